This is an optimization exercise on Yosys and OpenROAD, whose aim is small area and a short achievable clock period, not a production implementation.
Where RTL was checked, it was by simulation tests only, not by an equivalence proof against the original.
Runs are listed by start time; runs that overlapped did not see each other's results, and the first one shown may already differ from the original design.
Some runs may be left out. An edit can pass the tests and still lose a function that they never use.
Function not checked in runs 3 to 6, 10 to 15, 17, 19, 25 to 28, 33, 34, 36 to 41, 47 and 48: the RTL went through the layout flow alone.

===== flow/config.mk =====
export PLATFORM = sky130hd
export DESIGN_NAME = csv_record_parse_and_hash
export DESIGN_NICKNAME = csv_record_parse_and_hash
export VERILOG_FILES = /design/flow/design.v
export SDC_FILE = /design/flow/constraint.sdc
export NUM_CORES = 4
export LEC_CHECK = 0
export CAP_MARGIN = 20
export CORE_MARGIN = 2
export CORE_UTILIZATION = 40
export SLEW_MARGIN = 20

===== flow/constraint.sdc =====
create_clock -name core_clock -period 5.5 [get_ports {clk}]
set_input_delay 1.1000 -clock core_clock [delete_from_list [all_inputs] [get_ports {clk}]]
set_output_delay 1.1000 -clock core_clock [all_outputs]
set_load 0.01 [all_outputs]

===== flow/design.v =====
package crph_pkg;
  localparam int NUM_BUCKETS_DEF = 400;
  localparam logic [1:0] STATUS_CITY   = 2'd0;
  localparam logic [1:0] STATUS_ACCEPT = 2'd1;
  localparam logic [1:0] STATUS_ERROR  = 2'd2;
  localparam logic [7:0] CH_ZERO  = 8'h30;
  localparam logic [7:0] CH_NINE  = 8'h39;
  localparam logic [7:0] CH_COMMA = 8'h2C;
  localparam logic [7:0] CH_QUOTE = 8'h22;
  localparam logic [7:0] CH_PAREN = 8'h28;
  localparam logic [19:0] RANK_MAX = 20'hFFFFF;
  localparam logic [31:0] POP_MAX  = 32'hFFFFFFFF;
  localparam logic [9:0]  LEN_MAX  = 10'd1023;
  typedef struct packed {
    logic [1:0]  status;
    logic [7:0]  city_byte;
    logic [19:0] rank;
    logic [31:0] population;
    logic [9:0]  city_length;
    logic [8:0]  index_by_length;
    logic [8:0]  index_by_sum;
    logic [8:0]  index_by_product;
  } result_t;
  function automatic int idx_width(input int ts);
    if (ts > 1) idx_width = $clog2(ts);
    else idx_width = 1;
  endfunction
endpackage
module crph_prod_mod #(
  parameter int NUM_BUCKETS = crph_pkg::NUM_BUCKETS_DEF
) (
  input  logic                                         clk,
  input  logic                                         rst_n,
  input  logic                                         load,
  input  logic [7:0]                                   op_a,
  input  logic [7:0]                                   op_b,
  output logic [crph_pkg::idx_width(NUM_BUCKETS)-1:0] idx_o
);
  localparam int IW = crph_pkg::idx_width(NUM_BUCKETS);
  localparam logic [16:0] RECIP = 17'(65536 / NUM_BUCKETS);
  localparam logic [15:0] TS16  = 16'(NUM_BUCKETS);
  logic [15:0] prod_r;
  logic [15:0] quot_r;
  logic [15:0] mult_r;
  logic [32:0] quot_full;
  logic [31:0] mult_full;
  logic [15:0] rem;
  logic [15:0] rem_fix;
  assign quot_full = 33'(prod_r) * 33'(RECIP);
  assign mult_full = 32'(quot_r) * 32'(TS16);
  always_ff @(posedge clk) begin
    if (load) begin
      prod_r <= 16'(op_a) * 16'(op_b);
    end
    quot_r <= quot_full[31:16];
    mult_r <= mult_full[15:0];
  end
  assign rem     = prod_r - mult_r;
  assign rem_fix = (rem >= TS16) ? (rem - TS16) : rem;
  assign idx_o   = IW'(rem_fix);
endmodule
module crph_parse #(
  parameter int NUM_BUCKETS = crph_pkg::NUM_BUCKETS_DEF
) (
  input  logic              clk,
  input  logic              rst_n,
  input  logic              in_valid,
  input  logic              in_ready,
  input  logic [7:0]        in_char,
  input  logic              in_last,
  output logic              res_valid,
  output crph_pkg::result_t res
);
  localparam int IW = crph_pkg::idx_width(NUM_BUCKETS);
  localparam logic [IW:0]   TS_W   = (IW+1)'(NUM_BUCKETS);
  localparam logic [IW-1:0] TS_M1  = IW'(NUM_BUCKETS - 1);
  localparam logic [3:0] S_START      = 4'd0;
  localparam logic [3:0] S_RANK       = 4'd1;
  localparam logic [3:0] S_OPEN_CITY  = 4'd2;
  localparam logic [3:0] S_CITY       = 4'd3;
  localparam logic [3:0] S_AFTER_CITY = 4'd4;
  localparam logic [3:0] S_POP_OPEN   = 4'd5;
  localparam logic [3:0] S_POP        = 4'd6;
  localparam logic [3:0] S_SKIP       = 4'd7;
  logic [3:0]    state_r,   state_nxt;
  logic [19:0]   rank_r,    rank_nxt;
  logic [31:0]   pop_r,     pop_nxt;
  logic [9:0]    len_r,     len_nxt;
  logic [IW-1:0] len_mod_r, len_mod_nxt;
  logic [IW-1:0] sum_r,     sum_nxt;
  logic [7:0]    first_r,   first_nxt;
  logic          acc;
  logic          is_digit;
  logic [3:0]    digit;
  logic [23:0]   rank_mul;
  logic [35:0]   pop_mul;
  logic [IW:0]   sum_add;
  logic          prod_load;
  logic [IW-1:0] prod_idx;
  logic          emit;
  logic [1:0]    status;
  logic [IW-1:0] byte_mod [256];
  for (genvar g = 0; g < 256; g++) begin : g_byte_mod
    assign byte_mod[g] = IW'(g % NUM_BUCKETS);
  end
  assign acc      = in_valid && in_ready;
  assign is_digit = (in_char >= crph_pkg::CH_ZERO) && (in_char <= crph_pkg::CH_NINE);
  assign digit    = 4'(in_char - crph_pkg::CH_ZERO);
  assign rank_mul = (24'(rank_r) << 3) + (24'(rank_r) << 1) + 24'(digit);
  assign pop_mul  = (36'(pop_r) << 3) + (36'(pop_r) << 1) + 36'(digit);
  assign sum_add  = (IW+1)'(sum_r) + (IW+1)'(byte_mod[in_char]);
  always_comb begin
    state_nxt   = state_r;
    rank_nxt    = rank_r;
    pop_nxt     = pop_r;
    len_nxt     = len_r;
    len_mod_nxt = len_mod_r;
    sum_nxt     = sum_r;
    first_nxt   = first_r;
    prod_load   = 1'b0;
    emit        = 1'b0;
    status      = crph_pkg::STATUS_CITY;
    if (acc) begin
      unique case (state_r)
        S_START: begin
          if (is_digit) begin
            rank_nxt  = 20'(digit);
            state_nxt = S_RANK;
          end else begin
            emit   = 1'b1;
            status = crph_pkg::STATUS_ERROR;
          end
        end
        S_RANK: begin
          if (is_digit) begin
            rank_nxt = (rank_mul > 24'(crph_pkg::RANK_MAX)) ? crph_pkg::RANK_MAX
                                                             : rank_mul[19:0];
          end else if (in_char == crph_pkg::CH_COMMA) begin
            state_nxt = S_OPEN_CITY;
          end else begin
            emit   = 1'b1;
            status = crph_pkg::STATUS_ERROR;
          end
        end
        S_OPEN_CITY: begin
          if (in_char == crph_pkg::CH_QUOTE) begin
            state_nxt = S_CITY;
          end else begin
            emit   = 1'b1;
            status = crph_pkg::STATUS_ERROR;
          end
        end
        S_CITY: begin
          if (in_char == crph_pkg::CH_QUOTE) begin
            state_nxt = S_AFTER_CITY;
          end else begin
            if (len_r == 10'd0) begin
              first_nxt = in_char;
            end
            prod_load = (len_r == 10'd1);
            if (len_r < crph_pkg::LEN_MAX) begin
              len_nxt     = len_r + 10'd1;
              len_mod_nxt = (len_mod_r == TS_M1) ? '0 : len_mod_r + IW'(1);
            end
            sum_nxt = (sum_add >= TS_W) ? IW'(sum_add - TS_W) : IW'(sum_add);
            emit    = 1'b1;
            status  = crph_pkg::STATUS_CITY;
          end
        end
        S_AFTER_CITY: begin
          if (in_char == crph_pkg::CH_COMMA) begin
            state_nxt = S_POP_OPEN;
          end else begin
            emit   = 1'b1;
            status = crph_pkg::STATUS_ERROR;
          end
        end
        S_POP_OPEN: begin
          if (in_char == crph_pkg::CH_QUOTE) begin
            state_nxt = S_POP;
          end else if (in_char == crph_pkg::CH_PAREN) begin
            pop_nxt = '0;
            emit    = 1'b1;
            status  = crph_pkg::STATUS_ACCEPT;
          end else begin
            emit   = 1'b1;
            status = crph_pkg::STATUS_ERROR;
          end
        end
        S_POP: begin
          if (is_digit) begin
            pop_nxt = (pop_mul > 36'(crph_pkg::POP_MAX)) ? crph_pkg::POP_MAX
                                                          : pop_mul[31:0];
          end else if (in_char == crph_pkg::CH_QUOTE) begin
            emit   = 1'b1;
            status = crph_pkg::STATUS_ACCEPT;
          end else if (in_char != crph_pkg::CH_COMMA) begin
            emit   = 1'b1;
            status = crph_pkg::STATUS_ERROR;
          end
        end
        S_SKIP: begin
        end
        default: begin
          emit   = 1'b1;
          status = crph_pkg::STATUS_ERROR;
        end
      endcase
      if (in_last && (state_r != S_SKIP) && (!emit || status == crph_pkg::STATUS_CITY)) begin
        emit   = 1'b1;
        status = crph_pkg::STATUS_ERROR;
      end
      if (in_last) begin
        state_nxt   = S_START;
        rank_nxt    = '0;
        pop_nxt     = '0;
        len_nxt     = '0;
        len_mod_nxt = '0;
        sum_nxt     = '0;
        first_nxt   = '0;
      end else if (emit && status != crph_pkg::STATUS_CITY) begin
        state_nxt = S_SKIP;
      end
    end
  end
  always_ff @(posedge clk) begin
    if (!rst_n) begin
      state_r   <= S_START;
      rank_r    <= '0;
      pop_r     <= '0;
      len_r     <= '0;
      len_mod_r <= '0;
      sum_r     <= '0;
      first_r   <= '0;
    end else begin
      state_r   <= state_nxt;
      rank_r    <= rank_nxt;
      pop_r     <= pop_nxt;
      len_r     <= len_nxt;
      len_mod_r <= len_mod_nxt;
      sum_r     <= sum_nxt;
      first_r   <= first_nxt;
    end
  end
  crph_prod_mod #(
    .NUM_BUCKETS (NUM_BUCKETS)
  ) u_prod_mod (
    .clk   (clk),
    .rst_n (rst_n),
    .load  (prod_load),
    .op_a  (first_r),
    .op_b  (in_char),
    .idx_o (prod_idx)
  );
  always_comb begin
    res        = '0;
    res.status = status;
    if (status == crph_pkg::STATUS_CITY) begin
      res.city_byte = in_char;
    end else if (status == crph_pkg::STATUS_ACCEPT) begin
      res.rank             = rank_r;
      res.population       = pop_r;
      res.city_length      = len_r;
      res.index_by_length  = 9'(16'(len_mod_r));
      res.index_by_sum     = 9'(16'(sum_r));
      res.index_by_product = (len_r < 10'd2) ? 9'd0 : 9'(16'(prod_idx));
    end
  end
  assign res_valid = emit;
endmodule
module crph_out_buf (
  input  logic              clk,
  input  logic              rst_n,
  input  logic              push,
  input  crph_pkg::result_t push_data,
  output logic              in_ready,
  output logic              out_valid,
  input  logic              out_ready,
  output crph_pkg::result_t out_data
);
  logic              out_valid_r;
  logic              skid_valid_r;
  crph_pkg::result_t out_data_r;
  crph_pkg::result_t skid_data_r;
  always_ff @(posedge clk) begin
    if (!rst_n) begin
      out_valid_r  <= 1'b0;
      skid_valid_r <= 1'b0;
    end else if (!out_valid_r || out_ready) begin
      if (skid_valid_r) begin
        out_valid_r  <= 1'b1;
        skid_valid_r <= 1'b0;
      end else begin
        out_valid_r <= push;
      end
    end else if (push) begin
      skid_valid_r <= 1'b1;
    end
  end
  always_ff @(posedge clk) begin
    if (!out_valid_r || out_ready) begin
      out_data_r <= skid_valid_r ? skid_data_r : push_data;
    end else if (push) begin
      skid_data_r <= push_data;
    end
  end
  assign in_ready  = !skid_valid_r;
  assign out_valid = out_valid_r;
  assign out_data  = out_data_r;
endmodule
module csv_record_parse_and_hash #(
  parameter int NUM_BUCKETS = crph_pkg::NUM_BUCKETS_DEF
) (
  input  logic         clk,
  input  logic         rst_n,
  input  logic         in_tvalid,
  output logic         in_tready,
  input  logic [7:0]   in_tdata,    
  input  logic         in_tlast,    
  output logic         out_tvalid,
  input  logic         out_tready,
  output logic [103:0] out_tdata,   
  output logic [1:0]   out_tuser    
);
  logic              res_valid;
  crph_pkg::result_t res;
  crph_pkg::result_t out_word;
  crph_parse #(
    .NUM_BUCKETS (NUM_BUCKETS)
  ) u_parse (
    .clk       (clk),
    .rst_n     (rst_n),
    .in_valid  (in_tvalid),
    .in_ready  (in_tready),
    .in_char   (in_tdata),
    .in_last   (in_tlast),
    .res_valid (res_valid),
    .res       (res)
  );
  crph_out_buf u_out_buf (
    .clk       (clk),
    .rst_n     (rst_n),
    .push      (res_valid),
    .push_data (res),
    .in_ready  (in_tready),
    .out_valid (out_tvalid),
    .out_ready (out_tready),
    .out_data  (out_word)
  );
  assign out_tuser = out_word.status;
  assign out_tdata = {7'd0,
                      out_word.index_by_product,
                      out_word.index_by_sum,
                      out_word.index_by_length,
                      out_word.city_length,
                      out_word.population,
                      out_word.rank,
                      out_word.city_byte};
endmodule

===== flow/run.sh =====
#!/bin/bash
# synth_recipe.tcl (not shown) runs the flow's synth.tcl, then flattens the netlist and writes it again
# the make line also repeats each setting of config.mk as NAME=value (left out here)
make -C /OpenROAD-flow-scripts/flow DESIGN_CONFIG=/design/flow/config.mk WORK_HOME=/design/flow/orfs CLKGATE_MAP_FILE= SYNTH_SCRIPT=/design/flow/synth_recipe.tcl finish

==> run_results.csv, run 1 <==
group,metric,value,unit
outcome,status,"finished clean",
routing,wl,47300,um
synthesis,ys_seq_area_share,40.6,%
placed_design,port_buffers,113,
synthesis,syn-instance-count,2008,
setup_path,cp-start-kind,"input port",
synthesis,synth_comb_area_leader,"adder cells",
clock_network,cts.clk_slew.worst_paths,0.06,ns
synthesis,syn-cell-area,21400,um2
grt,grt_pass1_vias,15100,
die,die-area,55400,um2
min_path,holdPathStages,0,
grt,antenna_found_initial,2,
flow_run,cap_viol_max_count,0,
synthesis,yosysWarnings,4,
sta,worst_slew_pin_slew,0.912,ns
routing,ant_nets,0,
setup_path,regToRegEndpoint,"u_parse.u_prod_mod.prod_r[14]",
sta,setup_tns,0,ns
routing,dr.pass1.iters,5,
sta,fin_worst_skew,0.0205,ns
placed_design,place.gp.congestion,0.868,
clock_network,cts-root-buf,"clkbuf_16",
setup_path,endpoint_kind,"register",
clock_network,clk_path_buf_depth,3,
cells_and_area,drive_above_1_share,6.70,%
setup_path,arrival,5.55,ns
synthesis,yosys.area_share.xor_xnor,4.19,%
cells_and_area,mostFrequentLayoutCells,"ha_1 (270), edfxtp_1 (214), inv_1 (165), and2_1 (142), a21o_1 (127)",
sta,timing.final.crit_share,95.9,%
synthesis,ys_types,87,
cells_and_area,fin_area,24700,um2
synthesis,yosys.area_share.simple,12.7,%
grt,gr-total-overflow,0,
routing,drt_iter0_drc,788,
die,fp.dieW,235,um
synthesis,synth.avg_cell_area,10.7,um2
synthesis,synth_edf_count,214,
routing,wl_per_cell,16.6,um
die,coreArea,52800,um2
synthesis,ys.flop_type,"edfxtp_1",
setup_path,critPathMaxFanout,8,
clock_network,htree_levels,2,
routing,via_per_inst,5.31,
clock_network,post_cts_buffers,0,
sta,drv_slew,0,
sta,final_hold_viol_count,0,
grt,grt_start_max_net_pins,82,
min_path,hold_path.class,"reg -> reg",
sta,slew_headroom,39.2,%
setup_path,required,5.78,ns
sta,final-setup-viol-count,0,
cells_and_area,syn_to_final_growth,15.4,%
grt,grt_usage,17.3,%
die,die_y,235,um
routing,via_count,15100,
synthesis,synthAdderAreaFrac,21.9,%
min_path,whs_endpoint,"u_parse.u_prod_mod.mult_r[6]",
setup_path,r2r_start,"u_parse.first_r[2]",
synthesis,async_flop_share,0,%
sta,fmax,190,MHz
placed_design,dp_hpwl,35400,um
setup_path,rrSetupSlack,0.90,ns
clock_network,cts_tree,"done",
cells_and_area,final_common_cell,"ha_1",
cells_and_area,nNetsFinal,2483,
min_path,hold_start,"u_parse.u_prod_mod.quot_r[2]",
clock_network,numCtsBuffers,36,
synthesis,ys_ff_latch,327,
routing,drc_errors,0,
synthesis,synth_compound_area_share,15.4,%
setup_path,reg2reg_depth,13,
sta,rsz0062_at_grt,"no",
sta,period_minus_slack,5.27,ns
die,row_count,84,
grt,grt_pass1_wl,78700,um
die,boundaryPins,121,
clock_network,cts_sinks,327,
clock_network,clkLatencyLatePin,0.54,ns
placed_design,placed_cell_area,23500,um2
die,start_util,40.6,%
cells_and_area,final_core_util,46.8,%
synthesis,synth.area.mux_share,0.789,%
setup_path,critical_path_class,"in -> reg",
-- how the worst max path moves through the flow --
stage,startpoint,endpoint
floorplan,in_tdata[7],u_parse.u_prod_mod.prod_r[14]
global placement,in_tdata[2],u_parse.u_prod_mod.prod_r[15]
detailed placement,in_tdata[2],u_parse.u_prod_mod.prod_r[15]
CTS,in_tdata[4],u_parse.u_prod_mod.prod_r[15]
global route,in_tdata[3],u_parse.u_prod_mod.prod_r[15]
finish,in_tdata[3],u_parse.u_prod_mod.prod_r[15]
-- area by class of cell --
class                      instances  area, um2
inverter                         165        619
multi-input combinational       1446      11800
clock inverter                    15        164
timing repair buffer             159       1510
clock buffer                      51       1040
antenna                            1       2.50
sequential                       327       8690
tap                              688        861
fill                            4859      28100
-- registers in the layout, summed over array words and instances, names as in the netlist, 3 cells and up --
| name | cells |
|---|---|
| u_parse.len_r | 10 |
| u_parse.u_prod_mod.quot_r | 8 |
| u_parse.state_r | 3 |
| u_parse.u_prod_mod.prod_r | 16 |
| u_out_buf.skid_data_r | 99 |
| u_parse.rank_r | 20 |
| u_parse.first_r | 8 |
| u_parse.len_mod_r | 9 |
| u_parse.u_prod_mod.mult_r | 12 |
| u_parse.pop_r | 32 |
| u_parse.sum_r | 9 |
| u_out_buf.out_data_r | 99 |
-- worst max-delay path, stage by stage --
cell and delay, ns:
clkdlybuf4s50_1 0.41, buf_4 0.18, and2_1 0.18, fa_1 0.42, fa_1 0.55, inv_1 0.06
fa_1 0.47, fa_1 0.55, inv_1 0.04, ha_1 0.32, o21ai_1 0.12, a21boi_0 0.14
o21ai_1 0.17, a21oi_1 0.12, nand4_1 0.12, nand3_1 0.11, o41a_1 0.35, xnor2_1 0.13
-- Yosys cell counts, types with 14 or more instances --
| library cell | number | area (um2) |
|---|---|---|
| ha_1 | 270 | 3380 |
| edfxtp_1 | 214 | 6430 |
| inv_1 | 165 | 619 |
| and2_1 | 142 | 888 |
| a21o_1 | 127 | 953 |
| nand2_1 | 118 | 443 |
| nor2_1 | 118 | 443 |
| dfxtp_1 | 113 | 2260 |
| a21oi_1 | 100 | 500 |
| fa_1 | 65 | 1300 |
| clkbuf_1 | 63 | 236 |
| xnor2_1 | 56 | 490 |
| a221o_1 | 46 | 460 |
| o21ai_0 | 45 | 225 |
| xor2_1 | 39 | 342 |
| nand3_1 | 35 | 175 |
| nor3_1 | 20 | 100 |
| o21ai_1 | 16 | 80.1 |
| nor2b_1 | 15 | 93.8 |
| nand2b_1 | 14 | 87.6 |
-- per-layer routing --
metal  vias up  global-route usage, %  part of all wire (%)
li1       7463                      -                     -
met5         -                      0                     0
met3        66                   2.30                   4.5
met2       338                   27.6                    44
met4         0                   4.79                   2.2
met1      7269                   24.6                    49
-- cells by family (layout without fill, tap and decap cells) --
| logic type | after synthesis | in the layout |
|---|---|---|
| compound gates | 462 | 462 |
| xor+xnor | 99 | 99 |
| fa+ha+maj | 335 | 335 |
| buf+inv | 241 | 390 |
| flops | 327 | 327 |
| mux | 14 | 14 |
| other cells | 1 | 8 |
| simple gates | 529 | 529 |
-- repair_timing --
item                       CTS  global route
hold buffers                 0             0
setup endpoints to repair    0             2
gates resized for setup      0             4
-- metrics by stage --
step / hold slack [ns] / cells / worst slack (ns)
6_report: 0.376 / 2852 / 0.228
3_3_place_gp: 0.373 / 2785 / -0.308
5_1_grt: 0.385 / 2852 / 0.00450
2_1_floorplan: 0.358 / 2014 / 0.295
3_5_place_dp: 0.373 / 2785 / -0.414
4_1_cts: 0.380 / 2851 / 0.130
Power of run 1 is not shown: the default activity estimate is doubtful for this run.
## Run 2: large edit since run 1, in outline
flow/design.v: 359 -> 433 lines; modules unchanged: 0
  csv_record_parse_and_hash: edited, 49 -> 405 lines, shown in part
  removed: crph_prod_mod, crph_parse, crph_out_buf
==> module csv_record_parse_and_hash, changes in run 2, first 56 of 429 lines <==
@@ -12,38 +12,394 @@
   output logic [103:0] out_tdata,   
   output logic [1:0]   out_tuser    
 );
-  logic              res_valid;
-  crph_pkg::result_t res;
-  crph_pkg::result_t out_word;
-  crph_parse #(
-    .NUM_BUCKETS (NUM_BUCKETS)
-  ) u_parse (
-    .clk       (clk),
-    .rst_n     (rst_n),
-    .in_valid  (in_tvalid),
-    .in_ready  (in_tready),
-    .in_char   (in_tdata),
-    .in_last   (in_tlast),
-    .res_valid (res_valid),
-    .res       (res)
-  );
-  crph_out_buf u_out_buf (
-    .clk       (clk),
-    .rst_n     (rst_n),
-    .push      (res_valid),
-    .push_data (res),
-    .in_ready  (in_tready),
-    .out_valid (out_tvalid),
-    .out_ready (out_tready),
-    .out_data  (out_word)
-  );
-  assign out_tuser = out_word.status;
-  assign out_tdata = {7'd0,
-                      out_word.index_by_product,
-                      out_word.index_by_sum,
-                      out_word.index_by_length,
-                      out_word.city_length,
-                      out_word.population,
-                      out_word.rank,
-                      out_word.city_byte};
+  localparam logic [2:0] S_START      = 3'd0;
+  localparam logic [2:0] S_RANK       = 3'd1;
+  localparam logic [2:0] S_OPEN_CITY  = 3'd2;
+  localparam logic [2:0] S_CITY       = 3'd3;
+  localparam logic [2:0] S_AFTER_CITY = 3'd4;
+  localparam logic [2:0] S_POP_OPEN   = 3'd5;
+  localparam logic [2:0] S_POP        = 3'd6;
+  localparam logic [2:0] S_SKIP       = 3'd7;
+  function automatic logic [4:0] sq_sum(input logic [5:0] x);
+    unique case (x)
+      6'd0: sq_sum = 5'd0;
+      6'd1: sq_sum = 5'd9;
+      6'd2: sq_sum = 5'd11;
+      6'd3: sq_sum = 5'd6;
+      6'd4: sq_sum = 5'd19;
+      6'd5: sq_sum = 5'd0;
+      6'd6: sq_sum = 5'd24;
+      6'd7: sq_sum = 5'd16;
--- a/flow/config.mk
+++ b/flow/config.mk
@@ -7,5 +7,6 @@
 export LEC_CHECK = 0
 export CAP_MARGIN = 20
 export CORE_MARGIN = 2
-export CORE_UTILIZATION = 40
+export CORE_UTILIZATION = 60
+export PLACE_DENSITY = 0.75
 export SLEW_MARGIN = 20
==> run_results.csv, run 2 <==
group,metric,value,unit
synthesis,ys_types,79,
cells_and_area,stdcell_count,1770,
routing,dr.pass1.iters,8,
synthesis,synth_edf_count,122,
setup_path,cp_slowest_stage_delay,0.71,ns
setup_path,required,5.66,ns
synthesis,synth_top_cell_area_share,28.3,%
routing,drc_errors,0,
min_path,hold_path.class,"reg -> reg",
placed_design,place.gp.congestion,0.906,
placed_design,dp_hpwl,23600,um
synthesis,yosysMostFrequentCell,"ha_1",
routing,wl_per_cell,17.5,um
grt,gr-total-overflow,0,
setup_path,critPathMaxFanout,14,
setup_path,critPathBufInv,2,
flow_run,cap_viol_max_count,0,
cells_and_area,final_common_cell,"ha_1",
synthesis,ys_ff_latch,163,
die,boundaryPins,121,
setup_path,path_delay_family,"simple AND/OR/NAND/NOR gates",
sta,rsz0062_at_grt,"no",
cells_and_area,largest_register_ffs,32,
sta,final_hold_viol_count,0,
synthesis,synth_top_area_cell,"edfxtp_1",
clock_network,post_cts_buffers,0,
die,fp.dieW,151,um
clock_network,cts_sinks,163,
cells_and_area,drive_above_1_share,7.69,%
clock_network,cts.clk_slew.worst_paths,0.07,ns
grt,grt_usage,27.6,%
cells_and_area,reg_top3,"q_pop (32), q_rank (20), rank (20)",
die,die-area,22800,um2
sta,layout_setup_ws,0.423,ns
placed_design,port_buffers,113,
clock_network,hold_buffers,0,
clock_network,cts-root-buf,"clkbuf_16",
die,start_util,61.5,%
synthesis,ys_seq_area_share,34.6,%
clock_network,clk_path_buf_depth,2,
routing,drt_iter0_drc,594,
cells_and_area,mostFrequentLayoutCells,"ha_1 (145), edfxtp_1 (122), nor2_1 (116), clkdlybuf4s50_1 (113), nand2_1 (110)",
synthesis,synth.avg_cell_area,9.40,um2
setup_path,cp-start-kind,"register",
clock_network,htree_levels,4,
placed_design,dp_slack,0.521,ns
setup_path,arrival,5.24,ns
sta,slew_headroom,35.9,%
routing,wl,31000,um
grt,grt_pass1_vias,10000,
synthesis,yosysWarnings,1,
synthesis,syn-cell-area,13000,um2
setup_path,endpoint_kind,"register",
synthesis,synth_commonest_cells,"ha_1 (145), edfxtp_1 (122), nor2_1 (116)",
clock_network,cts_tree,"done",
grt,antenna_found_initial,0,
sta,timing.final.crit_share,92.3,%
clock_network,numCtsBuffers,17,
setup_path,path_cells,"inv_1 -> ha_1 -> nor2b_1 -> o21ai_0 -> a21boi_0 -> nor2_1 -> mux4_2 -> inv_1 -> mux4_2 -> ha_1 -> nor2b_1 -> o21ai_0 -> a21oi_1 -> o21ai_0 -> nor2b_1 -> mux2i_1 -> mux2_2 -> mux2i_1",
routing,via_per_inst,5.92,
clock_network,cts.repair.resized,0,
clock_network,clkLatencyLatePin,0.43,ns
grt,grt_start_max_net_pins,71,
cells_and_area,nNetsFinal,1653,
cells_and_area,num_antenna_cells,0,
sta,worst_slew_pin_slew,0.955,ns
grt,grt_pass1_wl,49700,um
sta,fin_worst_skew,0.00818,ns
synthesis,ys.flop_type,"edfxtp_1",
setup_path,slowest_stage,"nor2_1",
die,row_count,53,
sta,fmax,197,MHz
synthesis,syn-instance-count,1379,
placed_design,dpl.cell_count,1738,
outcome,status,"finished clean",
sta,setup_tns,0,ns
routing,ant_nets,0,
sta,period_minus_slack,5.08,ns
die,coreArea,21100,um2
die,die_y,151,um
cells_and_area,top_register,"q_pop",
synthesis,netlist_top_cells_area,"edfxtp_1 (28%), ha_1 (14%), dfxtp_1 (6.3%), and2_1 (4.2%), nor2_1 (3.4%)",
routing,via_count,10500,
sta,drv_slew,0,
synthesis,async_flop_share,0,%
cells_and_area,syn_to_final_growth,15.5,%
setup_path,critical_path_class,"reg -> reg",
sta,final-setup-viol-count,0,
run 2: layout make-up:
type	count	area [um2]
clock buffers	19	454
clock inverters	13	125
fillers	1681	6120
inverters	87	327
multi-input cells	1075	7910
flip-flops and latches	163	4480
well taps	275	344
repair buffers	138	1320
run 2: worst register-to-register path: cells and delay by family, from the launching register on:
family	cells	cell delay [ns]
AND/OR/NAND/NOR	4	1.27
multiplexers	5	1.26
AO/OA/AOI/OAI	5	1.06
adder cells (fa/ha/maj)	2	0.56
flip-flops	1	0.44
buffers and inverters	2	0.23
run 2: path summary, 6_finish.rpt:
kind | slack (ns) | end | cells past startpoint | startpoint
setup / recovery | 0.42 | px[1] | 18 | acc_lo[1]
hold / removal | 0.43 | q_rank[9] | 0 | rank[9]
setup reg to reg | 0.42 | px[1] | 18 | acc_lo[1]
hold reg to reg | 0.43 | q_rank[9] | 0 | rank[9]
run 2: kinds of logic after synthesis:
| kind of cell | synth area share [%] |
|---|---|
| xor+xnor | 4.39 |
| fa+ha+maj | 16.0 |
| simple gates | 20.1 |
| compound gates | 14.4 |
| other cells | 0.0289 |
| buf+inv | 4.71 |
| flops | 34.6 |
| mux | 5.75 |
run 2: per-layer routing:
metal	vias to the layer above	global-route usage, %	part of all wire [%]
met5	-	0	0
met4	0	7.80	2.1
met3	49	4.43	5.9
met2	308	49.0	50
met1	4966	34.7	42
li1	5161	-	-
run 2: per-stage QoR:
stage,area (um2),hold slack (ns),util [%]
floorplan,13000,0.329,-
global placement,14400,0.403,68.2
detailed placement,14400,0.407,68.2
CTS,15000,0.418,70.9
global route,15000,0.424,71.0
finish,15000,0.428,71.0
Power of run 2 is not shown: the default activity estimate is doubtful for this run.
## Run 3: large edit since run 2, in outline
flow/design.v: 433 -> 456 lines; modules unchanged: 0
  csv_record_parse_and_hash: edited, 405 -> 428 lines, shown in part
==> module csv_record_parse_and_hash as of run 3, first 57 of 428 lines <==
module csv_record_parse_and_hash #(
  parameter int NUM_BUCKETS = crph_pkg::NUM_BUCKETS_DEF
) (
  input  logic         clk,
  input  logic         rst_n,
  input  logic         in_tvalid,
  output logic         in_tready,
  input  logic [7:0]   in_tdata,    
  input  logic         in_tlast,    
  output logic         out_tvalid,
  input  logic         out_tready,
  output logic [103:0] out_tdata,   
  output logic [1:0]   out_tuser    
);
  localparam logic [2:0] S_START      = 3'd0;
  localparam logic [2:0] S_RANK       = 3'd1;
  localparam logic [2:0] S_OPEN_CITY  = 3'd2;
  localparam logic [2:0] S_CITY       = 3'd3;
  localparam logic [2:0] S_AFTER_CITY = 3'd4;
  localparam logic [2:0] S_POP_OPEN   = 3'd5;
  localparam logic [2:0] S_POP        = 3'd6;
  localparam logic [2:0] S_SKIP       = 3'd7;
  logic        skid_v;           
  logic [7:0]  skid_b;
  logic        skid_l;
  logic        out_v;            
  logic        out_acc;          
  logic        out_err;          
  logic        out_pz;           
  logic [19:0] q_rank;           
  logic [31:0] q_pop;
  logic [2:0]  state;
  logic [19:0] rank;
  logic [15:0] acc_lo;
  logic [15:0] acc_hi;
  logic [3:0]  acc_c;            
  logic        acc_hp;           
  logic        acc_sat;          
  logic [9:0]  len;
  logic [8:0]  sum;
  logic [8:0]  px;               
  logic        cb_r;             
  logic        p2_r;             
  logic        p3_r;             
  logic        cpend;            
  logic       ob_free;
  logic [7:0] b;
  logic       last;
  logic       bv;
  logic       is_digit, is_comma, is_quote, is_paren;
  logic [3:0] digit;
  logic [2:0] state_nxt;
  logic       emit;
  logic       acc_word;
  logic       city_word;
  logic       commit;
  assign ob_free = !out_v || out_tready;
==> run_results.csv, run 3 <==
group,metric,value,unit
synthesis,synth_edf_count,123,
sta,rsz0062_at_grt,"no",
setup_path,cp-start-kind,"register",
min_path,holdPathStages,0,
clock_network,numCtsBuffers,17,
synthesis,syn-instance-count,1466,
clock_network,cts.clk_slew.worst_paths,0.07,ns
placed_design,dp_hpwl,25300,um
grt,grt_usage,28.5,%
synthesis,yosysWarnings,1,
cells_and_area,final_common_cell,"nand2_1",
synthesis,ys_seq_area_share,33.3,%
setup_path,rrSetupSlack,0.70,ns
synthesis,async_flop_share,0,%
setup_path,required,5.67,ns
clock_network,hold_buffers,0,
setup_path,critical_path_class,"reg -> reg",
clock_network,post_cts_buffers,0,
sta,layout_setup_ws,0.696,ns
routing,ant_nets,0,
cells_and_area,mostFrequentLayoutCells,"nand2_1 (143), nor2_1 (139), ha_1 (138), edfxtp_1 (123), clkdlybuf4s50_1 (113)",
die,start_util,60.9,%
min_path,hold_path.class,"reg -> reg",
cells_and_area,syn_to_final_growth,14.3,%
min_path,whs_endpoint,"p3_r",
cells_and_area,num_antenna_cells,0,
sta,timing.final.crit_share,87.3,%
cells_and_area,reg_top3,"q_pop (32), q_rank (20), rank (20)",
die,die-area,23300,um2
cells_and_area,final_core_util,69.6,%
routing,drt_iter0_drc,868,
sta,slew_headroom,30.3,%
grt,antenna_found_initial,0,
synthesis,synth.avg_cell_area,9.04,um2
placed_design,port_buffers,113,
synthesis,synth_top_cell_area_share,27.9,%
clock_network,clkLatencyLatePin,0.43,ns
setup_path,arrival,4.97,ns
grt,grt_start_max_net_pins,50,
setup_path,reg2reg_depth,16,
synthesis,ys.flop_type,"edfxtp_1",
setup_path,endpoint_kind,"register",
sta,finalHoldWorstSlack,0.379,ns
routing,via_count,11300,
synthesis,netlist_top_cells_area,"edfxtp_1 (28%), ha_1 (13%), dfxtp_1 (5.4%), and2_1 (4.4%), nand2_1 (4.0%)",
synthesis,ys_ff_latch,159,
placed_design,place.gp.congestion,0.913,
sta,fin_worst_skew,0.0148,ns
setup_path,r2r_start,"q_rank[5]",
synthesis,synth_top_area_cell,"edfxtp_1",
sta,period_minus_slack,4.80,ns
sta,final_hold_viol_count,0,
setup_path,critPathMaxFanout,7,
die,row_count,54,
sta,fmax,208,MHz
outcome,status,"finished clean",
routing,via_per_inst,6.13,
routing,drc_errors,0,
sta,worst_slew_pin_slew,1.05,ns
clock_network,htree_levels,4,
sta,final-setup-viol-count,0,
die,boundaryPins,121,
die,fp.dieW,153,um
min_path,hold_start,"p2_r",
sta,drv_slew,0,
sta,setup_tns,0,ns
cells_and_area,top_register,"q_pop",
synthesis,syn-cell-area,13300,um2
synthesis,ys_types,89,
clock_network,cts-root-buf,"clkbuf_16",
synthesis,synth_commonest_cells,"nand2_1 (143), nor2_1 (139), ha_1 (138)",
routing,wl_per_cell,18.1,um
clock_network,cts.repair.resized,0,
grt,gr-total-overflow,0,
flow_run,cap_viol_max_count,0,
cells_and_area,drive_above_1_share,6.35,%
grt,grt_pass1_wl,54600,um
die,die_y,153,um
cells_and_area,nNetsFinal,1709,
setup_path,regToRegEndpoint,"acc_lo[4]",
clock_network,clk_path_buf_depth,2,
grt,grt_pass1_vias,10600,
clock_network,cts_tree,"done",
routing,dr.pass1.iters,5,
placed_design,dp_slack,0.709,ns
cells_and_area,largest_register_ffs,32,
routing,wl,33300,um
synthesis,yosysMostFrequentCell,"nand2_1",
die,coreArea,21800,um2
clock_network,cts_sinks,159,
run 3: cell count changes after synthesis, moves of 10 or more:
cell / delta
nand2_1: +33
a21oi_1: +30
inv_1: -25
nor2_1: +23
or2_2: -10
mux2i_1: -18
o211ai_1: +13
run 3: cell families after synthesis:
kind of cell,after synthesis,share of synthesized area (%)
flops,159,33.3
mux,33,2.91
buf+inv,136,4.46
compound gates,347,18.2
fa+ha+maj,151,15.0
other cells,1,0.0283
simple gates,572,21.7
xor+xnor,67,4.43
run 3: worst max-delay path, cell delays in order (launching register included):
cell and delay [ns]:
edfxtp_1 0.51, fa_1 0.57, inv_1 0.05, fa_1 0.48, inv_1 0.07, fa_1 0.67, inv_1 0.14, ha_1 0.24
a21boi_0 0.14, or2_2 0.29, o311ai_1 0.25, buf_4 0.20, nand2_1 0.05, a221oi_1 0.31, xor2_1 0.14, a221oi_1 0.35
a211oi_1 0.08
run 3: how the worst max path moves through the flow:
stage | from | slack, ns | to
floorplan | out_tready | 0.72 | rank[0]
global placement | in_tdata[3] | 0.77 | acc_c[2]
detailed placement | q_rank[5] | 0.71 | acc_lo[4]
CTS | q_rank[5] | 0.70 | acc_lo[4]
global route | q_rank[5] | 0.39 | acc_lo[4]
finish | q_rank[5] | 0.70 | acc_lo[4]
run 3: final cells by class:
cell class,instances,area (um2)
fill,1724,6610
timing repair buffer,133,1280
clock inverter,14,156
inverter,57,214
sequential,159,4410
multi-input combinational,1177,8290
tap,280,350
clock buffer,18,439
run 3: layer usage:
metal	track usage [%]	wire (um)
met2	47.5	15800
met4	9.70	949
met3	3.61	1800
met5	0	0
met1	38.5	14800
run 3: metrics by stage:
stage,cells,area [um2]
final,1838,15100
after global routing,1838,15100
after CTS,1838,15100
after detailed placement,1806,14600
after global placement,1806,14600
after floorplan,1472,13300
Power of run 3 is not shown: the default activity estimate is doubtful for this run.
==> run 4: changes to the inputs <==
--- a/flow/design.v
+++ b/flow/design.v
@@ -26,6 +26,7 @@
     else idx_width = 1;
   endfunction
 endpackage
+`default_nettype none
 module csv_record_parse_and_hash #(
   parameter int NUM_BUCKETS = crph_pkg::NUM_BUCKETS_DEF
 ) (
@@ -54,11 +55,15 @@
   logic        out_v;            
   logic        out_acc;          
   logic        out_err;          
-  logic        out_pz;           
+  logic        out_gp;           
+  logic        out_gc;           
   logic [19:0] q_rank;           
+  logic        q_rsat;           
   logic [31:0] q_pop;
+  logic        q_psat;           
   logic [2:0]  state;
-  logic [19:0] rank;
+  logic [19:0] rank;             
+  logic        rank_sat;
   logic [15:0] acc_lo;
   logic [15:0] acc_hi;
   logic [3:0]  acc_c;            
@@ -155,7 +160,6 @@
   logic [19:0] hi_mul;
   logic [15:0] hi_eff;
   logic        sat_eff;
-  logic [31:0] acc_val;
   assign acc_clr  = !rst_n || (commit && (last || state == S_POP_OPEN));
   assign acc_step = commit && is_digit && (state == S_START || state == S_RANK || state == S_POP);
   assign acc_aux  = (state == S_CITY) || (state == S_AFTER_CITY);
@@ -165,17 +169,28 @@
   assign hi_mul   = (20'(acc_hi) << 3) + (20'(acc_hi) << 1) + 20'(acc_c);
   assign hi_eff   = acc_hp ? hi_mul[15:0] : acc_hi;
   assign sat_eff  = acc_sat || (acc_hp && hi_mul[19:16] != 4'd0);
-  assign acc_val  = sat_eff ? crph_pkg::POP_MAX : {hi_eff, acc_lo};
   logic [7:0] cbyte;
-  logic [6:0] c7;
-  logic [7:0] c7_25, c7_50, c7_75;
+  logic [4:0] c_h;
   logic [4:0] c25;
+  logic [5:0] c_t;
+  logic [6:0] c_t25, c_t50;
+  always_comb begin
+    unique case (cbyte[7:5])
+      3'd0: c_h = 5'd0;
+      3'd1: c_h = 5'd7;
+      3'd2: c_h = 5'd14;
+      3'd3: c_h = 5'd21;
+      3'd4: c_h = 5'd3;
+      3'd5: c_h = 5'd10;
+      3'd6: c_h = 5'd17;
+      default: c_h = 5'd24;
+    endcase
+  end
   assign cbyte = q_rank[7:0];
-  assign c7    = 7'(cbyte[7:5]) * 7'd7 + 7'(cbyte[4:0]);
-  assign c7_25 = {1'b0, c7} - 8'd25;
-  assign c7_50 = {1'b0, c7} - 8'd50;
-  assign c7_75 = {1'b0, c7} - 8'd75;
-  assign c25   = !c7_75[7] ? c7_75[4:0] : !c7_50[7] ? c7_50[4:0] : !c7_25[7] ? c7_25[4:0] : c7[4:0];
+  assign c_t   = 6'(cbyte[4:0]) + 6'(c_h);
+  assign c_t25 = {1'b0, c_t} - 7'd25;
+  assign c_t50 = {1'b0, c_t} - 7'd50;
+  assign c25   = !c_t50[6] ? c_t50[4:0] : !c_t25[6] ? c_t25[4:0] : c_t[4:0];
   logic [3:0] a16, b16, p_r16;
   logic [4:0] a25, b25;
   logic [5:0] sq_s, sq_d;
@@ -385,8 +400,9 @@
       acc_hi  <= hi_eff;
       acc_sat <= sat_eff;
     end
-    if (commit && state == S_RANK && is_comma) begin
-      rank <= (sat_eff || hi_eff[15:4] != 12'd0) ? crph_pkg::RANK_MAX : {hi_eff[3:0], acc_lo};
+    if (state == S_RANK) begin
+      rank     <= {hi_eff[3:0], acc_lo};
+      rank_sat <= sat_eff || hi_eff[15:4] != 12'd0;
     end
   end
   logic [9:0] sum_add;
@@ -399,16 +415,13 @@
     p3_r <= p2_r;
     if (commit && state == S_OPEN_CITY) begin
       cpend <= 1'b1;
-    end else if (cb_r || (commit && acc_word)) begin
+    end else if (cb_r) begin
       cpend <= 1'b0;
     end
     if (cb_r) begin
       if (cpend) len <= 10'd1;
       else if (len != crph_pkg::LEN_MAX) len <= len + 10'd1;
       sum <= sum_sub[6] ? sum_add[8:0] : {sum_sub[4:0], sum_add[3:0]};
-    end else if (cpend && commit && acc_word) begin
-      len <= '0;
-      sum <= '0;
     end
     if (cb_r && cpend) begin
       px <= {cbyte[3:0], c25};
@@ -424,9 +437,12 @@
     if (ob_free) begin
       out_acc <= acc_word;
       out_err <= !acc_word && !city_word;
-      out_pz  <= (state != S_POP);
+      out_gp  <= acc_word && (state == S_POP);
+      out_gc  <= acc_word && !cpend;
       q_rank  <= {rank[19:8], (state == S_CITY) ? b : rank[7:0]};
-      q_pop   <= acc_val;
+      q_rsat  <= rank_sat;
+      q_pop   <= {hi_eff, acc_lo};
+      q_psat  <= sat_eff;
     end
   end
   logic [5:0] len_m800;           
@@ -439,18 +455,17 @@
   logic [8:0] prod_idx;
   assign prod_idx = (len[9:1] == 9'd0) ? 9'd0 : {px[4:0], px[8:5]};
   logic out_city;
-  logic out_popv;
   assign out_city = !out_acc && !out_err;
-  assign out_popv = out_acc && !out_pz;
   assign in_tready  = !skid_v;
   assign out_tvalid = out_v;
   assign out_tuser  = {out_err, out_acc};
   assign out_tdata  = {7'd0,
-                       prod_idx    & {9{out_acc}},
-                       sum         & {9{out_acc}},
-                       len_idx     & {9{out_acc}},
-                       len         & {10{out_acc}},
-                       q_pop       & {32{out_popv}},
-                       q_rank      & {20{out_acc}},
+                       prod_idx    & {9{out_gc}},
+                       sum         & {9{out_gc}},
+                       len_idx     & {9{out_gc}},
+                       len         & {10{out_gc}},
+                       (q_pop  | {32{q_psat}}) & {32{out_gp}},
+                       (q_rank | {20{q_rsat}}) & {20{out_acc}},
                        q_rank[7:0] & {8{out_city}}};
 endmodule
+`default_nettype wire
--- a/flow/config.mk
+++ b/flow/config.mk
@@ -9,4 +9,5 @@
 export CORE_MARGIN = 2
 export CORE_UTILIZATION = 60
 export PLACE_DENSITY = 0.75
+export SETUP_SLACK_MARGIN = 1.5
 export SLEW_MARGIN = 20
==> run_results.csv, run 4 <==
group,metric,value,unit
cells_and_area,mostFrequentLayoutCells,"ha_1 (127), edfxtp_1 (127), nor2_1 (123), clkdlybuf4s50_1 (110), nand2_1 (83)",
die,die_y,151,um
die,die-area,22800,um2
cells_and_area,num_antenna_cells,0,
sta,final_hold_viol_count,0,
outcome,status,"finished clean",
synthesis,ys_types,86,
grt,gr-total-overflow,0,
clock_network,cts-root-buf,"clkbuf_16",
setup_path,arrival,4.02,ns
cells_and_area,syn_to_final_growth,16.8,%
grt,grt_start_max_net_pins,36,
routing,via_count,11200,
synthesis,yosysWarnings,1,
setup_path,slowest_stage,"edfxtp_1",
min_path,hold_path.class,"reg -> reg",
setup_path,required,5.66,ns
synthesis,synth_commonest_cells,"ha_1 (131), edfxtp_1 (127), nor2_1 (124)",
placed_design,place.gp.congestion,0.941,
die,coreArea,21100,um2
routing,ant_nets,0,
grt,met2_usage,49.2,%
routing,drt_iter0_drc,876,
synthesis,synth_top_cell_area_share,29.5,%
grt,use_met1,41.0,%
setup_path,path_delay_family,"compound AO/OA/AOI/OAI gates",
cells_and_area,nNetsFinal,1630,
placed_design,placed_cell_area,14200,um2
sta,fmax,259,MHz
clock_network,clkLatencyLatePin,0.43,ns
grt,grt_usage,29.9,%
routing,drc_errors,0,
die,row_count,53,
sta,timing.final.crit_share,70.2,%
setup_path,cp_slowest_stage_delay,0.55,ns
synthesis,synth.avg_cell_area,9.35,um2
placed_design,dp_hpwl,25000,um
setup_path,endpoint_kind,"register",
synthesis,synth_edf_count,127,
routing,wl_per_cell,19.7,um
setup_path,critPathMaxFanout,8,
sta,final-setup-viol-count,0,
sta,worst_slew_pin_slew,1.01,ns
setup_path,path_cells,"nor2_1 -> nor2b_1 -> or2_2 -> inv_1 -> ha_1 -> a211oi_1 -> nor2_1 -> or2_2 -> a311oi_4 -> a21boi_0 -> xnor2_1 -> a211oi_2 -> o22ai_1",
cells_and_area,reg_top3,"q_pop (32), q_rank (20), rank (20)",
synthesis,ys.flop_type,"edfxtp_1",
setup_path,critPathBufInv,1,
flow_run,cap_viol_max_count,0,
routing,via_per_inst,6.36,
clock_network,numCtsBuffers,17,
cells_and_area,top_register,"q_pop",
synthesis,netlist_top_cells_area,"edfxtp_1 (29%), ha_1 (13%), dfxtp_1 (5.6%), o21a_1 (3.9%), nor2_1 (3.6%)",
synthesis,synth_top_area_cell,"edfxtp_1",
synthesis,ys_seq_area_share,35.0,%
routing,dr.pass1.iters,5,
sta,slew_headroom,32.7,%
grt,grt_pass1_wl,53300,um
clock_network,hold_buffers,0,
grt,grt_pass1_vias,10100,
sta,setup_tns,0,ns
clock_network,cts.clk_slew.worst_paths,0.07,ns
clock_network,cts_tree,"done",
grt,top_usage_layer,"met2",
sta,fin_worst_skew,0.0125,ns
sta,layout_setup_ws,1.64,ns
sta,rsz0062_at_grt,"no",
synthesis,ys_ff_latch,163,
grt,met3_usage,4.73,%
clock_network,clk_path_buf_depth,2,
grt,antenna_found_initial,0,
synthesis,yosysMostFrequentCell,"ha_1",
synthesis,syn-cell-area,12900,um2
cells_and_area,largest_register_ffs,32,
setup_path,critical_path_class,"reg -> reg",
setup_path,cp-start-kind,"register",
die,boundaryPins,121,
sta,drv_slew,0,
cells_and_area,fillers,1616,
placed_design,dp_slack,0.625,ns
clock_network,cts_sinks,163,
cells_and_area,fin_area,15100,um2
die,start_util,61.4,%
clock_network,htree_levels,4,
synthesis,async_flop_share,0,%
sta,period_minus_slack,3.86,ns
placed_design,port_buffers,113,
routing,wl,34700,um
cells_and_area,drive_above_1_share,9.87,%
synthesis,syn-instance-count,1384,
die,fp.dieW,151,um
==> run 4: cell families (layout without fill, tap and decap cells) <==
logic type               after synthesis  after routing  share of synthesized area, %
AO/OA/AOI/OAI                        413            413                          22.4
XOR/XNOR                              62             62                          4.20
adder cells (fa/ha/maj)              141            141                          14.2
buffers and inverters                144            243                          4.71
flip-flops                           163            163                          35.0
multiplexers                          32             32                          2.82
other                                  1              7                        0.0290
AND/OR/NAND/NOR                      428            428                          16.6
==> run 4: worst paths after layout <==
kind | start | endpoint | slack [ns] | cells after the start
worst max register to register | q_rank[7] | acc_lo[0] | 1.64 | 13
worst min-delay path | p2_r | p3_r | 0.39 | 0
worst max-delay path | q_rank[7] | acc_lo[0] | 1.64 | 13
worst min register to register | p2_r | p3_r | 0.39 | 0
==> run 4: what timing repair did <==
item | 4_1_cts | 5_1_grt
gates resized for setup | 10 | 28
setup buffers | 6 | 13
pin swaps | 10 | 14
endpoints found under the setup margin | 10 | 46
==> run 4: worst reg2reg max path: stages, from the launching register on <==
cell,delay [ns]
edfxtp_1,0.55
nor2_1,0.19
nor2b_1,0.09
or2_2,0.33
inv_1,0.07
ha_1,0.23
a211oi_1,0.33
nor2_1,0.12
or2_2,0.36
a311oi_4,0.43
a21boi_0,0.19
xnor2_1,0.21
a211oi_2,0.38
o22ai_1,0.11
==> run 4: metal layers <==
| metal | vias up | part of all wire (%) | routed length (um) |
|---|---|---|---|
| met3 | 59 | 6.8 | 2380 |
| met5 | - | 0 | 0 |
| met1 | 5362 | 43 | 15100 |
| li1 | 5320 | - | - |
| met2 | 479 | 48 | 16500 |
| met4 | 0 | 2.2 | 766 |
==> run 4: cell type report <==
| type | instances | area (um2) | share of cell area, % |
|---|---|---|---|
| Clock buffer | 17 | 425 | 2.81 |
| Clock inverter | 15 | 161 | 1.07 |
| Inverter | 68 | 255 | 1.69 |
| Multi-Input combinational cell | 1083 | 7980 | 52.8 |
| Sequential cell | 163 | 4540 | 30.0 |
| Tap cell | 275 | 344 | 2.28 |
| Timing Repair Buffer | 143 | 1420 | 9.37 |
==> run 4: metrics by stage <==
stage	utilization (%)	hold WS, ns	cells
after floorplan	-	0.338	1390
after detailed placement	67.2	0.375	1711
final	71.7	0.393	1764
after global placement	67.2	0.372	1711
after global routing	71.7	0.407	1764
after CTS	70.3	0.392	1749
Power of run 4 is not shown: the default activity estimate is doubtful for this run.
==> run 5: changes to the inputs <==
--- a/flow/config.mk
+++ b/flow/config.mk
@@ -9,5 +9,5 @@
 export CORE_MARGIN = 2
 export CORE_UTILIZATION = 60
 export PLACE_DENSITY = 0.75
-export SETUP_SLACK_MARGIN = 1.5
+export SETUP_SLACK_MARGIN = 2.2
 export SLEW_MARGIN = 20
==> run_results.csv, run 5 <==
group,metric,value,unit
cells_and_area,drive_above_1_share,28.3,%
grt,grt_pass1_vias,11200,
die,start_util,61.4,%
cells_and_area,nNetsFinal,1775,
synthesis,syn-instance-count,1384,
placed_design,port_buffers,113,
synthesis,syn-cell-area,12900,um2
clock_network,hold_buffers,0,
clock_network,numCtsBuffers,17,
routing,drt_iter0_drc,1230,
synthesis,ys_ff_latch,163,
setup_path,endpoint_kind,"register",
routing,via_per_inst,6.55,
die,coreArea,21100,um2
clock_network,htree_levels,4,
synthesis,synth_top_cell_area_share,29.5,%
setup_path,critical_path_class,"in -> reg",
cells_and_area,largest_register_ffs,32,
synthesis,netlist_top_cells_area,"edfxtp_1 (29%), ha_1 (13%), dfxtp_1 (5.6%), o21a_1 (3.9%), nor2_1 (3.6%)",
synthesis,ys_types,86,
placed_design,dp_slack,0.962,ns
sta,layout_setup_ws,1.63,ns
sta,worst_slew_pin_slew,0.801,ns
outcome,status,"finished clean",
grt,grt_usage,34.0,%
cells_and_area,mostFrequentLayoutCells,"buf_4 (143), edfxtp_1 (127), nor2_1 (114), ha_1 (104), clkdlybuf4s50_1 (91)",
routing,dr.pass1.iters,6,
grt,gr-total-overflow,0,
synthesis,synth_edf_count,127,
routing,drc_errors,0,
cells_and_area,final_common_cell,"buf_4",
placed_design,dp_hpwl,25500,um
synthesis,yosysWarnings,1,
sta,final_hold_viol_count,0,
synthesis,yosysMostFrequentCell,"ha_1",
clock_network,cts_sinks,163,
sta,final-setup-viol-count,0,
routing,wl,42500,um
synthesis,ys_seq_area_share,35.0,%
synthesis,synth_top_area_cell,"edfxtp_1",
sta,fmax,258,MHz
setup_path,arrival,4.07,ns
sta,slew_headroom,46.5,%
sta,drv_slew,0,
clock_network,clkLatencyLatePin,0.45,ns
sta,timing.final.crit_share,70.4,%
routing,wl_per_cell,22.2,um
die,die_y,151,um
die,boundaryPins,121,
placed_design,place.gp.congestion,0.917,
cells_and_area,reg_top3,"q_pop (32), q_rank (20), rank (20)",
synthesis,async_flop_share,0,%
synthesis,synth_commonest_cells,"ha_1 (131), edfxtp_1 (127), nor2_1 (124)",
clock_network,clk_path_buf_depth,2,
sta,fin_worst_skew,0.0137,ns
sta,period_minus_slack,3.87,ns
grt,antenna_found_initial,0,
die,die-area,22800,um2
synthesis,synth.avg_cell_area,9.35,um2
min_path,hold_path.class,"reg -> reg",
cells_and_area,syn_to_final_growth,34.8,%
grt,grt_pass1_wl,60300,um
synthesis,ys.flop_type,"edfxtp_1",
setup_path,required,5.69,ns
cells_and_area,num_antenna_cells,0,
routing,via_count,12500,
sta,setup_tns,0,ns
flow_run,cap_viol_max_count,0,
sta,rsz0062_at_grt,"yes",
cells_and_area,top_register,"q_pop",
grt,grt_start_max_net_pins,34,
clock_network,cts.clk_slew.worst_paths,0.07,ns
die,row_count,53,
clock_network,cts-root-buf,"clkbuf_16",
setup_path,critPathMaxFanout,3,
die,fp.dieW,151,um
clock_network,cts_tree,"done",
routing,ant_nets,0,
setup_path,cp-start-kind,"input port",
run 5: cell counts after synthesis:
No cell type changed its count.
run 5: per-stage QoR:
step / hold WS, ns / instance area (um2) / utilization (%) / cells
after floorplan: 0.338 / 13100 / - / 1390
after global placement: 0.365 / 14300 / 67.7 / 1712
after detailed placement: 0.372 / 14300 / 67.7 / 1712
after CTS: 0.387 / 16200 / 76.8 / 1840
after global routing: 0.402 / 17400 / 82.7 / 1909
final: 0.386 / 17400 / 82.7 / 1909
run 5: what timing repair did:
action | CTS | global route
gates cloned | 4 | 0
setup endpoints to repair | 135 | 83
setup buffers | 92 | 69
resized for setup | 148 | 196
pin swaps | 70 | 107
run 5: kinds of logic (layout without fill, tap and decap cells):
group | Yosys count | in the layout | synth area share [%]
XOR/XNOR | 62 | 62 | 4.20
adder cells (fa/ha/maj) | 141 | 141 | 14.2
AO/OA/AOI/OAI | 413 | 414 | 22.4
buffers and inverters | 144 | 387 | 4.71
other | 1 | 7 | 0.0290
multiplexers | 32 | 32 | 2.82
flip-flops | 163 | 163 | 35.0
AND/OR/NAND/NOR | 428 | 428 | 16.6
run 5: cell type report:
| class | count | area [um2] |
|---|---|---|
| multi-input combinational | 1084 | 9110 |
| sequential | 163 | 4550 |
| fill | 1232 | 3640 |
| timing repair buffer | 286 | 2540 |
| clock buffer | 17 | 425 |
| tap | 275 | 344 |
| inverter | 68 | 280 |
| clock inverter | 15 | 181 |
| timing repair inverter | 1 | 7.51 |
run 5: final timing paths:
check,slack (ns),depth (start not counted),start,to
max,1.63,15,in_tdata[3],acc_c[0]
max reg2reg,1.74,14,skid_v,acc_c[0]
min,0.39,0,p2_r,p3_r
min reg2reg,0.39,0,p2_r,p3_r
run 5: critical path, stage by stage:
cell	delay, ns
buf_8	0.10
nand2b_4	0.06
and2_4	0.17
inv_4	0.04
fa_2	0.47
fa_2	0.39
a211oi_2	0.29
o21bai_2	0.13
a31oi_2	0.24
o21ai_2	0.11
o41ai_2	0.32
buf_4	0.20
o21bai_1	0.09
a21oi_1	0.24
xnor2_1	0.11
run 5: per-layer routing:
layer / share of wire, % / track usage, %
met1: 39 / 45.3
met5: 0 / 0
met2: 48 / 56.4
met3: 8.4 / 5.03
met4: 4.7 / 12.9
Power of run 5 is not shown: the default activity estimate is doubtful for this run.
==> run 6: changes to the inputs <==
==> flow/flow/run.sh (new file) <==
#!/bin/bash
# The standard layout (standard.sh), with the port buffers made of the smallest
# plain buffer instead of the resizer's default choice. Every input and output
# port still gets its own buffer.
set -euo pipefail
export BUFFER_PORTS_ARGS="-buffer_cell sky130_fd_sc_hd__buf_1"
bash standard.sh > standard_flow.log 2>&1
==> flow/standard.sh (new file) <==
#!/bin/bash
# synth_recipe.tcl (not shown) runs the flow's synth.tcl, then flattens the netlist and writes it again
# the make line also repeats each setting of config.mk as NAME=value (left out here)
make -C /OpenROAD-flow-scripts/flow DESIGN_CONFIG=/design/flow/config.mk WORK_HOME=/design/flow/orfs CLKGATE_MAP_FILE= SYNTH_SCRIPT=/design/flow/synth_recipe.tcl "${@:-finish}"
--- a/flow/config.mk
+++ b/flow/config.mk
@@ -9,5 +9,5 @@
 export CORE_MARGIN = 2
 export CORE_UTILIZATION = 60
 export PLACE_DENSITY = 0.75
-export SETUP_SLACK_MARGIN = 2.2
+export SETUP_SLACK_MARGIN = 1.5
 export SLEW_MARGIN = 20
removed: flow/run.sh
==> run_results.csv, run 6 <==
group,metric,value,unit
synthesis,syn-instance-count,1384,
cells_and_area,multi_input_area,7900,um2
routing,drc_errors,0,
sta,final_hold_viol_count,0,
synthesis,yosys.area_share.simple,16.6,%
synthesis,synth.avg_cell_area,9.35,um2
cells_and_area,top_register,"q_pop",
routing,drt_iter0_drc,852,
outcome,status,"finished clean",
die,die_y,151,um
cells_and_area,final_common_cell,"ha_1",
synthesis,ys.flop_type,"edfxtp_1",
synthesis,synth_edf_count,127,
setup_path,cp-start-kind,"input port",
cells_and_area,fillers,1722,
clock_network,cts.clk_slew.worst_paths,0.08,ns
grt,gr-total-overflow,0,
sta,rsz0062_at_grt,"yes",
setup_path,required,5.69,ns
synthesis,ys_seq_area_share,35.0,%
sta,fmax,261,MHz
grt,grt_usage,29.6,%
die,start_util,61.4,%
die,fp.dieW,151,um
setup_path,path_cells,"buf_1 -> nand2b_1 -> and2_4 -> inv_1 -> fa_1 -> ha_1 -> a211oi_1 -> o21bai_1 -> a31oi_2 -> o211ai_1 -> a41o_1 -> a21o_1 -> a21oi_1 -> a21oi_1",
flow_run,cap_viol_max_count,0,
clock_network,numCtsBuffers,17,
routing,via_per_inst,6.34,
cells_and_area,largest_register_ffs,32,
setup_path,critPathMaxFanout,3,
setup_path,endpoint_kind,"register",
cells_and_area,seq_area,4540,um2
min_path,hold_path.class,"reg -> reg",
synthesis,synthAdderAreaFrac,14.2,%
placed_design,dp_hpwl,25000,um
grt,grt_pass1_vias,10000,
synthesis,yosysMostFrequentCell,"ha_1",
sta,final-setup-viol-count,0,
synthesis,syn-cell-area,12900,um2
grt,grt_start_max_net_pins,59,
clock_network,clk_path_buf_depth,2,
setup_path,critPathBufInv,2,
synthesis,synth_compound_area_share,22.4,%
synthesis,async_flop_share,0,%
die,die-area,22800,um2
routing,ant_nets,0,
clock_network,htree_levels,4,
setup_path,critical_path_class,"in -> reg",
clock_network,clkLatencyLatePin,0.44,ns
setup_path,arrival,4.02,ns
synthesis,yosys.area_share.xor_xnor,4.20,%
cells_and_area,syn_to_final_growth,10.2,%
sta,slew_headroom,33.6,%
clock_network,hold_buffers,0,
routing,dr.pass1.iters,5,
routing,via_count,11100,
sta,timing.final.crit_share,69.6,%
sta,setup_tns,0,ns
setup_path,path_delay_family,"compound AO/OA/AOI/OAI gates",
cells_and_area,nNetsFinal,1619,
synthesis,netlist_top_cells_area,"edfxtp_1 (29%), ha_1 (13%), dfxtp_1 (5.6%), o21a_1 (3.9%), nor2_1 (3.6%)",
cells_and_area,mostFrequentLayoutCells,"ha_1 (131), edfxtp_1 (127), nor2_1 (123), buf_1 (113), nand2_1 (83)",
setup_path,slowest_stage,"fa_1",
sta,worst_slew_pin_slew,0.991,ns
synthesis,synth_top_cell_area_share,29.5,%
synthesis,ys_ff_latch,163,
grt,antenna_found_initial,0,
sta,period_minus_slack,3.83,ns
cells_and_area,reg_top3,"q_pop (32), q_rank (20), rank (20)",
synthesis,synth_comb_area_leader,"compound AO/OA/AOI/OAI gates",
sta,drv_slew,0,
routing,wl_per_cell,19.4,um
synthesis,synth_commonest_cells,"ha_1 (131), edfxtp_1 (127), nor2_1 (124)",
placed_design,place.gp.congestion,0.937,
die,coreArea,21100,um2
routing,wl,33900,um
synthesis,synth.area.mux_share,2.82,%
cells_and_area,drive_above_1_share,7.85,%
setup_path,cp_common_cell,"a21oi_1",
clock_network,cts-root-buf,"clkbuf_16",
clock_network,cts_tree,"done",
sta,fin_worst_skew,0.0140,ns
die,boundaryPins,121,
synthesis,yosysWarnings,1,
clock_network,cts_sinks,163,
synthesis,ys_types,86,
synthesis,synth_top_area_cell,"edfxtp_1",
cells_and_area,num_antenna_cells,0,
grt,grt_pass1_wl,52800,um
die,row_count,53,
setup_path,cp_slowest_stage_delay,0.53,ns
placed_design,port_buffers,113,
==> run 6: cell count changes in the layout (fill, tap and decap cells not counted), moves of 9 or more <==
cell / before / now
xnor2_1: 34 / 44
buf_4: 143 / 17
nor2_1: 114 / 123
ha_1: 104 / 131
a21oi_1: 59 / 71
clkdlybuf4s50_1: 91 / 0
inv_1: 52 / 65
buf_6: 23 / 0
buf_1: 0 / 113
o21ai_0: 53 / 64
a21oi_2: 10 / 0
ha_4: 21 / 0
clkbuf_2: 14 / 0
==> run 6: per-stage QoR <==
stage	std cells	hold slack (ns)	utilization [%]	setup slack, ns	area [um2]
2_1_floorplan	1390	0.338	-	1.50	13000
3_3_place_gp	1714	0.363	63.9	1.06	13500
3_5_place_dp	1714	0.354	63.9	1.01	13500
4_1_cts	1746	0.372	66.9	1.55	14100
5_1_grt	1753	0.382	67.6	1.47	14300
6_report	1753	0.372	67.6	1.67	14300
==> run 6: final cells by class <==
class / instances / share of cell area (%)
clock buffer: 17 / 2.98
clock inverter: 15 / 1.41
timing repair buffer: 132 / 4.17
multi-input combinational: 1083 / 55.4
tap: 275 / 2.41
inverter: 68 / 1.79
sequential: 163 / 31.8
==> run 6: metal layers <==
metal / wire, um / track usage, %
met4: 874 / 9.39
met3: 2290 / 4.43
met5: 0 / 0
met1: 14600 / 40.2
met2: 16100 / 48.9
==> run 6: final timing paths <==
check | start | end | slack (ns) | cells after the start
max reg2reg | q_rank[7] | acc_lo[0] | 1.71 | 13
min | p2_r | p3_r | 0.37 | 0
min reg2reg | p2_r | p3_r | 0.37 | 0
max | in_tdata[3] | acc_c[3] | 1.67 | 14
==> run 6: kinds of logic (layout without fill, tap and decap cells) <==
| logic type | after synthesis | count (layout) |
|---|---|---|
| multiplexers | 32 | 32 |
| AND/OR/NAND/NOR | 428 | 428 |
| AO/OA/AOI/OAI | 413 | 413 |
| flip-flops | 163 | 163 |
| buffers and inverters | 144 | 232 |
| adder cells (fa/ha/maj) | 141 | 141 |
| other | 1 | 7 |
| XOR/XNOR | 62 | 62 |
==> run 6: what timing repair did <==
action | 4_1_cts | 5_1_grt
pin swaps | 1 | 1
endpoints found under the setup margin | 4 | 16
gates resized for setup | 2 | 11
setup buffers | 0 | 5
Power of run 6 is not shown: the default activity estimate is doubtful for this run.
==> run 7: changes to the inputs <==
--- a/flow/design.v
+++ b/flow/design.v
@@ -163,9 +163,12 @@
   assign acc_clr  = !rst_n || (commit && (last || state == S_POP_OPEN));
   assign acc_step = commit && is_digit && (state == S_START || state == S_RANK || state == S_POP);
   assign acc_aux  = (state == S_CITY) || (state == S_AFTER_CITY);
-  logic [19:0] lo_x10;
+  logic [19:0] lo_x10, lo_x10p;
+  logic [4:0]  lo_low;
   assign lo_x10   = (20'(acc_lo) << 3) + (20'(acc_lo) << 1);
-  assign lo_mul   = lo_x10 + 20'(digit);
+  assign lo_x10p  = (20'(acc_lo) << 3) + (20'(acc_lo) << 1) + 20'd16;
+  assign lo_low   = {1'b0, lo_x10[3:0]} + {1'b0, digit};
+  assign lo_mul   = {lo_low[4] ? lo_x10p[19:4] : lo_x10[19:4], lo_low[3:0]};
   assign hi_mul   = (20'(acc_hi) << 3) + (20'(acc_hi) << 1) + 20'(acc_c);
   assign hi_eff   = acc_hp ? hi_mul[15:0] : acc_hi;
   assign sat_eff  = acc_sat || (acc_hp && hi_mul[19:16] != 4'd0);
==> flow/run.sh (new file) <==
#!/bin/bash
# synth_recipe.tcl (not shown) runs the flow's synth.tcl, then flattens the netlist and writes it again
# the make line also repeats each setting of config.mk as NAME=value (left out here)
make -C /OpenROAD-flow-scripts/flow DESIGN_CONFIG=/design/flow/config.mk WORK_HOME=/design/flow/orfs CLKGATE_MAP_FILE= SYNTH_SCRIPT=/design/flow/synth_recipe.tcl finish
removed: flow/flow/run.sh
removed: flow/standard.sh
==> run_results.csv, run 7 <==
group,metric,value,unit
cells_and_area,largest_register_ffs,32,
min_path,hold_start,"p2_r",
setup_path,cp_slowest_stage_delay,0.55,ns
grt,grt_pass1_vias,9765,
grt,grt_pass1_wl,51000,um
min_path,hold_path.class,"reg -> reg",
routing,via_per_inst,6.10,
cells_and_area,top_register,"q_pop",
setup_path,required,4.40,ns
setup_path,reg2reg_depth,14,
cells_and_area,reg_top3,"q_pop (32), q_rank (20), rank (20)",
cells_and_area,final_common_cell,"edfxtp_1",
routing,wl_per_cell,18.8,um
setup_path,endpoint_kind,"primary output",
setup_path,r2r_start,"acc_lo[5]",
synthesis,ys.flop_type,"edfxtp_1",
sta,rsz0062_at_grt,"yes",
synthesis,synth_top_area_cell,"edfxtp_1",
clock_network,clkLatencyLatePin,0.44,ns
sta,final_hold_viol_count,0,
routing,dr.pass1.iters,7,
cells_and_area,drive_above_1_share,9.47,%
synthesis,synth_commonest_cells,"edfxtp_1 (127), ha_1 (118), nor2_1 (115)",
grt,grt_usage,28.8,%
sta,final-setup-viol-count,0,
setup_path,cp-start-kind,"register",
sta,timing.final.crit_share,71.2,%
flow_run,cap_viol_max_count,0,
clock_network,hold_buffers,0,
setup_path,regToRegEndpoint,"px[3]",
clock_network,clk_path_buf_depth,2,
clock_network,numCtsBuffers,17,
grt,antenna_found_initial,0,
synthesis,ys_ff_latch,163,
synthesis,synth.avg_cell_area,9.56,um2
placed_design,place.gp.congestion,0.946,
routing,wl,32400,um
placed_design,port_buffers,113,
sta,slew_headroom,24.4,%
cells_and_area,syn_to_final_growth,15.8,%
routing,ant_nets,0,
grt,grt_start_max_net_pins,61,
die,start_util,61.0,%
setup_path,arrival,2.82,ns
synthesis,ys_seq_area_share,35.5,%
clock_network,cts_tree,"done",
synthesis,ys_types,94,
min_path,whs_endpoint,"p3_r",
placed_design,dpl.cell_count,1674,
synthesis,synth_edf_count,127,
synthesis,synth_top_cell_area_share,29.8,%
setup_path,rrSetupSlack,1.68,ns
cells_and_area,final_core_util,70.6,%
cells_and_area,mostFrequentLayoutCells,"edfxtp_1 (127), ha_1 (118), nor2_1 (114), clkdlybuf4s50_1 (113), nand2_1 (99)",
placed_design,dp_hpwl,23700,um
sta,fin_worst_skew,0.0112,ns
die,fp.dieW,150,um
synthesis,yosysMostFrequentCell,"edfxtp_1",
die,coreArea,21000,um2
routing,highest_layer,"met4",
setup_path,path_cells,"or4_1 -> nor2_1 -> a41oi_4 -> and2_1 -> clkdlybuf4s50_1",
die,row_count,53,
routing,drc_errors,0,
outcome,status,"finished clean",
setup_path,slowest_stage,"or4_1",
min_path,holdPathStages,0,
clock_network,cts.clk_slew.worst_paths,0.08,ns
synthesis,syn-cell-area,12800,um2
cells_and_area,num_antenna_cells,0,
die,die-area,22500,um2
routing,via_count,10500,
sta,drv_slew,0,
setup_path,critPathMaxFanout,9,
setup_path,critical_path_class,"reg -> out",
synthesis,yosysWarnings,1,
synthesis,async_flop_share,0,%
routing,wl_met3,1880,um
grt,gr-total-overflow,0,
cells_and_area,stdcell_count,1721,
die,boundaryPins,121,
clock_network,htree_levels,4,
clock_network,cts_sinks,163,
clock_network,cts-root-buf,"clkbuf_16",
routing,wl_met1,14400,um
sta,finalHoldWorstSlack,0.386,ns
sta,period_minus_slack,3.92,ns
routing,dr_wl_met2,15300,um
synthesis,netlist_top_cells_area,"edfxtp_1 (30%), ha_1 (12%), dfxtp_1 (5.6%), o21a_1 (3.6%), xnor2_1 (3.6%)",
synthesis,syn-instance-count,1337,
sta,setup_tns,0,ns
sta,worst_slew_pin_slew,1.13,ns
die,die_y,150,um
cells_and_area,nNetsFinal,1574,
sta,fmax,255,MHz
routing,drt_iter0_drc,791,
## run 7: cell type report
class | instances | area [um2]
multi-input cells | 1038 | 7700
fillers | 1675 | 6150
flip-flops and latches | 163 | 4540
repair buffers | 139 | 1330
clock buffers | 17 | 425
well taps | 275 | 344
inverters | 74 | 278
clock inverters | 15 | 184
## run 7: timing repair
item / in CTS / in global routing
endpoints found under the setup margin: 16 / 47
resized for setup: 4 / 9
pin swaps: 0 / 3
setup buffers: 1 / 13
## run 7: stage by stage
stage / cell area [um2] / setup WS (ns)
finish: 14800 / 1.58
global placement: 14000 / 1.08
floorplan: 12800 / 1.96
global route: 14800 / 1.49
detailed placement: 14000 / 0.952
CTS: 14600 / 1.50
## run 7: logic make-up (layout without fill, tap and decap cells)
family | Yosys count | after routing | share of synthesized area, %
AO/OA/AOI/OAI | 356 | 356 | 20.1
adder cells (fa/ha/maj) | 128 | 128 | 13.1
other | 1 | 7 | 0.0293
flip-flops | 163 | 163 | 35.5
buffers and inverters | 142 | 245 | 4.91
multiplexers | 47 | 47 | 4.17
XOR/XNOR | 86 | 86 | 5.95
AND/OR/NAND/NOR | 414 | 414 | 16.2
## run 7: critical path: cells and delay by family (launching register included)
family | cells | cell delay (ns)
and+or+nand+nor | 3 | 1.08
DFF | 1 | 0.53
AOI/OAI and AO/OA | 1 | 0.27
buffers and inverters | 1 | 0.49
## run 7: routing by layer
layer	global-route usage [%]	vias up
met2	46.9	367
met4	9.72	0
met3	4.18	56
met1	39.5	5005
li1	-	5074
met5	0	-
## run 7: worst max path at each step
stage                     start             to  depth (start not counted)
floorplan             acc_lo[1]          px[3]                         14
global placement    in_tdata[6]       acc_c[3]                          9
detailed placement  in_tdata[3]       acc_c[1]                          9
CTS                      len[8]  out_tdata[90]                          5
global route             len[4]  out_tdata[76]                          8
finish                   len[8]  out_tdata[90]                          5
Power of run 7 is not shown: the default activity estimate is doubtful for this run.
==> run 8: changes to the inputs <==
==> flow/flow/run.sh (new file) <==
#!/bin/bash
# The standard layout (standard.sh), with the port buffers made of the smallest
# plain buffer instead of the resizer's default choice. Every input and output
# port still gets its own buffer.
set -euo pipefail
export BUFFER_PORTS_ARGS="-buffer_cell sky130_fd_sc_hd__buf_1"
bash standard.sh > standard_flow.log 2>&1
==> flow/standard.sh (new file) <==
#!/bin/bash
# synth_recipe.tcl (not shown) runs the flow's synth.tcl, then flattens the netlist and writes it again
# the make line also repeats each setting of config.mk as NAME=value (left out here)
make -C /OpenROAD-flow-scripts/flow DESIGN_CONFIG=/design/flow/config.mk WORK_HOME=/design/flow/orfs CLKGATE_MAP_FILE= SYNTH_SCRIPT=/design/flow/synth_recipe.tcl "${@:-finish}"
removed: flow/run.sh
==> run_results.csv, run 8 <==
group,metric,value,unit
grt,gr-total-overflow,0,
routing,dr.pass1.iters,5,
synthesis,ys.flop_type,"edfxtp_1",
setup_path,arrival,4.01,ns
sta,final_hold_viol_count,0,
routing,ant_nets,0,
grt,grt_start_max_net_pins,61,
cells_and_area,reg_top3,"q_pop (32), q_rank (20), rank (20)",
grt,grt_pass1_vias,9688,
synthesis,syn-instance-count,1337,
synthesis,yosys.area_share.xor_xnor,5.95,%
clock_network,clkLatencyLatePin,0.44,ns
sta,fin_worst_skew,0.0106,ns
die,die_y,150,um
sta,final-setup-viol-count,0,
sta,worst_slew_pin_slew,1.02,ns
cells_and_area,final_common_cell,"edfxtp_1",
sta,period_minus_slack,3.82,ns
synthesis,synth_edf_count,127,
synthesis,synth.avg_cell_area,9.56,um2
setup_path,reg2reg_depth,14,
sta,timing.final.crit_share,69.5,%
synthesis,ys_types,94,
routing,via_count,10500,
synthesis,async_flop_share,0,%
routing,drc_errors,0,
sta,slew_headroom,31.8,%
synthesis,synthAdderAreaFrac,13.1,%
flow_run,cap_viol_max_count,0,
cells_and_area,top_register,"q_pop",
clock_network,cts.clk_slew.worst_paths,0.08,ns
cells_and_area,num_antenna_cells,0,
clock_network,hold_buffers,0,
placed_design,place.gp.congestion,0.916,
die,fp.dieW,150,um
routing,drt_iter0_drc,814,
routing,wl,32100,um
cells_and_area,largest_register_ffs,32,
cells_and_area,mostFrequentLayoutCells,"edfxtp_1 (127), ha_1 (118), nor2_1 (114), buf_1 (113), nand2_1 (99)",
sta,setup_tns,0,ns
synthesis,netlist_top_cells_area,"edfxtp_1 (30%), ha_1 (12%), dfxtp_1 (5.6%), o21a_1 (3.6%), xnor2_1 (3.6%)",
min_path,holdPathStages,0,
die,start_util,61.0,%
routing,via_per_inst,6.12,
die,coreArea,21000,um2
synthesis,yosysMostFrequentCell,"edfxtp_1",
setup_path,critical_path_class,"reg -> reg",
synthesis,synth_commonest_cells,"edfxtp_1 (127), ha_1 (118), nor2_1 (115)",
cells_and_area,multi_input_area,7670,um2
synthesis,synth_top_cell_area_share,29.8,%
cells_and_area,fin_area,14100,um2
sta,fmax,261,MHz
setup_path,required,5.69,ns
placed_design,dp_hpwl,23400,um
cells_and_area,seq_area,4540,um2
clock_network,clk_path_buf_depth,2,
grt,antenna_found_initial,0,
setup_path,endpoint_kind,"register",
clock_network,cts_tree,"done",
synthesis,synth_top_area_cell,"edfxtp_1",
die,row_count,53,
grt,grt_usage,28.3,%
synthesis,synth.area.mux_share,4.17,%
synthesis,synth_compound_area_share,20.1,%
synthesis,yosysWarnings,1,
cells_and_area,syn_to_final_growth,10.1,%
synthesis,ys_ff_latch,163,
cells_and_area,drive_above_1_share,8.67,%
clock_network,numCtsBuffers,17,
min_path,hold_path.class,"reg -> reg",
setup_path,critPathMaxFanout,7,
die,boundaryPins,121,
synthesis,synth_comb_area_leader,"compound AO/OA/AOI/OAI gates",
sta,rsz0062_at_grt,"no",
die,die-area,22500,um2
setup_path,cp-start-kind,"register",
synthesis,ys_seq_area_share,35.5,%
placed_design,placed_cell_area,13300,um2
clock_network,cts-root-buf,"clkbuf_16",
sta,drv_slew,0,
routing,wl_per_cell,18.7,um
synthesis,yosys.area_share.simple,16.2,%
placed_design,port_buffers,113,
grt,grt_pass1_wl,50100,um
cells_and_area,fillers,1710,
cells_and_area,final_core_util,67.1,%
clock_network,htree_levels,4,
synthesis,syn-cell-area,12800,um2
cells_and_area,nNetsFinal,1570,
clock_network,cts_sinks,163,
outcome,status,"finished clean",
==> run 8: metal layers <==
| metal | up-vias | GRT usage (%) | routed length (um) | part of all wire (%) |
|---|---|---|---|---|
| met3 | 72 | 3.75 | 2130 | 6.6 |
| met1 | 4958 | 37.8 | 13800 | 43 |
| met4 | 0 | 10.9 | 1080 | 3.4 |
| li1 | 5069 | - | - | - |
| met2 | 413 | 47.0 | 15100 | 47 |
| met5 | - | 0 | 0 | 0 |
==> run 8: cells by family (layout without fill, tap and decap cells) <==
| kind of cell | count (synthesis) | count (layout) |
|---|---|---|
| muxes | 47 | 47 |
| AOI/OAI and AO/OA | 356 | 356 |
| and+or+nand+nor | 414 | 414 |
| other | 1 | 7 |
| xor gates and xnor gates | 86 | 86 |
| buffers and inverters | 142 | 241 |
| DFF | 163 | 163 |
| adders and majority gates | 128 | 128 |
==> run 8: critical path: stages, from the launching register on <==
cell and delay, ns:
edfxtp_1 0.53, inv_1 0.31, ha_1 0.29, nor2b_1 0.14
o31a_1 0.24, a21oi_1 0.13, ha_1 0.28, o21a_1 0.12
o31a_1 0.11, o21ai_0 0.25, o211ai_1 0.20, a21oi_2 0.32
a31oi_1 0.15, mux2i_1 0.14, or3_1 0.36
==> run 8: worst paths after layout <==
path	slack, ns	from	to
max reg2reg	1.68	acc_lo[1]	px[3]
min	0.42	rank[18]	q_rank[18]
min reg2reg	0.42	rank[18]	q_rank[18]
max	1.68	acc_lo[1]	px[3]
==> run 8: area by class of cell <==
class | instances | area share [%]
inverters | 74 | 1.97
flip-flops and latches | 163 | 32.2
clock inverters | 15 | 1.41
multi-input cells | 1038 | 54.5
clock buffers | 17 | 3.02
repair buffers | 135 | 4.39
well taps | 275 | 2.45
==> run 8: what timing repair did <==
item,in CTS,in global routing
setup buffers,0,8
pin swaps,0,1
setup endpoints to repair,1,23
resized for setup,1,3
endpoints found under the hold margin,0,0
==> run 8: stage by stage <==
step,worst slack [ns],hold slack (ns),std cells
floorplan,1.96,0.356,1343
global placement,1.46,0.380,1675
detailed placement,1.31,0.397,1675
CTS,1.52,0.418,1707
global route,1.48,0.427,1717
finish,1.68,0.420,1717
Power of run 8 is not shown: the default activity estimate is doubtful for this run.
==> run 9: changes to the inputs <==
--- a/flow/config.mk
+++ b/flow/config.mk
@@ -8,6 +8,7 @@
 export CAP_MARGIN = 20
 export CORE_MARGIN = 2
 export CORE_UTILIZATION = 60
+export CTS_BUF_LIST = sky130_fd_sc_hd__clkbuf_4 sky130_fd_sc_hd__clkbuf_8
 export PLACE_DENSITY = 0.75
 export SETUP_SLACK_MARGIN = 1.5
 export SLEW_MARGIN = 20
==> run_results.csv, run 9 <==
group,metric,value,unit
setup_path,arrival,4.04,ns
flow_run,cap_viol_max_count,0,
setup_path,critical_path_class,"reg -> reg",
cells_and_area,seq_area,4540,um2
setup_path,required,5.74,ns
grt,grt_start_max_net_pins,61,
clock_network,cts_sinks,163,
setup_path,cp-startpoint,"acc_lo[5]",
clock_network,clkLatencyLatePin,0.49,ns
routing,ant_nets,0,
cells_and_area,drive_above_1_share,8.74,%
die,die_y,150,um
setup_path,critPathMaxFanout,9,
grt,grt_pass1_vias,9699,
sta,drv_slew,0,
synthesis,async_flop_share,0,%
sta,slew_headroom,33.4,%
cells_and_area,fillers,1748,
placed_design,dp_hpwl,23400,um
clock_network,htree_levels,4,
cells_and_area,reg_top3,"q_pop (32), q_rank (20), rank (20)",
cells_and_area,mostFrequentLayoutCells,"edfxtp_1 (127), ha_1 (118), nor2_1 (114), buf_1 (113), nand2_1 (99)",
placed_design,place.gp.congestion,0.916,
synthesis,synth_edf_count,127,
routing,via_count,10400,
cells_and_area,largest_register_ffs,32,
synthesis,ys_ff_latch,163,
sta,setup_tns,0,ns
synthesis,ys.flop_type,"edfxtp_1",
routing,drt_iter0_drc,888,
cells_and_area,stdcell_count,1717,
synthesis,synth.avg_cell_area,9.56,um2
sta,rsz0062_at_grt,"no",
cells_and_area,top_register,"q_pop",
placed_design,port_buffers,113,
clock_network,cts.clk_slew.worst_paths,0.11,ns
die,coreArea,21000,um2
synthesis,ys_seq_area_share,35.5,%
routing,dr.pass1.iters,5,
routing,drc_errors,0,
grt,met2_usage,46.3,%
grt,grt_pass1_wl,49800,um
synthesis,syn-cell-area,12800,um2
setup_path,regToRegEndpoint,"px[3]",
grt,grt_usage,28.2,%
die,fp.dieW,150,um
die,row_count,53,
setup_path,reg2reg_depth,14,
clock_network,cts_tree,"done",
setup_path,endpoint_kind,"register",
setup_path,cp-start-kind,"register",
synthesis,synth_top_cell_area_share,29.8,%
synthesis,yosysMostFrequentCell,"edfxtp_1",
cells_and_area,num_antenna_cells,0,
sta,period_minus_slack,3.79,ns
routing,wl_per_cell,18.5,um
routing,wl,31800,um
placed_design,dpl.cell_count,1675,
cells_and_area,final_common_cell,"edfxtp_1",
synthesis,ys_types,94,
grt,gr-total-overflow,0,
sta,fin_worst_skew,0.0127,ns
synthesis,yosysWarnings,1,
grt,met3_usage,4.21,%
sta,final_hold_viol_count,0,
routing,via_per_inst,6.09,
clock_network,clk_path_buf_depth,2,
synthesis,synth_top_area_cell,"edfxtp_1",
sta,worst_slew_pin_slew,0.998,ns
clock_network,numCtsBuffers,17,
min_path,hold_path.class,"reg -> reg",
die,boundaryPins,121,
clock_network,cts-root-buf,"clkbuf_8",
grt,antenna_found_initial,0,
cells_and_area,nNetsFinal,1570,
synthesis,syn-instance-count,1337,
synthesis,netlist_top_cells_area,"edfxtp_1 (30%), ha_1 (12%), dfxtp_1 (5.6%), o21a_1 (3.6%), xnor2_1 (3.6%)",
cells_and_area,multi_input_area,7670,um2
sta,timing.final.crit_share,68.9,%
outcome,status,"finished clean",
die,start_util,61.0,%
sta,final-setup-viol-count,0,
sta,fmax,264,MHz
grt,top_usage_layer,"met2",
grt,use_met1,37.4,%
setup_path,rrSetupSlack,1.71,ns
cells_and_area,syn_to_final_growth,8.58,%
setup_path,critical_path.endpoint,"px[3]",
die,die-area,22500,um2
setup_path,r2r_start,"acc_lo[5]",
synthesis,synth_commonest_cells,"edfxtp_1 (127), ha_1 (118), nor2_1 (115)",
run 9: cell counts after synthesis:
Identical to the previous run, type by type.
run 9: how the worst min path moves through the flow:
stage	cells past startpoint	slack (ns)	endpoint	from
2_1_floorplan	0	0.36	p3_r	p2_r
5_1_grt	0	0.44	q_rank[13]	rank[13]
6_report	0	0.43	q_rank[18]	rank[18]
4_1_cts	0	0.43	q_rank[18]	rank[18]
3_5_place_dp	0	0.40	p3_r	p2_r
3_3_place_gp	0	0.38	p3_r	p2_r
run 9: timing repair:
item                       CTS  global route
setup endpoints to repair    1            23
pin swaps                    0             1
gates resized for setup      1             3
gates cloned                 0             0
setup buffers                0             8
hold buffers                 0             0
run 9: layout make-up:
class / instances / share of cell area [%]
well taps: 275 / 2.48
inverters: 74 / 2.00
clock inverters: 15 / 1.43
flip-flops and latches: 163 / 32.7
clock buffers: 17 / 1.69
repair buffers: 135 / 4.45
multi-input cells: 1038 / 55.3
run 9: cells by family (layout without fill, tap and decap cells):
logic type                 after synthesis  after routing  share of synthesized area (%)
buffers and inverters                  142            241                           4.91
DFF                                    163            163                           35.5
xor gates and xnor gates                86             86                           5.95
AOI/OAI and AO/OA                      356            356                           20.1
and+or+nand+nor                        414            414                           16.2
muxes                                   47             47                           4.17
other                                    1              7                         0.0293
adders and majority gates              128            128                           13.1
run 9: routing by layer:
layer | share of wire, % | wire, um
met1 | 44 | 13800
met2 | 47 | 14900
met3 | 6.1 | 1950
met4 | 3.3 | 1030
met5 | 0 | 0
run 9: metrics by stage:
stage	instance area [um2]	hold slack (ns)	setup slack (ns)	util [%]
after global routing	13900	0.436	1.52	66.2
after CTS	13800	0.430	1.52	65.6
after global placement	13300	0.380	1.46	63.5
after floorplan	12800	0.356	1.96	-
final	13900	0.427	1.71	66.2
after detailed placement	13300	0.397	1.31	63.5
run 9: worst max-delay path, cell delays in order (launching register included):
cell and delay, ns:
edfxtp_1 0.57, inv_1 0.11, ha_1 0.17, inv_1 0.06, fa_1 0.39, xor2_1 0.18, ha_1 0.35, o21a_1 0.18
o31a_1 0.11, o21ai_0 0.25, o211ai_1 0.20, a21oi_2 0.33, a31oi_1 0.15, mux2i_1 0.14, or3_1 0.36
Power of run 9 is not shown: the default activity estimate is doubtful for this run.
==> run 10: changes to the inputs <==
--- a/flow/design.v
+++ b/flow/design.v
@@ -41,14 +41,6 @@
   output logic [103:0] out_tdata,   
   output logic [1:0]   out_tuser    
 );
-  localparam logic [2:0] S_START      = 3'd0;
-  localparam logic [2:0] S_RANK       = 3'd1;
-  localparam logic [2:0] S_OPEN_CITY  = 3'd2;
-  localparam logic [2:0] S_CITY       = 3'd3;
-  localparam logic [2:0] S_AFTER_CITY = 3'd4;
-  localparam logic [2:0] S_POP_OPEN   = 3'd5;
-  localparam logic [2:0] S_POP        = 3'd6;
-  localparam logic [2:0] S_SKIP       = 3'd7;
   logic        skid_v;           
   logic [7:0]  skid_b;
   logic        skid_l;
@@ -61,7 +53,7 @@
   logic        q_rsat;           
   logic [31:0] q_pop;
   logic        q_psat;           
-  logic [2:0]  state;
+  logic        s_start, s_rank, s_ocity, s_city, s_acity, s_popen, s_pop, s_skip;
   logic [19:0] rank;             
   logic        rank_sat;
   logic [15:0] acc_lo;
@@ -82,7 +74,6 @@
   logic       bv;
   logic       is_digit, is_comma, is_quote, is_paren;
   logic [3:0] digit;
-  logic [2:0] state_nxt;
   logic       emit;
   logic       acc_word;
   logic       city_word;
@@ -96,61 +87,38 @@
   assign is_quote = (b == crph_pkg::CH_QUOTE);
   assign is_paren = (b == crph_pkg::CH_PAREN);
   assign digit    = b[3:0];
-  always_comb begin
-    state_nxt = S_SKIP;
-    emit      = 1'b1;
-    acc_word  = 1'b0;
-    city_word = 1'b0;
-    unique case (state)
-      S_START: if (is_digit) begin
-        state_nxt = S_RANK; emit = 1'b0;
-      end
-      S_RANK: if (is_digit) begin
-        state_nxt = S_RANK; emit = 1'b0;
-      end else if (is_comma) begin
-        state_nxt = S_OPEN_CITY; emit = 1'b0;
-      end
-      S_OPEN_CITY: if (is_quote) begin
-        state_nxt = S_CITY; emit = 1'b0;
-      end
-      S_CITY: if (is_quote) begin
-        state_nxt = S_AFTER_CITY; emit = 1'b0;
-      end else begin
-        state_nxt = S_CITY; city_word = 1'b1;
-      end
-      S_AFTER_CITY: if (is_comma) begin
-        state_nxt = S_POP_OPEN; emit = 1'b0;
-      end
-      S_POP_OPEN: if (is_quote) begin
-        state_nxt = S_POP; emit = 1'b0;
-      end else if (is_paren) begin
-        acc_word = 1'b1;
-      end
-      S_POP: if (is_digit || is_comma) begin
-        state_nxt = S_POP; emit = 1'b0;
-      end else if (is_quote) begin
-        acc_word = 1'b1;
-      end
-      default: emit = 1'b0;
-    endcase
-    if (last) begin
-      state_nxt = S_START;
-      if (state != S_SKIP) begin
-        emit      = 1'b1;
-        city_word = 1'b0;
-      end
-    end
-  end
+  logic go_rank, go_ocity, go_city, go_acity, go_popen, go_pop, stay_city;
+  assign go_rank   = is_digit && (s_start || s_rank);
+  assign go_ocity  = is_comma && s_rank;
+  assign go_city   = is_quote && s_ocity;
+  assign stay_city = !is_quote && s_city;
+  assign go_acity  = is_quote && s_city;
+  assign go_popen  = is_comma && s_acity;
+  assign go_pop    = (is_quote && s_popen) || ((is_digit || is_comma) && s_pop);
+  assign acc_word  = (is_paren && s_popen) || (is_quote && s_pop);
+  assign city_word = !last && stay_city;
+  assign emit      = last ? !s_skip
+                          : !(go_rank || go_ocity || go_city || go_acity || go_popen || go_pop || s_skip);
   assign commit = bv && (ob_free || !emit);
   always_ff @(posedge clk) begin
     if (!rst_n) begin
       skid_v <= 1'b0;
       out_v  <= 1'b0;
-      state  <= S_START;
+      s_start <= 1'b1;
+      {s_rank, s_ocity, s_city, s_acity, s_popen, s_pop, s_skip} <= '0;
     end else begin
       skid_v <= bv && emit && !ob_free;
       if (ob_free) out_v <= bv && emit;
-      if (commit) state <= state_nxt;
+      if (commit) begin
+        s_start <= last;
+        s_rank  <= !last && go_rank;
+        s_ocity <= !last && go_ocity;
+        s_city  <= !last && (go_city || stay_city);
+        s_acity <= !last && go_acity;
+        s_popen <= !last && go_popen;
+        s_pop   <= !last && go_pop;
+        s_skip  <= !last && !(go_rank || go_ocity || go_city || stay_city || go_acity || go_popen || go_pop);
+      end
     end
   end
   logic        acc_clr;          
@@ -160,9 +128,9 @@
   logic [19:0] hi_mul;
   logic [15:0] hi_eff;
   logic        sat_eff;
-  assign acc_clr  = !rst_n || (commit && (last || state == S_POP_OPEN));
-  assign acc_step = commit && is_digit && (state == S_START || state == S_RANK || state == S_POP);
-  assign acc_aux  = (state == S_CITY) || (state == S_AFTER_CITY);
+  assign acc_clr  = !rst_n || (commit && (last || s_popen));
+  assign acc_step = commit && is_digit && (s_start || s_rank || s_pop);
+  assign acc_aux  = s_city || s_acity;
   logic [19:0] lo_x10, lo_x10p;
   logic [4:0]  lo_low;
   assign lo_x10   = (20'(acc_lo) << 3) + (20'(acc_lo) << 1);
@@ -171,7 +139,7 @@
   assign lo_mul   = {lo_low[4] ? lo_x10p[19:4] : lo_x10[19:4], lo_low[3:0]};
   assign hi_mul   = (20'(acc_hi) << 3) + (20'(acc_hi) << 1) + 20'(acc_c);
   assign hi_eff   = acc_hp ? hi_mul[15:0] : acc_hi;
-  assign sat_eff  = acc_sat || (acc_hp && hi_mul[19:16] != 4'd0);
+  assign sat_eff  = acc_sat || (acc_hp && (acc_hi > 16'd6553 || (acc_hi == 16'd6553 && acc_c >= 4'd6)));
   logic [7:0] cbyte;
   logic [4:0] c_h;
   logic [4:0] c25;
@@ -207,7 +175,7 @@
   assign b25   = acc_lo[4:0];
   assign sq_s  = 6'(a25) + 6'(b25);
   assign sq_d  = 6'(a25) - 6'(b25);
-  assign p_r16 = acc_lo[13:10];
+  assign p_r16 = 4'(a16 * b16);
   always_comb begin
     unique case (sq_s)
       6'd0: sq_fs = 5'd0;
@@ -380,7 +348,9 @@
       (p_r16 == 4'd9) |
       (p_r16 == 4'd11) |
       (p_r16 == 4'd13);
-  assign k_t   = 7'(acc_lo[9:5]) - 7'(acc_lo[4:0]) - 7'(r16_h);
+  logic [5:0] sq_fdh;
+  assign sq_fdh = 6'(sq_fd) + 6'(r16_h);
+  assign k_t   = 7'(acc_lo[10:6]) - 7'(acc_lo[5:0]);
   assign k_t25 = k_t + 7'd25;
   assign k_t50 = k_t + 7'd50;
   assign k     = !k_t[6] ? k_t[4:0] : !k_t25[6] ? k_t25[4:0] : k_t50[4:0];
@@ -392,7 +362,7 @@
     end else if (acc_clr) begin
       acc_lo <= '0;
     end else if (acc_aux && p2_r) begin
-      acc_lo[13:0] <= {4'(a16 * b16), sq_fs, sq_fd};
+      acc_lo[14:0] <= {p_r16, sq_fs, sq_fdh};
     end else if (acc_aux && cb_r && !cpend && len == 10'd1) begin
       acc_lo[8:0] <= {cbyte[3:0], c25};
     end
@@ -403,20 +373,23 @@
       acc_hi  <= hi_eff;
       acc_sat <= sat_eff;
     end
-    if (state == S_RANK) begin
+    if (s_rank) begin
       rank     <= {hi_eff[3:0], acc_lo};
-      rank_sat <= sat_eff || hi_eff[15:4] != 12'd0;
+      rank_sat <= sat_eff || (acc_hp ? (acc_hi >= 16'd2 || (acc_hi == 16'd1 && acc_c >= 4'd6))
+                                     : acc_hi >= 16'd16);
     end
   end
-  logic [9:0] sum_add;
-  logic [6:0] sum_sub;           
-  assign sum_add = 10'(cpend ? 9'd0 : sum) + 10'(cbyte);
-  assign sum_sub = {1'b0, sum_add[9:4]} - 7'd25;
+  logic [8:0]  sum_base;
+  logic [9:0]  sum_add;
+  logic [10:0] sum_sub;          
+  assign sum_base = cpend ? 9'd0 : sum;
+  assign sum_add  = 10'(sum_base) + 10'(cbyte);
+  assign sum_sub  = 11'(sum_base) + 11'(cbyte) - 11'd400;
   always_ff @(posedge clk) begin
-    cb_r <= commit && state == S_CITY && !is_quote;
+    cb_r <= commit && stay_city;
     p2_r <= cb_r && !cpend && len == 10'd1;
     p3_r <= p2_r;
-    if (commit && state == S_OPEN_CITY) begin
+    if (commit && s_ocity) begin
       cpend <= 1'b1;
     end else if (cb_r) begin
       cpend <= 1'b0;
@@ -424,12 +397,12 @@
     if (cb_r) begin
       if (cpend) len <= 10'd1;
       else if (len != crph_pkg::LEN_MAX) len <= len + 10'd1;
-      sum <= sum_sub[6] ? sum_add[8:0] : {sum_sub[4:0], sum_add[3:0]};
+      sum <= sum_sub[10] ? sum_add[8:0] : sum_sub[8:0];
     end
     if (cb_r && cpend) begin
       px <= {cbyte[3:0], c25};
     end else if (p3_r) begin
-      px <= {p_r16, k};
+      px <= {acc_lo[14:11], k};
     end
   end
   always_ff @(posedge clk) begin
@@ -440,9 +413,9 @@
     if (ob_free) begin
       out_acc <= acc_word;
       out_err <= !acc_word && !city_word;
-      out_gp  <= acc_word && (state == S_POP);
+      out_gp  <= acc_word && s_pop;
       out_gc  <= acc_word && !cpend;
-      q_rank  <= {rank[19:8], (state == S_CITY) ? b : rank[7:0]};
+      q_rank  <= {rank[19:8], s_city ? b : rank[7:0]};
       q_rsat  <= rank_sat;
       q_pop   <= {hi_eff, acc_lo};
       q_psat  <= sat_eff;
==> run_results.csv, run 10 <==
group,metric,value,unit
synthesis,syn-instance-count,1366,
routing,via_per_inst,6.15,
cells_and_area,nNetsFinal,1627,
clock_network,cts.clk_slew.worst_paths,0.10,ns
setup_path,critical_path_class,"reg -> reg",
sta,final-setup-viol-count,0,
cells_and_area,drive_above_1_share,11.7,%
routing,dr.pass1.iters,5,
sta,rsz0062_at_grt,"yes",
clock_network,clkLatencyLatePin,0.47,ns
setup_path,cp-start-kind,"register",
cells_and_area,mostFrequentLayoutCells,"edfxtp_1 (127), ha_1 (114), buf_1 (113), nor2_1 (97), nand2_1 (93)",
routing,drt_iter0_drc,771,
synthesis,synth_edf_count,127,
synthesis,synth_top_cell_area_share,28.9,%
die,fp.dieW,152,um
cells_and_area,syn_to_final_growth,10.1,%
sta,timing.final.crit_share,73.5,%
grt,grt_start_max_net_pins,59,
setup_path,endpoint_kind,"register",
sta,period_minus_slack,4.04,ns
sta,finalHoldWorstSlack,0.406,ns
synthesis,synth_commonest_cells,"edfxtp_1 (127), ha_1 (123), nor2_1 (98)",
routing,wl,33300,um
die,coreArea,21700,um2
routing,ant_nets,0,
grt,grt_pass1_wl,54000,um
placed_design,placed_cell_area,13700,um2
synthesis,async_flop_share,0,%
placed_design,dp_slack,0.905,ns
synthesis,syn-cell-area,13200,um2
grt,grt_usage,28.5,%
sta,drv_slew,0,
cells_and_area,reg_top3,"q_pop (32), q_rank (20), rank (20)",
sta,setup_tns,0,ns
cells_and_area,top_register,"q_pop",
placed_design,port_buffers,113,
setup_path,required,5.74,ns
grt,grt_pass1_vias,10500,
cells_and_area,final_common_cell,"edfxtp_1",
synthesis,synth_top_area_cell,"edfxtp_1",
synthesis,synth.avg_cell_area,9.65,um2
die,row_count,54,
sta,slew_headroom,32.4,%
outcome,status,"finished clean",
sta,fin_worst_skew,0.0158,ns
sta,worst_slew_pin_slew,1.01,ns
sta,final_hold_viol_count,0,
synthesis,yosysWarnings,1,
die,start_util,60.8,%
cells_and_area,fillers,1725,
clock_network,numCtsBuffers,17,
setup_path,arrival,4.28,ns
synthesis,ys.flop_type,"edfxtp_1",
synthesis,ys_seq_area_share,35.2,%
clock_network,cts_tree,"done",
die,die_y,152,um
min_path,hold_path.class,"reg -> reg",
routing,drc_errors,0,
min_path,hold_start,"p2_r",
flow_run,cap_viol_max_count,0,
setup_path,critPathMaxFanout,10,
synthesis,yosysMostFrequentCell,"edfxtp_1",
setup_path,r2r_start,"px[0]",
setup_path,cp-startpoint,"px[0]",
clock_network,htree_levels,4,
clock_network,cts_sinks,168,
grt,gr-total-overflow,0,
placed_design,dp_hpwl,24300,um
sta,layout_setup_ws,1.46,ns
cells_and_area,fin_area,14500,um2
sta,fmax,247,MHz
die,boundaryPins,121,
cells_and_area,num_antenna_cells,0,
synthesis,ys_ff_latch,168,
die,die-area,23200,um2
cells_and_area,largest_register_ffs,32,
synthesis,netlist_top_cells_area,"edfxtp_1 (29%), ha_1 (12%), dfxtp_1 (6.2%), o21a_1 (3.6%), xnor2_1 (3.1%)",
routing,via_count,10900,
clock_network,cts-root-buf,"clkbuf_8",
clock_network,clk_path_buf_depth,2,
routing,wl_per_cell,18.8,um
placed_design,place.gp.congestion,0.968,
grt,antenna_found_initial,0,
clock_network,hold_buffers,0,
synthesis,ys_types,102,
-- run 10: worst paths after layout --
path	end	slack, ns	depth (start not counted)
worst min-delay path	p3_r	0.41	0
worst max register to register	acc_lo[4]	1.46	22
worst min register to register	p3_r	0.41	0
worst max-delay path	acc_lo[4]	1.46	22
-- run 10: timing repair --
item	4_1_cts	5_1_grt
hold endpoints to repair	0	0
resized for setup	21	13
pin swaps	6	6
setup endpoints to repair	5	5
setup buffers	18	10
-- run 10: area by class of cell --
class | instances | area [um2] | area share [%]
clock buffers | 18 | 241 | 1.66
clock inverters | 14 | 126 | 0.870
inverters | 81 | 308 | 2.12
multi-input cells | 1053 | 8090 | 55.7
flip-flops and latches | 168 | 4630 | 31.9
well taps | 280 | 350 | 2.41
repair buffers | 156 | 771 | 5.31
-- run 10: through the flow --
step,cells,utilization [%]
finish,1770,66.9
global route,1770,66.9
CTS,1758,66.1
detailed placement,1708,63.4
global placement,1708,63.4
floorplan,1372,-
-- run 10: cells by family (layout without fill, tap and decap cells) --
kind of cell | Yosys count | after routing | synth area share (%)
compound gates | 367 | 367 | 19.8
mux | 48 | 48 | 4.44
xor+xnor | 87 | 87 | 5.89
simple gates | 407 | 407 | 16.0
flops | 168 | 168 | 35.2
buf+inv | 151 | 269 | 4.91
fa+ha+maj | 137 | 137 | 13.8
other cells | 1 | 7 | 0.0284
-- run 10: worst max-delay path: stages, from the launching register on --
cell and delay (ns):
edfxtp_1 0.43, inv_1 0.10, ha_2 0.19, inv_1 0.05
fa_2 0.60, buf_4 0.15, ha_4 0.18, inv_1 0.08
o21ai_0 0.09, o21ai_0 0.13, a21oi_1 0.15, mux2i_1 0.08
mux2i_1 0.19, ha_2 0.21, inv_1 0.06, fa_2 0.35
inv_1 0.06, a21o_1 0.14, a21oi_2 0.07, xnor2_1 0.12
nor2_1 0.09, a21oi_1 0.05, a22o_1 0.24
-- run 10: metal layers --
metal,global-route usage [%],wire (um)
met5,0,0
met4,10.8,1130
met3,4.58,1970
met2,47.2,15600
met1,37.8,14600
Power of run 10 is not shown: the default activity estimate is doubtful for this run.
==> run 11: changes to the inputs <==
--- a/flow/design.v
+++ b/flow/design.v
@@ -41,6 +41,14 @@
   output logic [103:0] out_tdata,   
   output logic [1:0]   out_tuser    
 );
+  localparam logic [2:0] S_START      = 3'd0;
+  localparam logic [2:0] S_RANK       = 3'd1;
+  localparam logic [2:0] S_OPEN_CITY  = 3'd2;
+  localparam logic [2:0] S_CITY       = 3'd3;
+  localparam logic [2:0] S_AFTER_CITY = 3'd4;
+  localparam logic [2:0] S_POP_OPEN   = 3'd5;
+  localparam logic [2:0] S_POP        = 3'd6;
+  localparam logic [2:0] S_SKIP       = 3'd7;
   logic        skid_v;           
   logic [7:0]  skid_b;
   logic        skid_l;
@@ -53,7 +61,7 @@
   logic        q_rsat;           
   logic [31:0] q_pop;
   logic        q_psat;           
-  logic        s_start, s_rank, s_ocity, s_city, s_acity, s_popen, s_pop, s_skip;
+  logic [2:0]  state;
   logic [19:0] rank;             
   logic        rank_sat;
   logic [15:0] acc_lo;
@@ -74,6 +82,7 @@
   logic       bv;
   logic       is_digit, is_comma, is_quote, is_paren;
   logic [3:0] digit;
+  logic [2:0] state_nxt;
   logic       emit;
   logic       acc_word;
   logic       city_word;
@@ -87,38 +96,61 @@
   assign is_quote = (b == crph_pkg::CH_QUOTE);
   assign is_paren = (b == crph_pkg::CH_PAREN);
   assign digit    = b[3:0];
-  logic go_rank, go_ocity, go_city, go_acity, go_popen, go_pop, stay_city;
-  assign go_rank   = is_digit && (s_start || s_rank);
-  assign go_ocity  = is_comma && s_rank;
-  assign go_city   = is_quote && s_ocity;
-  assign stay_city = !is_quote && s_city;
-  assign go_acity  = is_quote && s_city;
-  assign go_popen  = is_comma && s_acity;
-  assign go_pop    = (is_quote && s_popen) || ((is_digit || is_comma) && s_pop);
-  assign acc_word  = (is_paren && s_popen) || (is_quote && s_pop);
-  assign city_word = !last && stay_city;
-  assign emit      = last ? !s_skip
-                          : !(go_rank || go_ocity || go_city || go_acity || go_popen || go_pop || s_skip);
+  always_comb begin
+    state_nxt = S_SKIP;
+    emit      = 1'b1;
+    acc_word  = 1'b0;
+    city_word = 1'b0;
+    unique case (state)
+      S_START: if (is_digit) begin
+        state_nxt = S_RANK; emit = 1'b0;
+      end
+      S_RANK: if (is_digit) begin
+        state_nxt = S_RANK; emit = 1'b0;
+      end else if (is_comma) begin
+        state_nxt = S_OPEN_CITY; emit = 1'b0;
+      end
+      S_OPEN_CITY: if (is_quote) begin
+        state_nxt = S_CITY; emit = 1'b0;
+      end
+      S_CITY: if (is_quote) begin
+        state_nxt = S_AFTER_CITY; emit = 1'b0;
+      end else begin
+        state_nxt = S_CITY; city_word = 1'b1;
+      end
+      S_AFTER_CITY: if (is_comma) begin
+        state_nxt = S_POP_OPEN; emit = 1'b0;
+      end
+      S_POP_OPEN: if (is_quote) begin
+        state_nxt = S_POP; emit = 1'b0;
+      end else if (is_paren) begin
+        acc_word = 1'b1;
+      end
+      S_POP: if (is_digit || is_comma) begin
+        state_nxt = S_POP; emit = 1'b0;
+      end else if (is_quote) begin
+        acc_word = 1'b1;
+      end
+      default: emit = 1'b0;
+    endcase
+    if (last) begin
+      state_nxt = S_START;
+      if (state != S_SKIP) begin
+        emit      = 1'b1;
+        city_word = 1'b0;
+      end
+    end
+  end
   assign commit = bv && (ob_free || !emit);
   always_ff @(posedge clk) begin
     if (!rst_n) begin
       skid_v <= 1'b0;
       out_v  <= 1'b0;
-      s_start <= 1'b1;
-      {s_rank, s_ocity, s_city, s_acity, s_popen, s_pop, s_skip} <= '0;
+      state  <= S_START;
     end else begin
       skid_v <= bv && emit && !ob_free;
       if (ob_free) out_v <= bv && emit;
-      if (commit) begin
-        s_start <= last;
-        s_rank  <= !last && go_rank;
-        s_ocity <= !last && go_ocity;
-        s_city  <= !last && (go_city || stay_city);
-        s_acity <= !last && go_acity;
-        s_popen <= !last && go_popen;
-        s_pop   <= !last && go_pop;
-        s_skip  <= !last && !(go_rank || go_ocity || go_city || stay_city || go_acity || go_popen || go_pop);
-      end
+      if (commit) state <= state_nxt;
     end
   end
   logic        acc_clr;          
@@ -128,9 +160,9 @@
   logic [19:0] hi_mul;
   logic [15:0] hi_eff;
   logic        sat_eff;
-  assign acc_clr  = !rst_n || (commit && (last || s_popen));
-  assign acc_step = commit && is_digit && (s_start || s_rank || s_pop);
-  assign acc_aux  = s_city || s_acity;
+  assign acc_clr  = !rst_n || (commit && (last || state == S_POP_OPEN));
+  assign acc_step = commit && is_digit && (state == S_START || state == S_RANK || state == S_POP);
+  assign acc_aux  = (state == S_CITY) || (state == S_AFTER_CITY);
   logic [19:0] lo_x10, lo_x10p;
   logic [4:0]  lo_low;
   assign lo_x10   = (20'(acc_lo) << 3) + (20'(acc_lo) << 1);
@@ -373,7 +405,7 @@
       acc_hi  <= hi_eff;
       acc_sat <= sat_eff;
     end
-    if (s_rank) begin
+    if (state == S_RANK) begin
       rank     <= {hi_eff[3:0], acc_lo};
       rank_sat <= sat_eff || (acc_hp ? (acc_hi >= 16'd2 || (acc_hi == 16'd1 && acc_c >= 4'd6))
                                      : acc_hi >= 16'd16);
@@ -386,10 +418,10 @@
   assign sum_add  = 10'(sum_base) + 10'(cbyte);
   assign sum_sub  = 11'(sum_base) + 11'(cbyte) - 11'd400;
   always_ff @(posedge clk) begin
-    cb_r <= commit && stay_city;
+    cb_r <= commit && state == S_CITY && !is_quote;
     p2_r <= cb_r && !cpend && len == 10'd1;
     p3_r <= p2_r;
-    if (commit && s_ocity) begin
+    if (commit && state == S_OPEN_CITY) begin
       cpend <= 1'b1;
     end else if (cb_r) begin
       cpend <= 1'b0;
@@ -413,9 +445,9 @@
     if (ob_free) begin
       out_acc <= acc_word;
       out_err <= !acc_word && !city_word;
-      out_gp  <= acc_word && s_pop;
+      out_gp  <= acc_word && (state == S_POP);
       out_gc  <= acc_word && !cpend;
-      q_rank  <= {rank[19:8], s_city ? b : rank[7:0]};
+      q_rank  <= {rank[19:8], (state == S_CITY) ? b : rank[7:0]};
       q_rsat  <= rank_sat;
       q_pop   <= {hi_eff, acc_lo};
       q_psat  <= sat_eff;
==> run_results.csv, run 11 <==
group,metric,value,unit
sta,worst_slew_pin_slew,0.987,ns
synthesis,yosysMostFrequentCell,"edfxtp_1",
cells_and_area,mostFrequentLayoutCells,"edfxtp_1 (127), buf_1 (113), ha_1 (111), nand2_1 (101), nor2_1 (78)",
clock_network,clk_path_buf_depth,2,
cells_and_area,reg_top3,"q_pop (32), q_rank (20), rank (20)",
clock_network,cts.clk_slew.worst_paths,0.10,ns
die,row_count,53,
sta,timing.final.crit_share,71.6,%
die,die_y,150,um
cells_and_area,largest_register_ffs,32,
cells_and_area,syn_to_final_growth,11.8,%
setup_path,path_cells,"inv_1 -> ha_2 -> inv_2 -> fa_2 -> clkinvlp_4 -> ha_4 -> clkbuf_2 -> a221o_1 -> mux4_2 -> ha_4 -> nor2b_1 -> nor3_1 -> a31oi_1 -> o22ai_1",
placed_design,port_buffers,113,
cells_and_area,drive_above_1_share,12.3,%
grt,antenna_found_initial,0,
synthesis,synth_top_area_cell,"edfxtp_1",
sta,fmax,254,MHz
clock_network,cts_sinks,163,
sta,slew_headroom,34.2,%
die,boundaryPins,121,
clock_network,htree_levels,4,
grt,grt_start_max_net_pins,60,
grt,gr-total-overflow,0,
synthesis,async_flop_share,0,%
setup_path,critPathMaxFanout,6,
setup_path,arrival,4.12,ns
setup_path,critPathBufInv,4,
sta,fin_worst_skew,0.0203,ns
die,fp.dieW,150,um
sta,period_minus_slack,3.94,ns
clock_network,clkLatencyLatePin,0.47,ns
sta,rsz0062_at_grt,"yes",
cells_and_area,fillers,1676,
cells_and_area,top_register,"q_pop",
routing,drt_iter0_drc,1126,
clock_network,cts_tree,"done",
sta,final_hold_viol_count,0,
synthesis,synth_commonest_cells,"edfxtp_1 (127), ha_1 (123), nand2_1 (102)",
routing,wl,32800,um
setup_path,cp_slowest_stage_delay,0.68,ns
cells_and_area,nNetsFinal,1613,
grt,grt_pass1_wl,50500,um
setup_path,slowest_stage,"fa_2",
routing,via_count,10700,
flow_run,cap_viol_max_count,0,
setup_path,cp-start-kind,"register",
synthesis,ys_seq_area_share,35.4,%
routing,ant_nets,0,
setup_path,critical_path_class,"reg -> reg",
die,start_util,61.1,%
synthesis,yosysWarnings,1,
routing,dr.pass1.iters,5,
placed_design,dp_hpwl,23600,um
grt,grt_pass1_vias,9811,
placed_design,place.gp.congestion,0.923,
synthesis,synth.avg_cell_area,9.60,um2
clock_network,numCtsBuffers,17,
sta,setup_tns,0,ns
synthesis,synth_top_cell_area_share,29.8,%
cells_and_area,num_antenna_cells,0,
min_path,hold_path.class,"reg -> reg",
routing,via_per_inst,6.12,
die,die-area,22500,um2
synthesis,ys_ff_latch,163,
synthesis,synth_edf_count,127,
clock_network,hold_buffers,0,
synthesis,ys_types,87,
die,coreArea,21000,um2
sta,final-setup-viol-count,0,
outcome,status,"finished clean",
routing,drc_errors,0,
synthesis,syn-cell-area,12800,um2
cells_and_area,final_common_cell,"edfxtp_1",
routing,wl_per_cell,18.7,um
setup_path,cp_common_cell,"ha_4",
synthesis,netlist_top_cells_area,"edfxtp_1 (30%), ha_1 (12%), dfxtp_1 (5.6%), o21a_1 (3.8%), xnor2_1 (3.5%)",
setup_path,endpoint_kind,"register",
synthesis,ys.flop_type,"edfxtp_1",
setup_path,required,5.69,ns
synthesis,syn-instance-count,1333,
grt,grt_usage,28.5,%
clock_network,cts-root-buf,"clkbuf_8",
sta,drv_slew,0,
setup_path,path_delay_family,"adder cells",
[run 11: cell count changes after synthesis, moves of 9 or more]
| cell | delta |
|---|---|
| a21oi_1 | +10 |
| nand2_1 | +9 |
| nand2b_1 | +9 |
| nand3_1 | +13 |
| nor2_1 | -18 |
| o21ai_0 | -10 |
| o21ai_1 | -10 |
| o22ai_1 | +10 |
| xor2_1 | -13 |
[run 11: timing repair]
item                                    4_1_cts  5_1_grt
endpoints found under the setup margin        5       14
pin swaps                                     1       25
resized for setup                             5       43
endpoints found under the hold margin         0        0
setup buffers                                 9       27
[run 11: through the flow]
stage	instances	hold slack [ns]	util (%)	cell area [um2]	setup slack [ns]
finish	1751	0.412	68.3	14300	1.56
global route	1751	0.435	68.3	14300	1.37
CTS	1724	0.412	66.5	13900	1.50
detailed placement	1683	0.372	64.1	13400	1.21
global placement	1683	0.376	64.1	13400	1.27
floorplan	1339	0.355	-	12900	1.54
[run 11: final timing paths]
kind	startpoint	end	slack [ns]	cells past startpoint
worst min-delay path	p2_r	p3_r	0.41	0
worst max register to register	px[0]	acc_lo[3]	1.56	14
worst min register to register	p2_r	p3_r	0.41	0
worst max-delay path	px[0]	acc_lo[3]	1.56	14
[run 11: routing by layer]
| metal | wire [um] | GRT usage, % | vias to the layer above |
|---|---|---|---|
| li1 | - | - | 5147 |
| met1 | 14400 | 38.9 | 5118 |
| met2 | 15300 | 45.5 | 401 |
| met3 | 2310 | 5.85 | 49 |
| met4 | 733 | 9.48 | 0 |
| met5 | 0 | 0 | - |
[run 11: cell families after synthesis]
| family | count (synthesis) | synth area share (%) |
|---|---|---|
| simple gates | 403 | 15.8 |
| xor+xnor | 79 | 5.62 |
| mux | 44 | 4.10 |
| buf+inv | 138 | 4.57 |
| other cells | 1 | 0.0293 |
| compound gates | 368 | 20.2 |
| flops | 163 | 35.4 |
| fa+ha+maj | 137 | 14.2 |
[run 11: final cells by class]
class / instances / area, um2 / area share [%]
flip-flops and latches: 163 / 4540 / 31.7
clock buffers: 17 / 234 / 1.64
inverters: 81 / 312 / 2.18
multi-input cells: 1038 / 7910 / 55.3
repair buffers: 162 / 790 / 5.52
clock inverters: 15 / 184 / 1.29
well taps: 275 / 344 / 2.41
Power of run 11 is not shown: the default activity estimate is doubtful for this run.
==> run 12: changes to the inputs <==
--- a/flow/design.v
+++ b/flow/design.v
@@ -41,14 +41,6 @@
   output logic [103:0] out_tdata,   
   output logic [1:0]   out_tuser    
 );
-  localparam logic [2:0] S_START      = 3'd0;
-  localparam logic [2:0] S_RANK       = 3'd1;
-  localparam logic [2:0] S_OPEN_CITY  = 3'd2;
-  localparam logic [2:0] S_CITY       = 3'd3;
-  localparam logic [2:0] S_AFTER_CITY = 3'd4;
-  localparam logic [2:0] S_POP_OPEN   = 3'd5;
-  localparam logic [2:0] S_POP        = 3'd6;
-  localparam logic [2:0] S_SKIP       = 3'd7;
   logic        skid_v;           
   logic [7:0]  skid_b;
   logic        skid_l;
@@ -61,7 +53,7 @@
   logic        q_rsat;           
   logic [31:0] q_pop;
   logic        q_psat;           
-  logic [2:0]  state;
+  logic        s_start, s_rank, s_ocity, s_city, s_acity, s_popen, s_pop, s_skip;
   logic [19:0] rank;             
   logic        rank_sat;
   logic [15:0] acc_lo;
@@ -82,7 +74,6 @@
   logic       bv;
   logic       is_digit, is_comma, is_quote, is_paren;
   logic [3:0] digit;
-  logic [2:0] state_nxt;
   logic       emit;
   logic       acc_word;
   logic       city_word;
@@ -96,61 +87,38 @@
   assign is_quote = (b == crph_pkg::CH_QUOTE);
   assign is_paren = (b == crph_pkg::CH_PAREN);
   assign digit    = b[3:0];
-  always_comb begin
-    state_nxt = S_SKIP;
-    emit      = 1'b1;
-    acc_word  = 1'b0;
-    city_word = 1'b0;
-    unique case (state)
-      S_START: if (is_digit) begin
-        state_nxt = S_RANK; emit = 1'b0;
-      end
-      S_RANK: if (is_digit) begin
-        state_nxt = S_RANK; emit = 1'b0;
-      end else if (is_comma) begin
-        state_nxt = S_OPEN_CITY; emit = 1'b0;
-      end
-      S_OPEN_CITY: if (is_quote) begin
-        state_nxt = S_CITY; emit = 1'b0;
-      end
-      S_CITY: if (is_quote) begin
-        state_nxt = S_AFTER_CITY; emit = 1'b0;
-      end else begin
-        state_nxt = S_CITY; city_word = 1'b1;
-      end
-      S_AFTER_CITY: if (is_comma) begin
-        state_nxt = S_POP_OPEN; emit = 1'b0;
-      end
-      S_POP_OPEN: if (is_quote) begin
-        state_nxt = S_POP; emit = 1'b0;
-      end else if (is_paren) begin
-        acc_word = 1'b1;
-      end
-      S_POP: if (is_digit || is_comma) begin
-        state_nxt = S_POP; emit = 1'b0;
-      end else if (is_quote) begin
-        acc_word = 1'b1;
-      end
-      default: emit = 1'b0;
-    endcase
-    if (last) begin
-      state_nxt = S_START;
-      if (state != S_SKIP) begin
-        emit      = 1'b1;
-        city_word = 1'b0;
-      end
-    end
-  end
+  logic go_rank, go_ocity, go_city, go_acity, go_popen, go_pop, stay_city;
+  assign go_rank   = is_digit && (s_start || s_rank);
+  assign go_ocity  = is_comma && s_rank;
+  assign go_city   = is_quote && s_ocity;
+  assign stay_city = !is_quote && s_city;
+  assign go_acity  = is_quote && s_city;
+  assign go_popen  = is_comma && s_acity;
+  assign go_pop    = (is_quote && s_popen) || ((is_digit || is_comma) && s_pop);
+  assign acc_word  = (is_paren && s_popen) || (is_quote && s_pop);
+  assign city_word = !last && stay_city;
+  assign emit      = last ? !s_skip
+                          : !(go_rank || go_ocity || go_city || go_acity || go_popen || go_pop || s_skip);
   assign commit = bv && (ob_free || !emit);
   always_ff @(posedge clk) begin
     if (!rst_n) begin
       skid_v <= 1'b0;
       out_v  <= 1'b0;
-      state  <= S_START;
+      s_start <= 1'b1;
+      {s_rank, s_ocity, s_city, s_acity, s_popen, s_pop, s_skip} <= '0;
     end else begin
       skid_v <= bv && emit && !ob_free;
       if (ob_free) out_v <= bv && emit;
-      if (commit) state <= state_nxt;
+      if (commit) begin
+        s_start <= last;
+        s_rank  <= !last && go_rank;
+        s_ocity <= !last && go_ocity;
+        s_city  <= !last && (go_city || stay_city);
+        s_acity <= !last && go_acity;
+        s_popen <= !last && go_popen;
+        s_pop   <= !last && go_pop;
+        s_skip  <= !last && !(go_rank || go_ocity || go_city || stay_city || go_acity || go_popen || go_pop);
+      end
     end
   end
   logic        acc_clr;          
@@ -160,9 +128,9 @@
   logic [19:0] hi_mul;
   logic [15:0] hi_eff;
   logic        sat_eff;
-  assign acc_clr  = !rst_n || (commit && (last || state == S_POP_OPEN));
-  assign acc_step = commit && is_digit && (state == S_START || state == S_RANK || state == S_POP);
-  assign acc_aux  = (state == S_CITY) || (state == S_AFTER_CITY);
+  assign acc_clr  = !rst_n || (commit && (last || s_popen));
+  assign acc_step = commit && is_digit && (s_start || s_rank || s_pop);
+  assign acc_aux  = s_city || s_acity;
   logic [19:0] lo_x10, lo_x10p;
   logic [4:0]  lo_low;
   assign lo_x10   = (20'(acc_lo) << 3) + (20'(acc_lo) << 1);
@@ -203,7 +171,7 @@
   logic [4:0] k;
   assign a16   = px[8:5];
   assign a25   = px[4:0];
-  assign b16   = acc_lo[8:5];
+  assign b16   = cbyte[3:0];
   assign b25   = acc_lo[4:0];
   assign sq_s  = 6'(a25) + 6'(b25);
   assign sq_d  = 6'(a25) - 6'(b25);
@@ -380,9 +348,7 @@
       (p_r16 == 4'd9) |
       (p_r16 == 4'd11) |
       (p_r16 == 4'd13);
-  logic [5:0] sq_fdh;
-  assign sq_fdh = 6'(sq_fd) + 6'(r16_h);
-  assign k_t   = 7'(acc_lo[10:6]) - 7'(acc_lo[5:0]);
+  assign k_t   = 7'(acc_lo[9:5]) - 7'(acc_lo[4:0]) - 7'(acc_lo[14:10]);
   assign k_t25 = k_t + 7'd25;
   assign k_t50 = k_t + 7'd50;
   assign k     = !k_t[6] ? k_t[4:0] : !k_t25[6] ? k_t25[4:0] : k_t50[4:0];
@@ -394,9 +360,10 @@
     end else if (acc_clr) begin
       acc_lo <= '0;
     end else if (acc_aux && p2_r) begin
-      acc_lo[14:0] <= {p_r16, sq_fs, sq_fdh};
+      acc_lo[9:0] <= {sq_fs, sq_fd};
     end else if (acc_aux && cb_r && !cpend && len == 10'd1) begin
-      acc_lo[8:0] <= {cbyte[3:0], c25};
+      acc_lo[14:10] <= r16_h;
+      acc_lo[4:0]   <= c25;
     end
     if (acc_clr) begin
       acc_hi  <= '0;
@@ -405,7 +372,7 @@
       acc_hi  <= hi_eff;
       acc_sat <= sat_eff;
     end
-    if (state == S_RANK) begin
+    if (s_rank) begin
       rank     <= {hi_eff[3:0], acc_lo};
       rank_sat <= sat_eff || (acc_hp ? (acc_hi >= 16'd2 || (acc_hi == 16'd1 && acc_c >= 4'd6))
                                      : acc_hi >= 16'd16);
@@ -418,10 +385,10 @@
   assign sum_add  = 10'(sum_base) + 10'(cbyte);
   assign sum_sub  = 11'(sum_base) + 11'(cbyte) - 11'd400;
   always_ff @(posedge clk) begin
-    cb_r <= commit && state == S_CITY && !is_quote;
+    cb_r <= commit && stay_city;
     p2_r <= cb_r && !cpend && len == 10'd1;
     p3_r <= p2_r;
-    if (commit && state == S_OPEN_CITY) begin
+    if (commit && s_ocity) begin
       cpend <= 1'b1;
     end else if (cb_r) begin
       cpend <= 1'b0;
@@ -433,8 +400,10 @@
     end
     if (cb_r && cpend) begin
       px <= {cbyte[3:0], c25};
+    end else if (cb_r && len == 10'd1) begin
+      px[8:5] <= p_r16;
     end else if (p3_r) begin
-      px <= {acc_lo[14:11], k};
+      px[4:0] <= k;
     end
   end
   always_ff @(posedge clk) begin
@@ -445,9 +414,9 @@
     if (ob_free) begin
       out_acc <= acc_word;
       out_err <= !acc_word && !city_word;
-      out_gp  <= acc_word && (state == S_POP);
+      out_gp  <= acc_word && s_pop;
       out_gc  <= acc_word && !cpend;
-      q_rank  <= {rank[19:8], (state == S_CITY) ? b : rank[7:0]};
+      q_rank  <= {rank[19:8], s_city ? b : rank[7:0]};
       q_rsat  <= rank_sat;
       q_pop   <= {hi_eff, acc_lo};
       q_psat  <= sat_eff;
--- a/flow/config.mk
+++ b/flow/config.mk
@@ -9,6 +9,6 @@
 export CORE_MARGIN = 2
 export CORE_UTILIZATION = 60
 export CTS_BUF_LIST = sky130_fd_sc_hd__clkbuf_4 sky130_fd_sc_hd__clkbuf_8
-export PLACE_DENSITY = 0.75
+export PLACE_DENSITY = 0.7
 export SETUP_SLACK_MARGIN = 1.5
 export SLEW_MARGIN = 20
==> run_results.csv, run 12 <==
group,metric,value,unit
outcome,status,"finished clean",
routing,via_count,10700,
routing,wl,32400,um
clock_network,cts_tree,"done",
placed_design,dp_slack,1.30,ns
die,die_y,152,um
placed_design,dpl.cell_count,1731,
sta,final_hold_viol_count,0,
synthesis,synth.avg_cell_area,9.50,um2
clock_network,hold_buffers,0,
cells_and_area,reg_top3,"q_pop (32), q_rank (20), rank (20)",
sta,timing.final.crit_share,70.2,%
synthesis,yosys.area_share.simple,15.9,%
routing,dr.pass1.iters,5,
synthesis,synth_top_area_cell,"edfxtp_1",
placed_design,dp_hpwl,23600,um
sta,fin_worst_skew,0.0146,ns
synthesis,synth.area.mux_share,3.94,%
setup_path,cp-start-kind,"register",
sta,drv_slew,0,
setup_path,endpoint_kind,"register",
clock_network,cts-root-buf,"clkbuf_8",
cells_and_area,syn_to_final_growth,8.08,%
synthesis,synth_comb_area_leader,"compound AO/OA/AOI/OAI gates",
cells_and_area,mostFrequentLayoutCells,"ha_1 (128), edfxtp_1 (127), nand2_1 (120), buf_1 (113), nor2_1 (97)",
setup_path,critPathMaxFanout,6,
synthesis,yosysMostFrequentCell,"ha_1",
die,row_count,54,
synthesis,synth_edf_count,127,
sta,period_minus_slack,3.86,ns
synthesis,ys.flop_type,"edfxtp_1",
synthesis,synth_top_cell_area_share,29.0,%
sta,slew_headroom,27.4,%
synthesis,syn-instance-count,1385,
routing,wl_per_cell,18.3,um
sta,layout_setup_ws,1.64,ns
sta,fmax,259,MHz
cells_and_area,nNetsFinal,1633,
sta,final-setup-viol-count,0,
setup_path,critical_path_class,"reg -> reg",
synthesis,synth_compound_area_share,20.0,%
cells_and_area,final_common_cell,"ha_1",
routing,via_per_inst,6.06,
setup_path,rrSetupSlack,1.64,ns
die,die-area,23100,um2
placed_design,place.gp.congestion,0.925,
synthesis,async_flop_share,0,%
grt,antenna_found_initial,0,
cells_and_area,fillers,1815,
synthesis,ys_seq_area_share,35.2,%
sta,rsz0062_at_grt,"no",
synthesis,netlist_top_cells_area,"edfxtp_1 (29%), ha_1 (12%), dfxtp_1 (6.2%), xnor2_1 (4.3%), o21a_1 (3.8%)",
routing,ant_nets,0,
clock_network,clk_path_buf_depth,2,
cells_and_area,largest_register_ffs,32,
synthesis,yosys.area_share.xor_xnor,5.78,%
cells_and_area,drive_above_1_share,8.05,%
setup_path,arrival,4.08,ns
clock_network,numCtsBuffers,17,
synthesis,synthAdderAreaFrac,14.3,%
die,boundaryPins,121,
sta,setup_tns,0,ns
sta,worst_slew_pin_slew,1.09,ns
routing,drc_errors,0,
grt,grt_pass1_wl,52900,um
clock_network,cts.clk_slew.worst_paths,0.10,ns
routing,drt_iter0_drc,801,
die,fp.dieW,152,um
synthesis,yosysWarnings,1,
clock_network,clkLatencyLatePin,0.47,ns
cells_and_area,top_register,"q_pop",
synthesis,ys_ff_latch,168,
clock_network,htree_levels,4,
synthesis,ys_types,90,
die,coreArea,21700,um2
synthesis,synth_commonest_cells,"ha_1 (128), edfxtp_1 (127), nand2_1 (120)",
flow_run,cap_viol_max_count,0,
grt,grt_pass1_vias,9977,
placed_design,port_buffers,113,
grt,gr-total-overflow,0,
grt,grt_start_max_net_pins,61,
synthesis,syn-cell-area,13200,um2
min_path,hold_path.class,"reg -> reg",
setup_path,required,5.72,ns
cells_and_area,stdcell_count,1771,
grt,grt_usage,28.0,%
cells_and_area,num_antenna_cells,0,
die,start_util,60.6,%
clock_network,cts_sinks,168,
[run 12: path summary, 6_finish.rpt]
check,start,end,depth (start not counted)
setup / recovery,acc_lo[0],acc_c[2],11
hold / removal,rank[12],q_rank[12],0
setup reg to reg,acc_lo[0],acc_c[2],11
hold reg to reg,rank[12],q_rank[12],0
[run 12: area by class of cell]
class / instances / area [um2] / area share (%)
inverter: 86 / 323 / 2.27
sequential: 168 / 4640 / 32.6
multi-input combinational: 1073 / 7950 / 55.9
clock buffer: 17 / 234 / 1.65
tap: 280 / 350 / 2.46
timing repair buffer: 132 / 567 / 3.99
clock inverter: 15 / 154 / 1.08
[run 12: cells by family (layout without fill, tap and decap cells)]
logic type,Yosys count,after routing
simple gates,421,421
compound gates,374,374
flops,168,168
buf+inv,150,250
fa+ha+maj,142,142
xor+xnor,86,86
mux,43,43
other cells,1,7
[run 12: per-layer routing]
| metal | up-vias | global-route usage [%] | share of wire (%) |
|---|---|---|---|
| met2 | 408 | 43.0 | 45 |
| li1 | 5203 | - | - |
| met5 | - | 0 | 0 |
| met1 | 5087 | 41.8 | 47 |
| met4 | 0 | 6.63 | 1.6 |
| met3 | 38 | 4.39 | 7.2 |
[run 12: per-stage QoR]
step / hold slack (ns) / util [%] / cell area (um2)
detailed placement: 0.406 / 63.3 / 13700
global placement: 0.394 / 63.3 / 13700
finish: 0.429 / 65.5 / 14200
floorplan: 0.371 / - / 13200
CTS: 0.429 / 65.1 / 14100
global route: 0.437 / 65.5 / 14200
[run 12: worst max-delay path: stages (launching register included)]
cell and delay [ns]:
edfxtp_1 0.51, ha_1 0.30, fa_1 0.45, a211oi_4 0.34, o21ai_1 0.13, a21o_1 0.20, o31a_4 0.32, o311ai_4 0.37
and3_1 0.25, nand2_1 0.10, mux2i_1 0.14, or4_1 0.50
[run 12: what timing repair did]
action | 4_1_cts | 5_1_grt
resized for setup | 1 | 7
cloned | 0 | 0
setup buffers | 2 | 6
setup endpoints to repair | 3 | 6
Power of run 12 is not shown: the default activity estimate is doubtful for this run.
==> run 13: changes to the inputs <==
--- a/flow/config.mk
+++ b/flow/config.mk
@@ -9,6 +9,6 @@
 export CORE_MARGIN = 2
 export CORE_UTILIZATION = 60
 export CTS_BUF_LIST = sky130_fd_sc_hd__clkbuf_4 sky130_fd_sc_hd__clkbuf_8
-export PLACE_DENSITY = 0.7
+export PLACE_DENSITY = 0.75
 export SETUP_SLACK_MARGIN = 1.5
 export SLEW_MARGIN = 20
==> run_results.csv, run 13 <==
group,metric,value,unit
cells_and_area,drive_above_1_share,7.87,%
cells_and_area,mostFrequentLayoutCells,"ha_1 (128), edfxtp_1 (127), nand2_1 (120), buf_1 (113), nor2_1 (97)",
synthesis,synth_comb_area_leader,"compound AO/OA/AOI/OAI gates",
setup_path,endpoint_kind,"register",
cells_and_area,seq_area,4640,um2
clock_network,numCtsBuffers,17,
sta,final-setup-viol-count,0,
setup_path,cp_slowest_stage_delay,0.53,ns
setup_path,reg2reg_depth,11,
synthesis,yosysMostFrequentCell,"ha_1",
setup_path,critPathBufInv,0,
clock_network,clkLatencyLatePin,0.49,ns
synthesis,synth_top_cell_area_share,29.0,%
setup_path,rrSetupSlack,1.64,ns
sta,final_hold_viol_count,0,
cells_and_area,final_common_cell,"ha_1",
sta,rsz0062_at_grt,"yes",
die,coreArea,21700,um2
synthesis,ys_types,90,
grt,grt_pass1_vias,10100,
synthesis,yosys.area_share.simple,15.9,%
grt,grt_pass1_wl,51700,um
setup_path,path_cells,"ha_1 -> fa_1 -> a211oi_4 -> o21ai_1 -> a21o_1 -> o31a_4 -> o311ai_4 -> and3_1 -> nand2_1 -> mux2i_1 -> or4_1",
setup_path,arrival,4.10,ns
cells_and_area,fillers,1783,
cells_and_area,syn_to_final_growth,8.20,%
routing,wl_met3,1950,um
sta,worst_slew_pin_slew,0.996,ns
die,die-area,23100,um2
cells_and_area,nNetsFinal,1628,
synthesis,netlist_top_cells_area,"edfxtp_1 (29%), ha_1 (12%), dfxtp_1 (6.2%), xnor2_1 (4.3%), o21a_1 (3.8%)",
placed_design,placed_cell_area,13700,um2
die,start_util,60.6,%
placed_design,port_buffers,113,
routing,highest_layer,"met4",
cells_and_area,final_core_util,65.6,%
routing,ant_nets,0,
min_path,hold_start,"p2_r",
setup_path,r2r_start,"acc_lo[0]",
clock_network,clk_path_buf_depth,2,
cells_and_area,fin_area,14200,um2
cells_and_area,num_antenna_cells,0,
setup_path,path_delay_family,"compound AO/OA/AOI/OAI gates",
routing,wl_met1,14700,um
cells_and_area,largest_register_ffs,32,
clock_network,cts.clk_slew.worst_paths,0.11,ns
clock_network,cts_tree,"done",
synthesis,yosys.area_share.xor_xnor,5.78,%
grt,grt_usage,27.3,%
sta,fin_worst_skew,0.0180,ns
synthesis,ys_seq_area_share,35.2,%
placed_design,dp_hpwl,23500,um
setup_path,critPathMaxFanout,6,
placed_design,place.gp.congestion,0.936,
min_path,hold_path.class,"reg -> reg",
setup_path,slowest_stage,"edfxtp_1",
sta,period_minus_slack,3.86,ns
cells_and_area,multi_input_area,7970,um2
routing,drt_iter0_drc,1018,
sta,setup_tns,0,ns
sta,fmax,259,MHz
sta,slew_headroom,33.6,%
synthesis,synth_commonest_cells,"ha_1 (128), edfxtp_1 (127), nand2_1 (120)",
routing,dr_wl_met2,14400,um
synthesis,synth_top_area_cell,"edfxtp_1",
routing,wl_per_cell,18.1,um
outcome,status,"finished clean",
grt,antenna_found_initial,0,
cells_and_area,top_register,"q_pop",
routing,drc_errors,0,
setup_path,cp-start-kind,"register",
synthesis,async_flop_share,0,%
synthesis,synth.area.mux_share,3.94,%
grt,grt_start_max_net_pins,61,
synthesis,synth_edf_count,127,
die,boundaryPins,121,
routing,via_count,10900,
setup_path,regToRegEndpoint,"acc_c[2]",
clock_network,cts_sinks,168,
min_path,holdPathStages,0,
flow_run,cap_viol_max_count,0,
synthesis,synthAdderAreaFrac,14.3,%
cells_and_area,reg_top3,"q_pop (32), q_rank (20), rank (20)",
clock_network,cts-root-buf,"clkbuf_8",
die,row_count,54,
die,die_y,152,um
sta,timing.final.crit_share,70.1,%
die,fp.dieW,152,um
clock_network,htree_levels,4,
setup_path,critical_path_class,"reg -> reg",
synthesis,syn-instance-count,1385,
synthesis,yosysWarnings,1,
synthesis,ys.flop_type,"edfxtp_1",
routing,via_per_inst,6.16,
setup_path,required,5.74,ns
synthesis,syn-cell-area,13200,um2
synthesis,synth.avg_cell_area,9.50,um2
routing,dr.pass1.iters,6,
synthesis,ys_ff_latch,168,
synthesis,synth_compound_area_share,20.0,%
sta,drv_slew,0,
min_path,whs_endpoint,"p3_r",
routing,wl,32000,um
grt,gr-total-overflow,0,
==> run 13: changes by cell type in the layout (fill, tap and decap cells not counted), sizes merged <==
cell      change
clkinv        +2
bufinv        -1
clkinvlp      -1
buf           -5
==> run 13: worst max path at each step <==
stage	cells after the start	slack (ns)	startpoint	endpoint
floorplan	12	1.76	in_tdata[2]	acc_c[2]
global placement	13	1.37	in_tdata[2]	acc_c[2]
detailed placement	13	1.33	in_tdata[2]	acc_c[2]
CTS	12	1.53	skid_v	acc_c[2]
global route	13	1.47	q_rank[7]	acc_lo[3]
finish	11	1.64	acc_lo[0]	acc_c[2]
==> run 13: cell type report <==
cell class / count / area share (%)
well taps: 280 / 2.46
clock buffers: 17 / 1.64
inverters: 86 / 2.27
multi-input cells: 1073 / 56.0
clock inverters: 15 / 1.33
repair buffers: 127 / 3.72
flip-flops and latches: 168 / 32.6
==> run 13: kinds of logic (layout without fill, tap and decap cells) <==
kind of cell,count (synthesis),in the layout
buf+inv,150,245
other cells,1,7
fa+ha+maj,142,142
flops,168,168
compound gates,374,374
simple gates,421,421
mux,43,43
xor+xnor,86,86
==> run 13: worst reg2reg max path: cells and delay by family, from the launching register on <==
family	cells	cell delay, ns
compound gates	5	1.36
simple gates	3	0.82
fa+ha+maj	2	0.78
flops	1	0.53
mux	1	0.13
==> run 13: what timing repair did <==
item                                    in CTS  in global routing
setup buffers                                1                  5
endpoints found under the hold margin        0                  0
gates resized for setup                      0                  8
endpoints found under the setup margin       1                 17
hold buffers                                 0                  0
==> run 13: layer usage <==
metal | vias to the layer above | GRT usage, %
met3 | 72 | 4.36
met5 | - | 0
met2 | 415 | 42.9
met4 | 0 | 9.21
met1 | 5184 | 38.7
li1 | 5214 | -
==> run 13: through the flow <==
stage / hold WS, ns / std cells / worst slack, ns
2_1_floorplan: 0.371 / 1391 / 1.76
3_3_place_gp: 0.389 / 1727 / 1.37
3_5_place_dp: 0.393 / 1727 / 1.33
4_1_cts: 0.401 / 1760 / 1.53
5_1_grt: 0.425 / 1766 / 1.47
6_report: 0.409 / 1766 / 1.64
Power of run 13 is not shown: the default activity estimate is doubtful for this run.
==> run 14: changes to the inputs <==
--- a/flow/config.mk
+++ b/flow/config.mk
@@ -10,5 +10,5 @@
 export CORE_UTILIZATION = 60
 export CTS_BUF_LIST = sky130_fd_sc_hd__clkbuf_4 sky130_fd_sc_hd__clkbuf_8
 export PLACE_DENSITY = 0.75
-export SETUP_SLACK_MARGIN = 1.5
+export SETUP_SLACK_MARGIN = 2.0
 export SLEW_MARGIN = 20
==> run_results.csv, run 14 <==
group,metric,value,unit
sta,rsz0062_at_grt,"yes",
synthesis,yosysWarnings,1,
cells_and_area,syn_to_final_growth,13.6,%
setup_path,cp-startpoint,"acc_lo[0]",
setup_path,endpoint_kind,"register",
placed_design,port_buffers,113,
grt,gr-total-overflow,0,
min_path,hold_start,"p2_r",
setup_path,critical_path_class,"reg -> reg",
clock_network,clkLatencyLatePin,0.47,ns
cells_and_area,largest_register_ffs,32,
synthesis,ys_seq_area_share,35.2,%
flow_run,cap_viol_max_count,0,
setup_path,reg2reg_depth,15,
clock_network,clk_path_buf_depth,2,
cells_and_area,top_register,"q_pop",
clock_network,cts_sinks,168,
synthesis,async_flop_share,0,%
routing,dr.pass1.iters,5,
synthesis,ys_ff_latch,168,
setup_path,slowest_stage,"fa_1",
cells_and_area,drive_above_1_share,14.3,%
placed_design,dp_hpwl,23800,um
setup_path,cp_slowest_stage_delay,0.56,ns
cells_and_area,nNetsFinal,1680,
die,row_count,54,
min_path,hold_path.class,"reg -> reg",
setup_path,path_cells,"buf_4 -> ha_2 -> fa_1 -> inv_1 -> ha_1 -> nor2b_2 -> o21ai_2 -> a21oi_2 -> o21ai_1 -> a211o_1 -> buf_4 -> a22o_1 -> o211ai_1 -> xnor2_1 -> mux2i_1",
routing,drt_iter0_drc,1145,
cells_and_area,final_common_cell,"edfxtp_1",
routing,wl,34400,um
die,die-area,23100,um2
setup_path,required,5.69,ns
clock_network,cts-root-buf,"clkbuf_8",
clock_network,cts.clk_slew.worst_paths,0.10,ns
routing,drc_errors,0,
routing,ant_nets,0,
sta,worst_slew_pin_slew,0.927,ns
setup_path,cp_common_cell,"buf_4",
die,fp.dieW,152,um
clock_network,hold_buffers,0,
sta,timing.final.crit_share,64.7,%
setup_path,cp-start-kind,"register",
cells_and_area,num_antenna_cells,0,
setup_path,r2r_start,"acc_lo[0]",
outcome,status,"finished clean",
die,coreArea,21700,um2
synthesis,ys_types,90,
min_path,whs_endpoint,"p3_r",
cells_and_area,reg_top3,"q_pop (32), q_rank (20), rank (20)",
die,start_util,60.6,%
grt,grt_pass1_wl,54200,um
sta,fmax,281,MHz
synthesis,synth.avg_cell_area,9.50,um2
synthesis,yosysMostFrequentCell,"ha_1",
cells_and_area,fillers,1718,
sta,period_minus_slack,3.56,ns
synthesis,synth_top_cell_area_share,29.0,%
setup_path,arrival,3.75,ns
grt,grt_pass1_vias,10500,
cells_and_area,mostFrequentLayoutCells,"edfxtp_1 (127), ha_1 (121), nand2_1 (117), buf_1 (113), nor2_1 (96)",
synthesis,synth_top_area_cell,"edfxtp_1",
placed_design,place.gp.congestion,0.935,
die,boundaryPins,121,
clock_network,htree_levels,4,
grt,grt_start_max_net_pins,61,
die,die_y,152,um
sta,setup_tns,0,ns
sta,slew_headroom,38.2,%
sta,drv_slew,0,
setup_path,critPathMaxFanout,2,
synthesis,syn-cell-area,13200,um2
grt,antenna_found_initial,0,
routing,via_count,11200,
sta,fin_worst_skew,0.0192,ns
synthesis,synth_edf_count,127,
synthesis,syn-instance-count,1385,
clock_network,cts_tree,"done",
sta,final-setup-viol-count,0,
min_path,holdPathStages,0,
routing,via_per_inst,6.15,
setup_path,regToRegEndpoint,"px[4]",
synthesis,netlist_top_cells_area,"edfxtp_1 (29%), ha_1 (12%), dfxtp_1 (6.2%), xnor2_1 (4.3%), o21a_1 (3.8%)",
clock_network,numCtsBuffers,17,
grt,grt_usage,28.6,%
setup_path,rrSetupSlack,1.94,ns
sta,final_hold_viol_count,0,
routing,wl_per_cell,18.9,um
synthesis,synth_commonest_cells,"ha_1 (128), edfxtp_1 (127), nand2_1 (120)",
synthesis,ys.flop_type,"edfxtp_1",
run 14: cells by family (layout without fill, tap and decap cells):
group / after synthesis / after routing / share of synthesized area, %
buffers and inverters: 150 / 297 / 4.81
AND/OR/NAND/NOR: 421 / 421 / 15.9
adder cells (fa/ha/maj): 142 / 142 / 14.3
other: 1 / 7 / 0.0285
multiplexers: 43 / 43 / 3.94
AO/OA/AOI/OAI: 374 / 374 / 20.0
flip-flops: 168 / 168 / 35.2
XOR/XNOR: 86 / 86 / 5.78
run 14: metrics by stage:
step                      cell area [um2]  instances  hold WS, ns  setup WS, ns  util [%]
after detailed placement            13700       1730        0.383          1.35      63.4
after floorplan                     13200       1391        0.371          1.92         -
final                               14900       1818        0.407          1.94      68.9
after global routing                14900       1818        0.408          1.81      68.9
after CTS                           14400       1783        0.400          2.01      66.5
after global placement              13700       1730        0.382          1.41      63.4
run 14: metal layers:
metal,vias up,global-route usage [%],share of wire (%),routed length (um)
li1,5315,-,-,-
met1,5363,40.7,45,15400
met2,437,45.7,46,16000
met3,73,4.76,6.4,2190
met4,0,7.83,2.4,836
met5,-,0,0,0
run 14: worst max path at each step:
stage,cells after the start,endpoint
after CTS,12,px[3]
final,15,px[4]
after global routing,15,px[2]
after detailed placement,10,acc_lo[1]
after global placement,10,acc_lo[1]
after floorplan,12,acc_c[2]
run 14: layout make-up:
cell class / instances / area (um2) / share of cell area [%]
clock buffer: 17 / 234 / 1.57
inverter: 86 / 330 / 2.21
clock inverter: 15 / 156 / 1.05
timing repair buffer: 178 / 945 / 6.32
timing repair inverter: 1 / 5.00 / 0.0335
tap: 280 / 350 / 2.34
sequential: 168 / 4640 / 31.0
multi-input combinational: 1073 / 8290 / 55.4
run 14: critical path, delay by kind of cell (launching register included):
family / cells / cell delay (ns)
AND/OR/NAND/NOR: 1 / 0.14
adder cells (fa/ha/maj): 3 / 1.02
flip-flops: 1 / 0.42
buffers and inverters: 3 / 0.39
multiplexers: 1 / 0.10
XOR/XNOR: 1 / 0.17
AO/OA/AOI/OAI: 6 / 1.07
run 14: timing repair:
item | in CTS | in global routing
gates resized for setup | 26 | 55
gates cloned | 0 | 1
endpoints found under the setup margin | 54 | 38
setup buffers | 21 | 33
pin swaps | 10 | 20
Power of run 14 is not shown: the default activity estimate is doubtful for this run.
==> run 15: changes to the inputs <==
--- a/flow/config.mk
+++ b/flow/config.mk
@@ -10,5 +10,5 @@
 export CORE_UTILIZATION = 60
 export CTS_BUF_LIST = sky130_fd_sc_hd__clkbuf_4 sky130_fd_sc_hd__clkbuf_8
 export PLACE_DENSITY = 0.75
-export SETUP_SLACK_MARGIN = 2.0
+export SETUP_SLACK_MARGIN = 2.4
 export SLEW_MARGIN = 20
==> run_results.csv, run 15 <==
group,metric,value,unit
cells_and_area,num_antenna_cells,0,
die,fp.dieW,152,um
clock_network,hold_buffers,0,
routing,via_count,12500,
setup_path,endpoint_kind,"register",
die,start_util,60.6,%
die,boundaryPins,121,
synthesis,syn-cell-area,13200,um2
sta,final-setup-viol-count,0,
min_path,hold_path.class,"reg -> reg",
synthesis,yosysWarnings,1,
routing,dr.pass1.iters,8,
routing,wl,42800,um
routing,wl_per_cell,22.2,um
clock_network,clkLatencyLatePin,0.50,ns
outcome,status,"finished clean",
cells_and_area,top_register,"q_pop",
sta,worst_slew_pin_slew,0.930,ns
cells_and_area,reg_top3,"q_pop (32), q_rank (20), rank (20)",
setup_path,critical_path_class,"reg -> reg",
sta,layout_setup_ws,1.62,ns
cells_and_area,drive_above_1_share,29.1,%
setup_path,critPathMaxFanout,7,
sta,fin_worst_skew,0.0315,ns
die,row_count,54,
synthesis,ys_ff_latch,168,
clock_network,cts.clk_slew.worst_paths,0.10,ns
clock_network,numCtsBuffers,17,
synthesis,yosysMostFrequentCell,"ha_1",
setup_path,reg2reg_depth,15,
sta,finalHoldWorstSlack,0.416,ns
synthesis,synth_top_cell_area_share,29.0,%
synthesis,syn-instance-count,1385,
synthesis,ys_seq_area_share,35.2,%
grt,gr-total-overflow,0,
routing,ant_nets,0,
die,coreArea,21700,um2
setup_path,required,5.70,ns
cells_and_area,largest_register_ffs,32,
synthesis,synth_commonest_cells,"ha_1 (128), edfxtp_1 (127), nand2_1 (120)",
cells_and_area,mostFrequentLayoutCells,"edfxtp_1 (127), buf_4 (127), nand2_1 (107), ha_1 (101), buf_1 (99)",
cells_and_area,syn_to_final_growth,28.5,%
synthesis,ys_types,90,
die,die_y,152,um
clock_network,cts_sinks,168,
grt,grt_pass1_vias,11200,
clock_network,cts_tree,"done",
sta,drv_slew,0,
sta,final_hold_viol_count,0,
setup_path,cp-start-kind,"register",
routing,via_per_inst,6.49,
placed_design,dp_hpwl,23800,um
routing,drt_iter0_drc,1446,
cells_and_area,stdcell_count,1926,
placed_design,port_buffers,113,
setup_path,arrival,4.09,ns
synthesis,synth_edf_count,127,
synthesis,synth_top_area_cell,"edfxtp_1",
clock_network,htree_levels,4,
die,die-area,23100,um2
placed_design,dpl.cell_count,1729,
grt,grt_usage,31.5,%
synthesis,ys.flop_type,"edfxtp_1",
placed_design,place.gp.congestion,0.926,
synthesis,synth.avg_cell_area,9.50,um2
routing,drc_errors,0,
grt,grt_start_max_net_pins,33,
cells_and_area,nNetsFinal,1788,
clock_network,clk_path_buf_depth,2,
placed_design,dp_slack,1.45,ns
clock_network,cts-root-buf,"clkbuf_8",
grt,grt_pass1_wl,58800,um
grt,antenna_found_initial,1,
sta,timing.final.crit_share,70.6,%
sta,setup_tns,0,ns
synthesis,async_flop_share,0,%
min_path,holdPathStages,0,
sta,slew_headroom,38.0,%
sta,rsz0062_at_grt,"yes",
flow_run,cap_viol_max_count,0,
synthesis,netlist_top_cells_area,"edfxtp_1 (29%), ha_1 (12%), dfxtp_1 (6.2%), xnor2_1 (4.3%), o21a_1 (3.8%)",
sta,period_minus_slack,3.88,ns
sta,fmax,257,MHz
[run 15: through the flow]
step,utilization (%),area (um2)
floorplan,-,13300
finish,77.9,16900
CTS,71.4,15500
detailed placement,63.8,13800
global placement,63.8,13800
global route,77.9,16900
[run 15: cells by family after synthesis]
logic type | Yosys count | synth area share, %
and+or+nand+nor | 421 | 15.9
AOI/OAI and AO/OA | 374 | 20.0
DFF | 168 | 35.2
buffers and inverters | 150 | 4.81
adders and majority gates | 142 | 14.3
xor gates and xnor gates | 86 | 5.78
muxes | 43 | 3.94
other | 1 | 0.0285
[run 15: metal layers]
| metal | wire length [um] | up-vias | track usage, % | share of wire, % |
|---|---|---|---|---|
| li1 | - | 5531 | - | - |
| met3 | 3750 | 189 | 4.93 | 8.8 |
| met2 | 20100 | 779 | 50.6 | 47 |
| met1 | 16600 | 5992 | 43.1 | 39 |
| met4 | 2240 | 2 | 11.9 | 5.2 |
| met5 | 11 | - | 0 | 0.026 |
[run 15: timing repair]
item / in CTS / in global routing
setup endpoints to repair: 90 / 92
cloned: 5 / 2
setup buffers: 81 / 77
pin swaps: 55 / 109
gates resized for setup: 138 / 180
hold endpoints to repair: 0 / 0
[run 15: critical path: stages (launching register included)]
cell      delay (ns)
edfxtp_1        0.53
buf_6           0.19
xor2_2          0.16
ha_2            0.21
inv_2           0.06
fa_2            0.67
nor2_2          0.09
nor3_2          0.25
mux2i_4         0.16
nand2_2         0.09
o32ai_1         0.10
a211o_1         0.32
a32oi_2         0.31
xnor2_1         0.20
buf_4           0.18
o221ai_2        0.09
[run 15: layout make-up]
class	instances	area (um2)
clock inverters	15	139
well taps	280	350
multi-input cells	1078	9290
repair inverters	1	7.51
repair buffers	281	1900
flip-flops and latches	168	4640
fillers	1325	4790
inverters	86	337
clock buffers	17	234
[run 15: path summary, 6_finish.rpt]
kind                  start          to  slack [ns]
setup / recovery  q_rank[5]   acc_lo[3]        1.62
hold / removal     rank[13]  q_rank[13]        0.42
setup reg to reg  q_rank[5]   acc_lo[3]        1.62
hold reg to reg    rank[13]  q_rank[13]        0.42
Power of run 15 is not shown: the default activity estimate is doubtful for this run.
==> run 16: changes to the inputs <==
==> flow/design.v: back to that of run 7 <==
--- a/flow/config.mk
+++ b/flow/config.mk
@@ -10,5 +10,5 @@
 export CORE_UTILIZATION = 60
 export CTS_BUF_LIST = sky130_fd_sc_hd__clkbuf_4 sky130_fd_sc_hd__clkbuf_8
 export PLACE_DENSITY = 0.75
-export SETUP_SLACK_MARGIN = 2.4
+export SETUP_SLACK_MARGIN = 2.0
 export SLEW_MARGIN = 20
==> run_results.csv, run 16 <==
group,metric,value,unit
outcome,status,"finished clean",
grt,antenna_found_initial,0,
grt,gr-total-overflow,0,
clock_network,cts_sinks,163,
synthesis,syn-cell-area,12800,um2
synthesis,yosysWarnings,1,
cells_and_area,largest_register_ffs,32,
sta,rsz0062_at_grt,"yes",
placed_design,port_buffers,113,
setup_path,slowest_stage,"edfxtp_1",
cells_and_area,num_antenna_cells,0,
setup_path,endpoint_kind,"register",
synthesis,ys.flop_type,"edfxtp_1",
clock_network,cts.clk_slew.worst_paths,0.11,ns
sta,slew_headroom,30.3,%
placed_design,place.gp.congestion,0.928,
routing,via_per_inst,6.03,
sta,final-setup-viol-count,0,
die,fp.dieW,150,um
synthesis,syn-instance-count,1337,
flow_run,cap_viol_max_count,0,
setup_path,cp_slowest_stage_delay,0.56,ns
synthesis,ys_ff_latch,163,
sta,fin_worst_skew,0.0182,ns
routing,wl_per_cell,18.3,um
routing,drc_errors,0,
sta,timing.final.crit_share,63.7,%
sta,period_minus_slack,3.51,ns
cells_and_area,top_register,"q_pop",
synthesis,synth_top_cell_area_share,29.8,%
clock_network,cts-root-buf,"clkbuf_8",
die,die-area,22500,um2
sta,fmax,285,MHz
setup_path,cp-start-kind,"register",
die,boundaryPins,121,
routing,ant_nets,0,
clock_network,numCtsBuffers,17,
clock_network,hold_buffers,0,
cells_and_area,reg_top3,"q_pop (32), q_rank (20), rank (20)",
sta,final_hold_viol_count,0,
synthesis,ys_types,94,
cells_and_area,mostFrequentLayoutCells,"edfxtp_1 (127), nor2_1 (112), ha_1 (112), buf_1 (112), nand2_1 (99)",
cells_and_area,final_common_cell,"edfxtp_1",
routing,wl,32400,um
cells_and_area,fillers,1644,
die,die_y,150,um
die,row_count,53,
sta,setup_tns,0,ns
synthesis,netlist_top_cells_area,"edfxtp_1 (30%), ha_1 (12%), dfxtp_1 (5.6%), o21a_1 (3.6%), xnor2_1 (3.6%)",
placed_design,placed_cell_area,13300,um2
synthesis,synth_commonest_cells,"edfxtp_1 (127), ha_1 (118), nor2_1 (115)",
synthesis,ys_seq_area_share,35.5,%
min_path,hold_path.class,"reg -> reg",
placed_design,dp_slack,1.41,ns
cells_and_area,nNetsFinal,1622,
sta,drv_slew,0,
die,start_util,61.0,%
clock_network,htree_levels,4,
setup_path,path_cells,"nor2_1 -> nor2b_1 -> nor2_2 -> ha_1 -> a211oi_1 -> nor2_1 -> xnor2_2 -> buf_4 -> o31a_1 -> o32a_1 -> o221ai_1 -> o2bb2ai_1",
grt,grt_pass1_vias,9643,
routing,via_count,10700,
synthesis,yosysMostFrequentCell,"edfxtp_1",
setup_path,arrival,3.82,ns
synthesis,async_flop_share,0,%
setup_path,cp_common_cell,"nor2_1",
synthesis,synth.avg_cell_area,9.56,um2
cells_and_area,drive_above_1_share,15.3,%
cells_and_area,fin_area,14500,um2
placed_design,dp_hpwl,23000,um
die,coreArea,21000,um2
synthesis,synth_edf_count,127,
clock_network,clk_path_buf_depth,2,
grt,grt_pass1_wl,49000,um
setup_path,critical_path_class,"reg -> reg",
grt,grt_usage,27.8,%
synthesis,synth_top_area_cell,"edfxtp_1",
clock_network,cts_tree,"done",
clock_network,clkLatencyLatePin,0.48,ns
routing,dr.pass1.iters,5,
grt,grt_start_max_net_pins,61,
setup_path,required,5.81,ns
cells_and_area,syn_to_final_growth,13.9,%
sta,layout_setup_ws,1.99,ns
routing,drt_iter0_drc,644,
setup_path,critPathMaxFanout,8,
sta,worst_slew_pin_slew,1.05,ns
run 16: cell types whose count changed after synthesis, sizes merged, moves of 10 or more:
cell,delta
xor2,+14
ha,-10
nor2b,-12
inv,-12
nand2,-21
nor2,+20
xnor2,-14
mux2i,+10
run 16: per-stage QoR:
step / hold slack, ns / utilization [%] / cells
after floorplan: 0.356 / - / 1343
after global placement: 0.366 / 63.5 / 1673
after detailed placement: 0.374 / 63.5 / 1673
after CTS: 0.390 / 66.5 / 1721
after global routing: 0.406 / 69.4 / 1769
final: 0.406 / 69.4 / 1769
run 16: kinds of logic after synthesis:
logic type,count (synthesis),share of synthesized area [%]
AND/OR/NAND/NOR,414,16.2
AO/OA/AOI/OAI,356,20.1
flip-flops,163,35.5
buffers and inverters,142,4.91
adder cells (fa/ha/maj),128,13.1
XOR/XNOR,86,5.95
multiplexers,47,4.17
other,1,0.0293
run 16: critical path: cells and delay by family, from the launching register on:
kind / cells / cell delay (ns)
AO/OA/AOI/OAI: 5 / 1.53
AND/OR/NAND/NOR: 4 / 0.58
flip-flops: 1 / 0.56
adder cells (fa/ha/maj): 1 / 0.26
XOR/XNOR: 1 / 0.22
buffers and inverters: 1 / 0.17
run 16: cell type report:
type                            count  area, um2  share of cell area (%)
Timing Repair Buffer              187       1030                    7.10
Tap cell                          275        344                    2.37
Sequential cell                   163       4540                    31.2
Clock inverter                     15        199                    1.37
Clock buffer                       17        234                    1.61
Inverter                           74        287                    1.97
Multi-Input combinational cell   1038       7910                    54.4
run 16: routing by layer:
| metal | global-route usage (%) | vias to the layer above | share of wire [%] |
|---|---|---|---|
| met5 | 0 | - | 0 |
| met4 | 9.48 | 0 | 2.6 |
| met3 | 4.60 | 64 | 5.8 |
| met2 | 45.8 | 356 | 48 |
| met1 | 37.2 | 5088 | 44 |
| li1 | - | 5166 | - |
run 16: path summary, 6_finish.rpt:
kind | start | endpoint | slack, ns | cells after the start
max | q_rank[7] | acc_lo[1] | 1.99 | 12
min | p2_r | p3_r | 0.41 | 0
max reg2reg | q_rank[7] | acc_lo[1] | 1.99 | 12
min reg2reg | p2_r | p3_r | 0.41 | 0
run 16: repair_timing:
| action | CTS | global route |
|---|---|---|
| gates resized for setup | 16 | 48 |
| setup endpoints to repair | 50 | 39 |
| setup buffers | 16 | 46 |
| pin swaps | 1 | 20 |
| cloned | 0 | 0 |
Power of run 16 is not shown: the default activity estimate is doubtful for this run.
==> run 17: changes to the inputs <==
--- a/flow/design.v
+++ b/flow/design.v
@@ -41,14 +41,6 @@
   output logic [103:0] out_tdata,   
   output logic [1:0]   out_tuser    
 );
-  localparam logic [2:0] S_START      = 3'd0;
-  localparam logic [2:0] S_RANK       = 3'd1;
-  localparam logic [2:0] S_OPEN_CITY  = 3'd2;
-  localparam logic [2:0] S_CITY       = 3'd3;
-  localparam logic [2:0] S_AFTER_CITY = 3'd4;
-  localparam logic [2:0] S_POP_OPEN   = 3'd5;
-  localparam logic [2:0] S_POP        = 3'd6;
-  localparam logic [2:0] S_SKIP       = 3'd7;
   logic        skid_v;           
   logic [7:0]  skid_b;
   logic        skid_l;
@@ -61,7 +53,7 @@
   logic        q_rsat;           
   logic [31:0] q_pop;
   logic        q_psat;           
-  logic [2:0]  state;
+  logic        s_start, s_rank, s_ocity, s_city, s_acity, s_popen, s_pop, s_skip;
   logic [19:0] rank;             
   logic        rank_sat;
   logic [15:0] acc_lo;
@@ -82,7 +74,6 @@
   logic       bv;
   logic       is_digit, is_comma, is_quote, is_paren;
   logic [3:0] digit;
-  logic [2:0] state_nxt;
   logic       emit;
   logic       acc_word;
   logic       city_word;
@@ -96,61 +87,38 @@
   assign is_quote = (b == crph_pkg::CH_QUOTE);
   assign is_paren = (b == crph_pkg::CH_PAREN);
   assign digit    = b[3:0];
-  always_comb begin
-    state_nxt = S_SKIP;
-    emit      = 1'b1;
-    acc_word  = 1'b0;
-    city_word = 1'b0;
-    unique case (state)
-      S_START: if (is_digit) begin
-        state_nxt = S_RANK; emit = 1'b0;
-      end
-      S_RANK: if (is_digit) begin
-        state_nxt = S_RANK; emit = 1'b0;
-      end else if (is_comma) begin
-        state_nxt = S_OPEN_CITY; emit = 1'b0;
-      end
-      S_OPEN_CITY: if (is_quote) begin
-        state_nxt = S_CITY; emit = 1'b0;
-      end
-      S_CITY: if (is_quote) begin
-        state_nxt = S_AFTER_CITY; emit = 1'b0;
-      end else begin
-        state_nxt = S_CITY; city_word = 1'b1;
-      end
-      S_AFTER_CITY: if (is_comma) begin
-        state_nxt = S_POP_OPEN; emit = 1'b0;
-      end
-      S_POP_OPEN: if (is_quote) begin
-        state_nxt = S_POP; emit = 1'b0;
-      end else if (is_paren) begin
-        acc_word = 1'b1;
-      end
-      S_POP: if (is_digit || is_comma) begin
-        state_nxt = S_POP; emit = 1'b0;
-      end else if (is_quote) begin
-        acc_word = 1'b1;
-      end
-      default: emit = 1'b0;
-    endcase
-    if (last) begin
-      state_nxt = S_START;
-      if (state != S_SKIP) begin
-        emit      = 1'b1;
-        city_word = 1'b0;
-      end
-    end
-  end
+  logic go_rank, go_ocity, go_city, go_acity, go_popen, go_pop, stay_city;
+  assign go_rank   = is_digit && (s_start || s_rank);
+  assign go_ocity  = is_comma && s_rank;
+  assign go_city   = is_quote && s_ocity;
+  assign stay_city = !is_quote && s_city;
+  assign go_acity  = is_quote && s_city;
+  assign go_popen  = is_comma && s_acity;
+  assign go_pop    = (is_quote && s_popen) || ((is_digit || is_comma) && s_pop);
+  assign acc_word  = (is_paren && s_popen) || (is_quote && s_pop);
+  assign city_word = !last && stay_city;
+  assign emit      = last ? !s_skip
+                          : !(go_rank || go_ocity || go_city || go_acity || go_popen || go_pop || s_skip);
   assign commit = bv && (ob_free || !emit);
   always_ff @(posedge clk) begin
     if (!rst_n) begin
       skid_v <= 1'b0;
       out_v  <= 1'b0;
-      state  <= S_START;
+      s_start <= 1'b1;
+      {s_rank, s_ocity, s_city, s_acity, s_popen, s_pop, s_skip} <= '0;
     end else begin
       skid_v <= bv && emit && !ob_free;
       if (ob_free) out_v <= bv && emit;
-      if (commit) state <= state_nxt;
+      if (commit) begin
+        s_start <= last;
+        s_rank  <= !last && go_rank;
+        s_ocity <= !last && go_ocity;
+        s_city  <= !last && (go_city || stay_city);
+        s_acity <= !last && go_acity;
+        s_popen <= !last && go_popen;
+        s_pop   <= !last && go_pop;
+        s_skip  <= !last && !(go_rank || go_ocity || go_city || stay_city || go_acity || go_popen || go_pop);
+      end
     end
   end
   logic        acc_clr;          
@@ -160,9 +128,9 @@
   logic [19:0] hi_mul;
   logic [15:0] hi_eff;
   logic        sat_eff;
-  assign acc_clr  = !rst_n || (commit && (last || state == S_POP_OPEN));
-  assign acc_step = commit && is_digit && (state == S_START || state == S_RANK || state == S_POP);
-  assign acc_aux  = (state == S_CITY) || (state == S_AFTER_CITY);
+  assign acc_clr  = !rst_n || (commit && (last || s_popen));
+  assign acc_step = commit && is_digit && (s_start || s_rank || s_pop);
+  assign acc_aux  = s_city || s_acity;
   logic [19:0] lo_x10, lo_x10p;
   logic [4:0]  lo_low;
   assign lo_x10   = (20'(acc_lo) << 3) + (20'(acc_lo) << 1);
@@ -171,7 +139,7 @@
   assign lo_mul   = {lo_low[4] ? lo_x10p[19:4] : lo_x10[19:4], lo_low[3:0]};
   assign hi_mul   = (20'(acc_hi) << 3) + (20'(acc_hi) << 1) + 20'(acc_c);
   assign hi_eff   = acc_hp ? hi_mul[15:0] : acc_hi;
-  assign sat_eff  = acc_sat || (acc_hp && hi_mul[19:16] != 4'd0);
+  assign sat_eff  = acc_sat || (acc_hp && (acc_hi > 16'd6553 || (acc_hi == 16'd6553 && acc_c >= 4'd6)));
   logic [7:0] cbyte;
   logic [4:0] c_h;
   logic [4:0] c25;
@@ -203,11 +171,11 @@
   logic [4:0] k;
   assign a16   = px[8:5];
   assign a25   = px[4:0];
-  assign b16   = acc_lo[8:5];
+  assign b16   = cbyte[3:0];
   assign b25   = acc_lo[4:0];
   assign sq_s  = 6'(a25) + 6'(b25);
   assign sq_d  = 6'(a25) - 6'(b25);
-  assign p_r16 = acc_lo[13:10];
+  assign p_r16 = 4'(a16 * b16);
   always_comb begin
     unique case (sq_s)
       6'd0: sq_fs = 5'd0;
@@ -380,7 +348,7 @@
       (p_r16 == 4'd9) |
       (p_r16 == 4'd11) |
       (p_r16 == 4'd13);
-  assign k_t   = 7'(acc_lo[9:5]) - 7'(acc_lo[4:0]) - 7'(r16_h);
+  assign k_t   = 7'(acc_lo[9:5]) - 7'(acc_lo[4:0]) - 7'(acc_lo[14:10]);
   assign k_t25 = k_t + 7'd25;
   assign k_t50 = k_t + 7'd50;
   assign k     = !k_t[6] ? k_t[4:0] : !k_t25[6] ? k_t25[4:0] : k_t50[4:0];
@@ -392,9 +360,10 @@
     end else if (acc_clr) begin
       acc_lo <= '0;
     end else if (acc_aux && p2_r) begin
-      acc_lo[13:0] <= {4'(a16 * b16), sq_fs, sq_fd};
+      acc_lo[9:0] <= {sq_fs, sq_fd};
     end else if (acc_aux && cb_r && !cpend && len == 10'd1) begin
-      acc_lo[8:0] <= {cbyte[3:0], c25};
+      acc_lo[14:10] <= r16_h;
+      acc_lo[4:0]   <= c25;
     end
     if (acc_clr) begin
       acc_hi  <= '0;
@@ -403,20 +372,23 @@
       acc_hi  <= hi_eff;
       acc_sat <= sat_eff;
     end
-    if (state == S_RANK) begin
+    if (s_rank) begin
       rank     <= {hi_eff[3:0], acc_lo};
-      rank_sat <= sat_eff || hi_eff[15:4] != 12'd0;
+      rank_sat <= sat_eff || (acc_hp ? (acc_hi >= 16'd2 || (acc_hi == 16'd1 && acc_c >= 4'd6))
+                                     : acc_hi >= 16'd16);
     end
   end
-  logic [9:0] sum_add;
-  logic [6:0] sum_sub;           
-  assign sum_add = 10'(cpend ? 9'd0 : sum) + 10'(cbyte);
-  assign sum_sub = {1'b0, sum_add[9:4]} - 7'd25;
+  logic [8:0]  sum_base;
+  logic [9:0]  sum_add;
+  logic [10:0] sum_sub;          
+  assign sum_base = cpend ? 9'd0 : sum;
+  assign sum_add  = 10'(sum_base) + 10'(cbyte);
+  assign sum_sub  = 11'(sum_base) + 11'(cbyte) - 11'd400;
   always_ff @(posedge clk) begin
-    cb_r <= commit && state == S_CITY && !is_quote;
+    cb_r <= commit && stay_city;
     p2_r <= cb_r && !cpend && len == 10'd1;
     p3_r <= p2_r;
-    if (commit && state == S_OPEN_CITY) begin
+    if (commit && s_ocity) begin
       cpend <= 1'b1;
     end else if (cb_r) begin
       cpend <= 1'b0;
@@ -424,25 +396,25 @@
     if (cb_r) begin
       if (cpend) len <= 10'd1;
       else if (len != crph_pkg::LEN_MAX) len <= len + 10'd1;
-      sum <= sum_sub[6] ? sum_add[8:0] : {sum_sub[4:0], sum_add[3:0]};
+      sum <= sum_sub[10] ? sum_add[8:0] : sum_sub[8:0];
     end
     if (cb_r && cpend) begin
       px <= {cbyte[3:0], c25};
+    end else if (cb_r && len == 10'd1) begin
+      px[8:5] <= p_r16;
     end else if (p3_r) begin
-      px <= {p_r16, k};
+      px[4:0] <= k;
     end
   end
   always_ff @(posedge clk) begin
-    if (!skid_v) begin
-      skid_b <= in_tdata;
-      skid_l <= in_tlast;
-    end
+    skid_b <= b;
+    skid_l <= last;
     if (ob_free) begin
       out_acc <= acc_word;
       out_err <= !acc_word && !city_word;
-      out_gp  <= acc_word && (state == S_POP);
+      out_gp  <= acc_word && s_pop;
       out_gc  <= acc_word && !cpend;
-      q_rank  <= {rank[19:8], (state == S_CITY) ? b : rank[7:0]};
+      q_rank  <= {rank[19:8], s_city ? b : rank[7:0]};
       q_rsat  <= rank_sat;
       q_pop   <= {hi_eff, acc_lo};
       q_psat  <= sat_eff;
==> run_results.csv, run 17 <==
group,metric,value,unit
clock_network,cts_sinks,168,
synthesis,ys_seq_area_share,35.2,%
setup_path,arrival,3.68,ns
sta,drv_slew,0,
setup_path,regToRegEndpoint,"acc_c[2]",
setup_path,path_cells,"buf_6 -> ha_4 -> fa_2 -> a211oi_4 -> buf_4 -> o21ai_0 -> nand4_1 -> o211ai_1 -> nor3_4 -> and3_1 -> nand2_2 -> mux2i_1 -> or4_1",
routing,wl,34300,um
synthesis,synth_top_area_cell,"edfxtp_1",
min_path,hold_path.class,"reg -> reg",
cells_and_area,final_common_cell,"edfxtp_1",
setup_path,required,5.70,ns
synthesis,syn-instance-count,1385,
cells_and_area,fillers,1660,
grt,gr-total-overflow,0,
grt,grt_pass1_vias,10500,
routing,via_count,11200,
clock_network,clk_path_buf_depth,2,
routing,dr.pass1.iters,6,
die,die_y,152,um
die,row_count,54,
clock_network,htree_levels,4,
synthesis,ys_ff_latch,168,
cells_and_area,syn_to_final_growth,14.4,%
routing,wl_per_cell,18.9,um
sta,final-setup-viol-count,0,
clock_network,numCtsBuffers,17,
cells_and_area,multi_input_area,8410,um2
clock_network,clkLatencyLatePin,0.47,ns
min_path,hold_start,"p2_r",
synthesis,yosysMostFrequentCell,"ha_1",
cells_and_area,final_core_util,69.4,%
sta,slew_headroom,26.6,%
setup_path,cp-start-kind,"register",
grt,antenna_found_initial,0,
sta,worst_slew_pin_slew,1.10,ns
placed_design,place.gp.congestion,0.962,
grt,grt_usage,28.7,%
clock_network,cts-root-buf,"clkbuf_8",
placed_design,port_buffers,113,
setup_path,critPathMaxFanout,5,
grt,grt_pass1_wl,54100,um
outcome,status,"finished clean",
flow_run,cap_viol_max_count,0,
synthesis,ys_types,90,
die,coreArea,21700,um2
routing,ant_nets,0,
setup_path,reg2reg_depth,13,
sta,fin_worst_skew,0.0153,ns
die,start_util,60.6,%
die,fp.dieW,152,um
setup_path,r2r_start,"acc_lo[0]",
setup_path,endpoint_kind,"register",
setup_path,critical_path_class,"reg -> reg",
cells_and_area,seq_area,4640,um2
synthesis,yosysWarnings,1,
synthesis,async_flop_share,0,%
die,die-area,23100,um2
sta,final_hold_viol_count,0,
clock_network,cts_tree,"done",
grt,grt_start_max_net_pins,61,
setup_path,slowest_stage,"edfxtp_1",
sta,fmax,288,MHz
cells_and_area,num_antenna_cells,0,
setup_path,cp_slowest_stage_delay,0.41,ns
routing,via_per_inst,6.15,
sta,period_minus_slack,3.47,ns
clock_network,cts.clk_slew.worst_paths,0.09,ns
die,boundaryPins,121,
routing,drc_errors,0,
sta,timing.final.crit_share,63.1,%
min_path,holdPathStages,0,
placed_design,dp_hpwl,23700,um
routing,drt_iter0_drc,1289,
synthesis,synth_edf_count,127,
cells_and_area,reg_top3,"q_pop (32), q_rank (20), rank (20)",
synthesis,synth.avg_cell_area,9.50,um2
synthesis,netlist_top_cells_area,"edfxtp_1 (29%), ha_1 (12%), dfxtp_1 (6.2%), xnor2_1 (4.3%), o21a_1 (3.8%)",
min_path,whs_endpoint,"p3_r",
cells_and_area,mostFrequentLayoutCells,"edfxtp_1 (127), ha_1 (118), nand2_1 (114), buf_1 (113), nor2_1 (93)",
synthesis,synth_commonest_cells,"ha_1 (128), edfxtp_1 (127), nand2_1 (120)",
sta,rsz0062_at_grt,"yes",
synthesis,syn-cell-area,13200,um2
cells_and_area,nNetsFinal,1680,
clock_network,hold_buffers,0,
cells_and_area,top_register,"q_pop",
setup_path,rrSetupSlack,2.03,ns
cells_and_area,largest_register_ffs,32,
cells_and_area,drive_above_1_share,15.7,%
sta,setup_tns,0,ns
synthesis,ys.flop_type,"edfxtp_1",
synthesis,synth_top_cell_area_share,29.0,%
-- run 17: worst max path at each step --
stage	startpoint	to	slack, ns	cells past startpoint
after floorplan	in_tdata[2]	acc_c[2]	1.92	12
after global placement	in_tdata[7]	acc_lo[1]	1.38	10
after detailed placement	in_tdata[7]	acc_lo[1]	1.33	10
after CTS	px[0]	acc_lo[1]	1.90	11
after global routing	acc_lo[2]	acc_lo[1]	1.85	11
final	acc_lo[0]	acc_c[2]	2.03	13
-- run 17: area by class of cell --
class,count,area share (%)
Timing Repair Buffer,178,6.16
Clock buffer,19,1.74
Inverter,86,2.17
Clock inverter,13,0.881
Timing Repair inverter,1,0.0333
Multi-Input combinational cell,1073,55.9
Tap cell,280,2.33
Sequential cell,168,30.8
-- run 17: cells by family (layout without fill, tap and decap cells) --
kind of cell / Yosys count / after routing / synth area share, %
xor+xnor: 86 / 86 / 5.78
simple gates: 421 / 421 / 15.9
other cells: 1 / 7 / 0.0285
compound gates: 374 / 374 / 20.0
buf+inv: 150 / 297 / 4.81
fa+ha+maj: 142 / 142 / 14.3
flops: 168 / 168 / 35.2
mux: 43 / 43 / 3.94
-- run 17: critical path, delay by kind of cell (launching register included) --
kind | cells | cell delay [ns]
fa+ha+maj | 2 | 0.58
compound gates | 3 | 0.64
buf+inv | 2 | 0.33
simple gates | 5 | 1.10
flops | 1 | 0.41
mux | 1 | 0.13
-- run 17: stage by stage --
step | setup slack [ns] | std cells | cell area (um2) | hold WS [ns]
6_report | 2.03 | 1818 | 15000 | 0.405
5_1_grt | 1.85 | 1818 | 15000 | 0.424
4_1_cts | 1.90 | 1787 | 14500 | 0.404
3_5_place_dp | 1.33 | 1728 | 13700 | 0.386
3_3_place_gp | 1.38 | 1728 | 13700 | 0.385
2_1_floorplan | 1.92 | 1391 | 13200 | 0.371
-- run 17: timing repair --
item                                    in CTS  in global routing
pin swaps                                   12                 36
cloned                                       0                  1
gates resized for setup                     30                 81
endpoints found under the setup margin      52                 41
setup buffers                               27                 30
-- run 17: routing by layer --
metal  track usage, %  routed length, um
met2             46.2              16200
met4             9.35                809
met3             4.14               2260
met1             40.1              15100
met5                0                  0
Power of run 17 is not shown: the default activity estimate is doubtful for this run.
==> run 18: changes to the inputs <==
==> flow/design.v: back to that of run 7 <==
--- a/flow/flow/run.sh
+++ b/flow/flow/run.sh
@@ -4,4 +4,5 @@
 # port still gets its own buffer.
 set -euo pipefail
 export BUFFER_PORTS_ARGS="-buffer_cell sky130_fd_sc_hd__buf_1"
+export RECOVER_POWER=100
 bash standard.sh > standard_flow.log 2>&1
==> run_results.csv, run 18 <==
group,metric,value,unit
sta,rsz0062_at_grt,"yes",
die,boundaryPins,121,
synthesis,async_flop_share,0,%
cells_and_area,reg_top3,"q_pop (32), q_rank (20), rank (20)",
synthesis,yosysWarnings,1,
die,die-area,22500,um2
cells_and_area,largest_register_ffs,32,
synthesis,yosysMostFrequentCell,"edfxtp_1",
setup_path,cp-start-kind,"register",
sta,setup_tns,0,ns
synthesis,synth_commonest_cells,"edfxtp_1 (127), ha_1 (118), nor2_1 (115)",
sta,period_minus_slack,4.12,ns
sta,final-setup-viol-count,0,
cells_and_area,top_register,"q_pop",
setup_path,critPathMaxFanout,22,
setup_path,cp_slowest_stage_delay,1.05,ns
cells_and_area,nNetsFinal,1622,
synthesis,syn-instance-count,1337,
setup_path,critPathBufInv,1,
placed_design,place.gp.congestion,0.928,
routing,via_count,10700,
synthesis,ys.flop_type,"edfxtp_1",
synthesis,ys_ff_latch,163,
setup_path,arrival,4.53,ns
routing,dr.pass1.iters,5,
clock_network,clk_path_buf_depth,2,
clock_network,cts-root-buf,"clkbuf_8",
clock_network,cts_tree,"done",
cells_and_area,num_antenna_cells,0,
setup_path,path_delay_family,"compound AO/OA/AOI/OAI gates",
synthesis,ys_seq_area_share,35.5,%
die,coreArea,21000,um2
flow_run,cap_viol_max_count,1,
cells_and_area,drive_above_1_share,11.3,%
sta,fmax,243,MHz
sta,worst_slew_pin_slew,3.30,ns
clock_network,numCtsBuffers,17,
placed_design,port_buffers,113,
die,fp.dieW,150,um
grt,grt_pass1_wl,49000,um
die,die_y,150,um
synthesis,syn-cell-area,12800,um2
clock_network,cts.clk_slew.worst_paths,0.11,ns
sta,slew_headroom,-120,%
grt,grt_pass1_vias,9643,
setup_path,cp_common_cell,"nor3_1",
routing,drc_errors,0,
routing,ant_nets,0,
setup_path,path_cells,"mux2i_1 -> nor3_1 -> a211oi_1 -> nor3_1 -> o32ai_1 -> o21ai_0 -> clkbuf_1 -> nor2b_1",
synthesis,ys_types,94,
outcome,status,"complete, but fails checks",
synthesis,netlist_top_cells_area,"edfxtp_1 (30%), ha_1 (12%), dfxtp_1 (5.6%), o21a_1 (3.6%), xnor2_1 (3.6%)",
setup_path,endpoint_kind,"register",
sta,timing.final.crit_share,74.9,%
synthesis,synth_top_cell_area_share,29.8,%
grt,antenna_found_initial,0,
die,row_count,53,
synthesis,synth.avg_cell_area,9.56,um2
grt,grt_start_max_net_pins,61,
routing,via_per_inst,6.04,
placed_design,dp_hpwl,23000,um
sta,drv_slew,61,
setup_path,slowest_stage,"o32ai_1",
min_path,hold_path.class,"reg -> reg",
setup_path,required,5.91,ns
sta,final_hold_viol_count,0,
synthesis,synth_top_area_cell,"edfxtp_1",
routing,drt_iter0_drc,628,
sta,fin_worst_skew,0.0169,ns
routing,wl_per_cell,18.3,um
die,start_util,61.0,%
cells_and_area,mostFrequentLayoutCells,"edfxtp_1 (127), ha_1 (114), nor2_1 (113), buf_1 (112), nand2_1 (99)",
cells_and_area,final_common_cell,"edfxtp_1",
outcome,so.violations,"max-capacitance violations, max-slew violations",
clock_network,cts_sinks,163,
clock_network,clkLatencyLatePin,0.48,ns
synthesis,synth_edf_count,127,
cells_and_area,syn_to_final_growth,11.6,%
clock_network,htree_levels,4,
setup_path,critical_path_class,"reg -> reg",
grt,gr-total-overflow,0,
grt,grt_usage,27.8,%
routing,wl,32400,um
==> run 18: cell count changes in the layout (fill, tap and decap cells not counted), sizes merged, moves of 7 or more <==
| cell | change |
|---|---|
| clkbuf | +31 |
| buf | -24 |
| nand2 | -21 |
| nor2 | +20 |
| xnor2 | -14 |
| xor2 | +14 |
| nor2b | -12 |
| inv | -11 |
| ha | -10 |
| mux2i | +10 |
| o21bai | -7 |
==> run 18: cell families (layout without fill, tap and decap cells) <==
logic type	Yosys count	in the layout	synth area share [%]
AOI/OAI and AO/OA	356	356	20.1
xor gates and xnor gates	86	86	5.95
adders and majority gates	128	128	13.1
buffers and inverters	142	293	4.91
DFF	163	163	35.5
muxes	47	47	4.17
other	1	7	0.0293
and+or+nand+nor	414	414	16.2
==> run 18: layout make-up <==
class                           instances  area [um2]
Sequential cell                       163        4540
Fill cell                            1713        6700
Multi-Input combinational cell       1038        7750
Clock inverter                         15         199
Tap cell                              275         344
Clock buffer                           17         234
Timing Repair Buffer                  187         912
Inverter                               74         285
==> run 18: stage by stage <==
stage | hold slack [ns] | std cells | util [%] | setup slack, ns | instance area, um2
finish | 0.407 | 1769 | 68.0 | 1.38 | 14300
global route | 0.406 | 1769 | 68.0 | 0.960 | 14300
CTS | 0.390 | 1721 | 66.5 | 1.86 | 13900
detailed placement | 0.374 | 1673 | 63.5 | 1.41 | 13300
global placement | 0.366 | 1673 | 63.5 | 1.51 | 13300
floorplan | 0.356 | 1343 | - | 2.01 | 12800
==> run 18: path summary, 6_finish.rpt <==
path         startpoint        end  slack, ns  depth (start not counted)
max reg2reg      skid_v  acc_hi[0]       1.38                          8
min                p2_r       p3_r       0.41                          0
min reg2reg        p2_r       p3_r       0.41                          0
max              skid_v  acc_hi[0]       1.38                          8
==> run 18: timing repair <==
item	4_1_cts	5_1_grt
pin swaps	1	20
resized for setup	16	48
hold buffers	0	0
setup buffers	16	46
endpoints found under the setup margin	50	39
cloned	0	0
==> run 18: routing by layer <==
metal  GRT usage [%]  share of wire [%]  up-vias
met1            37.2                 44     5072
met3            4.60                5.9       73
met5               0                  0        -
met2            45.8                 48      375
met4            9.48                2.7        0
li1                -                  -     5159
Power of run 18 is not shown: the default activity estimate is doubtful for this run.
--- run 19: outline of the changes from run 18 ---
flow/design.v: 474 -> 510 lines; modules unchanged: 0
  csv_record_parse_and_hash: edited, 444 -> 480 lines, shown in part
==> module csv_record_parse_and_hash, changes in run 19, first 59 of 425 lines <==
@@ -42,7 +42,7 @@
   logic        acc_sat;          
   logic [9:0]  len;
   logic [8:0]  sum;
-  logic [8:0]  px;               
+  logic [9:0]  px;               
   logic        cb_r;             
   logic        p2_r;             
   logic        p3_r;             
@@ -145,9 +145,18 @@
   assign sat_eff  = acc_sat || (acc_hp && hi_mul[19:16] != 4'd0);
   logic [7:0] cbyte;
   logic [4:0] c_h;
-  logic [4:0] c25;
   logic [5:0] c_t;
-  logic [6:0] c_t25, c_t50;
+  logic [5:0] c_rep;
+  logic [3:0] a16, b16, p_r16;
+  logic [5:0] a_rep, b_rep;
+  logic [5:0] p_es;
+  logic [4:0] p_wi;
+  logic [2:0] p_w;
+  logic [4:0] p_pw;
+  logic [4:0] p_val;
+  logic [4:0] r16_h;
+  logic [5:0] k_t;
+  logic [4:0] k;
   always_comb begin
     unique case (cbyte[7:5])
       3'd0: c_h = 5'd0;
@@ -162,159 +171,190 @@
   end
   assign cbyte = q_rank[7:0];
   assign c_t   = 6'(cbyte[4:0]) + 6'(c_h);
-  assign c_t25 = {1'b0, c_t} - 7'd25;
-  assign c_t50 = {1'b0, c_t} - 7'd50;
-  assign c25   = !c_t50[6] ? c_t50[4:0] : !c_t25[6] ? c_t25[4:0] : c_t[4:0];
-  logic [3:0] a16, b16, p_r16;
-  logic [4:0] a25, b25;
-  logic [5:0] sq_s, sq_d;
-  logic [4:0] sq_fs, sq_fd, r16_h;
-  logic [6:0] k_t;
-  logic [6:0] k_t25, k_t50;
-  logic [4:0] k;
-  assign a16   = px[8:5];
-  assign a25   = px[4:0];
-  assign b16   = acc_lo[8:5];
-  assign b25   = acc_lo[4:0];
-  assign sq_s  = 6'(a25) + 6'(b25);
-  assign sq_d  = 6'(a25) - 6'(b25);
-  assign p_r16 = acc_lo[13:10];
+  assign a16   = px[9:6];
+  assign a_rep = px[5:0];
+  assign b16   = cbyte[3:0];
+  assign b_rep = acc_lo[5:0];
+  assign p_r16 = 4'(a16 * b16);
+  assign p_es  = 6'(a_rep[4:0]) + 6'(b_rep[4:0]);
+  assign p_wi  = a_rep[5] ? {a_rep[2:0], b_rep[1:0]} : {b_rep[2:0], a_rep[1:0]};
+  assign p_val = (a_rep[5] && b_rep[5]) ? 5'd0 :
--- a/flow/flow/run.sh
+++ b/flow/flow/run.sh
@@ -4,5 +4,4 @@
 # port still gets its own buffer.
 set -euo pipefail
 export BUFFER_PORTS_ARGS="-buffer_cell sky130_fd_sc_hd__buf_1"
-export RECOVER_POWER=100
 bash standard.sh > standard_flow.log 2>&1
==> run_results.csv, run 19 <==
group,metric,value,unit
sta,timing.final.crit_share,66.1,%
clock_network,cts_tree,"done",
die,start_util,60.8,%
setup_path,cp_common_cell,"fa_2",
cells_and_area,fillers,1631,
cells_and_area,num_antenna_cells,0,
clock_network,cts-root-buf,"clkbuf_8",
outcome,status,"finished clean",
sta,drv_slew,0,
cells_and_area,nNetsFinal,1602,
cells_and_area,final_common_cell,"edfxtp_1",
sta,fmax,275,MHz
cells_and_area,syn_to_final_growth,14.8,%
placed_design,dp_hpwl,23000,um
synthesis,yosysWarnings,1,
clock_network,cts_sinks,164,
clock_network,htree_levels,4,
sta,worst_slew_pin_slew,1.05,ns
grt,gr-total-overflow,0,
routing,dr.pass1.iters,5,
setup_path,slowest_stage,"fa_2",
routing,wl_per_cell,19.0,um
synthesis,synth_commonest_cells,"edfxtp_1 (128), nor2_1 (111), ha_1 (106)",
synthesis,syn-cell-area,12700,um2
die,die-area,22300,um2
setup_path,cp_slowest_stage_delay,0.60,ns
setup_path,endpoint_kind,"register",
cells_and_area,largest_register_ffs,32,
grt,grt_pass1_vias,9918,
synthesis,yosysMostFrequentCell,"edfxtp_1",
die,fp.dieW,149,um
synthesis,ys_ff_latch,164,
setup_path,critical_path_class,"reg -> reg",
synthesis,synth_top_area_cell,"edfxtp_1",
cells_and_area,multi_input_area,8010,um2
synthesis,async_flop_share,0,%
setup_path,path_cells,"inv_2 -> fa_2 -> fa_2 -> nor2b_4 -> o31a_4 -> o311a_4 -> o21a_1 -> or3_4 -> a31oi_4 -> o2111ai_2 -> or4_4",
clock_network,clkLatencyLatePin,0.48,ns
cells_and_area,reg_top3,"q_pop (32), q_rank (20), rank (20)",
clock_network,numCtsBuffers,17,
routing,drt_iter0_drc,986,
cells_and_area,seq_area,4570,um2
routing,ant_nets,0,
sta,rsz0062_at_grt,"yes",
cells_and_area,stdcell_count,1763,
synthesis,synth_edf_count,128,
sta,setup_tns,0,ns
sta,final_hold_viol_count,0,
setup_path,critPathMaxFanout,5,
cells_and_area,final_core_util,69.8,%
clock_network,hold_buffers,0,
synthesis,ys.flop_type,"edfxtp_1",
placed_design,dpl.cell_count,1672,
placed_design,place.gp.congestion,0.917,
die,row_count,53,
sta,layout_setup_ws,1.87,ns
die,die_y,149,um
grt,grt_start_max_net_pins,61,
setup_path,cp-start-kind,"register",
routing,wl,33600,um
routing,via_per_inst,6.26,
min_path,hold_path.class,"reg -> reg",
setup_path,required,5.72,ns
synthesis,netlist_top_cells_area,"edfxtp_1 (30%), ha_1 (10%), dfxtp_1 (5.7%), o21a_1 (4.0%), nor2_1 (3.3%)",
synthesis,ys_seq_area_share,35.9,%
flow_run,cap_viol_max_count,0,
sta,fin_worst_skew,0.0137,ns
die,boundaryPins,121,
placed_design,port_buffers,113,
placed_design,dp_slack,1.56,ns
cells_and_area,top_register,"q_pop",
grt,grt_usage,28.7,%
routing,drc_errors,0,
setup_path,arrival,3.86,ns
sta,final-setup-viol-count,0,
synthesis,ys_types,100,
sta,slew_headroom,29.7,%
synthesis,synth_top_cell_area_share,30.3,%
grt,antenna_found_initial,0,
synthesis,syn-instance-count,1337,
cells_and_area,mostFrequentLayoutCells,"edfxtp_1 (128), buf_1 (113), nor2_1 (106), ha_1 (96), nand2_1 (93)",
synthesis,synth.avg_cell_area,9.50,um2
sta,period_minus_slack,3.63,ns
grt,grt_pass1_wl,50700,um
routing,via_count,11000,
die,coreArea,20900,um2
clock_network,cts.clk_slew.worst_paths,0.10,ns
cells_and_area,drive_above_1_share,15.7,%
clock_network,clk_path_buf_depth,2,
run 19: cell types whose count changed after synthesis, moves of 6 or more:
cell      previous run  this run
a21oi_1             74        62
ha_1               118       106
xnor2_1             52        41
nor2b_1             23        32
xor2_1              33        24
o21ai_0             56        64
o32ai_1              1         8
clkbuf_1            41        35
nand3_1             18        24
o21a_1              62        68
o32ai_2              6         0
or3_1               10         4
run 19: worst paths after layout:
path	from	to	slack, ns	cells after the start
setup / recovery	acc_hi[0]	rank_sat	1.87	11
hold / removal	p2_r	p3_r	0.39	0
setup reg to reg	acc_hi[0]	rank_sat	1.87	11
hold reg to reg	p2_r	p3_r	0.39	0
run 19: stage by stage:
| step | instance area, um2 | hold slack, ns |
|---|---|---|
| floorplan | 12700 | 0.360 |
| global placement | 13200 | 0.374 |
| detailed placement | 13200 | 0.370 |
| CTS | 13900 | 0.388 |
| global route | 14600 | 0.400 |
| finish | 14600 | 0.392 |
run 19: what timing repair did:
action	CTS	global route
setup endpoints to repair	51	50
resized for setup	30	71
setup buffers	17	38
gates cloned	0	2
pin swaps	10	32
run 19: layer usage:
layer | GRT usage [%] | wire length [um] | share of wire (%)
met5 | 0 | 0 | 0
met4 | 8.76 | 776 | 2.3
met3 | 3.99 | 2190 | 6.5
met2 | 47.9 | 16000 | 48
met1 | 38.9 | 14600 | 44
run 19: worst max-delay path: cells and delay by family (launching register included):
| family | cells | cell delay, ns |
|---|---|---|
| compound gates | 5 | 1.21 |
| buf+inv | 1 | 0.05 |
| simple gates | 3 | 0.91 |
| fa+ha+maj | 2 | 0.86 |
| flops | 1 | 0.35 |
run 19: final cells by class:
type | count | area share (%)
Clock buffer | 17 | 1.61
Clock inverter | 15 | 1.38
Inverter | 73 | 1.92
Multi-Input combinational cell | 1045 | 55.0
Sequential cell | 164 | 31.4
Tap cell | 275 | 2.36
Timing Repair Buffer | 174 | 6.38
run 19: logic make-up (layout without fill, tap and decap cells):
logic type               Yosys count  after routing  synth area share [%]
AND/OR/NAND/NOR                  427            428                  17.3
AO/OA/AOI/OAI                    387            388                  21.7
flip-flops                       164            164                  35.9
buffers and inverters            136            279                  4.73
adder cells (fa/ha/maj)          114            114                  11.7
XOR/XNOR                          66             66                  4.66
multiplexers                      42             42                  3.86
other                              1              7                0.0295
Power of run 19 is not shown: the default activity estimate is doubtful for this run.
==> run 20: changes to the inputs <==
==> flow/design.v: back to that of run 7 <==
--- a/flow/config.mk
+++ b/flow/config.mk
@@ -12,3 +12,4 @@
 export PLACE_DENSITY = 0.75
 export SETUP_SLACK_MARGIN = 2.0
 export SLEW_MARGIN = 20
+export TNS_END_PERCENT = 10
==> run_results.csv, run 20 <==
group,metric,value,unit
outcome,status,"finished clean",
cells_and_area,nNetsFinal,1600,
setup_path,path_delay_family,"simple AND/OR/NAND/NOR gates",
routing,drc_errors,0,
sta,final_hold_viol_count,0,
setup_path,endpoint_kind,"primary output",
die,start_util,61.0,%
clock_network,clk_path_buf_depth,2,
die,fp.dieW,150,um
setup_path,critical_path_class,"reg -> out",
sta,timing.final.crit_share,64.6,%
sta,slew_headroom,32.3,%
grt,gr-total-overflow,0,
synthesis,ys.flop_type,"edfxtp_1",
die,boundaryPins,121,
cells_and_area,num_antenna_cells,0,
synthesis,synth_top_cell_area_share,29.8,%
cells_and_area,top_register,"q_pop",
synthesis,ys_seq_area_share,35.5,%
cells_and_area,mostFrequentLayoutCells,"edfxtp_1 (127), ha_1 (116), nor2_1 (113), buf_1 (113), nand2_1 (99)",
min_path,hold_start,"p2_r",
synthesis,synth_commonest_cells,"edfxtp_1 (127), ha_1 (118), nor2_1 (115)",
setup_path,cp-startpoint,"len[8]",
routing,wl,32000,um
setup_path,slowest_stage,"or4_1",
clock_network,cts_sinks,163,
routing,wl_per_cell,18.3,um
synthesis,ys_ff_latch,163,
synthesis,synth_edf_count,127,
die,row_count,53,
grt,antenna_found_initial,0,
synthesis,netlist_top_cells_area,"edfxtp_1 (30%), ha_1 (12%), dfxtp_1 (5.6%), o21a_1 (3.6%), xnor2_1 (3.6%)",
flow_run,cap_viol_max_count,0,
die,die_y,150,um
sta,rsz0062_at_grt,"yes",
setup_path,critPathBufInv,1,
cells_and_area,reg_top3,"q_pop (32), q_rank (20), rank (20)",
grt,grt_pass1_wl,48600,um
sta,fin_worst_skew,0.0149,ns
setup_path,cp-start-kind,"register",
cells_and_area,final_common_cell,"edfxtp_1",
setup_path,path_cells,"or4_1 -> nor2_1 -> a41oi_4 -> and2_1 -> buf_1",
routing,drt_iter0_drc,721,
routing,ant_nets,0,
routing,via_count,10600,
routing,via_per_inst,6.05,
grt,grt_pass1_vias,9564,
clock_network,numCtsBuffers,17,
grt,grt_usage,27.5,%
sta,period_minus_slack,3.55,ns
clock_network,clkLatencyLatePin,0.48,ns
cells_and_area,drive_above_1_share,12.4,%
clock_network,cts-root-buf,"clkbuf_8",
sta,drv_slew,0,
synthesis,async_flop_share,0,%
synthesis,yosysMostFrequentCell,"edfxtp_1",
placed_design,place.gp.congestion,0.928,
cells_and_area,largest_register_ffs,32,
cells_and_area,fillers,1691,
setup_path,r2r_start,"acc_lo[0]",
placed_design,port_buffers,113,
die,coreArea,21000,um2
sta,fmax,281,MHz
sta,worst_slew_pin_slew,1.01,ns
setup_path,required,4.40,ns
synthesis,synth.avg_cell_area,9.56,um2
synthesis,syn-cell-area,12800,um2
synthesis,yosysWarnings,1,
synthesis,syn-instance-count,1337,
placed_design,dp_hpwl,23000,um
setup_path,arrival,2.45,ns
grt,grt_start_max_net_pins,61,
routing,dr.pass1.iters,5,
clock_network,cts.clk_slew.worst_paths,0.10,ns
synthesis,synth_top_area_cell,"edfxtp_1",
clock_network,cts_tree,"done",
die,die-area,22500,um2
clock_network,htree_levels,4,
cells_and_area,syn_to_final_growth,11.7,%
setup_path,cp_slowest_stage_delay,0.53,ns
min_path,hold_path.class,"reg -> reg",
synthesis,ys_types,94,
sta,final-setup-viol-count,0,
setup_path,critPathMaxFanout,9,
sta,setup_tns,0,ns
clock_network,hold_buffers,0,
run 20: changes by cell type after synthesis, moves of 8 or more:
cell,before,now
a21oi_1,62,74
xor2_1,24,33
nor2b_1,32,23
ha_1,106,118
xnor2_1,41,52
o21ai_0,64,56
run 20: routing by layer:
layer	routed length, um	part of all wire, %	GRT usage (%)
met4	741	2.3	9.20
met5	0	0	0
met1	14200	44	37.3
met3	1800	5.6	3.99
met2	15300	48	45.4
run 20: what timing repair did:
item | CTS | global route
gates cloned | 0 | 0
endpoints found under the hold margin | 0 | 0
setup endpoints to repair | 50 | 42
pin swaps | 0 | 8
gates resized for setup | 8 | 28
setup buffers | 9 | 31
run 20: worst paths after layout:
path              slack, ns            end  cells after the start
setup / recovery       1.95  out_tdata[90]                      5
hold / removal         0.41           p3_r                      0
setup reg to reg       2.03       acc_c[3]                     11
hold reg to reg        0.41           p3_r                      0
run 20: layout make-up:
type / count / area (um2) / area share, %
multi-input cells: 1038 / 7820 / 54.8
flip-flops and latches: 163 / 4540 / 31.8
repair buffers: 165 / 867 / 6.07
well taps: 275 / 344 / 2.41
inverters: 74 / 278 / 1.95
clock buffers: 17 / 234 / 1.64
clock inverters: 15 / 199 / 1.39
run 20: kinds of logic (layout without fill, tap and decap cells):
kind of cell               count (synthesis)  in the layout  synth area share [%]
DFF                                      163            163                  35.5
xor gates and xnor gates                  86             86                  5.95
buffers and inverters                    142            271                  4.91
muxes                                     47             47                  4.17
adders and majority gates                128            128                  13.1
AOI/OAI and AO/OA                        356            356                  20.1
and+or+nand+nor                          414            414                  16.2
other                                      1              7                0.0293
run 20: stage by stage:
step | worst slack (ns) | instance area, um2 | utilization, % | hold WS [ns] | instances
after floorplan | 2.01 | 12800 | - | 0.356 | 1343
after global routing | 1.86 | 14300 | 68.1 | 0.417 | 1747
after detailed placement | 1.41 | 13300 | 63.5 | 0.374 | 1673
final | 1.95 | 14300 | 68.1 | 0.410 | 1747
after global placement | 1.51 | 13300 | 63.5 | 0.366 | 1673
after CTS | 1.86 | 13900 | 66.1 | 0.390 | 1714
Power of run 20 is not shown: the default activity estimate is doubtful for this run.
==> run 21: changes to the inputs <==
--- a/flow/config.mk
+++ b/flow/config.mk
@@ -12,4 +12,4 @@
 export PLACE_DENSITY = 0.75
 export SETUP_SLACK_MARGIN = 2.0
 export SLEW_MARGIN = 20
-export TNS_END_PERCENT = 10
+export TNS_END_PERCENT = 0
==> run_results.csv, run 21 <==
group,metric,value,unit
placed_design,port_buffers,113,
cells_and_area,nNetsFinal,1619,
sta,slew_headroom,29.6,%
routing,dr.pass1.iters,7,
setup_path,r2r_start,"acc_lo[5]",
grt,grt_pass1_wl,50500,um
clock_network,cts-root-buf,"clkbuf_8",
cells_and_area,num_antenna_cells,0,
cells_and_area,syn_to_final_growth,13.8,%
synthesis,syn-instance-count,1337,
grt,top_usage_layer,"met2",
placed_design,dp_hpwl,23100,um
clock_network,numCtsBuffers,17,
sta,period_minus_slack,3.49,ns
routing,via_count,10700,
min_path,hold_path.class,"reg -> reg",
cells_and_area,top_register,"q_pop",
clock_network,cts_sinks,163,
placed_design,dp_slack,1.29,ns
synthesis,ys_types,94,
clock_network,cts.clk_slew.worst_paths,0.12,ns
synthesis,netlist_top_cells_area,"edfxtp_1 (30%), ha_1 (12%), dfxtp_1 (5.6%), o21a_1 (3.6%), xnor2_1 (3.6%)",
routing,wl_per_cell,18.6,um
cells_and_area,largest_register_ffs,32,
synthesis,synth.avg_cell_area,9.56,um2
synthesis,yosysWarnings,1,
sta,final_hold_viol_count,0,
synthesis,yosysMostFrequentCell,"edfxtp_1",
placed_design,place.gp.congestion,0.939,
setup_path,arrival,3.70,ns
die,coreArea,21000,um2
clock_network,clkLatencyLatePin,0.48,ns
synthesis,async_flop_share,0,%
cells_and_area,final_common_cell,"edfxtp_1",
routing,via_per_inst,6.07,
setup_path,required,5.72,ns
synthesis,synth_edf_count,127,
setup_path,reg2reg_depth,14,
sta,rsz0062_at_grt,"yes",
die,die-area,22500,um2
min_path,holdPathStages,0,
sta,layout_setup_ws,2.01,ns
clock_network,htree_levels,4,
setup_path,critical_path.endpoint,"px[3]",
grt,grt_pass1_vias,9730,
cells_and_area,mostFrequentLayoutCells,"edfxtp_1 (127), ha_1 (115), buf_1 (113), nor2_1 (112), nand2_1 (99)",
die,fp.dieW,150,um
grt,met3_usage,4.09,%
grt,grt_usage,28.5,%
routing,drc_errors,0,
synthesis,syn-cell-area,12800,um2
setup_path,endpoint_kind,"register",
outcome,status,"finished clean",
grt,use_met1,39.1,%
sta,fmax,287,MHz
cells_and_area,reg_top3,"q_pop (32), q_rank (20), rank (20)",
synthesis,synth_top_cell_area_share,29.8,%
grt,grt_start_max_net_pins,61,
die,boundaryPins,121,
routing,wl,32800,um
die,start_util,61.0,%
sta,worst_slew_pin_slew,1.06,ns
clock_network,cts_tree,"done",
sta,final-setup-viol-count,0,
routing,ant_nets,0,
synthesis,ys.flop_type,"edfxtp_1",
die,row_count,53,
cells_and_area,drive_above_1_share,14.7,%
synthesis,ys_seq_area_share,35.5,%
flow_run,cap_viol_max_count,0,
routing,drt_iter0_drc,811,
grt,antenna_found_initial,0,
die,die_y,150,um
setup_path,rrSetupSlack,2.01,ns
synthesis,synth_commonest_cells,"edfxtp_1 (127), ha_1 (118), nor2_1 (115)",
clock_network,clk_path_buf_depth,2,
sta,fin_worst_skew,0.0211,ns
grt,gr-total-overflow,0,
sta,timing.final.crit_share,63.4,%
setup_path,critical_path_class,"reg -> reg",
setup_path,regToRegEndpoint,"px[3]",
sta,setup_tns,0,ns
synthesis,synth_top_area_cell,"edfxtp_1",
grt,met2_usage,46.3,%
setup_path,cp-start-kind,"register",
setup_path,critPathMaxFanout,4,
setup_path,cp-startpoint,"acc_lo[5]",
sta,drv_slew,0,
synthesis,ys_ff_latch,163,
## run 21: cell counts after synthesis
No cell type changed its count.
## run 21: how the worst min path moves through the flow
| stage | from | endpoint | slack [ns] |
|---|---|---|---|
| floorplan | p2_r | p3_r | 0.36 |
| global placement | p2_r | p3_r | 0.36 |
| detailed placement | p2_r | p3_r | 0.37 |
| CTS | p2_r | p3_r | 0.38 |
| global route | p2_r | p3_r | 0.42 |
| finish | p2_r | p3_r | 0.41 |
## run 21: repair_timing
item                                    CTS  global route
setup buffers                            16            42
resized for setup                        12            51
pin swaps                                 2            13
endpoints found under the setup margin   51            55
hold buffers                              0             0
## run 21: layout make-up
cell class	instances	area [um2]
repair buffers	184	997
fillers	1638	6420
inverters	74	287
flip-flops and latches	163	4540
multi-input cells	1038	7910
well taps	275	344
clock inverters	15	225
clock buffers	17	234
## run 21: through the flow
| stage | cells | hold WS [ns] | area (um2) | utilization, % |
|---|---|---|---|---|
| floorplan | 1343 | 0.356 | 12800 | - |
| global placement | 1674 | 0.363 | 13300 | 63.5 |
| detailed placement | 1674 | 0.370 | 13300 | 63.5 |
| CTS | 1722 | 0.385 | 14000 | 66.6 |
| global route | 1766 | 0.419 | 14500 | 69.4 |
| finish | 1766 | 0.406 | 14500 | 69.4 |
## run 21: worst max-delay path, cell delays in order (launching register included)
cell,delay [ns]
edfxtp_1,0.45
inv_1,0.08
ha_1,0.16
inv_1,0.06
fa_2,0.36
xor2_1,0.17
ha_1,0.34
o21a_1,0.14
o31a_1,0.20
o21ai_2,0.08
a211o_1,0.32
a21oi_4,0.22
a31oi_1,0.12
mux2i_1,0.15
or3_1,0.37
## run 21: routing by layer
metal | up-vias | part of all wire (%)
met5 | - | 0
met4 | 0 | 3.1
met3 | 65 | 5.8
met2 | 395 | 47
met1 | 5097 | 44
li1 | 5164 | -
## run 21: cell families (layout without fill, tap and decap cells)
group | Yosys count | after routing | synth area share (%)
simple gates | 414 | 414 | 16.2
compound gates | 356 | 356 | 20.1
buf+inv | 142 | 290 | 4.91
xor+xnor | 86 | 86 | 5.95
other cells | 1 | 7 | 0.0293
mux | 47 | 47 | 4.17
flops | 163 | 163 | 35.5
fa+ha+maj | 128 | 128 | 13.1
Power of run 21 is not shown: the default activity estimate is doubtful for this run.
==> run 22: changes to the inputs <==
--- a/flow/config.mk
+++ b/flow/config.mk
@@ -10,6 +10,6 @@
 export CORE_UTILIZATION = 60
 export CTS_BUF_LIST = sky130_fd_sc_hd__clkbuf_4 sky130_fd_sc_hd__clkbuf_8
 export PLACE_DENSITY = 0.75
-export SETUP_SLACK_MARGIN = 2.0
+export SETUP_SLACK_MARGIN = 2.2
 export SLEW_MARGIN = 20
-export TNS_END_PERCENT = 0
+export TNS_END_PERCENT = 10
==> run_results.csv, run 22 <==
group,metric,value,unit
synthesis,ys.flop_type,"edfxtp_1",
synthesis,yosysWarnings,1,
setup_path,cp-startpoint,"acc_lo[13]",
synthesis,ys_types,94,
placed_design,place.gp.congestion,0.893,
grt,antenna_found_initial,0,
routing,via_per_inst,6.14,
synthesis,syn-cell-area,12800,um2
setup_path,endpoint_kind,"register",
sta,final_hold_viol_count,0,
min_path,hold_path.class,"reg -> reg",
flow_run,cap_viol_max_count,0,
clock_network,cts_sinks,163,
cells_and_area,reg_top3,"q_pop (32), q_rank (20), rank (20)",
clock_network,numCtsBuffers,17,
die,die_y,150,um
cells_and_area,nNetsFinal,1641,
cells_and_area,drive_above_1_share,18.8,%
routing,wl_per_cell,19.4,um
synthesis,syn-instance-count,1337,
synthesis,ys_seq_area_share,35.5,%
clock_network,clkLatencyLatePin,0.48,ns
cells_and_area,fillers,1583,
placed_design,dpl.cell_count,1674,
cells_and_area,largest_register_ffs,32,
die,die-area,22500,um2
clock_network,cts-root-buf,"clkbuf_8",
cells_and_area,final_common_cell,"edfxtp_1",
routing,drt_iter0_drc,801,
synthesis,synth_top_area_cell,"edfxtp_1",
sta,finalHoldWorstSlack,0.422,ns
routing,dr.pass1.iters,5,
grt,grt_pass1_wl,51900,um
placed_design,dp_hpwl,23100,um
sta,rsz0062_at_grt,"yes",
setup_path,regToRegEndpoint,"px[3]",
setup_path,arrival,3.83,ns
clock_network,cts_tree,"done",
synthesis,ys_ff_latch,163,
routing,via_count,11000,
sta,slew_headroom,34.3,%
clock_network,cts.clk_slew.worst_paths,0.10,ns
cells_and_area,stdcell_count,1788,
die,start_util,61.0,%
synthesis,synth_commonest_cells,"edfxtp_1 (127), ha_1 (118), nor2_1 (115)",
cells_and_area,syn_to_final_growth,17.0,%
cells_and_area,seq_area,4540,um2
synthesis,yosysMostFrequentCell,"edfxtp_1",
setup_path,critPathMaxFanout,7,
grt,grt_start_max_net_pins,61,
setup_path,required,5.73,ns
sta,fin_worst_skew,0.0122,ns
grt,gr-total-overflow,0,
synthesis,synth_edf_count,127,
setup_path,cp-start-kind,"register",
routing,wl,34700,um
sta,timing.final.crit_share,65.5,%
cells_and_area,multi_input_area,8180,um2
sta,fmax,278,MHz
cells_and_area,top_register,"q_pop",
setup_path,rrSetupSlack,1.90,ns
routing,drc_errors,0,
sta,period_minus_slack,3.60,ns
synthesis,synth_top_cell_area_share,29.8,%
setup_path,r2r_start,"acc_lo[13]",
die,fp.dieW,150,um
die,boundaryPins,121,
die,coreArea,21000,um2
setup_path,critical_path.endpoint,"px[3]",
synthesis,async_flop_share,0,%
grt,grt_usage,29.4,%
cells_and_area,mostFrequentLayoutCells,"edfxtp_1 (127), buf_1 (113), nor2_1 (109), ha_1 (105), nand2_1 (98)",
synthesis,netlist_top_cells_area,"edfxtp_1 (30%), ha_1 (12%), dfxtp_1 (5.6%), o21a_1 (3.6%), xnor2_1 (3.6%)",
setup_path,critical_path_class,"reg -> reg",
placed_design,port_buffers,113,
outcome,status,"finished clean",
routing,ant_nets,0,
clock_network,hold_buffers,0,
clock_network,htree_levels,4,
sta,worst_slew_pin_slew,0.986,ns
clock_network,clk_path_buf_depth,2,
grt,grt_pass1_vias,10100,
sta,final-setup-viol-count,0,
cells_and_area,num_antenna_cells,0,
setup_path,reg2reg_depth,13,
sta,drv_slew,0,
die,row_count,53,
synthesis,synth.avg_cell_area,9.56,um2
sta,setup_tns,0,ns
-- run 22: cell types whose count changed in the layout (fill, tap and decap cells not counted), sizes merged --
cell / delta
buf: +21
inv: -4
clkinv: +2
a41oi: +1
bufinv: +1
clkinvlp: +1
-- run 22: per-layer routing --
metal / share of wire, % / up-vias / global-route usage, %
met5: 0 / - / 0
met4: 4.0 / 0 / 11.2
met3: 7.3 / 104 / 5.40
met2: 47 / 486 / 47.9
met1: 42 / 5174 / 39.0
li1: - / 5222 / -
-- run 22: area by class of cell --
type,instances,area share [%]
Multi-Input combinational cell,1039,54.7
Clock buffer,17,1.56
Clock inverter,15,1.41
Timing Repair Buffer,205,7.71
Tap cell,275,2.30
Inverter,74,1.97
Sequential cell,163,30.3
-- run 22: repair_timing --
action	CTS	global route
pin swaps	16	27
cloned	1	0
setup endpoints to repair	78	80
setup buffers	44	35
gates resized for setup	38	79
-- run 22: worst min-delay path by stage --
stage	from	end	cells after the start	slack [ns]
floorplan	p2_r	p3_r	0	0.36
CTS	p2_r	p3_r	0	0.41
finish	rank[16]	q_rank[16]	0	0.42
global placement	p2_r	p3_r	0	0.37
detailed placement	p2_r	p3_r	0	0.37
global route	rank[13]	q_rank[13]	0	0.43
-- run 22: cells by family after synthesis --
kind of cell	count (synthesis)	synth area share, %
flip-flops	163	35.5
multiplexers	47	4.17
buffers and inverters	142	4.91
other	1	0.0293
XOR/XNOR	86	5.95
adder cells (fa/ha/maj)	128	13.1
AO/OA/AOI/OAI	356	20.1
AND/OR/NAND/NOR	414	16.2
-- run 22: metrics by stage --
step | area (um2) | util, % | worst slack (ns)
finish | 15000 | 71.4 | 1.90
global route | 15000 | 71.4 | 1.79
CTS | 14300 | 68.2 | 2.12
detailed placement | 13400 | 63.7 | 1.52
global placement | 13400 | 63.7 | 1.61
floorplan | 12800 | - | 2.17
-- run 22: worst max-delay path: stages (launching register included) --
cell,delay (ns)
edfxtp_1,0.54
buf_4,0.22
a21oi_1,0.14
nor2_1,0.07
a221oi_1,0.35
ha_1,0.34
o21a_1,0.19
o31a_1,0.15
o21ai_2,0.17
o211ai_1,0.24
a21oi_4,0.27
a31oi_2,0.14
mux2i_1,0.15
or3_1,0.40
Power of run 22 is not shown: the default activity estimate is doubtful for this run.
==> run 23: changes to the inputs <==
--- a/flow/design.v
+++ b/flow/design.v
@@ -433,10 +433,8 @@
     end
   end
   always_ff @(posedge clk) begin
-    if (!skid_v) begin
-      skid_b <= in_tdata;
-      skid_l <= in_tlast;
-    end
+    skid_b <= b;
+    skid_l <= last;
     if (ob_free) begin
       out_acc <= acc_word;
       out_err <= !acc_word && !city_word;
--- a/flow/config.mk
+++ b/flow/config.mk
@@ -10,6 +10,6 @@
 export CORE_UTILIZATION = 60
 export CTS_BUF_LIST = sky130_fd_sc_hd__clkbuf_4 sky130_fd_sc_hd__clkbuf_8
 export PLACE_DENSITY = 0.75
-export SETUP_SLACK_MARGIN = 2.2
+export SETUP_SLACK_MARGIN = 2.0
 export SLEW_MARGIN = 20
 export TNS_END_PERCENT = 10
==> run_results.csv, run 23 <==
group,metric,value,unit
synthesis,synth_top_cell_area_share,29.6,%
routing,ant_nets,0,
clock_network,htree_levels,4,
cells_and_area,largest_register_ffs,32,
setup_path,path_cells,"ha_1 -> fa_2 -> a211oi_4 -> buf_4 -> o21a_1 -> nand4_2 -> or4_1 -> a2111o_1 -> a211o_1 -> o31ai_1",
clock_network,clk_path_buf_depth,2,
sta,timing.final.crit_share,63.7,%
grt,grt_pass1_vias,9747,
setup_path,cp-start-kind,"register",
clock_network,cts.clk_slew.worst_paths,0.10,ns
sta,drv_slew,0,
setup_path,cp_slowest_stage_delay,0.56,ns
die,die_y,151,um
placed_design,dp_slack,1.47,ns
die,coreArea,21100,um2
synthesis,ys_ff_latch,163,
grt,grt_start_max_net_pins,60,
synthesis,synth_top_area_cell,"edfxtp_1",
cells_and_area,reg_top3,"q_pop (32), q_rank (20), rank (20)",
synthesis,yosysWarnings,1,
cells_and_area,mostFrequentLayoutCells,"edfxtp_1 (127), nor2_1 (117), buf_1 (113), ha_1 (112), nand2_1 (105)",
cells_and_area,final_common_cell,"edfxtp_1",
clock_network,cts-root-buf,"clkbuf_8",
synthesis,ys_types,87,
sta,rsz0062_at_grt,"yes",
synthesis,yosysMostFrequentCell,"edfxtp_1",
min_path,hold_path.class,"reg -> reg",
setup_path,critPathMaxFanout,4,
routing,via_per_inst,6.21,
clock_network,hold_buffers,0,
synthesis,synth.avg_cell_area,9.40,um2
placed_design,dp_hpwl,24100,um
sta,fmax,285,MHz
sta,final-setup-viol-count,0,
outcome,status,"finished clean",
placed_design,port_buffers,113,
die,boundaryPins,121,
setup_path,endpoint_kind,"register",
routing,wl_per_cell,18.9,um
cells_and_area,nNetsFinal,1644,
flow_run,cap_viol_max_count,0,
synthesis,ys_seq_area_share,35.2,%
clock_network,numCtsBuffers,17,
cells_and_area,num_antenna_cells,0,
routing,wl,33800,um
synthesis,netlist_top_cells_area,"edfxtp_1 (30%), ha_1 (11%), dfxtp_1 (5.6%), o21a_1 (3.6%), nor2_1 (3.4%)",
sta,period_minus_slack,3.51,ns
cells_and_area,syn_to_final_growth,12.8,%
routing,drt_iter0_drc,741,
die,row_count,53,
cells_and_area,top_register,"q_pop",
cells_and_area,drive_above_1_share,13.9,%
sta,fin_worst_skew,0.0236,ns
die,fp.dieW,151,um
sta,final_hold_viol_count,0,
die,die-area,22700,um2
synthesis,async_flop_share,0,%
sta,slew_headroom,28.9,%
synthesis,synth_commonest_cells,"edfxtp_1 (127), ha_1 (118), nor2_1 (118)",
placed_design,place.gp.congestion,0.947,
grt,grt_pass1_wl,50900,um
sta,setup_tns,0,ns
routing,drc_errors,0,
sta,worst_slew_pin_slew,1.07,ns
setup_path,slowest_stage,"or4_1",
synthesis,ys.flop_type,"edfxtp_1",
setup_path,critical_path_class,"reg -> reg",
routing,dr.pass1.iters,5,
sta,layout_setup_ws,1.99,ns
setup_path,arrival,3.80,ns
clock_network,cts_sinks,163,
grt,antenna_found_initial,0,
grt,gr-total-overflow,0,
synthesis,syn-instance-count,1371,
synthesis,syn-cell-area,12900,um2
clock_network,cts_tree,"done",
synthesis,synth_edf_count,127,
clock_network,clkLatencyLatePin,0.48,ns
die,start_util,61.1,%
grt,grt_usage,28.5,%
routing,via_count,11100,
setup_path,required,5.80,ns
## run 23: changes by cell type after synthesis, moves of 5 or more
cell,before,now
a221oi_1,2,8
o21ai_0,56,61
o2111ai_1,1,7
a211oi_1,15,21
o32ai_2,6,0
a31oi_1,9,15
clkbuf_1,41,47
nand3b_1,2,7
nor3_1,33,25
mux2i_1,24,19
nand2_1,99,108
nor2b_1,23,31
## run 23: worst paths after layout
kind / to / slack [ns] / startpoint / cells after the start
max reg2reg: acc_c[3] / 1.99 / acc_lo[0] / 10
min reg2reg: p3_r / 0.41 / p2_r / 0
max: acc_c[3] / 1.99 / acc_lo[0] / 10
min: p3_r / 0.41 / p2_r / 0
## run 23: per-stage QoR
step	std cells	hold WS, ns	instance area, um2	util [%]
floorplan	1377	0.338	12900	-
global placement	1709	0.379	13500	63.9
detailed placement	1709	0.384	13500	63.9
CTS	1756	0.398	14000	66.5
finish	1791	0.408	14500	69.0
global route	1791	0.412	14500	69.0
## run 23: final cells by class
cell class                 instances  area (um2)
inverter                          71         269
fill                            1710        6540
clock inverter                    15         160
sequential                       163        4540
timing repair buffer             177         916
tap                              275         344
multi-input combinational       1073        8080
clock buffer                      17         234
## run 23: cells by family after synthesis
kind of cell	synth area share [%]
xor+xnor	5.30
fa+ha+maj	13.0
other cells	0.0291
compound gates	21.1
flops	35.2
mux	3.66
simple gates	17.0
buf+inv	4.73
## run 23: timing repair
item,4_1_cts,5_1_grt
setup buffers,15,33
endpoints found under the setup margin,55,48
gates resized for setup,17,55
cloned,0,1
pin swaps,4,20
## run 23: per-layer routing
| metal | part of all wire (%) | track usage (%) | vias to the layer above |
|---|---|---|---|
| met5 | 0 | 0 | - |
| met4 | 2.8 | 9.49 | 0 |
| met3 | 6.4 | 4.06 | 58 |
| met2 | 48 | 47.3 | 467 |
| met1 | 43 | 38.5 | 5278 |
| li1 | - | - | 5313 |
## run 23: worst max-delay path, delay by kind of cell, from the launching register on
family	cells	cell delay (ns)
compound gates	5	1.32
simple gates	2	0.69
fa+ha+maj	2	0.66
flops	1	0.48
buf+inv	1	0.19
Power of run 23 is not shown: the default activity estimate is doubtful for this run.
==> run 24: changes to the inputs <==
--- a/flow/config.mk
+++ b/flow/config.mk
@@ -5,6 +5,7 @@
 export SDC_FILE = /design/flow/constraint.sdc
 export NUM_CORES = 4
 export LEC_CHECK = 0
+export ABC_AREA = 1
 export CAP_MARGIN = 20
 export CORE_MARGIN = 2
 export CORE_UTILIZATION = 60
==> run_results.csv, run 24 <==
group,metric,value,unit
grt,grt_pass1_wl,51700,um
cells_and_area,nNetsFinal,2022,
sta,finalHoldWorstSlack,0.392,ns
cells_and_area,fillers,1827,
min_path,whs_endpoint,"p3_r",
cells_and_area,largest_register_ffs,32,
clock_network,numCtsBuffers,17,
min_path,hold_start,"p2_r",
placed_design,place.gp.congestion,0.946,
setup_path,r2r_start,"acc_lo[0]",
die,fp.dieW,152,um
sta,fmax,287,MHz
min_path,hold_path.class,"reg -> reg",
clock_network,hold_buffers,0,
setup_path,reg2reg_depth,14,
cells_and_area,fin_area,14200,um2
placed_design,port_buffers,113,
routing,via_count,11900,
die,start_util,61.6,%
synthesis,ys_ff_latch,163,
min_path,holdPathStages,0,
placed_design,placed_cell_area,13600,um2
routing,wl,32900,um
clock_network,cts_sinks,163,
sta,final-setup-viol-count,0,
clock_network,htree_levels,4,
clock_network,clk_path_buf_depth,2,
placed_design,dp_hpwl,24900,um
sta,period_minus_slack,3.49,ns
synthesis,synth_edf_count,127,
die,row_count,53,
grt,grt_pass1_vias,10500,
synthesis,synth_top_area_cell,"edfxtp_1",
synthesis,synth_top_cell_area_share,29.2,%
clock_network,cts-root-buf,"clkbuf_8",
synthesis,async_flop_share,0,%
synthesis,netlist_top_cells_area,"edfxtp_1 (29%), nand2_1 (12%), ha_1 (11%), inv_1 (6.8%), nor2_1 (6.7%)",
sta,setup_tns,0,ns
setup_path,arrival,2.39,ns
synthesis,ys_seq_area_share,34.7,%
die,die-area,23000,um2
sta,rsz0062_at_grt,"yes",
routing,drc_errors,0,
cells_and_area,final_common_cell,"nand2_1",
grt,gr-total-overflow,0,
sta,worst_slew_pin_slew,1.01,ns
setup_path,endpoint_kind,"primary output",
cells_and_area,drive_above_1_share,6.39,%
synthesis,synth_commonest_cells,"nand2_1 (434), inv_1 (238), nor2_1 (234)",
routing,ant_nets,0,
grt,grt_start_max_net_pins,39,
sta,final_hold_viol_count,0,
routing,dr.pass1.iters,7,
setup_path,critical_path_class,"reg -> out",
cells_and_area,mostFrequentLayoutCells,"nand2_1 (432), inv_1 (234), nor2_1 (234), nand3_1 (133), edfxtp_1 (127)",
setup_path,rrSetupSlack,2.02,ns
sta,drv_slew,0,
grt,grt_usage,28.5,%
synthesis,syn-cell-area,13100,um2
setup_path,regToRegEndpoint,"px[3]",
cells_and_area,num_antenna_cells,0,
clock_network,clkLatencyLatePin,0.47,ns
grt,antenna_found_initial,0,
cells_and_area,reg_top3,"q_pop (32), q_rank (20), rank (20)",
clock_network,cts_tree,"done",
setup_path,required,4.40,ns
sta,timing.final.crit_share,63.4,%
cells_and_area,syn_to_final_growth,8.76,%
synthesis,synth.avg_cell_area,7.36,um2
routing,wl_per_cell,15.2,um
die,boundaryPins,121,
routing,via_per_inst,5.49,
cells_and_area,final_core_util,67.0,%
die,coreArea,21200,um2
sta,slew_headroom,32.6,%
flow_run,cap_viol_max_count,0,
outcome,status,"finished clean",
die,die_y,152,um
setup_path,critPathMaxFanout,7,
synthesis,syn-instance-count,1775,
synthesis,yosysMostFrequentCell,"nand2_1",
synthesis,ys_types,47,
cells_and_area,top_register,"q_pop",
synthesis,yosysWarnings,1,
synthesis,ys.flop_type,"edfxtp_1",
setup_path,cp-start-kind,"register",
clock_network,cts.clk_slew.worst_paths,0.10,ns
routing,drt_iter0_drc,946,
sta,fin_worst_skew,0.0146,ns
run 24: cell types whose count changed in the layout (fill, tap and decap cells not counted), sizes merged, moves of 45 or more:
cell,previous run,this run
nor2,118,238
nand3,18,136
inv,78,246
nand2,109,458
buf,177,132
o21a,62,6
run 24: cells by family (layout without fill, tap and decap cells):
group,Yosys count,in the layout,synth area share (%)
AOI/OAI and AO/OA,249,249,10.6
xor gates and xnor gates,53,53,3.55
adders and majority gates,128,128,12.8
buffers and inverters,295,408,9.16
DFF,163,163,34.7
other,1,7,0.0287
and+or+nand+nor,886,886,29.1
run 24: how the worst max path moves through the flow:
stage	slack, ns	cells after the start	start	endpoint
floorplan	2.41	15	acc_lo[1]	px[4]
global placement	2.07	15	acc_lo[0]	acc_lo[5]
detailed placement	2.04	13	acc_lo[1]	px[3]
CTS	1.66	10	len[5]	out_tdata[77]
global route	1.86	15	acc_lo[10]	px[3]
finish	2.01	10	len[5]	out_tdata[77]
run 24: per-stage QoR:
stage               std cells  worst slack, ns
finish                   2169             2.01
global route             2169             1.86
CTS                      2154             1.66
detailed placement       2122             2.04
global placement         2122             2.07
floorplan                1781             2.41
run 24: routing by layer:
metal / part of all wire [%] / GRT usage, %
met3: 6.4 / 3.26
met4: 2.2 / 7.45
met5: 0 / 0
met1: 45 / 40.3
met2: 46 / 46.9
run 24: area by class of cell:
cell class              instances  area, um2  share of cell area, %
repair buffers                133        596                   4.19
clock inverters                15        201                   1.42
well taps                     275        344                   2.42
inverters                     243        921                   6.48
multi-input cells            1323       7380                   51.9
clock buffers                  17        234                   1.65
flip-flops and latches        163       4530                   31.9
run 24: what timing repair did:
item	4_1_cts	5_1_grt
setup buffers	0	14
resized for setup	1	11
endpoints found under the setup margin	13	41
run 24: worst max-delay path: stages (launching register included):
cell and delay, ns:
edfxtp_1 0.42, inv_1 0.15, ha_1 0.25, o21ai_2 0.16, inv_1 0.07, o21ai_2 0.20
nand2_1 0.11, o22ai_1 0.16, o21ai_0 0.09, a21oi_1 0.15, buf_1 0.16
Power of run 24 is not shown: the default activity estimate is doubtful for this run.
==> run 25: changes to the inputs <==
--- a/flow/design.v
+++ b/flow/design.v
@@ -57,6 +57,7 @@
   logic        out_err;          
   logic        out_gp;           
   logic        out_gc;           
+  logic        out_gx;           
   logic [19:0] q_rank;           
   logic        q_rsat;           
   logic [31:0] q_pop;
@@ -171,7 +172,7 @@
   assign lo_mul   = {lo_low[4] ? lo_x10p[19:4] : lo_x10[19:4], lo_low[3:0]};
   assign hi_mul   = (20'(acc_hi) << 3) + (20'(acc_hi) << 1) + 20'(acc_c);
   assign hi_eff   = acc_hp ? hi_mul[15:0] : acc_hi;
-  assign sat_eff  = acc_sat || (acc_hp && hi_mul[19:16] != 4'd0);
+  assign sat_eff  = acc_sat || (acc_hp && (acc_hi > 16'd6553 || (acc_hi == 16'd6553 && acc_c >= 4'd6)));
   logic [7:0] cbyte;
   logic [4:0] c_h;
   logic [4:0] c25;
@@ -203,11 +204,11 @@
   logic [4:0] k;
   assign a16   = px[8:5];
   assign a25   = px[4:0];
-  assign b16   = acc_lo[8:5];
+  assign b16   = cbyte[3:0];
   assign b25   = acc_lo[4:0];
   assign sq_s  = 6'(a25) + 6'(b25);
   assign sq_d  = 6'(a25) - 6'(b25);
-  assign p_r16 = acc_lo[13:10];
+  assign p_r16 = 4'(a16 * b16);
   always_comb begin
     unique case (sq_s)
       6'd0: sq_fs = 5'd0;
@@ -380,7 +381,7 @@
       (p_r16 == 4'd9) |
       (p_r16 == 4'd11) |
       (p_r16 == 4'd13);
-  assign k_t   = 7'(acc_lo[9:5]) - 7'(acc_lo[4:0]) - 7'(r16_h);
+  assign k_t   = 7'(acc_lo[9:5]) - 7'(acc_lo[4:0]) - 7'(acc_lo[14:10]);
   assign k_t25 = k_t + 7'd25;
   assign k_t50 = k_t + 7'd50;
   assign k     = !k_t[6] ? k_t[4:0] : !k_t25[6] ? k_t25[4:0] : k_t50[4:0];
@@ -392,9 +393,10 @@
     end else if (acc_clr) begin
       acc_lo <= '0;
     end else if (acc_aux && p2_r) begin
-      acc_lo[13:0] <= {4'(a16 * b16), sq_fs, sq_fd};
+      acc_lo[9:0] <= {sq_fs, sq_fd};
     end else if (acc_aux && cb_r && !cpend && len == 10'd1) begin
-      acc_lo[8:0] <= {cbyte[3:0], c25};
+      acc_lo[14:10] <= r16_h;
+      acc_lo[4:0]   <= c25;
     end
     if (acc_clr) begin
       acc_hi  <= '0;
@@ -405,13 +407,16 @@
     end
     if (state == S_RANK) begin
       rank     <= {hi_eff[3:0], acc_lo};
-      rank_sat <= sat_eff || hi_eff[15:4] != 12'd0;
+      rank_sat <= sat_eff || (acc_hp ? (acc_hi >= 16'd2 || (acc_hi == 16'd1 && acc_c >= 4'd6))
+                                     : acc_hi >= 16'd16);
     end
   end
-  logic [9:0] sum_add;
-  logic [6:0] sum_sub;           
-  assign sum_add = 10'(cpend ? 9'd0 : sum) + 10'(cbyte);
-  assign sum_sub = {1'b0, sum_add[9:4]} - 7'd25;
+  logic [8:0]  sum_base;
+  logic [9:0]  sum_add;
+  logic [10:0] sum_sub;          
+  assign sum_base = cpend ? 9'd0 : sum;
+  assign sum_add  = 10'(sum_base) + 10'(cbyte);
+  assign sum_sub  = 11'(sum_base) + 11'(cbyte) - 11'd400;
   always_ff @(posedge clk) begin
     cb_r <= commit && state == S_CITY && !is_quote;
     p2_r <= cb_r && !cpend && len == 10'd1;
@@ -424,12 +429,14 @@
     if (cb_r) begin
       if (cpend) len <= 10'd1;
       else if (len != crph_pkg::LEN_MAX) len <= len + 10'd1;
-      sum <= sum_sub[6] ? sum_add[8:0] : {sum_sub[4:0], sum_add[3:0]};
+      sum <= sum_sub[10] ? sum_add[8:0] : sum_sub[8:0];
     end
     if (cb_r && cpend) begin
       px <= {cbyte[3:0], c25};
+    end else if (cb_r && len == 10'd1) begin
+      px[8:5] <= p_r16;
     end else if (p3_r) begin
-      px <= {p_r16, k};
+      px[4:0] <= k;
     end
   end
   always_ff @(posedge clk) begin
@@ -440,6 +447,7 @@
       out_err <= !acc_word && !city_word;
       out_gp  <= acc_word && (state == S_POP);
       out_gc  <= acc_word && !cpend;
+      out_gx  <= acc_word && !cpend && len[9:1] != 9'd0;
       q_rank  <= {rank[19:8], (state == S_CITY) ? b : rank[7:0]};
       q_rsat  <= rank_sat;
       q_pop   <= {hi_eff, acc_lo};
@@ -454,14 +462,14 @@
   assign len_idx  = !len_m800[5] ? {len_m800[3:0], len[4:0]} :
                     !len_m400[6] ? {len_m400[4:0], len[3:0]} : len[8:0];
   logic [8:0] prod_idx;
-  assign prod_idx = (len[9:1] == 9'd0) ? 9'd0 : {px[4:0], px[8:5]};
+  assign prod_idx = {px[4:0], px[8:5]};
   logic out_city;
   assign out_city = !out_acc && !out_err;
   assign in_tready  = !skid_v;
   assign out_tvalid = out_v;
   assign out_tuser  = {out_err, out_acc};
   assign out_tdata  = {7'd0,
-                       prod_idx    & {9{out_gc}},
+                       prod_idx    & {9{out_gx}},
                        sum         & {9{out_gc}},
                        len_idx     & {9{out_gc}},
                        len         & {10{out_gc}},
==> run_results.csv, run 25 <==
group,metric,value,unit
routing,via_per_inst,5.45,
setup_path,cp_slowest_stage_delay,0.57,ns
synthesis,yosysWarnings,1,
sta,worst_slew_pin_slew,1.02,ns
die,fp.dieW,154,um
cells_and_area,nNetsFinal,2099,
synthesis,ys.flop_type,"edfxtp_1",
clock_network,htree_levels,4,
clock_network,hold_buffers,0,
synthesis,syn-cell-area,13500,um2
setup_path,required,5.72,ns
sta,timing.final.crit_share,63.6,%
grt,grt_usage,28.2,%
cells_and_area,final_common_cell,"nand2_1",
cells_and_area,largest_register_ffs,32,
synthesis,synth_edf_count,128,
min_path,holdPathStages,0,
synthesis,synth_top_cell_area_share,28.5,%
sta,setup_tns,0,ns
die,row_count,54,
clock_network,clkLatencyLatePin,0.48,ns
placed_design,place.gp.congestion,0.952,
grt,grt_start_max_net_pins,36,
synthesis,async_flop_share,0,%
setup_path,critical_path_class,"reg -> reg",
sta,fin_worst_skew,0.0201,ns
routing,via_count,12200,
grt,antenna_found_initial,1,
routing,drc_errors,0,
min_path,hold_path.class,"reg -> reg",
routing,ant_nets,0,
setup_path,critPathMaxFanout,6,
setup_path,cp_common_cell,"nand2_1",
sta,final-setup-viol-count,0,
setup_path,path_cells,"inv_1 -> ha_1 -> a21oi_1 -> nand2_1 -> xnor2_1 -> inv_1 -> ha_1 -> nand2_1 -> o21ai_0 -> xor2_1 -> inv_1 -> or2_2 -> nand2_1 -> nand2_1 -> nand3_1 -> nand2_1 -> nand3_1 -> nand2_1",
clock_network,cts_tree,"done",
sta,drv_slew,0,
cells_and_area,top_register,"q_pop",
grt,use_met1,37.6,%
sta,final_hold_viol_count,0,
setup_path,reg2reg_depth,18,
synthesis,synth_commonest_cells,"nand2_1 (469), inv_1 (292), nor2_1 (220)",
cells_and_area,drive_above_1_share,4.14,%
clock_network,numCtsBuffers,17,
clock_network,clk_path_buf_depth,2,
synthesis,synth.avg_cell_area,7.24,um2
synthesis,syn-instance-count,1863,
routing,dr.pass1.iters,7,
sta,period_minus_slack,3.50,ns
grt,met2_usage,48.0,%
setup_path,arrival,3.72,ns
setup_path,slowest_stage,"edfxtp_1",
grt,top_usage_layer,"met2",
sta,slew_headroom,31.9,%
setup_path,endpoint_kind,"register",
min_path,hold_start,"p2_r",
grt,met3_usage,3.97,%
cells_and_area,multi_input_area,7540,um2
die,boundaryPins,121,
min_path,whs_endpoint,"p3_r",
synthesis,ys_seq_area_share,33.8,%
clock_network,cts.clk_slew.worst_paths,0.09,ns
routing,wl,33100,um
placed_design,dp_hpwl,25200,um
synthesis,ys_ff_latch,164,
cells_and_area,fillers,1924,
placed_design,port_buffers,113,
setup_path,regToRegEndpoint,"px[3]",
synthesis,yosysMostFrequentCell,"nand2_1",
grt,grt_pass1_vias,11200,
setup_path,cp-start-kind,"register",
cells_and_area,reg_top3,"q_pop (32), q_rank (20), rank (20)",
synthesis,ys_types,47,
die,die-area,23700,um2
cells_and_area,mostFrequentLayoutCells,"nand2_1 (469), inv_1 (290), nor2_1 (219), ha_1 (128), edfxtp_1 (128)",
routing,drt_iter0_drc,956,
grt,grt_pass1_wl,54300,um
cells_and_area,seq_area,4570,um2
synthesis,synth_top_area_cell,"edfxtp_1",
cells_and_area,syn_to_final_growth,7.13,%
setup_path,rrSetupSlack,2.00,ns
die,die_y,154,um
setup_path,r2r_start,"acc_lo[2]",
clock_network,cts_sinks,164,
die,start_util,61.4,%
outcome,status,"finished clean",
routing,wl_per_cell,14.8,um
flow_run,cap_viol_max_count,0,
die,coreArea,22000,um2
sta,fmax,286,MHz
sta,rsz0062_at_grt,"yes",
synthesis,netlist_top_cells_area,"edfxtp_1 (28%), nand2_1 (13%), ha_1 (12%), inv_1 (8.1%), nor2_1 (6.1%)",
grt,gr-total-overflow,0,
clock_network,cts-root-buf,"clkbuf_8",
-- run 25: critical path, delay by kind of cell, from the launching register on --
kind                       cells  cell delay [ns]
AOI/OAI and AO/OA              2             0.41
adders and majority gates      2             0.72
buffers and inverters          3             0.24
DFF                            1             0.57
and+or+nand+nor                9             0.97
xor gates and xnor gates       2             0.35
-- run 25: area by class of cell --
class	instances	area share [%]
Multi-Input combinational cell	1346	52.2
Sequential cell	164	31.6
Inverter	296	7.73
Timing Repair Buffer	119	3.39
Tap cell	280	2.42
Clock buffer	18	1.67
Clock inverter	14	0.978
Antenna cell	1	0.0173
-- run 25: how the worst max path moves through the flow --
| stage | depth (start not counted) | end | slack (ns) | from |
|---|---|---|---|---|
| after floorplan | 18 | px[3] | 2.34 | acc_lo[1] |
| after global placement | 16 | acc_lo[13] | 1.70 | in_tdata[6] |
| after detailed placement | 16 | acc_lo[13] | 1.56 | in_tdata[6] |
| after CTS | 15 | acc_lo[10] | 1.89 | skid_v |
| after global routing | 18 | px[3] | 1.75 | acc_lo[2] |
| final | 18 | px[3] | 2.00 | acc_lo[2] |
-- run 25: metal layers --
metal / vias up / routed length [um]
met5: - / 0
met4: 0 / 692
met3: 57 / 1780
met2: 395 / 15800
met1: 5567 / 14800
li1: 6181 / -
-- run 25: stage by stage --
step | hold WS [ns] | area, um2 | setup WS, ns | util (%) | instances
floorplan | 0.351 | 13500 | 2.34 | - | 1869
global placement | 0.392 | 14000 | 1.70 | 63.7 | 2202
detailed placement | 0.389 | 14000 | 1.56 | 63.7 | 2202
CTS | 0.402 | 14400 | 1.89 | 65.5 | 2235
global route | 0.422 | 14500 | 1.75 | 65.8 | 2238
finish | 0.413 | 14500 | 2.00 | 65.8 | 2238
-- run 25: cell families after synthesis --
group,count (synthesis),share of synthesized area [%]
AOI/OAI and AO/OA,234,9.42
buffers and inverters,359,10.7
DFF,164,33.8
adders and majority gates,142,14.0
other,1,0.0278
xor gates and xnor gates,52,3.38
and+or+nand+nor,911,28.7
-- run 25: what timing repair did --
action                     CTS  global route
setup endpoints to repair   26            52
resized for setup            1             5
setup buffers                1             1
Power of run 25 is not shown: the default activity estimate is doubtful for this run.
==> run 26: changes to the inputs <==
--- a/flow/config.mk
+++ b/flow/config.mk
@@ -5,7 +5,6 @@
 export SDC_FILE = /design/flow/constraint.sdc
 export NUM_CORES = 4
 export LEC_CHECK = 0
-export ABC_AREA = 1
 export CAP_MARGIN = 20
 export CORE_MARGIN = 2
 export CORE_UTILIZATION = 60
==> run_results.csv, run 26 <==
group,metric,value,unit
synthesis,synthAdderAreaFrac,14.4,%
setup_path,cp_common_cell,"buf_4",
clock_network,numCtsBuffers,17,
die,die_y,152,um
setup_path,slowest_stage,"fa_2",
grt,antenna_found_initial,0,
synthesis,yosys.area_share.simple,15.5,%
placed_design,dp_hpwl,23600,um
synthesis,synth_top_cell_area_share,29.3,%
clock_network,cts-root-buf,"clkbuf_8",
setup_path,required,5.73,ns
placed_design,port_buffers,113,
setup_path,critPathBufInv,3,
setup_path,cp_slowest_stage_delay,0.58,ns
grt,grt_start_max_net_pins,61,
clock_network,cts_sinks,164,
cells_and_area,num_antenna_cells,0,
routing,via_per_inst,6.11,
placed_design,dpl.cell_count,1703,
setup_path,cp-start-kind,"register",
setup_path,endpoint_kind,"register",
min_path,whs_endpoint,"p3_r",
die,row_count,54,
setup_path,reg2reg_depth,14,
sta,final-setup-viol-count,0,
cells_and_area,nNetsFinal,1632,
cells_and_area,fin_area,14600,um2
cells_and_area,largest_register_ffs,32,
min_path,hold_path.class,"reg -> reg",
cells_and_area,fillers,1737,
synthesis,synth_edf_count,128,
setup_path,critical_path_class,"reg -> reg",
cells_and_area,final_core_util,67.5,%
grt,grt_pass1_wl,50000,um
synthesis,syn-instance-count,1361,
placed_design,placed_cell_area,13600,um2
synthesis,yosysWarnings,1,
sta,fin_worst_skew,0.0217,ns
synthesis,ys_types,93,
clock_network,clk_path_buf_depth,2,
synthesis,yosys.area_share.xor_xnor,6.21,%
setup_path,crit_cells,14,
sta,drv_slew,0,
synthesis,synth_top_area_cell,"edfxtp_1",
sta,period_minus_slack,3.58,ns
sta,fmax,280,MHz
sta,finalHoldWorstSlack,0.421,ns
synthesis,ys_ff_latch,164,
setup_path,r2r_start,"acc_lo[0]",
cells_and_area,drive_above_1_share,11.6,%
synthesis,syn-cell-area,13100,um2
routing,via_count,10800,
sta,slew_headroom,29.8,%
cells_and_area,syn_to_final_growth,11.4,%
cells_and_area,reg_top3,"q_pop (32), q_rank (20), rank (20)",
sta,timing.final.crit_share,65.0,%
min_path,hold_start,"p2_r",
min_path,holdPathStages,0,
setup_path,critPathMaxFanout,5,
setup_path,rrSetupSlack,1.92,ns
synthesis,synth.area.mux_share,4.59,%
routing,ant_nets,0,
routing,drc_errors,0,
routing,drt_iter0_drc,786,
flow_run,cap_viol_max_count,0,
clock_network,cts_tree,"done",
placed_design,place.gp.congestion,0.908,
die,die-area,23000,um2
outcome,status,"finished clean",
die,fp.dieW,152,um
sta,worst_slew_pin_slew,1.05,ns
synthesis,async_flop_share,0,%
cells_and_area,top_register,"q_pop",
grt,grt_pass1_vias,9691,
setup_path,path_delay_family,"adder cells",
die,start_util,60.6,%
cells_and_area,mostFrequentLayoutCells,"edfxtp_1 (128), ha_1 (125), buf_1 (113), nand2_1 (100), nor2_1 (87)",
clock_network,htree_levels,4,
routing,wl,32700,um
setup_path,regToRegEndpoint,"px[2]",
synthesis,synth_comb_area_leader,"compound AO/OA/AOI/OAI gates",
clock_network,cts.clk_slew.worst_paths,0.10,ns
sta,layout_setup_ws,1.92,ns
routing,dr.pass1.iters,5,
grt,gr-total-overflow,0,
sta,rsz0062_at_grt,"yes",
synthesis,synth.avg_cell_area,9.63,um2
die,boundaryPins,121,
clock_network,clkLatencyLatePin,0.47,ns
sta,setup_tns,0,ns
synthesis,netlist_top_cells_area,"edfxtp_1 (29%), ha_1 (12%), dfxtp_1 (5.5%), xnor2_1 (4.0%), o21a_1 (3.7%)",
synthesis,ys.flop_type,"edfxtp_1",
setup_path,path_cells,"ha_2 -> fa_2 -> inv_2 -> ha_4 -> nor2b_4 -> o31a_1 -> o21a_1 -> nor4_4 -> buf_4 -> nor3_4 -> buf_4 -> o21ba_2 -> o221ai_2 -> nand2_1",
synthesis,ys_seq_area_share,34.8,%
placed_design,dp_slack,1.61,ns
sta,final_hold_viol_count,0,
routing,wl_per_cell,18.5,um
grt,grt_usage,27.8,%
die,coreArea,21600,um2
cells_and_area,stdcell_count,1770,
cells_and_area,final_common_cell,"edfxtp_1",
synthesis,synth_commonest_cells,"edfxtp_1 (128), ha_1 (128), nand2_1 (100)",
setup_path,arrival,3.80,ns
synthesis,synth_compound_area_share,19.7,%
## run 26: changes by cell type after synthesis, moves of 25 or more
cell / previous run / this run
nor2_1: 220 / 88
xnor2_1: 19 / 60
nand2_1: 469 / 100
inv_1: 292 / 77
mux2i_1: 0 / 25
and2_1: 2 / 51
o21a_1: 1 / 65
o21ai_0: 108 / 59
mux2_2: 0 / 26
nand4_1: 49 / 5
nor2b_1: 0 / 33
nand3_1: 117 / 26
## run 26: worst register-to-register path: stages (launching register included)
cell	delay [ns]
edfxtp_1	0.51
ha_2	0.25
fa_2	0.58
inv_2	0.06
ha_4	0.20
nor2b_4	0.12
o31a_1	0.26
o21a_1	0.23
nor4_4	0.32
buf_4	0.19
nor3_4	0.04
buf_4	0.15
o21ba_2	0.20
o221ai_2	0.17
nand2_1	0.07
## run 26: cells by family (layout without fill, tap and decap cells)
family          after synthesis  count (layout)
flops                       164             164
fa+ha+maj                   142             142
buf+inv                     144             267
simple gates                399             399
other cells                   1               7
compound gates              365             365
xor+xnor                     92              92
mux                          54              54
## run 26: area by class of cell
class | count | area, um2 | share of cell area (%)
Clock buffer | 17 | 234 | 1.60
Clock inverter | 15 | 208 | 1.42
Inverter | 78 | 299 | 2.05
Multi-Input combinational cell | 1059 | 8160 | 55.9
Sequential cell | 164 | 4570 | 31.3
Tap cell | 280 | 350 | 2.40
Timing Repair Buffer | 157 | 777 | 5.33
## run 26: per-layer routing
layer  vias up  wire length (um)  track usage [%]
li1       5190                 -                -
met1      5205             14400             37.8
met2       358             15500             44.8
met3        64              1930             4.85
met4         0               878             9.72
met5         -                 0                0
## run 26: worst max-delay path by stage
stage,from,end,slack (ns)
after global routing,acc_lo[0],px[2],1.82
after floorplan,acc_lo[1],px[3],2.01
after detailed placement,in_tdata[2],acc_c[2],1.61
after CTS,px[0],acc_lo[0],1.96
final,acc_lo[0],px[2],1.92
after global placement,acc_lo[1],px[3],1.71
## run 26: repair_timing
| item | 4_1_cts | 5_1_grt |
|---|---|---|
| resized for setup | 11 | 32 |
| pin swaps | 2 | 8 |
| setup endpoints to repair | 51 | 50 |
| hold buffers | 0 | 0 |
| endpoints found under the hold margin | 0 | 0 |
| setup buffers | 15 | 18 |
Power of run 26 is not shown: the default activity estimate is doubtful for this run.
==> run 27: changes to the inputs <==
--- a/flow/design.v
+++ b/flow/design.v
@@ -72,7 +72,7 @@
   logic        acc_sat;          
   logic [9:0]  len;
   logic [8:0]  sum;
-  logic [8:0]  px;               
+  logic [10:0] px;               
   logic        cb_r;             
   logic        p2_r;             
   logic        p3_r;             
@@ -200,9 +200,7 @@
   logic [5:0] sq_s, sq_d;
   logic [4:0] sq_fs, sq_fd, r16_h;
   logic [6:0] k_t;
-  logic [6:0] k_t25, k_t50;
-  logic [4:0] k;
-  assign a16   = px[8:5];
+  assign a16   = px[9:6];
   assign a25   = px[4:0];
   assign b16   = cbyte[3:0];
   assign b25   = acc_lo[4:0];
@@ -382,9 +380,6 @@
       (p_r16 == 4'd11) |
       (p_r16 == 4'd13);
   assign k_t   = 7'(acc_lo[9:5]) - 7'(acc_lo[4:0]) - 7'(acc_lo[14:10]);
-  assign k_t25 = k_t + 7'd25;
-  assign k_t50 = k_t + 7'd50;
-  assign k     = !k_t[6] ? k_t[4:0] : !k_t25[6] ? k_t25[4:0] : k_t50[4:0];
   always_ff @(posedge clk) begin
     acc_hp <= acc_step && !acc_clr;
     if (acc_step && !acc_clr) begin
@@ -432,11 +427,13 @@
       sum <= sum_sub[10] ? sum_add[8:0] : sum_sub[8:0];
     end
     if (cb_r && cpend) begin
-      px <= {cbyte[3:0], c25};
+      px[9:6] <= cbyte[3:0];
+      px[4:0] <= c25;
     end else if (cb_r && len == 10'd1) begin
-      px[8:5] <= p_r16;
+      px[9:6] <= p_r16;
     end else if (p3_r) begin
-      px[4:0] <= k;
+      px[10]  <= k_t[6];
+      px[5:0] <= k_t[5:0];
     end
   end
   always_ff @(posedge clk) begin
@@ -461,8 +458,14 @@
   assign len_m400 = {1'b0, len[9:4]} - 7'd25;
   assign len_idx  = !len_m800[5] ? {len_m800[3:0], len[4:0]} :
                     !len_m400[6] ? {len_m400[4:0], len[3:0]} : len[8:0];
+  logic [6:0] k_q, k_q25, k_q50;
+  logic [4:0] k;
   logic [8:0] prod_idx;
-  assign prod_idx = {px[4:0], px[8:5]};
+  assign k_q      = {px[10], px[5:0]};
+  assign k_q25    = k_q + 7'd25;
+  assign k_q50    = k_q + 7'd50;
+  assign k        = !k_q[6] ? k_q[4:0] : !k_q25[6] ? k_q25[4:0] : k_q50[4:0];
+  assign prod_idx = {k, px[9:6]};
   logic out_city;
   assign out_city = !out_acc && !out_err;
   assign in_tready  = !skid_v;
--- a/flow/config.mk
+++ b/flow/config.mk
@@ -5,6 +5,7 @@
 export SDC_FILE = /design/flow/constraint.sdc
 export NUM_CORES = 4
 export LEC_CHECK = 0
+export ABC_AREA = 1
 export CAP_MARGIN = 20
 export CORE_MARGIN = 2
 export CORE_UTILIZATION = 60
==> run_results.csv, run 27 <==
group,metric,value,unit
synthesis,syn-cell-area,13400,um2
clock_network,cts.clk_slew.worst_paths,0.11,ns
sta,fin_worst_skew,0.0213,ns
sta,rsz0062_at_grt,"yes",
die,start_util,61.4,%
synthesis,yosysMostFrequentCell,"nand2_1",
clock_network,cts_tree,"done",
cells_and_area,multi_input_area,7610,um2
die,die_y,154,um
synthesis,yosysWarnings,1,
cells_and_area,top_register,"q_pop",
routing,drt_iter0_drc,968,
min_path,whs_endpoint,"p3_r",
grt,grt_pass1_vias,11300,
cells_and_area,final_common_cell,"nand2_1",
clock_network,numCtsBuffers,17,
setup_path,rrSetupSlack,2.10,ns
sta,worst_slew_pin_slew,0.972,ns
min_path,hold_start,"p2_r",
grt,met2_usage,49.1,%
sta,fmax,282,MHz
placed_design,place.gp.congestion,0.894,
cells_and_area,largest_register_ffs,32,
cells_and_area,fillers,1987,
grt,antenna_found_initial,0,
setup_path,required,4.40,ns
setup_path,endpoint_kind,"primary output",
sta,slew_headroom,35.2,%
synthesis,synth_commonest_cells,"nand2_1 (418), inv_1 (266), nor2_1 (212)",
sta,timing.final.crit_share,64.4,%
grt,grt_pass1_wl,54900,um
synthesis,ys_types,53,
grt,use_met1,37.7,%
grt,gr-total-overflow,0,
synthesis,synth_top_area_cell,"edfxtp_1",
synthesis,async_flop_share,0,%
die,row_count,54,
setup_path,r2r_start,"acc_lo[2]",
routing,wl,33400,um
cells_and_area,mostFrequentLayoutCells,"nand2_1 (412), inv_1 (261), nor2_1 (211), edfxtp_1 (130), ha_1 (127)",
setup_path,reg2reg_depth,15,
grt,grt_start_max_net_pins,51,
synthesis,synth_edf_count,130,
clock_network,clk_path_buf_depth,2,
synthesis,ys_seq_area_share,34.4,%
grt,top_usage_layer,"met2",
cells_and_area,syn_to_final_growth,8.63,%
grt,met3_usage,3.33,%
sta,drv_slew,0,
cells_and_area,nNetsFinal,2060,
clock_network,cts_sinks,166,
clock_network,htree_levels,4,
sta,period_minus_slack,3.54,ns
clock_network,cts-root-buf,"clkbuf_8",
setup_path,critPathMaxFanout,5,
routing,wl_per_cell,15.2,um
die,die-area,23600,um2
setup_path,cp-start-kind,"register",
synthesis,netlist_top_cells_area,"edfxtp_1 (29%), ha_1 (12%), nand2_1 (12%), inv_1 (7.4%), nor2_1 (5.9%)",
cells_and_area,drive_above_1_share,6.05,%
routing,ant_nets,0,
synthesis,ys_ff_latch,166,
outcome,status,"finished clean",
die,coreArea,21900,um2
synthesis,synth.avg_cell_area,7.41,um2
die,fp.dieW,154,um
cells_and_area,reg_top3,"q_pop (32), q_rank (20), rank (20)",
setup_path,regToRegEndpoint,"acc_lo[2]",
grt,grt_usage,28.3,%
sta,final_hold_viol_count,0,
routing,dr.pass1.iters,5,
synthesis,ys.flop_type,"edfxtp_1",
min_path,hold_path.class,"reg -> reg",
synthesis,synth_top_cell_area_share,29.1,%
flow_run,cap_viol_max_count,0,
sta,final-setup-viol-count,0,
die,boundaryPins,121,
cells_and_area,seq_area,4630,um2
routing,drc_errors,0,
placed_design,port_buffers,113,
routing,via_per_inst,5.49,
min_path,holdPathStages,0,
clock_network,clkLatencyLatePin,0.48,ns
setup_path,critical_path_class,"reg -> out",
routing,via_count,12100,
sta,setup_tns,0,ns
cells_and_area,num_antenna_cells,0,
placed_design,dp_hpwl,25400,um
synthesis,syn-instance-count,1813,
setup_path,arrival,2.44,ns
clock_network,hold_buffers,0,
run 27: cell count changes in the layout (fill, tap and decap cells not counted), sizes merged, moves of 60 or more:
cell,delta
nor2,+129
o21ai,+63
o21a,-60
inv,+191
nand3,+81
nand2,+330
run 27: layout make-up:
type                    instances  share of cell area [%]
well taps                     280                    2.40
inverters                     273                    7.10
multi-input cells            1322                    52.1
clock buffers                  17                    1.60
flip-flops and latches        166                    31.7
repair buffers                125                    3.67
clock inverters                15                    1.37
run 27: worst max path at each step:
stage	from	to	slack, ns	cells past startpoint
2_1_floorplan	in_tdata[3]	acc_c[1]	2.45	16
3_3_place_gp	in_tdata[1]	acc_lo[11]	1.45	17
3_5_place_dp	in_tdata[1]	acc_lo[11]	1.35	17
4_1_cts	px[1]	out_tdata[96]	1.89	11
5_1_grt	len[5]	out_tdata[77]	1.83	10
6_report	px[1]	out_tdata[96]	1.96	11
run 27: cell families after synthesis:
group / Yosys count / share of synthesized area (%)
flops: 166 / 34.4
compound gates: 281 / 11.5
xor+xnor: 45 / 2.99
buf+inv: 331 / 9.84
other cells: 1 / 0.0279
simple gates: 846 / 27.1
fa+ha+maj: 142 / 14.0
mux: 1 / 0.0838
run 27: metrics by stage:
stage	instance area (um2)	std cells	hold WS (ns)	utilization (%)	setup WS, ns
detailed placement	14000	2158	0.380	63.8	1.35
global placement	14000	2158	0.385	63.8	1.45
floorplan	13500	1819	0.346	-	2.45
CTS	14500	2195	0.389	66.0	1.89
global route	14600	2198	0.393	66.7	1.83
finish	14600	2198	0.396	66.7	1.96
run 27: layer usage:
layer / wire length (um) / vias up
li1: - / 6123
met1: 14900 / 5555
met2: 16400 / 346
met3: 1570 / 43
met4: 549 / 0
met5: 0 / -
run 27: timing repair:
item                       4_1_cts  5_1_grt
setup endpoints to repair       26       47
gates resized for setup          6       20
pin swaps                        0        3
setup buffers                    5        2
hold endpoints to repair         0        0
run 27: worst max-delay path, cell delays in order, from the launching register on:
cell and delay, ns:
edfxtp_1 0.45, ha_2 0.22, nand2_2 0.08, nand3_1 0.09
nand2_2 0.12, inv_1 0.08, nand2_2 0.09, nand3_4 0.09
o31ai_4 0.24, o21ai_0 0.10, a21oi_1 0.22, buf_2 0.18
Power of run 27 is not shown: the default activity estimate is doubtful for this run.
==> run 28: changes to the inputs <==
--- a/flow/config.mk
+++ b/flow/config.mk
@@ -11,6 +11,6 @@
 export CORE_UTILIZATION = 60
 export CTS_BUF_LIST = sky130_fd_sc_hd__clkbuf_4 sky130_fd_sc_hd__clkbuf_8
 export PLACE_DENSITY = 0.75
-export SETUP_SLACK_MARGIN = 2.0
+export SETUP_SLACK_MARGIN = 2.2
 export SLEW_MARGIN = 20
 export TNS_END_PERCENT = 10
==> run_results.csv, run 28 <==
group,metric,value,unit
setup_path,endpoint_kind,"primary output",
setup_path,critical_path_class,"reg -> out",
cells_and_area,top_register,"q_pop",
clock_network,htree_levels,4,
die,start_util,61.4,%
routing,dr.pass1.iters,6,
sta,rsz0062_at_grt,"yes",
flow_run,cap_viol_max_count,0,
sta,fmax,290,MHz
clock_network,cts.clk_slew.worst_paths,0.11,ns
synthesis,synth_top_area_cell,"edfxtp_1",
routing,drt_iter0_drc,1016,
setup_path,critPathMaxFanout,3,
die,row_count,54,
sta,final-setup-viol-count,0,
cells_and_area,nNetsFinal,2081,
grt,gr-total-overflow,0,
synthesis,yosysMostFrequentCell,"nand2_1",
routing,drc_errors,0,
grt,antenna_found_initial,0,
sta,setup_tns,0,ns
min_path,hold_path.class,"reg -> reg",
grt,met2_usage,49.4,%
setup_path,cp-startpoint,"px[1]",
grt,grt_pass1_wl,55100,um
setup_path,cp-start-kind,"register",
clock_network,clkLatencyLatePin,0.49,ns
die,fp.dieW,154,um
clock_network,hold_buffers,0,
cells_and_area,final_common_cell,"nand2_1",
grt,grt_usage,28.4,%
routing,wl_per_cell,15.3,um
setup_path,required,4.40,ns
routing,ant_nets,0,
cells_and_area,mostFrequentLayoutCells,"nand2_1 (405), inv_1 (255), nor2_1 (210), edfxtp_1 (130), ha_1 (121)",
setup_path,r2r_start,"acc_lo[0]",
synthesis,syn-instance-count,1813,
cells_and_area,num_antenna_cells,0,
sta,slew_headroom,34.8,%
synthesis,yosysWarnings,1,
sta,layout_setup_ws,2.05,ns
synthesis,synth_commonest_cells,"nand2_1 (418), inv_1 (266), nor2_1 (212)",
setup_path,regToRegEndpoint,"acc_c[1]",
cells_and_area,largest_register_ffs,32,
routing,via_count,12200,
placed_design,port_buffers,113,
synthesis,synth_edf_count,130,
sta,period_minus_slack,3.45,ns
grt,grt_start_max_net_pins,51,
grt,use_met1,37.9,%
synthesis,ys_types,53,
clock_network,numCtsBuffers,17,
sta,drv_slew,0,
cells_and_area,reg_top3,"q_pop (32), q_rank (20), rank (20)",
grt,top_usage_layer,"met2",
setup_path,critical_path.endpoint,"out_tdata[96]",
routing,wl,34000,um
die,coreArea,21900,um2
die,boundaryPins,121,
clock_network,cts-root-buf,"clkbuf_8",
synthesis,ys_seq_area_share,34.4,%
clock_network,cts_tree,"done",
die,die-area,23600,um2
setup_path,rrSetupSlack,2.25,ns
synthesis,synth.avg_cell_area,7.41,um2
clock_network,cts_sinks,166,
outcome,status,"finished clean",
synthesis,async_flop_share,0,%
routing,via_per_inst,5.52,
grt,met3_usage,3.33,%
setup_path,arrival,2.35,ns
grt,grt_pass1_vias,11300,
placed_design,dp_slack,1.35,ns
synthesis,netlist_top_cells_area,"edfxtp_1 (29%), ha_1 (12%), nand2_1 (12%), inv_1 (7.4%), nor2_1 (5.9%)",
synthesis,syn-cell-area,13400,um2
placed_design,dp_hpwl,25400,um
clock_network,clk_path_buf_depth,2,
cells_and_area,syn_to_final_growth,11.0,%
cells_and_area,drive_above_1_share,8.92,%
sta,final_hold_viol_count,0,
sta,timing.final.crit_share,62.7,%
die,die_y,154,um
synthesis,ys_ff_latch,166,
synthesis,ys.flop_type,"edfxtp_1",
sta,worst_slew_pin_slew,0.978,ns
setup_path,reg2reg_depth,15,
sta,fin_worst_skew,0.0235,ns
placed_design,place.gp.congestion,0.894,
synthesis,synth_top_cell_area_share,29.1,%
## run 28: worst min path at each step
stage / cells past startpoint / startpoint / slack [ns] / endpoint
floorplan: 0 / p2_r / 0.35 / p3_r
global placement: 0 / p2_r / 0.38 / p3_r
detailed placement: 0 / p2_r / 0.38 / p3_r
CTS: 0 / p2_r / 0.39 / p3_r
global route: 0 / p2_r / 0.39 / p3_r
finish: 0 / p2_r / 0.40 / p3_r
## run 28: layer usage
metal  part of all wire, %  routed length, um
met1                    44              14800
met5                     0                  0
met4                   2.0                667
met3                   5.1               1740
met2                    49              16800
## run 28: kinds of logic (layout without fill, tap and decap cells)
family,count (synthesis),after routing,share of synthesized area (%)
other,1,7,0.0279
adder cells (fa/ha/maj),142,142,14.0
AO/OA/AOI/OAI,281,281,11.5
flip-flops,166,166,34.4
AND/OR/NAND/NOR,846,846,27.1
XOR/XNOR,45,45,2.99
buffers and inverters,331,451,9.84
multiplexers,1,1,0.0838
## run 28: cell type report
cell class	count	area, um2
multi-input cells	1322	7740
fillers	1936	6990
flip-flops and latches	166	4630
inverters	273	1040
repair buffers	146	711
well taps	280	350
clock buffers	17	234
clock inverters	15	200
## run 28: worst max-delay path: stages (launching register included)
cell and delay, ns:
edfxtp_1 0.46, ha_2 0.22, nand2_2 0.09, nand3_2 0.08, nand2_2 0.10, inv_2 0.06
nand2_4 0.07, nand3_4 0.09, o31ai_4 0.24, o21ai_1 0.14, a21oi_2 0.16, buf_2 0.15
## run 28: repair_timing
item                                    CTS  global route
gates cloned                              0             0
setup buffers                             6            22
pin swaps                                 2            13
endpoints found under the hold margin     0             0
endpoints found under the setup margin   47            56
resized for setup                        14            58
## run 28: metrics by stage
step,cell area (um2),hold WS [ns],std cells,util (%)
global route,14900,0.393,2219,68.1
finish,14900,0.395,2219,68.1
CTS,14500,0.389,2196,66.2
global placement,14000,0.385,2158,63.8
detailed placement,14000,0.380,2158,63.8
floorplan,13500,0.346,1819,-
Power of run 28 is not shown: the default activity estimate is doubtful for this run.
## Run 29: large edit since run 28, in outline
flow/design.v: 483 -> 429 lines; modules unchanged: 0
  csv_record_parse_and_hash: edited, 453 -> 399 lines, shown in part
==> module csv_record_parse_and_hash, changes in run 29, first 55 of 438 lines <==
@@ -28,7 +28,6 @@
   logic        out_err;          
   logic        out_gp;           
   logic        out_gc;           
-  logic        out_gx;           
   logic [19:0] q_rank;           
   logic        q_rsat;           
   logic [31:0] q_pop;
@@ -43,7 +42,7 @@
   logic        acc_sat;          
   logic [9:0]  len;
   logic [8:0]  sum;
-  logic [10:0] px;               
+  logic [8:0]  px;               
   logic        cb_r;             
   logic        p2_r;             
   logic        p3_r;             
@@ -143,7 +142,7 @@
   assign lo_mul   = {lo_low[4] ? lo_x10p[19:4] : lo_x10[19:4], lo_low[3:0]};
   assign hi_mul   = (20'(acc_hi) << 3) + (20'(acc_hi) << 1) + 20'(acc_c);
   assign hi_eff   = acc_hp ? hi_mul[15:0] : acc_hi;
-  assign sat_eff  = acc_sat || (acc_hp && (acc_hi > 16'd6553 || (acc_hi == 16'd6553 && acc_c >= 4'd6)));
+  assign sat_eff  = acc_sat || (acc_hp && hi_mul[19:16] != 4'd0);
   logic [7:0] cbyte;
   logic [4:0] c_h;
   logic [4:0] c25;
@@ -171,186 +170,148 @@
   logic [5:0] sq_s, sq_d;
   logic [4:0] sq_fs, sq_fd, r16_h;
   logic [6:0] k_t;
-  assign a16   = px[9:6];
+  logic [6:0] k_t25, k_t50;
+  logic [4:0] k;
+  assign a16   = px[8:5];
   assign a25   = px[4:0];
-  assign b16   = cbyte[3:0];
+  assign b16   = acc_lo[8:5];
   assign b25   = acc_lo[4:0];
   assign sq_s  = 6'(a25) + 6'(b25);
   assign sq_d  = 6'(a25) - 6'(b25);
-  assign p_r16 = 4'(a16 * b16);
-  always_comb begin
-    unique case (sq_s)
-      6'd0: sq_fs = 5'd0;
-      6'd1: sq_fs = 5'd9;
-      6'd2: sq_fs = 5'd11;
-      6'd3: sq_fs = 5'd6;
-      6'd4: sq_fs = 5'd19;
-      6'd5: sq_fs = 5'd0;
-      6'd6: sq_fs = 5'd24;
-      6'd7: sq_fs = 5'd16;
-      6'd8: sq_fs = 5'd1;
-      6'd9: sq_fs = 5'd4;
-      6'd10: sq_fs = 5'd0;
-      6'd11: sq_fs = 5'd14;
--- a/flow/config.mk
+++ b/flow/config.mk
@@ -5,12 +5,11 @@
 export SDC_FILE = /design/flow/constraint.sdc
 export NUM_CORES = 4
 export LEC_CHECK = 0
-export ABC_AREA = 1
 export CAP_MARGIN = 20
 export CORE_MARGIN = 2
 export CORE_UTILIZATION = 60
 export CTS_BUF_LIST = sky130_fd_sc_hd__clkbuf_4 sky130_fd_sc_hd__clkbuf_8
 export PLACE_DENSITY = 0.75
-export SETUP_SLACK_MARGIN = 2.2
+export SETUP_SLACK_MARGIN = 2.0
 export SLEW_MARGIN = 20
 export TNS_END_PERCENT = 10
==> run_results.csv, run 29 <==
group,metric,value,unit
die,start_util,60.9,%
synthesis,netlist_top_cells_area,"edfxtp_1 (31%), ha_1 (11%), dfxtp_1 (5.9%), o21a_1 (3.9%), xnor2_1 (3.4%)",
sta,worst_slew_pin_slew,0.933,ns
cells_and_area,reg_top3,"q_pop (32), q_rank (20), rank (20)",
die,die_y,147,um
synthesis,synth_top_cell_area_share,31.1,%
die,fp.dieW,147,um
routing,wl_per_cell,18.6,um
setup_path,rrSetupSlack,1.98,ns
cells_and_area,num_antenna_cells,0,
synthesis,ys_ff_latch,163,
synthesis,synth_edf_count,127,
synthesis,ys_seq_area_share,37.0,%
clock_network,numCtsBuffers,17,
synthesis,yosysMostFrequentCell,"edfxtp_1",
synthesis,synth_compound_area_share,22.2,%
setup_path,critical_path_class,"reg -> reg",
grt,antenna_found_initial,0,
sta,rsz0062_at_grt,"yes",
placed_design,place.gp.congestion,0.968,
synthesis,synth.avg_cell_area,9.55,um2
placed_design,dp_hpwl,22300,um
cells_and_area,mostFrequentLayoutCells,"edfxtp_1 (127), buf_1 (113), ha_1 (102), nor2_1 (94), nand2_1 (74)",
min_path,hold_start,"rank[10]",
grt,grt_usage,28.6,%
cells_and_area,final_common_cell,"edfxtp_1",
sta,final_hold_viol_count,0,
synthesis,synth_top_area_cell,"edfxtp_1",
clock_network,cts.clk_slew.worst_paths,0.10,ns
synthesis,yosys.area_share.xor_xnor,5.94,%
setup_path,required,5.84,ns
setup_path,cp_slowest_stage_delay,0.63,ns
setup_path,reg2reg_depth,10,
sta,setup_tns,0,ns
synthesis,async_flop_share,0,%
synthesis,synth_commonest_cells,"edfxtp_1 (127), ha_1 (103), nor2_1 (96)",
setup_path,endpoint_kind,"register",
grt,grt_start_max_net_pins,61,
min_path,holdPathStages,0,
sta,timing.final.crit_share,64.0,%
synthesis,yosys.area_share.simple,15.5,%
outcome,status,"finished clean",
sta,finalHoldWorstSlack,0.428,ns
setup_path,cp-start-kind,"register",
setup_path,r2r_start,"acc_lo[1]",
setup_path,critPathMaxFanout,6,
synthesis,synth.area.mux_share,2.70,%
grt,grt_pass1_wl,49300,um
placed_design,port_buffers,113,
cells_and_area,top_register,"q_pop",
cells_and_area,largest_register_ffs,32,
sta,period_minus_slack,3.52,ns
sta,slew_headroom,37.7,%
cells_and_area,stdcell_count,1670,
clock_network,hold_buffers,0,
cells_and_area,multi_input_area,7410,um2
synthesis,syn-cell-area,12200,um2
sta,fmax,284,MHz
cells_and_area,fillers,1666,
sta,fin_worst_skew,0.0159,ns
setup_path,regToRegEndpoint,"acc_c[3]",
setup_path,cp_common_cell,"buf_4",
cells_and_area,nNetsFinal,1513,
clock_network,htree_levels,4,
routing,dr.pass1.iters,6,
die,die-area,21600,um2
clock_network,clkLatencyLatePin,0.47,ns
min_path,whs_endpoint,"q_rank[10]",
min_path,hold_path.class,"reg -> reg",
cells_and_area,syn_to_final_growth,11.1,%
routing,ant_nets,0,
clock_network,clk_path_buf_depth,2,
synthesis,synthAdderAreaFrac,12.2,%
clock_network,cts_tree,"done",
placed_design,dpl.cell_count,1610,
routing,drc_errors,0,
cells_and_area,final_core_util,67.7,%
cells_and_area,seq_area,4540,um2
synthesis,syn-instance-count,1282,
sta,drv_slew,0,
synthesis,ys.flop_type,"edfxtp_1",
routing,via_count,10300,
grt,grt_pass1_vias,9432,
synthesis,yosysWarnings,1,
clock_network,cts_sinks,163,
routing,via_per_inst,6.19,
routing,wl,31100,um
clock_network,cts-root-buf,"clkbuf_8",
cells_and_area,drive_above_1_share,9.50,%
setup_path,arrival,3.86,ns
flow_run,cap_viol_max_count,0,
setup_path,path_delay_family,"simple AND/OR/NAND/NOR gates",
sta,final-setup-viol-count,0,
synthesis,synth_comb_area_leader,"compound AO/OA/AOI/OAI gates",
die,boundaryPins,121,
setup_path,crit_cells,10,
grt,gr-total-overflow,0,
setup_path,critPathBufInv,2,
setup_path,slowest_stage,"or4_4",
routing,drt_iter0_drc,1034,
setup_path,path_cells,"buf_4 -> buf_4 -> ha_1 -> a211o_1 -> a211oi_2 -> o22ai_1 -> or4_4 -> nor4b_4 -> and3_1 -> a41o_1",
die,row_count,52,
synthesis,ys_types,82,
die,coreArea,20100,um2
## run 29: routing by layer
| metal | GRT usage [%] | wire [um] |
|---|---|---|
| met1 | 41.4 | 13600 |
| met2 | 45.0 | 14400 |
| met3 | 4.47 | 2410 |
| met4 | 7.67 | 682 |
| met5 | 0 | 0 |
## run 29: metrics by stage
stage	cell area, um2	setup slack [ns]
global route	13600	1.80
detailed placement	12800	1.29
floorplan	12300	1.80
finish	13600	1.98
global placement	12800	1.38
CTS	13400	1.83
## run 29: logic make-up after synthesis
kind of cell / Yosys count
AO/OA/AOI/OAI: 389
other: 1
flip-flops: 163
buffers and inverters: 131
adder cells (fa/ha/maj): 113
XOR/XNOR: 83
AND/OR/NAND/NOR: 371
multiplexers: 31
## run 29: how the worst max path moves through the flow
stage	slack (ns)	end	from
6_report	1.98	acc_c[3]	acc_lo[1]
4_1_cts	1.83	acc_hi[7]	in_tdata[6]
5_1_grt	1.80	acc_lo[4]	in_tdata[6]
2_1_floorplan	1.80	acc_lo[4]	in_tdata[6]
3_5_place_dp	1.29	acc_c[1]	in_tdata[2]
3_3_place_gp	1.38	acc_c[1]	in_tdata[2]
## run 29: layout make-up
type / instances / share of cell area, %
Clock buffer: 17 / 1.72
Sequential cell: 163 / 33.3
Multi-Input combinational cell: 994 / 54.4
Tap cell: 270 / 2.48
Inverter: 63 / 1.78
Timing Repair Buffer: 148 / 5.05
Clock inverter: 15 / 1.21
## run 29: what timing repair did
item                                    CTS  global route
endpoints found under the setup margin   73            80
setup buffers                            18            10
resized for setup                        17            23
pin swaps                                 0             4
hold endpoints to repair                  0             0
Power of run 29 is not shown: the default activity estimate is doubtful for this run.
==> run 30: changes to the inputs <==
--- a/flow/config.mk
+++ b/flow/config.mk
@@ -5,6 +5,7 @@
 export SDC_FILE = /design/flow/constraint.sdc
 export NUM_CORES = 4
 export LEC_CHECK = 0
+export ABC_AREA = 1
 export CAP_MARGIN = 20
 export CORE_MARGIN = 2
 export CORE_UTILIZATION = 60
==> run_results.csv, run 30 <==
group,metric,value,unit
synthesis,synth.avg_cell_area,7.16,um2
setup_path,arrival,2.35,ns
clock_network,cts.clk_slew.worst_paths,0.10,ns
setup_path,path_cells,"inv_1 -> ha_1 -> o21ai_2 -> inv_1 -> o21ai_2 -> nand2_1 -> o22ai_1 -> o21ai_0 -> a21oi_1 -> buf_1",
routing,via_per_inst,5.54,
flow_run,cap_viol_max_count,0,
clock_network,cts_tree,"done",
synthesis,ys_types,52,
die,die-area,22700,um2
routing,wl,33300,um
min_path,hold_path.class,"reg -> reg",
cells_and_area,reg_top3,"q_pop (32), q_rank (20), rank (20)",
clock_network,clkLatencyLatePin,0.46,ns
synthesis,ys_seq_area_share,35.1,%
die,coreArea,21100,um2
cells_and_area,syn_to_final_growth,8.42,%
die,start_util,61.3,%
grt,grt_start_max_net_pins,60,
synthesis,synth_comb_area_leader,"simple AND/OR/NAND/NOR gates",
clock_network,cts-root-buf,"clkbuf_8",
cells_and_area,drive_above_1_share,4.63,%
grt,grt_pass1_wl,52500,um
synthesis,synth_top_area_cell,"edfxtp_1",
placed_design,dp_hpwl,25500,um
synthesis,synth_edf_count,127,
synthesis,synth_compound_area_share,9.67,%
cells_and_area,multi_input_area,7240,um2
sta,slew_headroom,28.6,%
routing,via_count,12200,
cells_and_area,seq_area,4540,um2
sta,drv_slew,0,
routing,dr.pass1.iters,6,
placed_design,place.gp.congestion,0.941,
sta,fmax,290,MHz
sta,final-setup-viol-count,0,
cells_and_area,final_common_cell,"nand2_1",
sta,final_hold_viol_count,0,
cells_and_area,final_core_util,66.4,%
routing,drc_errors,0,
synthesis,ys.flop_type,"edfxtp_1",
setup_path,slowest_stage,"edfxtp_1",
grt,grt_pass1_vias,10800,
routing,wl_per_cell,15.2,um
cells_and_area,mostFrequentLayoutCells,"nand2_1 (456), nor2_1 (274), inv_1 (240), nand3_1 (133), edfxtp_1 (127)",
sta,period_minus_slack,3.45,ns
setup_path,endpoint_kind,"primary output",
synthesis,yosysMostFrequentCell,"nand2_1",
synthesis,netlist_top_cells_area,"edfxtp_1 (30%), nand2_1 (13%), ha_1 (10%), nor2_1 (8.0%), inv_1 (7.0%)",
outcome,status,"finished clean",
placed_design,port_buffers,113,
die,fp.dieW,151,um
grt,grt_usage,29.1,%
clock_network,cts_sinks,163,
grt,antenna_found_initial,0,
setup_path,critical_path_class,"reg -> out",
setup_path,cp-start-kind,"register",
cells_and_area,num_antenna_cells,0,
synthesis,yosys.area_share.simple,31.3,%
grt,gr-total-overflow,0,
synthesis,synth_top_cell_area_share,29.5,%
setup_path,cp_slowest_stage_delay,0.37,ns
synthesis,synthAdderAreaFrac,11.5,%
clock_network,htree_levels,4,
sta,rsz0062_at_grt,"yes",
setup_path,required,4.40,ns
synthesis,synth_commonest_cells,"nand2_1 (457), nor2_1 (276), inv_1 (241)",
cells_and_area,largest_register_ffs,32,
synthesis,async_flop_share,0,%
setup_path,critPathMaxFanout,8,
synthesis,syn-instance-count,1805,
synthesis,syn-cell-area,12900,um2
synthesis,yosys.area_share.xor_xnor,2.98,%
routing,drt_iter0_drc,939,
synthesis,synth.area.mux_share,0.0775,%
cells_and_area,fillers,1913,
clock_network,numCtsBuffers,17,
routing,ant_nets,0,
clock_network,clk_path_buf_depth,2,
die,die_y,151,um
sta,setup_tns,0,ns
sta,timing.final.crit_share,62.7,%
synthesis,yosysWarnings,1,
sta,worst_slew_pin_slew,1.07,ns
die,row_count,53,
die,boundaryPins,121,
synthesis,ys_ff_latch,163,
sta,fin_worst_skew,0.0163,ns
cells_and_area,top_register,"q_pop",
cells_and_area,nNetsFinal,2034,
## run 30: final timing paths
| kind | slack, ns | end | from | depth (start not counted) |
|---|---|---|---|---|
| max | 2.05 | out_tdata[77] | len[5] | 10 |
| min | 0.37 | p3_r | p2_r | 0 |
| min reg2reg | 0.37 | p3_r | p2_r | 0 |
| max reg2reg | 2.13 | acc_lo[5] | skid_v | 15 |
## run 30: stage by stage
| step | cells | hold slack (ns) | cell area [um2] | worst slack (ns) |
|---|---|---|---|---|
| after CTS | 2185 | 0.362 | 13900 | 2.01 |
| after global placement | 2151 | 0.336 | 13500 | 1.74 |
| after detailed placement | 2151 | 0.343 | 13500 | 1.79 |
| final | 2196 | 0.372 | 14000 | 2.05 |
| after global routing | 2196 | 0.372 | 14000 | 1.80 |
| after floorplan | 1811 | 0.331 | 12900 | 2.41 |
## run 30: layer usage
metal	share of wire [%]	track usage, %	wire length [um]
met1	47	42.0	15500
met2	46	46.5	15200
met3	6.2	3.97	2070
met4	1.5	7.29	492
met5	0	0	0
## run 30: cell type report
class / instances / area share, %
clock buffers: 18 / 1.72
clock inverters: 14 / 1.24
inverters: 246 / 6.59
multi-input cells: 1350 / 51.7
flip-flops and latches: 163 / 32.4
well taps: 275 / 2.46
repair buffers: 130 / 3.94
## run 30: repair_timing
action	in CTS	in global routing
hold buffers	0	0
gates resized for setup	3	5
setup endpoints to repair	4	24
setup buffers	2	11
pin swaps	0	0
## run 30: kinds of logic after synthesis
kind of cell | count (synthesis)
muxes | 1
DFF | 163
other | 1
AOI/OAI and AO/OA | 228
buffers and inverters | 298
xor gates and xnor gates | 44
and+or+nand+nor | 957
adders and majority gates | 113
## run 30: critical path, delay by kind of cell, from the launching register on
kind	cells	cell delay, ns
compound gates	5	0.73
fa+ha+maj	1	0.26
buf+inv	3	0.39
flops	1	0.37
simple gates	1	0.12
Power of run 30 is not shown: the default activity estimate is doubtful for this run.
==> run 31: changes to the inputs <==
--- a/flow/config.mk
+++ b/flow/config.mk
@@ -8,9 +8,9 @@
 export ABC_AREA = 1
 export CAP_MARGIN = 20
 export CORE_MARGIN = 2
-export CORE_UTILIZATION = 60
+export CORE_UTILIZATION = 75
 export CTS_BUF_LIST = sky130_fd_sc_hd__clkbuf_4 sky130_fd_sc_hd__clkbuf_8
-export PLACE_DENSITY = 0.75
+export PLACE_DENSITY = 0.85
 export SETUP_SLACK_MARGIN = 2.0
 export SLEW_MARGIN = 20
 export TNS_END_PERCENT = 10
==> run_results.csv, run 31 <==
group,metric,value,unit
outcome,status,"finished clean",
cells_and_area,top_register,"q_pop",
clock_network,numCtsBuffers,17,
routing,ant_nets,0,
setup_path,cp-startpoint,"len[4]",
cells_and_area,final_common_cell,"nand2_1",
cells_and_area,stdcell_count,2148,
sta,worst_slew_pin_slew,1.21,ns
sta,setup_tns,0,ns
synthesis,syn-cell-area,12900,um2
die,die-area,18300,um2
clock_network,clkLatencyLatePin,0.50,ns
setup_path,r2r_start,"acc_lo[1]",
grt,gr-total-overflow,0,
synthesis,yosysWarnings,1,
routing,drc_errors,0,
sta,slew_headroom,19.5,%
placed_design,place.gp.congestion,0.991,
setup_path,arrival,2.36,ns
die,fp.dieW,135,um
routing,wl_met1,13400,um
synthesis,async_flop_share,0,%
placed_design,placed_cell_area,13400,um2
sta,final-setup-viol-count,0,
sta,timing.final.crit_share,62.8,%
grt,antenna_found_initial,0,
sta,rsz0062_at_grt,"yes",
synthesis,synth_top_cell_area_share,29.5,%
synthesis,yosysMostFrequentCell,"nand2_1",
routing,wl,37000,um
die,boundaryPins,121,
setup_path,critPathMaxFanout,4,
synthesis,netlist_top_cells_area,"edfxtp_1 (30%), nand2_1 (13%), ha_1 (10%), nor2_1 (8.0%), inv_1 (7.0%)",
routing,dr.pass1.iters,6,
flow_run,cap_viol_max_count,0,
clock_network,cts_sinks,163,
synthesis,syn-instance-count,1805,
placed_design,port_buffers,113,
grt,grt_pass1_vias,11800,
synthesis,synth.avg_cell_area,7.16,um2
cells_and_area,reg_top3,"q_pop (32), q_rank (20), rank (20)",
placed_design,dp_hpwl,25700,um
routing,wl_met3,4170,um
synthesis,ys.flop_type,"edfxtp_1",
sta,fin_worst_skew,0.0156,ns
grt,grt_usage,39.0,%
cells_and_area,fin_area,14000,um2
synthesis,synth_edf_count,127,
min_path,hold_start,"p2_r",
routing,drt_iter0_drc,1960,
cells_and_area,syn_to_final_growth,8.67,%
synthesis,synth_commonest_cells,"nand2_1 (457), nor2_1 (276), inv_1 (241)",
routing,dr_wl_met2,17300,um
cells_and_area,mostFrequentLayoutCells,"nand2_1 (457), nor2_1 (275), inv_1 (239), nand3_1 (133), edfxtp_1 (127)",
grt,grt_pass1_wl,56500,um
synthesis,synth_top_area_cell,"edfxtp_1",
sta,period_minus_slack,3.46,ns
grt,grt_start_max_net_pins,60,
sta,final_hold_viol_count,0,
setup_path,required,4.40,ns
sta,fmax,289,MHz
setup_path,critical_path_class,"reg -> out",
cells_and_area,fillers,1014,
die,coreArea,16700,um2
min_path,hold_path.class,"reg -> reg",
clock_network,htree_levels,4,
routing,via_per_inst,6.15,
clock_network,cts.clk_slew.worst_paths,0.10,ns
clock_network,cts-root-buf,"clkbuf_8",
setup_path,endpoint_kind,"primary output",
synthesis,ys_ff_latch,163,
die,die_y,135,um
placed_design,dpl.cell_count,2094,
clock_network,clk_path_buf_depth,2,
clock_network,hold_buffers,0,
cells_and_area,drive_above_1_share,5.09,%
die,start_util,77.4,%
setup_path,cp-start-kind,"register",
synthesis,ys_seq_area_share,35.1,%
die,row_count,47,
synthesis,ys_types,52,
routing,highest_layer,"met4",
sta,drv_slew,0,
clock_network,cts_tree,"done",
routing,via_count,13200,
cells_and_area,largest_register_ffs,32,
cells_and_area,nNetsFinal,2040,
routing,wl_per_cell,17.2,um
-- run 31: cell counts after synthesis --
No cell type changed its count.
-- run 31: layout make-up --
type                    count  area, um2  area share [%]
clock inverters            15        193            1.37
diodes                      1       2.50          0.0178
clock buffers              17        234            1.67
well taps                 220        275            1.96
flip-flops and latches    163       4540            32.3
multi-input cells        1350       7250            51.6
inverters                 246        923            6.58
repair buffers            136        627            4.46
-- run 31: what timing repair did --
item | CTS | global route
resized for setup | 2 | 9
setup buffers | 3 | 17
setup endpoints to repair | 14 | 35
gates cloned | 0 | 0
pin swaps | 1 | 1
-- run 31: kinds of logic after synthesis --
logic type | Yosys count | share of synthesized area, %
XOR/XNOR | 44 | 2.98
adder cells (fa/ha/maj) | 113 | 11.5
multiplexers | 1 | 0.0775
flip-flops | 163 | 35.1
buffers and inverters | 298 | 9.29
AND/OR/NAND/NOR | 957 | 31.3
other | 1 | 0.0290
AO/OA/AOI/OAI | 228 | 9.67
-- run 31: critical path: stages (launching register included) --
cell      delay [ns]
edfxtp_1        0.41
inv_1           0.11
ha_2            0.22
o21ai_2         0.17
inv_1           0.08
o21ai_2         0.18
nand2_1         0.11
o22ai_1         0.16
o21ai_0         0.09
a21oi_1         0.16
buf_1           0.16
-- run 31: final timing paths --
path              endpoint  slack (ns)  cells after the start
max          out_tdata[77]        2.04                     10
min                   p3_r        0.38                      0
max reg2reg          px[0]        2.09                     15
min reg2reg           p3_r        0.38                      0
-- run 31: routing by layer --
layer,global-route usage (%),vias to the layer above
li1,-,6113
met5,0,-
met3,7.56,200
met2,64.0,982
met1,48.7,5915
met4,21.6,0
-- run 31: per-stage QoR --
step                hold slack, ns  util (%)  worst slack (ns)
floorplan                    0.331         -              2.41
detailed placement           0.362      80.2              1.92
global placement             0.358      80.2              2.06
global route                 0.392      84.1              1.81
finish                       0.378      84.1              2.04
CTS                          0.374      83.0              1.97
Power of run 31 is not shown: the default activity estimate is doubtful for this run.
==> run 32: changes to the inputs <==
--- a/flow/config.mk
+++ b/flow/config.mk
@@ -8,9 +8,9 @@
 export ABC_AREA = 1
 export CAP_MARGIN = 20
 export CORE_MARGIN = 2
-export CORE_UTILIZATION = 75
+export CORE_UTILIZATION = 60
 export CTS_BUF_LIST = sky130_fd_sc_hd__clkbuf_4 sky130_fd_sc_hd__clkbuf_8
-export PLACE_DENSITY = 0.85
-export SETUP_SLACK_MARGIN = 2.0
+export PLACE_DENSITY = 0.75
+export SETUP_SLACK_MARGIN = 2.4
 export SLEW_MARGIN = 20
 export TNS_END_PERCENT = 10
==> run_results.csv, run 32 <==
group,metric,value,unit
routing,dr.pass1.iters,5,
grt,grt_usage,29.6,%
routing,drt_iter0_drc,1105,
grt,antenna_found_initial,0,
grt,grt_pass1_vias,11000,
synthesis,ys_types,52,
cells_and_area,num_antenna_cells,0,
placed_design,port_buffers,113,
outcome,status,"finished clean",
setup_path,arrival,2.22,ns
sta,period_minus_slack,3.32,ns
setup_path,cp-start-kind,"register",
synthesis,syn-cell-area,12900,um2
die,start_util,61.3,%
cells_and_area,fillers,1843,
clock_network,cts_sinks,163,
routing,wl,34700,um
setup_path,rrSetupSlack,2.32,ns
synthesis,yosysWarnings,1,
routing,wl_per_cell,15.6,um
cells_and_area,mostFrequentLayoutCells,"nand2_1 (451), nor2_1 (263), inv_1 (233), nand3_1 (128), edfxtp_1 (127)",
setup_path,r2r_start,"acc_lo[10]",
grt,grt_start_max_net_pins,60,
routing,via_per_inst,5.56,
synthesis,synth_top_cell_area_share,29.5,%
sta,final_hold_viol_count,0,
sta,setup_tns,0,ns
clock_network,cts.clk_slew.worst_paths,0.09,ns
synthesis,syn-instance-count,1805,
cells_and_area,multi_input_area,7420,um2
clock_network,clkLatencyLatePin,0.46,ns
synthesis,synth.avg_cell_area,7.16,um2
synthesis,ys_ff_latch,163,
synthesis,async_flop_share,0,%
synthesis,netlist_top_cells_area,"edfxtp_1 (30%), nand2_1 (13%), ha_1 (10%), nor2_1 (8.0%), inv_1 (7.0%)",
cells_and_area,seq_area,4540,um2
clock_network,clk_path_buf_depth,2,
synthesis,ys.flop_type,"edfxtp_1",
cells_and_area,reg_top3,"q_pop (32), q_rank (20), rank (20)",
setup_path,regToRegEndpoint,"px[3]",
flow_run,cap_viol_max_count,0,
sta,final-setup-viol-count,0,
cells_and_area,nNetsFinal,2067,
die,row_count,53,
routing,drc_errors,0,
synthesis,synth_top_area_cell,"edfxtp_1",
clock_network,cts-root-buf,"clkbuf_8",
cells_and_area,top_register,"q_pop",
grt,gr-total-overflow,0,
clock_network,hold_buffers,0,
setup_path,critPathMaxFanout,5,
clock_network,htree_levels,4,
sta,fin_worst_skew,0.0191,ns
synthesis,synth_commonest_cells,"nand2_1 (457), nor2_1 (276), inv_1 (241)",
synthesis,synth_edf_count,127,
cells_and_area,largest_register_ffs,32,
synthesis,yosysMostFrequentCell,"nand2_1",
clock_network,numCtsBuffers,17,
clock_network,cts_tree,"done",
die,boundaryPins,121,
grt,grt_pass1_wl,53300,um
sta,worst_slew_pin_slew,1.08,ns
die,coreArea,21100,um2
synthesis,ys_seq_area_share,35.1,%
routing,ant_nets,0,
placed_design,dp_hpwl,25500,um
sta,rsz0062_at_grt,"yes",
die,die-area,22700,um2
cells_and_area,syn_to_final_growth,12.1,%
setup_path,critical_path_class,"reg -> out",
sta,fmax,301,MHz
die,die_y,151,um
routing,via_count,12400,
cells_and_area,drive_above_1_share,9.01,%
min_path,hold_path.class,"reg -> reg",
sta,slew_headroom,27.9,%
setup_path,critical_path.endpoint,"out_tdata[88]",
sta,drv_slew,0,
setup_path,required,4.40,ns
cells_and_area,final_common_cell,"nand2_1",
setup_path,cp-startpoint,"len[6]",
setup_path,endpoint_kind,"primary output",
placed_design,place.gp.congestion,0.941,
setup_path,reg2reg_depth,18,
die,fp.dieW,151,um
sta,timing.final.crit_share,60.3,%
## run 32: cell types whose count changed in the layout (fill, tap and decap cells not counted), sizes merged
cell,before,now
buf,135,163
clkinv,5,6
clkinvlp,3,4
diode,1,0
inv,250,247
## run 32: area by class of cell
cell class / count / area share, %
well taps: 275 / 2.37
repair buffers: 163 / 5.81
inverters: 246 / 6.43
clock inverters: 14 / 1.20
multi-input cells: 1350 / 51.2
flip-flops and latches: 163 / 31.3
clock buffers: 18 / 1.67
## run 32: through the flow
stage          hold WS, ns  util [%]  setup WS, ns  instances  area (um2)
6_report             0.361      68.7          2.18       2229       14500
5_1_grt              0.372      68.7          2.12       2229       14500
4_1_cts              0.362      66.9          2.17       2205       14100
3_5_place_dp         0.343      63.9          1.79       2151       13500
3_3_place_gp         0.336      63.9          1.74       2151       13500
2_1_floorplan        0.331         -          2.41       1811       12900
## run 32: worst min-delay path by stage
stage,start,endpoint,slack (ns),cells past startpoint
6_report,p2_r,p3_r,0.36,0
5_1_grt,p2_r,p3_r,0.37,0
4_1_cts,p2_r,p3_r,0.36,0
3_5_place_dp,p2_r,p3_r,0.34,0
3_3_place_gp,p2_r,p3_r,0.34,0
2_1_floorplan,p2_r,p3_r,0.33,0
## run 32: cells by family (layout without fill, tap and decap cells)
family,after synthesis,count (layout),share of synthesized area (%)
multiplexers,1,1,0.0775
adder cells (fa/ha/maj),113,113,11.5
XOR/XNOR,44,44,2.98
flip-flops,163,163,35.1
AO/OA/AOI/OAI,228,228,9.67
buffers and inverters,298,441,9.29
other,1,7,0.0290
AND/OR/NAND/NOR,957,957,31.3
## run 32: routing by layer
metal / vias to the layer above / global-route usage (%) / wire [um]
met3: 47 / 4.06 / 2560
met1: 5682 / 42.5 / 15600
met2: 505 / 47.4 / 16000
li1: 6160 / - / -
met5: - / 0 / 0
met4: 0 / 7.48 / 569
## run 32: critical path, cell delays in order, from the launching register on
cell      delay (ns)
edfxtp_1        0.48
inv_2           0.15
ha_4            0.17
nand3_4         0.08
o41ai_4         0.37
buf_6           0.19
buf_12          0.14
nor2_4          0.04
buf_2           0.13
## run 32: timing repair
action / in CTS / in global routing
gates resized for setup: 19 / 67
gates cloned: 0 / 1
endpoints found under the hold margin: 0 / 0
setup buffers: 22 / 23
endpoints found under the setup margin: 52 / 96
pin swaps: 6 / 12
Power of run 32 is not shown: the default activity estimate is doubtful for this run.
==> run 33: changes to the inputs <==
--- a/flow/design.v
+++ b/flow/design.v
@@ -57,6 +57,7 @@
   logic        out_err;          
   logic        out_gp;           
   logic        out_gc;           
+  logic        out_gx;           
   logic [19:0] q_rank;           
   logic        q_rsat;           
   logic [31:0] q_pop;
@@ -171,7 +172,7 @@
   assign lo_mul   = {lo_low[4] ? lo_x10p[19:4] : lo_x10[19:4], lo_low[3:0]};
   assign hi_mul   = (20'(acc_hi) << 3) + (20'(acc_hi) << 1) + 20'(acc_c);
   assign hi_eff   = acc_hp ? hi_mul[15:0] : acc_hi;
-  assign sat_eff  = acc_sat || (acc_hp && hi_mul[19:16] != 4'd0);
+  assign sat_eff  = acc_sat || (acc_hp && (acc_hi > 16'd6553 || (acc_hi == 16'd6553 && acc_c >= 4'd6)));
   logic [7:0] cbyte;
   logic [4:0] c_h;
   logic [4:0] c25;
@@ -203,11 +204,11 @@
   logic [4:0] k;
   assign a16   = px[8:5];
   assign a25   = px[4:0];
-  assign b16   = acc_lo[8:5];
+  assign b16   = cbyte[3:0];
   assign b25   = acc_lo[4:0];
   assign sq_s  = 6'(a25) + 6'(b25);
   assign sq_d  = 6'(a25) - 6'(b25);
-  assign p_r16 = acc_lo[13:10];
+  assign p_r16 = 4'(a16 * b16);
   assign sq_fs[0] = (sq_s[0] && !sq_s[1] && !sq_s[2] && !sq_s[3]) ||
       (sq_s[1] && !sq_s[2] && sq_s[3] && sq_s[4]) ||
       (sq_s[0] && sq_s[2] && !sq_s[3] && sq_s[4]) ||
@@ -337,7 +338,7 @@
       (p_r16[0] && !p_r16[2] && p_r16[3]) ||
       (!p_r16[0] && p_r16[2] && !p_r16[3]) ||
       (p_r16[0] && !p_r16[1] && p_r16[3]);
-  assign k_t   = 7'(acc_lo[9:5]) - 7'(acc_lo[4:0]) - 7'(r16_h);
+  assign k_t   = 7'(acc_lo[9:5]) - 7'(acc_lo[4:0]) - 7'(acc_lo[14:10]);
   assign k_t25 = k_t + 7'd25;
   assign k_t50 = k_t + 7'd50;
   assign k     = !k_t[6] ? k_t[4:0] : !k_t25[6] ? k_t25[4:0] : k_t50[4:0];
@@ -349,9 +350,10 @@
     end else if (acc_clr) begin
       acc_lo <= '0;
     end else if (acc_aux && p2_r) begin
-      acc_lo[13:0] <= {4'(a16 * b16), sq_fs, sq_fd};
+      acc_lo[9:0] <= {sq_fs, sq_fd};
     end else if (acc_aux && cb_r && !cpend && len == 10'd1) begin
-      acc_lo[8:0] <= {cbyte[3:0], c25};
+      acc_lo[14:10] <= r16_h;
+      acc_lo[4:0]   <= c25;
     end
     if (acc_clr) begin
       acc_hi  <= '0;
@@ -362,13 +364,16 @@
     end
     if (state == S_RANK) begin
       rank     <= {hi_eff[3:0], acc_lo};
-      rank_sat <= sat_eff || hi_eff[15:4] != 12'd0;
+      rank_sat <= sat_eff || (acc_hp ? (acc_hi >= 16'd2 || (acc_hi == 16'd1 && acc_c >= 4'd6))
+                                     : acc_hi >= 16'd16);
     end
   end
-  logic [9:0] sum_add;
-  logic [6:0] sum_sub;           
-  assign sum_add = 10'(cpend ? 9'd0 : sum) + 10'(cbyte);
-  assign sum_sub = {1'b0, sum_add[9:4]} - 7'd25;
+  logic [8:0]  sum_base;
+  logic [9:0]  sum_add;
+  logic [10:0] sum_sub;          
+  assign sum_base = cpend ? 9'd0 : sum;
+  assign sum_add  = 10'(sum_base) + 10'(cbyte);
+  assign sum_sub  = 11'(sum_base) + 11'(cbyte) - 11'd400;
   always_ff @(posedge clk) begin
     cb_r <= commit && state == S_CITY && !is_quote;
     p2_r <= cb_r && !cpend && len == 10'd1;
@@ -381,12 +386,14 @@
     if (cb_r) begin
       if (cpend) len <= 10'd1;
       else if (len != crph_pkg::LEN_MAX) len <= len + 10'd1;
-      sum <= sum_sub[6] ? sum_add[8:0] : {sum_sub[4:0], sum_add[3:0]};
+      sum <= sum_sub[10] ? sum_add[8:0] : sum_sub[8:0];
     end
     if (cb_r && cpend) begin
       px <= {cbyte[3:0], c25};
+    end else if (cb_r && len == 10'd1) begin
+      px[8:5] <= p_r16;
     end else if (p3_r) begin
-      px <= {p_r16, k};
+      px[4:0] <= k;
     end
   end
   always_ff @(posedge clk) begin
@@ -397,6 +404,7 @@
       out_err <= !acc_word && !city_word;
       out_gp  <= acc_word && (state == S_POP);
       out_gc  <= acc_word && !cpend;
+      out_gx  <= acc_word && !cpend && len[9:1] != 9'd0;
       q_rank  <= {rank[19:8], (state == S_CITY) ? b : rank[7:0]};
       q_rsat  <= rank_sat;
       q_pop   <= {hi_eff, acc_lo};
@@ -411,14 +419,14 @@
   assign len_idx  = !len_m800[5] ? {len_m800[3:0], len[4:0]} :
                     !len_m400[6] ? {len_m400[4:0], len[3:0]} : len[8:0];
   logic [8:0] prod_idx;
-  assign prod_idx = (len[9:1] == 9'd0) ? 9'd0 : {px[4:0], px[8:5]};
+  assign prod_idx = {px[4:0], px[8:5]};
   logic out_city;
   assign out_city = !out_acc && !out_err;
   assign in_tready  = !skid_v;
   assign out_tvalid = out_v;
   assign out_tuser  = {out_err, out_acc};
   assign out_tdata  = {7'd0,
-                       prod_idx    & {9{out_gc}},
+                       prod_idx    & {9{out_gx}},
                        sum         & {9{out_gc}},
                        len_idx     & {9{out_gc}},
                        len         & {10{out_gc}},
==> run_results.csv, run 33 <==
group,metric,value,unit
outcome,status,"finished clean",
die,tap_cells,280,
cells_and_area,multi_input_area,7710,um2
setup_path,r2r_start,"acc_lo[0]",
die,boundaryPins,121,
die,row_count,54,
setup_path,rrSetupSlack,2.35,ns
min_path,hold_path.class,"reg -> reg",
routing,via_per_inst,5.51,
sta,timing.final.crit_share,58.8,%
cells_and_area,flops_and_latches,164,
sta,final-setup-viol-count,0,
synthesis,synth_top_area_cell,"edfxtp_1",
setup_path,cp-startpoint,"len[5]",
setup_path,endpoint_kind,"primary output",
sta,drv_slew,0,
synthesis,ys_types,50,
synthesis,yosysWarnings,1,
placed_design,dp_hpwl,25700,um
synthesis,synth_top_cell_area_share,29.1,%
die,die-area,23200,um2
clock_network,clk_path_buf_depth,2,
setup_path,regToRegEndpoint,"px[1]",
setup_path,critical_path_class,"reg -> out",
cells_and_area,seq_share,30.3,%
die,die_y,152,um
die,start_util,60.8,%
die,coreArea,21700,um2
setup_path,cp-start-kind,"register",
clock_network,cts_tree,"done",
routing,via_count,12600,
cells_and_area,fillers,1835,
setup_path,reg2reg_depth,17,
clock_network,clkLatencyLatePin,0.46,ns
clock_network,cts.clk_slew.worst_paths,0.10,ns
synthesis,async_flop_share,0,%
grt,grt_pass1_vias,11300,
sta,fmax,309,MHz
cells_and_area,seq_area,4570,um2
sta,final_hold_viol_count,0,
setup_path,required,4.40,ns
synthesis,synth.avg_cell_area,7.15,um2
routing,drc_errors,0,
cells_and_area,multi_input_area_share,51.1,%
cells_and_area,nMultiInputCombCells,1332,
sta,worst_slew_pin_slew,0.975,ns
die,fp.dieW,152,um
flow_run,cap_viol_max_count,0,
cells_and_area,mostFrequentLayoutCells,"nand2_1 (463), inv_1 (280), nor2_1 (232), edfxtp_1 (128), buf_1 (111)",
synthesis,synth_commonest_cells,"nand2_1 (482), inv_1 (293), nor2_1 (239)",
clock_network,cts_sinks,164,
synthesis,ys_seq_area_share,34.6,%
sta,setup_tns,0,ns
cells_and_area,final_common_cell,"nand2_1",
cells_and_area,clkCellAreaFrac,2.47,%
clock_network,numCtsBuffers,17,
cells_and_area,largest_register_ffs,32,
clock_network,htree_levels,4,
routing,wl_per_cell,15.4,um
cells_and_area,num_antenna_cells,0,
cells_and_area,reg_top3,"q_pop (32), q_rank (20), rank (20)",
sta,period_minus_slack,3.23,ns
clock_network,cts-root-buf,"clkbuf_8",
min_path,hold_start,"p2_r",
synthesis,synth_edf_count,128,
cells_and_area,nClkBuffers,17,
grt,gr-total-overflow,0,
sta,fin_worst_skew,0.0168,ns
routing,ant_nets,0,
cells_and_area,nNetsFinal,2125,
synthesis,yosysMostFrequentCell,"nand2_1",
routing,dr.pass1.iters,5,
synthesis,syn-cell-area,13200,um2
placed_design,place.gp.congestion,0.953,
routing,wl,35100,um
grt,grt_usage,28.7,%
sta,slew_headroom,34.9,%
cells_and_area,nNonClkBuffers,178,
sta,rsz0062_at_grt,"yes",
clock_network,hold_buffers,0,
grt,grt_start_max_net_pins,46,
synthesis,ys_ff_latch,164,
placed_design,port_buffers,113,
cells_and_area,syn_to_final_growth,14.3,%
grt,antenna_found_initial,0,
routing,drt_iter0_drc,1126,
setup_path,arrival,2.13,ns
synthesis,syn-instance-count,1844,
synthesis,ys.flop_type,"edfxtp_1",
setup_path,critPathMaxFanout,4,
cells_and_area,top_register,"q_pop",
grt,grt_pass1_wl,54800,um
cells_and_area,bufAreaShareNonClock,6.27,%
setup_path,critical_path.endpoint,"out_tdata[75]",
cells_and_area,largest_class,"multi-input combinational cells",
cells_and_area,drive_above_1_share,10.6,%
cells_and_area,nNonClkInverters,297,
synthesis,netlist_top_cells_area,"edfxtp_1 (29%), nand2_1 (14%), ha_1 (10%), inv_1 (8.3%), nor2_1 (6.8%)",
## run 33: cell count changes after synthesis, sizes merged, moves of 6 or more
cell   delta
a21oi    -17
o21a      -6
nand4    +23
o21ai     -6
nor2     -38
inv      +52
nand3    -20
nand2    +26
## run 33: critical path: stages, from the launching register on
cell and delay, ns:
edfxtp_1 0.45, inv_4 0.11, ha_4 0.17, o21ai_4 0.06
nand2_2 0.10, nand2_4 0.07, buf_4 0.13, nand2_1 0.07
a21oi_1 0.08, a211oi_1 0.23, buf_1 0.18
## run 33: repair_timing
action / CTS / global route
setup endpoints to repair: 78 / 93
gates cloned: 1 / 0
pin swaps: 3 / 36
gates resized for setup: 23 / 100
endpoints found under the hold margin: 0 / 0
setup buffers: 16 / 43
## run 33: how the worst min path moves through the flow
stage	to	slack, ns	cells past startpoint
CTS	p3_r	0.40	0
global route	p3_r	0.42	0
floorplan	p3_r	0.35	0
detailed placement	p3_r	0.38	0
global placement	p3_r	0.40	0
finish	p3_r	0.42	0
## run 33: logic make-up after synthesis
kind of cell,count (synthesis),synth area share (%)
AND/OR/NAND/NOR,952,30.7
buffers and inverters,355,10.8
AO/OA/AOI/OAI,199,8.19
flip-flops,164,34.6
adder cells (fa/ha/maj),122,12.4
XOR/XNOR,51,3.39
other,1,0.0284
## run 33: metal layers
| metal | vias up | routed length (um) | track usage [%] |
|---|---|---|---|
| li1 | 6247 | - | - |
| met1 | 5798 | 14900 | 38.1 |
| met2 | 474 | 17200 | 49.1 |
| met3 | 63 | 2190 | 3.81 |
| met4 | 0 | 870 | 8.77 |
| met5 | - | 0 | 0 |
## run 33: metrics by stage
stage / std cells / hold WS, ns / setup WS, ns / area (um2) / utilization, %
2_1_floorplan: 1850 / 0.346 / 2.44 / 13200 / -
3_3_place_gp: 2190 / 0.401 / 1.49 / 13700 / 63.3
3_5_place_dp: 2190 / 0.382 / 1.37 / 13700 / 63.3
4_1_cts: 2239 / 0.399 / 2.23 / 14300 / 66.0
5_1_grt: 2283 / 0.415 / 2.13 / 15100 / 69.5
6_report: 2283 / 0.420 / 2.27 / 15100 / 69.5
Power of run 33 is not shown: the default activity estimate is doubtful for this run.
==> run 34: changes to the inputs <==
--- a/flow/config.mk
+++ b/flow/config.mk
@@ -11,6 +11,6 @@
 export CORE_UTILIZATION = 60
 export CTS_BUF_LIST = sky130_fd_sc_hd__clkbuf_4 sky130_fd_sc_hd__clkbuf_8
 export PLACE_DENSITY = 0.75
-export SETUP_SLACK_MARGIN = 2.4
+export SETUP_SLACK_MARGIN = 2.2
 export SLEW_MARGIN = 20
 export TNS_END_PERCENT = 10
==> run_results.csv, run 34 <==
group,metric,value,unit
outcome,status,"finished clean",
placed_design,dpl.cell_count,2191,
die,fp.dieW,152,um
synthesis,ys_ff_latch,164,
grt,antenna_found_initial,0,
sta,slew_headroom,34.3,%
routing,drc_errors,0,
clock_network,cts_sinks,164,
synthesis,ys.flop_type,"edfxtp_1",
setup_path,critical_path_class,"reg -> reg",
placed_design,place.gp.congestion,0.918,
clock_network,clkLatencyLatePin,0.48,ns
die,coreArea,21700,um2
clock_network,numCtsBuffers,17,
sta,final_hold_viol_count,0,
die,start_util,60.8,%
sta,fmax,308,MHz
clock_network,cts_tree,"done",
routing,via_count,12200,
setup_path,arrival,3.47,ns
setup_path,cp-start-kind,"register",
placed_design,port_buffers,113,
grt,grt_usage,28.3,%
flow_run,cap_viol_max_count,0,
sta,layout_setup_ws,2.26,ns
grt,gr-total-overflow,0,
cells_and_area,top_register,"q_pop",
cells_and_area,num_antenna_cells,0,
synthesis,synth_top_cell_area_share,29.1,%
grt,grt_pass1_wl,53500,um
routing,ant_nets,0,
routing,drt_iter0_drc,946,
sta,rsz0062_at_grt,"yes",
setup_path,regToRegEndpoint,"px[3]",
grt,met2_usage,47.6,%
grt,grt_pass1_vias,10900,
synthesis,async_flop_share,0,%
cells_and_area,mostFrequentLayoutCells,"nand2_1 (475), inv_1 (288), nor2_1 (238), edfxtp_1 (128)",
die,die-area,23200,um2
synthesis,synth_top_area_cell,"edfxtp_1",
setup_path,rrSetupSlack,2.26,ns
grt,met3_usage,3.50,%
sta,final-setup-viol-count,0,
synthesis,yosysWarnings,1,
synthesis,synth.avg_cell_area,7.15,um2
synthesis,ys_seq_area_share,34.6,%
cells_and_area,stdcell_count,2258,
die,row_count,54,
grt,use_met1,37.9,%
cells_and_area,final_common_cell,"nand2_1",
clock_network,clk_path_buf_depth,2,
sta,timing.final.crit_share,59.0,%
min_path,holdPathStages,0,
synthesis,netlist_top_cells_area,"edfxtp_1 (29%), nand2_1 (14%), ha_1 (10%), inv_1 (8.3%), nor2_1 (6.8%)",
setup_path,critPathMaxFanout,7,
setup_path,reg2reg_depth,17,
cells_and_area,reg_top3,"q_pop (32), q_rank (20), rank (20)",
sta,finalHoldWorstSlack,0.407,ns
sta,drv_slew,0,
placed_design,dp_hpwl,25200,um
cells_and_area,largest_register_ffs,32,
setup_path,endpoint_kind,"register",
grt,grt_start_max_net_pins,61,
cells_and_area,drive_above_1_share,7.03,%
routing,wl,33400,um
synthesis,syn-instance-count,1844,
min_path,hold_start,"p2_r",
synthesis,yosysMostFrequentCell,"nand2_1",
cells_and_area,syn_to_final_growth,10.3,%
clock_network,htree_levels,4,
clock_network,cts-root-buf,"clkbuf_8",
sta,worst_slew_pin_slew,0.984,ns
synthesis,syn-cell-area,13200,um2
min_path,hold_path.class,"reg -> reg",
routing,via_per_inst,5.41,
die,die_y,152,um
setup_path,required,5.72,ns
die,boundaryPins,121,
setup_path,r2r_start,"acc_lo[0]",
grt,top_usage_layer,"met2",
routing,dr.pass1.iters,8,
sta,setup_tns,0,ns
routing,wl_per_cell,14.8,um
clock_network,cts.clk_slew.worst_paths,0.09,ns
cells_and_area,nNetsFinal,2100,
min_path,whs_endpoint,"p3_r",
synthesis,synth_commonest_cells,"nand2_1 (482), inv_1 (293), nor2_1 (239)",
placed_design,dp_slack,1.42,ns
cells_and_area,fillers,1946,
sta,period_minus_slack,3.24,ns
synthesis,ys_types,50,
synthesis,synth_edf_count,128,
sta,fin_worst_skew,0.0225,ns
[run 34: cell counts after synthesis]
Identical to the previous run, type by type.
[run 34: area by class of cell]
type	instances	area [um2]	share of cell area, %
flip-flops and latches	164	4570	31.4
well taps	280	350	2.41
clock buffers	19	249	1.71
repair buffers	153	733	5.04
clock inverters	13	126	0.868
inverters	297	1120	7.69
multi-input cells	1332	7410	50.9
[run 34: repair_timing]
item / 4_1_cts / 5_1_grt
pin swaps: 0 / 11
endpoints found under the setup margin: 43 / 54
hold buffers: 0 / 0
setup buffers: 2 / 31
gates resized for setup: 3 / 43
cloned: 0 / 1
[run 34: through the flow]
| stage | util [%] | cell area (um2) |
|---|---|---|
| floorplan | - | 13200 |
| global placement | 63.3 | 13700 |
| detailed placement | 63.3 | 13700 |
| CTS | 65.2 | 14100 |
| global route | 67.1 | 14600 |
| finish | 67.1 | 14600 |
[run 34: cells by family after synthesis]
| kind of cell | synth area share, % |
|---|---|
| AOI/OAI and AO/OA | 8.19 |
| xor gates and xnor gates | 3.39 |
| adders and majority gates | 12.4 |
| buffers and inverters | 10.8 |
| DFF | 34.6 |
| other | 0.0284 |
| and+or+nand+nor | 30.7 |
[run 34: worst max-delay path by stage]
stage / from / end / slack, ns / cells after the start
finish: acc_lo[0] / px[3] / 2.26 / 17
detailed placement: in_tdata[2] / acc_lo[14] / 1.42 / 16
CTS: acc_lo[0] / px[4] / 2.01 / 17
global route: len[6] / out_tdata[77] / 2.11 / 9
floorplan: in_tdata[2] / acc_lo[12] / 2.38 / 15
global placement: in_tdata[2] / acc_lo[12] / 1.47 / 16
[run 34: layer usage]
layer	up-vias	wire length (um)	part of all wire, %
met4	0	847	2.5
li1	6185	-	-
met1	5581	14900	45
met2	387	15900	48
met3	57	1730	5.2
met5	-	0	0
[run 34: critical path: stages (launching register included)]
cell and delay, ns:
edfxtp_1 0.53, ha_2 0.25, fa_2 0.37, xnor2_1 0.14, ha_1 0.36, a21oi_2 0.15, nand2_1 0.07, or2_2 0.28
nand2_2 0.07, inv_2 0.06, a21oi_2 0.13, nand2_1 0.11, nand2_2 0.13, nand2_1 0.09, nand3_1 0.07, nand2_1 0.06
nand3_1 0.06, nand2_1 0.08
Power of run 34 is not shown: the default activity estimate is doubtful for this run.
==> run 35: changes to the inputs <==
==> flow/design.v: back to that of run 29 <==
==> run_results.csv, run 35 <==
group,metric,value,unit
outcome,status,"finished clean",
sta,timing.final.crit_share,59.7,%
clock_network,cts_tree,"done",
sta,drv_slew,0,
setup_path,endpoint_kind,"primary output",
routing,wl_per_cell,15.1,um
routing,dr_wl_met2,15200,um
clock_network,cts-root-buf,"clkbuf_8",
cells_and_area,mostFrequentLayoutCells,"nand2_1 (452), nor2_1 (273), inv_1 (237), nand3_1 (131), edfxtp_1 (127)",
clock_network,cts.clk_slew.worst_paths,0.09,ns
cells_and_area,drive_above_1_share,6.16,%
sta,fmax,305,MHz
grt,grt_pass1_wl,52500,um
sta,rsz0062_at_grt,"yes",
routing,dr.pass1.iters,5,
placed_design,port_buffers,113,
sta,fin_worst_skew,0.0165,ns
synthesis,ys_types,52,
synthesis,synth_commonest_cells,"nand2_1 (457), nor2_1 (276), inv_1 (241)",
setup_path,critical_path_class,"reg -> out",
synthesis,syn-instance-count,1805,
setup_path,path_cells,"inv_1 -> ha_1 -> nand3_1 -> o41ai_2 -> buf_4 -> nor2_1 -> buf_1",
die,die_y,151,um
sta,worst_slew_pin_slew,1.08,ns
setup_path,cp_slowest_stage_delay,0.47,ns
synthesis,async_flop_share,0,%
setup_path,arrival,2.18,ns
synthesis,synth.avg_cell_area,7.16,um2
cells_and_area,num_antenna_cells,0,
sta,setup_tns,0,ns
sta,slew_headroom,27.9,%
cells_and_area,final_common_cell,"nand2_1",
cells_and_area,largest_register_ffs,32,
min_path,hold_path.class,"reg -> reg",
cells_and_area,nNetsFinal,2045,
routing,drc_errors,0,
routing,wl_met1,15500,um
setup_path,critical_path.endpoint,"out_tdata[88]",
grt,gr-total-overflow,0,
setup_path,slowest_stage,"edfxtp_1",
setup_path,required,4.40,ns
grt,grt_start_max_net_pins,60,
die,boundaryPins,121,
cells_and_area,reg_top3,"q_pop (32), q_rank (20), rank (20)",
clock_network,numCtsBuffers,17,
cells_and_area,stdcell_count,2207,
die,die-area,22700,um2
routing,ant_nets,0,
setup_path,rrSetupSlack,2.29,ns
setup_path,critPathMaxFanout,9,
synthesis,ys_ff_latch,163,
synthesis,ys_seq_area_share,35.1,%
setup_path,reg2reg_depth,17,
routing,wl,33400,um
synthesis,synth_top_cell_area_share,29.5,%
synthesis,yosysWarnings,1,
routing,via_count,12100,
sta,final_hold_viol_count,0,
synthesis,ys.flop_type,"edfxtp_1",
die,start_util,61.3,%
clock_network,htree_levels,4,
clock_network,cts_sinks,163,
placed_design,place.gp.congestion,0.941,
die,coreArea,21100,um2
grt,grt_pass1_vias,10800,
routing,drt_iter0_drc,968,
setup_path,cp-start-kind,"register",
die,row_count,53,
clock_network,clkLatencyLatePin,0.46,ns
clock_network,hold_buffers,0,
placed_design,dpl.cell_count,2151,
setup_path,cp-startpoint,"len[6]",
synthesis,synth_edf_count,127,
placed_design,dp_hpwl,25500,um
setup_path,regToRegEndpoint,"px[3]",
routing,wl_met3,2230,um
clock_network,clk_path_buf_depth,2,
routing,via_per_inst,5.50,
sta,period_minus_slack,3.28,ns
synthesis,syn-cell-area,12900,um2
routing,highest_layer,"met4",
synthesis,yosysMostFrequentCell,"nand2_1",
flow_run,cap_viol_max_count,0,
grt,antenna_found_initial,0,
synthesis,synth_top_area_cell,"edfxtp_1",
cells_and_area,syn_to_final_growth,9.51,%
setup_path,r2r_start,"acc_lo[10]",
grt,grt_usage,29.2,%
synthesis,netlist_top_cells_area,"edfxtp_1 (30%), nand2_1 (13%), ha_1 (10%), nor2_1 (8.0%), inv_1 (7.0%)",
die,fp.dieW,151,um
cells_and_area,top_register,"q_pop",
sta,final-setup-viol-count,0,
[run 35: logic make-up after synthesis]
family / Yosys count / share of synthesized area (%)
buffers and inverters: 298 / 9.29
AND/OR/NAND/NOR: 957 / 31.3
XOR/XNOR: 44 / 2.98
other: 1 / 0.0290
adder cells (fa/ha/maj): 113 / 11.5
AO/OA/AOI/OAI: 228 / 9.67
flip-flops: 163 / 35.1
multiplexers: 1 / 0.0775
[run 35: final cells by class]
type	instances	area [um2]
multi-input combinational	1350	7290
fill	1893	6940
sequential	163	4540
inverter	246	931
timing repair buffer	141	636
tap	275	344
clock buffer	18	241
clock inverter	14	174
[run 35: metal layers]
layer / track usage, % / vias to the layer above
met1: 42.0 / 5543
met4: 7.29 / 0
met3: 3.97 / 48
met5: 0 / -
met2: 46.5 / 431
li1: - / 6125
[run 35: worst min-delay path by stage]
stage,startpoint,cells past startpoint,to
detailed placement,p2_r,0,p3_r
floorplan,p2_r,0,p3_r
CTS,p2_r,0,p3_r
finish,p2_r,0,p3_r
global route,p2_r,0,p3_r
global placement,p2_r,0,p3_r
[run 35: through the flow]
step | area, um2 | hold WS, ns | utilization [%] | worst slack, ns
after detailed placement | 13500 | 0.343 | 63.9 | 1.79
after floorplan | 12900 | 0.331 | - | 2.41
after CTS | 13900 | 0.362 | 66.0 | 2.15
after global routing | 14100 | 0.372 | 67.1 | 2.07
after global placement | 13500 | 0.336 | 63.9 | 1.74
final | 14100 | 0.371 | 67.1 | 2.22
[run 35: critical path, delay by kind of cell, from the launching register on]
kind	cells	cell delay (ns)
flip-flops	1	0.47
adder cells (fa/ha/maj)	1	0.22
AO/OA/AOI/OAI	1	0.27
AND/OR/NAND/NOR	2	0.18
buffers and inverters	3	0.58
[run 35: repair_timing]
item	CTS	global route
pin swaps	0	5
resized for setup	7	24
setup buffers	3	21
endpoints found under the setup margin	25	57
Power of run 35 is not shown: the default activity estimate is doubtful for this run.
==> run 36: changes to the inputs <==
--- a/flow/design.v
+++ b/flow/design.v
@@ -57,6 +57,7 @@
   logic        out_err;          
   logic        out_gp;           
   logic        out_gc;           
+  logic        out_gx;           
   logic [19:0] q_rank;           
   logic        q_rsat;           
   logic [31:0] q_pop;
@@ -171,7 +172,7 @@
   assign lo_mul   = {lo_low[4] ? lo_x10p[19:4] : lo_x10[19:4], lo_low[3:0]};
   assign hi_mul   = (20'(acc_hi) << 3) + (20'(acc_hi) << 1) + 20'(acc_c);
   assign hi_eff   = acc_hp ? hi_mul[15:0] : acc_hi;
-  assign sat_eff  = acc_sat || (acc_hp && hi_mul[19:16] != 4'd0);
+  assign sat_eff  = acc_sat || (acc_hp && (acc_hi > 16'd6553 || (acc_hi == 16'd6553 && acc_c >= 4'd6)));
   logic [7:0] cbyte;
   logic [4:0] c_h;
   logic [4:0] c25;
@@ -362,7 +363,8 @@
     end
     if (state == S_RANK) begin
       rank     <= {hi_eff[3:0], acc_lo};
-      rank_sat <= sat_eff || hi_eff[15:4] != 12'd0;
+      rank_sat <= sat_eff || (acc_hp ? (acc_hi >= 16'd2 || (acc_hi == 16'd1 && acc_c >= 4'd6))
+                                     : acc_hi >= 16'd16);
     end
   end
   logic [9:0] sum_add;
@@ -397,6 +399,7 @@
       out_err <= !acc_word && !city_word;
       out_gp  <= acc_word && (state == S_POP);
       out_gc  <= acc_word && !cpend;
+      out_gx  <= acc_word && !cpend && len[9:1] != 9'd0;
       q_rank  <= {rank[19:8], (state == S_CITY) ? b : rank[7:0]};
       q_rsat  <= rank_sat;
       q_pop   <= {hi_eff, acc_lo};
@@ -411,14 +414,14 @@
   assign len_idx  = !len_m800[5] ? {len_m800[3:0], len[4:0]} :
                     !len_m400[6] ? {len_m400[4:0], len[3:0]} : len[8:0];
   logic [8:0] prod_idx;
-  assign prod_idx = (len[9:1] == 9'd0) ? 9'd0 : {px[4:0], px[8:5]};
+  assign prod_idx = {px[4:0], px[8:5]};
   logic out_city;
   assign out_city = !out_acc && !out_err;
   assign in_tready  = !skid_v;
   assign out_tvalid = out_v;
   assign out_tuser  = {out_err, out_acc};
   assign out_tdata  = {7'd0,
-                       prod_idx    & {9{out_gc}},
+                       prod_idx    & {9{out_gx}},
                        sum         & {9{out_gc}},
                        len_idx     & {9{out_gc}},
                        len         & {10{out_gc}},
--- a/flow/config.mk
+++ b/flow/config.mk
@@ -11,6 +11,6 @@
 export CORE_UTILIZATION = 60
 export CTS_BUF_LIST = sky130_fd_sc_hd__clkbuf_4 sky130_fd_sc_hd__clkbuf_8
 export PLACE_DENSITY = 0.75
-export SETUP_SLACK_MARGIN = 2.2
+export SETUP_SLACK_MARGIN = 2.4
 export SLEW_MARGIN = 20
 export TNS_END_PERCENT = 10
==> run_results.csv, run 36 <==
group,metric,value,unit
outcome,status,"finished clean",
cells_and_area,drive_above_1_share,9.64,%
sta,slew_headroom,35.8,%
synthesis,syn-instance-count,1796,
grt,grt_pass1_wl,52700,um
synthesis,async_flop_share,0,%
die,boundaryPins,121,
sta,timing.final.crit_share,58.2,%
die,fp.dieW,151,um
synthesis,ys.flop_type,"edfxtp_1",
cells_and_area,final_common_cell,"nand2_1",
cells_and_area,fin_area,14600,um2
routing,drt_iter0_drc,886,
setup_path,cp-start-kind,"register",
grt,grt_start_max_net_pins,62,
die,row_count,53,
setup_path,arrival,2.10,ns
cells_and_area,nNetsFinal,2048,
synthesis,yosysWarnings,1,
clock_network,cts_sinks,164,
grt,grt_pass1_vias,10700,
sta,period_minus_slack,3.20,ns
sta,fin_worst_skew,0.0241,ns
clock_network,htree_levels,4,
setup_path,critPathMaxFanout,3,
sta,rsz0062_at_grt,"yes",
placed_design,port_buffers,113,
synthesis,ys_types,50,
clock_network,cts-root-buf,"clkbuf_8",
clock_network,hold_buffers,0,
clock_network,numCtsBuffers,17,
routing,wl,34400,um
setup_path,critical_path_class,"reg -> out",
routing,ant_nets,0,
synthesis,synth_top_area_cell,"edfxtp_1",
cells_and_area,mostFrequentLayoutCells,"nand2_1 (427), inv_1 (255), nor2_1 (229), nand3_1 (135), edfxtp_1 (128)",
routing,dr.pass1.iters,5,
cells_and_area,largest_register_ffs,32,
clock_network,cts.clk_slew.worst_paths,0.12,ns
clock_network,clkLatencyLatePin,0.48,ns
routing,via_per_inst,5.54,
cells_and_area,syn_to_final_growth,12.8,%
clock_network,cts_tree,"done",
grt,antenna_found_initial,0,
clock_network,clk_path_buf_depth,2,
routing,drc_errors,0,
min_path,hold_path.class,"reg -> reg",
sta,worst_slew_pin_slew,0.961,ns
die,die-area,22800,um2
synthesis,synth_edf_count,128,
die,coreArea,21100,um2
routing,wl_per_cell,15.5,um
die,die_y,151,um
routing,via_count,12300,
die,start_util,61.3,%
synthesis,synth.avg_cell_area,7.20,um2
synthesis,ys_seq_area_share,35.3,%
synthesis,ys_ff_latch,164,
synthesis,synth_commonest_cells,"nand2_1 (438), inv_1 (262), nor2_1 (237)",
placed_design,dp_hpwl,25200,um
sta,final_hold_viol_count,0,
sta,drv_slew,0,
grt,gr-total-overflow,0,
cells_and_area,top_register,"q_pop",
synthesis,netlist_top_cells_area,"edfxtp_1 (30%), nand2_1 (13%), ha_1 (9.5%), inv_1 (7.6%), nor2_1 (6.9%)",
flow_run,cap_viol_max_count,0,
synthesis,syn-cell-area,12900,um2
setup_path,endpoint_kind,"primary output",
sta,setup_tns,0,ns
sta,final-setup-viol-count,0,
sta,fmax,312,MHz
grt,grt_usage,29.5,%
placed_design,placed_cell_area,13500,um2
synthesis,yosysMostFrequentCell,"nand2_1",
placed_design,place.gp.congestion,0.916,
setup_path,required,4.40,ns
cells_and_area,num_antenna_cells,0,
cells_and_area,reg_top3,"q_pop (32), q_rank (20), rank (20)",
synthesis,synth_top_cell_area_share,29.7,%
## run 36: cell count changes in the layout (fill, tap and decap cells not counted), moves of 5 or more
cell,change
buf_4,+14
o21ai_0,+7
nand2_1,-25
inv_1,+18
nand4_1,+19
clkinv_8,+7
xor2_2,+5
nor2_1,-44
nand2_4,+5
a21oi_1,-11
nand2_2,+11
ha_1,-12
## run 36: layout make-up
class                           instances  area [um2]
Fill cell                            1795        6500
Tap cell                              275         344
Multi-Input combinational cell       1318        7440
Sequential cell                       164        4570
Clock buffer                           17         234
Timing Repair Buffer                  159         801
Inverter                              267        1010
Clock inverter                         15         199
## run 36: cell families (layout without fill, tap and decap cells)
family	count (synthesis)	after routing	share of synthesized area [%]
DFF	164	164	35.3
buffers and inverters	321	458	10.1
adders and majority gates	108	108	11.0
other	1	7	0.0290
and+or+nand+nor	931	932	31.0
AOI/OAI and AO/OA	223	223	9.31
xor gates and xnor gates	48	48	3.25
## run 36: final timing paths
kind,start,to,slack (ns),cells past startpoint
hold / removal,p2_r,p3_r,0.36,0
setup / recovery,len[4],out_tdata[76],2.30,10
hold reg to reg,p2_r,p3_r,0.36,0
setup reg to reg,acc_lo[4],acc_lo[6],2.36,12
## run 36: metrics by stage
stage	hold WS, ns	util [%]	instances	worst slack (ns)
floorplan	0.331	-	1802	2.47
global placement	0.350	63.8	2140	1.78
detailed placement	0.342	63.8	2140	1.69
CTS	0.365	66.8	2193	2.30
global route	0.374	69.2	2215	2.17
finish	0.365	69.2	2215	2.30
## run 36: metal layers
| layer | track usage [%] | routed length (um) | up-vias |
|---|---|---|---|
| met4 | 8.32 | 836 | 0 |
| met2 | 49.2 | 16200 | 441 |
| met5 | 0 | 0 | - |
| met3 | 4.16 | 2260 | 60 |
| li1 | - | - | 6130 |
| met1 | 40.2 | 15100 | 5637 |
## run 36: critical path: stages, from the launching register on
cell and delay [ns]:
edfxtp_1 0.44, inv_2 0.11, ha_4 0.15, o21ai_4 0.06
inv_2 0.08, o21ai_4 0.06, buf_4 0.15, nand2_1 0.07
nand2_1 0.06, a221oi_1 0.25, buf_2 0.19
## run 36: what timing repair did
action,in CTS,in global routing
hold endpoints to repair,0,0
gates cloned,0,1
setup endpoints to repair,55,73
resized for setup,18,75
pin swaps,4,20
setup buffers,21,20
Power of run 36 is not shown: the default activity estimate is doubtful for this run.
==> run 37: changes to the inputs <==
--- a/flow/config.mk
+++ b/flow/config.mk
@@ -11,6 +11,6 @@
 export CORE_UTILIZATION = 60
 export CTS_BUF_LIST = sky130_fd_sc_hd__clkbuf_4 sky130_fd_sc_hd__clkbuf_8
 export PLACE_DENSITY = 0.75
-export SETUP_SLACK_MARGIN = 2.4
+export SETUP_SLACK_MARGIN = 2.2
 export SLEW_MARGIN = 20
 export TNS_END_PERCENT = 10
==> run_results.csv, run 37 <==
group,metric,value,unit
setup_path,critical_path_class,"reg -> out",
sta,worst_slew_pin_slew,0.949,ns
clock_network,htree_levels,4,
sta,rsz0062_at_grt,"yes",
grt,grt_start_max_net_pins,62,
routing,wl,33600,um
cells_and_area,largest_register_ffs,32,
sta,final-setup-viol-count,0,
routing,via_per_inst,5.54,
placed_design,dp_hpwl,25200,um
cells_and_area,reg_top3,"q_pop (32), q_rank (20), rank (20)",
sta,period_minus_slack,3.29,ns
clock_network,cts.clk_slew.worst_paths,0.12,ns
setup_path,endpoint_kind,"primary output",
setup_path,cp-start-kind,"register",
synthesis,syn-instance-count,1796,
min_path,hold_path.class,"reg -> reg",
routing,drc_errors,0,
routing,ant_nets,0,
cells_and_area,final_core_util,67.1,%
clock_network,clk_path_buf_depth,2,
clock_network,cts-root-buf,"clkbuf_8",
synthesis,yosysMostFrequentCell,"nand2_1",
synthesis,synth_top_cell_area_share,29.7,%
die,coreArea,21100,um2
grt,grt_usage,29.0,%
die,row_count,53,
clock_network,clkLatencyLatePin,0.48,ns
placed_design,placed_cell_area,13500,um2
routing,dr.pass1.iters,5,
sta,final_hold_viol_count,0,
synthesis,synth_commonest_cells,"nand2_1 (438), inv_1 (262), nor2_1 (237)",
synthesis,netlist_top_cells_area,"edfxtp_1 (30%), nand2_1 (13%), ha_1 (9.5%), inv_1 (7.6%), nor2_1 (6.9%)",
cells_and_area,num_antenna_cells,0,
sta,timing.final.crit_share,59.8,%
die,fp.dieW,151,um
sta,drv_slew,0,
grt,antenna_found_initial,0,
synthesis,ys.flop_type,"edfxtp_1",
clock_network,hold_buffers,0,
setup_path,arrival,2.19,ns
cells_and_area,seq_area,4570,um2
setup_path,rrSetupSlack,2.26,ns
cells_and_area,final_common_cell,"nand2_1",
cells_and_area,mostFrequentLayoutCells,"nand2_1 (434), inv_1 (259), nor2_1 (235), nand3_1 (137), edfxtp_1 (128)",
clock_network,cts_sinks,164,
synthesis,synth_edf_count,128,
cells_and_area,fillers,1875,
routing,via_count,12200,
placed_design,place.gp.congestion,0.916,
grt,grt_pass1_vias,10600,
placed_design,port_buffers,113,
die,die_y,151,um
synthesis,ys_types,50,
die,boundaryPins,121,
flow_run,cap_viol_max_count,0,
sta,fin_worst_skew,0.0258,ns
clock_network,cts_tree,"done",
die,die-area,22800,um2
cells_and_area,multi_input_area,7150,um2
synthesis,yosysWarnings,1,
setup_path,critPathMaxFanout,6,
sta,setup_tns,0,ns
cells_and_area,drive_above_1_share,6.45,%
clock_network,numCtsBuffers,17,
cells_and_area,fin_area,14200,um2
cells_and_area,nNetsFinal,2030,
cells_and_area,top_register,"q_pop",
routing,wl_per_cell,15.3,um
setup_path,required,4.40,ns
synthesis,syn-cell-area,12900,um2
die,start_util,61.3,%
sta,slew_headroom,36.7,%
synthesis,synth_top_area_cell,"edfxtp_1",
setup_path,critical_path.endpoint,"out_tdata[77]",
synthesis,ys_ff_latch,164,
setup_path,reg2reg_depth,14,
sta,fmax,304,MHz
grt,gr-total-overflow,0,
synthesis,ys_seq_area_share,35.3,%
cells_and_area,syn_to_final_growth,9.42,%
grt,grt_pass1_wl,51900,um
synthesis,synth.avg_cell_area,7.20,um2
setup_path,cp-startpoint,"len[4]",
synthesis,async_flop_share,0,%
outcome,status,"finished clean",
setup_path,regToRegEndpoint,"acc_lo[3]",
setup_path,r2r_start,"acc_lo[0]",
routing,drt_iter0_drc,817,
run 37: through the flow:
stage          worst slack (ns)  hold WS, ns  instances
3_3_place_gp               1.78        0.350       2140
6_report                   2.21        0.363       2197
5_1_grt                    2.03        0.374       2197
3_5_place_dp               1.69        0.342       2140
4_1_cts                    2.06        0.365       2177
2_1_floorplan              2.47        0.331       1802
run 37: routing by layer:
layer / wire length, um / GRT usage, % / up-vias / share of wire [%]
met2: 16000 / 48.3 / 427 / 48
met1: 14900 / 39.9 / 5595 / 44
met3: 2040 / 3.80 / 48 / 6.1
met5: 0 / 0 / - / 0
li1: - / - / 6099 / -
met4: 625 / 8.22 / 0 / 1.9
run 37: area by class of cell:
cell class                      count  share of cell area [%]
Timing Repair Buffer              142                    4.60
Clock inverter                     15                    1.41
Multi-Input combinational cell   1317                    50.5
Inverter                          267                    7.12
Clock buffer                       17                    1.65
Tap cell                          275                    2.43
Sequential cell                   164                    32.3
run 37: worst max-delay path: stages (launching register included):
cell	delay [ns]
edfxtp_1	0.40
inv_2	0.09
ha_2	0.21
o21ai_2	0.15
inv_1	0.08
o21ai_2	0.18
nand2_2	0.10
o22ai_2	0.12
o21ai_0	0.09
a21oi_1	0.15
buf_2	0.14
run 37: timing repair:
action / 4_1_cts / 5_1_grt
hold endpoints to repair: 0 / 0
setup buffers: 5 / 19
pin swaps: 0 / 3
resized for setup: 5 / 20
setup endpoints to repair: 28 / 52
run 37: how the worst min path moves through the flow:
stage	from	endpoint	depth (start not counted)
after global routing	p2_r	p3_r	0
after CTS	p2_r	p3_r	0
after detailed placement	p2_r	p3_r	0
final	p2_r	p3_r	0
after global placement	p2_r	p3_r	0
after floorplan	p2_r	p3_r	0
run 37: cells by family after synthesis:
family                     after synthesis  share of synthesized area [%]
AOI/OAI and AO/OA                      223                           9.31
DFF                                    164                           35.3
buffers and inverters                  321                           10.1
xor gates and xnor gates                48                           3.25
adders and majority gates              108                           11.0
and+or+nand+nor                        931                           31.0
other                                    1                         0.0290
Power of run 37 is not shown: the default activity estimate is doubtful for this run.
==> run 38: changes to the inputs <==
--- a/flow/design.v
+++ b/flow/design.v
@@ -208,7 +208,7 @@
   assign b25   = acc_lo[4:0];
   assign sq_s  = 6'(a25) + 6'(b25);
   assign sq_d  = 6'(a25) - 6'(b25);
-  assign p_r16 = acc_lo[13:10];
+  assign p_r16 = 4'(a16 * b16);
   assign sq_fs[0] = (sq_s[0] && !sq_s[1] && !sq_s[2] && !sq_s[3]) ||
       (sq_s[1] && !sq_s[2] && sq_s[3] && sq_s[4]) ||
       (sq_s[0] && sq_s[2] && !sq_s[3] && sq_s[4]) ||
@@ -338,7 +338,7 @@
       (p_r16[0] && !p_r16[2] && p_r16[3]) ||
       (!p_r16[0] && p_r16[2] && !p_r16[3]) ||
       (p_r16[0] && !p_r16[1] && p_r16[3]);
-  assign k_t   = 7'(acc_lo[9:5]) - 7'(acc_lo[4:0]) - 7'(r16_h);
+  assign k_t   = 7'(acc_lo[9:5]) - 7'(acc_lo[4:0]) - 7'(acc_lo[14:10]);
   assign k_t25 = k_t + 7'd25;
   assign k_t50 = k_t + 7'd50;
   assign k     = !k_t[6] ? k_t[4:0] : !k_t25[6] ? k_t25[4:0] : k_t50[4:0];
@@ -350,7 +350,7 @@
     end else if (acc_clr) begin
       acc_lo <= '0;
     end else if (acc_aux && p2_r) begin
-      acc_lo[13:0] <= {4'(a16 * b16), sq_fs, sq_fd};
+      acc_lo[14:0] <= {r16_h, sq_fs, sq_fd};
     end else if (acc_aux && cb_r && !cpend && len == 10'd1) begin
       acc_lo[8:0] <= {cbyte[3:0], c25};
     end
@@ -387,8 +387,10 @@
     end
     if (cb_r && cpend) begin
       px <= {cbyte[3:0], c25};
+    end else if (p2_r) begin
+      px[8:5] <= p_r16;
     end else if (p3_r) begin
-      px <= {p_r16, k};
+      px[4:0] <= k;
     end
   end
   always_ff @(posedge clk) begin
==> run_results.csv, run 38 <==
group,metric,value,unit
die,row_count,53,
die,start_util,60.5,%
cells_and_area,stdcell_count,2101,
setup_path,regToRegEndpoint,"acc_lo[8]",
synthesis,ys_ff_latch,164,
synthesis,synth_top_area_cell,"edfxtp_1",
cells_and_area,num_antenna_cells,0,
routing,dr.pass1.iters,6,
setup_path,rrSetupSlack,2.21,ns
sta,worst_slew_pin_slew,0.978,ns
synthesis,ys.flop_type,"edfxtp_1",
routing,drt_iter0_drc,994,
grt,gr-total-overflow,0,
setup_path,r2r_start,"acc_lo[0]",
sta,fin_worst_skew,0.0240,ns
outcome,status,"finished clean",
routing,wl_per_cell,15.2,um
clock_network,clkLatencyLatePin,0.47,ns
setup_path,cp-start-kind,"register",
cells_and_area,largest_register_ffs,32,
placed_design,place.gp.congestion,0.925,
sta,final_hold_viol_count,0,
min_path,holdPathStages,0,
synthesis,async_flop_share,0,%
clock_network,numCtsBuffers,17,
synthesis,synth.avg_cell_area,7.36,um2
routing,drc_errors,0,
synthesis,ys_types,52,
cells_and_area,mostFrequentLayoutCells,"nand2_1 (406), inv_1 (246), nor2_1 (236), edfxtp_1 (128), buf_1 (113)",
die,fp.dieW,149,um
placed_design,dpl.cell_count,2057,
clock_network,cts_tree,"done",
synthesis,yosysMostFrequentCell,"nand2_1",
synthesis,ys_seq_area_share,36.2,%
sta,timing.final.crit_share,59.9,%
setup_path,endpoint_kind,"primary output",
die,die_y,149,um
placed_design,dp_hpwl,23900,um
synthesis,netlist_top_cells_area,"edfxtp_1 (31%), nand2_1 (12%), ha_1 (9.4%), inv_1 (7.4%), nor2_1 (7.1%)",
synthesis,synth_edf_count,128,
clock_network,clk_path_buf_depth,2,
placed_design,port_buffers,113,
clock_network,htree_levels,4,
sta,layout_setup_ws,2.21,ns
synthesis,syn-instance-count,1712,
setup_path,critical_path.endpoint,"out_tdata[77]",
cells_and_area,fillers,1832,
setup_path,critical_path_class,"reg -> out",
placed_design,dp_slack,1.61,ns
routing,ant_nets,0,
synthesis,synth_commonest_cells,"nand2_1 (409), inv_1 (249), nor2_1 (237)",
clock_network,cts.clk_slew.worst_paths,0.10,ns
setup_path,required,4.40,ns
setup_path,cp-startpoint,"len[4]",
sta,drv_slew,0,
setup_path,critPathMaxFanout,6,
sta,period_minus_slack,3.29,ns
synthesis,yosysWarnings,1,
grt,grt_pass1_vias,10200,
flow_run,cap_viol_max_count,0,
sta,setup_tns,0,ns
die,coreArea,20800,um2
routing,via_per_inst,5.49,
sta,final-setup-viol-count,0,
sta,rsz0062_at_grt,"yes",
grt,grt_pass1_wl,50500,um
routing,via_count,11500,
sta,fmax,304,MHz
clock_network,cts_sinks,164,
cells_and_area,drive_above_1_share,5.97,%
grt,grt_usage,28.6,%
cells_and_area,nNetsFinal,1931,
sta,slew_headroom,34.7,%
clock_network,cts-root-buf,"clkbuf_8",
grt,grt_start_max_net_pins,61,
min_path,hold_path.class,"reg -> reg",
die,die-area,22200,um2
synthesis,syn-cell-area,12600,um2
setup_path,arrival,2.19,ns
grt,antenna_found_initial,0,
routing,wl,31900,um
cells_and_area,syn_to_final_growth,8.98,%
die,boundaryPins,121,
cells_and_area,top_register,"q_pop",
synthesis,synth_top_cell_area_share,30.5,%
cells_and_area,final_core_util,65.9,%
cells_and_area,final_common_cell,"nand2_1",
cells_and_area,reg_top3,"q_pop (32), q_rank (20), rank (20)",
setup_path,reg2reg_depth,14,
run 38: worst min path at each step:
stage                     start  endpoint
after floorplan            p2_r      p3_r
after global placement     p2_r      p3_r
after detailed placement   p2_r      p3_r
after CTS                  p2_r      p3_r
after global routing       p2_r      p3_r
final                      p2_r      p3_r
run 38: logic make-up after synthesis:
group / synth area share [%]
AOI/OAI and AO/OA: 9.61
other: 0.0298
DFF: 36.2
adders and majority gates: 11.0
muxes: 0.0794
buffers and inverters: 9.97
xor gates and xnor gates: 3.95
and+or+nand+nor: 29.1
run 38: repair_timing:
action                                  CTS  global route
setup buffers                             9             2
endpoints found under the hold margin     0             0
gates resized for setup                   2            15
endpoints found under the setup margin   30            67
hold buffers                              0             0
run 38: cell type report:
class                      count  area [um2]  area share (%)
multi-input combinational   1244        6850            49.9
clock inverter                15         194            1.41
inverter                     256         973            7.09
clock buffer                  17         234            1.70
timing repair buffer         130         572            4.16
sequential                   164        4570            33.3
tap                          275         344            2.51
run 38: routing by layer:
metal / vias up / wire, um / GRT usage [%] / part of all wire [%]
li1: 5771 / - / - / -
met1: 5303 / 14400 / 40.9 / 45
met2: 421 / 14600 / 45.5 / 46
met3: 43 / 2230 / 4.10 / 7.0
met4: 0 / 715 / 8.14 / 2.2
met5: - / 0 / 0 / 0
run 38: worst max-delay path, stage by stage (launching register included):
cell and delay (ns):
edfxtp_1 0.47, inv_2 0.09, ha_1 0.21, nand2_1 0.10, nand3_1 0.12, nand2_2 0.11
nand2_1 0.09, o22ai_2 0.14, o21ai_0 0.09, a21oi_1 0.15, buf_1 0.16
run 38: through the flow:
step	area [um2]	hold slack [ns]
floorplan	12600	0.331
global placement	13100	0.354
detailed placement	13100	0.347
CTS	13600	0.373
global route	13700	0.390
finish	13700	0.374
Power of run 38 is not shown: the default activity estimate is doubtful for this run.
==> run 39: changes to the inputs <==
--- a/flow/config.mk
+++ b/flow/config.mk
@@ -11,6 +11,6 @@
 export CORE_UTILIZATION = 60
 export CTS_BUF_LIST = sky130_fd_sc_hd__clkbuf_4 sky130_fd_sc_hd__clkbuf_8
 export PLACE_DENSITY = 0.75
-export SETUP_SLACK_MARGIN = 2.2
+export SETUP_SLACK_MARGIN = 2.4
 export SLEW_MARGIN = 20
 export TNS_END_PERCENT = 10
==> run_results.csv, run 39 <==
group,metric,value,unit
outcome,status,"finished clean",
cells_and_area,syn_to_final_growth,13.7,%
grt,antenna_found_initial,0,
setup_path,cp-startpoint,"acc_lo[2]",
flow_run,cap_viol_max_count,0,
placed_design,dpl.cell_count,2057,
grt,gr-total-overflow,0,
synthesis,syn-instance-count,1712,
synthesis,ys_ff_latch,164,
cells_and_area,top_register,"q_pop",
clock_network,htree_levels,4,
routing,via_per_inst,5.51,
setup_path,rrSetupSlack,2.31,ns
min_path,hold_path.class,"reg -> reg",
setup_path,reg2reg_depth,20,
setup_path,r2r_start,"acc_lo[2]",
placed_design,port_buffers,113,
routing,wl,33400,um
clock_network,numCtsBuffers,17,
clock_network,clk_path_buf_depth,2,
sta,timing.final.crit_share,58.0,%
clock_network,hold_buffers,0,
setup_path,arrival,3.41,ns
cells_and_area,fillers,1745,
routing,wl_met1,14700,um
die,die-area,22200,um2
setup_path,critPathBufInv,3,
die,boundaryPins,121,
synthesis,synth_top_cell_area_share,30.5,%
routing,drc_errors,0,
cells_and_area,num_antenna_cells,0,
sta,final_hold_viol_count,0,
clock_network,cts-root-buf,"clkbuf_8",
setup_path,critical_path_class,"reg -> reg",
clock_network,cts_sinks,164,
routing,wl_per_cell,15.6,um
synthesis,ys_types,52,
setup_path,required,5.72,ns
setup_path,path_cells,"inv_2 -> ha_4 -> nand2_1 -> nand2_1 -> a31oi_1 -> xor2_1 -> inv_1 -> ha_4 -> nand2_1 -> o21ai_2 -> xor2_1 -> inv_1 -> nand2_2 -> nand2_4 -> nand2_1 -> nand2_1 -> nand2_1 -> nand2_1 -> nand3_1 -> nand2_1",
placed_design,dp_hpwl,23900,um
cells_and_area,drive_above_1_share,11.3,%
routing,dr.pass1.iters,6,
cells_and_area,stdcell_count,2141,
routing,via_count,11800,
cells_and_area,nNetsFinal,1971,
sta,worst_slew_pin_slew,0.985,ns
sta,drv_slew,0,
synthesis,syn-cell-area,12600,um2
clock_network,cts_tree,"done",
grt,met3_usage,4.07,%
sta,fmax,313,MHz
sta,slew_headroom,34.3,%
synthesis,netlist_top_cells_area,"edfxtp_1 (31%), nand2_1 (12%), ha_1 (9.4%), inv_1 (7.4%), nor2_1 (7.1%)",
placed_design,place.gp.congestion,0.925,
grt,met2_usage,46.5,%
die,coreArea,20800,um2
synthesis,async_flop_share,0,%
setup_path,crit_cells,20,
grt,grt_usage,28.9,%
grt,grt_start_max_net_pins,61,
routing,ant_nets,0,
sta,fin_worst_skew,0.0264,ns
sta,rsz0062_at_grt,"yes",
setup_path,endpoint_kind,"register",
setup_path,cp-start-kind,"register",
die,die_y,149,um
cells_and_area,final_common_cell,"nand2_1",
grt,use_met1,41.0,%
synthesis,synth_edf_count,128,
setup_path,cp_common_cell,"nand2_1",
setup_path,slowest_stage,"edfxtp_1",
sta,period_minus_slack,3.19,ns
die,fp.dieW,149,um
grt,top_usage_layer,"met2",
clock_network,cts.clk_slew.worst_paths,0.10,ns
routing,dr_wl_met2,15500,um
grt,grt_pass1_vias,10300,
sta,final-setup-viol-count,0,
sta,finalHoldWorstSlack,0.372,ns
routing,drt_iter0_drc,1095,
setup_path,regToRegEndpoint,"px[4]",
clock_network,clkLatencyLatePin,0.47,ns
sta,setup_tns,0,ns
synthesis,ys_seq_area_share,36.2,%
routing,wl_met3,2410,um
die,start_util,60.5,%
synthesis,yosysMostFrequentCell,"nand2_1",
grt,grt_pass1_wl,50900,um
synthesis,synth_top_area_cell,"edfxtp_1",
setup_path,critical_path.endpoint,"px[4]",
cells_and_area,largest_register_ffs,32,
synthesis,synth_commonest_cells,"nand2_1 (409), inv_1 (249), nor2_1 (237)",
die,row_count,53,
setup_path,path_delay_family,"simple AND/OR/NAND/NOR gates",
setup_path,critPathMaxFanout,7,
synthesis,synth.avg_cell_area,7.36,um2
cells_and_area,reg_top3,"q_pop (32), q_rank (20), rank (20)",
setup_path,cp_slowest_stage_delay,0.49,ns
routing,highest_layer,"met4",
cells_and_area,mostFrequentLayoutCells,"nand2_1 (398), inv_1 (237), nor2_1 (233), edfxtp_1 (128), buf_1 (110)",
synthesis,ys.flop_type,"edfxtp_1",
synthesis,yosysWarnings,1,
[run 39: layout make-up]
| cell class | count | area [um2] | share of cell area, % |
|---|---|---|---|
| inverters | 256 | 977 | 6.82 |
| repair buffers | 168 | 865 | 6.03 |
| repair inverters | 1 | 5.00 | 0.0349 |
| flip-flops and latches | 164 | 4570 | 31.9 |
| clock buffers | 17 | 234 | 1.63 |
| multi-input cells | 1245 | 7150 | 49.9 |
| clock inverters | 15 | 194 | 1.35 |
| well taps | 275 | 344 | 2.40 |
[run 39: timing repair]
item,CTS,global route
pin swaps,6,16
setup buffers,18,31
endpoints found under the hold margin,0,0
gates resized for setup,26,67
setup endpoints to repair,71,91
gates cloned,0,2
[run 39: how the worst min path moves through the flow]
| stage | depth (start not counted) | endpoint | startpoint | slack (ns) |
|---|---|---|---|---|
| after floorplan | 0 | p3_r | p2_r | 0.33 |
| after global placement | 0 | p3_r | p2_r | 0.35 |
| after detailed placement | 0 | p3_r | p2_r | 0.35 |
| after CTS | 0 | p3_r | p2_r | 0.37 |
| after global routing | 0 | p3_r | p2_r | 0.39 |
| final | 0 | p3_r | p2_r | 0.37 |
[run 39: worst reg2reg max path: stages (launching register included)]
cell and delay [ns]:
edfxtp_1 0.49, inv_2 0.14, ha_4 0.23, nand2_1 0.07, nand2_1 0.06, a31oi_1 0.20
xor2_1 0.21, inv_1 0.10, ha_4 0.30, nand2_1 0.06, o21ai_2 0.15, xor2_1 0.20
inv_1 0.09, nand2_2 0.09, nand2_4 0.08, nand2_1 0.08, nand2_1 0.08, nand2_1 0.09
nand2_1 0.08, nand3_1 0.10, nand2_1 0.06
[run 39: kinds of logic after synthesis]
kind of cell	Yosys count	synth area share [%]
and+or+nand+nor	853	29.1
buffers and inverters	310	9.97
AOI/OAI and AO/OA	222	9.61
DFF	164	36.2
adders and majority gates	105	11.0
xor gates and xnor gates	56	3.95
other	1	0.0298
muxes	1	0.0794
[run 39: per-stage QoR]
stage / utilization [%] / cell area, um2 / worst slack, ns
after detailed placement: 63.1 / 13100 / 1.61
after CTS: 66.2 / 13800 / 2.27
after floorplan: - / 12600 / 2.41
after global placement: 63.1 / 13100 / 1.72
final: 68.8 / 14300 / 2.31
after global routing: 68.8 / 14300 / 2.15
Power of run 39 is not shown: the default activity estimate is doubtful for this run.
==> run 40: changes to the inputs <==
--- a/flow/config.mk
+++ b/flow/config.mk
@@ -10,7 +10,8 @@
 export CORE_MARGIN = 2
 export CORE_UTILIZATION = 60
 export CTS_BUF_LIST = sky130_fd_sc_hd__clkbuf_4 sky130_fd_sc_hd__clkbuf_8
+export CTS_CLUSTER_SIZE = 12
 export PLACE_DENSITY = 0.75
-export SETUP_SLACK_MARGIN = 2.4
+export SETUP_SLACK_MARGIN = 2.2
 export SLEW_MARGIN = 20
 export TNS_END_PERCENT = 10
==> run_results.csv, run 40 <==
group,metric,value,unit
synthesis,ys_seq_area_share,36.2,%
clock_network,clk_path_buf_depth,2,
sta,fin_worst_skew,0.0240,ns
synthesis,ys_ff_latch,164,
grt,gr-total-overflow,0,
setup_path,critPathMaxFanout,6,
sta,period_minus_slack,3.29,ns
flow_run,cap_viol_max_count,0,
sta,setup_tns,0,ns
cells_and_area,drive_above_1_share,5.97,%
routing,dr.pass1.iters,6,
routing,drt_iter0_drc,994,
cells_and_area,reg_top3,"q_pop (32), q_rank (20), rank (20)",
synthesis,synth_edf_count,128,
grt,grt_start_max_net_pins,61,
synthesis,async_flop_share,0,%
setup_path,arrival,2.19,ns
synthesis,yosysMostFrequentCell,"nand2_1",
setup_path,cp-startpoint,"len[4]",
clock_network,htree_levels,4,
cells_and_area,fillers,1832,
grt,grt_pass1_wl,50500,um
setup_path,slowest_stage,"edfxtp_1",
synthesis,syn-cell-area,12600,um2
synthesis,synth_commonest_cells,"nand2_1 (409), inv_1 (249), nor2_1 (237)",
clock_network,hold_buffers,0,
routing,ant_nets,0,
routing,wl_per_cell,15.2,um
sta,rsz0062_at_grt,"yes",
grt,grt_pass1_vias,10200,
sta,slew_headroom,34.7,%
outcome,status,"finished clean",
synthesis,netlist_top_cells_area,"edfxtp_1 (31%), nand2_1 (12%), ha_1 (9.4%), inv_1 (7.4%), nor2_1 (7.1%)",
min_path,hold_start,"p2_r",
cells_and_area,top_register,"q_pop",
synthesis,synth_top_cell_area_share,30.5,%
synthesis,ys.flop_type,"edfxtp_1",
sta,worst_slew_pin_slew,0.978,ns
min_path,whs_endpoint,"p3_r",
cells_and_area,final_core_util,65.9,%
die,row_count,53,
setup_path,critical_path_class,"reg -> out",
synthesis,syn-instance-count,1712,
routing,drc_errors,0,
routing,via_count,11500,
placed_design,port_buffers,113,
setup_path,path_cells,"inv_2 -> ha_1 -> nand2_1 -> nand3_1 -> nand2_2 -> nand2_1 -> o22ai_2 -> o21ai_0 -> a21oi_1 -> buf_1",
setup_path,r2r_start,"acc_lo[0]",
synthesis,synth_top_area_cell,"edfxtp_1",
placed_design,place.gp.congestion,0.925,
grt,use_met1,40.9,%
die,fp.dieW,149,um
sta,final-setup-viol-count,0,
setup_path,required,4.40,ns
clock_network,cts_tree,"done",
sta,timing.final.crit_share,59.9,%
cells_and_area,nNetsFinal,1931,
sta,drv_slew,0,
clock_network,cts_sinks,164,
cells_and_area,mostFrequentLayoutCells,"nand2_1 (406), inv_1 (246), nor2_1 (236), edfxtp_1 (128), buf_1 (113)",
clock_network,numCtsBuffers,17,
cells_and_area,num_antenna_cells,0,
setup_path,cp_slowest_stage_delay,0.47,ns
routing,wl,31900,um
clock_network,cts-root-buf,"clkbuf_8",
clock_network,clkLatencyLatePin,0.47,ns
min_path,holdPathStages,0,
die,coreArea,20800,um2
cells_and_area,syn_to_final_growth,8.98,%
placed_design,dp_hpwl,23900,um
die,start_util,60.5,%
setup_path,cp_common_cell,"nand2_1",
setup_path,rrSetupSlack,2.21,ns
synthesis,ys_types,52,
sta,final_hold_viol_count,0,
sta,fmax,304,MHz
grt,met2_usage,45.5,%
min_path,hold_path.class,"reg -> reg",
routing,via_per_inst,5.49,
synthesis,synth.avg_cell_area,7.36,um2
setup_path,reg2reg_depth,14,
clock_network,cts.clk_slew.worst_paths,0.10,ns
die,die_y,149,um
setup_path,endpoint_kind,"primary output",
synthesis,yosysWarnings,1,
grt,grt_usage,28.6,%
grt,met3_usage,4.10,%
cells_and_area,largest_register_ffs,32,
cells_and_area,final_common_cell,"nand2_1",
grt,antenna_found_initial,0,
die,boundaryPins,121,
setup_path,cp-start-kind,"register",
grt,top_usage_layer,"met2",
setup_path,regToRegEndpoint,"acc_lo[8]",
die,die-area,22200,um2
-- run 40: cell counts after synthesis --
Identical to the previous run, type by type.
-- run 40: worst max path at each step --
stage / slack (ns) / cells past startpoint / endpoint
floorplan: 2.41 / 15 / acc_c[2]
CTS: 2.04 / 10 / out_tdata[77]
global route: 1.98 / 19 / acc_lo[3]
finish: 2.21 / 10 / out_tdata[77]
detailed placement: 1.61 / 17 / acc_lo[3]
global placement: 1.72 / 17 / acc_lo[3]
-- run 40: kinds of logic after synthesis --
logic type      share of synthesized area, %
mux                                   0.0794
other cells                           0.0298
compound gates                          9.61
xor+xnor                                3.95
flops                                   36.2
fa+ha+maj                               11.0
simple gates                            29.1
buf+inv                                 9.97
-- run 40: layer usage --
metal | vias to the layer above | part of all wire, %
met5 | - | 0
met4 | 0 | 2.2
met3 | 43 | 7.0
met2 | 421 | 46
met1 | 5303 | 45
li1 | 5771 | -
-- run 40: worst max-delay path: cells and delay by family (launching register included) --
kind | cells | cell delay [ns]
AOI/OAI and AO/OA | 3 | 0.38
adders and majority gates | 1 | 0.21
DFF | 1 | 0.47
buffers and inverters | 2 | 0.25
and+or+nand+nor | 4 | 0.42
-- run 40: stage by stage --
step | worst slack [ns] | hold WS [ns] | instances | instance area [um2]
after floorplan | 2.41 | 0.331 | 1718 | 12600
after global placement | 1.72 | 0.354 | 2057 | 13100
after detailed placement | 1.61 | 0.347 | 2057 | 13100
after CTS | 2.04 | 0.373 | 2098 | 13600
after global routing | 1.98 | 0.390 | 2101 | 13700
final | 2.21 | 0.374 | 2101 | 13700
-- run 40: what timing repair did --
item / in CTS / in global routing
setup buffers: 9 / 2
endpoints found under the setup margin: 30 / 67
hold endpoints to repair: 0 / 0
resized for setup: 2 / 15
-- run 40: layout make-up --
class	instances	area, um2	share of cell area, %
Tap cell	275	344	2.51
Sequential cell	164	4570	33.3
Inverter	256	973	7.09
Timing Repair Buffer	130	572	4.16
Clock inverter	15	194	1.41
Clock buffer	17	234	1.70
Multi-Input combinational cell	1244	6850	49.9
Power of run 40 is not shown: the default activity estimate is doubtful for this run.
==> run 41: changes to the inputs <==
--- a/flow/config.mk
+++ b/flow/config.mk
@@ -10,7 +10,7 @@
 export CORE_MARGIN = 2
 export CORE_UTILIZATION = 60
 export CTS_BUF_LIST = sky130_fd_sc_hd__clkbuf_4 sky130_fd_sc_hd__clkbuf_8
-export CTS_CLUSTER_SIZE = 12
+export CTS_CLUSTER_SIZE = 30
 export PLACE_DENSITY = 0.75
 export SETUP_SLACK_MARGIN = 2.2
 export SLEW_MARGIN = 20
==> run_results.csv, run 41 <==
group,metric,value,unit
clock_network,hold_buffers,0,
setup_path,cp_common_cell,"nand2_1",
setup_path,endpoint_kind,"primary output",
synthesis,synth_top_cell_area_share,30.5,%
grt,grt_start_max_net_pins,61,
clock_network,htree_levels,4,
synthesis,syn-instance-count,1712,
synthesis,syn-cell-area,12600,um2
sta,fmax,304,MHz
placed_design,dp_hpwl,23900,um
setup_path,cp-startpoint,"len[4]",
clock_network,cts-root-buf,"clkbuf_8",
die,boundaryPins,121,
placed_design,place.gp.congestion,0.925,
die,die_y,149,um
clock_network,cts_sinks,164,
setup_path,path_cells,"inv_2 -> ha_1 -> nand2_1 -> nand3_1 -> nand2_2 -> nand2_1 -> o22ai_2 -> o21ai_0 -> a21oi_1 -> buf_1",
cells_and_area,final_common_cell,"nand2_1",
sta,final_hold_viol_count,0,
cells_and_area,num_antenna_cells,0,
placed_design,dp_slack,1.61,ns
synthesis,ys.flop_type,"edfxtp_1",
sta,period_minus_slack,3.29,ns
setup_path,critical_path_class,"reg -> out",
clock_network,clkLatencyLatePin,0.47,ns
cells_and_area,drive_above_1_share,5.97,%
routing,via_per_inst,5.49,
routing,drc_errors,0,
sta,slew_headroom,34.7,%
synthesis,yosysMostFrequentCell,"nand2_1",
grt,grt_pass1_vias,10200,
cells_and_area,top_register,"q_pop",
sta,timing.final.crit_share,59.9,%
setup_path,critPathMaxFanout,6,
grt,grt_pass1_wl,50500,um
sta,drv_slew,0,
min_path,hold_path.class,"reg -> reg",
die,row_count,53,
setup_path,r2r_start,"acc_lo[0]",
cells_and_area,mostFrequentLayoutCells,"nand2_1 (406), inv_1 (246), nor2_1 (236), edfxtp_1 (128), buf_1 (113)",
clock_network,clk_path_buf_depth,2,
setup_path,cp-start-kind,"register",
synthesis,synth_top_area_cell,"edfxtp_1",
setup_path,slowest_stage,"edfxtp_1",
synthesis,synth_edf_count,128,
sta,worst_slew_pin_slew,0.978,ns
die,fp.dieW,149,um
synthesis,netlist_top_cells_area,"edfxtp_1 (31%), nand2_1 (12%), ha_1 (9.4%), inv_1 (7.4%), nor2_1 (7.1%)",
die,coreArea,20800,um2
die,die-area,22200,um2
cells_and_area,largest_register_ffs,32,
sta,rsz0062_at_grt,"yes",
placed_design,port_buffers,113,
clock_network,numCtsBuffers,17,
setup_path,required,4.40,ns
grt,grt_usage,28.6,%
clock_network,cts.clk_slew.worst_paths,0.10,ns
cells_and_area,syn_to_final_growth,8.98,%
synthesis,async_flop_share,0,%
sta,layout_setup_ws,2.21,ns
synthesis,yosysWarnings,1,
routing,drt_iter0_drc,994,
die,start_util,60.5,%
cells_and_area,nNetsFinal,1931,
sta,final-setup-viol-count,0,
sta,setup_tns,0,ns
routing,wl,31900,um
routing,via_count,11500,
routing,dr.pass1.iters,6,
outcome,status,"finished clean",
synthesis,synth.avg_cell_area,7.36,um2
sta,fin_worst_skew,0.0240,ns
synthesis,ys_seq_area_share,36.2,%
flow_run,cap_viol_max_count,0,
setup_path,arrival,2.19,ns
min_path,hold_start,"p2_r",
routing,wl_per_cell,15.2,um
clock_network,cts_tree,"done",
grt,antenna_found_initial,0,
setup_path,cp_slowest_stage_delay,0.47,ns
synthesis,synth_commonest_cells,"nand2_1 (409), inv_1 (249), nor2_1 (237)",
grt,gr-total-overflow,0,
routing,ant_nets,0,
cells_and_area,reg_top3,"q_pop (32), q_rank (20), rank (20)",
synthesis,ys_types,52,
synthesis,ys_ff_latch,164,
run 41: metal layers:
metal	global-route usage [%]	up-vias	wire [um]
li1	-	5771	-
met1	40.9	5303	14400
met2	45.5	421	14600
met3	4.10	43	2230
met4	8.14	0	715
met5	0	-	0
run 41: layout make-up:
class / count / area (um2)
fillers: 1832 / 7090
multi-input cells: 1244 / 6850
flip-flops and latches: 164 / 4570
inverters: 256 / 973
repair buffers: 130 / 572
well taps: 275 / 344
clock buffers: 17 / 234
clock inverters: 15 / 194
run 41: final timing paths:
| check | endpoint | depth (start not counted) | slack (ns) |
|---|---|---|---|
| setup / recovery | out_tdata[77] | 10 | 2.21 |
| hold / removal | p3_r | 0 | 0.37 |
| setup reg to reg | acc_lo[8] | 14 | 2.21 |
| hold reg to reg | p3_r | 0 | 0.37 |
run 41: kinds of logic after synthesis:
group / Yosys count / share of synthesized area [%]
simple gates: 853 / 29.1
xor+xnor: 56 / 3.95
buf+inv: 310 / 9.97
fa+ha+maj: 105 / 11.0
other cells: 1 / 0.0298
flops: 164 / 36.2
compound gates: 222 / 9.61
mux: 1 / 0.0794
run 41: stage by stage:
step                      std cells  area [um2]  hold WS (ns)  util [%]
after floorplan                1718       12600         0.331         -
after global placement         2057       13100         0.354      63.1
after detailed placement       2057       13100         0.347      63.1
after CTS                      2098       13600         0.373      65.5
after global routing           2101       13700         0.390      65.9
final                          2101       13700         0.374      65.9
run 41: what timing repair did:
action	4_1_cts	5_1_grt
pin swaps	0	0
setup endpoints to repair	30	67
gates resized for setup	2	15
setup buffers	9	2
run 41: worst max-delay path, delay by kind of cell (launching register included):
family,cells,cell delay [ns]
AOI/OAI and AO/OA,3,0.38
adders and majority gates,1,0.21
buffers and inverters,2,0.25
DFF,1,0.47
and+or+nand+nor,4,0.42
Power of run 41 is not shown: the default activity estimate is doubtful for this run.
==> run 42: changes to the inputs <==
--- a/flow/design.v
+++ b/flow/design.v
@@ -204,8 +204,8 @@
   logic [4:0] k;
   assign a16   = px[8:5];
   assign a25   = px[4:0];
-  assign b16   = acc_lo[8:5];
-  assign b25   = acc_lo[4:0];
+  assign b16   = acc_hi[8:5];
+  assign b25   = acc_hi[4:0];
   assign sq_s  = 6'(a25) + 6'(b25);
   assign sq_d  = 6'(a25) - 6'(b25);
   assign p_r16 = 4'(a16 * b16);
@@ -338,7 +338,7 @@
       (p_r16[0] && !p_r16[2] && p_r16[3]) ||
       (!p_r16[0] && p_r16[2] && !p_r16[3]) ||
       (p_r16[0] && !p_r16[1] && p_r16[3]);
-  assign k_t   = 7'(acc_lo[9:5]) - 7'(acc_lo[4:0]) - 7'(acc_lo[14:10]);
+  assign k_t   = 7'(acc_hi[9:5]) - 7'(acc_hi[4:0]) - 7'(acc_hi[14:10]);
   assign k_t25 = k_t + 7'd25;
   assign k_t50 = k_t + 7'd50;
   assign k     = !k_t[6] ? k_t[4:0] : !k_t25[6] ? k_t25[4:0] : k_t50[4:0];
@@ -349,10 +349,6 @@
       acc_c  <= lo_mul[19:16];
     end else if (acc_clr) begin
       acc_lo <= '0;
-    end else if (acc_aux && p2_r) begin
-      acc_lo[14:0] <= {r16_h, sq_fs, sq_fd};
-    end else if (acc_aux && cb_r && !cpend && len == 10'd1) begin
-      acc_lo[8:0] <= {cbyte[3:0], c25};
     end
     if (acc_clr) begin
       acc_hi  <= '0;
@@ -360,6 +356,11 @@
     end else begin
       acc_hi  <= hi_eff;
       acc_sat <= sat_eff;
+      if (acc_aux && p2_r) begin
+        acc_hi[14:0] <= {r16_h, sq_fs, sq_fd};
+      end else if (acc_aux && cb_r && !cpend && len == 10'd1) begin
+        acc_hi[8:0] <= {cbyte[3:0], c25};
+      end
     end
     if (state == S_RANK) begin
       rank     <= {hi_eff[3:0], acc_lo};
--- a/flow/config.mk
+++ b/flow/config.mk
@@ -10,7 +10,6 @@
 export CORE_MARGIN = 2
 export CORE_UTILIZATION = 60
 export CTS_BUF_LIST = sky130_fd_sc_hd__clkbuf_4 sky130_fd_sc_hd__clkbuf_8
-export CTS_CLUSTER_SIZE = 30
 export PLACE_DENSITY = 0.75
 export SETUP_SLACK_MARGIN = 2.2
 export SLEW_MARGIN = 20
==> run_results.csv, run 42 <==
group,metric,value,unit
cells_and_area,nNetsFinal,1930,
setup_path,cp_slowest_stage_delay,0.41,ns
clock_network,post_cts_buffers,2,
die,die_y,149,um
placed_design,place.gp.congestion,0.986,
synthesis,netlist_top_cells_area,"edfxtp_1 (31%), nand2_1 (13%), ha_1 (9.5%), inv_1 (7.5%), nor2_1 (6.8%)",
cells_and_area,top_register,"q_pop",
die,start_util,61.5,%
setup_path,slowest_stage,"edfxtp_1",
cells_and_area,num_antenna_cells,0,
clock_network,cts-root-buf,"clkbuf_8",
synthesis,synth_top_area_cell,"edfxtp_1",
placed_design,port_buffers,113,
grt,grt_pass1_wl,50100,um
synthesis,ys_types,50,
setup_path,path_delay_family,"compound AO/OA/AOI/OAI gates",
synthesis,ys.flop_type,"edfxtp_1",
synthesis,ys_seq_area_share,36.4,%
cells_and_area,mostFrequentLayoutCells,"nand2_1 (421), inv_1 (248), nor2_1 (225), edfxtp_1 (128), nand3_1 (119)",
routing,drt_iter0_drc,761,
sta,final-setup-viol-count,0,
setup_path,critPathBufInv,2,
synthesis,async_flop_share,0,%
sta,final_hold_viol_count,0,
routing,wl_per_cell,14.9,um
grt,grt_pass1_vias,10400,
cells_and_area,syn_to_final_growth,8.08,%
sta,fmax,304,MHz
sta,period_minus_slack,3.28,ns
clock_network,hold_buffers,0,
sta,slew_headroom,43.4,%
setup_path,endpoint_kind,"primary output",
min_path,hold_path.class,"reg -> reg",
synthesis,synth_edf_count,128,
cells_and_area,fillers,1791,
clock_network,cts_tree,"done",
synthesis,syn-cell-area,12500,um2
sta,fin_worst_skew,0.0140,ns
sta,setup_tns,0,ns
cells_and_area,reg_top3,"q_pop (32), q_rank (20), rank (20)",
routing,drc_errors,0,
clock_network,numCtsBuffers,17,
synthesis,synth_commonest_cells,"nand2_1 (421), inv_1 (252), nor2_1 (226)",
setup_path,critical_path_class,"reg -> out",
sta,drv_slew,0,
flow_run,cap_viol_max_count,0,
die,row_count,52,
clock_network,clk_path_buf_depth,2,
setup_path,arrival,2.18,ns
routing,dr.pass1.iters,5,
clock_network,cts_sinks,164,
clock_network,cts.clk_slew.worst_paths,0.10,ns
setup_path,critPathMaxFanout,5,
sta,timing.final.crit_share,59.7,%
routing,ant_nets,0,
grt,grt_start_max_net_pins,36,
setup_path,cp_common_cell,"nand2_1",
outcome,status,"finished clean",
grt,antenna_found_initial,0,
cells_and_area,final_common_cell,"nand2_1",
synthesis,synth.avg_cell_area,7.31,um2
routing,via_count,11500,
routing,wl,31100,um
die,fp.dieW,149,um
die,die-area,22100,um2
clock_network,clkLatencyLatePin,0.47,ns
synthesis,synth_top_cell_area_share,30.7,%
clock_network,htree_levels,4,
synthesis,syn-instance-count,1713,
grt,grt_usage,28.4,%
placed_design,dp_hpwl,23800,um
cells_and_area,largest_register_ffs,32,
cells_and_area,drive_above_1_share,5.70,%
routing,via_per_inst,5.49,
synthesis,ys_ff_latch,164,
grt,gr-total-overflow,0,
clock_network,cts.repair.resized,9,
die,coreArea,20400,um2
setup_path,required,4.40,ns
setup_path,path_cells,"inv_1 -> ha_2 -> o21ai_2 -> nand2_1 -> nand2_1 -> a21oi_1 -> a311oi_1 -> a211oi_1 -> buf_1",
sta,worst_slew_pin_slew,0.846,ns
die,boundaryPins,121,
synthesis,yosysWarnings,1,
synthesis,yosysMostFrequentCell,"nand2_1",
sta,rsz0062_at_grt,"yes",
setup_path,cp-start-kind,"register",
## run 42: cell count changes after synthesis, moves of 6 or more
cell	before	now
nor2_1	237	226
nand4_1	50	27
nor3_2	1	13
nand3_1	96	119
xor2_1	29	23
nand2_1	409	421
buf_2	10	2
o211ai_1	8	15
## run 42: per-layer routing
layer	up-vias	part of all wire [%]	GRT usage [%]
li1	5797	-	-
met1	5256	44	38.5
met2	405	48	47.9
met3	52	6.3	3.99
met4	0	1.7	8.10
met5	-	0	0
## run 42: per-stage QoR
stage	utilization, %	setup WS (ns)	hold slack [ns]	instance area, um2	cells
6_report	66.5	2.22	0.347	13500	2095
5_1_grt	66.5	2.04	0.355	13500	2095
4_1_cts	66.3	2.18	0.345	13500	2092
3_5_place_dp	64.3	1.95	0.342	13100	2058
3_3_place_gp	64.3	2.01	0.336	13100	2058
2_1_floorplan	-	2.27	0.331	12600	1719
## run 42: logic make-up (layout without fill, tap and decap cells)
group	Yosys count	count (layout)	synth area share (%)
and+or+nand+nor	859	859	29.3
buffers and inverters	307	413	9.85
AOI/OAI and AO/OA	232	232	10.2
DFF	164	164	36.4
adders and majority gates	105	105	11.1
xor gates and xnor gates	44	44	3.08
other	1	7	0.0299
muxes	1	1	0.0799
## run 42: cell type report
cell class / instances / area, um2 / area share, %
Clock inverter: 11 / 92.6 / 0.684
Sequential cell: 164 / 4580 / 33.8
Timing Repair Buffer: 123 / 500 / 3.70
Inverter: 258 / 972 / 7.18
Multi-Input combinational cell: 1248 / 6780 / 50.1
Tap cell: 270 / 338 / 2.49
Clock buffer: 21 / 283 / 2.09
## run 42: final timing paths
kind | startpoint | end | slack (ns) | cells past startpoint
min reg2reg | p2_r | p3_r | 0.35 | 0
min | p2_r | p3_r | 0.35 | 0
max reg2reg | acc_hi[5] | px[1] | 2.22 | 16
max | len[4] | out_tdata[76] | 2.22 | 9
## run 42: worst reg2reg max path: stages (launching register included)
cell,delay (ns)
dfxtp_4,0.42
inv_1,0.08
ha_1,0.21
fa_1,0.48
inv_1,0.07
fa_1,0.42
a21oi_1,0.18
o21ai_1,0.11
xor2_1,0.19
inv_1,0.08
or2_2,0.28
nand2_1,0.15
inv_1,0.08
nand2_1,0.06
nand3_1,0.06
o211ai_1,0.09
nand2_1,0.08
Power of run 42 is not shown: the default activity estimate is doubtful for this run.
==> run 43: changes to the inputs <==
--- a/flow/config.mk
+++ b/flow/config.mk
@@ -11,6 +11,6 @@
 export CORE_UTILIZATION = 60
 export CTS_BUF_LIST = sky130_fd_sc_hd__clkbuf_4 sky130_fd_sc_hd__clkbuf_8
 export PLACE_DENSITY = 0.75
-export SETUP_SLACK_MARGIN = 2.2
+export SETUP_SLACK_MARGIN = 2.8
 export SLEW_MARGIN = 20
 export TNS_END_PERCENT = 10
==> run_results.csv, run 43 <==
group,metric,value,unit
outcome,status,"finished clean",
die,boundaryPins,121,
sta,setup_tns,0,ns
sta,drv_slew,0,
routing,dr.pass1.iters,5,
synthesis,netlist_top_cells_area,"edfxtp_1 (31%), nand2_1 (13%), ha_1 (9.5%), inv_1 (7.5%), nor2_1 (6.8%)",
synthesis,synth_top_cell_area_share,30.7,%
grt,grt_start_max_net_pins,41,
synthesis,syn-instance-count,1713,
setup_path,arrival,2.10,ns
cells_and_area,largest_register_ffs,32,
grt,antenna_found_initial,0,
synthesis,ys_types,50,
die,coreArea,20400,um2
synthesis,synth_commonest_cells,"nand2_1 (421), inv_1 (252), nor2_1 (226)",
clock_network,cts_tree,"done",
cells_and_area,num_antenna_cells,0,
routing,drt_iter0_drc,999,
sta,period_minus_slack,3.20,ns
clock_network,clkLatencyLatePin,0.49,ns
die,row_count,52,
sta,layout_setup_ws,2.30,ns
setup_path,cp-start-kind,"register",
cells_and_area,mostFrequentLayoutCells,"nand2_1 (375), inv_1 (228), nor2_1 (205), edfxtp_1 (128), nand3_1 (106)",
clock_network,htree_levels,4,
cells_and_area,final_core_util,75.4,%
die,start_util,61.5,%
synthesis,syn-cell-area,12500,um2
sta,slew_headroom,31.9,%
die,fp.dieW,149,um
setup_path,critPathBufInv,2,
sta,final-setup-viol-count,0,
synthesis,ys_seq_area_share,36.4,%
clock_network,numCtsBuffers,17,
sta,fin_worst_skew,0.0260,ns
placed_design,dp_hpwl,24300,um
cells_and_area,syn_to_final_growth,22.5,%
grt,gr-total-overflow,0,
cells_and_area,reg_top3,"q_pop (32), q_rank (20), rank (20)",
synthesis,synth.avg_cell_area,7.31,um2
die,die-area,22100,um2
setup_path,endpoint_kind,"primary output",
sta,rsz0062_at_grt,"yes",
routing,drc_errors,0,
grt,grt_pass1_vias,10700,
setup_path,critPathMaxFanout,4,
placed_design,port_buffers,113,
setup_path,required,4.40,ns
clock_network,cts_sinks,164,
cells_and_area,top_register,"q_pop",
grt,grt_pass1_wl,53400,um
min_path,hold_path.class,"reg -> reg",
placed_design,place.gp.congestion,0.930,
setup_path,cp_slowest_stage_delay,0.44,ns
die,die_y,149,um
cells_and_area,nNetsFinal,2030,
clock_network,cts.clk_slew.worst_paths,0.11,ns
setup_path,slowest_stage,"edfxtp_1",
placed_design,dp_slack,1.72,ns
sta,worst_slew_pin_slew,1.02,ns
synthesis,ys_ff_latch,164,
setup_path,critical_path_class,"reg -> out",
grt,grt_usage,30.4,%
sta,final_hold_viol_count,0,
clock_network,cts-root-buf,"clkbuf_8",
synthesis,async_flop_share,0,%
cells_and_area,stdcell_count,2195,
routing,via_count,12300,
flow_run,cap_viol_max_count,0,
clock_network,clk_path_buf_depth,2,
routing,wl,36200,um
synthesis,ys.flop_type,"edfxtp_1",
routing,via_per_inst,5.62,
setup_path,path_delay_family,"compound AO/OA/AOI/OAI gates",
sta,timing.final.crit_share,58.1,%
synthesis,synth_top_area_cell,"edfxtp_1",
routing,wl_per_cell,16.5,um
cells_and_area,final_common_cell,"nand2_1",
setup_path,path_cells,"inv_2 -> ha_4 -> o21ai_4 -> nand2_2 -> nand2_4 -> a21oi_2 -> a311oi_1 -> a211oi_1 -> buf_2",
placed_design,dpl.cell_count,2057,
synthesis,yosysWarnings,1,
cells_and_area,drive_above_1_share,19.5,%
synthesis,yosysMostFrequentCell,"nand2_1",
synthesis,synth_edf_count,128,
routing,ant_nets,0,
sta,fmax,313,MHz
[run 43: cell count changes in the layout (fill, tap and decap cells not counted), moves of 13 or more]
cell     change
buf_4       +88
nand2_1     -46
nand2_2     +33
ha_1        -22
inv_1       -20
nor2_1      -20
ha_4        +18
a21oi_1     -15
a21oi_2     +15
inv_2       +13
nand3_1     -13
nor2_4      +13
[run 43: timing repair]
item,in CTS,in global routing
hold buffers,0,0
gates resized for setup,76,159
pin swaps,16,68
setup endpoints to repair,153,157
setup buffers,32,72
gates cloned,0,2
[run 43: area by class of cell]
type	instances	area, um2
multi-input cells	1250	7680
fillers	1521	5010
flip-flops and latches	164	4600
repair buffers	221	1320
inverters	258	996
well taps	270	338
clock buffers	17	234
clock inverters	15	184
[run 43: final timing paths]
check | start | to | slack (ns) | cells after the start
worst max register to register | acc_hi[0] | px[1] | 2.37 | 16
worst min register to register | p2_r | p3_r | 0.39 | 0
worst min-delay path | p2_r | p3_r | 0.39 | 0
worst max-delay path | len[5] | out_tdata[76] | 2.30 | 9
[run 43: routing by layer]
metal  vias up  share of wire (%)  track usage, %
met4         0                2.7            10.1
met1      5697                 41            40.1
li1       5991                  -               -
met3        82                7.7            4.51
met2       567                 49            51.6
met5         -                  0               0
[run 43: kinds of logic after synthesis]
family          count (synthesis)  share of synthesized area [%]
other cells                     1                         0.0299
xor+xnor                       44                           3.08
flops                         164                           36.4
mux                             1                         0.0799
simple gates                  859                           29.3
compound gates                232                           10.2
buf+inv                       307                           9.85
fa+ha+maj                     105                           11.1
[run 43: through the flow]
| step | hold slack, ns | cell area, um2 |
|---|---|---|
| after detailed placement | 0.341 | 13200 |
| after global placement | 0.337 | 13200 |
| final | 0.389 | 15400 |
| after global routing | 0.400 | 15400 |
| after CTS | 0.385 | 14100 |
| after floorplan | 0.331 | 12700 |
Power of run 43 is not shown: the default activity estimate is doubtful for this run.
==> run 44: changes to the inputs <==
--- a/flow/config.mk
+++ b/flow/config.mk
@@ -11,6 +11,6 @@
 export CORE_UTILIZATION = 60
 export CTS_BUF_LIST = sky130_fd_sc_hd__clkbuf_4 sky130_fd_sc_hd__clkbuf_8
 export PLACE_DENSITY = 0.75
-export SETUP_SLACK_MARGIN = 2.8
+export SETUP_SLACK_MARGIN = 2.6
 export SLEW_MARGIN = 20
 export TNS_END_PERCENT = 10
==> run_results.csv, run 44 <==
group,metric,value,unit
sta,timing.final.crit_share,57.3,%
grt,grt_pass1_vias,10700,
sta,worst_slew_pin_slew,0.994,ns
clock_network,numCtsBuffers,17,
synthesis,async_flop_share,0,%
sta,rsz0062_at_grt,"yes",
setup_path,endpoint_kind,"primary output",
clock_network,hold_buffers,0,
die,fp.dieW,149,um
synthesis,yosysMostFrequentCell,"nand2_1",
setup_path,critPathMaxFanout,3,
placed_design,place.gp.congestion,0.943,
synthesis,synth_comb_area_leader,"simple AND/OR/NAND/NOR gates",
clock_network,cts-root-buf,"clkbuf_8",
grt,grt_usage,29.5,%
setup_path,reg2reg_depth,17,
synthesis,yosysWarnings,1,
die,start_util,61.5,%
synthesis,syn-cell-area,12500,um2
cells_and_area,final_common_cell,"nand2_1",
synthesis,synth_compound_area_share,10.2,%
routing,drt_iter0_drc,841,
synthesis,ys_ff_latch,164,
synthesis,synth.area.mux_share,0.0799,%
grt,grt_pass1_wl,51800,um
synthesis,synth_commonest_cells,"nand2_1 (421), inv_1 (252), nor2_1 (226)",
setup_path,r2r_start,"px[0]",
placed_design,port_buffers,113,
clock_network,cts_tree,"done",
cells_and_area,num_antenna_cells,0,
cells_and_area,syn_to_final_growth,12.4,%
clock_network,cts_sinks,164,
routing,dr.pass1.iters,5,
synthesis,ys.flop_type,"edfxtp_1",
sta,final-setup-viol-count,0,
cells_and_area,nNetsFinal,1964,
cells_and_area,largest_register_ffs,32,
routing,wl,32500,um
clock_network,clkLatencyLatePin,0.48,ns
grt,grt_start_max_net_pins,36,
die,coreArea,20400,um2
synthesis,synth.avg_cell_area,7.31,um2
setup_path,arrival,2.05,ns
cells_and_area,mostFrequentLayoutCells,"nand2_1 (410), inv_1 (245), nor2_1 (215), edfxtp_1 (128), nand3_1 (115)",
synthesis,syn-instance-count,1713,
sta,slew_headroom,33.7,%
setup_path,required,4.40,ns
sta,fmax,317,MHz
setup_path,critical_path_class,"reg -> out",
routing,via_count,11800,
cells_and_area,reg_top3,"q_pop (32), q_rank (20), rank (20)",
clock_network,htree_levels,4,
synthesis,yosys.area_share.simple,29.3,%
sta,fin_worst_skew,0.0168,ns
outcome,status,"finished clean",
sta,setup_tns,0,ns
synthesis,synthAdderAreaFrac,11.1,%
setup_path,cp-start-kind,"register",
placed_design,dp_hpwl,24300,um
clock_network,clk_path_buf_depth,2,
synthesis,ys_seq_area_share,36.4,%
clock_network,cts.clk_slew.worst_paths,0.10,ns
min_path,whs_endpoint,"p3_r",
routing,drc_errors,0,
grt,antenna_found_initial,0,
die,die-area,22100,um2
synthesis,yosys.area_share.xor_xnor,3.08,%
min_path,holdPathStages,0,
synthesis,synth_top_area_cell,"edfxtp_1",
routing,wl_per_cell,15.3,um
synthesis,ys_types,50,
sta,final_hold_viol_count,0,
sta,drv_slew,0,
cells_and_area,top_register,"q_pop",
flow_run,cap_viol_max_count,0,
routing,via_per_inst,5.52,
cells_and_area,drive_above_1_share,10.3,%
die,die_y,149,um
synthesis,synth_edf_count,128,
synthesis,synth_top_cell_area_share,30.7,%
die,row_count,52,
min_path,hold_path.class,"reg -> reg",
routing,ant_nets,0,
die,boundaryPins,121,
grt,gr-total-overflow,0,
setup_path,regToRegEndpoint,"acc_hi[3]",
synthesis,netlist_top_cells_area,"edfxtp_1 (31%), nand2_1 (13%), ha_1 (9.5%), inv_1 (7.5%), nor2_1 (6.8%)",
setup_path,rrSetupSlack,2.50,ns
sta,period_minus_slack,3.15,ns
min_path,hold_start,"p2_r",
[run 44: metrics by stage]
stage / instances / setup slack (ns) / instance area, um2 / utilization (%) / hold slack (ns)
floorplan: 1719 / 2.44 / 12600 / - / 0.331
global placement: 2057 / 1.97 / 13100 / 64.3 / 0.336
detailed placement: 2058 / 1.90 / 13100 / 64.4 / 0.345
CTS: 2117 / 2.40 / 13900 / 68.0 / 0.362
global route: 2129 / 2.23 / 14100 / 69.2 / 0.365
finish: 2129 / 2.35 / 14100 / 69.2 / 0.361
[run 44: logic make-up (layout without fill, tap and decap cells)]
logic type | after synthesis | count (layout)
DFF | 164 | 164
xor gates and xnor gates | 44 | 44
buffers and inverters | 307 | 447
adders and majority gates | 105 | 105
muxes | 1 | 1
and+or+nand+nor | 859 | 859
other | 1 | 7
AOI/OAI and AO/OA | 232 | 232
[run 44: area by class of cell]
cell class | instances | area, um2
Fill cell | 1707 | 6280
Timing Repair Buffer | 157 | 779
Multi-Input combinational cell | 1248 | 7020
Sequential cell | 164 | 4590
Clock buffer | 17 | 234
Tap cell | 270 | 338
Inverter | 258 | 972
Clock inverter | 15 | 154
[run 44: worst max-delay path, cell delays in order, from the launching register on]
cell      delay, ns
edfxtp_1       0.43
inv_2          0.12
ha_4           0.16
o21ai_4        0.06
nand2_2        0.09
nand2_4        0.07
a21oi_2        0.15
a311oi_1       0.06
a211oi_1       0.25
buf_2          0.19
[run 44: worst max path at each step]
| stage | from | endpoint | slack [ns] | depth (start not counted) |
|---|---|---|---|---|
| after floorplan | in_tdata[3] | acc_c[0] | 2.44 | 15 |
| after global placement | in_tdata[1] | acc_c[3] | 1.97 | 14 |
| after detailed placement | in_tdata[1] | acc_c[3] | 1.90 | 14 |
| after CTS | len[5] | out_tdata[76] | 2.40 | 9 |
| after global routing | len[7] | out_tdata[77] | 2.23 | 9 |
| final | len[5] | out_tdata[76] | 2.35 | 9 |
[run 44: what timing repair did]
action	in CTS	in global routing
setup buffers	27	12
resized for setup	52	40
endpoints found under the setup margin	77	116
pin swaps	9	9
[run 44: routing by layer]
layer  vias up  global-route usage (%)  wire length, um
met2       450                    49.2            15400
met5         -                       0                0
met1      5366                    39.4            13900
met4         0                    10.5              843
met3        67                    4.20             2340
li1       5867                       -                -
Power of run 44 is not shown: the default activity estimate is doubtful for this run.
==> run 45: changes to the inputs <==
--- a/flow/config.mk
+++ b/flow/config.mk
@@ -11,6 +11,6 @@
 export CORE_UTILIZATION = 60
 export CTS_BUF_LIST = sky130_fd_sc_hd__clkbuf_4 sky130_fd_sc_hd__clkbuf_8
 export PLACE_DENSITY = 0.75
-export SETUP_SLACK_MARGIN = 2.6
+export SETUP_SLACK_MARGIN = 2.4
 export SLEW_MARGIN = 20
 export TNS_END_PERCENT = 10
==> run_results.csv, run 45 <==
group,metric,value,unit
sta,layout_setup_ws,2.33,ns
setup_path,reg2reg_depth,18,
synthesis,synth.avg_cell_area,7.31,um2
clock_network,htree_levels,4,
die,coreArea,20400,um2
cells_and_area,stdcell_count,2112,
setup_path,cp_common_cell,"a21oi_1",
grt,grt_pass1_vias,10600,
grt,antenna_found_initial,0,
setup_path,path_cells,"inv_2 -> buf_4 -> a21oi_1 -> inv_1 -> nand2_1 -> o21ai_0 -> a21oi_1 -> buf_1",
routing,via_count,11700,
flow_run,cap_viol_max_count,0,
setup_path,required,4.40,ns
sta,period_minus_slack,3.17,ns
cells_and_area,fillers,1843,
sta,setup_tns,0,ns
synthesis,synth_top_area_cell,"edfxtp_1",
sta,worst_slew_pin_slew,0.733,ns
die,row_count,52,
sta,final_hold_viol_count,0,
clock_network,clkLatencyLatePin,0.49,ns
grt,gr-total-overflow,0,
sta,rsz0062_at_grt,"yes",
placed_design,place.gp.congestion,0.963,
sta,slew_headroom,51.1,%
synthesis,ys.flop_type,"edfxtp_1",
synthesis,ys_ff_latch,164,
die,die_y,149,um
routing,wl,32600,um
setup_path,critPathMaxFanout,7,
sta,final-setup-viol-count,0,
setup_path,slowest_stage,"edfxtp_1",
die,boundaryPins,121,
setup_path,critical_path_class,"reg -> out",
sta,drv_slew,0,
sta,fmax,315,MHz
placed_design,dpl.cell_count,2059,
synthesis,async_flop_share,0,%
clock_network,cts-root-buf,"clkbuf_8",
cells_and_area,largest_register_ffs,32,
routing,dr.pass1.iters,6,
clock_network,cts_sinks,164,
min_path,holdPathStages,0,
synthesis,ys_seq_area_share,36.4,%
clock_network,hold_buffers,0,
placed_design,dp_hpwl,24500,um
sta,timing.final.crit_share,57.7,%
placed_design,dp_slack,1.91,ns
die,fp.dieW,149,um
grt,grt_pass1_wl,51200,um
sta,fin_worst_skew,0.0161,ns
clock_network,numCtsBuffers,17,
cells_and_area,top_register,"q_pop",
synthesis,syn-instance-count,1713,
routing,via_per_inst,5.55,
routing,drt_iter0_drc,788,
placed_design,port_buffers,113,
routing,drc_errors,0,
clock_network,cts_tree,"done",
clock_network,clk_path_buf_depth,2,
synthesis,ys_types,50,
synthesis,synth_top_cell_area_share,30.7,%
cells_and_area,reg_top3,"q_pop (32), q_rank (20), rank (20)",
grt,grt_start_max_net_pins,40,
min_path,hold_path.class,"reg -> reg",
setup_path,cp_slowest_stage_delay,0.39,ns
routing,ant_nets,0,
setup_path,endpoint_kind,"primary output",
synthesis,netlist_top_cells_area,"edfxtp_1 (31%), nand2_1 (13%), ha_1 (9.5%), inv_1 (7.5%), nor2_1 (6.8%)",
routing,wl_per_cell,15.4,um
cells_and_area,mostFrequentLayoutCells,"nand2_1 (415), inv_1 (243), nor2_1 (222), edfxtp_1 (128), nand3_1 (116)",
setup_path,cp-start-kind,"register",
cells_and_area,nNetsFinal,1947,
die,die-area,22100,um2
cells_and_area,syn_to_final_growth,10.5,%
cells_and_area,drive_above_1_share,8.36,%
cells_and_area,final_common_cell,"nand2_1",
outcome,status,"finished clean",
synthesis,yosysMostFrequentCell,"nand2_1",
die,start_util,61.5,%
cells_and_area,num_antenna_cells,0,
synthesis,synth_commonest_cells,"nand2_1 (421), inv_1 (252), nor2_1 (226)",
synthesis,yosysWarnings,1,
grt,grt_usage,29.1,%
synthesis,synth_edf_count,128,
synthesis,syn-cell-area,12500,um2
clock_network,cts.clk_slew.worst_paths,0.10,ns
setup_path,arrival,2.07,ns
## run 45: cell counts after synthesis
No cell type changed its count.
## run 45: worst paths after layout
path              startpoint  slack, ns             to
setup / recovery      len[5]       2.33  out_tdata[74]
hold / removal          p2_r       0.36           p3_r
setup reg to reg   acc_hi[2]       2.42          px[1]
hold reg to reg         p2_r       0.36           p3_r
## run 45: cell type report
cell class / count / area (um2) / share of cell area (%)
flip-flops and latches: 164 / 4590 / 33.1
inverters: 258 / 975 / 7.04
clock inverters: 15 / 123 / 0.886
well taps: 270 / 338 / 2.44
multi-input cells: 1248 / 6940 / 50.1
repair buffers: 140 / 649 / 4.69
clock buffers: 17 / 234 / 1.69
## run 45: cells by family after synthesis
kind of cell,after synthesis,synth area share [%]
fa+ha+maj,105,11.1
other cells,1,0.0299
mux,1,0.0799
buf+inv,307,9.85
flops,164,36.4
compound gates,232,10.2
xor+xnor,44,3.08
simple gates,859,29.3
## run 45: through the flow
stage | hold WS (ns) | util (%) | area [um2]
2_1_floorplan | 0.331 | - | 12600
3_3_place_gp | 0.336 | 64.3 | 13100
3_5_place_dp | 0.347 | 64.3 | 13100
4_1_cts | 0.362 | 66.5 | 13500
5_1_grt | 0.388 | 68.0 | 13800
6_report | 0.360 | 68.0 | 13800
## run 45: per-layer routing
layer  part of all wire, %  wire length (um)  global-route usage [%]  vias to the layer above
li1                      -                 -                       -                     5830
met1                    43             14000                    37.9                     5363
met2                    48             15500                    49.8                      439
met3                   6.2              2020                    3.96                       86
met4                   3.1               998                    10.6                        0
met5                     0                 0                       0                        -
## run 45: worst max-delay path: cells and delay by family (launching register included)
kind | cells | cell delay, ns
AOI/OAI and AO/OA | 3 | 0.54
buffers and inverters | 4 | 0.52
DFF | 1 | 0.39
and+or+nand+nor | 1 | 0.14
## run 45: what timing repair did
action	4_1_cts	5_1_grt
setup endpoints to repair	40	84
resized for setup	24	46
setup buffers	6	14
pin swaps	1	22
Power of run 45 is not shown: the default activity estimate is doubtful for this run.
==> run 46: changes to the inputs <==
--- a/flow/design.v
+++ b/flow/design.v
@@ -71,6 +71,7 @@
   logic        acc_hp;           
   logic        acc_sat;          
   logic [9:0]  len;
+  logic [8:0]  len_idx;          
   logic [8:0]  sum;
   logic [8:0]  px;               
   logic        cb_r;             
@@ -411,11 +412,12 @@
   end
   logic [5:0] len_m800;           
   logic [6:0] len_m400;           
-  logic [8:0] len_idx;
   assign len_m800 = {1'b0, len[9:5]} - 6'd25;
   assign len_m400 = {1'b0, len[9:4]} - 7'd25;
-  assign len_idx  = !len_m800[5] ? {len_m800[3:0], len[4:0]} :
-                    !len_m400[6] ? {len_m400[4:0], len[3:0]} : len[8:0];
+  always_ff @(posedge clk) begin
+    len_idx <= !len_m800[5] ? {len_m800[3:0], len[4:0]} :
+               !len_m400[6] ? {len_m400[4:0], len[3:0]} : len[8:0];
+  end
   logic [8:0] prod_idx;
   assign prod_idx = {px[4:0], px[8:5]};
   logic out_city;
==> run_results.csv, run 46 <==
group,metric,value,unit
cells_and_area,final_common_cell,"nand2_1",
synthesis,ys_ff_latch,173,
sta,timing.final.crit_share,56.3,%
setup_path,arrival,2.00,ns
grt,antenna_found_initial,0,
sta,drv_slew,0,
synthesis,synth.avg_cell_area,7.37,um2
sta,worst_slew_pin_slew,1.02,ns
synthesis,ys_seq_area_share,36.9,%
placed_design,port_buffers,113,
cells_and_area,nNetsFinal,1970,
outcome,status,"finished clean",
routing,drc_errors,0,
sta,final_hold_viol_count,0,
synthesis,syn-instance-count,1742,
grt,grt_pass1_vias,10800,
sta,rsz0062_at_grt,"yes",
synthesis,ys.flop_type,"edfxtp_1",
flow_run,cap_viol_max_count,0,
sta,fmax,323,MHz
clock_network,clk_path_buf_depth,2,
synthesis,syn-cell-area,12800,um2
setup_path,endpoint_kind,"primary output",
routing,ant_nets,0,
cells_and_area,mostFrequentLayoutCells,"nand2_1 (395), inv_1 (254), nor2_1 (237), edfxtp_1 (128), nand3_1 (117)",
routing,wl_per_cell,15.1,um
setup_path,required,4.40,ns
setup_path,critPathMaxFanout,20,
clock_network,numCtsBuffers,17,
sta,finalHoldWorstSlack,0.365,ns
sta,setup_tns,0,ns
grt,grt_pass1_wl,51800,um
sta,final-setup-viol-count,0,
placed_design,place.gp.congestion,0.918,
clock_network,hold_buffers,0,
die,coreArea,21000,um2
synthesis,synth_top_cell_area_share,29.9,%
routing,drt_iter0_drc,909,
sta,period_minus_slack,3.10,ns
grt,grt_start_max_net_pins,37,
grt,grt_usage,28.7,%
clock_network,cts.clk_slew.worst_paths,0.10,ns
synthesis,synth_top_area_cell,"edfxtp_1",
cells_and_area,top_register,"q_pop",
routing,via_count,11800,
die,die-area,22600,um2
synthesis,netlist_top_cells_area,"edfxtp_1 (30%), nand2_1 (12%), ha_1 (9.3%), inv_1 (7.5%), nor2_1 (7.1%)",
clock_network,htree_levels,4,
min_path,hold_path.class,"reg -> reg",
cells_and_area,syn_to_final_growth,9.99,%
sta,fin_worst_skew,0.0211,ns
clock_network,cts-root-buf,"clkbuf_8",
cells_and_area,reg_top3,"q_pop (32), q_rank (20), rank (20)",
cells_and_area,final_core_util,67.2,%
die,row_count,53,
die,start_util,61.1,%
clock_network,clkLatencyLatePin,0.48,ns
synthesis,synth_commonest_cells,"nand2_1 (399), inv_1 (258), nor2_1 (243)",
clock_network,cts_tree,"done",
cells_and_area,num_antenna_cells,0,
clock_network,cts_sinks,173,
routing,wl,32300,um
synthesis,yosysWarnings,1,
synthesis,async_flop_share,0,%
cells_and_area,largest_register_ffs,32,
routing,dr.pass1.iters,7,
synthesis,synth_edf_count,128,
grt,gr-total-overflow,0,
setup_path,critical_path_class,"reg -> out",
synthesis,yosysMostFrequentCell,"nand2_1",
cells_and_area,drive_above_1_share,7.35,%
die,fp.dieW,150,um
placed_design,dp_hpwl,24500,um
routing,via_per_inst,5.51,
sta,slew_headroom,32.3,%
die,die_y,150,um
setup_path,cp-start-kind,"register",
synthesis,ys_types,51,
die,boundaryPins,121,
[run 46: cell count changes after synthesis, sizes merged, moves of 8 or more]
cell   delta
nor3      -9
nand2    -18
xor2      +8
dfxtp     +9
nor2     +28
o21ai    +12
[run 46: critical path, cell delays in order (launching register included)]
cell	delay, ns
edfxtp_1	0.50
inv_1	0.61
nor2_1	0.23
buf_1	0.18
[run 46: kinds of logic after synthesis]
kind of cell	count (synthesis)	synth area share [%]
AO/OA/AOI/OAI	239	10.0
flip-flops	173	36.9
other	1	0.0292
adder cells (fa/ha/maj)	105	10.8
buffers and inverters	308	9.58
AND/OR/NAND/NOR	866	29.2
XOR/XNOR	50	3.41
[run 46: cell type report]
class	count	area, um2
fill	1828	6890
tap	275	344
multi-input combinational	1267	7070
inverter	261	980
clock buffer	20	263
timing repair buffer	132	578
sequential	173	4770
clock inverter	12	125
[run 46: path summary, 6_finish.rpt]
check,startpoint,endpoint,slack [ns],depth (start not counted)
min,p2_r,p3_r,0.37,0
min reg2reg,p2_r,p3_r,0.37,0
max,out_acc,out_tdata[17],2.40,3
max reg2reg,acc_hi[0],q_pop[28],2.51,11
[run 46: routing by layer]
metal  vias to the layer above  global-route usage, %  wire length [um]
li1                       5896                      -                 -
met1                      5383                   37.7             14000
met2                       432                   48.0             15400
met3                        75                   3.94              1840
met4                         0                   11.4              1060
met5                         -                      0                 0
[run 46: timing repair]
action,4_1_cts,5_1_grt
pin swaps,0,7
resized for setup,9,51
setup buffers,0,13
endpoints found under the setup margin,34,59
[run 46: per-stage QoR]
step,setup slack (ns),instances,instance area [um2]
finish,2.40,2140,14100
global route,2.28,2140,14100
CTS,2.29,2127,13900
detailed placement,1.76,2095,13500
global placement,1.81,2093,13400
floorplan,2.40,1748,12900
Power of run 46 is not shown: the default activity estimate is doubtful for this run.
==> run 47: changes to the inputs <==
--- a/flow/design.v
+++ b/flow/design.v
@@ -71,7 +71,6 @@
   logic        acc_hp;           
   logic        acc_sat;          
   logic [9:0]  len;
-  logic [8:0]  len_idx;          
   logic [8:0]  sum;
   logic [8:0]  px;               
   logic        cb_r;             
@@ -339,7 +338,7 @@
       (p_r16[0] && !p_r16[2] && p_r16[3]) ||
       (!p_r16[0] && p_r16[2] && !p_r16[3]) ||
       (p_r16[0] && !p_r16[1] && p_r16[3]);
-  assign k_t   = 7'(acc_hi[9:5]) - 7'(acc_hi[4:0]) - 7'(acc_hi[14:10]);
+  assign k_t   = 7'(acc_hi[10:6]) - 7'(acc_hi[5:0]);
   assign k_t25 = k_t + 7'd25;
   assign k_t50 = k_t + 7'd50;
   assign k     = !k_t[6] ? k_t[4:0] : !k_t25[6] ? k_t25[4:0] : k_t50[4:0];
@@ -358,7 +357,7 @@
       acc_hi  <= hi_eff;
       acc_sat <= sat_eff;
       if (acc_aux && p2_r) begin
-        acc_hi[14:0] <= {r16_h, sq_fs, sq_fd};
+        acc_hi[10:0] <= {sq_fs, 6'(sq_fd) + 6'(r16_h)};
       end else if (acc_aux && cb_r && !cpend && len == 10'd1) begin
         acc_hi[8:0] <= {cbyte[3:0], c25};
       end
@@ -371,7 +370,7 @@
   end
   logic [9:0] sum_add;
   logic [6:0] sum_sub;           
-  assign sum_add = 10'(cpend ? 9'd0 : sum) + 10'(cbyte);
+  assign sum_add = 10'(sum) + 10'(cbyte);
   assign sum_sub = {1'b0, sum_add[9:4]} - 7'd25;
   always_ff @(posedge clk) begin
     cb_r <= commit && state == S_CITY && !is_quote;
@@ -385,7 +384,7 @@
     if (cb_r) begin
       if (cpend) len <= 10'd1;
       else if (len != crph_pkg::LEN_MAX) len <= len + 10'd1;
-      sum <= sum_sub[6] ? sum_add[8:0] : {sum_sub[4:0], sum_add[3:0]};
+      sum <= cpend ? 9'(cbyte) : sum_sub[6] ? sum_add[8:0] : {sum_sub[4:0], sum_add[3:0]};
     end
     if (cb_r && cpend) begin
       px <= {cbyte[3:0], c25};
@@ -412,12 +411,11 @@
   end
   logic [5:0] len_m800;           
   logic [6:0] len_m400;           
+  logic [8:0] len_idx;
   assign len_m800 = {1'b0, len[9:5]} - 6'd25;
   assign len_m400 = {1'b0, len[9:4]} - 7'd25;
-  always_ff @(posedge clk) begin
-    len_idx <= !len_m800[5] ? {len_m800[3:0], len[4:0]} :
-               !len_m400[6] ? {len_m400[4:0], len[3:0]} : len[8:0];
-  end
+  assign len_idx  = !len_m800[5] ? {len_m800[3:0], len[4:0]} :
+                    !len_m400[6] ? {len_m400[4:0], len[3:0]} : len[8:0];
   logic [8:0] prod_idx;
   assign prod_idx = {px[4:0], px[8:5]};
   logic out_city;
==> run_results.csv, run 47 <==
group,metric,value,unit
outcome,status,"finished clean",
sta,setup_tns,0,ns
setup_path,critical_path_class,"reg -> reg",
grt,grt_usage,29.0,%
grt,antenna_found_initial,0,
synthesis,synth_top_area_cell,"edfxtp_1",
placed_design,dp_hpwl,24000,um
clock_network,clkLatencyLatePin,0.48,ns
clock_network,cts.repair.resized,32,
grt,grt_start_max_net_pins,49,
setup_path,r2r_start,"px[0]",
die,fp.dieW,150,um
clock_network,numCtsBuffers,17,
synthesis,syn-cell-area,12700,um2
routing,drc_errors,0,
synthesis,ys_types,51,
flow_run,cap_viol_max_count,0,
routing,dr.pass1.iters,7,
clock_network,hold_buffers,0,
cells_and_area,drive_above_1_share,11.3,%
cells_and_area,top_register,"q_pop",
die,coreArea,20900,um2
synthesis,yosysMostFrequentCell,"nand2_1",
synthesis,syn-instance-count,1720,
cells_and_area,mostFrequentLayoutCells,"nand2_1 (370), inv_1 (241), nor2_1 (221), edfxtp_1 (128), buf_1 (112)",
sta,slew_headroom,31.5,%
sta,final-setup-viol-count,0,
sta,drv_slew,0,
routing,via_per_inst,5.53,
cells_and_area,syn_to_final_growth,13.0,%
sta,fmax,286,MHz
die,die-area,22400,um2
synthesis,synth_commonest_cells,"nand2_1 (382), inv_1 (253), nor2_1 (230)",
die,die_y,150,um
sta,final_hold_viol_count,0,
sta,layout_setup_ws,2.01,ns
setup_path,cp-start-kind,"register",
sta,timing.final.crit_share,63.5,%
sta,worst_slew_pin_slew,1.03,ns
grt,met2_usage,48.6,%
grt,top_usage_layer,"met2",
synthesis,yosysWarnings,1,
sta,fin_worst_skew,0.0201,ns
setup_path,endpoint_kind,"register",
sta,rsz0062_at_grt,"yes",
routing,wl,32800,um
cells_and_area,largest_register_ffs,32,
synthesis,ys_ff_latch,164,
routing,ant_nets,0,
routing,drt_iter0_drc,802,
clock_network,cts_sinks,164,
cells_and_area,final_common_cell,"nand2_1",
clock_network,cts.clk_slew.worst_paths,0.11,ns
synthesis,netlist_top_cells_area,"edfxtp_1 (30%), nand2_1 (11%), ha_1 (9.4%), inv_1 (7.5%), nor2_1 (6.8%)",
sta,period_minus_slack,3.49,ns
routing,via_count,11800,
cells_and_area,nNetsFinal,1969,
grt,gr-total-overflow,0,
die,boundaryPins,121,
placed_design,place.gp.congestion,0.908,
setup_path,critical_path.endpoint,"acc_hi[4]",
cells_and_area,reg_top3,"q_pop (32), q_rank (20), rank (20)",
min_path,hold_path.class,"reg -> reg",
setup_path,regToRegEndpoint,"acc_hi[4]",
clock_network,post_cts_buffers,23,
synthesis,synth_top_cell_area_share,30.3,%
setup_path,cp-startpoint,"px[0]",
routing,wl_per_cell,15.3,um
synthesis,ys_seq_area_share,35.9,%
setup_path,rrSetupSlack,2.01,ns
clock_network,clk_path_buf_depth,2,
synthesis,synth.avg_cell_area,7.39,um2
synthesis,ys.flop_type,"edfxtp_1",
grt,met3_usage,2.99,%
synthesis,synth_edf_count,128,
synthesis,async_flop_share,0,%
die,row_count,53,
grt,grt_pass1_vias,10600,
clock_network,cts-root-buf,"clkbuf_8",
clock_network,cts_tree,"done",
setup_path,arrival,3.83,ns
placed_design,port_buffers,113,
placed_design,dp_slack,1.68,ns
clock_network,htree_levels,4,
cells_and_area,num_antenna_cells,0,
die,start_util,60.8,%
grt,grt_pass1_wl,51700,um
setup_path,required,5.84,ns
setup_path,reg2reg_depth,21,
setup_path,critPathMaxFanout,4,
grt,use_met1,39.5,%
run 47: cell count changes in the layout (fill, tap and decap cells not counted), sizes merged, moves of 7 or more:
cell    previous run  this run
nor2             257       236
dfxtp             45        36
or2                8        16
nor3              20        39
clkinv             3        11
nand3            121       114
nand2            413       403
buf              132       155
run 47: cell type report:
cell class	instances	area [um2]
Tap cell	275	344
Fill cell	1797	6540
Clock inverter	15	186
Clock buffer	17	234
Timing Repair Buffer	155	786
Sequential cell	164	4590
Multi-Input combinational cell	1251	7220
Inverter	262	991
run 47: routing by layer:
metal	share of wire, %	wire length (um)
met5	0	0
met4	2.2	731
met3	5.6	1830
met2	48	15700
met1	44	14600
run 47: how the worst min path moves through the flow:
stage               from    to  slack (ns)  cells after the start
floorplan           p2_r  p3_r        0.33                      0
global placement    p2_r  p3_r        0.34                      0
detailed placement  p2_r  p3_r        0.34                      0
CTS                 p2_r  p3_r        0.36                      0
global route        p2_r  p3_r        0.37                      0
finish              p2_r  p3_r        0.36                      0
run 47: logic make-up after synthesis:
group                    after synthesis  synth area share, %
adder cells (fa/ha/maj)              105                 10.9
AND/OR/NAND/NOR                      853                 29.9
other                                  1               0.0295
flip-flops                           164                 35.9
buffers and inverters                311                 9.77
XOR/XNOR                              44                 3.03
AO/OA/AOI/OAI                        242                 10.4
run 47: metrics by stage:
stage | cell area [um2] | util (%) | hold slack, ns | instances
after floorplan | 12800 | - | 0.331 | 1726
after global placement | 13300 | 63.7 | 0.336 | 2070
final | 14400 | 68.7 | 0.361 | 2139
after detailed placement | 13300 | 63.7 | 0.339 | 2070
after CTS | 14000 | 67.0 | 0.359 | 2125
after global routing | 14400 | 68.7 | 0.366 | 2139
run 47: worst max-delay path, stage by stage (launching register included):
cell and delay (ns):
edfxtp_1 0.40, inv_1 0.07, ha_1 0.14, inv_1 0.07
fa_2 0.63, nor2_4 0.07, inv_2 0.10, nor2_2 0.05
nand2_1 0.12, a21oi_2 0.07, nor4_1 0.25, nand2_1 0.16
ha_4 0.21, fa_2 0.35, nand2_2 0.06, inv_1 0.04
nor2_1 0.09, nor2_1 0.05, nor2_1 0.12, xnor2_1 0.08
a22oi_1 0.16, nor2_1 0.05
Power of run 47 is not shown: the default activity estimate is doubtful for this run.
==> run 48: changes to the inputs <==
--- a/flow/config.mk
+++ b/flow/config.mk
@@ -11,6 +11,6 @@
 export CORE_UTILIZATION = 60
 export CTS_BUF_LIST = sky130_fd_sc_hd__clkbuf_4 sky130_fd_sc_hd__clkbuf_8
 export PLACE_DENSITY = 0.75
-export SETUP_SLACK_MARGIN = 2.4
+export SETUP_SLACK_MARGIN = 2.6
 export SLEW_MARGIN = 20
 export TNS_END_PERCENT = 10
==> run_results.csv, run 48 <==
group,metric,value,unit
clock_network,cts_tree,"done",
synthesis,ys.flop_type,"edfxtp_1",
die,coreArea,20900,um2
sta,worst_slew_pin_slew,1.06,ns
die,die_y,150,um
setup_path,critPathMaxFanout,3,
cells_and_area,drive_above_1_share,13.2,%
cells_and_area,nNetsFinal,1992,
routing,drt_iter0_drc,848,
grt,antenna_found_initial,0,
cells_and_area,largest_register_ffs,32,
die,boundaryPins,121,
die,fp.dieW,150,um
synthesis,netlist_top_cells_area,"edfxtp_1 (30%), nand2_1 (11%), ha_1 (9.4%), inv_1 (7.5%), nor2_1 (6.8%)",
placed_design,place.gp.congestion,0.927,
die,start_util,60.8,%
cells_and_area,mostFrequentLayoutCells,"nand2_1 (369), inv_1 (240), nor2_1 (221), edfxtp_1 (128), buf_1 (109)",
placed_design,dp_hpwl,24200,um
placed_design,dp_slack,1.58,ns
cells_and_area,top_register,"q_pop",
setup_path,cp-start-kind,"register",
cells_and_area,syn_to_final_growth,14.6,%
synthesis,synth_top_area_cell,"edfxtp_1",
cells_and_area,reg_top3,"q_pop (32), q_rank (20), rank (20)",
setup_path,endpoint_kind,"register",
cells_and_area,fillers,1772,
synthesis,syn-instance-count,1720,
clock_network,hold_buffers,0,
synthesis,async_flop_share,0,%
grt,grt_start_max_net_pins,56,
outcome,status,"finished clean",
grt,grt_usage,29.2,%
synthesis,synth_top_cell_area_share,30.3,%
clock_network,cts-root-buf,"clkbuf_8",
placed_design,port_buffers,113,
sta,slew_headroom,29.0,%
routing,wl_per_cell,15.6,um
sta,rsz0062_at_grt,"yes",
cells_and_area,final_common_cell,"nand2_1",
cells_and_area,multi_input_area,7280,um2
routing,wl,33600,um
sta,layout_setup_ws,1.99,ns
sta,fin_worst_skew,0.0201,ns
synthesis,ys_types,51,
sta,period_minus_slack,3.51,ns
clock_network,cts_sinks,164,
cells_and_area,num_antenna_cells,0,
sta,final_hold_viol_count,0,
sta,timing.final.crit_share,63.9,%
routing,drc_errors,0,
sta,setup_tns,0,ns
min_path,hold_path.class,"reg -> reg",
clock_network,clk_path_buf_depth,2,
setup_path,required,5.84,ns
grt,gr-total-overflow,0,
sta,drv_slew,0,
cells_and_area,seq_area,4590,um2
routing,via_per_inst,5.56,
grt,grt_pass1_vias,10600,
synthesis,synth.avg_cell_area,7.39,um2
setup_path,critical_path_class,"reg -> reg",
routing,ant_nets,0,
clock_network,clkLatencyLatePin,0.48,ns
synthesis,ys_ff_latch,164,
synthesis,ys_seq_area_share,35.9,%
flow_run,cap_viol_max_count,0,
routing,via_count,12000,
synthesis,yosysMostFrequentCell,"nand2_1",
clock_network,cts.clk_slew.worst_paths,0.11,ns
setup_path,arrival,3.86,ns
sta,final-setup-viol-count,0,
synthesis,yosysWarnings,1,
clock_network,htree_levels,4,
routing,dr.pass1.iters,6,
synthesis,synth_edf_count,128,
die,die-area,22400,um2
synthesis,synth_commonest_cells,"nand2_1 (382), inv_1 (253), nor2_1 (230)",
synthesis,syn-cell-area,12700,um2
grt,grt_pass1_wl,51900,um
die,row_count,53,
sta,fmax,285,MHz
clock_network,numCtsBuffers,17,
-- run 48: cell counts after synthesis --
Identical to the previous run, type by type.
-- run 48: cell type report --
class / count / share of cell area, %
Clock buffer: 17 / 1.61
Clock inverter: 15 / 1.28
Inverter: 262 / 6.76
Multi-Input combinational cell: 1251 / 50.0
Sequential cell: 164 / 31.5
Tap cell: 275 / 2.36
Timing Repair Buffer: 178 / 6.51
-- run 48: layer usage --
layer	track usage (%)	wire length (um)	vias to the layer above
met4	8.90	737	0
met3	3.32	1950	56
met1	39.4	14800	5616
li1	-	-	5938
met2	49.5	16200	414
met5	0	0	-
-- run 48: cells by family after synthesis --
logic type	Yosys count	share of synthesized area (%)
simple gates	853	29.9
buf+inv	311	9.77
compound gates	242	10.4
flops	164	35.9
fa+ha+maj	105	10.9
xor+xnor	44	3.03
other cells	1	0.0295
-- run 48: final timing paths --
kind	startpoint	slack, ns	to	cells after the start
max	px[0]	1.99	acc_hi[4]	21
min reg2reg	p2_r	0.37	p3_r	0
min	p2_r	0.37	p3_r	0
max reg2reg	px[0]	1.99	acc_hi[4]	21
-- run 48: critical path: stages (launching register included) --
cell and delay [ns]:
edfxtp_1 0.42, inv_1 0.08, ha_2 0.16, inv_2 0.04, fa_2 0.55, nor2_1 0.08, inv_1 0.14, nor2_1 0.07
nand2_1 0.09, a21oi_1 0.09, nor4_1 0.30, nand2_1 0.16, ha_4 0.20, fa_2 0.33, nand2_1 0.07, inv_1 0.05
nor2_1 0.09, nor2_1 0.05, nor2_1 0.13, xnor2_1 0.08, a22oi_1 0.17, nor2_1 0.05
-- run 48: repair_timing --
action	4_1_cts	5_1_grt
gates resized for setup	69	35
pin swaps	31	23
setup buffers	34	25
setup endpoints to repair	92	123
-- run 48: through the flow --
stage	hold slack [ns]	cells	utilization, %	area [um2]
4_1_cts	0.377	2136	67.9	14200
2_1_floorplan	0.331	1726	-	12800
5_1_grt	0.395	2162	69.7	14600
6_report	0.371	2162	69.7	14600
3_5_place_dp	0.347	2070	63.7	13300
3_3_place_gp	0.336	2070	63.7	13300
Power of run 48 is not shown: the default activity estimate is doubtful for this run.
==> run 49: changes to the inputs <==
--- a/flow/design.v
+++ b/flow/design.v
@@ -71,6 +71,7 @@
   logic        acc_hp;           
   logic        acc_sat;          
   logic [9:0]  len;
+  logic [8:0]  len_idx;          
   logic [8:0]  sum;
   logic [8:0]  px;               
   logic        cb_r;             
@@ -338,7 +339,7 @@
       (p_r16[0] && !p_r16[2] && p_r16[3]) ||
       (!p_r16[0] && p_r16[2] && !p_r16[3]) ||
       (p_r16[0] && !p_r16[1] && p_r16[3]);
-  assign k_t   = 7'(acc_hi[10:6]) - 7'(acc_hi[5:0]);
+  assign k_t   = 7'(acc_hi[9:5]) - 7'(acc_hi[4:0]) - 7'(acc_hi[14:10]);
   assign k_t25 = k_t + 7'd25;
   assign k_t50 = k_t + 7'd50;
   assign k     = !k_t[6] ? k_t[4:0] : !k_t25[6] ? k_t25[4:0] : k_t50[4:0];
@@ -357,7 +358,7 @@
       acc_hi  <= hi_eff;
       acc_sat <= sat_eff;
       if (acc_aux && p2_r) begin
-        acc_hi[10:0] <= {sq_fs, 6'(sq_fd) + 6'(r16_h)};
+        acc_hi[14:0] <= {r16_h, sq_fs, sq_fd};
       end else if (acc_aux && cb_r && !cpend && len == 10'd1) begin
         acc_hi[8:0] <= {cbyte[3:0], c25};
       end
@@ -370,7 +371,7 @@
   end
   logic [9:0] sum_add;
   logic [6:0] sum_sub;           
-  assign sum_add = 10'(sum) + 10'(cbyte);
+  assign sum_add = 10'(cpend ? 9'd0 : sum) + 10'(cbyte);
   assign sum_sub = {1'b0, sum_add[9:4]} - 7'd25;
   always_ff @(posedge clk) begin
     cb_r <= commit && state == S_CITY && !is_quote;
@@ -384,7 +385,7 @@
     if (cb_r) begin
       if (cpend) len <= 10'd1;
       else if (len != crph_pkg::LEN_MAX) len <= len + 10'd1;
-      sum <= cpend ? 9'(cbyte) : sum_sub[6] ? sum_add[8:0] : {sum_sub[4:0], sum_add[3:0]};
+      sum <= sum_sub[6] ? sum_add[8:0] : {sum_sub[4:0], sum_add[3:0]};
     end
     if (cb_r && cpend) begin
       px <= {cbyte[3:0], c25};
@@ -411,11 +412,12 @@
   end
   logic [5:0] len_m800;           
   logic [6:0] len_m400;           
-  logic [8:0] len_idx;
   assign len_m800 = {1'b0, len[9:5]} - 6'd25;
   assign len_m400 = {1'b0, len[9:4]} - 7'd25;
-  assign len_idx  = !len_m800[5] ? {len_m800[3:0], len[4:0]} :
-                    !len_m400[6] ? {len_m400[4:0], len[3:0]} : len[8:0];
+  always_ff @(posedge clk) begin
+    len_idx <= !len_m800[5] ? {len_m800[3:0], len[4:0]} :
+               !len_m400[6] ? {len_m400[4:0], len[3:0]} : len[8:0];
+  end
   logic [8:0] prod_idx;
   assign prod_idx = {px[4:0], px[8:5]};
   logic out_city;
==> run_results.csv, run 49 <==
group,metric,value,unit
outcome,status,"finished clean",
sta,final-setup-viol-count,0,
placed_design,dp_slack,2.10,ns
synthesis,ys.flop_type,"edfxtp_1",
grt,antenna_found_initial,1,
placed_design,port_buffers,113,
setup_path,cp-start-kind,"register",
die,coreArea,21000,um2
cells_and_area,nNetsFinal,1986,
cells_and_area,num_antenna_cells,0,
setup_path,critPathBufInv,2,
cells_and_area,syn_to_final_growth,12.4,%
grt,gr-total-overflow,0,
synthesis,synthAdderAreaFrac,10.8,%
clock_network,numCtsBuffers,17,
placed_design,placed_cell_area,13500,um2
synthesis,synth_edf_count,128,
synthesis,synth.area.mux_share,0,%
cells_and_area,fillers,1788,
synthesis,yosys.area_share.simple,29.2,%
sta,rsz0062_at_grt,"yes",
synthesis,synth_top_cell_area_share,29.9,%
synthesis,ys_seq_area_share,36.9,%
routing,wl_per_cell,15.4,um
synthesis,yosys.area_share.xor_xnor,3.41,%
sta,fin_worst_skew,0.0176,ns
synthesis,yosysWarnings,1,
cells_and_area,final_common_cell,"nand2_1",
placed_design,dp_hpwl,24700,um
die,die-area,22600,um2
setup_path,regToRegEndpoint,"px[3]",
grt,grt_usage,29.5,%
grt,grt_start_max_net_pins,62,
cells_and_area,mostFrequentLayoutCells,"nand2_1 (388), inv_1 (251), nor2_1 (234), edfxtp_1 (128), nand3_1 (114)",
die,row_count,53,
sta,finalHoldWorstSlack,0.353,ns
setup_path,rrSetupSlack,2.53,ns
clock_network,cts.clk_slew.worst_paths,0.09,ns
synthesis,synth_compound_area_share,10.0,%
clock_network,cts_sinks,173,
routing,drt_iter0_drc,973,
setup_path,reg2reg_depth,17,
setup_path,required,4.40,ns
synthesis,ys_ff_latch,173,
placed_design,dpl.cell_count,2096,
setup_path,critPathMaxFanout,20,
grt,grt_pass1_wl,52900,um
clock_network,hold_buffers,0,
sta,period_minus_slack,2.99,ns
cells_and_area,fin_area,14400,um2
clock_network,clk_path_buf_depth,2,
routing,via_count,12000,
placed_design,place.gp.congestion,0.927,
cells_and_area,multi_input_area,7200,um2
cells_and_area,largest_register_ffs,32,
setup_path,endpoint_kind,"primary output",
routing,drc_errors,0,
setup_path,path_cells,"inv_1 -> nor2_1 -> buf_1",
clock_network,clkLatencyLatePin,0.49,ns
die,fp.dieW,150,um
die,boundaryPins,121,
routing,wl,33200,um
setup_path,slowest_stage,"inv_1",
sta,fmax,334,MHz
synthesis,synth_top_area_cell,"edfxtp_1",
sta,slew_headroom,33.8,%
clock_network,cts_tree,"done",
setup_path,cp_slowest_stage_delay,0.57,ns
synthesis,ys_types,51,
cells_and_area,drive_above_1_share,9.36,%
synthesis,netlist_top_cells_area,"edfxtp_1 (30%), nand2_1 (12%), ha_1 (9.3%), inv_1 (7.5%), nor2_1 (7.1%)",
setup_path,arrival,1.89,ns
routing,via_per_inst,5.55,
setup_path,crit_cells,3,
setup_path,r2r_start,"q_rank[7]",
clock_network,cts-root-buf,"clkbuf_8",
setup_path,critical_path.endpoint,"out_tdata[17]",
routing,ant_nets,0,
synthesis,yosysMostFrequentCell,"nand2_1",
setup_path,cp-startpoint,"out_acc",
cells_and_area,final_core_util,68.7,%
min_path,hold_path.class,"reg -> reg",
sta,timing.final.crit_share,54.4,%
sta,layout_setup_ws,2.51,ns
die,die_y,150,um
cells_and_area,stdcell_count,2156,
synthesis,synth_comb_area_leader,"simple AND/OR/NAND/NOR gates",
synthesis,syn-instance-count,1742,
sta,final_hold_viol_count,0,
synthesis,async_flop_share,0,%
flow_run,cap_viol_max_count,0,
synthesis,synth.avg_cell_area,7.37,um2
routing,dr.pass1.iters,6,
die,start_util,61.1,%
sta,drv_slew,0,
grt,grt_pass1_vias,11000,
cells_and_area,reg_top3,"q_pop (32), q_rank (20), rank (20)",
cells_and_area,seq_area,4780,um2
setup_path,critical_path_class,"reg -> out",
synthesis,synth_commonest_cells,"nand2_1 (399), inv_1 (258), nor2_1 (243)",
synthesis,syn-cell-area,12800,um2
sta,setup_tns,0,ns
setup_path,path_delay_family,"buffers and inverters",
cells_and_area,top_register,"q_pop",
clock_network,htree_levels,4,
sta,worst_slew_pin_slew,0.993,ns
run 49: cell types whose count changed after synthesis, sizes merged, moves of 6 or more:
cell / previous run / this run
or2: 16 / 8
nor3: 39 / 20
nand3: 114 / 121
nor2: 236 / 257
nand2: 403 / 413
dfxtp: 36 / 45
xor2: 25 / 31
run 49: kinds of logic after synthesis:
logic type | count (synthesis)
other | 1
XOR/XNOR | 50
buffers and inverters | 308
AND/OR/NAND/NOR | 866
adder cells (fa/ha/maj) | 105
flip-flops | 173
AO/OA/AOI/OAI | 239
run 49: worst min path at each step:
stage,end,start,cells past startpoint,slack [ns]
2_1_floorplan,p3_r,p2_r,0,0.33
3_3_place_gp,p3_r,p2_r,0,0.33
3_5_place_dp,p3_r,p2_r,0,0.35
4_1_cts,p3_r,p2_r,0,0.36
5_1_grt,p3_r,p2_r,0,0.36
6_report,p3_r,p2_r,0,0.35
run 49: final cells by class:
class | instances | area share, %
inverters | 261 | 6.78
clock inverters | 13 | 1.07
flip-flops and latches | 173 | 33.1
well taps | 275 | 2.38
multi-input cells | 1267 | 49.9
repair buffers | 148 | 5.06
clock buffers | 19 | 1.77
run 49: metal layers:
layer / GRT usage, % / wire length (um) / vias to the layer above
li1: - / - / 5939
met1: 38.4 / 14200 / 5491
met2: 48.9 / 15900 / 457
met3: 4.67 / 1910 / 84
met4: 12.4 / 1180 / 2
met5: 0 / 8 / -
run 49: worst reg2reg max path: cells and delay by family, from the launching register on:
family                   cells  cell delay, ns
adder cells (fa/ha/maj)      3            0.85
flip-flops                   1            0.43
XOR/XNOR                     3            0.59
buffers and inverters        4            0.43
AND/OR/NAND/NOR              5            0.35
AO/OA/AOI/OAI                2            0.12
run 49: repair_timing:
| action | in CTS | in global routing |
|---|---|---|
| gates resized for setup | 33 | 50 |
| endpoints found under the setup margin | 105 | 111 |
| pin swaps | 11 | 18 |
| setup buffers | 15 | 13 |
Power of run 49 is not shown: the default activity estimate is doubtful for this run.
==> run 50: changes to the inputs <==
--- a/flow/design.v
+++ b/flow/design.v
@@ -178,7 +178,6 @@
   logic [4:0] c_h;
   logic [4:0] c25;
   logic [5:0] c_t;
-  logic [6:0] c_t25, c_t50;
   always_comb begin
     unique case (cbyte[7:5])
       3'd0: c_h = 5'd0;
@@ -193,9 +192,6 @@
   end
   assign cbyte = q_rank[7:0];
   assign c_t   = 6'(cbyte[4:0]) + 6'(c_h);
-  assign c_t25 = {1'b0, c_t} - 7'd25;
-  assign c_t50 = {1'b0, c_t} - 7'd50;
-  assign c25   = !c_t50[6] ? c_t50[4:0] : !c_t25[6] ? c_t25[4:0] : c_t[4:0];
   logic [3:0] a16, b16, p_r16;
   logic [4:0] a25, b25;
   logic [5:0] sq_s, sq_d;
@@ -339,6 +335,39 @@
       (p_r16[0] && !p_r16[2] && p_r16[3]) ||
       (!p_r16[0] && p_r16[2] && !p_r16[3]) ||
       (p_r16[0] && !p_r16[1] && p_r16[3]);
+  assign c25[0] = (!c_t[0] && !c_t[4] && c_t[5]) ||
+      (c_t[0] && !c_t[4] && !c_t[5]) ||
+      (c_t[0] && !c_t[3] && !c_t[5]) ||
+      (c_t[0] && c_t[1] && c_t[4] && c_t[5]) ||
+      (!c_t[0] && c_t[1] && c_t[3] && c_t[4]) ||
+      (!c_t[0] && !c_t[1] && !c_t[2] && c_t[5]) ||
+      (c_t[0] && c_t[2] && c_t[4] && c_t[5]) ||
+      (!c_t[0] && c_t[2] && c_t[3] && c_t[4]);
+  assign c25[1] = (c_t[1] && !c_t[4] && !c_t[5]) ||
+      (!c_t[0] && !c_t[1] && c_t[5]) ||
+      (c_t[0] && c_t[1] && c_t[3]) ||
+      (c_t[1] && !c_t[3] && !c_t[5]) ||
+      (c_t[0] && c_t[1] && !c_t[4]) ||
+      (!c_t[1] && c_t[2] && c_t[4] && c_t[5]) ||
+      (!c_t[0] && !c_t[1] && c_t[2] && c_t[3] && c_t[4]);
+  assign c25[2] = (c_t[1] && c_t[2]) ||
+      (c_t[0] && c_t[2] && !c_t[4]) ||
+      (c_t[2] && !c_t[3] && !c_t[5]) ||
+      (!c_t[0] && !c_t[1] && !c_t[2] && c_t[5]) ||
+      (c_t[0] && c_t[2] && !c_t[5]) ||
+      (c_t[2] && !c_t[4] && !c_t[5]);
+  assign c25[3] = (c_t[3] && !c_t[4] && !c_t[5]) ||
+      (c_t[0] && !c_t[3] && !c_t[4] && c_t[5]) ||
+      (!c_t[0] && !c_t[1] && !c_t[2] && c_t[3]) ||
+      (c_t[2] && !c_t[3] && !c_t[4] && c_t[5]) ||
+      (c_t[1] && !c_t[3] && !c_t[4] && c_t[5]) ||
+      (c_t[0] && !c_t[1] && !c_t[2] && !c_t[3] && c_t[5]);
+  assign c25[4] = (!c_t[3] && c_t[4] && !c_t[5]) ||
+      (c_t[2] && c_t[3] && c_t[5]) ||
+      (c_t[1] && c_t[3] && c_t[5]) ||
+      (!c_t[0] && !c_t[1] && !c_t[2] && c_t[4]) ||
+      (c_t[0] && c_t[3] && c_t[5]) ||
+      (!c_t[1] && !c_t[2] && c_t[4] && c_t[5]);
   assign k_t   = 7'(acc_hi[9:5]) - 7'(acc_hi[4:0]) - 7'(acc_hi[14:10]);
   assign k_t25 = k_t + 7'd25;
   assign k_t50 = k_t + 7'd50;
--- a/flow/config.mk
+++ b/flow/config.mk
@@ -11,6 +11,6 @@
 export CORE_UTILIZATION = 60
 export CTS_BUF_LIST = sky130_fd_sc_hd__clkbuf_4 sky130_fd_sc_hd__clkbuf_8
 export PLACE_DENSITY = 0.75
-export SETUP_SLACK_MARGIN = 2.6
+export SETUP_SLACK_MARGIN = 2.8
 export SLEW_MARGIN = 20
 export TNS_END_PERCENT = 10
==> run_results.csv, run 50 <==
group,metric,value,unit
outcome,status,"finished clean",
clock_network,hold_buffers,0,
cells_and_area,nNetsFinal,1999,
placed_design,port_buffers,113,
die,row_count,53,
cells_and_area,stdcell_count,2172,
setup_path,regToRegEndpoint,"px[1]",
synthesis,synth_top_area_cell,"edfxtp_1",
die,fp.dieW,150,um
sta,worst_slew_pin_slew,0.920,ns
routing,wl_per_cell,15.5,um
routing,drt_iter0_drc,938,
clock_network,cts_tree,"done",
die,die-area,22400,um2
routing,drc_errors,0,
synthesis,ys_ff_latch,173,
synthesis,netlist_top_cells_area,"edfxtp_1 (30%), nand2_1 (12%), ha_1 (9.0%), inv_1 (7.4%), dfxtp_1 (7.1%)",
synthesis,synth_top_cell_area_share,30.1,%
cells_and_area,fillers,1700,
grt,grt_start_max_net_pins,35,
setup_path,critical_path.endpoint,"px[1]",
sta,finalHoldWorstSlack,0.349,ns
sta,period_minus_slack,3.03,ns
synthesis,synth_commonest_cells,"nand2_1 (406), inv_1 (250), nor2_1 (231)",
cells_and_area,syn_to_final_growth,17.1,%
routing,wl,33700,um
setup_path,cp-start-kind,"register",
clock_network,htree_levels,4,
cells_and_area,seq_area,4770,um2
setup_path,required,5.75,ns
grt,antenna_found_initial,0,
cells_and_area,reg_top3,"q_pop (32), q_rank (20), rank (20)",
synthesis,syn-cell-area,12800,um2
min_path,hold_path.class,"reg -> reg",
die,start_util,60.8,%
setup_path,critical_path_class,"reg -> reg",
placed_design,dp_hpwl,23800,um
cells_and_area,mostFrequentLayoutCells,"nand2_1 (394), inv_1 (234), nor2_1 (213), edfxtp_1 (128), buf_1 (113)",
setup_path,endpoint_kind,"register",
die,coreArea,21000,um2
clock_network,clk_path_buf_depth,2,
clock_network,numCtsBuffers,17,
sta,rsz0062_at_grt,"yes",
setup_path,r2r_start,"acc_hi[5]",
sta,final_hold_viol_count,0,
sta,layout_setup_ws,2.47,ns
synthesis,yosysWarnings,1,
grt,grt_pass1_wl,50300,um
synthesis,yosysMostFrequentCell,"nand2_1",
sta,fmax,330,MHz
cells_and_area,final_common_cell,"nand2_1",
routing,ant_nets,0,
cells_and_area,multi_input_area,7410,um2
grt,gr-total-overflow,0,
cells_and_area,num_antenna_cells,0,
setup_path,reg2reg_depth,16,
sta,timing.final.crit_share,55.1,%
clock_network,clkLatencyLatePin,0.50,ns
setup_path,arrival,3.29,ns
synthesis,ys_types,52,
sta,setup_tns,0,ns
sta,drv_slew,0,
sta,final-setup-viol-count,0,
placed_design,place.gp.congestion,0.957,
synthesis,syn-instance-count,1722,
sta,fin_worst_skew,0.0225,ns
placed_design,dpl.cell_count,2070,
die,die_y,150,um
synthesis,ys.flop_type,"edfxtp_1",
cells_and_area,drive_above_1_share,14.1,%
clock_network,cts_sinks,173,
grt,grt_pass1_vias,10300,
grt,grt_usage,28.6,%
sta,slew_headroom,38.6,%
cells_and_area,top_register,"q_pop",
die,boundaryPins,121,
flow_run,cap_viol_max_count,0,
setup_path,rrSetupSlack,2.47,ns
cells_and_area,fin_area,14900,um2
synthesis,synth_edf_count,128,
clock_network,cts-root-buf,"clkbuf_8",
cells_and_area,final_core_util,71.3,%
setup_path,critPathMaxFanout,5,
synthesis,async_flop_share,0,%
synthesis,ys_seq_area_share,37.2,%
placed_design,placed_cell_area,13400,um2
synthesis,synth.avg_cell_area,7.40,um2
setup_path,cp-startpoint,"acc_hi[5]",
routing,via_count,12000,
routing,via_per_inst,5.53,
cells_and_area,largest_register_ffs,32,
routing,dr.pass1.iters,5,
placed_design,dp_slack,2.16,ns
clock_network,cts.clk_slew.worst_paths,0.10,ns
==> run 50: cell types whose count changed after synthesis, sizes merged, moves of 4 or more <==
cell    delta
a21oi      -8
a31oi      +4
inv        -8
nand4      -6
nor2      -18
nor3      +10
o211ai     +8
==> run 50: worst min path at each step <==
stage	endpoint	cells after the start	from	slack (ns)
finish	p3_r	0	p2_r	0.35
global route	p3_r	0	p2_r	0.37
CTS	p3_r	0	p2_r	0.35
detailed placement	p3_r	0	p2_r	0.34
global placement	p3_r	0	p2_r	0.33
floorplan	p3_r	0	p2_r	0.33
==> run 50: logic make-up after synthesis <==
family                   Yosys count  share of synthesized area [%]
AND/OR/NAND/NOR                  850                           28.6
buffers and inverters            302                           9.49
AO/OA/AOI/OAI                    244                           10.6
flip-flops                       173                           37.2
adder cells (fa/ha/maj)          102                           10.6
XOR/XNOR                          50                           3.49
other                              1                         0.0294
==> run 50: routing by layer <==
| metal | up-vias | wire length [um] | global-route usage (%) |
|---|---|---|---|
| met2 | 433 | 16200 | 47.8 |
| met4 | 0 | 857 | 9.86 |
| met1 | 5557 | 14600 | 37.9 |
| met5 | - | 0 | 0 |
| met3 | 59 | 2030 | 4.51 |
| li1 | 5953 | - | - |
==> run 50: what timing repair did <==
item | 4_1_cts | 5_1_grt
setup buffers | 22 | 47
cloned | 0 | 1
endpoints found under the setup margin | 143 | 163
endpoints found under the hold margin | 0 | 0
gates resized for setup | 52 | 102
pin swaps | 15 | 41
==> run 50: worst max-delay path: stages (launching register included) <==
cell and delay, ns:
dfxtp_4 0.38, inv_4 0.04, ha_4 0.15, fa_2 0.34, o21ai_1 0.14, a21oi_1 0.09
xnor2_1 0.13, ha_1 0.33, nand2_1 0.12, o21ai_2 0.15, nor2_1 0.06, xor2_1 0.32
nand2_2 0.17, nand2_1 0.10, nand3_1 0.08, o211ai_1 0.11, nand2_1 0.08
==> run 50: layout make-up <==
| class | instances | area share, % |
|---|---|---|
| sequential | 173 | 32.0 |
| inverter | 252 | 6.44 |
| tap | 275 | 2.30 |
| timing repair inverter | 1 | 0.0503 |
| clock buffer | 17 | 1.57 |
| multi-input combinational | 1253 | 49.6 |
| timing repair buffer | 186 | 6.78 |
| clock inverter | 15 | 1.31 |
Power of run 50 is not shown: the default activity estimate is doubtful for this run.
==> run 51: changes to the inputs <==
--- a/flow/config.mk
+++ b/flow/config.mk
@@ -11,6 +11,6 @@
 export CORE_UTILIZATION = 60
 export CTS_BUF_LIST = sky130_fd_sc_hd__clkbuf_4 sky130_fd_sc_hd__clkbuf_8
 export PLACE_DENSITY = 0.75
-export SETUP_SLACK_MARGIN = 2.8
+export SETUP_SLACK_MARGIN = 2.6
 export SLEW_MARGIN = 20
 export TNS_END_PERCENT = 10
==> run_results.csv, run 51 <==
group,metric,value,unit
grt,grt_start_max_net_pins,37,
synthesis,netlist_top_cells_area,"edfxtp_1 (30%), nand2_1 (12%), ha_1 (9.0%), inv_1 (7.4%), dfxtp_1 (7.1%)",
routing,drc_errors,0,
clock_network,cts_tree,"done",
setup_path,rrSetupSlack,2.56,ns
synthesis,syn-cell-area,12800,um2
clock_network,numCtsBuffers,17,
setup_path,critical_path_class,"reg -> out",
synthesis,async_flop_share,0,%
sta,fin_worst_skew,0.0218,ns
grt,grt_pass1_wl,51100,um
placed_design,dp_hpwl,24200,um
setup_path,cp-start-kind,"register",
die,fp.dieW,150,um
grt,use_met1,38.6,%
synthesis,ys_ff_latch,173,
synthesis,syn-instance-count,1722,
min_path,whs_endpoint,"p3_r",
synthesis,ys.flop_type,"edfxtp_1",
sta,worst_slew_pin_slew,0.899,ns
routing,via_count,11800,
clock_network,cts-root-buf,"clkbuf_8",
synthesis,ys_seq_area_share,37.2,%
setup_path,path_delay_family,"flip-flops",
routing,ant_nets,0,
flow_run,cap_viol_max_count,0,
setup_path,required,4.40,ns
min_path,hold_path.class,"reg -> reg",
outcome,status,"finished clean",
routing,via_per_inst,5.52,
synthesis,synth_commonest_cells,"nand2_1 (406), inv_1 (250), nor2_1 (231)",
cells_and_area,nNetsFinal,1959,
clock_network,clkLatencyLatePin,0.47,ns
sta,setup_tns,0,ns
placed_design,port_buffers,113,
clock_network,clk_path_buf_depth,2,
die,boundaryPins,121,
grt,top_usage_layer,"met2",
routing,dr.pass1.iters,7,
sta,slew_headroom,40.0,%
min_path,hold_start,"p2_r",
grt,antenna_found_initial,0,
die,start_util,60.8,%
cells_and_area,final_common_cell,"nand2_1",
synthesis,synth_edf_count,128,
setup_path,critPathBufInv,2,
sta,fmax,339,MHz
die,die_y,150,um
sta,drv_slew,0,
setup_path,path_cells,"nand2_1 -> inv_1 -> buf_1",
min_path,holdPathStages,0,
clock_network,hold_buffers,0,
clock_network,cts.clk_slew.worst_paths,0.09,ns
synthesis,synth_top_area_cell,"edfxtp_1",
cells_and_area,fillers,1830,
synthesis,yosysMostFrequentCell,"nand2_1",
grt,gr-total-overflow,0,
cells_and_area,multi_input_area,7150,um2
cells_and_area,mostFrequentLayoutCells,"nand2_1 (401), inv_1 (242), nor2_1 (227), edfxtp_1 (128), buf_1 (113)",
setup_path,critPathMaxFanout,28,
sta,final_hold_viol_count,0,
setup_path,arrival,1.85,ns
setup_path,cp_slowest_stage_delay,0.93,ns
clock_network,htree_levels,4,
placed_design,place.gp.congestion,0.927,
grt,grt_pass1_vias,10500,
routing,drt_iter0_drc,727,
routing,wl,32600,um
die,coreArea,21000,um2
setup_path,regToRegEndpoint,"px[1]",
setup_path,reg2reg_depth,16,
sta,rsz0062_at_grt,"yes",
synthesis,synth_top_cell_area_share,30.1,%
grt,met2_usage,47.6,%
sta,final-setup-viol-count,0,
sta,timing.final.crit_share,53.6,%
die,row_count,53,
grt,met3_usage,3.93,%
grt,grt_usage,28.6,%
synthesis,yosysWarnings,1,
setup_path,r2r_start,"acc_hi[0]",
clock_network,cts_sinks,173,
synthesis,ys_types,52,
cells_and_area,syn_to_final_growth,12.4,%
die,die-area,22400,um2
cells_and_area,largest_register_ffs,32,
sta,period_minus_slack,2.95,ns
setup_path,endpoint_kind,"primary output",
routing,wl_per_cell,15.3,um
synthesis,synth.avg_cell_area,7.40,um2
cells_and_area,seq_area,4780,um2
setup_path,slowest_stage,"edfxtp_1",
cells_and_area,num_antenna_cells,0,
cells_and_area,reg_top3,"q_pop (32), q_rank (20), rank (20)",
cells_and_area,top_register,"q_pop",
cells_and_area,drive_above_1_share,9.53,%
[run 51: stage by stage]
stage | util, % | hold slack (ns) | cell area, um2 | setup slack, ns | cells
2_1_floorplan | - | 0.331 | 12800 | 2.53 | 1728
3_3_place_gp | 63.7 | 0.338 | 13300 | 2.21 | 2069
3_5_place_dp | 63.7 | 0.340 | 13400 | 2.12 | 2070
4_1_cts | 66.6 | 0.351 | 14000 | 2.52 | 2114
5_1_grt | 68.4 | 0.352 | 14300 | 2.35 | 2132
6_report | 68.4 | 0.343 | 14300 | 2.55 | 2132
[run 51: final cells by class]
cell class                 count  share of cell area [%]
clock buffer                  18                    1.68
timing repair buffer         147                    4.80
inverter                     252                    6.67
tap                          275                    2.40
clock inverter                14                    1.26
multi-input combinational   1253                    49.9
sequential                   173                    33.3
[run 51: how the worst max path moves through the flow]
| stage | start | endpoint | cells after the start | slack [ns] |
|---|---|---|---|---|
| 2_1_floorplan | in_tdata[3] | acc_c[2] | 16 | 2.53 |
| 3_3_place_gp | in_tdata[7] | acc_c[3] | 15 | 2.21 |
| 3_5_place_dp | acc_hi[5] | px[2] | 16 | 2.12 |
| 4_1_cts | out_gc | out_tdata[81] | 3 | 2.52 |
| 5_1_grt | acc_hi[5] | px[2] | 16 | 2.35 |
| 6_report | out_gc | out_tdata[80] | 3 | 2.55 |
[run 51: routing by layer]
metal	share of wire, %	wire (um)
met5	0	0
met4	2.6	850
met3	6.1	1970
met2	47	15400
met1	44	14300
[run 51: cells by family (layout without fill, tap and decap cells)]
logic type	count (synthesis)	in the layout	share of synthesized area [%]
buffers and inverters	302	431	9.49
other	1	7	0.0294
xor gates and xnor gates	50	50	3.49
and+or+nand+nor	850	850	28.6
AOI/OAI and AO/OA	244	244	10.6
adders and majority gates	102	102	10.6
DFF	173	173	37.2
[run 51: repair_timing]
action,4_1_cts,5_1_grt
gates resized for setup,33,52
setup buffers,12,18
pin swaps,5,11
endpoints found under the setup margin,55,119
Power of run 51 is not shown: the default activity estimate is doubtful for this run.
==> run 52: changes to the inputs <==
--- a/flow/config.mk
+++ b/flow/config.mk
@@ -10,7 +10,7 @@
 export CORE_MARGIN = 2
 export CORE_UTILIZATION = 60
 export CTS_BUF_LIST = sky130_fd_sc_hd__clkbuf_4 sky130_fd_sc_hd__clkbuf_8
-export PLACE_DENSITY = 0.75
+export PLACE_DENSITY = 0.65
 export SETUP_SLACK_MARGIN = 2.6
 export SLEW_MARGIN = 20
 export TNS_END_PERCENT = 10
==> run_results.csv, run 52 <==
group,metric,value,unit
clock_network,cts_sinks,173,
grt,met3_usage,3.93,%
cells_and_area,fillers,1871,
die,start_util,60.8,%
routing,wl_per_cell,15.1,um
cells_and_area,nNetsFinal,1961,
synthesis,netlist_top_cells_area,"edfxtp_1 (30%), nand2_1 (12%), ha_1 (9.0%), inv_1 (7.4%), dfxtp_1 (7.1%)",
setup_path,cp-start-kind,"register",
routing,ant_nets,0,
grt,top_usage_layer,"met2",
synthesis,syn-instance-count,1722,
synthesis,ys_ff_latch,173,
die,fp.dieW,150,um
synthesis,ys_seq_area_share,37.2,%
setup_path,endpoint_kind,"register",
sta,rsz0062_at_grt,"yes",
cells_and_area,mostFrequentLayoutCells,"nand2_1 (399), inv_1 (242), nor2_1 (220), edfxtp_1 (128), buf_1 (113)",
grt,grt_pass1_vias,10400,
sta,fmax,325,MHz
sta,worst_slew_pin_slew,0.816,ns
clock_network,cts-root-buf,"clkbuf_8",
grt,grt_start_max_net_pins,40,
setup_path,required,5.74,ns
sta,final_hold_viol_count,0,
placed_design,port_buffers,113,
die,boundaryPins,121,
synthesis,synth_edf_count,128,
routing,dr.pass1.iters,6,
min_path,holdPathStages,0,
clock_network,cts_tree,"done",
routing,drc_errors,0,
synthesis,yosysWarnings,1,
clock_network,htree_levels,4,
cells_and_area,num_antenna_cells,0,
setup_path,arrival,3.32,ns
synthesis,syn-cell-area,12800,um2
min_path,hold_path.class,"reg -> reg",
synthesis,synth.avg_cell_area,7.40,um2
grt,gr-total-overflow,0,
sta,fin_worst_skew,0.0170,ns
routing,drt_iter0_drc,819,
cells_and_area,final_common_cell,"nand2_1",
cells_and_area,top_register,"q_pop",
clock_network,numCtsBuffers,17,
die,die_y,150,um
synthesis,ys_types,52,
clock_network,clkLatencyLatePin,0.48,ns
synthesis,ys.flop_type,"edfxtp_1",
grt,grt_pass1_wl,50800,um
clock_network,clk_path_buf_depth,2,
sta,period_minus_slack,3.07,ns
die,die-area,22400,um2
cells_and_area,largest_register_ffs,32,
grt,met2_usage,47.2,%
routing,via_count,11600,
sta,drv_slew,0,
sta,setup_tns,0,ns
setup_path,critical_path_class,"reg -> reg",
cells_and_area,syn_to_final_growth,11.6,%
placed_design,dp_hpwl,23800,um
die,coreArea,21000,um2
sta,final-setup-viol-count,0,
setup_path,reg2reg_depth,16,
grt,antenna_found_initial,0,
die,row_count,53,
routing,via_per_inst,5.45,
grt,use_met1,39.7,%
sta,slew_headroom,45.6,%
placed_design,place.gp.congestion,0.917,
synthesis,yosysMostFrequentCell,"nand2_1",
synthesis,synth_top_area_cell,"edfxtp_1",
outcome,status,"finished clean",
grt,grt_usage,28.6,%
cells_and_area,reg_top3,"q_pop (32), q_rank (20), rank (20)",
clock_network,hold_buffers,0,
synthesis,synth_top_cell_area_share,30.1,%
synthesis,synth_commonest_cells,"nand2_1 (406), inv_1 (250), nor2_1 (231)",
clock_network,cts.clk_slew.worst_paths,0.10,ns
synthesis,async_flop_share,0,%
cells_and_area,drive_above_1_share,9.25,%
routing,wl,32300,um
sta,timing.final.crit_share,55.9,%
setup_path,critPathMaxFanout,5,
flow_run,cap_viol_max_count,0,
## run 52: cell families after synthesis
| group | Yosys count | synth area share (%) |
|---|---|---|
| compound gates | 244 | 10.6 |
| xor+xnor | 50 | 3.49 |
| fa+ha+maj | 102 | 10.6 |
| buf+inv | 302 | 9.49 |
| flops | 173 | 37.2 |
| other cells | 1 | 0.0294 |
| simple gates | 850 | 28.6 |
## run 52: final timing paths
check	startpoint	end	slack [ns]
worst max register to register	acc_hi[5]	px[2]	2.43
worst min-delay path	p2_r	p3_r	0.36
worst min register to register	p2_r	p3_r	0.36
worst max-delay path	acc_hi[5]	px[2]	2.43
## run 52: critical path: stages (launching register included)
cell	delay [ns]
dfxtp_4	0.39
inv_4	0.04
ha_4	0.16
fa_2	0.41
o21ai_2	0.13
a21oi_2	0.07
xnor2_1	0.17
ha_1	0.30
a21oi_1	0.16
o21ai_1	0.08
nor2_1	0.13
xor2_1	0.30
nand2_2	0.16
a21oi_2	0.15
nand2_1	0.05
o211ai_1	0.08
nand2_1	0.07
## run 52: per-stage QoR
stage | util (%) | setup slack, ns | instance area, um2 | hold slack [ns] | instances
after floorplan | - | 2.53 | 12800 | 0.331 | 1728
after global placement | 63.7 | 2.21 | 13400 | 0.337 | 2071
after detailed placement | 63.7 | 2.16 | 13400 | 0.342 | 2071
after CTS | 66.0 | 2.41 | 13800 | 0.358 | 2109
after global routing | 67.9 | 2.23 | 14200 | 0.365 | 2134
final | 67.9 | 2.43 | 14200 | 0.356 | 2134
## run 52: what timing repair did
item,CTS,global route
endpoints found under the setup margin,94,128
setup buffers,5,24
cloned,1,1
pin swaps,3,30
gates resized for setup,20,56
## run 52: layout make-up
class / instances / area (um2) / area share (%)
inverter: 252 / 956 / 6.72
sequential: 173 / 4770 / 33.6
timing repair inverter: 2 / 12.5 / 0.0879
clock inverter: 15 / 141 / 0.994
tap: 275 / 344 / 2.42
clock buffer: 17 / 234 / 1.64
multi-input combinational: 1253 / 7080 / 49.7
timing repair buffer: 147 / 692 / 4.86
## run 52: per-layer routing
layer	vias to the layer above	wire length, um
met2	360	15300
li1	5875	-
met5	-	0
met3	47	1890
met4	0	629
met1	5346	14500
Power of run 52 is not shown: the default activity estimate is doubtful for this run.
==> run 53: changes to the inputs <==
--- a/flow/config.mk
+++ b/flow/config.mk
@@ -10,7 +10,7 @@
 export CORE_MARGIN = 2
 export CORE_UTILIZATION = 60
 export CTS_BUF_LIST = sky130_fd_sc_hd__clkbuf_4 sky130_fd_sc_hd__clkbuf_8
-export PLACE_DENSITY = 0.65
-export SETUP_SLACK_MARGIN = 2.6
+export PLACE_DENSITY = 0.75
+export SETUP_SLACK_MARGIN = 2.7
 export SLEW_MARGIN = 20
 export TNS_END_PERCENT = 10
==> run_results.csv, run 53 <==
group,metric,value,unit
outcome,status,"finished clean",
clock_network,cts_sinks,173,
cells_and_area,multi_input_area,7190,um2
placed_design,port_buffers,113,
setup_path,slowest_stage,"dfxtp_4",
sta,timing.final.crit_share,55.0,%
sta,worst_slew_pin_slew,0.880,ns
grt,grt_start_max_net_pins,37,
synthesis,netlist_top_cells_area,"edfxtp_1 (30%), nand2_1 (12%), ha_1 (9.0%), inv_1 (7.4%), dfxtp_1 (7.1%)",
die,start_util,60.8,%
cells_and_area,largest_register_ffs,32,
synthesis,synth_edf_count,128,
cells_and_area,top_register,"q_pop",
cells_and_area,nNetsFinal,1963,
clock_network,cts-root-buf,"clkbuf_8",
routing,drc_errors,0,
min_path,holdPathStages,0,
clock_network,clk_path_buf_depth,2,
die,row_count,53,
synthesis,syn-cell-area,12800,um2
grt,antenna_found_initial,0,
synthesis,synth_commonest_cells,"nand2_1 (406), inv_1 (250), nor2_1 (231)",
setup_path,critical_path_class,"reg -> reg",
flow_run,cap_viol_max_count,0,
die,die_y,150,um
cells_and_area,fillers,1790,
cells_and_area,seq_area,4780,um2
setup_path,endpoint_kind,"register",
sta,final_hold_viol_count,0,
synthesis,async_flop_share,0,%
synthesis,synth.avg_cell_area,7.40,um2
sta,setup_tns,0,ns
routing,wl_per_cell,15.4,um
sta,drv_slew,0,
cells_and_area,reg_top3,"q_pop (32), q_rank (20), rank (20)",
clock_network,htree_levels,4,
routing,dr.pass1.iters,5,
die,boundaryPins,121,
sta,final-setup-viol-count,0,
sta,period_minus_slack,3.03,ns
clock_network,cts.clk_slew.worst_paths,0.09,ns
synthesis,synth_top_cell_area_share,30.1,%
grt,gr-total-overflow,0,
synthesis,yosysMostFrequentCell,"nand2_1",
routing,drt_iter0_drc,715,
setup_path,reg2reg_depth,17,
die,die-area,22400,um2
clock_network,cts_tree,"done",
sta,rsz0062_at_grt,"yes",
setup_path,cp-start-kind,"register",
routing,ant_nets,0,
synthesis,ys_types,52,
synthesis,yosysWarnings,1,
setup_path,crit_cells,17,
setup_path,critPathMaxFanout,5,
cells_and_area,final_common_cell,"nand2_1",
synthesis,ys_ff_latch,173,
grt,grt_pass1_wl,51800,um
grt,grt_pass1_vias,10700,
clock_network,clkLatencyLatePin,0.47,ns
clock_network,numCtsBuffers,17,
cells_and_area,mostFrequentLayoutCells,"nand2_1 (400), inv_1 (242), nor2_1 (223), edfxtp_1 (128), buf_1 (113)",
synthesis,synth_top_area_cell,"edfxtp_1",
routing,wl,32900,um
die,fp.dieW,150,um
routing,via_per_inst,5.55,
die,coreArea,21000,um2
synthesis,ys.flop_type,"edfxtp_1",
placed_design,dp_hpwl,24200,um
placed_design,place.gp.congestion,0.927,
routing,via_count,11800,
min_path,hold_path.class,"reg -> reg",
synthesis,syn-instance-count,1722,
setup_path,cp_common_cell,"nand2_1",
setup_path,path_cells,"inv_4 -> ha_4 -> fa_2 -> o21ai_2 -> a21oi_2 -> xnor2_1 -> ha_1 -> a21oi_1 -> o21ai_1 -> nor2_1 -> xor2_1 -> nand2_2 -> inv_1 -> nand2_1 -> nand3_1 -> o211ai_1 -> nand2_1",
cells_and_area,syn_to_final_growth,13.1,%
cells_and_area,num_antenna_cells,0,
setup_path,arrival,3.35,ns
setup_path,critPathBufInv,2,
sta,slew_headroom,41.3,%
clock_network,hold_buffers,0,
setup_path,required,5.82,ns
cells_and_area,drive_above_1_share,10.2,%
setup_path,cp_slowest_stage_delay,0.37,ns
grt,grt_usage,29.0,%
setup_path,path_delay_family,"adder cells",
sta,fmax,330,MHz
synthesis,ys_seq_area_share,37.2,%
sta,fin_worst_skew,0.0241,ns
[run 53: cell counts after synthesis]
Identical to the previous run, type by type.
[run 53: final cells by class]
type                            instances  area share, %
Inverter                              252           6.66
Tap cell                              275           2.39
Multi-Input combinational cell       1253           49.9
Sequential cell                       173           33.1
Clock inverter                         14           1.25
Clock buffer                           18           1.67
Timing Repair Buffer                  151           5.02
[run 53: per-stage QoR]
| step | utilization, % | setup slack, ns | std cells | hold slack [ns] | cell area [um2] |
|---|---|---|---|---|---|
| finish | 68.8 | 2.47 | 2136 | 0.344 | 14400 |
| global route | 68.8 | 2.34 | 2136 | 0.352 | 14400 |
| CTS | 67.3 | 2.54 | 2121 | 0.351 | 14100 |
| detailed placement | 63.7 | 2.12 | 2070 | 0.340 | 13400 |
| global placement | 63.7 | 2.21 | 2069 | 0.338 | 13300 |
| floorplan | - | 2.53 | 1728 | 0.331 | 12800 |
[run 53: what timing repair did]
item	in CTS	in global routing
setup buffers	19	15
setup endpoints to repair	115	136
pin swaps	13	20
hold endpoints to repair	0	0
resized for setup	52	45
[run 53: cells by family (layout without fill, tap and decap cells)]
| kind of cell | after synthesis | count (layout) | synth area share, % |
|---|---|---|---|
| xor+xnor | 50 | 50 | 3.49 |
| simple gates | 850 | 850 | 28.6 |
| fa+ha+maj | 102 | 102 | 10.6 |
| compound gates | 244 | 244 | 10.6 |
| buf+inv | 302 | 435 | 9.49 |
| flops | 173 | 173 | 37.2 |
| other cells | 1 | 7 | 0.0294 |
[run 53: worst paths after layout]
kind / from / end / slack (ns)
setup / recovery: acc_hi[5] / px[1] / 2.47
setup reg to reg: acc_hi[5] / px[1] / 2.47
hold reg to reg: p2_r / p3_r / 0.34
hold / removal: p2_r / p3_r / 0.34
[run 53: worst register-to-register path: stages (launching register included)]
cell and delay (ns):
dfxtp_4 0.37, inv_4 0.04, ha_4 0.15, fa_2 0.36, o21ai_2 0.18, a21oi_2 0.07, xnor2_1 0.20, ha_1 0.29
a21oi_1 0.12, o21ai_1 0.09, nor2_1 0.12, xor2_1 0.28, nand2_2 0.15, inv_1 0.13, nand2_1 0.08, nand3_1 0.08
o211ai_1 0.11, nand2_1 0.09
[run 53: per-layer routing]
layer  share of wire (%)  GRT usage (%)
met1                  44           38.5
met2                  48           48.2
met5                   0              0
met3                 5.8           4.27
met4                 2.9           10.8
Power of run 53 is not shown: the default activity estimate is doubtful for this run.
==> run 54: changes to the inputs <==
--- a/flow/config.mk
+++ b/flow/config.mk
@@ -11,6 +11,6 @@
 export CORE_UTILIZATION = 60
 export CTS_BUF_LIST = sky130_fd_sc_hd__clkbuf_4 sky130_fd_sc_hd__clkbuf_8
 export PLACE_DENSITY = 0.75
-export SETUP_SLACK_MARGIN = 2.7
+export SETUP_SLACK_MARGIN = 2.6
 export SLEW_MARGIN = 20
-export TNS_END_PERCENT = 10
+export TNS_END_PERCENT = 30
==> run_results.csv, run 54 <==
group,metric,value,unit
grt,grt_pass1_vias,10500,
clock_network,cts_tree,"done",
die,row_count,53,
clock_network,numCtsBuffers,17,
outcome,status,"finished clean",
sta,fin_worst_skew,0.0201,ns
die,die-area,22400,um2
synthesis,synth_commonest_cells,"nand2_1 (406), inv_1 (250), nor2_1 (231)",
routing,dr.pass1.iters,7,
synthesis,ys_ff_latch,173,
clock_network,cts_sinks,173,
sta,slew_headroom,41.2,%
setup_path,rrSetupSlack,2.47,ns
die,start_util,60.8,%
synthesis,async_flop_share,0,%
cells_and_area,syn_to_final_growth,14.0,%
routing,drt_iter0_drc,815,
placed_design,place.gp.congestion,0.927,
synthesis,ys.flop_type,"edfxtp_1",
clock_network,clkLatencyLatePin,0.46,ns
routing,wl_per_cell,15.5,um
synthesis,syn-instance-count,1722,
synthesis,yosysWarnings,1,
setup_path,arrival,3.23,ns
routing,drc_errors,0,
setup_path,reg2reg_depth,15,
sta,setup_tns,0,ns
setup_path,r2r_start,"acc_hi[0]",
die,fp.dieW,150,um
setup_path,cp_slowest_stage_delay,0.39,ns
cells_and_area,mostFrequentLayoutCells,"nand2_1 (399), inv_1 (242), nor2_1 (221), edfxtp_1 (128), buf_1 (113)",
synthesis,syn-cell-area,12800,um2
synthesis,yosysMostFrequentCell,"nand2_1",
routing,via_count,11900,
cells_and_area,drive_above_1_share,11.2,%
die,boundaryPins,121,
min_path,whs_endpoint,"p3_r",
setup_path,regToRegEndpoint,"px[1]",
clock_network,cts.clk_slew.worst_paths,0.09,ns
routing,ant_nets,0,
die,die_y,150,um
grt,grt_pass1_wl,51300,um
die,coreArea,21000,um2
cells_and_area,fin_area,14500,um2
setup_path,critical_path_class,"reg -> reg",
setup_path,critPathMaxFanout,5,
setup_path,required,5.70,ns
cells_and_area,fillers,1786,
placed_design,placed_cell_area,13400,um2
synthesis,synth_edf_count,128,
synthesis,synth_top_cell_area_share,30.1,%
min_path,hold_path.class,"reg -> reg",
cells_and_area,top_register,"q_pop",
synthesis,synth_top_area_cell,"edfxtp_1",
sta,fmax,330,MHz
setup_path,cp-start-kind,"register",
sta,drv_slew,0,
grt,gr-total-overflow,0,
grt,grt_usage,28.7,%
synthesis,synth.avg_cell_area,7.40,um2
grt,grt_start_max_net_pins,37,
min_path,holdPathStages,0,
sta,rsz0062_at_grt,"yes",
synthesis,ys_seq_area_share,37.2,%
setup_path,path_cells,"ha_4 -> fa_2 -> o21ai_2 -> a21oi_2 -> xnor2_1 -> ha_1 -> a21oi_2 -> o21ai_2 -> nor2_1 -> xor2_1 -> nand2_2 -> nand2_2 -> nand3_2 -> o211ai_1 -> nand2_1",
cells_and_area,reg_top3,"q_pop (32), q_rank (20), rank (20)",
placed_design,dp_hpwl,24200,um
cells_and_area,nNetsFinal,1970,
placed_design,port_buffers,113,
sta,final_hold_viol_count,0,
grt,antenna_found_initial,0,
sta,final-setup-viol-count,0,
sta,worst_slew_pin_slew,0.881,ns
clock_network,clk_path_buf_depth,2,
cells_and_area,largest_register_ffs,32,
routing,wl,33100,um
cells_and_area,final_common_cell,"nand2_1",
synthesis,netlist_top_cells_area,"edfxtp_1 (30%), nand2_1 (12%), ha_1 (9.0%), inv_1 (7.4%), dfxtp_1 (7.1%)",
setup_path,critPathBufInv,0,
cells_and_area,num_antenna_cells,0,
setup_path,endpoint_kind,"register",
min_path,hold_start,"p2_r",
sta,period_minus_slack,3.03,ns
clock_network,htree_levels,4,
synthesis,ys_types,52,
routing,via_per_inst,5.56,
setup_path,slowest_stage,"dfxtp_4",
sta,timing.final.crit_share,55.0,%
clock_network,cts-root-buf,"clkbuf_8",
flow_run,cap_viol_max_count,0,
setup_path,path_delay_family,"adder cells",
run 54: worst max-delay path by stage:
stage	slack, ns	to	cells after the start	from
after floorplan	2.53	acc_c[2]	16	in_tdata[3]
after CTS	2.52	out_tdata[81]	3	out_gc
final	2.47	px[1]	15	acc_hi[0]
after global routing	2.26	px[2]	16	acc_hi[5]
after global placement	2.21	acc_c[3]	15	in_tdata[7]
after detailed placement	2.12	px[2]	16	acc_hi[5]
run 54: layer usage:
metal  vias to the layer above  part of all wire (%)  track usage, %
li1                       5893                     -               -
met2                       473                    48            47.9
met4                         0                   2.5            9.86
met3                        44                   6.5            3.93
met1                      5497                    43            38.6
met5                         -                     0               0
run 54: cell type report:
cell class                 instances  area (um2)  share of cell area (%)
timing repair buffer             157         773                    5.32
inverter                         252         956                    6.58
sequential                       173        4780                    32.9
timing repair inverter             1        7.51                  0.0517
clock buffer                      18         241                    1.66
multi-input combinational       1253        7250                    49.9
tap                              275         344                    2.37
clock inverter                    14         180                    1.24
run 54: through the flow:
stage / setup WS [ns] / std cells / utilization (%) / hold slack (ns)
after CTS: 2.52 / 2115 / 66.9 / 0.351
after detailed placement: 2.12 / 2070 / 63.7 / 0.340
after global placement: 2.21 / 2069 / 63.7 / 0.338
after global routing: 2.26 / 2143 / 69.3 / 0.352
after floorplan: 2.53 / 1728 / - / 0.331
final: 2.47 / 2143 / 69.3 / 0.346
run 54: cell families after synthesis:
group           count (synthesis)  synth area share [%]
simple gates                  850                  28.6
buf+inv                       302                  9.49
compound gates                244                  10.6
flops                         173                  37.2
fa+ha+maj                     102                  10.6
xor+xnor                       50                  3.49
other cells                     1                0.0294
run 54: worst reg2reg max path: cells and delay by family, from the launching register on:
kind / cells / cell delay [ns]
adder cells (fa/ha/maj): 3 / 0.86
AO/OA/AOI/OAI: 5 / 0.60
AND/OR/NAND/NOR: 5 / 0.53
XOR/XNOR: 2 / 0.42
flip-flops: 1 / 0.39
run 54: repair_timing:
| action | 4_1_cts | 5_1_grt |
|---|---|---|
| pin swaps | 6 | 24 |
| hold buffers | 0 | 0 |
| setup endpoints to repair | 55 | 117 |
| gates resized for setup | 43 | 69 |
| cloned | 0 | 1 |
| setup buffers | 13 | 27 |
Power of run 54 is not shown: the default activity estimate is doubtful for this run.

-- re-timing with driven ports --
No port has a modelled driver above. Below, the same layouts with a new extraction and two added sets of constraints.
Step 1: set_driving_cell puts a clkbuf_16 on clk and a buf_2 on each other input, an assumption about the parent block.
Step 2 moves the port delays by t, midway between the first and last clock arrival at a register: inputs arrive t later, outputs are due t later. That takes back most of the time a late clock gives input paths.
a / b / c = ideal ports / drivers / drivers and shift; a / b = the first two.
run	t (ns)	slack for setup (ns)	worst setup path at the end	worst register clock-pin slew, ns	pins driven straight from the clock port
run 1	0.589	0.228 / 0.257 / -0.332	input to register	0.07 / 0.07	1
run 2	0.466	0.423 / 0.423 / 0.423	register to register	0.07 / 0.07	1
run 3	0.474	0.696 / 0.696 / 0.677	input to register	0.07 / 0.07	1
run 4	0.474	1.637 / 1.637 / 1.201	input to register	0.08 / 0.08	1
run 5	0.486	1.626 / 1.629 / 1.143	input to register	0.08 / 0.08	1
run 6	0.479	1.675 / 1.700 / 1.221	input to register	0.08 / 0.08	1
run 7	0.480	1.584 / 1.535 / 1.204	input to register	0.08 / 0.08	1
run 8	0.477	1.676 / 1.676 / 1.334	input to register	0.08 / 0.08	1
run 9	0.520	1.708 / 1.708 / 1.317	input to register	0.11 / 0.11	1
run 10	0.507	1.455 / 1.455 / 1.455	register to register	0.10 / 0.10	1
run 11	0.506	1.562 / 1.562 / 1.434	input to register	0.11 / 0.11	1
run 12	0.510	1.639 / 1.608 / 1.198	input to register	0.10 / 0.10	1
run 13	0.522	1.644 / 1.644 / 1.214	input to register	0.11 / 0.11	1
run 14	0.503	1.939 / 1.939 / 1.565	input to register	0.11 / 0.11	1
run 15	0.522	1.615 / 1.615 / 1.444	input to register	0.12 / 0.12	1
run 16	0.512	1.995 / 1.995 / 1.665	input to register	0.11 / 0.11	1
run 17	0.511	2.028 / 2.028 / 1.559	input to register	0.10 / 0.10	1
run 18	0.512	1.378 / 1.378 / 1.193	input to register	0.11 / 0.11	1
run 19	0.515	1.865 / 1.865 / 1.730	input to register	0.11 / 0.11	1
run 20	0.506	1.946 / 1.910 / 1.583	input to register	0.11 / 0.11	1
run 21	0.518	2.014 / 1.979 / 1.598	input to register	0.12 / 0.12	1
run 22	0.521	1.897 / 1.897 / 1.752	input to register	0.11 / 0.11	1
run 23	0.503	1.994 / 1.994 / 1.642	input to register	0.11 / 0.11	1
run 24	0.499	2.014 / 1.976 / 1.992	input to register	0.11 / 0.11	1
run 25	0.508	2.005 / 2.005 / 1.842	input to register	0.11 / 0.11	1
run 26	0.504	1.923 / 1.923 / 1.705	input to register	0.11 / 0.11	1
run 27	0.512	1.960 / 1.917 / 1.748	input to register	0.12 / 0.12	1
run 28	0.516	2.053 / 2.012 / 1.752	input to register	0.12 / 0.12	1
run 29	0.508	1.978 / 1.965 / 1.495	input to register	0.11 / 0.11	1
run 30	0.499	2.053 / 2.010 / 1.693	input to register	0.10 / 0.10	1
run 31	0.532	2.043 / 2.005 / 1.731	input to register	0.10 / 0.10	1
run 32	0.497	2.182 / 2.139 / 2.008	input to register	0.10 / 0.10	1
run 33	0.495	2.268 / 2.224 / 1.984	input to register	0.10 / 0.10	1
run 34	0.506	2.257 / 2.257 / 1.925	input to register	0.10 / 0.10	1
run 35	0.496	2.217 / 2.174 / 2.016	input to register	0.10 / 0.10	1
run 36	0.514	2.299 / 2.256 / 1.959	input to register	0.12 / 0.12	1
run 37	0.509	2.213 / 2.174 / 1.967	input to register	0.12 / 0.12	1
run 38	0.506	2.207 / 2.161 / 1.905	input to register	0.12 / 0.12	1
run 39	0.506	2.310 / 2.310 / 2.078	input to register	0.12 / 0.12	1
run 40	0.506	2.207 / 2.161 / 1.905	input to register	0.12 / 0.12	1
run 41	0.506	2.207 / 2.161 / 1.905	input to register	0.12 / 0.12	1
run 42	0.506	2.215 / 2.174 / 1.912	input to register	0.10 / 0.10	1
run 43	0.514	2.303 / 2.264 / 2.313	input to register	0.12 / 0.12	1
run 44	0.516	2.349 / 2.309 / 2.218	input to register	0.10 / 0.10	1
run 45	0.522	2.328 / 2.287 / 1.998	input to register	0.11 / 0.11	1
run 46	0.513	2.401 / 2.357 / 2.037	input to register	0.11 / 0.11	1
run 47	0.514	2.005 / 2.005 / 1.897	input to register	0.11 / 0.11	1
run 48	0.503	1.986 / 1.986 / 1.986	register to register	0.11 / 0.11	1
run 49	0.526	2.510 / 2.468 / 2.141	input to register	0.10 / 0.10	1
run 50	0.534	2.467 / 2.467 / 2.241	input to register	0.12 / 0.12	1
run 51	0.504	2.552 / 2.508 / 2.121	input to register	0.11 / 0.11	1
run 52	0.516	2.426 / 2.426 / 2.211	input to register	0.11 / 0.11	1
run 53	0.501	2.472 / 2.472 / 2.195	input to register	0.11 / 0.11	1
run 54	0.498	2.474 / 2.474 / 2.251	input to register	0.10 / 0.10	1
Met with ideal ports but missed after step 2: setup timing in run 1. The setup slack of run 1, which loses most, moves by +0.029 ns with the drivers and by -0.560 ns with both steps.
